Background: an optimization exercise with open tools, aiming at small area and a short achievable clock period. Do not read the settings as production practice. RTL that was checked went through simulation tests only; none was proved equivalent to the original. Runs are listed by start time; runs that overlapped did not see each other's results, and the first one shown may already differ from the original design. Not every run is shown, and edits may drop behaviour that the tests do not exercise. The RTL of runs 3 and 4 was laid out without a check of its function.

`flow/config.mk`:
```
export PLATFORM = sky130hd
export DESIGN_NAME = dct_row_top
export DESIGN_NICKNAME = dct_row_top
export VERILOG_FILES = /design/flow/design.v
export SDC_FILE = /design/flow/constraint.sdc
export NUM_CORES = 4
export LEC_CHECK = 0
export CAP_MARGIN = 20
export CORE_MARGIN = 2
export CORE_UTILIZATION = 40
export SLEW_MARGIN = 20
```
`flow/constraint.sdc`:
```
create_clock -name core_clock -period 6.0 [get_ports {clk_i}]
set_input_delay 1.2000 -clock core_clock [delete_from_list [all_inputs] [get_ports {clk_i}]]
set_output_delay 1.2000 -clock core_clock [all_outputs]
set_load 0.01 [all_outputs]
```
`flow/design.v`:
```
`default_nettype none
package dct_pkg;
  localparam int PX_WIDTH         = 8;
  localparam int ROW_LEN          = 8;
  localparam int HALF_LEN         = ROW_LEN / 2;
  localparam int IDX_WIDTH        = 3;
  localparam int OPND_WIDTH       = PX_WIDTH + 2;   
  localparam int COEF_FRACT_WIDTH = 10;
  localparam int COEF_WIDTH       = 12;
  localparam int PROD_WIDTH       = 22;
  localparam int ACC_WIDTH        = 24;
  localparam int OUT_WIDTH        = 12;
  localparam int MAC_LATENCY      = 3;
  typedef logic        [PX_WIDTH - 1 : 0]   px_t;
  typedef logic signed [OPND_WIDTH - 1 : 0] opnd_t;
  typedef logic signed [COEF_WIDTH - 1 : 0] coef_t;
  typedef logic signed [PROD_WIDTH - 1 : 0] prod_t;
  typedef logic signed [ACC_WIDTH - 1 : 0]  acc_t;
  typedef logic signed [OUT_WIDTH - 1 : 0]  out_t;
  localparam acc_t ROUND_BIAS = acc_t'( 1 << ( COEF_FRACT_WIDTH - 1 ) );
  localparam logic [ROW_LEN * HALF_LEN * COEF_WIDTH - 1 : 0] COEF_FLAT = {
    12'he0a, 12'h1aa, 12'hee4, 12'h064,
    12'hf3c, 12'h1d9, 12'he27, 12'h0c4,
    12'h1aa, 12'h064, 12'he0a, 12'h11c,
    12'h16a, 12'he96, 12'he96, 12'h16a,
    12'hee4, 12'he0a, 12'hf9c, 12'h1aa,
    12'he27, 12'hf3c, 12'h0c4, 12'h1d9,
    12'h064, 12'h11c, 12'h1aa, 12'h1f6,
    12'h16a, 12'h16a, 12'h16a, 12'h16a
  };
  function automatic logic signed [COEF_WIDTH - 1 : 0] coef_at(input logic [IDX_WIDTH - 1 : 0] k,
                                                               input integer i);
    coef_at = $signed( COEF_FLAT[( k * HALF_LEN + i ) * COEF_WIDTH +: COEF_WIDTH] );
  endfunction
endpackage
`default_nettype wire
`timescale 1ns/1ps
`default_nettype none
module dct_row_buffer (
  input  logic                                      clk_i,
  input  logic                                      rst_i,
  input  logic                                      px_valid_i,
  input  dct_pkg::px_t                              px_data_i,
  output logic                                      row_valid_o,
  output dct_pkg::px_t [dct_pkg::ROW_LEN - 1 : 0]   row_px_o
);
dct_pkg::px_t [dct_pkg::ROW_LEN - 1 : 0] half_q [2];
logic [dct_pkg::IDX_WIDTH - 1 : 0]       px_cnt;
logic                                    fill_sel;    
logic                                    row_done;
assign row_done = px_valid_i && ( &px_cnt );
always_ff @( posedge clk_i, posedge rst_i )
  if( rst_i )
    px_cnt <= '0;
  else
    if( px_valid_i )
      px_cnt <= px_cnt + 1'b1;
always_ff @( posedge clk_i, posedge rst_i )
  if( rst_i )
    fill_sel <= 1'b0;
  else
    if( row_done )
      fill_sel <= !fill_sel;
always_ff @( posedge clk_i, posedge rst_i )
  if( rst_i )
    row_valid_o <= 1'b0;
  else
    row_valid_o <= row_done;
always_ff @( posedge clk_i )
  if( px_valid_i )
    half_q[fill_sel][px_cnt] <= px_data_i;
assign row_px_o = half_q[!fill_sel];
endmodule
`default_nettype wire
`timescale 1ns/1ps
`default_nettype none
module dct_butterfly_seq (
  input  logic                                        clk_i,
  input  logic                                        rst_i,
  input  logic                                        row_valid_i,
  input  dct_pkg::px_t  [dct_pkg::ROW_LEN - 1 : 0]    row_px_i,
  output logic                                        opnd_valid_o,
  output dct_pkg::opnd_t [dct_pkg::HALF_LEN - 1 : 0]  opnd_o,
  output dct_pkg::coef_t [dct_pkg::HALF_LEN - 1 : 0]  coef_o,
  output logic [dct_pkg::IDX_WIDTH - 1 : 0]           opnd_index_o
);
dct_pkg::opnd_t                    sum_q  [dct_pkg::HALF_LEN];
dct_pkg::opnd_t                    diff_q [dct_pkg::HALF_LEN];
logic [dct_pkg::IDX_WIDTH - 1 : 0] idx_cnt;
logic                              busy;
always_ff @( posedge clk_i )
  if( row_valid_i )
    for( int i = 0; i < dct_pkg::HALF_LEN; i++ )
      begin
        sum_q[i]  <= $signed( { 2'b00, row_px_i[i] } ) +
                     $signed( { 2'b00, row_px_i[dct_pkg::ROW_LEN - 1 - i] } );
        diff_q[i] <= $signed( { 2'b00, row_px_i[i] } ) -
                     $signed( { 2'b00, row_px_i[dct_pkg::ROW_LEN - 1 - i] } );
      end
always_ff @( posedge clk_i, posedge rst_i )
  if( rst_i )
    begin
      busy    <= 1'b0;
      idx_cnt <= '0;
    end
  else
    if( row_valid_i )
      begin
        busy    <= 1'b1;
        idx_cnt <= '0;
      end
    else
      if( busy )
        begin
          idx_cnt <= idx_cnt + 1'b1;
          if( &idx_cnt )
            busy <= 1'b0;    
        end
always_ff @( posedge clk_i, posedge rst_i )
  if( rst_i )
    begin
      opnd_valid_o <= 1'b0;
      opnd_index_o <= '0;
    end
  else
    begin
      opnd_valid_o <= busy;
      if( busy )
        opnd_index_o <= idx_cnt;
    end
always_ff @( posedge clk_i )
  if( busy )
    for( int i = 0; i < dct_pkg::HALF_LEN; i++ )
      begin
        opnd_o[i] <= idx_cnt[0] ? diff_q[i] : sum_q[i];
        coef_o[i] <= dct_pkg::coef_at( idx_cnt, i );
      end
endmodule
`default_nettype wire
`timescale 1ns/1ps
`default_nettype none
module dct_mac (
  input  logic                                        clk_i,
  input  logic                                        rst_i,
  input  logic                                        opnd_valid_i,
  input  dct_pkg::opnd_t [dct_pkg::HALF_LEN - 1 : 0]  opnd_i,
  input  dct_pkg::coef_t [dct_pkg::HALF_LEN - 1 : 0]  coef_i,
  input  logic [dct_pkg::IDX_WIDTH - 1 : 0]           opnd_index_i,
  output logic                                        coef_valid_o,
  output dct_pkg::out_t                               coef_data_o,
  output logic [dct_pkg::IDX_WIDTH - 1 : 0]           coef_index_o
);
dct_pkg::prod_t                         prod_q [dct_pkg::HALF_LEN];
dct_pkg::acc_t                          pair_q [2];
dct_pkg::acc_t                          acc_sum;
logic [dct_pkg::MAC_LATENCY - 1 : 0]    valid_d;
logic [dct_pkg::MAC_LATENCY - 1 : 0][dct_pkg::IDX_WIDTH - 1 : 0] index_d;
always_ff @( posedge clk_i )
  for( int i = 0; i < dct_pkg::HALF_LEN; i++ )
    prod_q[i] <= dct_pkg::prod_t'( $signed( opnd_i[i] ) ) *
                 dct_pkg::prod_t'( $signed( coef_i[i] ) );
always_ff @( posedge clk_i )
  for( int j = 0; j < 2; j++ )
    pair_q[j] <= dct_pkg::acc_t'( prod_q[2 * j] ) + dct_pkg::acc_t'( prod_q[2 * j + 1] );
assign acc_sum = pair_q[0] + pair_q[1] + dct_pkg::ROUND_BIAS;
always_ff @( posedge clk_i )
  coef_data_o <= acc_sum[dct_pkg::COEF_FRACT_WIDTH +: dct_pkg::OUT_WIDTH];
always_ff @( posedge clk_i, posedge rst_i )
  if( rst_i )
    begin
      valid_d <= '0;
      index_d <= '0;
    end
  else
    begin
      valid_d <= { valid_d[dct_pkg::MAC_LATENCY - 2 : 0], opnd_valid_i };
      index_d <= { index_d[dct_pkg::MAC_LATENCY - 2 : 0], opnd_index_i };
    end
assign coef_valid_o = valid_d[dct_pkg::MAC_LATENCY - 1];
assign coef_index_o = index_d[dct_pkg::MAC_LATENCY - 1];
endmodule
`default_nettype wire
`timescale 1ns/1ps
`default_nettype none
module dct_row_top (
  input  logic                              clk_i,
  input  logic                              rst_i,
  input  logic                              px_valid_i,
  input  dct_pkg::px_t                      px_data_i,
  output logic                              coef_valid_o,
  output dct_pkg::out_t                     coef_data_o,
  output logic [dct_pkg::IDX_WIDTH - 1 : 0] coef_index_o
);
logic                                        row_valid;
dct_pkg::px_t   [dct_pkg::ROW_LEN - 1 : 0]   row_px;
logic                                        opnd_valid;
dct_pkg::opnd_t [dct_pkg::HALF_LEN - 1 : 0]  opnd;
dct_pkg::coef_t [dct_pkg::HALF_LEN - 1 : 0]  coef;
logic [dct_pkg::IDX_WIDTH - 1 : 0]           opnd_index;
dct_row_buffer i_row_buffer (
  .clk_i        ( clk_i        ),
  .rst_i        ( rst_i        ),
  .px_valid_i   ( px_valid_i   ),
  .px_data_i    ( px_data_i    ),
  .row_valid_o  ( row_valid    ),
  .row_px_o     ( row_px       )
);
dct_butterfly_seq i_butterfly_seq (
  .clk_i        ( clk_i        ),
  .rst_i        ( rst_i        ),
  .row_valid_i  ( row_valid    ),
  .row_px_i     ( row_px       ),
  .opnd_valid_o ( opnd_valid   ),
  .opnd_o       ( opnd         ),
  .coef_o       ( coef         ),
  .opnd_index_o ( opnd_index   )
);
dct_mac i_mac (
  .clk_i        ( clk_i        ),
  .rst_i        ( rst_i        ),
  .opnd_valid_i ( opnd_valid   ),
  .opnd_i       ( opnd         ),
  .coef_i       ( coef         ),
  .opnd_index_i ( opnd_index   ),
  .coef_valid_o ( coef_valid_o ),
  .coef_data_o  ( coef_data_o  ),
  .coef_index_o ( coef_index_o )
);
endmodule
`default_nettype wire
```
`flow/run.sh`:
```
#!/bin/bash
# synth_recipe.tcl (not shown) runs the flow's synth.tcl, then flattens the netlist and writes it again
# the make line also repeats each setting of config.mk as NAME=value (left out here)
make -C /OpenROAD-flow-scripts/flow DESIGN_CONFIG=/design/flow/config.mk WORK_HOME=/design/flow/orfs CLKGATE_MAP_FILE= SYNTH_SCRIPT=/design/flow/synth_recipe.tcl finish
```
==> flow_metrics.py, run 1 <==
metrics = {
    "worst_setup_path": {
        "crit_cells": 19,
        "critPathArrivalTime_ns": 6.11,
        "worst-path-buf-inv": 5,
        "path_class": "reg2reg",
        "reg2regPathDepth": 19,
        "worst_setup_path_end_kind": "register",
        "max_stage_delay_ns": 0.57,
        "start_kind": "register",
        "required_ns": 6.52,
        "cp_max_fo": 10,
        "path_cells": "and2_1, fa_1, inv_1, fa_1, inv_1, fa_1, fa_1, inv_1, fa_1, inv_1, ha_1, or3_1, o311a_1, o41ai_1, buf_4, o2111ai_1, a31o_2, a21oi_1, xnor2_1",
        "crit_top_cell": "fa_1",
        "crit_slowest_cell": "edfxtp_1",
        "critPathTopFamily": "adder cells",
    },
    "logic_synthesis": {
        "synth-seq-cells": 448,
        "synthCells": 3650,
        "async_flop_share_pct": 5.58,
        "synthFlopType": "edfxtp_1",
        "seq_area_frac_synth_pct": 31.5,
        "synth_nets": 4442,
        "yosys_warnings": 7,
        "yosysUniqueCellTypes": 70,
        "syn_area_sq_um": 37700,
        "synth-edff-count": 279,
        "avgSynthCellArea_sq_um": 10.3,
    },
    "clock_network": {
        "cts_tree": "done",
        "post_cts_resize_count": 0,
        "clock_latency_ns": 0.61,
        "cts_buffer_depth": 3,
        "htreeDepth": 2,
        "cts-hold-fix-buffers": 0,
        "numCtsBuffers": 51,
        "postCtsSetupRepairBufs": 0,
        "root_buffer": "clkbuf_16",
        "clk_pin_slew_ns": 0.06,
        "cts_num_sinks": 448,
    },
    "route": {
        "dr.pass1.iters": 5,
        "vias": 23600,
        "drc": 0,
        "drtIter0Drc": 1099,
        "wl_per_cell_microns": 15.7,
        "vias_per_cell": 4.79,
        "wl_microns": 77600,
        "ant_nets": 0,
    },
    "grt": {
        "antenna_found_initial": 0,
        "grtUsageMet2_pct": 26.6,
        "use_met1_pct": 22.9,
        "grt-busiest-layer": "met2",
        "grtUsageTotal_pct": 16.2,
        "grt_pass1_wl_microns": 127000,
        "grt_overflow": 0,
        "first_global_vias": 23900,
        "use_met3_pct": 1.99,
        "grt_max_degree": 73,
    },
    "sta": {
        "setup_ws_ns": 0.407,
        "period_share_pct": 93.2,
        "rsz0062_at_grt": "no",
        "setup-violations-final": 0,
        "finalCriticalPeriod_ns": 5.59,
        "slew_headroom_pct": 38.3,
        "skew_ns": 0.0244,
        "slew_viol_final": 0,
        "tightest_slew_ns": 0.918,
        "hold_viol": 0,
        "fmax_ghz": 0.179,
        "whs_ns": 0.346,
        "finalSetupTns_ns": 0,
    },
    "finish": {
        "utilization_pct": 44.1,
        "final_net_count": 4433,
        "drive_gt1_share_pct": 5.46,
        "final_cell_mix": "652 x inv_1, 391 x ha_1, 390 x fa_1",
        "final_common_cell": "inv_1",
        "syn2layout_area_growth_pct": 9.08,
        "diodes": 0,
    },
    "floorplan": {
        "die-area_sq_um": 96700,
        "io_pins": 27,
        "core_area_sq_um": 93300,
        "num_rows": 112,
        "die_height_microns": 311,
        "initial_utilization_pct": 40.4,
        "die_x_microns": 311,
    },
    "placement": {
        "io_buffer_count": 26,
        "place_worst_setup_slack_ns": 0.319,
        "hpwl_microns": 61900,
        "gp_congestion": 0.856,
    },
    "job": {
        "cap_violations": 0,
    },
    "status": {
        "outcome": "timing/DRC/antenna clean",
    },
    "hold_path": {
        "hold_depth": 0,
        "hp-class": "reg2reg",
    },
}
-- cell usage after synthesis, types with 4 or more instances --
| cell | instances | area [sq um] |
|---|---|---|
| o31a_1 | 8 | 70.1 |
| dfrtp_1 | 25 | 626 |
| and3_1 | 16 | 100 |
| dfxtp_1 | 144 | 2880 |
| o22ai_1 | 12 | 75.1 |
| o21a_1 | 14 | 105 |
| clkbuf_1 | 114 | 428 |
| a31oi_1 | 10 | 62.6 |
| and2_1 | 259 | 1620 |
| edfxtp_1 | 279 | 8380 |
| nand2_1 | 311 | 1170 |
| inv_1 | 652 | 2450 |
| mux2i_1 | 47 | 470 |
| nand3_1 | 27 | 135 |
| xor2_1 | 51 | 447 |
| ha_1 | 391 | 4890 |
| or2_2 | 7 | 43.8 |
| nor3_1 | 34 | 170 |
| o2111ai_1 | 8 | 70.1 |
| a21o_1 | 51 | 383 |
| buf_1 | 4 | 15.0 |
| fa_1 | 390 | 7810 |
| o21bai_1 | 43 | 323 |
| nor2_1 | 139 | 522 |
| nand2b_1 | 33 | 206 |
| mux2_2 | 61 | 687 |
| o21ai_0 | 88 | 440 |
| a211o_1 | 8 | 70.1 |
| nor2b_1 | 20 | 125 |
| o311ai_0 | 4 | 35.0 |
| a21oi_1 | 153 | 766 |
| xnor2_1 | 143 | 1250 |
| a211oi_1 | 11 | 82.6 |
| or3_1 | 7 | 43.8 |
| o31ai_1 | 11 | 82.6 |
| o211ai_1 | 12 | 90.1 |
-- sequential cells by signal, summed over array words and instances (netlist names), 9 cells and up --
| name | flops |
|---|---|
| i_mac.coef_data_o | 12 |
| i_butterfly_seq.sum_q | 35 |
| i_mac.index_d | 9 |
| i_row_buffer.half_q | 128 |
| i_butterfly_seq.opnd_o | 40 |
| i_butterfly_seq.coef_o | 43 |
| i_mac.prod_q | 88 |
| i_mac.pair_q | 44 |
| i_butterfly_seq.diff_q | 33 |
-- layout make-up --
type	count	area (sq um)
Sequential cell	448	11900
Clock inverter	25	320
Fill cell	8880	52200
Multi-Input combinational cell	2427	22900
Timing Repair Buffer	59	508
Inverter	654	2450
Clock buffer	70	1460
Tap cell	1254	1570
-- worst paths after layout --
check / startpoint / to / slack, ns
setup / recovery: i_butterfly_seq.coef_o[3] / i_mac.prod_q[0][20] / 0.41
hold / removal: i_mac.index_d[2] / i_mac.index_d[5] / 0.35
setup reg to reg: i_butterfly_seq.coef_o[3] / i_mac.prod_q[0][20] / 0.41
hold reg to reg: i_mac.index_d[2] / i_mac.index_d[5] / 0.35
max in group asynchronous: rst_i / i_butterfly_seq.busy / 4.71
min in group asynchronous: rst_i / i_row_buffer.fill_sel / 0.97
-- routing by layer --
layer  vias to the layer above  part of all wire, %
met4                         0                  1.8
met5                         -                    0
met1                     11400                   48
met2                       416                   46
met3                        80                  3.5
li1                      11800                    -
-- kinds of logic (layout without fill, tap and decap cells) --
| group | count (synthesis) | after routing | share of synthesized area (%) |
|---|---|---|---|
| and+or+nand+nor | 872 | 872 | 11.4 |
| adders and majority gates | 783 | 783 | 33.7 |
| buffers and inverters | 775 | 808 | 7.75 |
| AOI/OAI and AO/OA | 470 | 470 | 8.06 |
| DFF | 448 | 448 | 31.5 |
| xor gates and xnor gates | 194 | 194 | 4.51 |
| muxes | 108 | 108 | 3.07 |
-- metrics by stage --
stage	cell area, sq um	instances
4_1_cts	41100	4935
5_1_grt	41100	4937
6_report	41100	4937
3_5_place_dp	39300	4840
2_1_floorplan	37700	3650
3_3_place_gp	39300	4840
Power of run 1 is left out: the tool's default activity adds up to more than one toggle a clock period on the data nets, which glitch-free logic cannot reach.
==> run 2, diff against run 1 <==
==> flow/design.v (replaced) <==
`timescale 1ns/1ps
`default_nettype none
module dct_row_top (
  input  logic        clk_i,
  input  logic        rst_i,
  input  logic        px_valid_i,
  input  logic [7:0]  px_data_i,
  output logic        coef_valid_o,
  output logic [11:0] coef_data_o,
  output logic [2:0]  coef_index_o
);
logic [2:0] px_cnt;
logic [7:0] xs0, xs1, xs2, xs3, xs4, xs5, xs6;
logic [7:0] y0, y1, y2, y3, y4, y5, y6, y7;
logic       row_done;
assign row_done = px_valid_i & (&px_cnt);
always_ff @(posedge clk_i, posedge rst_i)
  if (rst_i) px_cnt <= 3'd0;
  else if (px_valid_i) px_cnt <= px_cnt + 3'd1;
always_ff @(posedge clk_i)
  if (px_valid_i) begin
    xs0 <= px_data_i; xs1 <= xs0; xs2 <= xs1; xs3 <= xs2; xs4 <= xs3; xs5 <= xs4; xs6 <= xs5;
  end
always_ff @(posedge clk_i)
  if (row_done) begin
    y0 <= xs6; y1 <= xs5; y2 <= xs4; y3 <= xs3; y4 <= xs2; y5 <= xs1; y6 <= xs0; y7 <= px_data_i;
  end
logic       busy;
logic [2:0] kc, kc_nx;
logic [3:0] n1, n2, n1_nx, n2_nx;
logic       odd;
assign kc_nx = row_done ? 3'd0 : kc + 3'd1;
always_comb begin
  case (kc_nx)
    3'd0: begin n1_nx = 4'b0000; n2_nx = 4'b0000; end
    3'd1: begin n1_nx = 4'b0000; n2_nx = 4'b1111; end
    3'd2: begin n1_nx = 4'b0000; n2_nx = 4'b0000; end
    3'd3: begin n1_nx = 4'b1110; n2_nx = 4'b0001; end
    3'd4: begin n1_nx = 4'b0000; n2_nx = 4'b0000; end
    3'd5: begin n1_nx = 4'b0010; n2_nx = 4'b1101; end
    3'd6: begin n1_nx = 4'b0000; n2_nx = 4'b0000; end
    3'd7: begin n1_nx = 4'b1010; n2_nx = 4'b0101; end
    default: begin n1_nx = 4'b0000; n2_nx = 4'b0000; end
  endcase
end
always_ff @(posedge clk_i, posedge rst_i)
  if (rst_i) begin busy <= 1'b0; kc <= 3'd0; end
  else if (row_done) begin busy <= 1'b1; kc <= 3'd0; end
  else if (busy) begin kc <= kc + 3'd1; if (&kc) busy <= 1'b0; end
always_ff @(posedge clk_i) begin
  n1 <= n1_nx; n2 <= n2_nx; odd <= kc_nx[0];
end
logic [8:0] u0, u1, u2, u3;
logic a0, a3, ca, b1, b2, cb;           
logic a0_nx, a3_nx, ca_nx, b1_nx, b2_nx, cb_nx;
always_comb begin
  case (kc)
    3'd0: begin a0_nx = 1'b0; a3_nx = 1'b0; ca_nx = 1'b0; b1_nx = 1'b0; b2_nx = 1'b0; cb_nx = 1'b0; end
    3'd2: begin a0_nx = 1'b0; a3_nx = 1'b1; ca_nx = 1'b1; b1_nx = 1'b0; b2_nx = 1'b1; cb_nx = 1'b1; end
    3'd4: begin a0_nx = 1'b0; a3_nx = 1'b0; ca_nx = 1'b0; b1_nx = 1'b1; b2_nx = 1'b1; cb_nx = 1'b0; end
    3'd6: begin a0_nx = 1'b0; a3_nx = 1'b1; ca_nx = 1'b1; b1_nx = 1'b1; b2_nx = 1'b0; cb_nx = 1'b1; end
    default: begin a0_nx = 1'b0; a3_nx = 1'b0; ca_nx = 1'b0; b1_nx = 1'b0; b2_nx = 1'b0; cb_nx = 1'b0; end
  endcase
end
logic [2:0] ku;
logic       vu;
always_ff @(posedge clk_i) begin
  u0 <= 9'(y0 ^ {8{n1[0]}}) + 9'(y7 ^ {8{n2[0]}}) + 9'(odd);
  u1 <= 9'(y1 ^ {8{n1[1]}}) + 9'(y6 ^ {8{n2[1]}}) + 9'(odd);
  u2 <= 9'(y2 ^ {8{n1[2]}}) + 9'(y5 ^ {8{n2[2]}}) + 9'(odd);
  u3 <= 9'(y3 ^ {8{n1[3]}}) + 9'(y4 ^ {8{n2[3]}}) + 9'(odd);
  ku <= kc;
  a0 <= a0_nx; a3 <= a3_nx; ca <= ca_nx; b1 <= b1_nx; b2 <= b2_nx; cb <= cb_nx;
end
always_ff @(posedge clk_i, posedge rst_i)
  if (rst_i) vu <= 1'b0; else vu <= busy;
logic [9:0] al, be;
logic [9:0] vp;
logic [9:0] vq;
logic [9:0] vr;
logic [9:0] vs;
logic c_k0, c_k4, c_k26, c_odd;    
logic       vv;
assign al = 10'(u0 ^ {9{a0}}) + 10'(u3 ^ {9{a3}}) + 10'(ca);
assign be = 10'(u1 ^ {9{b1}}) + 10'(u2 ^ {9{b2}}) + 10'(cb);
always_ff @(posedge clk_i) begin
  case (ku)
    3'd0: begin vp <= al; vq <= be; vr <= '0; vs <= al; end
    3'd1: begin vp <= {1'b0, u0}; vq <= {1'b0, u1}; vr <= {1'b0, u2}; vs <= {1'b0, u3}; end
    3'd2: begin vp <= al; vq <= be; vr <= be; vs <= al; end
    3'd3: begin vp <= {1'b0, u2}; vq <= {1'b0, u0}; vr <= {1'b0, u3}; vs <= {1'b0, u1}; end
    3'd4: begin vp <= al; vq <= be; vr <= '0; vs <= al; end
    3'd5: begin vp <= {1'b0, u1}; vq <= {1'b0, u3}; vr <= {1'b0, u0}; vs <= {1'b0, u2}; end
    3'd6: begin vp <= be; vq <= al; vr <= al; vs <= be; end
    3'd7: begin vp <= {1'b0, u3}; vq <= {1'b0, u2}; vr <= {1'b0, u1}; vs <= {1'b0, u0}; end
    default: ;
  endcase
  c_k0 <= (ku == 3'd0); c_k4 <= (ku == 3'd4); c_k26 <= (ku == 3'd2) | (ku == 3'd6); c_odd <= ku[0];
end
always_ff @(posedge clk_i, posedge rst_i)
  if (rst_i) vv <= 1'b0; else vv <= vu;
logic row_p0_en;
logic row_p0_ng;
logic [9:0] row_p0;
assign row_p0 = ((vp & {10{row_p0_en}}) ^ {10{row_p0_ng}});
logic [9:0] row_p1;
assign row_p1 = ~vp;
logic row_p3_ng;
logic [9:0] row_p3;
assign row_p3 = (vp ^ {10{row_p3_ng}});
logic [9:0] row_p9;
assign row_p9 = vp;
logic row_q1_en;
logic [9:0] row_q1;
assign row_q1 = (vq & {10{row_q1_en}});
logic [9:0] row_q3;
assign row_q3 = vq;
logic row_q5_ng;
logic [9:0] row_q5;
assign row_q5 = (vq ^ {10{row_q5_ng}});
logic [9:0] row_q7;
assign row_q7 = ~vq;
logic row_q9_en;
logic [9:0] row_q9;
assign row_q9 = (vq & {10{row_q9_en}});
logic [9:0] row_r2;
assign row_r2 = ~vr;
logic [9:0] row_r5;
assign row_r5 = vr;
logic [9:0] row_r8;
assign row_r8 = vr;
logic [9:0] row_s2;
assign row_s2 = vs;
logic [9:0] row_s5;
assign row_s5 = ~vs;
logic row_s7_en;
logic row_s7_ng;
logic [9:0] row_s7;
assign row_s7 = ((vs & {10{row_s7_en}}) ^ {10{row_s7_ng}});
always_ff @(posedge clk_i) begin
  row_p0_en <= (ku == 3'd2) | (ku == 3'd6);
  row_p0_ng <= (ku == 3'd2) | (ku == 3'd6);
  row_p3_ng <= ~((ku == 3'd0) | (ku == 3'd4));
  row_q1_en <= ~((ku == 3'd2) | (ku == 3'd6));
  row_q5_ng <= (ku == 3'd0) | (ku == 3'd4);
  row_q9_en <= ~((ku == 3'd2) | (ku == 3'd6));
  row_s7_en <= ~((ku == 3'd2) | (ku == 3'd6));
  row_s7_ng <= (ku == 3'd0) | (ku == 3'd4);
end
logic [21:0] kconst;
assign kconst[0] = (c_k26);
assign kconst[1] = 1'b1;
assign kconst[2] = ~(c_k4);
assign kconst[3] = ~(c_k0);
assign kconst[4] = (c_k4);
assign kconst[5] = (c_k26 | c_odd);
assign kconst[6] = (c_k0);
assign kconst[7] = (c_k26 | c_odd);
assign kconst[8] = (c_k0);
assign kconst[9] = ~(c_k26);
assign kconst[10] = (c_k4 | c_k26);
assign kconst[11] = ~(c_k4);
assign kconst[12] = 1'b0;
assign kconst[13] = (c_k0 | c_odd);
assign kconst[14] = (c_k0 | c_k4);
assign kconst[15] = (c_k0);
assign kconst[16] = (c_k4);
assign kconst[17] = (c_k0);
assign kconst[18] = (c_k4);
assign kconst[19] = ~(c_k4);
assign kconst[20] = 1'b1;
assign kconst[21] = 1'b1;
wire cs1 = row_p1[7] ^ row_q3[5];
wire cc1 = row_p1[7] & row_q3[5];
wire cs2 = row_p1[8] ^ row_p9[0] ^ row_q3[6];
wire cc2 = (row_p1[8] & row_p9[0]) | (row_p1[8] & row_q3[6]) | (row_p9[0] & row_q3[6]);
wire cs3 = row_q7[2] ^ row_r2[7] ^ row_r5[4];
wire cc3 = (row_q7[2] & row_r2[7]) | (row_q7[2] & row_r5[4]) | (row_r2[7] & row_r5[4]);
wire cs4 = row_p1[9] ^ row_p9[1] ^ row_q3[7];
wire cc4 = (row_p1[9] & row_p9[1]) | (row_p1[9] & row_q3[7]) | (row_p9[1] & row_q3[7]);
wire cs5 = row_q7[3] ^ row_r2[8] ^ row_r5[5];
wire cc5 = (row_q7[3] & row_r2[8]) | (row_q7[3] & row_r5[5]) | (row_r2[8] & row_r5[5]);
wire cs6 = row_p9[2] ^ row_q3[8] ^ row_q7[4];
wire cc6 = (row_p9[2] & row_q3[8]) | (row_p9[2] & row_q7[4]) | (row_q3[8] & row_q7[4]);
wire cs7 = row_p1[4] ^ row_q3[2] ^ row_r2[3];
wire cc7 = (row_p1[4] & row_q3[2]) | (row_p1[4] & row_r2[3]) | (row_q3[2] & row_r2[3]);
wire cs8 = row_p1[5] ^ row_q3[3] ^ row_r2[4];
wire cc8 = (row_p1[5] & row_q3[3]) | (row_p1[5] & row_r2[4]) | (row_q3[3] & row_r2[4]);
wire cs9 = row_r5[1] ^ row_s2[4];
wire cc9 = row_r5[1] & row_s2[4];
wire cs10 = row_p1[6] ^ row_q3[4] ^ row_q7[0];
wire cc10 = (row_p1[6] & row_q3[4]) | (row_p1[6] & row_q7[0]) | (row_q3[4] & row_q7[0]);
wire cs11 = row_r2[5] ^ row_r5[2] ^ row_s2[5];
wire cc11 = (row_r2[5] & row_r5[2]) | (row_r2[5] & row_s2[5]) | (row_r5[2] & row_s2[5]);
wire cs12 = row_s5[2] ^ row_p0[7] ^ row_p3[4];
wire cc12 = (row_s5[2] & row_p0[7]) | (row_s5[2] & row_p3[4]) | (row_p0[7] & row_p3[4]);
wire cs13 = row_q7[1] ^ row_r2[6] ^ row_r5[3];
wire cc13 = (row_q7[1] & row_r2[6]) | (row_q7[1] & row_r5[3]) | (row_r2[6] & row_r5[3]);
wire cs14 = row_r8[0] ^ row_s2[6] ^ row_s5[3];
wire cc14 = (row_r8[0] & row_s2[6]) | (row_r8[0] & row_s5[3]) | (row_s2[6] & row_s5[3]);
wire cs15 = cs1 ^ row_p0[8] ^ row_p3[5];
wire cc15 = (cs1 & row_p0[8]) | (cs1 & row_p3[5]) | (row_p0[8] & row_p3[5]);
wire cs16 = row_q1[7] ^ row_q5[3];
wire cc16 = row_q1[7] & row_q5[3];
wire cs17 = row_r8[1] ^ row_s2[7] ^ row_s5[4];
wire cc17 = (row_r8[1] & row_s2[7]) | (row_r8[1] & row_s5[4]) | (row_s2[7] & row_s5[4]);
wire cs18 = cc1 ^ row_p0[9] ^ row_p3[6];
wire cc18 = (cc1 & row_p0[9]) | (cc1 & row_p3[6]) | (row_p0[9] & row_p3[6]);
wire cs19 = row_q1[8] ^ row_q5[4] ^ row_q9[0];
wire cc19 = (row_q1[8] & row_q5[4]) | (row_q1[8] & row_q9[0]) | (row_q5[4] & row_q9[0]);
wire cs20 = row_s7[2] ^ kconst[9] ^ cs2;
wire cc20 = (row_s7[2] & kconst[9]) | (row_s7[2] & cs2) | (kconst[9] & cs2);
wire cs21 = row_r8[2] ^ row_s2[8] ^ row_s5[5];
wire cc21 = (row_r8[2] & row_s2[8]) | (row_r8[2] & row_s5[5]) | (row_s2[8] & row_s5[5]);
wire cs22 = row_p3[7] ^ row_q1[9] ^ row_q5[5];
wire cc22 = (row_p3[7] & row_q1[9]) | (row_p3[7] & row_q5[5]) | (row_q1[9] & row_q5[5]);
wire cs23 = row_q9[1] ^ row_s7[3] ^ kconst[10];
wire cc23 = (row_q9[1] & row_s7[3]) | (row_q9[1] & kconst[10]) | (row_s7[3] & kconst[10]);
wire cs24 = cc2 ^ cc3 ^ cs4;
wire cc24 = (cc2 & cc3) | (cc2 & cs4) | (cc3 & cs4);
wire cs25 = row_r2[9] ^ row_r5[6] ^ row_r8[3];
wire cc25 = (row_r2[9] & row_r5[6]) | (row_r2[9] & row_r8[3]) | (row_r5[6] & row_r8[3]);
wire cs26 = row_s2[9] ^ row_s5[6] ^ row_p3[8];
wire cc26 = (row_s2[9] & row_s5[6]) | (row_s2[9] & row_p3[8]) | (row_s5[6] & row_p3[8]);
wire cs27 = row_q5[6] ^ row_q9[2] ^ row_s7[4];
wire cc27 = (row_q5[6] & row_q9[2]) | (row_q5[6] & row_s7[4]) | (row_q9[2] & row_s7[4]);
wire cs28 = kconst[11] ^ cc4 ^ cc5;
wire cc28 = (kconst[11] & cc4) | (kconst[11] & cc5) | (cc4 & cc5);
wire cs29 = row_p9[3] ^ row_q3[9] ^ row_q7[5];
wire cc29 = (row_p9[3] & row_q3[9]) | (row_p9[3] & row_q7[5]) | (row_q3[9] & row_q7[5]);
wire cs30 = row_r5[7] ^ row_r8[4] ^ row_s5[7];
wire cc30 = (row_r5[7] & row_r8[4]) | (row_r5[7] & row_s5[7]) | (row_r8[4] & row_s5[7]);
wire cs31 = row_p3[9] ^ row_q5[7] ^ row_q9[3];
wire cc31 = (row_p3[9] & row_q5[7]) | (row_p3[9] & row_q9[3]) | (row_q5[7] & row_q9[3]);
wire cs32 = row_p9[4] ^ row_q7[6] ^ row_r5[8];
wire cc32 = (row_p9[4] & row_q7[6]) | (row_p9[4] & row_r5[8]) | (row_q7[6] & row_r5[8]);
wire cs33 = row_r8[5] ^ row_s5[8];
wire cc33 = row_r8[5] & row_s5[8];
wire cs34 = row_p9[5] ^ row_q7[7] ^ row_r5[9];
wire cc34 = (row_p9[5] & row_q7[7]) | (row_p9[5] & row_r5[9]) | (row_q7[7] & row_r5[9]);
wire cs35 = row_p1[2] ^ row_q3[0] ^ row_r2[1];
wire cc35 = (row_p1[2] & row_q3[0]) | (row_p1[2] & row_r2[1]) | (row_q3[0] & row_r2[1]);
wire cs36 = row_p1[3] ^ row_q3[1] ^ row_r2[2];
wire cc36 = (row_p1[3] & row_q3[1]) | (row_p1[3] & row_r2[2]) | (row_q3[1] & row_r2[2]);
wire cs37 = row_s2[2] ^ row_p0[4];
wire cc37 = row_s2[2] & row_p0[4];
wire cs38 = row_r5[0] ^ row_s2[3] ^ row_s5[0];
wire cc38 = (row_r5[0] & row_s2[3]) | (row_r5[0] & row_s5[0]) | (row_s2[3] & row_s5[0]);
wire cs39 = row_p0[5] ^ row_p3[2] ^ row_q1[4];
wire cc39 = (row_p0[5] & row_p3[2]) | (row_p0[5] & row_q1[4]) | (row_p3[2] & row_q1[4]);
wire cs40 = row_q5[0] ^ kconst[5];
wire cc40 = row_q5[0] & kconst[5];
wire cs41 = row_s5[1] ^ cs9 ^ row_p0[6];
wire cc41 = (row_s5[1] & cs9) | (row_s5[1] & row_p0[6]) | (cs9 & row_p0[6]);
wire cs42 = row_p3[3] ^ row_q1[5] ^ row_q5[1];
wire cc42 = (row_p3[3] & row_q1[5]) | (row_p3[3] & row_q5[1]) | (row_q1[5] & row_q5[1]);
wire cs43 = kconst[6] ^ cc7 ^ cs8;
wire cc43 = (kconst[6] & cc7) | (kconst[6] & cs8) | (cc7 & cs8);
wire cs44 = cc9 ^ row_q1[6] ^ row_q5[2];
wire cc44 = (cc9 & row_q1[6]) | (cc9 & row_q5[2]) | (row_q1[6] & row_q5[2]);
wire cs45 = row_s7[0] ^ kconst[7] ^ cc8;
wire cc45 = (row_s7[0] & kconst[7]) | (row_s7[0] & cc8) | (kconst[7] & cc8);
wire cs46 = cs10 ^ cs11 ^ cs12;
wire cc46 = (cs10 & cs11) | (cs10 & cs12) | (cs11 & cs12);
wire cs47 = row_s7[1] ^ kconst[8] ^ cc10;
wire cc47 = (row_s7[1] & kconst[8]) | (row_s7[1] & cc10) | (kconst[8] & cc10);
wire cs48 = cc11 ^ cs13 ^ cs14;
wire cc48 = (cc11 & cs13) | (cc11 & cs14) | (cs13 & cs14);
wire cs49 = cs16 ^ cc12 ^ cs15;
wire cc49 = (cs16 & cc12) | (cs16 & cs15) | (cc12 & cs15);
wire cs50 = cc13 ^ cc14 ^ cs17;
wire cc50 = (cc13 & cc14) | (cc13 & cs17) | (cc14 & cs17);
wire cs51 = cs3 ^ cc16 ^ cc15;
wire cc51 = (cs3 & cc16) | (cs3 & cc15) | (cc16 & cc15);
wire cs52 = cs18 ^ cs19 ^ cs20;
wire cc52 = (cs18 & cs19) | (cs18 & cs20) | (cs19 & cs20);
wire cs53 = cc17 ^ cs21 ^ cs5;
wire cc53 = (cc17 & cs21) | (cc17 & cs5) | (cs21 & cs5);
wire cs54 = cc18 ^ cc19 ^ cs22;
wire cc54 = (cc18 & cc19) | (cc18 & cs22) | (cc19 & cs22);
wire cs55 = cs23 ^ cc20 ^ cs24;
wire cc55 = (cs23 & cc20) | (cs23 & cs24) | (cc20 & cs24);
wire cs56 = cc21 ^ cs25 ^ cs6;
wire cc56 = (cc21 & cs25) | (cc21 & cs6) | (cs25 & cs6);
wire cs57 = cc22 ^ cs26 ^ cs27;
wire cc57 = (cc22 & cs26) | (cc22 & cs27) | (cs26 & cs27);
wire cs58 = cc23 ^ cc24 ^ cs28;
wire cc58 = (cc23 & cc24) | (cc23 & cs28) | (cc24 & cs28);
wire cs59 = row_s7[5] ^ cc25 ^ cc6;
wire cc59 = (row_s7[5] & cc25) | (row_s7[5] & cc6) | (cc25 & cc6);
wire cs60 = cs29 ^ cs30 ^ cc26;
wire cc60 = (cs29 & cs30) | (cs29 & cc26) | (cs30 & cc26);
wire cs61 = cc27 ^ cs31 ^ cc28;
wire cc61 = (cc27 & cs31) | (cc27 & cc28) | (cs31 & cc28);
wire cs62 = cs33 ^ row_q5[8] ^ row_q9[4];
wire cc62 = (cs33 & row_q5[8]) | (cs33 & row_q9[4]) | (row_q5[8] & row_q9[4]);
wire cs63 = row_s7[6] ^ kconst[13] ^ cc29;
wire cc63 = (row_s7[6] & kconst[13]) | (row_s7[6] & cc29) | (kconst[13] & cc29);
wire cs64 = cc30 ^ cs32 ^ cc31;
wire cc64 = (cc30 & cs32) | (cc30 & cc31) | (cs32 & cc31);
wire cs65 = row_r8[6] ^ row_s5[9] ^ cc33;
wire cc65 = (row_r8[6] & row_s5[9]) | (row_r8[6] & cc33) | (row_s5[9] & cc33);
wire cs66 = row_q5[9] ^ row_q9[5] ^ row_s7[7];
wire cc66 = (row_q5[9] & row_q9[5]) | (row_q5[9] & row_s7[7]) | (row_q9[5] & row_s7[7]);
wire cs67 = kconst[14] ^ cc32 ^ cs34;
wire cc67 = (kconst[14] & cc32) | (kconst[14] & cs34) | (cc32 & cs34);
wire cs68 = row_p9[6] ^ row_q7[8] ^ row_r8[7];
wire cc68 = (row_p9[6] & row_q7[8]) | (row_p9[6] & row_r8[7]) | (row_q7[8] & row_r8[7]);
wire cs69 = row_q9[6] ^ row_s7[8] ^ kconst[15];
wire cc69 = (row_q9[6] & row_s7[8]) | (row_q9[6] & kconst[15]) | (row_s7[8] & kconst[15]);
wire cs70 = row_p9[7] ^ row_q7[9] ^ row_r8[8];
wire cc70 = (row_p9[7] & row_q7[9]) | (row_p9[7] & row_r8[8]) | (row_q7[9] & row_r8[8]);
wire cs71 = row_p1[1] ^ row_r2[0] ^ row_s2[0];
wire cc71 = (row_p1[1] & row_r2[0]) | (row_p1[1] & row_s2[0]) | (row_r2[0] & row_s2[0]);
wire cs72 = row_s2[1] ^ row_p0[3] ^ row_p3[0];
wire cc72 = (row_s2[1] & row_p0[3]) | (row_s2[1] & row_p3[0]) | (row_p0[3] & row_p3[0]);
wire cs73 = row_q1[2] ^ kconst[3];
wire cc73 = row_q1[2] & kconst[3];
wire cs74 = row_p3[1] ^ row_q1[3] ^ kconst[4];
wire cc74 = (row_p3[1] & row_q1[3]) | (row_p3[1] & kconst[4]) | (row_q1[3] & kconst[4]);
wire cs75 = cc35 ^ cs36 ^ cs37;
wire cc75 = (cc35 & cs36) | (cc35 & cs37) | (cs36 & cs37);
wire cs76 = cc36 ^ cs38 ^ cs7;
wire cc76 = (cc36 & cs38) | (cc36 & cs7) | (cs38 & cs7);
wire cs77 = cc37 ^ cs40 ^ cs39;
wire cc77 = (cc37 & cs40) | (cc37 & cs39) | (cs40 & cs39);
wire cs78 = cc38 ^ cc40 ^ cc39;
wire cc78 = (cc38 & cc40) | (cc38 & cc39) | (cc40 & cc39);
wire cs79 = cs41 ^ cs42 ^ cs43;
wire cc79 = (cs41 & cs42) | (cs41 & cs43) | (cs42 & cs43);
wire cs80 = cc41 ^ cc42 ^ cs44;
wire cc80 = (cc41 & cc42) | (cc41 & cs44) | (cc42 & cs44);
wire cs81 = cc43 ^ cs45 ^ cs46;
wire cc81 = (cc43 & cs45) | (cc43 & cs46) | (cs45 & cs46);
wire cs82 = cc44 ^ cc45 ^ cs47;
wire cc82 = (cc44 & cc45) | (cc44 & cs47) | (cc45 & cs47);
wire cs83 = cs48 ^ cc46 ^ cs49;
wire cc83 = (cs48 & cc46) | (cs48 & cs49) | (cc46 & cs49);
wire cs84 = cc47 ^ cc48 ^ cs50;
wire cc84 = (cc47 & cc48) | (cc47 & cs50) | (cc48 & cs50);
wire cs85 = cc49 ^ cs51 ^ cs52;
wire cc85 = (cc49 & cs51) | (cc49 & cs52) | (cs51 & cs52);
wire cs86 = cc50 ^ cs53 ^ cc51;
wire cc86 = (cc50 & cs53) | (cc50 & cc51) | (cs53 & cc51);
wire cs87 = cs54 ^ cc52 ^ cs55;
wire cc87 = (cs54 & cc52) | (cs54 & cs55) | (cc52 & cs55);
wire cs88 = cc53 ^ cs56 ^ cc54;
wire cc88 = (cc53 & cs56) | (cc53 & cc54) | (cs56 & cc54);
wire cs89 = cs57 ^ cc55 ^ cs58;
wire cc89 = (cs57 & cc55) | (cs57 & cs58) | (cc55 & cs58);
wire cs90 = cc56 ^ cs59 ^ cc57;
wire cc90 = (cc56 & cs59) | (cc56 & cc57) | (cs59 & cc57);
wire cs91 = cs60 ^ cc58 ^ cs61;
wire cc91 = (cs60 & cc58) | (cs60 & cs61) | (cc58 & cs61);
wire cs92 = cs62 ^ cc59 ^ cs63;
wire cc92 = (cs62 & cc59) | (cs62 & cs63) | (cc59 & cs63);
wire cs93 = cc60 ^ cs64 ^ cc61;
wire cc93 = (cc60 & cs64) | (cc60 & cc61) | (cs64 & cc61);
wire cs94 = cs65 ^ cc62 ^ cs66;
wire cc94 = (cs65 & cc62) | (cs65 & cs66) | (cc62 & cs66);
wire cs95 = cc63 ^ cs67 ^ cc64;
wire cc95 = (cc63 & cs67) | (cc63 & cc64) | (cs67 & cc64);
wire cs96 = cc34 ^ cs68 ^ cc65;
wire cc96 = (cc34 & cs68) | (cc34 & cc65) | (cs68 & cc65);
wire cs97 = cc66 ^ cs69 ^ cc67;
wire cc97 = (cc66 & cs69) | (cc66 & cc67) | (cs69 & cc67);
wire cs98 = row_q9[7] ^ row_s7[9] ^ kconst[16];
wire cc98 = (row_q9[7] & row_s7[9]) | (row_q9[7] & kconst[16]) | (row_s7[9] & kconst[16]);
wire cs99 = cc68 ^ cs70 ^ cc69;
wire cc99 = (cc68 & cs70) | (cc68 & cc69) | (cs70 & cc69);
wire cs100 = row_p9[8] ^ row_r8[9] ^ row_q9[8];
wire cc100 = (row_p9[8] & row_r8[9]) | (row_p9[8] & row_q9[8]) | (row_r8[9] & row_q9[8]);
wire cs101 = kconst[17] ^ cc70;
wire cc101 = kconst[17] & cc70;
wire cs102 = row_p9[9] ^ row_q9[9];
wire cc102 = row_p9[9] & row_q9[9];
logic cq_0_0;
always_ff @(posedge clk_i) cq_0_0 <= row_p0[0];
logic cq_0_1;
always_ff @(posedge clk_i) cq_0_1 <= kconst[0];
logic cq_1_1;
always_ff @(posedge clk_i) cq_1_1 <= row_p1[0];
logic cq_1_2;
always_ff @(posedge clk_i) cq_1_2 <= row_p0[1];
logic cq_1_3;
always_ff @(posedge clk_i) cq_1_3 <= row_q1[0];
logic cq_2_0;
always_ff @(posedge clk_i) cq_2_0 <= cs71;
logic cq_2_1;
always_ff @(posedge clk_i) cq_2_1 <= row_p0[2];
logic cq_2_2;
always_ff @(posedge clk_i) cq_2_2 <= row_q1[1];
logic cq_2_3;
always_ff @(posedge clk_i) cq_2_3 <= kconst[2];
logic cq_3_0;
always_ff @(posedge clk_i) cq_3_0 <= cc71;
logic cq_3_1;
always_ff @(posedge clk_i) cq_3_1 <= cs72;
logic cq_3_2;
always_ff @(posedge clk_i) cq_3_2 <= cs73;
logic cq_3_3;
always_ff @(posedge clk_i) cq_3_3 <= cs35;
logic cq_4_0;
always_ff @(posedge clk_i) cq_4_0 <= cc72;
logic cq_4_1;
always_ff @(posedge clk_i) cq_4_1 <= cc73;
logic cq_4_2;
always_ff @(posedge clk_i) cq_4_2 <= cs74;
logic cq_4_3;
always_ff @(posedge clk_i) cq_4_3 <= cs75;
logic cq_5_0;
always_ff @(posedge clk_i) cq_5_0 <= cc74;
logic cq_5_1;
always_ff @(posedge clk_i) cq_5_1 <= cc75;
logic cq_5_2;
always_ff @(posedge clk_i) cq_5_2 <= cs76;
logic cq_5_3;
always_ff @(posedge clk_i) cq_5_3 <= cs77;
logic cq_6_0;
always_ff @(posedge clk_i) cq_6_0 <= cc76;
logic cq_6_1;
always_ff @(posedge clk_i) cq_6_1 <= cc77;
logic cq_6_2;
always_ff @(posedge clk_i) cq_6_2 <= cs78;
logic cq_6_3;
always_ff @(posedge clk_i) cq_6_3 <= cs79;
logic cq_7_0;
always_ff @(posedge clk_i) cq_7_0 <= cc78;
logic cq_7_1;
always_ff @(posedge clk_i) cq_7_1 <= cc79;
logic cq_7_2;
always_ff @(posedge clk_i) cq_7_2 <= cs80;
logic cq_7_3;
always_ff @(posedge clk_i) cq_7_3 <= cs81;
logic cq_8_0;
always_ff @(posedge clk_i) cq_8_0 <= cc80;
logic cq_8_1;
always_ff @(posedge clk_i) cq_8_1 <= cc81;
logic cq_8_2;
always_ff @(posedge clk_i) cq_8_2 <= cs82;
logic cq_8_3;
always_ff @(posedge clk_i) cq_8_3 <= cs83;
logic cq_9_0;
always_ff @(posedge clk_i) cq_9_0 <= cc82;
logic cq_9_1;
always_ff @(posedge clk_i) cq_9_1 <= cc83;
logic cq_9_2;
always_ff @(posedge clk_i) cq_9_2 <= cs84;
logic cq_9_3;
always_ff @(posedge clk_i) cq_9_3 <= cs85;
logic cq_10_0;
always_ff @(posedge clk_i) cq_10_0 <= cc84;
logic cq_10_1;
always_ff @(posedge clk_i) cq_10_1 <= cc85;
logic cq_10_2;
always_ff @(posedge clk_i) cq_10_2 <= cs86;
logic cq_10_3;
always_ff @(posedge clk_i) cq_10_3 <= cs87;
logic cq_11_0;
always_ff @(posedge clk_i) cq_11_0 <= cc86;
logic cq_11_1;
always_ff @(posedge clk_i) cq_11_1 <= cc87;
logic cq_11_2;
always_ff @(posedge clk_i) cq_11_2 <= cs88;
logic cq_11_3;
always_ff @(posedge clk_i) cq_11_3 <= cs89;
logic cq_12_0;
always_ff @(posedge clk_i) cq_12_0 <= cc88;
logic cq_12_1;
always_ff @(posedge clk_i) cq_12_1 <= cc89;
logic cq_12_2;
always_ff @(posedge clk_i) cq_12_2 <= cs90;
logic cq_12_3;
always_ff @(posedge clk_i) cq_12_3 <= cs91;
logic cq_13_0;
always_ff @(posedge clk_i) cq_13_0 <= cc90;
logic cq_13_1;
always_ff @(posedge clk_i) cq_13_1 <= cc91;
logic cq_13_2;
always_ff @(posedge clk_i) cq_13_2 <= cs92;
logic cq_13_3;
always_ff @(posedge clk_i) cq_13_3 <= cs93;
logic cq_14_0;
always_ff @(posedge clk_i) cq_14_0 <= cc92;
logic cq_14_1;
always_ff @(posedge clk_i) cq_14_1 <= cc93;
logic cq_14_2;
always_ff @(posedge clk_i) cq_14_2 <= cs94;
logic cq_14_3;
always_ff @(posedge clk_i) cq_14_3 <= cs95;
logic cq_15_0;
always_ff @(posedge clk_i) cq_15_0 <= cc94;
logic cq_15_1;
always_ff @(posedge clk_i) cq_15_1 <= cc95;
logic cq_15_2;
always_ff @(posedge clk_i) cq_15_2 <= cs96;
logic cq_15_3;
always_ff @(posedge clk_i) cq_15_3 <= cs97;
logic cq_16_0;
always_ff @(posedge clk_i) cq_16_0 <= cc96;
logic cq_16_1;
always_ff @(posedge clk_i) cq_16_1 <= cc97;
logic cq_16_2;
always_ff @(posedge clk_i) cq_16_2 <= cs98;
logic cq_16_3;
always_ff @(posedge clk_i) cq_16_3 <= cs99;
logic cq_17_0;
always_ff @(posedge clk_i) cq_17_0 <= cc98;
logic cq_17_1;
always_ff @(posedge clk_i) cq_17_1 <= cc99;
logic cq_17_2;
always_ff @(posedge clk_i) cq_17_2 <= cs100;
logic cq_17_3;
always_ff @(posedge clk_i) cq_17_3 <= cs101;
logic cq_18_0;
always_ff @(posedge clk_i) cq_18_0 <= cc100;
logic cq_18_1;
always_ff @(posedge clk_i) cq_18_1 <= cc101;
logic cq_18_2;
always_ff @(posedge clk_i) cq_18_2 <= cs102;
logic cq_18_3;
always_ff @(posedge clk_i) cq_18_3 <= kconst[18];
logic cq_19_0;
always_ff @(posedge clk_i) cq_19_0 <= cc102;
logic cq_19_1;
always_ff @(posedge clk_i) cq_19_1 <= kconst[19];
logic vc;
always_ff @(posedge clk_i, posedge rst_i)
  if (rst_i) vc <= 1'b0; else vc <= vv;
wire cs103 = 1'b1 ^ cq_1_1;
wire cc103 = 1'b1 & cq_1_1;
wire cs104 = cq_2_0 ^ cq_2_1 ^ cq_2_2;
wire cc104 = (cq_2_0 & cq_2_1) | (cq_2_0 & cq_2_2) | (cq_2_1 & cq_2_2);
wire cs105 = cq_3_0 ^ cq_3_1 ^ cq_3_2;
wire cc105 = (cq_3_0 & cq_3_1) | (cq_3_0 & cq_3_2) | (cq_3_1 & cq_3_2);
wire cs106 = cq_4_0 ^ cq_4_1 ^ cq_4_2;
wire cc106 = (cq_4_0 & cq_4_1) | (cq_4_0 & cq_4_2) | (cq_4_1 & cq_4_2);
wire cs107 = cq_5_0 ^ cq_5_1 ^ cq_5_2;
wire cc107 = (cq_5_0 & cq_5_1) | (cq_5_0 & cq_5_2) | (cq_5_1 & cq_5_2);
wire cs108 = cq_6_0 ^ cq_6_1 ^ cq_6_2;
wire cc108 = (cq_6_0 & cq_6_1) | (cq_6_0 & cq_6_2) | (cq_6_1 & cq_6_2);
wire cs109 = cq_7_0 ^ cq_7_1 ^ cq_7_2;
wire cc109 = (cq_7_0 & cq_7_1) | (cq_7_0 & cq_7_2) | (cq_7_1 & cq_7_2);
wire cs110 = cq_8_0 ^ cq_8_1 ^ cq_8_2;
wire cc110 = (cq_8_0 & cq_8_1) | (cq_8_0 & cq_8_2) | (cq_8_1 & cq_8_2);
wire cs111 = cq_9_0 ^ cq_9_1 ^ cq_9_2;
wire cc111 = (cq_9_0 & cq_9_1) | (cq_9_0 & cq_9_2) | (cq_9_1 & cq_9_2);
wire cs112 = cq_10_0 ^ cq_10_1 ^ cq_10_2;
wire cc112 = (cq_10_0 & cq_10_1) | (cq_10_0 & cq_10_2) | (cq_10_1 & cq_10_2);
wire cs113 = cq_11_0 ^ cq_11_1 ^ cq_11_2;
wire cc113 = (cq_11_0 & cq_11_1) | (cq_11_0 & cq_11_2) | (cq_11_1 & cq_11_2);
wire cs114 = cq_12_0 ^ cq_12_1 ^ cq_12_2;
wire cc114 = (cq_12_0 & cq_12_1) | (cq_12_0 & cq_12_2) | (cq_12_1 & cq_12_2);
wire cs115 = cq_13_0 ^ cq_13_1 ^ cq_13_2;
wire cc115 = (cq_13_0 & cq_13_1) | (cq_13_0 & cq_13_2) | (cq_13_1 & cq_13_2);
wire cs116 = cq_14_0 ^ cq_14_1 ^ cq_14_2;
wire cc116 = (cq_14_0 & cq_14_1) | (cq_14_0 & cq_14_2) | (cq_14_1 & cq_14_2);
wire cs117 = cq_15_0 ^ cq_15_1 ^ cq_15_2;
wire cc117 = (cq_15_0 & cq_15_1) | (cq_15_0 & cq_15_2) | (cq_15_1 & cq_15_2);
wire cs118 = cq_16_0 ^ cq_16_1 ^ cq_16_2;
wire cc118 = (cq_16_0 & cq_16_1) | (cq_16_0 & cq_16_2) | (cq_16_1 & cq_16_2);
wire cs119 = cq_17_0 ^ cq_17_1 ^ cq_17_2;
wire cc119 = (cq_17_0 & cq_17_1) | (cq_17_0 & cq_17_2) | (cq_17_1 & cq_17_2);
wire cs120 = cq_18_0 ^ cq_18_1 ^ cq_18_2;
wire cc120 = (cq_18_0 & cq_18_1) | (cq_18_0 & cq_18_2) | (cq_18_1 & cq_18_2);
wire cs121 = cq_1_2 ^ cq_1_3;
wire cc121 = cq_1_2 & cq_1_3;
wire cs122 = cq_2_3 ^ cc103 ^ cs104;
wire cc122 = (cq_2_3 & cc103) | (cq_2_3 & cs104) | (cc103 & cs104);
wire cs123 = cq_3_3 ^ cc104 ^ cs105;
wire cc123 = (cq_3_3 & cc104) | (cq_3_3 & cs105) | (cc104 & cs105);
wire cs124 = cq_4_3 ^ cc105 ^ cs106;
wire cc124 = (cq_4_3 & cc105) | (cq_4_3 & cs106) | (cc105 & cs106);
wire cs125 = cq_5_3 ^ cc106 ^ cs107;
wire cc125 = (cq_5_3 & cc106) | (cq_5_3 & cs107) | (cc106 & cs107);
wire cs126 = cq_6_3 ^ cc107 ^ cs108;
wire cc126 = (cq_6_3 & cc107) | (cq_6_3 & cs108) | (cc107 & cs108);
wire cs127 = cq_7_3 ^ cc108 ^ cs109;
wire cc127 = (cq_7_3 & cc108) | (cq_7_3 & cs109) | (cc108 & cs109);
wire cs128 = cq_8_3 ^ cc109 ^ cs110;
wire cc128 = (cq_8_3 & cc109) | (cq_8_3 & cs110) | (cc109 & cs110);
wire cs129 = cq_9_3 ^ cc110 ^ cs111;
wire cc129 = (cq_9_3 & cc110) | (cq_9_3 & cs111) | (cc110 & cs111);
wire cs130 = cq_10_3 ^ cc111 ^ cs112;
wire cc130 = (cq_10_3 & cc111) | (cq_10_3 & cs112) | (cc111 & cs112);
wire cs131 = cq_11_3 ^ cc112 ^ cs113;
wire cc131 = (cq_11_3 & cc112) | (cq_11_3 & cs113) | (cc112 & cs113);
wire cs132 = cq_12_3 ^ cc113 ^ cs114;
wire cc132 = (cq_12_3 & cc113) | (cq_12_3 & cs114) | (cc113 & cs114);
wire cs133 = cq_13_3 ^ cc114 ^ cs115;
wire cc133 = (cq_13_3 & cc114) | (cq_13_3 & cs115) | (cc114 & cs115);
wire cs134 = cq_14_3 ^ cc115 ^ cs116;
wire cc134 = (cq_14_3 & cc115) | (cq_14_3 & cs116) | (cc115 & cs116);
wire cs135 = cq_15_3 ^ cc116 ^ cs117;
wire cc135 = (cq_15_3 & cc116) | (cq_15_3 & cs117) | (cc116 & cs117);
wire cs136 = cq_16_3 ^ cc117 ^ cs118;
wire cc136 = (cq_16_3 & cc117) | (cq_16_3 & cs118) | (cc117 & cs118);
wire cs137 = cq_17_3 ^ cc118 ^ cs119;
wire cc137 = (cq_17_3 & cc118) | (cq_17_3 & cs119) | (cc118 & cs119);
wire cs138 = cq_18_3 ^ cc119 ^ cs120;
wire cc138 = (cq_18_3 & cc119) | (cq_18_3 & cs120) | (cc119 & cs120);
wire cs139 = cq_19_0 ^ cq_19_1 ^ cc120;
wire cc139 = (cq_19_0 & cq_19_1) | (cq_19_0 & cc120) | (cq_19_1 & cc120);
logic [21:0] fa, fb, fsum;
assign fa = {1'b1, cc139, cc138, cc137, cc136, cc135, cc134, cc133, cc132, cc131, cc130, cc129, cc128, cc127, cc126, cc125, cc124, cc123, cc122, cc121, cs121, cq_0_0};
assign fb = {1'b0, 1'b1, cs139, cs138, cs137, cs136, cs135, cs134, cs133, cs132, cs131, cs130, cs129, cs128, cs127, cs126, cs125, cs124, cs123, cs122, cs103, cq_0_1};
assign fsum = fa + fb;
always_ff @(posedge clk_i) coef_data_o <= fsum[21:10];
always_ff @(posedge clk_i, posedge rst_i)
  if (rst_i) coef_valid_o <= 1'b0; else coef_valid_o <= vc;
always_ff @(posedge clk_i, posedge rst_i)
  if (rst_i) coef_index_o <= 3'd0; else if (coef_valid_o) coef_index_o <= coef_index_o + 3'd1;
endmodule
`default_nettype wire
--- a/flow/config.mk
+++ b/flow/config.mk
@@ -8,4 +8,6 @@
 export CAP_MARGIN = 20
 export CORE_MARGIN = 2
 export CORE_UTILIZATION = 40
+export CTS_BUF_LIST = sky130_fd_sc_hd__clkbuf_4
+export SETUP_SLACK_MARGIN = 3.2
 export SLEW_MARGIN = 20
==> flow_metrics.py, run 2 <==
metrics = {
    "status": {
        "outcome": "timing/DRC/antenna clean",
    },
    "finish": {
        "layout.cells.non_filler": 2177,
        "final_common_cell": "inv_1",
        "final_net_count": 1808,
        "largest_register_ffs": 12,
        "regMostFlops": "coef_data_o",
        "final_area_sq_um": 19200,
        "syn2layout_area_growth_pct": 12.2,
        "final_cell_mix": "245 x inv_1, 167 x dfxtp_1, 136 x fa_1",
        "nFillCells": 3886,
        "drive_gt1_share_pct": 14.9,
    },
    "logic_synthesis": {
        "syn_area_sq_um": 17100,
        "yosys.area.top_type_share_pct": 21.1,
        "synth_commonest_cells": "248 x inv_1, 181 x dfxtp_1, 138 x fa_1",
        "seq_area_frac_synth_pct": 44.2,
        "synthFlopType": "dfxtp_1",
        "synth_nets": 1738,
        "synth_area_leader_cell": "dfxtp_1",
        "async_flop_share_pct": 4.44,
        "synthTopCellsByArea": "dfxtp_1 21%, edfxtp_1 21%, fa_1 16%",
        "yosysUniqueCellTypes": 69,
        "avgSynthCellArea_sq_um": 11.4,
        "yosys_warnings": 1,
        "synth-edff-count": 120,
        "synth-seq-cells": 315,
        "synthCells": 1508,
        "synth.most_common_cell": "inv_1",
    },
    "route": {
        "dr_wl_met3_microns": 1270,
        "vias_per_cell": 4.81,
        "drc": 0,
        "ant_nets": 0,
        "drtIter0Drc": 568,
        "vias": 10500,
        "wl_per_cell_microns": 16.4,
        "route.met2.wl_microns": 17600,
        "drt-met1-wl_microns": 15300,
        "top_layer_used": "met4",
        "dr.pass1.iters": 5,
        "wl_microns": 35600,
    },
    "clock_network": {
        "cts_num_sinks": 315,
        "cts_buffer_depth": 3,
        "clock_latency_ns": 0.77,
        "clk_pin_slew_ns": 0.07,
        "cts_tree": "done",
        "numCtsBuffers": 81,
        "root_buffer": "clkbuf_4",
        "htreeDepth": 3,
    },
    "worst_setup_path": {
        "start_kind": "register",
        "critPathArrivalTime_ns": 3.57,
        "required_ns": 6.68,
        "worst_setup_path_end_kind": "register",
        "reg2reg_slack_ns": 3.10,
        "path_class": "reg2reg",
        "cp_max_fo": 4,
    },
    "sta": {
        "period_share_pct": 48.3,
        "finalCriticalPeriod_ns": 2.90,
        "slew_viol_final": 0,
        "whs_ns": 0.351,
        "skew_ns": 0.0688,
        "setup-violations-final": 0,
        "slew_headroom_pct": 39.2,
        "finalSetupTns_ns": 0,
        "tightest_slew_ns": 0.912,
        "fmax_ghz": 0.345,
        "rsz0062_at_grt": "yes",
        "hold_viol": 0,
    },
    "placement": {
        "hpwl_microns": 26800,
        "post_dp_cell_area_sq_um": 17900,
        "dp_cells": 2028,
        "io_buffer_count": 26,
        "gp_congestion": 0.885,
    },
    "floorplan": {
        "die-area_sq_um": 44500,
        "core_area_sq_um": 42100,
        "die_height_microns": 211,
        "initial_utilization_pct": 40.7,
        "die_x_microns": 211,
        "io_pins": 27,
        "num_rows": 75,
    },
    "grt": {
        "grtUsageTotal_pct": 16.7,
        "antenna_found_initial": 1,
        "grt_pass1_wl_microns": 57700,
        "grt_overflow": 0,
        "first_global_vias": 11200,
        "grt_max_degree": 60,
    },
    "job": {
        "cap_violations": 0,
    },
    "hold_path": {
        "hp-class": "reg2reg",
    },
}
run 2: changes by cell type after synthesis, sizes merged, moves of 38 or more:
cell    change
a21oi      -79
and2      -248
clkbuf     -79
edfxtp    -159
fa        -252
ha        -310
inv       -404
nand2     -234
nor2       -70
o21ai      -42
o21bai     -38
xnor2     -100
xor2       +61
run 2: logic make-up after synthesis:
group	Yosys count	share of synthesized area, %
AO/OA/AOI/OAI	253	10.1
XOR/XNOR	155	7.92
adder cells (fa/ha/maj)	219	22.0
buffers and inverters	302	6.76
flip-flops	315	44.2
multiplexers	45	3.13
AND/OR/NAND/NOR	219	5.86
run 2: critical path, cell delays in order (launching register included):
cell and delay [ns]:
dfxtp_2 0.32, inv_2 0.04, fa_1 0.48, fa_1 0.51
inv_2 0.05, ha_4 0.22, a21o_1 0.16, a21o_1 0.19
a2111oi_4 0.35, o31ai_4 0.13, a311oi_2 0.27, xnor2_1 0.15
run 2: per-layer routing:
metal  global-route usage [%]  vias up
met1                     20.1     5008
met2                     28.7      220
met3                     3.08       82
met4                     8.23        0
met5                        0        -
li1                         -     5164
run 2: repair_timing:
action                                  in CTS  in global routing
setup buffers                                1                  5
resized for setup                           43                 35
hold endpoints to repair                     0                  0
cloned                                       0                  0
hold buffers                                 0                  0
endpoints found under the setup margin      52                 38
pin swaps                                    5                 13
run 2: worst paths after layout:
check / start / end / cells past startpoint
hold reg to reg: vc / coef_valid_o / 0
hold / removal: vc / coef_valid_o / 0
max in group asynchronous: rst_i / px_cnt[2] / 2
setup reg to reg: cq_4_0 / coef_data_o[6] / 11
min in group asynchronous: rst_i / kc[0] / 2
setup / recovery: cq_4_0 / coef_data_o[6] / 11
run 2: through the flow:
stage / utilization (%) / setup slack [ns]
2_1_floorplan: - / 3.20
3_3_place_gp: 42.5 / 2.81
3_5_place_dp: 42.5 / 2.80
4_1_cts: 45.2 / 3.06
5_1_grt: 45.6 / 2.96
6_report: 45.6 / 3.10
run 2: cell type report:
cell class	instances	area, sq um	share of cell area, %
well taps	539	674	3.51
diodes	2	5.00	0.0260
multi-input cells	891	8650	45.0
inverters	248	931	4.84
flip-flops and latches	315	7600	39.6
repair buffers	41	352	1.83
clock buffers	117	878	4.57
clock inverters	24	128	0.664
Power of run 2 is left out for the same reason.
==> run 3, diff against run 2 <==
--- a/flow/design.v
+++ b/flow/design.v
@@ -53,12 +53,13 @@
 logic [8:0] u0, u1, u2, u3;
 logic a0, a3, ca, b1, b2, cb;           
 logic a0_nx, a3_nx, ca_nx, b1_nx, b2_nx, cb_nx;
+logic sw, k04, oddu, o1, o3, o5, o7;    
 always_comb begin
   case (kc)
     3'd0: begin a0_nx = 1'b0; a3_nx = 1'b0; ca_nx = 1'b0; b1_nx = 1'b0; b2_nx = 1'b0; cb_nx = 1'b0; end
     3'd2: begin a0_nx = 1'b0; a3_nx = 1'b1; ca_nx = 1'b1; b1_nx = 1'b0; b2_nx = 1'b1; cb_nx = 1'b1; end
     3'd4: begin a0_nx = 1'b0; a3_nx = 1'b0; ca_nx = 1'b0; b1_nx = 1'b1; b2_nx = 1'b1; cb_nx = 1'b0; end
-    3'd6: begin a0_nx = 1'b0; a3_nx = 1'b1; ca_nx = 1'b1; b1_nx = 1'b1; b2_nx = 1'b0; cb_nx = 1'b1; end
+    3'd6: begin a0_nx = 1'b0; a3_nx = 1'b1; ca_nx = 1'b1; b1_nx = 1'b0; b2_nx = 1'b1; cb_nx = 1'b1; end
     default: begin a0_nx = 1'b0; a3_nx = 1'b0; ca_nx = 1'b0; b1_nx = 1'b0; b2_nx = 1'b0; cb_nx = 1'b0; end
   endcase
 end
@@ -71,6 +72,8 @@
   u3 <= 9'(y3 ^ {8{n1[3]}}) + 9'(y4 ^ {8{n2[3]}}) + 9'(odd);
   ku <= kc;
   a0 <= a0_nx; a3 <= a3_nx; ca <= ca_nx; b1 <= b1_nx; b2 <= b2_nx; cb <= cb_nx;
+  sw <= (kc == 3'd6); k04 <= (kc == 3'd0) | (kc == 3'd4); oddu <= kc[0];
+  o1 <= (kc == 3'd1); o3 <= (kc == 3'd3); o5 <= (kc == 3'd5); o7 <= (kc == 3'd7);
 end
 always_ff @(posedge clk_i, posedge rst_i)
   if (rst_i) vu <= 1'b0; else vu <= busy;
@@ -81,20 +84,26 @@
 logic [9:0] vs;
 logic c_k0, c_k4, c_k26, c_odd;    
 logic       vv;
-assign al = 10'(u0 ^ {9{a0}}) + 10'(u3 ^ {9{a3}}) + 10'(ca);
-assign be = 10'(u1 ^ {9{b1}}) + 10'(u2 ^ {9{b2}}) + 10'(cb);
+logic [8:0] ua, ub, uc, ud;
+assign ua = sw ? u2 : u0;
+assign ub = sw ? u1 : u3;
+assign uc = sw ? u0 : u1;
+assign ud = sw ? u3 : u2;
+assign al = 10'(ua ^ {9{a0}}) + 10'(ub ^ {9{a3}}) + 10'(ca);
+assign be = 10'(uc ^ {9{b1}}) + 10'(ud ^ {9{b2}}) + 10'(cb);
+logic [8:0] pm_p;
+assign pm_p = ({9{o1}} & u0) | ({9{o3}} & u2) | ({9{o5}} & u1) | ({9{o7}} & u3);
+logic [8:0] pm_q;
+assign pm_q = ({9{o1}} & u1) | ({9{o3}} & u0) | ({9{o5}} & u3) | ({9{o7}} & u2);
+logic [8:0] pm_r;
+assign pm_r = ({9{o1}} & u2) | ({9{o3}} & u3) | ({9{o5}} & u0) | ({9{o7}} & u1);
+logic [8:0] pm_s;
+assign pm_s = ({9{o1}} & u3) | ({9{o3}} & u1) | ({9{o5}} & u2) | ({9{o7}} & u0);
 always_ff @(posedge clk_i) begin
-  case (ku)
-    3'd0: begin vp <= al; vq <= be; vr <= '0; vs <= al; end
-    3'd1: begin vp <= {1'b0, u0}; vq <= {1'b0, u1}; vr <= {1'b0, u2}; vs <= {1'b0, u3}; end
-    3'd2: begin vp <= al; vq <= be; vr <= be; vs <= al; end
-    3'd3: begin vp <= {1'b0, u2}; vq <= {1'b0, u0}; vr <= {1'b0, u3}; vs <= {1'b0, u1}; end
-    3'd4: begin vp <= al; vq <= be; vr <= '0; vs <= al; end
-    3'd5: begin vp <= {1'b0, u1}; vq <= {1'b0, u3}; vr <= {1'b0, u0}; vs <= {1'b0, u2}; end
-    3'd6: begin vp <= be; vq <= al; vr <= al; vs <= be; end
-    3'd7: begin vp <= {1'b0, u3}; vq <= {1'b0, u2}; vr <= {1'b0, u1}; vs <= {1'b0, u0}; end
-    default: ;
-  endcase
+  vp <= oddu ? {1'b0, pm_p} : al;
+  vq <= oddu ? {1'b0, pm_q} : be;
+  vr <= oddu ? {1'b0, pm_r} : (be & {10{~k04}});
+  vs <= oddu ? {1'b0, pm_s} : al;
   c_k0 <= (ku == 3'd0); c_k4 <= (ku == 3'd4); c_k26 <= (ku == 3'd2) | (ku == 3'd6); c_odd <= ku[0];
 end
 always_ff @(posedge clk_i, posedge rst_i)
@@ -310,70 +319,6 @@
 wire cc69 = (row_q9[6] & row_s7[8]) | (row_q9[6] & kconst[15]) | (row_s7[8] & kconst[15]);
 wire cs70 = row_p9[7] ^ row_q7[9] ^ row_r8[8];
 wire cc70 = (row_p9[7] & row_q7[9]) | (row_p9[7] & row_r8[8]) | (row_q7[9] & row_r8[8]);
-wire cs71 = row_p1[1] ^ row_r2[0] ^ row_s2[0];
-wire cc71 = (row_p1[1] & row_r2[0]) | (row_p1[1] & row_s2[0]) | (row_r2[0] & row_s2[0]);
-wire cs72 = row_s2[1] ^ row_p0[3] ^ row_p3[0];
-wire cc72 = (row_s2[1] & row_p0[3]) | (row_s2[1] & row_p3[0]) | (row_p0[3] & row_p3[0]);
-wire cs73 = row_q1[2] ^ kconst[3];
-wire cc73 = row_q1[2] & kconst[3];
-wire cs74 = row_p3[1] ^ row_q1[3] ^ kconst[4];
-wire cc74 = (row_p3[1] & row_q1[3]) | (row_p3[1] & kconst[4]) | (row_q1[3] & kconst[4]);
-wire cs75 = cc35 ^ cs36 ^ cs37;
-wire cc75 = (cc35 & cs36) | (cc35 & cs37) | (cs36 & cs37);
-wire cs76 = cc36 ^ cs38 ^ cs7;
-wire cc76 = (cc36 & cs38) | (cc36 & cs7) | (cs38 & cs7);
-wire cs77 = cc37 ^ cs40 ^ cs39;
-wire cc77 = (cc37 & cs40) | (cc37 & cs39) | (cs40 & cs39);
-wire cs78 = cc38 ^ cc40 ^ cc39;
-wire cc78 = (cc38 & cc40) | (cc38 & cc39) | (cc40 & cc39);
-wire cs79 = cs41 ^ cs42 ^ cs43;
-wire cc79 = (cs41 & cs42) | (cs41 & cs43) | (cs42 & cs43);
-wire cs80 = cc41 ^ cc42 ^ cs44;
-wire cc80 = (cc41 & cc42) | (cc41 & cs44) | (cc42 & cs44);
-wire cs81 = cc43 ^ cs45 ^ cs46;
-wire cc81 = (cc43 & cs45) | (cc43 & cs46) | (cs45 & cs46);
-wire cs82 = cc44 ^ cc45 ^ cs47;
-wire cc82 = (cc44 & cc45) | (cc44 & cs47) | (cc45 & cs47);
-wire cs83 = cs48 ^ cc46 ^ cs49;
-wire cc83 = (cs48 & cc46) | (cs48 & cs49) | (cc46 & cs49);
-wire cs84 = cc47 ^ cc48 ^ cs50;
-wire cc84 = (cc47 & cc48) | (cc47 & cs50) | (cc48 & cs50);
-wire cs85 = cc49 ^ cs51 ^ cs52;
-wire cc85 = (cc49 & cs51) | (cc49 & cs52) | (cs51 & cs52);
-wire cs86 = cc50 ^ cs53 ^ cc51;
-wire cc86 = (cc50 & cs53) | (cc50 & cc51) | (cs53 & cc51);
-wire cs87 = cs54 ^ cc52 ^ cs55;
-wire cc87 = (cs54 & cc52) | (cs54 & cs55) | (cc52 & cs55);
-wire cs88 = cc53 ^ cs56 ^ cc54;
-wire cc88 = (cc53 & cs56) | (cc53 & cc54) | (cs56 & cc54);
-wire cs89 = cs57 ^ cc55 ^ cs58;
-wire cc89 = (cs57 & cc55) | (cs57 & cs58) | (cc55 & cs58);
-wire cs90 = cc56 ^ cs59 ^ cc57;
-wire cc90 = (cc56 & cs59) | (cc56 & cc57) | (cs59 & cc57);
-wire cs91 = cs60 ^ cc58 ^ cs61;
-wire cc91 = (cs60 & cc58) | (cs60 & cs61) | (cc58 & cs61);
-wire cs92 = cs62 ^ cc59 ^ cs63;
-wire cc92 = (cs62 & cc59) | (cs62 & cs63) | (cc59 & cs63);
-wire cs93 = cc60 ^ cs64 ^ cc61;
-wire cc93 = (cc60 & cs64) | (cc60 & cc61) | (cs64 & cc61);
-wire cs94 = cs65 ^ cc62 ^ cs66;
-wire cc94 = (cs65 & cc62) | (cs65 & cs66) | (cc62 & cs66);
-wire cs95 = cc63 ^ cs67 ^ cc64;
-wire cc95 = (cc63 & cs67) | (cc63 & cc64) | (cs67 & cc64);
-wire cs96 = cc34 ^ cs68 ^ cc65;
-wire cc96 = (cc34 & cs68) | (cc34 & cc65) | (cs68 & cc65);
-wire cs97 = cc66 ^ cs69 ^ cc67;
-wire cc97 = (cc66 & cs69) | (cc66 & cc67) | (cs69 & cc67);
-wire cs98 = row_q9[7] ^ row_s7[9] ^ kconst[16];
-wire cc98 = (row_q9[7] & row_s7[9]) | (row_q9[7] & kconst[16]) | (row_s7[9] & kconst[16]);
-wire cs99 = cc68 ^ cs70 ^ cc69;
-wire cc99 = (cc68 & cs70) | (cc68 & cc69) | (cs70 & cc69);
-wire cs100 = row_p9[8] ^ row_r8[9] ^ row_q9[8];
-wire cc100 = (row_p9[8] & row_r8[9]) | (row_p9[8] & row_q9[8]) | (row_r8[9] & row_q9[8]);
-wire cs101 = kconst[17] ^ cc70;
-wire cc101 = kconst[17] & cc70;
-wire cs102 = row_p9[9] ^ row_q9[9];
-wire cc102 = row_p9[9] & row_q9[9];
 logic cq_0_0;
 always_ff @(posedge clk_i) cq_0_0 <= row_p0[0];
 logic cq_0_1;
@@ -385,229 +330,436 @@
 logic cq_1_3;
 always_ff @(posedge clk_i) cq_1_3 <= row_q1[0];
 logic cq_2_0;
-always_ff @(posedge clk_i) cq_2_0 <= cs71;
+always_ff @(posedge clk_i) cq_2_0 <= row_p1[1];
 logic cq_2_1;
-always_ff @(posedge clk_i) cq_2_1 <= row_p0[2];
+always_ff @(posedge clk_i) cq_2_1 <= row_r2[0];
 logic cq_2_2;
-always_ff @(posedge clk_i) cq_2_2 <= row_q1[1];
+always_ff @(posedge clk_i) cq_2_2 <= row_s2[0];
 logic cq_2_3;
-always_ff @(posedge clk_i) cq_2_3 <= kconst[2];
+always_ff @(posedge clk_i) cq_2_3 <= row_p0[2];
+logic cq_2_4;
+always_ff @(posedge clk_i) cq_2_4 <= row_q1[1];
+logic cq_2_5;
+always_ff @(posedge clk_i) cq_2_5 <= kconst[2];
 logic cq_3_0;
-always_ff @(posedge clk_i) cq_3_0 <= cc71;
+always_ff @(posedge clk_i) cq_3_0 <= cs35;
 logic cq_3_1;
-always_ff @(posedge clk_i) cq_3_1 <= cs72;
+always_ff @(posedge clk_i) cq_3_1 <= row_s2[1];
 logic cq_3_2;
-always_ff @(posedge clk_i) cq_3_2 <= cs73;
+always_ff @(posedge clk_i) cq_3_2 <= row_p0[3];
 logic cq_3_3;
-always_ff @(posedge clk_i) cq_3_3 <= cs35;
+always_ff @(posedge clk_i) cq_3_3 <= row_p3[0];
+logic cq_3_4;
+always_ff @(posedge clk_i) cq_3_4 <= row_q1[2];
+logic cq_3_5;
+always_ff @(posedge clk_i) cq_3_5 <= kconst[3];
 logic cq_4_0;
-always_ff @(posedge clk_i) cq_4_0 <= cc72;
+always_ff @(posedge clk_i) cq_4_0 <= cc35;
 logic cq_4_1;
-always_ff @(posedge clk_i) cq_4_1 <= cc73;
+always_ff @(posedge clk_i) cq_4_1 <= cs36;
 logic cq_4_2;
-always_ff @(posedge clk_i) cq_4_2 <= cs74;
+always_ff @(posedge clk_i) cq_4_2 <= cs37;
 logic cq_4_3;
-always_ff @(posedge clk_i) cq_4_3 <= cs75;
+always_ff @(posedge clk_i) cq_4_3 <= row_p3[1];
+logic cq_4_4;
+always_ff @(posedge clk_i) cq_4_4 <= row_q1[3];
+logic cq_4_5;
+always_ff @(posedge clk_i) cq_4_5 <= kconst[4];
 logic cq_5_0;
-always_ff @(posedge clk_i) cq_5_0 <= cc74;
+always_ff @(posedge clk_i) cq_5_0 <= cc36;
 logic cq_5_1;
-always_ff @(posedge clk_i) cq_5_1 <= cc75;
+always_ff @(posedge clk_i) cq_5_1 <= cc37;
 logic cq_5_2;
-always_ff @(posedge clk_i) cq_5_2 <= cs76;
+always_ff @(posedge clk_i) cq_5_2 <= cs38;
 logic cq_5_3;
-always_ff @(posedge clk_i) cq_5_3 <= cs77;
+always_ff @(posedge clk_i) cq_5_3 <= cs39;
+logic cq_5_4;
+always_ff @(posedge clk_i) cq_5_4 <= cs40;
+logic cq_5_5;
+always_ff @(posedge clk_i) cq_5_5 <= cs7;
 logic cq_6_0;
-always_ff @(posedge clk_i) cq_6_0 <= cc76;
+always_ff @(posedge clk_i) cq_6_0 <= cc38;
 logic cq_6_1;
-always_ff @(posedge clk_i) cq_6_1 <= cc77;
+always_ff @(posedge clk_i) cq_6_1 <= cc39;
 logic cq_6_2;
-always_ff @(posedge clk_i) cq_6_2 <= cs78;
+always_ff @(posedge clk_i) cq_6_2 <= cc40;
 logic cq_6_3;
-always_ff @(posedge clk_i) cq_6_3 <= cs79;
+always_ff @(posedge clk_i) cq_6_3 <= cs41;
+logic cq_6_4;
+always_ff @(posedge clk_i) cq_6_4 <= cs42;
+logic cq_6_5;
+always_ff @(posedge clk_i) cq_6_5 <= cs43;
 logic cq_7_0;
-always_ff @(posedge clk_i) cq_7_0 <= cc78;
+always_ff @(posedge clk_i) cq_7_0 <= cc41;
 logic cq_7_1;
-always_ff @(posedge clk_i) cq_7_1 <= cc79;
+always_ff @(posedge clk_i) cq_7_1 <= cc42;
 logic cq_7_2;
-always_ff @(posedge clk_i) cq_7_2 <= cs80;
+always_ff @(posedge clk_i) cq_7_2 <= cc43;
 logic cq_7_3;
-always_ff @(posedge clk_i) cq_7_3 <= cs81;
+always_ff @(posedge clk_i) cq_7_3 <= cs44;
+logic cq_7_4;
+always_ff @(posedge clk_i) cq_7_4 <= cs45;
+logic cq_7_5;
+always_ff @(posedge clk_i) cq_7_5 <= cs46;
 logic cq_8_0;
-always_ff @(posedge clk_i) cq_8_0 <= cc80;
+always_ff @(posedge clk_i) cq_8_0 <= cc44;
 logic cq_8_1;
-always_ff @(posedge clk_i) cq_8_1 <= cc81;
+always_ff @(posedge clk_i) cq_8_1 <= cc45;
 logic cq_8_2;
-always_ff @(posedge clk_i) cq_8_2 <= cs82;
+always_ff @(posedge clk_i) cq_8_2 <= cc46;
 logic cq_8_3;
-always_ff @(posedge clk_i) cq_8_3 <= cs83;
+always_ff @(posedge clk_i) cq_8_3 <= cs47;
+logic cq_8_4;
+always_ff @(posedge clk_i) cq_8_4 <= cs48;
+logic cq_8_5;
+always_ff @(posedge clk_i) cq_8_5 <= cs49;
 logic cq_9_0;
-always_ff @(posedge clk_i) cq_9_0 <= cc82;
+always_ff @(posedge clk_i) cq_9_0 <= cc47;
 logic cq_9_1;
-always_ff @(posedge clk_i) cq_9_1 <= cc83;
+always_ff @(posedge clk_i) cq_9_1 <= cc48;
 logic cq_9_2;
-always_ff @(posedge clk_i) cq_9_2 <= cs84;
+always_ff @(posedge clk_i) cq_9_2 <= cc49;
 logic cq_9_3;
-always_ff @(posedge clk_i) cq_9_3 <= cs85;
+always_ff @(posedge clk_i) cq_9_3 <= cs50;
+logic cq_9_4;
+always_ff @(posedge clk_i) cq_9_4 <= cs51;
+logic cq_9_5;
+always_ff @(posedge clk_i) cq_9_5 <= cs52;
 logic cq_10_0;
-always_ff @(posedge clk_i) cq_10_0 <= cc84;
+always_ff @(posedge clk_i) cq_10_0 <= cc50;
 logic cq_10_1;
-always_ff @(posedge clk_i) cq_10_1 <= cc85;
+always_ff @(posedge clk_i) cq_10_1 <= cc51;
 logic cq_10_2;
-always_ff @(posedge clk_i) cq_10_2 <= cs86;
+always_ff @(posedge clk_i) cq_10_2 <= cc52;
 logic cq_10_3;
-always_ff @(posedge clk_i) cq_10_3 <= cs87;
+always_ff @(posedge clk_i) cq_10_3 <= cs53;
+logic cq_10_4;
+always_ff @(posedge clk_i) cq_10_4 <= cs54;
+logic cq_10_5;
+always_ff @(posedge clk_i) cq_10_5 <= cs55;
 logic cq_11_0;
-always_ff @(posedge clk_i) cq_11_0 <= cc86;
+always_ff @(posedge clk_i) cq_11_0 <= cc53;
 logic cq_11_1;
-always_ff @(posedge clk_i) cq_11_1 <= cc87;
+always_ff @(posedge clk_i) cq_11_1 <= cc54;
 logic cq_11_2;
-always_ff @(posedge clk_i) cq_11_2 <= cs88;
+always_ff @(posedge clk_i) cq_11_2 <= cc55;
 logic cq_11_3;
-always_ff @(posedge clk_i) cq_11_3 <= cs89;
+always_ff @(posedge clk_i) cq_11_3 <= cs56;
+logic cq_11_4;
+always_ff @(posedge clk_i) cq_11_4 <= cs57;
+logic cq_11_5;
+always_ff @(posedge clk_i) cq_11_5 <= cs58;
 logic cq_12_0;
-always_ff @(posedge clk_i) cq_12_0 <= cc88;
+always_ff @(posedge clk_i) cq_12_0 <= cc56;
 logic cq_12_1;
-always_ff @(posedge clk_i) cq_12_1 <= cc89;
+always_ff @(posedge clk_i) cq_12_1 <= cc57;
 logic cq_12_2;
-always_ff @(posedge clk_i) cq_12_2 <= cs90;
+always_ff @(posedge clk_i) cq_12_2 <= cc58;
 logic cq_12_3;
-always_ff @(posedge clk_i) cq_12_3 <= cs91;
+always_ff @(posedge clk_i) cq_12_3 <= cs59;
+logic cq_12_4;
+always_ff @(posedge clk_i) cq_12_4 <= cs60;
+logic cq_12_5;
+always_ff @(posedge clk_i) cq_12_5 <= cs61;
 logic cq_13_0;
-always_ff @(posedge clk_i) cq_13_0 <= cc90;
+always_ff @(posedge clk_i) cq_13_0 <= cc59;
 logic cq_13_1;
-always_ff @(posedge clk_i) cq_13_1 <= cc91;
+always_ff @(posedge clk_i) cq_13_1 <= cc60;
 logic cq_13_2;
-always_ff @(posedge clk_i) cq_13_2 <= cs92;
+always_ff @(posedge clk_i) cq_13_2 <= cc61;
 logic cq_13_3;
-always_ff @(posedge clk_i) cq_13_3 <= cs93;
+always_ff @(posedge clk_i) cq_13_3 <= cs62;
+logic cq_13_4;
+always_ff @(posedge clk_i) cq_13_4 <= cs63;
+logic cq_13_5;
+always_ff @(posedge clk_i) cq_13_5 <= cs64;
 logic cq_14_0;
-always_ff @(posedge clk_i) cq_14_0 <= cc92;
+always_ff @(posedge clk_i) cq_14_0 <= cc62;
 logic cq_14_1;
-always_ff @(posedge clk_i) cq_14_1 <= cc93;
+always_ff @(posedge clk_i) cq_14_1 <= cc63;
 logic cq_14_2;
-always_ff @(posedge clk_i) cq_14_2 <= cs94;
+always_ff @(posedge clk_i) cq_14_2 <= cc64;
 logic cq_14_3;
-always_ff @(posedge clk_i) cq_14_3 <= cs95;
+always_ff @(posedge clk_i) cq_14_3 <= cs65;
+logic cq_14_4;
+always_ff @(posedge clk_i) cq_14_4 <= cs66;
+logic cq_14_5;
+always_ff @(posedge clk_i) cq_14_5 <= cs67;
 logic cq_15_0;
-always_ff @(posedge clk_i) cq_15_0 <= cc94;
+always_ff @(posedge clk_i) cq_15_0 <= cc65;
 logic cq_15_1;
-always_ff @(posedge clk_i) cq_15_1 <= cc95;
+always_ff @(posedge clk_i) cq_15_1 <= cc66;
 logic cq_15_2;
-always_ff @(posedge clk_i) cq_15_2 <= cs96;
+always_ff @(posedge clk_i) cq_15_2 <= cc67;
 logic cq_15_3;
-always_ff @(posedge clk_i) cq_15_3 <= cs97;
+always_ff @(posedge clk_i) cq_15_3 <= cs68;
+logic cq_15_4;
+always_ff @(posedge clk_i) cq_15_4 <= cs69;
+logic cq_15_5;
+always_ff @(posedge clk_i) cq_15_5 <= cc34;
 logic cq_16_0;
-always_ff @(posedge clk_i) cq_16_0 <= cc96;
+always_ff @(posedge clk_i) cq_16_0 <= cc68;
 logic cq_16_1;
-always_ff @(posedge clk_i) cq_16_1 <= cc97;
+always_ff @(posedge clk_i) cq_16_1 <= cc69;
 logic cq_16_2;
-always_ff @(posedge clk_i) cq_16_2 <= cs98;
+always_ff @(posedge clk_i) cq_16_2 <= cs70;
 logic cq_16_3;
-always_ff @(posedge clk_i) cq_16_3 <= cs99;
+always_ff @(posedge clk_i) cq_16_3 <= row_q9[7];
+logic cq_16_4;
+always_ff @(posedge clk_i) cq_16_4 <= row_s7[9];
+logic cq_16_5;
+always_ff @(posedge clk_i) cq_16_5 <= kconst[16];
 logic cq_17_0;
-always_ff @(posedge clk_i) cq_17_0 <= cc98;
+always_ff @(posedge clk_i) cq_17_0 <= cc70;
 logic cq_17_1;
-always_ff @(posedge clk_i) cq_17_1 <= cc99;
+always_ff @(posedge clk_i) cq_17_1 <= row_p9[8];
 logic cq_17_2;
-always_ff @(posedge clk_i) cq_17_2 <= cs100;
+always_ff @(posedge clk_i) cq_17_2 <= row_r8[9];
 logic cq_17_3;
-always_ff @(posedge clk_i) cq_17_3 <= cs101;
+always_ff @(posedge clk_i) cq_17_3 <= row_q9[8];
+logic cq_17_4;
+always_ff @(posedge clk_i) cq_17_4 <= kconst[17];
 logic cq_18_0;
-always_ff @(posedge clk_i) cq_18_0 <= cc100;
+always_ff @(posedge clk_i) cq_18_0 <= row_p9[9];
 logic cq_18_1;
-always_ff @(posedge clk_i) cq_18_1 <= cc101;
+always_ff @(posedge clk_i) cq_18_1 <= row_q9[9];
 logic cq_18_2;
-always_ff @(posedge clk_i) cq_18_2 <= cs102;
-logic cq_18_3;
-always_ff @(posedge clk_i) cq_18_3 <= kconst[18];
+always_ff @(posedge clk_i) cq_18_2 <= kconst[18];
 logic cq_19_0;
-always_ff @(posedge clk_i) cq_19_0 <= cc102;
-logic cq_19_1;
-always_ff @(posedge clk_i) cq_19_1 <= kconst[19];
+always_ff @(posedge clk_i) cq_19_0 <= kconst[19];
 logic vc;
 always_ff @(posedge clk_i, posedge rst_i)
   if (rst_i) vc <= 1'b0; else vc <= vv;
+wire cs71 = cq_2_0 ^ cq_2_1 ^ cq_2_2;
+wire cc71 = (cq_2_0 & cq_2_1) | (cq_2_0 & cq_2_2) | (cq_2_1 & cq_2_2);
+wire cs72 = cq_3_0 ^ cq_3_1 ^ cq_3_2;
+wire cc72 = (cq_3_0 & cq_3_1) | (cq_3_0 & cq_3_2) | (cq_3_1 & cq_3_2);
+wire cs73 = cq_3_3 ^ cq_3_4;
+wire cc73 = cq_3_3 & cq_3_4;
+wire cs74 = cq_4_0 ^ cq_4_1 ^ cq_4_2;
+wire cc74 = (cq_4_0 & cq_4_1) | (cq_4_0 & cq_4_2) | (cq_4_1 & cq_4_2);
+wire cs75 = cq_4_3 ^ cq_4_4 ^ cq_4_5;
+wire cc75 = (cq_4_3 & cq_4_4) | (cq_4_3 & cq_4_5) | (cq_4_4 & cq_4_5);
+wire cs76 = cq_5_0 ^ cq_5_1 ^ cq_5_2;
+wire cc76 = (cq_5_0 & cq_5_1) | (cq_5_0 & cq_5_2) | (cq_5_1 & cq_5_2);
+wire cs77 = cq_5_3 ^ cq_5_4 ^ cq_5_5;
+wire cc77 = (cq_5_3 & cq_5_4) | (cq_5_3 & cq_5_5) | (cq_5_4 & cq_5_5);
+wire cs78 = cq_6_0 ^ cq_6_1 ^ cq_6_2;
+wire cc78 = (cq_6_0 & cq_6_1) | (cq_6_0 & cq_6_2) | (cq_6_1 & cq_6_2);
+wire cs79 = cq_6_3 ^ cq_6_4 ^ cq_6_5;
+wire cc79 = (cq_6_3 & cq_6_4) | (cq_6_3 & cq_6_5) | (cq_6_4 & cq_6_5);
+wire cs80 = cq_7_0 ^ cq_7_1 ^ cq_7_2;
+wire cc80 = (cq_7_0 & cq_7_1) | (cq_7_0 & cq_7_2) | (cq_7_1 & cq_7_2);
+wire cs81 = cq_7_3 ^ cq_7_4 ^ cq_7_5;
+wire cc81 = (cq_7_3 & cq_7_4) | (cq_7_3 & cq_7_5) | (cq_7_4 & cq_7_5);
+wire cs82 = cq_8_0 ^ cq_8_1 ^ cq_8_2;
+wire cc82 = (cq_8_0 & cq_8_1) | (cq_8_0 & cq_8_2) | (cq_8_1 & cq_8_2);
+wire cs83 = cq_8_3 ^ cq_8_4 ^ cq_8_5;
+wire cc83 = (cq_8_3 & cq_8_4) | (cq_8_3 & cq_8_5) | (cq_8_4 & cq_8_5);
+wire cs84 = cq_9_0 ^ cq_9_1 ^ cq_9_2;
+wire cc84 = (cq_9_0 & cq_9_1) | (cq_9_0 & cq_9_2) | (cq_9_1 & cq_9_2);
+wire cs85 = cq_9_3 ^ cq_9_4 ^ cq_9_5;
+wire cc85 = (cq_9_3 & cq_9_4) | (cq_9_3 & cq_9_5) | (cq_9_4 & cq_9_5);
+wire cs86 = cq_10_0 ^ cq_10_1 ^ cq_10_2;
+wire cc86 = (cq_10_0 & cq_10_1) | (cq_10_0 & cq_10_2) | (cq_10_1 & cq_10_2);
+wire cs87 = cq_10_3 ^ cq_10_4 ^ cq_10_5;
+wire cc87 = (cq_10_3 & cq_10_4) | (cq_10_3 & cq_10_5) | (cq_10_4 & cq_10_5);
+wire cs88 = cq_11_0 ^ cq_11_1 ^ cq_11_2;
+wire cc88 = (cq_11_0 & cq_11_1) | (cq_11_0 & cq_11_2) | (cq_11_1 & cq_11_2);
+wire cs89 = cq_11_3 ^ cq_11_4 ^ cq_11_5;
+wire cc89 = (cq_11_3 & cq_11_4) | (cq_11_3 & cq_11_5) | (cq_11_4 & cq_11_5);
+wire cs90 = cq_12_0 ^ cq_12_1 ^ cq_12_2;
+wire cc90 = (cq_12_0 & cq_12_1) | (cq_12_0 & cq_12_2) | (cq_12_1 & cq_12_2);
+wire cs91 = cq_12_3 ^ cq_12_4 ^ cq_12_5;
+wire cc91 = (cq_12_3 & cq_12_4) | (cq_12_3 & cq_12_5) | (cq_12_4 & cq_12_5);
+wire cs92 = cq_13_0 ^ cq_13_1 ^ cq_13_2;
+wire cc92 = (cq_13_0 & cq_13_1) | (cq_13_0 & cq_13_2) | (cq_13_1 & cq_13_2);
+wire cs93 = cq_13_3 ^ cq_13_4 ^ cq_13_5;
+wire cc93 = (cq_13_3 & cq_13_4) | (cq_13_3 & cq_13_5) | (cq_13_4 & cq_13_5);
+wire cs94 = cq_14_0 ^ cq_14_1 ^ cq_14_2;
+wire cc94 = (cq_14_0 & cq_14_1) | (cq_14_0 & cq_14_2) | (cq_14_1 & cq_14_2);
+wire cs95 = cq_14_3 ^ cq_14_4 ^ cq_14_5;
+wire cc95 = (cq_14_3 & cq_14_4) | (cq_14_3 & cq_14_5) | (cq_14_4 & cq_14_5);
+wire cs96 = cq_15_0 ^ cq_15_1 ^ cq_15_2;
+wire cc96 = (cq_15_0 & cq_15_1) | (cq_15_0 & cq_15_2) | (cq_15_1 & cq_15_2);
+wire cs97 = cq_15_3 ^ cq_15_4 ^ cq_15_5;
+wire cc97 = (cq_15_3 & cq_15_4) | (cq_15_3 & cq_15_5) | (cq_15_4 & cq_15_5);
+wire cs98 = cq_16_0 ^ cq_16_1 ^ cq_16_2;
+wire cc98 = (cq_16_0 & cq_16_1) | (cq_16_0 & cq_16_2) | (cq_16_1 & cq_16_2);
+wire cs99 = cq_16_3 ^ cq_16_4 ^ cq_16_5;
+wire cc99 = (cq_16_3 & cq_16_4) | (cq_16_3 & cq_16_5) | (cq_16_4 & cq_16_5);
+wire cs100 = cq_17_0 ^ cq_17_1 ^ cq_17_2;
+wire cc100 = (cq_17_0 & cq_17_1) | (cq_17_0 & cq_17_2) | (cq_17_1 & cq_17_2);
+wire cs101 = cq_17_3 ^ cq_17_4;
+wire cc101 = cq_17_3 & cq_17_4;
+wire cs102 = cq_18_0 ^ cq_18_1;
+wire cc102 = cq_18_0 & cq_18_1;
 wire cs103 = 1'b1 ^ cq_1_1;
 wire cc103 = 1'b1 & cq_1_1;
-wire cs104 = cq_2_0 ^ cq_2_1 ^ cq_2_2;
-wire cc104 = (cq_2_0 & cq_2_1) | (cq_2_0 & cq_2_2) | (cq_2_1 & cq_2_2);
-wire cs105 = cq_3_0 ^ cq_3_1 ^ cq_3_2;
-wire cc105 = (cq_3_0 & cq_3_1) | (cq_3_0 & cq_3_2) | (cq_3_1 & cq_3_2);
-wire cs106 = cq_4_0 ^ cq_4_1 ^ cq_4_2;
-wire cc106 = (cq_4_0 & cq_4_1) | (cq_4_0 & cq_4_2) | (cq_4_1 & cq_4_2);
-wire cs107 = cq_5_0 ^ cq_5_1 ^ cq_5_2;
-wire cc107 = (cq_5_0 & cq_5_1) | (cq_5_0 & cq_5_2) | (cq_5_1 & cq_5_2);
-wire cs108 = cq_6_0 ^ cq_6_1 ^ cq_6_2;
-wire cc108 = (cq_6_0 & cq_6_1) | (cq_6_0 & cq_6_2) | (cq_6_1 & cq_6_2);
-wire cs109 = cq_7_0 ^ cq_7_1 ^ cq_7_2;
-wire cc109 = (cq_7_0 & cq_7_1) | (cq_7_0 & cq_7_2) | (cq_7_1 & cq_7_2);
-wire cs110 = cq_8_0 ^ cq_8_1 ^ cq_8_2;
-wire cc110 = (cq_8_0 & cq_8_1) | (cq_8_0 & cq_8_2) | (cq_8_1 & cq_8_2);
-wire cs111 = cq_9_0 ^ cq_9_1 ^ cq_9_2;
-wire cc111 = (cq_9_0 & cq_9_1) | (cq_9_0 & cq_9_2) | (cq_9_1 & cq_9_2);
-wire cs112 = cq_10_0 ^ cq_10_1 ^ cq_10_2;
-wire cc112 = (cq_10_0 & cq_10_1) | (cq_10_0 & cq_10_2) | (cq_10_1 & cq_10_2);
-wire cs113 = cq_11_0 ^ cq_11_1 ^ cq_11_2;
-wire cc113 = (cq_11_0 & cq_11_1) | (cq_11_0 & cq_11_2) | (cq_11_1 & cq_11_2);
-wire cs114 = cq_12_0 ^ cq_12_1 ^ cq_12_2;
-wire cc114 = (cq_12_0 & cq_12_1) | (cq_12_0 & cq_12_2) | (cq_12_1 & cq_12_2);
-wire cs115 = cq_13_0 ^ cq_13_1 ^ cq_13_2;
-wire cc115 = (cq_13_0 & cq_13_1) | (cq_13_0 & cq_13_2) | (cq_13_1 & cq_13_2);
-wire cs116 = cq_14_0 ^ cq_14_1 ^ cq_14_2;
-wire cc116 = (cq_14_0 & cq_14_1) | (cq_14_0 & cq_14_2) | (cq_14_1 & cq_14_2);
-wire cs117 = cq_15_0 ^ cq_15_1 ^ cq_15_2;
-wire cc117 = (cq_15_0 & cq_15_1) | (cq_15_0 & cq_15_2) | (cq_15_1 & cq_15_2);
-wire cs118 = cq_16_0 ^ cq_16_1 ^ cq_16_2;
-wire cc118 = (cq_16_0 & cq_16_1) | (cq_16_0 & cq_16_2) | (cq_16_1 & cq_16_2);
-wire cs119 = cq_17_0 ^ cq_17_1 ^ cq_17_2;
-wire cc119 = (cq_17_0 & cq_17_1) | (cq_17_0 & cq_17_2) | (cq_17_1 & cq_17_2);
-wire cs120 = cq_18_0 ^ cq_18_1 ^ cq_18_2;
-wire cc120 = (cq_18_0 & cq_18_1) | (cq_18_0 & cq_18_2) | (cq_18_1 & cq_18_2);
+wire cs104 = cq_2_3 ^ cq_2_4 ^ cq_2_5;
+wire cc104 = (cq_2_3 & cq_2_4) | (cq_2_3 & cq_2_5) | (cq_2_4 & cq_2_5);
+wire cs105 = cq_3_5 ^ cs73 ^ cc71;
+wire cc105 = (cq_3_5 & cs73) | (cq_3_5 & cc71) | (cs73 & cc71);
+wire cs106 = cc73 ^ cc72 ^ cs74;
+wire cc106 = (cc73 & cc72) | (cc73 & cs74) | (cc72 & cs74);
+wire cs107 = cc74 ^ cc75 ^ cs76;
+wire cc107 = (cc74 & cc75) | (cc74 & cs76) | (cc75 & cs76);
+wire cs108 = cc76 ^ cc77 ^ cs78;
+wire cc108 = (cc76 & cc77) | (cc76 & cs78) | (cc77 & cs78);
+wire cs109 = cc78 ^ cc79 ^ cs80;
+wire cc109 = (cc78 & cc79) | (cc78 & cs80) | (cc79 & cs80);
+wire cs110 = cc80 ^ cc81 ^ cs82;
+wire cc110 = (cc80 & cc81) | (cc80 & cs82) | (cc81 & cs82);
+wire cs111 = cc82 ^ cc83 ^ cs84;
+wire cc111 = (cc82 & cc83) | (cc82 & cs84) | (cc83 & cs84);
+wire cs112 = cc84 ^ cc85 ^ cs86;
+wire cc112 = (cc84 & cc85) | (cc84 & cs86) | (cc85 & cs86);
+wire cs113 = cc86 ^ cc87 ^ cs88;
+wire cc113 = (cc86 & cc87) | (cc86 & cs88) | (cc87 & cs88);
+wire cs114 = cc88 ^ cc89 ^ cs90;
+wire cc114 = (cc88 & cc89) | (cc88 & cs90) | (cc89 & cs90);
+wire cs115 = cc90 ^ cc91 ^ cs92;
+wire cc115 = (cc90 & cc91) | (cc90 & cs92) | (cc91 & cs92);
+wire cs116 = cc92 ^ cc93 ^ cs94;
+wire cc116 = (cc92 & cc93) | (cc92 & cs94) | (cc93 & cs94);
+wire cs117 = cc94 ^ cc95 ^ cs96;
+wire cc117 = (cc94 & cc95) | (cc94 & cs96) | (cc95 & cs96);
+wire cs118 = cc96 ^ cc97 ^ cs98;
+wire cc118 = (cc96 & cc97) | (cc96 & cs98) | (cc97 & cs98);
+wire cs119 = cs101 ^ cc98 ^ cc99;
+wire cc119 = (cs101 & cc98) | (cs101 & cc99) | (cc98 & cc99);
+wire cs120 = cq_18_2 ^ cc101 ^ cs102;
+wire cc120 = (cq_18_2 & cc101) | (cq_18_2 & cs102) | (cc101 & cs102);
 wire cs121 = cq_1_2 ^ cq_1_3;
 wire cc121 = cq_1_2 & cq_1_3;
-wire cs122 = cq_2_3 ^ cc103 ^ cs104;
-wire cc122 = (cq_2_3 & cc103) | (cq_2_3 & cs104) | (cc103 & cs104);
-wire cs123 = cq_3_3 ^ cc104 ^ cs105;
-wire cc123 = (cq_3_3 & cc104) | (cq_3_3 & cs105) | (cc104 & cs105);
-wire cs124 = cq_4_3 ^ cc105 ^ cs106;
-wire cc124 = (cq_4_3 & cc105) | (cq_4_3 & cs106) | (cc105 & cs106);
-wire cs125 = cq_5_3 ^ cc106 ^ cs107;
-wire cc125 = (cq_5_3 & cc106) | (cq_5_3 & cs107) | (cc106 & cs107);
-wire cs126 = cq_6_3 ^ cc107 ^ cs108;
-wire cc126 = (cq_6_3 & cc107) | (cq_6_3 & cs108) | (cc107 & cs108);
-wire cs127 = cq_7_3 ^ cc108 ^ cs109;
-wire cc127 = (cq_7_3 & cc108) | (cq_7_3 & cs109) | (cc108 & cs109);
-wire cs128 = cq_8_3 ^ cc109 ^ cs110;
-wire cc128 = (cq_8_3 & cc109) | (cq_8_3 & cs110) | (cc109 & cs110);
-wire cs129 = cq_9_3 ^ cc110 ^ cs111;
-wire cc129 = (cq_9_3 & cc110) | (cq_9_3 & cs111) | (cc110 & cs111);
-wire cs130 = cq_10_3 ^ cc111 ^ cs112;
-wire cc130 = (cq_10_3 & cc111) | (cq_10_3 & cs112) | (cc111 & cs112);
-wire cs131 = cq_11_3 ^ cc112 ^ cs113;
-wire cc131 = (cq_11_3 & cc112) | (cq_11_3 & cs113) | (cc112 & cs113);
-wire cs132 = cq_12_3 ^ cc113 ^ cs114;
-wire cc132 = (cq_12_3 & cc113) | (cq_12_3 & cs114) | (cc113 & cs114);
-wire cs133 = cq_13_3 ^ cc114 ^ cs115;
-wire cc133 = (cq_13_3 & cc114) | (cq_13_3 & cs115) | (cc114 & cs115);
-wire cs134 = cq_14_3 ^ cc115 ^ cs116;
-wire cc134 = (cq_14_3 & cc115) | (cq_14_3 & cs116) | (cc115 & cs116);
-wire cs135 = cq_15_3 ^ cc116 ^ cs117;
-wire cc135 = (cq_15_3 & cc116) | (cq_15_3 & cs117) | (cc116 & cs117);
-wire cs136 = cq_16_3 ^ cc117 ^ cs118;
-wire cc136 = (cq_16_3 & cc117) | (cq_16_3 & cs118) | (cc117 & cs118);
-wire cs137 = cq_17_3 ^ cc118 ^ cs119;
-wire cc137 = (cq_17_3 & cc118) | (cq_17_3 & cs119) | (cc118 & cs119);
-wire cs138 = cq_18_3 ^ cc119 ^ cs120;
-wire cc138 = (cq_18_3 & cc119) | (cq_18_3 & cs120) | (cc119 & cs120);
-wire cs139 = cq_19_0 ^ cq_19_1 ^ cc120;
-wire cc139 = (cq_19_0 & cq_19_1) | (cq_19_0 & cc120) | (cq_19_1 & cc120);
+wire cs122 = cc103 ^ cs104 ^ cs71;
+wire cc122 = (cc103 & cs104) | (cc103 & cs71) | (cs104 & cs71);
+wire cs123 = cc104 ^ cs72 ^ cs105;
+wire cc123 = (cc104 & cs72) | (cc104 & cs105) | (cs72 & cs105);
+wire cs124 = cs75 ^ cc105 ^ cs106;
+wire cc124 = (cs75 & cc105) | (cs75 & cs106) | (cc105 & cs106);
+wire cs125 = cs77 ^ cc106 ^ cs107;
+wire cc125 = (cs77 & cc106) | (cs77 & cs107) | (cc106 & cs107);
+wire cs126 = cs79 ^ cc107 ^ cs108;
+wire cc126 = (cs79 & cc107) | (cs79 & cs108) | (cc107 & cs108);
+wire cs127 = cs81 ^ cc108 ^ cs109;
+wire cc127 = (cs81 & cc108) | (cs81 & cs109) | (cc108 & cs109);
+wire cs128 = cs83 ^ cc109 ^ cs110;
+wire cc128 = (cs83 & cc109) | (cs83 & cs110) | (cc109 & cs110);
+wire cs129 = cs85 ^ cc110 ^ cs111;
+wire cc129 = (cs85 & cc110) | (cs85 & cs111) | (cc110 & cs111);
+wire cs130 = cs87 ^ cc111 ^ cs112;
+wire cc130 = (cs87 & cc111) | (cs87 & cs112) | (cc111 & cs112);
+wire cs131 = cs89 ^ cc112 ^ cs113;
+wire cc131 = (cs89 & cc112) | (cs89 & cs113) | (cc112 & cs113);
+wire cs132 = cs91 ^ cc113 ^ cs114;
+wire cc132 = (cs91 & cc113) | (cs91 & cs114) | (cc113 & cs114);
+wire cs133 = cs93 ^ cc114 ^ cs115;
+wire cc133 = (cs93 & cc114) | (cs93 & cs115) | (cc114 & cs115);
+wire cs134 = cs95 ^ cc115 ^ cs116;
+wire cc134 = (cs95 & cc115) | (cs95 & cs116) | (cc115 & cs116);
+wire cs135 = cs97 ^ cc116 ^ cs117;
+wire cc135 = (cs97 & cc116) | (cs97 & cs117) | (cc116 & cs117);
+wire cs136 = cs99 ^ cc117 ^ cs118;
+wire cc136 = (cs99 & cc117) | (cs99 & cs118) | (cc117 & cs118);
+wire cs137 = cs100 ^ cc118 ^ cs119;
+wire cc137 = (cs100 & cc118) | (cs100 & cs119) | (cc118 & cs119);
+wire cs138 = cc100 ^ cs120 ^ cc119;
+wire cc138 = (cc100 & cs120) | (cc100 & cc119) | (cs120 & cc119);
+wire cs139 = cq_19_0 ^ cc102 ^ cc120;
+wire cc139 = (cq_19_0 & cc102) | (cq_19_0 & cc120) | (cc102 & cc120);
+logic cr_0_0;
+always_ff @(posedge clk_i) cr_0_0 <= cq_0_0;
+logic cr_0_1;
+always_ff @(posedge clk_i) cr_0_1 <= cq_0_1;
+logic cr_1_0;
+always_ff @(posedge clk_i) cr_1_0 <= cs121;
+logic cr_1_1;
+always_ff @(posedge clk_i) cr_1_1 <= cs103;
+logic cr_2_0;
+always_ff @(posedge clk_i) cr_2_0 <= cc121;
+logic cr_2_1;
+always_ff @(posedge clk_i) cr_2_1 <= cs122;
+logic cr_3_0;
+always_ff @(posedge clk_i) cr_3_0 <= cc122;
+logic cr_3_1;
+always_ff @(posedge clk_i) cr_3_1 <= cs123;
+logic cr_4_0;
+always_ff @(posedge clk_i) cr_4_0 <= cc123;
+logic cr_4_1;
+always_ff @(posedge clk_i) cr_4_1 <= cs124;
+logic cr_5_0;
+always_ff @(posedge clk_i) cr_5_0 <= cc124;
+logic cr_5_1;
+always_ff @(posedge clk_i) cr_5_1 <= cs125;
+logic cr_6_0;
+always_ff @(posedge clk_i) cr_6_0 <= cc125;
+logic cr_6_1;
+always_ff @(posedge clk_i) cr_6_1 <= cs126;
+logic cr_7_0;
+always_ff @(posedge clk_i) cr_7_0 <= cc126;
+logic cr_7_1;
+always_ff @(posedge clk_i) cr_7_1 <= cs127;
+logic cr_8_0;
+always_ff @(posedge clk_i) cr_8_0 <= cc127;
+logic cr_8_1;
+always_ff @(posedge clk_i) cr_8_1 <= cs128;
+logic cr_9_0;
+always_ff @(posedge clk_i) cr_9_0 <= cc128;
+logic cr_9_1;
+always_ff @(posedge clk_i) cr_9_1 <= cs129;
+logic cr_10_0;
+always_ff @(posedge clk_i) cr_10_0 <= cc129;
+logic cr_10_1;
+always_ff @(posedge clk_i) cr_10_1 <= cs130;
+logic cr_11_0;
+always_ff @(posedge clk_i) cr_11_0 <= cc130;
+logic cr_11_1;
+always_ff @(posedge clk_i) cr_11_1 <= cs131;
+logic cr_12_0;
+always_ff @(posedge clk_i) cr_12_0 <= cc131;
+logic cr_12_1;
+always_ff @(posedge clk_i) cr_12_1 <= cs132;
+logic cr_13_0;
+always_ff @(posedge clk_i) cr_13_0 <= cc132;
+logic cr_13_1;
+always_ff @(posedge clk_i) cr_13_1 <= cs133;
+logic cr_14_0;
+always_ff @(posedge clk_i) cr_14_0 <= cc133;
+logic cr_14_1;
+always_ff @(posedge clk_i) cr_14_1 <= cs134;
+logic cr_15_0;
+always_ff @(posedge clk_i) cr_15_0 <= cc134;
+logic cr_15_1;
+always_ff @(posedge clk_i) cr_15_1 <= cs135;
+logic cr_16_0;
+always_ff @(posedge clk_i) cr_16_0 <= cc135;
+logic cr_16_1;
+always_ff @(posedge clk_i) cr_16_1 <= cs136;
+logic cr_17_0;
+always_ff @(posedge clk_i) cr_17_0 <= cc136;
+logic cr_17_1;
+always_ff @(posedge clk_i) cr_17_1 <= cs137;
+logic cr_18_0;
+always_ff @(posedge clk_i) cr_18_0 <= cc137;
+logic cr_18_1;
+always_ff @(posedge clk_i) cr_18_1 <= cs138;
+logic cr_19_0;
+always_ff @(posedge clk_i) cr_19_0 <= cc138;
+logic cr_19_1;
+always_ff @(posedge clk_i) cr_19_1 <= cs139;
+logic cr_20_0;
+always_ff @(posedge clk_i) cr_20_0 <= cc139;
+logic vc2;
+always_ff @(posedge clk_i, posedge rst_i)
+  if (rst_i) vc2 <= 1'b0; else vc2 <= vc;
 logic [21:0] fa, fb, fsum;
-assign fa = {1'b1, cc139, cc138, cc137, cc136, cc135, cc134, cc133, cc132, cc131, cc130, cc129, cc128, cc127, cc126, cc125, cc124, cc123, cc122, cc121, cs121, cq_0_0};
-assign fb = {1'b0, 1'b1, cs139, cs138, cs137, cs136, cs135, cs134, cs133, cs132, cs131, cs130, cs129, cs128, cs127, cs126, cs125, cs124, cs123, cs122, cs103, cq_0_1};
+assign fa = {1'b1, cr_20_0, cr_19_0, cr_18_0, cr_17_0, cr_16_0, cr_15_0, cr_14_0, cr_13_0, cr_12_0, cr_11_0, cr_10_0, cr_9_0, cr_8_0, cr_7_0, cr_6_0, cr_5_0, cr_4_0, cr_3_0, cr_2_0, cr_1_0, cr_0_0};
+assign fb = {1'b0, 1'b1, cr_19_1, cr_18_1, cr_17_1, cr_16_1, cr_15_1, cr_14_1, cr_13_1, cr_12_1, cr_11_1, cr_10_1, cr_9_1, cr_8_1, cr_7_1, cr_6_1, cr_5_1, cr_4_1, cr_3_1, cr_2_1, cr_1_1, cr_0_1};
 assign fsum = fa + fb;
 always_ff @(posedge clk_i) coef_data_o <= fsum[21:10];
 always_ff @(posedge clk_i, posedge rst_i)
-  if (rst_i) coef_valid_o <= 1'b0; else coef_valid_o <= vc;
+  if (rst_i) coef_valid_o <= 1'b0; else coef_valid_o <= vc2;
 always_ff @(posedge clk_i, posedge rst_i)
   if (rst_i) coef_index_o <= 3'd0; else if (coef_valid_o) coef_index_o <= coef_index_o + 3'd1;
 endmodule
--- a/flow/config.mk
+++ b/flow/config.mk
@@ -9,5 +9,5 @@
 export CORE_MARGIN = 2
 export CORE_UTILIZATION = 40
 export CTS_BUF_LIST = sky130_fd_sc_hd__clkbuf_4
-export SETUP_SLACK_MARGIN = 3.2
+export SETUP_SLACK_MARGIN = 3.4
 export SLEW_MARGIN = 20
==> flow_metrics.py, run 3 <==
metrics = {
    "status": {
        "outcome": "timing/DRC/antenna clean",
    },
    "worst_setup_path": {
        "reg2regPathDepth": 11,
        "required_ns": 6.64,
        "worst_setup_path_end_kind": "register",
        "path_cells": "mux2i_1, xor2_1, fa_2, fa_2, nor2b_2, o21ai_2, buf_4, a21boi_2, o21a_1, o21a_1, o41ai_2",
        "crit_path_start": "sw",
        "critPathArrivalTime_ns": 3.23,
        "cp_max_fo": 5,
        "path_class": "reg2reg",
        "start_kind": "register",
        "max_stage_delay_ns": 0.40,
        "crit_slowest_cell": "fa_2",
        "r2r-start": "sw",
    },
    "finish": {
        "final_common_cell": "dfxtp_1",
        "syn2layout_area_growth_pct": 12.8,
        "layout.cells.non_filler": 2251,
        "utilization_pct": 45.5,
        "largest_register_ffs": 12,
        "regMostFlops": "coef_data_o",
        "final_net_count": 1822,
        "drive_gt1_share_pct": 16.0,
        "final_cell_mix": "239 x dfxtp_1, 232 x inv_1, 134 x fa_1",
    },
    "logic_synthesis": {
        "synth_nets": 1718,
        "synthFlopType": "dfxtp_1",
        "synthTopCellsByArea": "dfxtp_1 28%, edfxtp_1 20%, fa_1 15%",
        "synth-seq-cells": 390,
        "avgSynthCellArea_sq_um": 12.2,
        "syn_area_sq_um": 18200,
        "synthCells": 1486,
        "synth_area_leader_cell": "dfxtp_1",
        "async_flop_share_pct": 3.85,
        "synth.most_common_cell": "dfxtp_1",
        "synth_commonest_cells": "255 x dfxtp_1, 232 x inv_1, 138 x fa_1",
        "yosys_warnings": 1,
        "synth-edff-count": 120,
        "yosys.area.top_type_share_pct": 28.1,
        "seq_area_frac_synth_pct": 50.0,
        "yosysUniqueCellTypes": 56,
    },
    "sta": {
        "period_share_pct": 43.2,
        "fmax_ghz": 0.386,
        "skew_ns": 0.0395,
        "finalCriticalPeriod_ns": 2.59,
        "tightest_slew_ns": 0.861,
        "hold_viol": 0,
        "finalSetupTns_ns": 0,
        "setup-violations-final": 0,
        "rsz0062_at_grt": "yes",
        "slew_headroom_pct": 42.5,
        "slew_viol_final": 0,
    },
    "clock_network": {
        "cts_num_sinks": 390,
        "root_buffer": "clkbuf_4",
        "numCtsBuffers": 99,
        "clock_latency_ns": 0.80,
        "cts-hold-fix-buffers": 0,
        "cts_tree": "done",
        "clk_pin_slew_ns": 0.06,
        "cts_buffer_depth": 3,
        "htreeDepth": 3,
    },
    "floorplan": {
        "initial_utilization_pct": 40.3,
        "io_pins": 27,
        "num_rows": 78,
        "core_area_sq_um": 45100,
        "die-area_sq_um": 47100,
        "die_height_microns": 217,
        "die_x_microns": 217,
    },
    "grt": {
        "grt_overflow": 0,
        "antenna_found_initial": 2,
        "grt_pass1_wl_microns": 57200,
        "first_global_vias": 11200,
        "grt_max_degree": 73,
        "grtUsageTotal_pct": 15.6,
    },
    "route": {
        "drtIter0Drc": 671,
        "wl_microns": 35300,
        "dr.pass1.iters": 7,
        "ant_nets": 0,
        "vias": 10600,
        "drc": 0,
        "vias_per_cell": 4.72,
        "wl_per_cell_microns": 15.7,
    },
    "hold_path": {
        "min-delay-start": "cq_0_0",
        "hp-class": "reg2reg",
        "hold_depth": 0,
    },
    "placement": {
        "io_buffer_count": 26,
        "dp_cells": 2069,
        "hpwl_microns": 25700,
        "gp_congestion": 0.854,
    },
    "job": {
        "cap_violations": 0,
    },
}
run 3: cell types whose count changed after synthesis, sizes merged, moves of 15 or more:
| cell | delta |
|---|---|
| dfxtp | +74 |
| a21oi | -38 |
| xor2 | -27 |
| nor2 | -23 |
| xnor2 | +23 |
| mux2i | +20 |
| o21ai | -20 |
| nand2 | -18 |
| a31oi | +17 |
| inv | -16 |
| a222oi | +15 |
run 3: kinds of logic after synthesis:
family	after synthesis	share of synthesized area, %
buf+inv	283	5.89
xor+xnor	151	7.28
fa+ha+maj	221	20.9
mux	48	2.75
compound gates	220	8.71
simple gates	173	4.47
flops	390	50.0
run 3: per-stage QoR:
stage                     hold WS (ns)  worst slack (ns)  instance area (sq um)
final                            0.330              3.41                  20500
after global routing             0.341              3.28                  20500
after CTS                        0.336              3.35                  20200
after detailed placement         0.322              2.47                  19000
after global placement           0.312              2.55                  19000
after floorplan                  0.310              3.40                  18200
run 3: critical path, delay by kind of cell, from the launching register on:
kind            cells  cell delay, ns
mux                 1            0.22
xor+xnor            1            0.11
simple gates        1            0.13
compound gates      5            0.65
buf+inv             1            0.15
flops               1            0.39
fa+ha+maj           2            0.79
run 3: final timing paths:
path                        endpoint  slack, ns
setup / recovery               vr[6]       3.41
setup reg to reg               vr[6]       3.41
min in group asynchronous         vc       0.76
hold reg to reg               cr_0_0       0.33
max in group asynchronous  px_cnt[0]       4.85
hold / removal                cr_0_0       0.33
run 3: layout make-up:
cell class	instances	area [sq um]
Fill cell	4180	24600
Timing Repair Buffer	54	434
Inverter	232	871
Clock buffer	133	998
Tap cell	600	751
Clock inverter	26	129
Sequential cell	390	9120
Antenna cell	3	7.51
Multi-Input combinational cell	813	8190
run 3: layer usage:
metal	up-vias	GRT usage [%]	share of wire [%]
met4	0	6.85	3.0
met3	62	4.12	4.7
li1	5178	-	-
met2	251	26.4	49
met1	5132	18.8	43
met5	-	0	0
run 3: what timing repair did:
action	in CTS	in global routing
setup buffers	9	11
resized for setup	90	38
pin swaps	8	13
endpoints found under the setup margin	58	73
Power of run 3 is left out for the same reason.
==> run 4, diff against run 3 <==
--- a/flow/config.mk
+++ b/flow/config.mk
@@ -9,5 +9,5 @@
 export CORE_MARGIN = 2
 export CORE_UTILIZATION = 40
 export CTS_BUF_LIST = sky130_fd_sc_hd__clkbuf_4
-export SETUP_SLACK_MARGIN = 3.4
+export SETUP_SLACK_MARGIN = 3.6
 export SLEW_MARGIN = 20
==> flow_metrics.py, run 4 <==
metrics = {
    "floorplan": {
        "die_height_microns": 217,
        "initial_utilization_pct": 40.3,
        "die-area_sq_um": 47100,
        "io_pins": 27,
        "die_x_microns": 217,
        "core_area_sq_um": 45100,
        "num_rows": 78,
    },
    "logic_synthesis": {
        "synth_area_leader_cell": "dfxtp_1",
        "synth-seq-cells": 390,
        "avgSynthCellArea_sq_um": 12.2,
        "synthTopCellsByArea": "dfxtp_1 28%, edfxtp_1 20%, fa_1 15%",
        "synth_commonest_cells": "255 x dfxtp_1, 232 x inv_1, 138 x fa_1",
        "yosys.area.top_type_share_pct": 28.1,
        "synthFlopType": "dfxtp_1",
        "syn_area_sq_um": 18200,
        "synthCells": 1486,
        "yosys_warnings": 1,
        "synth.most_common_cell": "dfxtp_1",
        "yosysUniqueCellTypes": 56,
        "seq_area_frac_synth_pct": 50.0,
        "async_flop_share_pct": 3.85,
        "synth-edff-count": 120,
        "synth_nets": 1718,
    },
    "sta": {
        "fmax_ghz": 0.388,
        "period_share_pct": 42.9,
        "finalSetupTns_ns": 0,
        "slew_viol_final": 0,
        "hold_viol": 0,
        "skew_ns": 0.0488,
        "setup-violations-final": 0,
        "slew_headroom_pct": 49.2,
        "tightest_slew_ns": 0.762,
        "rsz0062_at_grt": "yes",
        "finalCriticalPeriod_ns": 2.58,
    },
    "grt": {
        "antenna_found_initial": 2,
        "grt_max_degree": 73,
        "use_met3_pct": 4.26,
        "grt_pass1_wl_microns": 57000,
        "grtUsageMet2_pct": 26.5,
        "grtUsageTotal_pct": 15.6,
        "grt_overflow": 0,
        "first_global_vias": 11200,
        "grt-busiest-layer": "met2",
        "use_met1_pct": 18.6,
    },
    "worst_setup_path": {
        "start_kind": "register",
        "crit_slowest_cell": "fa_2",
        "critPathArrivalTime_ns": 3.27,
        "required_ns": 6.70,
        "crit_top_cell": "fa_2",
        "worst_setup_path_end_kind": "register",
        "path_cells": "mux2i_4, xor2_2, fa_2, fa_2, nor2b_2, o21ai_2, a21oi_2, o21a_1, nor3_2, o41ai_2",
        "path_class": "reg2reg",
        "worst-path-buf-inv": 0,
        "critPathTopFamily": "adder cells",
        "cp_max_fo": 4,
        "max_stage_delay_ns": 0.42,
    },
    "clock_network": {
        "htreeDepth": 3,
        "clk_pin_slew_ns": 0.06,
        "cts_tree": "done",
        "numCtsBuffers": 98,
        "clock_latency_ns": 0.82,
        "cts_buffer_depth": 3,
        "root_buffer": "clkbuf_4",
        "cts_num_sinks": 390,
        "cts-hold-fix-buffers": 0,
    },
    "placement": {
        "io_buffer_count": 26,
        "hpwl_microns": 25700,
        "post_dp_cell_area_sq_um": 19000,
        "gp_congestion": 0.827,
    },
    "finish": {
        "final_area_sq_um": 20700,
        "syn2layout_area_growth_pct": 14.2,
        "final_common_cell": "dfxtp_1",
        "regMostFlops": "coef_data_o",
        "final_cell_mix": "234 x dfxtp_1, 232 x inv_1, 142 x clkbuf_4",
        "final_net_count": 1822,
        "drive_gt1_share_pct": 17.8,
        "largest_register_ffs": 12,
        "nFillCells": 4185,
    },
    "route": {
        "drc": 0,
        "dr.pass1.iters": 7,
        "wl_per_cell_microns": 15.6,
        "ant_nets": 0,
        "vias": 10600,
        "vias_per_cell": 4.68,
        "wl_microns": 35400,
        "drtIter0Drc": 868,
    },
    "job": {
        "cap_violations": 0,
    },
    "status": {
        "outcome": "timing/DRC/antenna clean",
    },
    "hold_path": {
        "hp-class": "reg2reg",
    },
}
run 4: cell counts after synthesis:
Identical to the previous run, type by type.
run 4: final timing paths:
kind | startpoint | endpoint | slack [ns] | depth (start not counted)
max | sw | vr[8] | 3.42 | 10
min | cq_0_0 | cr_0_0 | 0.33 | 0
max reg2reg | sw | vr[8] | 3.42 | 10
min reg2reg | cq_0_0 | cr_0_0 | 0.33 | 0
max in group asynchronous | rst_i | coef_index_o[2] | 4.85 | 2
min in group asynchronous | rst_i | px_cnt[1] | 0.74 | 2
run 4: cell type report:
| type | count | area (sq um) | area share, % |
|---|---|---|---|
| flip-flops and latches | 390 | 9130 | 44.0 |
| multi-input cells | 813 | 8280 | 39.9 |
| clock buffers | 142 | 1070 | 5.14 |
| inverters | 232 | 871 | 4.20 |
| well taps | 600 | 751 | 3.62 |
| repair buffers | 55 | 469 | 2.26 |
| clock inverters | 27 | 173 | 0.832 |
| diodes | 4 | 10.0 | 0.0482 |
run 4: through the flow:
step | hold slack (ns) | cells | setup WS (ns) | util [%]
2_1_floorplan | 0.310 | 1486 | 3.60 | -
3_3_place_gp | 0.313 | 2066 | 2.70 | 42.2
3_5_place_dp | 0.313 | 2066 | 2.69 | 42.2
4_1_cts | 0.329 | 2248 | 3.37 | 45.5
5_1_grt | 0.341 | 2263 | 3.33 | 46.0
6_report | 0.328 | 2263 | 3.42 | 46.0
run 4: logic make-up (layout without fill, tap and decap cells):
kind of cell               after synthesis  after routing  synth area share (%)
and+or+nand+nor                        173            173                  4.47
DFF                                    390            390                  50.0
adders and majority gates              221            221                  20.9
xor gates and xnor gates               151            151                  7.28
AOI/OAI and AO/OA                      220            220                  8.71
buffers and inverters                  283            456                  5.89
muxes                                   48             48                  2.75
other                                    0              4                     0
run 4: timing repair:
action | CTS | global route
resized for setup | 123 | 24
setup endpoints to repair | 97 | 51
setup buffers | 13 | 11
cloned | 0 | 0
pin swaps | 11 | 23
run 4: worst reg2reg max path, delay by kind of cell (launching register included):
family	cells	cell delay, ns
DFF	1	0.41
and+or+nand+nor	2	0.19
AOI/OAI and AO/OA	4	0.70
muxes	1	0.27
xor gates and xnor gates	1	0.10
adders and majority gates	2	0.80
run 4: layer usage:
layer	part of all wire (%)	vias to the layer above	wire length, microns
met5	0	-	0
met2	50	229	17600
li1	-	5174	-
met1	43	5138	15200
met3	4.6	61	1630
met4	2.6	0	916
Power of run 4 is left out for the same reason.
==> run 5, diff against run 4 <==
--- a/flow/design.v
+++ b/flow/design.v
@@ -319,6 +319,70 @@
 wire cc69 = (row_q9[6] & row_s7[8]) | (row_q9[6] & kconst[15]) | (row_s7[8] & kconst[15]);
 wire cs70 = row_p9[7] ^ row_q7[9] ^ row_r8[8];
 wire cc70 = (row_p9[7] & row_q7[9]) | (row_p9[7] & row_r8[8]) | (row_q7[9] & row_r8[8]);
+wire cs71 = row_p1[1] ^ row_r2[0] ^ row_s2[0];
+wire cc71 = (row_p1[1] & row_r2[0]) | (row_p1[1] & row_s2[0]) | (row_r2[0] & row_s2[0]);
+wire cs72 = row_s2[1] ^ row_p0[3] ^ row_p3[0];
+wire cc72 = (row_s2[1] & row_p0[3]) | (row_s2[1] & row_p3[0]) | (row_p0[3] & row_p3[0]);
+wire cs73 = row_q1[2] ^ kconst[3];
+wire cc73 = row_q1[2] & kconst[3];
+wire cs74 = row_p3[1] ^ row_q1[3] ^ kconst[4];
+wire cc74 = (row_p3[1] & row_q1[3]) | (row_p3[1] & kconst[4]) | (row_q1[3] & kconst[4]);
+wire cs75 = cc35 ^ cs36 ^ cs37;
+wire cc75 = (cc35 & cs36) | (cc35 & cs37) | (cs36 & cs37);
+wire cs76 = cc36 ^ cs38 ^ cs7;
+wire cc76 = (cc36 & cs38) | (cc36 & cs7) | (cs38 & cs7);
+wire cs77 = cc37 ^ cs40 ^ cs39;
+wire cc77 = (cc37 & cs40) | (cc37 & cs39) | (cs40 & cs39);
+wire cs78 = cc38 ^ cc40 ^ cc39;
+wire cc78 = (cc38 & cc40) | (cc38 & cc39) | (cc40 & cc39);
+wire cs79 = cs41 ^ cs42 ^ cs43;
+wire cc79 = (cs41 & cs42) | (cs41 & cs43) | (cs42 & cs43);
+wire cs80 = cc41 ^ cc42 ^ cs44;
+wire cc80 = (cc41 & cc42) | (cc41 & cs44) | (cc42 & cs44);
+wire cs81 = cc43 ^ cs45 ^ cs46;
+wire cc81 = (cc43 & cs45) | (cc43 & cs46) | (cs45 & cs46);
+wire cs82 = cc44 ^ cc45 ^ cs47;
+wire cc82 = (cc44 & cc45) | (cc44 & cs47) | (cc45 & cs47);
+wire cs83 = cs48 ^ cc46 ^ cs49;
+wire cc83 = (cs48 & cc46) | (cs48 & cs49) | (cc46 & cs49);
+wire cs84 = cc47 ^ cc48 ^ cs50;
+wire cc84 = (cc47 & cc48) | (cc47 & cs50) | (cc48 & cs50);
+wire cs85 = cc49 ^ cs51 ^ cs52;
+wire cc85 = (cc49 & cs51) | (cc49 & cs52) | (cs51 & cs52);
+wire cs86 = cc50 ^ cs53 ^ cc51;
+wire cc86 = (cc50 & cs53) | (cc50 & cc51) | (cs53 & cc51);
+wire cs87 = cs54 ^ cc52 ^ cs55;
+wire cc87 = (cs54 & cc52) | (cs54 & cs55) | (cc52 & cs55);
+wire cs88 = cc53 ^ cs56 ^ cc54;
+wire cc88 = (cc53 & cs56) | (cc53 & cc54) | (cs56 & cc54);
+wire cs89 = cs57 ^ cc55 ^ cs58;
+wire cc89 = (cs57 & cc55) | (cs57 & cs58) | (cc55 & cs58);
+wire cs90 = cc56 ^ cs59 ^ cc57;
+wire cc90 = (cc56 & cs59) | (cc56 & cc57) | (cs59 & cc57);
+wire cs91 = cs60 ^ cc58 ^ cs61;
+wire cc91 = (cs60 & cc58) | (cs60 & cs61) | (cc58 & cs61);
+wire cs92 = cs62 ^ cc59 ^ cs63;
+wire cc92 = (cs62 & cc59) | (cs62 & cs63) | (cc59 & cs63);
+wire cs93 = cc60 ^ cs64 ^ cc61;
+wire cc93 = (cc60 & cs64) | (cc60 & cc61) | (cs64 & cc61);
+wire cs94 = cs65 ^ cc62 ^ cs66;
+wire cc94 = (cs65 & cc62) | (cs65 & cs66) | (cc62 & cs66);
+wire cs95 = cc63 ^ cs67 ^ cc64;
+wire cc95 = (cc63 & cs67) | (cc63 & cc64) | (cs67 & cc64);
+wire cs96 = cc34 ^ cs68 ^ cc65;
+wire cc96 = (cc34 & cs68) | (cc34 & cc65) | (cs68 & cc65);
+wire cs97 = cc66 ^ cs69 ^ cc67;
+wire cc97 = (cc66 & cs69) | (cc66 & cc67) | (cs69 & cc67);
+wire cs98 = row_q9[7] ^ row_s7[9] ^ kconst[16];
+wire cc98 = (row_q9[7] & row_s7[9]) | (row_q9[7] & kconst[16]) | (row_s7[9] & kconst[16]);
+wire cs99 = cc68 ^ cs70 ^ cc69;
+wire cc99 = (cc68 & cs70) | (cc68 & cc69) | (cs70 & cc69);
+wire cs100 = row_p9[8] ^ row_r8[9] ^ row_q9[8];
+wire cc100 = (row_p9[8] & row_r8[9]) | (row_p9[8] & row_q9[8]) | (row_r8[9] & row_q9[8]);
+wire cs101 = kconst[17] ^ cc70;
+wire cc101 = kconst[17] & cc70;
+wire cs102 = row_p9[9] ^ row_q9[9];
+wire cc102 = row_p9[9] & row_q9[9];
 logic cq_0_0;
 always_ff @(posedge clk_i) cq_0_0 <= row_p0[0];
 logic cq_0_1;
@@ -330,388 +394,230 @@
 logic cq_1_3;
 always_ff @(posedge clk_i) cq_1_3 <= row_q1[0];
 logic cq_2_0;
-always_ff @(posedge clk_i) cq_2_0 <= row_p1[1];
+always_ff @(posedge clk_i) cq_2_0 <= cs71;
 logic cq_2_1;
-always_ff @(posedge clk_i) cq_2_1 <= row_r2[0];
+always_ff @(posedge clk_i) cq_2_1 <= row_p0[2];
 logic cq_2_2;
-always_ff @(posedge clk_i) cq_2_2 <= row_s2[0];
+always_ff @(posedge clk_i) cq_2_2 <= row_q1[1];
 logic cq_2_3;
-always_ff @(posedge clk_i) cq_2_3 <= row_p0[2];
-logic cq_2_4;
-always_ff @(posedge clk_i) cq_2_4 <= row_q1[1];
-logic cq_2_5;
-always_ff @(posedge clk_i) cq_2_5 <= kconst[2];
+always_ff @(posedge clk_i) cq_2_3 <= kconst[2];
 logic cq_3_0;
-always_ff @(posedge clk_i) cq_3_0 <= cs35;
+always_ff @(posedge clk_i) cq_3_0 <= cc71;
 logic cq_3_1;
-always_ff @(posedge clk_i) cq_3_1 <= row_s2[1];
+always_ff @(posedge clk_i) cq_3_1 <= cs72;
 logic cq_3_2;
-always_ff @(posedge clk_i) cq_3_2 <= row_p0[3];
+always_ff @(posedge clk_i) cq_3_2 <= cs73;
 logic cq_3_3;
-always_ff @(posedge clk_i) cq_3_3 <= row_p3[0];
-logic cq_3_4;
-always_ff @(posedge clk_i) cq_3_4 <= row_q1[2];
-logic cq_3_5;
-always_ff @(posedge clk_i) cq_3_5 <= kconst[3];
+always_ff @(posedge clk_i) cq_3_3 <= cs35;
 logic cq_4_0;
-always_ff @(posedge clk_i) cq_4_0 <= cc35;
+always_ff @(posedge clk_i) cq_4_0 <= cc72;
 logic cq_4_1;
-always_ff @(posedge clk_i) cq_4_1 <= cs36;
+always_ff @(posedge clk_i) cq_4_1 <= cc73;
 logic cq_4_2;
-always_ff @(posedge clk_i) cq_4_2 <= cs37;
+always_ff @(posedge clk_i) cq_4_2 <= cs74;
 logic cq_4_3;
-always_ff @(posedge clk_i) cq_4_3 <= row_p3[1];
-logic cq_4_4;
-always_ff @(posedge clk_i) cq_4_4 <= row_q1[3];
-logic cq_4_5;
-always_ff @(posedge clk_i) cq_4_5 <= kconst[4];
+always_ff @(posedge clk_i) cq_4_3 <= cs75;
 logic cq_5_0;
-always_ff @(posedge clk_i) cq_5_0 <= cc36;
+always_ff @(posedge clk_i) cq_5_0 <= cc74;
 logic cq_5_1;
-always_ff @(posedge clk_i) cq_5_1 <= cc37;
+always_ff @(posedge clk_i) cq_5_1 <= cc75;
 logic cq_5_2;
-always_ff @(posedge clk_i) cq_5_2 <= cs38;
+always_ff @(posedge clk_i) cq_5_2 <= cs76;
 logic cq_5_3;
-always_ff @(posedge clk_i) cq_5_3 <= cs39;
-logic cq_5_4;
-always_ff @(posedge clk_i) cq_5_4 <= cs40;
-logic cq_5_5;
-always_ff @(posedge clk_i) cq_5_5 <= cs7;
+always_ff @(posedge clk_i) cq_5_3 <= cs77;
 logic cq_6_0;
-always_ff @(posedge clk_i) cq_6_0 <= cc38;
+always_ff @(posedge clk_i) cq_6_0 <= cc76;
 logic cq_6_1;
-always_ff @(posedge clk_i) cq_6_1 <= cc39;
+always_ff @(posedge clk_i) cq_6_1 <= cc77;
 logic cq_6_2;
-always_ff @(posedge clk_i) cq_6_2 <= cc40;
+always_ff @(posedge clk_i) cq_6_2 <= cs78;
 logic cq_6_3;
-always_ff @(posedge clk_i) cq_6_3 <= cs41;
-logic cq_6_4;
-always_ff @(posedge clk_i) cq_6_4 <= cs42;
-logic cq_6_5;
-always_ff @(posedge clk_i) cq_6_5 <= cs43;
+always_ff @(posedge clk_i) cq_6_3 <= cs79;
 logic cq_7_0;
-always_ff @(posedge clk_i) cq_7_0 <= cc41;
+always_ff @(posedge clk_i) cq_7_0 <= cc78;
 logic cq_7_1;
-always_ff @(posedge clk_i) cq_7_1 <= cc42;
+always_ff @(posedge clk_i) cq_7_1 <= cc79;
 logic cq_7_2;
-always_ff @(posedge clk_i) cq_7_2 <= cc43;
+always_ff @(posedge clk_i) cq_7_2 <= cs80;
 logic cq_7_3;
-always_ff @(posedge clk_i) cq_7_3 <= cs44;
-logic cq_7_4;
-always_ff @(posedge clk_i) cq_7_4 <= cs45;
-logic cq_7_5;
-always_ff @(posedge clk_i) cq_7_5 <= cs46;
+always_ff @(posedge clk_i) cq_7_3 <= cs81;
 logic cq_8_0;
-always_ff @(posedge clk_i) cq_8_0 <= cc44;
+always_ff @(posedge clk_i) cq_8_0 <= cc80;
 logic cq_8_1;
-always_ff @(posedge clk_i) cq_8_1 <= cc45;
+always_ff @(posedge clk_i) cq_8_1 <= cc81;
 logic cq_8_2;
-always_ff @(posedge clk_i) cq_8_2 <= cc46;
+always_ff @(posedge clk_i) cq_8_2 <= cs82;
 logic cq_8_3;
-always_ff @(posedge clk_i) cq_8_3 <= cs47;
-logic cq_8_4;
-always_ff @(posedge clk_i) cq_8_4 <= cs48;
-logic cq_8_5;
-always_ff @(posedge clk_i) cq_8_5 <= cs49;
+always_ff @(posedge clk_i) cq_8_3 <= cs83;
 logic cq_9_0;
-always_ff @(posedge clk_i) cq_9_0 <= cc47;
+always_ff @(posedge clk_i) cq_9_0 <= cc82;
 logic cq_9_1;
-always_ff @(posedge clk_i) cq_9_1 <= cc48;
+always_ff @(posedge clk_i) cq_9_1 <= cc83;
 logic cq_9_2;
-always_ff @(posedge clk_i) cq_9_2 <= cc49;
+always_ff @(posedge clk_i) cq_9_2 <= cs84;
 logic cq_9_3;
-always_ff @(posedge clk_i) cq_9_3 <= cs50;
-logic cq_9_4;
-always_ff @(posedge clk_i) cq_9_4 <= cs51;
-logic cq_9_5;
-always_ff @(posedge clk_i) cq_9_5 <= cs52;
+always_ff @(posedge clk_i) cq_9_3 <= cs85;
 logic cq_10_0;
-always_ff @(posedge clk_i) cq_10_0 <= cc50;
+always_ff @(posedge clk_i) cq_10_0 <= cc84;
 logic cq_10_1;
-always_ff @(posedge clk_i) cq_10_1 <= cc51;
+always_ff @(posedge clk_i) cq_10_1 <= cc85;
 logic cq_10_2;
-always_ff @(posedge clk_i) cq_10_2 <= cc52;
+always_ff @(posedge clk_i) cq_10_2 <= cs86;
 logic cq_10_3;
-always_ff @(posedge clk_i) cq_10_3 <= cs53;
-logic cq_10_4;
-always_ff @(posedge clk_i) cq_10_4 <= cs54;
-logic cq_10_5;
-always_ff @(posedge clk_i) cq_10_5 <= cs55;
+always_ff @(posedge clk_i) cq_10_3 <= cs87;
 logic cq_11_0;
-always_ff @(posedge clk_i) cq_11_0 <= cc53;
+always_ff @(posedge clk_i) cq_11_0 <= cc86;
 logic cq_11_1;
-always_ff @(posedge clk_i) cq_11_1 <= cc54;
+always_ff @(posedge clk_i) cq_11_1 <= cc87;
 logic cq_11_2;
-always_ff @(posedge clk_i) cq_11_2 <= cc55;
+always_ff @(posedge clk_i) cq_11_2 <= cs88;
 logic cq_11_3;
-always_ff @(posedge clk_i) cq_11_3 <= cs56;
-logic cq_11_4;
-always_ff @(posedge clk_i) cq_11_4 <= cs57;
-logic cq_11_5;
-always_ff @(posedge clk_i) cq_11_5 <= cs58;
+always_ff @(posedge clk_i) cq_11_3 <= cs89;
 logic cq_12_0;
-always_ff @(posedge clk_i) cq_12_0 <= cc56;
+always_ff @(posedge clk_i) cq_12_0 <= cc88;
 logic cq_12_1;
-always_ff @(posedge clk_i) cq_12_1 <= cc57;
+always_ff @(posedge clk_i) cq_12_1 <= cc89;
 logic cq_12_2;
-always_ff @(posedge clk_i) cq_12_2 <= cc58;
+always_ff @(posedge clk_i) cq_12_2 <= cs90;
 logic cq_12_3;
-always_ff @(posedge clk_i) cq_12_3 <= cs59;
-logic cq_12_4;
-always_ff @(posedge clk_i) cq_12_4 <= cs60;
-logic cq_12_5;
-always_ff @(posedge clk_i) cq_12_5 <= cs61;
+always_ff @(posedge clk_i) cq_12_3 <= cs91;
 logic cq_13_0;
-always_ff @(posedge clk_i) cq_13_0 <= cc59;
+always_ff @(posedge clk_i) cq_13_0 <= cc90;
 logic cq_13_1;
-always_ff @(posedge clk_i) cq_13_1 <= cc60;
+always_ff @(posedge clk_i) cq_13_1 <= cc91;
 logic cq_13_2;
-always_ff @(posedge clk_i) cq_13_2 <= cc61;
+always_ff @(posedge clk_i) cq_13_2 <= cs92;
 logic cq_13_3;
-always_ff @(posedge clk_i) cq_13_3 <= cs62;
-logic cq_13_4;
-always_ff @(posedge clk_i) cq_13_4 <= cs63;
-logic cq_13_5;
-always_ff @(posedge clk_i) cq_13_5 <= cs64;
+always_ff @(posedge clk_i) cq_13_3 <= cs93;
 logic cq_14_0;
-always_ff @(posedge clk_i) cq_14_0 <= cc62;
+always_ff @(posedge clk_i) cq_14_0 <= cc92;
 logic cq_14_1;
-always_ff @(posedge clk_i) cq_14_1 <= cc63;
+always_ff @(posedge clk_i) cq_14_1 <= cc93;
 logic cq_14_2;
-always_ff @(posedge clk_i) cq_14_2 <= cc64;
+always_ff @(posedge clk_i) cq_14_2 <= cs94;
 logic cq_14_3;
-always_ff @(posedge clk_i) cq_14_3 <= cs65;
-logic cq_14_4;
-always_ff @(posedge clk_i) cq_14_4 <= cs66;
-logic cq_14_5;
-always_ff @(posedge clk_i) cq_14_5 <= cs67;
+always_ff @(posedge clk_i) cq_14_3 <= cs95;
 logic cq_15_0;
-always_ff @(posedge clk_i) cq_15_0 <= cc65;
+always_ff @(posedge clk_i) cq_15_0 <= cc94;
 logic cq_15_1;
-always_ff @(posedge clk_i) cq_15_1 <= cc66;
+always_ff @(posedge clk_i) cq_15_1 <= cc95;
 logic cq_15_2;
-always_ff @(posedge clk_i) cq_15_2 <= cc67;
+always_ff @(posedge clk_i) cq_15_2 <= cs96;
 logic cq_15_3;
-always_ff @(posedge clk_i) cq_15_3 <= cs68;
-logic cq_15_4;
-always_ff @(posedge clk_i) cq_15_4 <= cs69;
-logic cq_15_5;
-always_ff @(posedge clk_i) cq_15_5 <= cc34;
+always_ff @(posedge clk_i) cq_15_3 <= cs97;
 logic cq_16_0;
-always_ff @(posedge clk_i) cq_16_0 <= cc68;
+always_ff @(posedge clk_i) cq_16_0 <= cc96;
 logic cq_16_1;
-always_ff @(posedge clk_i) cq_16_1 <= cc69;
+always_ff @(posedge clk_i) cq_16_1 <= cc97;
 logic cq_16_2;
-always_ff @(posedge clk_i) cq_16_2 <= cs70;
+always_ff @(posedge clk_i) cq_16_2 <= cs98;
 logic cq_16_3;
-always_ff @(posedge clk_i) cq_16_3 <= row_q9[7];
-logic cq_16_4;
-always_ff @(posedge clk_i) cq_16_4 <= row_s7[9];
-logic cq_16_5;
-always_ff @(posedge clk_i) cq_16_5 <= kconst[16];
+always_ff @(posedge clk_i) cq_16_3 <= cs99;
 logic cq_17_0;
-always_ff @(posedge clk_i) cq_17_0 <= cc70;
+always_ff @(posedge clk_i) cq_17_0 <= cc98;
 logic cq_17_1;
-always_ff @(posedge clk_i) cq_17_1 <= row_p9[8];
+always_ff @(posedge clk_i) cq_17_1 <= cc99;
 logic cq_17_2;
-always_ff @(posedge clk_i) cq_17_2 <= row_r8[9];
+always_ff @(posedge clk_i) cq_17_2 <= cs100;
 logic cq_17_3;
-always_ff @(posedge clk_i) cq_17_3 <= row_q9[8];
-logic cq_17_4;
-always_ff @(posedge clk_i) cq_17_4 <= kconst[17];
+always_ff @(posedge clk_i) cq_17_3 <= cs101;
 logic cq_18_0;
-always_ff @(posedge clk_i) cq_18_0 <= row_p9[9];
+always_ff @(posedge clk_i) cq_18_0 <= cc100;
 logic cq_18_1;
-always_ff @(posedge clk_i) cq_18_1 <= row_q9[9];
+always_ff @(posedge clk_i) cq_18_1 <= cc101;
 logic cq_18_2;
-always_ff @(posedge clk_i) cq_18_2 <= kconst[18];
+always_ff @(posedge clk_i) cq_18_2 <= cs102;
+logic cq_18_3;
+always_ff @(posedge clk_i) cq_18_3 <= kconst[18];
 logic cq_19_0;
-always_ff @(posedge clk_i) cq_19_0 <= kconst[19];
+always_ff @(posedge clk_i) cq_19_0 <= cc102;
+logic cq_19_1;
+always_ff @(posedge clk_i) cq_19_1 <= kconst[19];
 logic vc;
 always_ff @(posedge clk_i, posedge rst_i)
   if (rst_i) vc <= 1'b0; else vc <= vv;
-wire cs71 = cq_2_0 ^ cq_2_1 ^ cq_2_2;
-wire cc71 = (cq_2_0 & cq_2_1) | (cq_2_0 & cq_2_2) | (cq_2_1 & cq_2_2);
-wire cs72 = cq_3_0 ^ cq_3_1 ^ cq_3_2;
-wire cc72 = (cq_3_0 & cq_3_1) | (cq_3_0 & cq_3_2) | (cq_3_1 & cq_3_2);
-wire cs73 = cq_3_3 ^ cq_3_4;
-wire cc73 = cq_3_3 & cq_3_4;
-wire cs74 = cq_4_0 ^ cq_4_1 ^ cq_4_2;
-wire cc74 = (cq_4_0 & cq_4_1) | (cq_4_0 & cq_4_2) | (cq_4_1 & cq_4_2);
-wire cs75 = cq_4_3 ^ cq_4_4 ^ cq_4_5;
-wire cc75 = (cq_4_3 & cq_4_4) | (cq_4_3 & cq_4_5) | (cq_4_4 & cq_4_5);
-wire cs76 = cq_5_0 ^ cq_5_1 ^ cq_5_2;
-wire cc76 = (cq_5_0 & cq_5_1) | (cq_5_0 & cq_5_2) | (cq_5_1 & cq_5_2);
-wire cs77 = cq_5_3 ^ cq_5_4 ^ cq_5_5;
-wire cc77 = (cq_5_3 & cq_5_4) | (cq_5_3 & cq_5_5) | (cq_5_4 & cq_5_5);
-wire cs78 = cq_6_0 ^ cq_6_1 ^ cq_6_2;
-wire cc78 = (cq_6_0 & cq_6_1) | (cq_6_0 & cq_6_2) | (cq_6_1 & cq_6_2);
-wire cs79 = cq_6_3 ^ cq_6_4 ^ cq_6_5;
-wire cc79 = (cq_6_3 & cq_6_4) | (cq_6_3 & cq_6_5) | (cq_6_4 & cq_6_5);
-wire cs80 = cq_7_0 ^ cq_7_1 ^ cq_7_2;
-wire cc80 = (cq_7_0 & cq_7_1) | (cq_7_0 & cq_7_2) | (cq_7_1 & cq_7_2);
-wire cs81 = cq_7_3 ^ cq_7_4 ^ cq_7_5;
-wire cc81 = (cq_7_3 & cq_7_4) | (cq_7_3 & cq_7_5) | (cq_7_4 & cq_7_5);
-wire cs82 = cq_8_0 ^ cq_8_1 ^ cq_8_2;
-wire cc82 = (cq_8_0 & cq_8_1) | (cq_8_0 & cq_8_2) | (cq_8_1 & cq_8_2);
-wire cs83 = cq_8_3 ^ cq_8_4 ^ cq_8_5;
-wire cc83 = (cq_8_3 & cq_8_4) | (cq_8_3 & cq_8_5) | (cq_8_4 & cq_8_5);
-wire cs84 = cq_9_0 ^ cq_9_1 ^ cq_9_2;
-wire cc84 = (cq_9_0 & cq_9_1) | (cq_9_0 & cq_9_2) | (cq_9_1 & cq_9_2);
-wire cs85 = cq_9_3 ^ cq_9_4 ^ cq_9_5;
-wire cc85 = (cq_9_3 & cq_9_4) | (cq_9_3 & cq_9_5) | (cq_9_4 & cq_9_5);
-wire cs86 = cq_10_0 ^ cq_10_1 ^ cq_10_2;
-wire cc86 = (cq_10_0 & cq_10_1) | (cq_10_0 & cq_10_2) | (cq_10_1 & cq_10_2);
-wire cs87 = cq_10_3 ^ cq_10_4 ^ cq_10_5;
-wire cc87 = (cq_10_3 & cq_10_4) | (cq_10_3 & cq_10_5) | (cq_10_4 & cq_10_5);
-wire cs88 = cq_11_0 ^ cq_11_1 ^ cq_11_2;
-wire cc88 = (cq_11_0 & cq_11_1) | (cq_11_0 & cq_11_2) | (cq_11_1 & cq_11_2);
-wire cs89 = cq_11_3 ^ cq_11_4 ^ cq_11_5;
-wire cc89 = (cq_11_3 & cq_11_4) | (cq_11_3 & cq_11_5) | (cq_11_4 & cq_11_5);
-wire cs90 = cq_12_0 ^ cq_12_1 ^ cq_12_2;
-wire cc90 = (cq_12_0 & cq_12_1) | (cq_12_0 & cq_12_2) | (cq_12_1 & cq_12_2);
-wire cs91 = cq_12_3 ^ cq_12_4 ^ cq_12_5;
-wire cc91 = (cq_12_3 & cq_12_4) | (cq_12_3 & cq_12_5) | (cq_12_4 & cq_12_5);
-wire cs92 = cq_13_0 ^ cq_13_1 ^ cq_13_2;
-wire cc92 = (cq_13_0 & cq_13_1) | (cq_13_0 & cq_13_2) | (cq_13_1 & cq_13_2);
-wire cs93 = cq_13_3 ^ cq_13_4 ^ cq_13_5;
-wire cc93 = (cq_13_3 & cq_13_4) | (cq_13_3 & cq_13_5) | (cq_13_4 & cq_13_5);
-wire cs94 = cq_14_0 ^ cq_14_1 ^ cq_14_2;
-wire cc94 = (cq_14_0 & cq_14_1) | (cq_14_0 & cq_14_2) | (cq_14_1 & cq_14_2);
-wire cs95 = cq_14_3 ^ cq_14_4 ^ cq_14_5;
-wire cc95 = (cq_14_3 & cq_14_4) | (cq_14_3 & cq_14_5) | (cq_14_4 & cq_14_5);
-wire cs96 = cq_15_0 ^ cq_15_1 ^ cq_15_2;
-wire cc96 = (cq_15_0 & cq_15_1) | (cq_15_0 & cq_15_2) | (cq_15_1 & cq_15_2);
-wire cs97 = cq_15_3 ^ cq_15_4 ^ cq_15_5;
-wire cc97 = (cq_15_3 & cq_15_4) | (cq_15_3 & cq_15_5) | (cq_15_4 & cq_15_5);
-wire cs98 = cq_16_0 ^ cq_16_1 ^ cq_16_2;
-wire cc98 = (cq_16_0 & cq_16_1) | (cq_16_0 & cq_16_2) | (cq_16_1 & cq_16_2);
-wire cs99 = cq_16_3 ^ cq_16_4 ^ cq_16_5;
-wire cc99 = (cq_16_3 & cq_16_4) | (cq_16_3 & cq_16_5) | (cq_16_4 & cq_16_5);
-wire cs100 = cq_17_0 ^ cq_17_1 ^ cq_17_2;
-wire cc100 = (cq_17_0 & cq_17_1) | (cq_17_0 & cq_17_2) | (cq_17_1 & cq_17_2);
-wire cs101 = cq_17_3 ^ cq_17_4;
-wire cc101 = cq_17_3 & cq_17_4;
-wire cs102 = cq_18_0 ^ cq_18_1;
-wire cc102 = cq_18_0 & cq_18_1;
 wire cs103 = 1'b1 ^ cq_1_1;
 wire cc103 = 1'b1 & cq_1_1;
-wire cs104 = cq_2_3 ^ cq_2_4 ^ cq_2_5;
-wire cc104 = (cq_2_3 & cq_2_4) | (cq_2_3 & cq_2_5) | (cq_2_4 & cq_2_5);
-wire cs105 = cq_3_5 ^ cs73 ^ cc71;
-wire cc105 = (cq_3_5 & cs73) | (cq_3_5 & cc71) | (cs73 & cc71);
-wire cs106 = cc73 ^ cc72 ^ cs74;
-wire cc106 = (cc73 & cc72) | (cc73 & cs74) | (cc72 & cs74);
-wire cs107 = cc74 ^ cc75 ^ cs76;
-wire cc107 = (cc74 & cc75) | (cc74 & cs76) | (cc75 & cs76);
-wire cs108 = cc76 ^ cc77 ^ cs78;
-wire cc108 = (cc76 & cc77) | (cc76 & cs78) | (cc77 & cs78);
-wire cs109 = cc78 ^ cc79 ^ cs80;
-wire cc109 = (cc78 & cc79) | (cc78 & cs80) | (cc79 & cs80);
-wire cs110 = cc80 ^ cc81 ^ cs82;
-wire cc110 = (cc80 & cc81) | (cc80 & cs82) | (cc81 & cs82);
-wire cs111 = cc82 ^ cc83 ^ cs84;
-wire cc111 = (cc82 & cc83) | (cc82 & cs84) | (cc83 & cs84);
-wire cs112 = cc84 ^ cc85 ^ cs86;
-wire cc112 = (cc84 & cc85) | (cc84 & cs86) | (cc85 & cs86);
-wire cs113 = cc86 ^ cc87 ^ cs88;
-wire cc113 = (cc86 & cc87) | (cc86 & cs88) | (cc87 & cs88);
-wire cs114 = cc88 ^ cc89 ^ cs90;
-wire cc114 = (cc88 & cc89) | (cc88 & cs90) | (cc89 & cs90);
-wire cs115 = cc90 ^ cc91 ^ cs92;
-wire cc115 = (cc90 & cc91) | (cc90 & cs92) | (cc91 & cs92);
-wire cs116 = cc92 ^ cc93 ^ cs94;
-wire cc116 = (cc92 & cc93) | (cc92 & cs94) | (cc93 & cs94);
-wire cs117 = cc94 ^ cc95 ^ cs96;
-wire cc117 = (cc94 & cc95) | (cc94 & cs96) | (cc95 & cs96);
-wire cs118 = cc96 ^ cc97 ^ cs98;
-wire cc118 = (cc96 & cc97) | (cc96 & cs98) | (cc97 & cs98);
-wire cs119 = cs101 ^ cc98 ^ cc99;
-wire cc119 = (cs101 & cc98) | (cs101 & cc99) | (cc98 & cc99);
-wire cs120 = cq_18_2 ^ cc101 ^ cs102;
-wire cc120 = (cq_18_2 & cc101) | (cq_18_2 & cs102) | (cc101 & cs102);
+wire cs104 = cq_2_0 ^ cq_2_1 ^ cq_2_2;
+wire cc104 = (cq_2_0 & cq_2_1) | (cq_2_0 & cq_2_2) | (cq_2_1 & cq_2_2);
+wire cs105 = cq_3_0 ^ cq_3_1 ^ cq_3_2;
+wire cc105 = (cq_3_0 & cq_3_1) | (cq_3_0 & cq_3_2) | (cq_3_1 & cq_3_2);
+wire cs106 = cq_4_0 ^ cq_4_1 ^ cq_4_2;
+wire cc106 = (cq_4_0 & cq_4_1) | (cq_4_0 & cq_4_2) | (cq_4_1 & cq_4_2);
+wire cs107 = cq_5_0 ^ cq_5_1 ^ cq_5_2;
+wire cc107 = (cq_5_0 & cq_5_1) | (cq_5_0 & cq_5_2) | (cq_5_1 & cq_5_2);
+wire cs108 = cq_6_0 ^ cq_6_1 ^ cq_6_2;
+wire cc108 = (cq_6_0 & cq_6_1) | (cq_6_0 & cq_6_2) | (cq_6_1 & cq_6_2);
+wire cs109 = cq_7_0 ^ cq_7_1 ^ cq_7_2;
+wire cc109 = (cq_7_0 & cq_7_1) | (cq_7_0 & cq_7_2) | (cq_7_1 & cq_7_2);
+wire cs110 = cq_8_0 ^ cq_8_1 ^ cq_8_2;
+wire cc110 = (cq_8_0 & cq_8_1) | (cq_8_0 & cq_8_2) | (cq_8_1 & cq_8_2);
+wire cs111 = cq_9_0 ^ cq_9_1 ^ cq_9_2;
+wire cc111 = (cq_9_0 & cq_9_1) | (cq_9_0 & cq_9_2) | (cq_9_1 & cq_9_2);
+wire cs112 = cq_10_0 ^ cq_10_1 ^ cq_10_2;
+wire cc112 = (cq_10_0 & cq_10_1) | (cq_10_0 & cq_10_2) | (cq_10_1 & cq_10_2);
+wire cs113 = cq_11_0 ^ cq_11_1 ^ cq_11_2;
+wire cc113 = (cq_11_0 & cq_11_1) | (cq_11_0 & cq_11_2) | (cq_11_1 & cq_11_2);
+wire cs114 = cq_12_0 ^ cq_12_1 ^ cq_12_2;
+wire cc114 = (cq_12_0 & cq_12_1) | (cq_12_0 & cq_12_2) | (cq_12_1 & cq_12_2);
+wire cs115 = cq_13_0 ^ cq_13_1 ^ cq_13_2;
+wire cc115 = (cq_13_0 & cq_13_1) | (cq_13_0 & cq_13_2) | (cq_13_1 & cq_13_2);
+wire cs116 = cq_14_0 ^ cq_14_1 ^ cq_14_2;
+wire cc116 = (cq_14_0 & cq_14_1) | (cq_14_0 & cq_14_2) | (cq_14_1 & cq_14_2);
+wire cs117 = cq_15_0 ^ cq_15_1 ^ cq_15_2;
+wire cc117 = (cq_15_0 & cq_15_1) | (cq_15_0 & cq_15_2) | (cq_15_1 & cq_15_2);
+wire cs118 = cq_16_0 ^ cq_16_1 ^ cq_16_2;
+wire cc118 = (cq_16_0 & cq_16_1) | (cq_16_0 & cq_16_2) | (cq_16_1 & cq_16_2);
+wire cs119 = cq_17_0 ^ cq_17_1 ^ cq_17_2;
+wire cc119 = (cq_17_0 & cq_17_1) | (cq_17_0 & cq_17_2) | (cq_17_1 & cq_17_2);
+wire cs120 = cq_18_0 ^ cq_18_1 ^ cq_18_2;
+wire cc120 = (cq_18_0 & cq_18_1) | (cq_18_0 & cq_18_2) | (cq_18_1 & cq_18_2);
 wire cs121 = cq_1_2 ^ cq_1_3;
 wire cc121 = cq_1_2 & cq_1_3;
-wire cs122 = cc103 ^ cs104 ^ cs71;
-wire cc122 = (cc103 & cs104) | (cc103 & cs71) | (cs104 & cs71);
-wire cs123 = cc104 ^ cs72 ^ cs105;
-wire cc123 = (cc104 & cs72) | (cc104 & cs105) | (cs72 & cs105);
-wire cs124 = cs75 ^ cc105 ^ cs106;
-wire cc124 = (cs75 & cc105) | (cs75 & cs106) | (cc105 & cs106);
-wire cs125 = cs77 ^ cc106 ^ cs107;
-wire cc125 = (cs77 & cc106) | (cs77 & cs107) | (cc106 & cs107);
-wire cs126 = cs79 ^ cc107 ^ cs108;
-wire cc126 = (cs79 & cc107) | (cs79 & cs108) | (cc107 & cs108);
-wire cs127 = cs81 ^ cc108 ^ cs109;
-wire cc127 = (cs81 & cc108) | (cs81 & cs109) | (cc108 & cs109);
-wire cs128 = cs83 ^ cc109 ^ cs110;
-wire cc128 = (cs83 & cc109) | (cs83 & cs110) | (cc109 & cs110);
-wire cs129 = cs85 ^ cc110 ^ cs111;
-wire cc129 = (cs85 & cc110) | (cs85 & cs111) | (cc110 & cs111);
-wire cs130 = cs87 ^ cc111 ^ cs112;
-wire cc130 = (cs87 & cc111) | (cs87 & cs112) | (cc111 & cs112);
-wire cs131 = cs89 ^ cc112 ^ cs113;
-wire cc131 = (cs89 & cc112) | (cs89 & cs113) | (cc112 & cs113);
-wire cs132 = cs91 ^ cc113 ^ cs114;
-wire cc132 = (cs91 & cc113) | (cs91 & cs114) | (cc113 & cs114);
-wire cs133 = cs93 ^ cc114 ^ cs115;
-wire cc133 = (cs93 & cc114) | (cs93 & cs115) | (cc114 & cs115);
-wire cs134 = cs95 ^ cc115 ^ cs116;
-wire cc134 = (cs95 & cc115) | (cs95 & cs116) | (cc115 & cs116);
-wire cs135 = cs97 ^ cc116 ^ cs117;
-wire cc135 = (cs97 & cc116) | (cs97 & cs117) | (cc116 & cs117);
-wire cs136 = cs99 ^ cc117 ^ cs118;
-wire cc136 = (cs99 & cc117) | (cs99 & cs118) | (cc117 & cs118);
-wire cs137 = cs100 ^ cc118 ^ cs119;
-wire cc137 = (cs100 & cc118) | (cs100 & cs119) | (cc118 & cs119);
-wire cs138 = cc100 ^ cs120 ^ cc119;
-wire cc138 = (cc100 & cs120) | (cc100 & cc119) | (cs120 & cc119);
-wire cs139 = cq_19_0 ^ cc102 ^ cc120;
-wire cc139 = (cq_19_0 & cc102) | (cq_19_0 & cc120) | (cc102 & cc120);
-logic cr_0_0;
-always_ff @(posedge clk_i) cr_0_0 <= cq_0_0;
-logic cr_0_1;
-always_ff @(posedge clk_i) cr_0_1 <= cq_0_1;
-logic cr_1_0;
-always_ff @(posedge clk_i) cr_1_0 <= cs121;
-logic cr_1_1;
-always_ff @(posedge clk_i) cr_1_1 <= cs103;
-logic cr_2_0;
-always_ff @(posedge clk_i) cr_2_0 <= cc121;
-logic cr_2_1;
-always_ff @(posedge clk_i) cr_2_1 <= cs122;
-logic cr_3_0;
-always_ff @(posedge clk_i) cr_3_0 <= cc122;
-logic cr_3_1;
-always_ff @(posedge clk_i) cr_3_1 <= cs123;
-logic cr_4_0;
-always_ff @(posedge clk_i) cr_4_0 <= cc123;
-logic cr_4_1;
-always_ff @(posedge clk_i) cr_4_1 <= cs124;
-logic cr_5_0;
-always_ff @(posedge clk_i) cr_5_0 <= cc124;
-logic cr_5_1;
-always_ff @(posedge clk_i) cr_5_1 <= cs125;
-logic cr_6_0;
-always_ff @(posedge clk_i) cr_6_0 <= cc125;
-logic cr_6_1;
-always_ff @(posedge clk_i) cr_6_1 <= cs126;
-logic cr_7_0;
-always_ff @(posedge clk_i) cr_7_0 <= cc126;
-logic cr_7_1;
-always_ff @(posedge clk_i) cr_7_1 <= cs127;
-logic cr_8_0;
-always_ff @(posedge clk_i) cr_8_0 <= cc127;
-logic cr_8_1;
-always_ff @(posedge clk_i) cr_8_1 <= cs128;
-logic cr_9_0;
-always_ff @(posedge clk_i) cr_9_0 <= cc128;
-logic cr_9_1;
-always_ff @(posedge clk_i) cr_9_1 <= cs129;
+wire cs122 = cq_2_3 ^ cc103 ^ cs104;
+wire cc122 = (cq_2_3 & cc103) | (cq_2_3 & cs104) | (cc103 & cs104);
+wire cs123 = cq_3_3 ^ cc104 ^ cs105;
+wire cc123 = (cq_3_3 & cc104) | (cq_3_3 & cs105) | (cc104 & cs105);
+wire cs124 = cq_4_3 ^ cc105 ^ cs106;
+wire cc124 = (cq_4_3 & cc105) | (cq_4_3 & cs106) | (cc105 & cs106);
+wire cs125 = cq_5_3 ^ cc106 ^ cs107;
+wire cc125 = (cq_5_3 & cc106) | (cq_5_3 & cs107) | (cc106 & cs107);
+wire cs126 = cq_6_3 ^ cc107 ^ cs108;
+wire cc126 = (cq_6_3 & cc107) | (cq_6_3 & cs108) | (cc107 & cs108);
+wire cs127 = cq_7_3 ^ cc108 ^ cs109;
+wire cc127 = (cq_7_3 & cc108) | (cq_7_3 & cs109) | (cc108 & cs109);
+wire cs128 = cq_8_3 ^ cc109 ^ cs110;
+wire cc128 = (cq_8_3 & cc109) | (cq_8_3 & cs110) | (cc109 & cs110);
+wire cs129 = cq_9_3 ^ cc110 ^ cs111;
+wire cc129 = (cq_9_3 & cc110) | (cq_9_3 & cs111) | (cc110 & cs111);
+wire cs130 = cq_10_3 ^ cc111 ^ cs112;
+wire cc130 = (cq_10_3 & cc111) | (cq_10_3 & cs112) | (cc111 & cs112);
+wire cs131 = cq_11_3 ^ cc112 ^ cs113;
+wire cc131 = (cq_11_3 & cc112) | (cq_11_3 & cs113) | (cc112 & cs113);
+wire cs132 = cq_12_3 ^ cc113 ^ cs114;
+wire cc132 = (cq_12_3 & cc113) | (cq_12_3 & cs114) | (cc113 & cs114);
+wire cs133 = cq_13_3 ^ cc114 ^ cs115;
+wire cc133 = (cq_13_3 & cc114) | (cq_13_3 & cs115) | (cc114 & cs115);
+wire cs134 = cq_14_3 ^ cc115 ^ cs116;
+wire cc134 = (cq_14_3 & cc115) | (cq_14_3 & cs116) | (cc115 & cs116);
+wire cs135 = cq_15_3 ^ cc116 ^ cs117;
+wire cc135 = (cq_15_3 & cc116) | (cq_15_3 & cs117) | (cc116 & cs117);
+wire cs136 = cq_16_3 ^ cc117 ^ cs118;
+wire cc136 = (cq_16_3 & cc117) | (cq_16_3 & cs118) | (cc117 & cs118);
+wire cs137 = cq_17_3 ^ cc118 ^ cs119;
+wire cc137 = (cq_17_3 & cc118) | (cq_17_3 & cs119) | (cc118 & cs119);
+wire cs138 = cq_18_3 ^ cc119 ^ cs120;
+wire cc138 = (cq_18_3 & cc119) | (cq_18_3 & cs120) | (cc119 & cs120);
+wire cs139 = cq_19_0 ^ cq_19_1 ^ cc120;
+wire cc139 = (cq_19_0 & cq_19_1) | (cq_19_0 & cc120) | (cq_19_1 & cc120);
+logic [10:0] lowsum;
+assign lowsum = {1'b0, cc128, cc127, cc126, cc125, cc124, cc123, cc122, cc121, cs121, cq_0_0} + {1'b0, cs129, cs128, cs127, cs126, cs125, cs124, cs123, cs122, cs103, cq_0_1};
 logic cr_10_0;
 always_ff @(posedge clk_i) cr_10_0 <= cc129;
 logic cr_10_1;
 always_ff @(posedge clk_i) cr_10_1 <= cs130;
+logic cr_10_2;
+always_ff @(posedge clk_i) cr_10_2 <= lowsum[10];
 logic cr_11_0;
 always_ff @(posedge clk_i) cr_11_0 <= cc130;
 logic cr_11_1;
@@ -753,9 +659,31 @@
 logic vc2;
 always_ff @(posedge clk_i, posedge rst_i)
   if (rst_i) vc2 <= 1'b0; else vc2 <= vc;
+wire cs140 = cr_10_0 ^ cr_10_1;
+wire cc140 = cr_10_0 & cr_10_1;
+wire cs141 = cr_11_0 ^ cr_11_1;
+wire cc141 = cr_11_0 & cr_11_1;
+wire cs142 = cr_12_0 ^ cr_12_1;
+wire cc142 = cr_12_0 & cr_12_1;
+wire cs143 = cr_13_0 ^ cr_13_1;
+wire cc143 = cr_13_0 & cr_13_1;
+wire cs144 = cr_14_0 ^ cr_14_1;
+wire cc144 = cr_14_0 & cr_14_1;
+wire cs145 = cr_15_0 ^ cr_15_1;
+wire cc145 = cr_15_0 & cr_15_1;
+wire cs146 = cr_16_0 ^ cr_16_1;
+wire cc146 = cr_16_0 & cr_16_1;
+wire cs147 = cr_17_0 ^ cr_17_1;
+wire cc147 = cr_17_0 & cr_17_1;
+wire cs148 = cr_18_0 ^ cr_18_1;
+wire cc148 = cr_18_0 & cr_18_1;
+wire cs149 = cr_19_0 ^ cr_19_1;
+wire cc149 = cr_19_0 & cr_19_1;
+wire cs150 = 1'b1 ^ cr_20_0;
+wire cc150 = 1'b1 & cr_20_0;
 logic [21:0] fa, fb, fsum;
-assign fa = {1'b1, cr_20_0, cr_19_0, cr_18_0, cr_17_0, cr_16_0, cr_15_0, cr_14_0, cr_13_0, cr_12_0, cr_11_0, cr_10_0, cr_9_0, cr_8_0, cr_7_0, cr_6_0, cr_5_0, cr_4_0, cr_3_0, cr_2_0, cr_1_0, cr_0_0};
-assign fb = {1'b0, 1'b1, cr_19_1, cr_18_1, cr_17_1, cr_16_1, cr_15_1, cr_14_1, cr_13_1, cr_12_1, cr_11_1, cr_10_1, cr_9_1, cr_8_1, cr_7_1, cr_6_1, cr_5_1, cr_4_1, cr_3_1, cr_2_1, cr_1_1, cr_0_1};
+assign fa = {cc150, cc149, cc148, cc147, cc146, cc145, cc144, cc143, cc142, cc141, cc140, cs140, 1'b0, 1'b0, 1'b0, 1'b0, 1'b0, 1'b0, 1'b0, 1'b0, 1'b0, 1'b0};
+assign fb = {1'b1, cs150, cs149, cs148, cs147, cs146, cs145, cs144, cs143, cs142, cs141, cr_10_2, 1'b0, 1'b0, 1'b0, 1'b0, 1'b0, 1'b0, 1'b0, 1'b0, 1'b0, 1'b0};
 assign fsum = fa + fb;
 always_ff @(posedge clk_i) coef_data_o <= fsum[21:10];
 always_ff @(posedge clk_i, posedge rst_i)
==> flow_metrics.py, run 5 <==
metrics = {
    "grt": {
        "first_global_vias": 11100,
        "antenna_found_initial": 2,
        "grt_max_degree": 69,
        "grt_overflow": 0,
        "grtUsageTotal_pct": 16.5,
        "grt_pass1_wl_microns": 57200,
    },
    "logic_synthesis": {
        "synth-seq-cells": 344,
        "synthFlopType": "dfxtp_1",
        "yosysUniqueCellTypes": 66,
        "synth_comb_area_leader": "adder cells",
        "synth-edff-count": 120,
        "synth-xor-area-share_pct": 7.50,
        "avgSynthCellArea_sq_um": 12.2,
        "synthAdderAreaFrac_pct": 22.8,
        "yosys.area.top_type_share_pct": 24.0,
        "synthCells": 1430,
        "synthTopCellsByArea": "dfxtp_1 24%, edfxtp_1 21%, fa_1 16%",
        "synth-simple-area-share_pct": 4.63,
        "synth_nets": 1674,
        "synth_commonest_cells": "209 x dfxtp_1, 200 x inv_1, 139 x fa_1",
        "syn_area_sq_um": 17400,
        "async_flop_share_pct": 4.36,
        "muxShareOfSynthArea_pct": 2.86,
        "seq_area_frac_synth_pct": 46.9,
        "synth.most_common_cell": "dfxtp_1",
        "synth_area_leader_cell": "dfxtp_1",
        "synth-compound-area-share_pct": 9.76,
        "yosys_warnings": 1,
    },
    "worst_setup_path": {
        "worst_setup_path_end_kind": "register",
        "critPathArrivalTime_ns": 3.24,
        "path_class": "reg2reg",
        "required_ns": 6.60,
        "cp_max_fo": 6,
        "start_kind": "register",
    },
    "finish": {
        "multi_input_comb_area_sq_um": 8640,
        "final_common_cell": "inv_1",
        "largest_register_ffs": 12,
        "drive_gt1_share_pct": 21.5,
        "final_net_count": 1792,
        "regMostFlops": "coef_data_o",
        "syn2layout_area_growth_pct": 16.3,
        "final_cell_mix": "190 x inv_1, 175 x dfxtp_1, 136 x clkbuf_4",
        "layout.cells.non_filler": 2211,
        "nFillCells": 3960,
        "regArea_sq_um": 8250,
    },
    "job": {
        "cap_violations": 0,
    },
    "route": {
        "wl_per_cell_microns": 16.1,
        "vias_per_cell": 4.79,
        "drc": 0,
        "dr.pass1.iters": 5,
        "ant_nets": 0,
        "wl_microns": 35600,
        "drtIter0Drc": 745,
        "vias": 10600,
    },
    "clock_network": {
        "cts_tree": "done",
        "htreeDepth": 3,
        "clk_pin_slew_ns": 0.06,
        "cts_buffer_depth": 3,
        "root_buffer": "clkbuf_4",
        "cts-hold-fix-buffers": 0,
        "clock_latency_ns": 0.81,
        "numCtsBuffers": 91,
        "cts_num_sinks": 344,
    },
    "sta": {
        "finalCriticalPeriod_ns": 2.65,
        "finalSetupTns_ns": 0,
        "setup-violations-final": 0,
        "period_share_pct": 44.1,
        "setup_ws_ns": 3.35,
        "hold_viol": 0,
        "rsz0062_at_grt": "yes",
        "slew_viol_final": 0,
        "fmax_ghz": 0.378,
        "slew_headroom_pct": 43.8,
        "whs_ns": 0.346,
        "skew_ns": 0.0654,
        "tightest_slew_ns": 0.843,
    },
    "floorplan": {
        "die-area_sq_um": 45200,
        "initial_utilization_pct": 40.5,
        "die_x_microns": 213,
        "die_height_microns": 213,
        "io_pins": 27,
        "core_area_sq_um": 43000,
        "num_rows": 76,
    },
    "placement": {
        "place_worst_setup_slack_ns": 2.56,
        "io_buffer_count": 26,
        "hpwl_microns": 25700,
        "gp_congestion": 0.875,
        "dp_cells": 1997,
    },
    "hold_path": {
        "hp-class": "reg2reg",
    },
    "status": {
        "outcome": "timing/DRC/antenna clean",
    },
}
run 5: worst paths after layout:
kind / to / slack [ns] / from / cells past startpoint
max: vr[6] / 3.35 / sw / 11
max reg2reg: vr[6] / 3.35 / sw / 11
max in group asynchronous: kc[1] / 4.85 / rst_i / 2
min: vc2 / 0.35 / vc / 0
min reg2reg: vc2 / 0.35 / vc / 0
min in group asynchronous: coef_index_o[2] / 0.77 / rst_i / 2
run 5: what timing repair did:
action / in CTS / in global routing
setup endpoints to repair: 85 / 57
gates cloned: 0 / 1
pin swaps: 35 / 29
resized for setup: 142 / 57
setup buffers: 26 / 16
run 5: layout make-up:
cell class	count	share of cell area [%]
multi-input cells	833	42.7
clock inverters	29	0.859
clock buffers	136	5.04
repair buffers	76	3.18
inverters	202	3.77
well taps	585	3.62
diodes	6	0.0742
flip-flops and latches	344	40.8
run 5: routing by layer:
layer	up-vias	GRT usage, %	routed length (microns)
li1	5101	-	-
met2	256	28.5	17900
met5	-	0	0
met3	83	4.25	1690
met1	5160	19.6	14800
met4	0	6.78	1140
run 5: cell families after synthesis:
family / Yosys count
flops: 344
buf+inv: 253
fa+ha+maj: 233
compound gates: 232
simple gates: 171
xor+xnor: 149
mux: 48
run 5: critical path: stages, from the launching register on:
cell and delay [ns]:
dfxtp_4 0.40, mux2i_2 0.23, xor2_1 0.12, fa_2 0.42, fa_2 0.39, nor2b_4 0.13
o31a_1 0.20, buf_6 0.13, o21ai_4 0.05, buf_6 0.12, a21boi_4 0.17, o41ai_4 0.10
run 5: through the flow:
step                area [sq um]  utilization [%]
finish                     20200             47.1
global route               20200             47.1
CTS                        19800             46.2
detailed placement         18300             42.6
global placement           18300             42.5
floorplan                  17500                -
Power of run 5 is left out for the same reason.
==> run 6, diff against run 5 <==
--- a/flow/config.mk
+++ b/flow/config.mk
@@ -9,5 +9,5 @@
 export CORE_MARGIN = 2
 export CORE_UTILIZATION = 40
 export CTS_BUF_LIST = sky130_fd_sc_hd__clkbuf_4
-export SETUP_SLACK_MARGIN = 3.6
+export SETUP_SLACK_MARGIN = 3.4
 export SLEW_MARGIN = 20
==> flow_metrics.py, run 6 <==
metrics = {
    "status": {
        "outcome": "timing/DRC/antenna clean",
    },
    "logic_synthesis": {
        "avgSynthCellArea_sq_um": 12.2,
        "syn_area_sq_um": 17400,
        "synthTopCellsByArea": "dfxtp_1 24%, edfxtp_1 21%, fa_1 16%",
        "synth.most_common_cell": "dfxtp_1",
        "synthCells": 1430,
        "yosys_warnings": 1,
        "synth_area_leader_cell": "dfxtp_1",
        "async_flop_share_pct": 4.36,
        "synth_nets": 1674,
        "seq_area_frac_synth_pct": 46.9,
        "synth-edff-count": 120,
        "synth_commonest_cells": "209 x dfxtp_1, 200 x inv_1, 139 x fa_1",
        "yosys.area.top_type_share_pct": 24.0,
        "synthFlopType": "dfxtp_1",
        "synth-seq-cells": 344,
        "yosysUniqueCellTypes": 66,
    },
    "finish": {
        "final_common_cell": "inv_1",
        "final_net_count": 1777,
        "largest_register_ffs": 12,
        "regMostFlops": "coef_data_o",
        "final_cell_mix": "194 x inv_1, 182 x dfxtp_1, 137 x fa_1",
        "drive_gt1_share_pct": 17.9,
        "syn2layout_area_growth_pct": 14.2,
        "nFillCells": 4020,
    },
    "route": {
        "vias_per_cell": 4.78,
        "drc": 0,
        "vias": 10400,
        "dr.pass1.iters": 10,
        "ant_nets": 0,
        "wl_microns": 34700,
        "drtIter0Drc": 587,
        "wl_per_cell_microns": 15.9,
    },
    "grt": {
        "grt_pass1_wl_microns": 55800,
        "grt_overflow": 0,
        "grt_max_degree": 69,
        "first_global_vias": 10900,
        "antenna_found_initial": 2,
        "grtUsageTotal_pct": 16.1,
    },
    "sta": {
        "slew_headroom_pct": 51.6,
        "period_share_pct": 43.4,
        "rsz0062_at_grt": "yes",
        "tightest_slew_ns": 0.726,
        "setup-violations-final": 0,
        "finalSetupTns_ns": 0,
        "fmax_ghz": 0.384,
        "hold_viol": 0,
        "skew_ns": 0.0824,
        "slew_viol_final": 0,
        "finalCriticalPeriod_ns": 2.60,
    },
    "floorplan": {
        "die_x_microns": 213,
        "die-area_sq_um": 45200,
        "num_rows": 76,
        "io_pins": 27,
        "initial_utilization_pct": 40.5,
        "core_area_sq_um": 43000,
        "die_height_microns": 213,
    },
    "clock_network": {
        "cts_tree": "done",
        "clock_latency_ns": 0.83,
        "clk_pin_slew_ns": 0.06,
        "cts_buffer_depth": 3,
        "htreeDepth": 3,
        "numCtsBuffers": 87,
        "cts_num_sinks": 344,
        "root_buffer": "clkbuf_4",
    },
    "worst_setup_path": {
        "path_class": "reg2reg",
        "cp_max_fo": 8,
        "required_ns": 6.70,
        "crit_slowest_cell": "dfxtp_4",
        "worst_setup_path_end_kind": "register",
        "critPathArrivalTime_ns": 3.30,
        "worst-path-buf-inv": 3,
        "max_stage_delay_ns": 0.37,
        "critPathTopFamily": "compound AO/OA/AOI/OAI gates",
        "path_cells": "buf_8, buf_12, buf_16, mux2i_4, xnor2_2, ha_1, o21ai_1, a21bo_1, a41oi_2, nor3_1, o41ai_1",
        "start_kind": "register",
    },
    "placement": {
        "hpwl_microns": 25600,
        "io_buffer_count": 26,
        "gp_congestion": 0.868,
    },
    "job": {
        "cap_violations": 0,
    },
    "hold_path": {
        "hp-class": "reg2reg",
    },
}
-- run 6: cell counts after synthesis --
No cell type changed its count.
-- run 6: per-layer routing --
metal,wire [microns],GRT usage [%],vias to the layer above
met5,0,0,-
met3,1290,3.96,75
met2,17300,27.5,219
li1,-,-,5052
met1,15000,19.5,5055
met4,1120,6.63,0
-- run 6: kinds of logic (layout without fill, tap and decap cells) --
| kind of cell | count (synthesis) | after routing | synth area share (%) |
|---|---|---|---|
| multiplexers | 48 | 48 | 2.86 |
| adder cells (fa/ha/maj) | 233 | 233 | 22.8 |
| other | 0 | 4 | 0 |
| buffers and inverters | 253 | 412 | 5.59 |
| AO/OA/AOI/OAI | 232 | 232 | 9.76 |
| XOR/XNOR | 149 | 149 | 7.50 |
| flip-flops | 344 | 344 | 46.9 |
| AND/OR/NAND/NOR | 171 | 171 | 4.63 |
-- run 6: what timing repair did --
| item | 4_1_cts | 5_1_grt |
|---|---|---|
| pin swaps | 12 | 30 |
| gates resized for setup | 98 | 52 |
| cloned | 0 | 1 |
| endpoints found under the setup margin | 87 | 32 |
| setup buffers | 14 | 18 |
| hold buffers | 0 | 0 |
-- run 6: area by class of cell --
cell class | instances | area [sq um] | share of cell area (%)
Multi-Input combinational cell | 833 | 8510 | 42.8
Sequential cell | 344 | 8210 | 41.3
Clock buffer | 119 | 893 | 4.50
Inverter | 202 | 758 | 3.82
Tap cell | 585 | 732 | 3.68
Timing Repair Buffer | 65 | 576 | 2.90
Clock inverter | 26 | 179 | 0.901
Antenna cell | 4 | 10.0 | 0.0504
-- run 6: worst paths after layout --
path	from	endpoint	slack, ns	depth (start not counted)
max in group asynchronous	rst_i	px_cnt[1]	4.87	2
min in group asynchronous	rst_i	coef_index_o[2]	0.75	2
max reg2reg	sw	vr[7]	3.40	11
min reg2reg	vv	vc	0.34	0
min	vv	vc	0.34	0
max	sw	vr[7]	3.40	11
-- run 6: metrics by stage --
stage	setup WS (ns)	cell area [sq um]	instances	utilization, %	hold slack, ns
global route	3.27	19900	2178	46.2	0.343
detailed placement	2.50	18200	1996	42.4	0.335
finish	3.40	19900	2178	46.2	0.343
floorplan	3.41	17400	1430	-	0.331
global placement	2.56	18200	1996	42.4	0.336
CTS	3.35	19500	2155	45.3	0.340
-- run 6: worst reg2reg max path: cells and delay by family, from the launching register on --
kind / cells / cell delay (ns)
compound gates: 4 / 0.89
buf+inv: 3 / 0.43
flops: 1 / 0.37
fa+ha+maj: 1 / 0.37
mux: 1 / 0.20
xor+xnor: 1 / 0.14
simple gates: 1 / 0.11
Power of run 6 is left out for the same reason.
==> run 7, diff against run 6 <==
--- a/flow/design.v
+++ b/flow/design.v
@@ -53,13 +53,14 @@
 logic [8:0] u0, u1, u2, u3;
 logic a0, a3, ca, b1, b2, cb;           
 logic a0_nx, a3_nx, ca_nx, b1_nx, b2_nx, cb_nx;
-logic sw, k04, oddu, o1, o3, o5, o7;    
+logic oddu, o1, o3, o5, o7;    
+logic ep_a, ep_b, eq_a, eq_b, er_a, er_b, es_a, es_b;
 always_comb begin
   case (kc)
     3'd0: begin a0_nx = 1'b0; a3_nx = 1'b0; ca_nx = 1'b0; b1_nx = 1'b0; b2_nx = 1'b0; cb_nx = 1'b0; end
     3'd2: begin a0_nx = 1'b0; a3_nx = 1'b1; ca_nx = 1'b1; b1_nx = 1'b0; b2_nx = 1'b1; cb_nx = 1'b1; end
     3'd4: begin a0_nx = 1'b0; a3_nx = 1'b0; ca_nx = 1'b0; b1_nx = 1'b1; b2_nx = 1'b1; cb_nx = 1'b0; end
-    3'd6: begin a0_nx = 1'b0; a3_nx = 1'b1; ca_nx = 1'b1; b1_nx = 1'b0; b2_nx = 1'b1; cb_nx = 1'b1; end
+    3'd6: begin a0_nx = 1'b0; a3_nx = 1'b1; ca_nx = 1'b1; b1_nx = 1'b1; b2_nx = 1'b0; cb_nx = 1'b1; end
     default: begin a0_nx = 1'b0; a3_nx = 1'b0; ca_nx = 1'b0; b1_nx = 1'b0; b2_nx = 1'b0; cb_nx = 1'b0; end
   endcase
 end
@@ -72,7 +73,15 @@
   u3 <= 9'(y3 ^ {8{n1[3]}}) + 9'(y4 ^ {8{n2[3]}}) + 9'(odd);
   ku <= kc;
   a0 <= a0_nx; a3 <= a3_nx; ca <= ca_nx; b1 <= b1_nx; b2 <= b2_nx; cb <= cb_nx;
-  sw <= (kc == 3'd6); k04 <= (kc == 3'd0) | (kc == 3'd4); oddu <= kc[0];
+  oddu <= kc[0];
+  ep_a <= (kc == 3'd0) | (kc == 3'd2) | (kc == 3'd4);
+  ep_b <= (kc == 3'd6);
+  eq_a <= (kc == 3'd6);
+  eq_b <= (kc == 3'd0) | (kc == 3'd2) | (kc == 3'd4);
+  er_a <= (kc == 3'd6);
+  er_b <= (kc == 3'd2);
+  es_a <= (kc == 3'd0) | (kc == 3'd2) | (kc == 3'd4);
+  es_b <= (kc == 3'd6);
   o1 <= (kc == 3'd1); o3 <= (kc == 3'd3); o5 <= (kc == 3'd5); o7 <= (kc == 3'd7);
 end
 always_ff @(posedge clk_i, posedge rst_i)
@@ -84,13 +93,8 @@
 logic [9:0] vs;
 logic c_k0, c_k4, c_k26, c_odd;    
 logic       vv;
-logic [8:0] ua, ub, uc, ud;
-assign ua = sw ? u2 : u0;
-assign ub = sw ? u1 : u3;
-assign uc = sw ? u0 : u1;
-assign ud = sw ? u3 : u2;
-assign al = 10'(ua ^ {9{a0}}) + 10'(ub ^ {9{a3}}) + 10'(ca);
-assign be = 10'(uc ^ {9{b1}}) + 10'(ud ^ {9{b2}}) + 10'(cb);
+assign al = 10'(u0 ^ {9{a0}}) + 10'(u3 ^ {9{a3}}) + 10'(ca);
+assign be = 10'(u1 ^ {9{b1}}) + 10'(u2 ^ {9{b2}}) + 10'(cb);
 logic [8:0] pm_p;
 assign pm_p = ({9{o1}} & u0) | ({9{o3}} & u2) | ({9{o5}} & u1) | ({9{o7}} & u3);
 logic [8:0] pm_q;
@@ -100,10 +104,10 @@
 logic [8:0] pm_s;
 assign pm_s = ({9{o1}} & u3) | ({9{o3}} & u1) | ({9{o5}} & u2) | ({9{o7}} & u0);
 always_ff @(posedge clk_i) begin
-  vp <= oddu ? {1'b0, pm_p} : al;
-  vq <= oddu ? {1'b0, pm_q} : be;
-  vr <= oddu ? {1'b0, pm_r} : (be & {10{~k04}});
-  vs <= oddu ? {1'b0, pm_s} : al;
+  vp <= ({10{oddu}} & {1'b0, pm_p}) | ({10{ep_a}} & al) | ({10{ep_b}} & be);
+  vq <= ({10{oddu}} & {1'b0, pm_q}) | ({10{eq_a}} & al) | ({10{eq_b}} & be);
+  vr <= ({10{oddu}} & {1'b0, pm_r}) | ({10{er_a}} & al) | ({10{er_b}} & be);
+  vs <= ({10{oddu}} & {1'b0, pm_s}) | ({10{es_a}} & al) | ({10{es_b}} & be);
   c_k0 <= (ku == 3'd0); c_k4 <= (ku == 3'd4); c_k26 <= (ku == 3'd2) | (ku == 3'd6); c_odd <= ku[0];
 end
 always_ff @(posedge clk_i, posedge rst_i)
==> flow_metrics.py, run 7 <==
metrics = {
    "hold_path": {
        "min-delay-start": "vc",
        "min_to": "vc2",
        "hold_depth": 0,
        "hp-class": "reg2reg",
    },
    "grt": {
        "grt_pass1_wl_microns": 53600,
        "first_global_vias": 10500,
        "grt_max_degree": 60,
        "grt_overflow": 0,
        "grtUsageTotal_pct": 15.7,
        "antenna_found_initial": 2,
    },
    "finish": {
        "drive_gt1_share_pct": 16.2,
        "largest_register_ffs": 12,
        "final_common_cell": "inv_1",
        "final_cell_mix": "191 x inv_1, 179 x dfxtp_1, 140 x clkbuf_4",
        "nFillCells": 3848,
        "regMostFlops": "coef_data_o",
        "utilization_pct": 45.6,
        "syn2layout_area_growth_pct": 12.6,
        "final_net_count": 1704,
    },
    "route": {
        "vias": 9848,
        "wl_microns": 32700,
        "dr.pass1.iters": 5,
        "wl_per_cell_microns": 15.8,
        "vias_per_cell": 4.76,
        "drtIter0Drc": 612,
        "ant_nets": 0,
        "drc": 0,
    },
    "logic_synthesis": {
        "synth-xor-area-share_pct": 8.31,
        "muxShareOfSynthArea_pct": 0.464,
        "yosys_warnings": 1,
        "synth-simple-area-share_pct": 4.08,
        "synthTopCellsByArea": "dfxtp_1 25%, edfxtp_1 21%, fa_1 16%",
        "avgSynthCellArea_sq_um": 12.4,
        "seq_area_frac_synth_pct": 48.2,
        "synth.most_common_cell": "dfxtp_1",
        "synth-edff-count": 120,
        "async_flop_share_pct": 4.35,
        "synthFlopType": "dfxtp_1",
        "synthAdderAreaFrac_pct": 23.3,
        "synth_comb_area_leader": "adder cells",
        "syn_area_sq_um": 17000,
        "synth-seq-cells": 345,
        "synthCells": 1374,
        "synth-compound-area-share_pct": 10.3,
        "synth_commonest_cells": "210 x dfxtp_1, 194 x inv_1, 139 x fa_1",
        "synth_nets": 1618,
        "yosys.area.top_type_share_pct": 24.8,
        "yosysUniqueCellTypes": 54,
        "synth_area_leader_cell": "dfxtp_1",
    },
    "sta": {
        "slew_viol_final": 0,
        "period_share_pct": 42.7,
        "fmax_ghz": 0.390,
        "tightest_slew_ns": 0.941,
        "setup_ws_ns": 3.44,
        "skew_ns": 0.0592,
        "setup-violations-final": 0,
        "finalSetupTns_ns": 0,
        "slew_headroom_pct": 37.2,
        "rsz0062_at_grt": "yes",
        "hold_viol": 0,
        "finalCriticalPeriod_ns": 2.56,
    },
    "placement": {
        "gp_congestion": 0.894,
        "hpwl_microns": 24800,
        "place_worst_setup_slack_ns": 3.03,
        "io_buffer_count": 26,
    },
    "worst_setup_path": {
        "reg2regPathDepth": 7,
        "cp_max_fo": 3,
        "path_class": "reg2reg",
        "start_kind": "register",
        "r2r-end": "cq_8_3",
        "critPathArrivalTime_ns": 3.19,
        "required_ns": 6.63,
        "r2r-start": "vp[7]",
        "crit_path_start": "vp[7]",
        "reg2reg_slack_ns": 3.44,
        "worst_setup_path_end_kind": "register",
    },
    "floorplan": {
        "initial_utilization_pct": 40.5,
        "core_area_sq_um": 41900,
        "die_x_microns": 210,
        "die-area_sq_um": 44100,
        "io_pins": 27,
        "num_rows": 75,
        "die_height_microns": 210,
    },
    "job": {
        "cap_violations": 0,
    },
    "status": {
        "outcome": "timing/DRC/antenna clean",
    },
    "clock_network": {
        "clk_pin_slew_ns": 0.06,
        "cts_num_sinks": 345,
        "root_buffer": "clkbuf_4",
        "numCtsBuffers": 91,
        "htreeDepth": 3,
        "clock_latency_ns": 0.81,
        "cts_tree": "done",
        "cts_buffer_depth": 3,
    },
}
run 7: cell count changes after synthesis, sizes merged, moves of 12 or more:
cell,change
a31oi,-12
mux2i,-31
nand2,+12
nor2,-25
a22oi,+32
a222oi,-12
a221o,+18
xor2,+16
run 7: routing by layer:
layer | vias up | wire (microns) | track usage [%]
met5 | - | 0 | 0
met4 | 0 | 1050 | 7.26
met3 | 67 | 1190 | 4.11
met2 | 172 | 16300 | 26.4
met1 | 4810 | 14200 | 18.8
li1 | 4799 | - | -
run 7: cells by family after synthesis:
| group | count (synthesis) |
|---|---|
| DFF | 345 |
| adders and majority gates | 233 |
| AOI/OAI and AO/OA | 242 |
| xor gates and xnor gates | 161 |
| muxes | 7 |
| and+or+nand+nor | 148 |
| buffers and inverters | 238 |
run 7: worst max-delay path by stage:
stage | to | slack [ns] | cells past startpoint
6_report | cq_8_3 | 3.44 | 7
5_1_grt | coef_valid_o | 3.34 | 1
4_1_cts | coef_valid_o | 3.38 | 1
3_5_place_dp | vq[8] | 3.03 | 10
3_3_place_gp | vp[8] | 3.12 | 10
2_1_floorplan | y0[0] | 3.42 | 2
run 7: metrics by stage:
step / hold WS, ns / std cells / cell area (sq um)
after detailed placement: 0.336 / 1898 / 17800
final: 0.345 / 2070 / 19100
after CTS: 0.348 / 2064 / 19000
after global placement: 0.333 / 1898 / 17800
after floorplan: 0.331 / 1374 / 17000
after global routing: 0.353 / 2070 / 19100
run 7: layout make-up:
cell class / count / area, sq um / area share, %
Timing Repair Buffer: 37 / 258 / 1.35
Antenna cell: 5 / 12.5 / 0.0655
Clock inverter: 19 / 114 / 0.596
Sequential cell: 345 / 8250 / 43.2
Multi-Input combinational cell: 791 / 8020 / 42.0
Inverter: 194 / 732 / 3.83
Clock buffer: 140 / 1050 / 5.50
Tap cell: 539 / 674 / 3.53
run 7: critical path, stage by stage (launching register included):
cell and delay, ns:
dfxtp_1 0.39, inv_1 0.17, ha_1 0.32, inv_1 0.05, fa_1 0.52, inv_1 0.05, fa_1 0.50, fa_1 0.42
run 7: what timing repair did:
action | CTS | global route
pin swaps | 4 | 10
endpoints found under the hold margin | 0 | 0
setup endpoints to repair | 47 | 33
hold buffers | 0 | 0
gates resized for setup | 87 | 35
setup buffers | 7 | 1
Power of run 7 is left out for the same reason.
==> run 8, diff against run 7 <==
--- a/flow/config.mk
+++ b/flow/config.mk
@@ -9,5 +9,5 @@
 export CORE_MARGIN = 2
 export CORE_UTILIZATION = 40
 export CTS_BUF_LIST = sky130_fd_sc_hd__clkbuf_4
-export SETUP_SLACK_MARGIN = 3.4
+export SETUP_SLACK_MARGIN = 3.5
 export SLEW_MARGIN = 20
==> flow_metrics.py, run 8 <==
metrics = {
    "floorplan": {
        "die_height_microns": 210,
        "die-area_sq_um": 44100,
        "num_rows": 75,
        "initial_utilization_pct": 40.5,
        "core_area_sq_um": 41900,
        "die_x_microns": 210,
        "io_pins": 27,
    },
    "finish": {
        "syn2layout_area_growth_pct": 13.5,
        "final_common_cell": "inv_1",
        "drive_gt1_share_pct": 17.2,
        "largest_register_ffs": 12,
        "final_net_count": 1713,
        "regMostFlops": "coef_data_o",
        "final_cell_mix": "189 x inv_1, 176 x dfxtp_1, 133 x clkbuf_4",
    },
    "logic_synthesis": {
        "synth.most_common_cell": "dfxtp_1",
        "async_flop_share_pct": 4.35,
        "synthCells": 1374,
        "yosysUniqueCellTypes": 54,
        "seq_area_frac_synth_pct": 48.2,
        "synthFlopType": "dfxtp_1",
        "synth_area_leader_cell": "dfxtp_1",
        "synth-seq-cells": 345,
        "avgSynthCellArea_sq_um": 12.4,
        "yosys_warnings": 1,
        "synth_nets": 1618,
        "synthTopCellsByArea": "dfxtp_1 25%, edfxtp_1 21%, fa_1 16%",
        "synth_commonest_cells": "210 x dfxtp_1, 194 x inv_1, 139 x fa_1",
        "yosys.area.top_type_share_pct": 24.8,
        "syn_area_sq_um": 17000,
        "synth-edff-count": 120,
    },
    "worst_setup_path": {
        "required_ns": 6.67,
        "path_cells": "inv_1, fa_1, inv_1, fa_1, ha_4, a21o_1, a21o_1, a2111oi_4, o21bai_1",
        "reg2regPathDepth": 9,
        "worst-path-buf-inv": 2,
        "path_class": "reg2reg",
        "critPathArrivalTime_ns": 3.22,
        "start_kind": "register",
        "critPathTopFamily": "adder cells",
        "crit_slowest_cell": "fa_1",
        "max_stage_delay_ns": 0.53,
        "reg2reg_slack_ns": 3.45,
        "cp_max_fo": 2,
        "crit_cells": 9,
        "worst_setup_path_end_kind": "register",
    },
    "route": {
        "wl_per_cell_microns": 15.8,
        "drc": 0,
        "vias": 9845,
        "dr.pass1.iters": 5,
        "drtIter0Drc": 505,
        "wl_microns": 33100,
        "ant_nets": 0,
        "vias_per_cell": 4.72,
    },
    "placement": {
        "io_buffer_count": 26,
        "hpwl_microns": 25000,
        "gp_congestion": 0.881,
    },
    "grt": {
        "first_global_vias": 10400,
        "grt_max_degree": 60,
        "grtUsageTotal_pct": 15.8,
        "grt_overflow": 0,
        "grt_pass1_wl_microns": 53900,
        "antenna_found_initial": 2,
    },
    "sta": {
        "finalSetupTns_ns": 0,
        "slew_viol_final": 0,
        "fmax_ghz": 0.392,
        "finalCriticalPeriod_ns": 2.55,
        "tightest_slew_ns": 0.951,
        "setup-violations-final": 0,
        "hold_viol": 0,
        "skew_ns": 0.0580,
        "period_share_pct": 42.5,
        "rsz0062_at_grt": "yes",
        "slew_headroom_pct": 36.5,
    },
    "clock_network": {
        "clk_pin_slew_ns": 0.07,
        "numCtsBuffers": 89,
        "cts-hold-fix-buffers": 0,
        "cts_num_sinks": 345,
        "root_buffer": "clkbuf_4",
        "cts_buffer_depth": 3,
        "clock_latency_ns": 0.83,
        "htreeDepth": 3,
        "cts_tree": "done",
    },
    "status": {
        "outcome": "timing/DRC/antenna clean",
    },
    "job": {
        "cap_violations": 0,
    },
    "hold_path": {
        "hold_depth": 0,
        "hp-class": "reg2reg",
    },
}
[run 8: changes by cell type in the layout (fill, tap and decap cells not counted), moves of 3 or more]
| cell | before | now |
|---|---|---|
| fa_2 | 3 | 7 |
| dfxtp_4 | 10 | 15 |
| diode_2 | 5 | 11 |
| clkinv_1 | 10 | 19 |
| fa_1 | 136 | 132 |
| buf_4 | 11 | 20 |
| clkbuf_4 | 140 | 133 |
| buf_6 | 0 | 3 |
| dfxtp_1 | 179 | 176 |
[run 8: metrics by stage]
step | instance area [sq um] | hold slack [ns] | instances | utilization, % | setup slack (ns)
3_5_place_dp | 17800 | 0.336 | 1899 | 42.5 | 3.10
3_3_place_gp | 17800 | 0.333 | 1899 | 42.5 | 3.14
2_1_floorplan | 17000 | 0.331 | 1374 | - | 3.43
5_1_grt | 19300 | 0.367 | 2088 | 46.0 | 3.32
6_report | 19300 | 0.348 | 2088 | 46.0 | 3.45
4_1_cts | 19000 | 0.352 | 2066 | 45.3 | 3.41
[run 8: cells by family (layout without fill, tap and decap cells)]
| kind of cell | after synthesis | in the layout | synth area share [%] |
|---|---|---|---|
| compound gates | 242 | 242 | 10.3 |
| xor+xnor | 161 | 161 | 8.31 |
| fa+ha+maj | 233 | 233 | 23.3 |
| buf+inv | 238 | 402 | 5.34 |
| flops | 345 | 345 | 48.2 |
| mux | 7 | 7 | 0.464 |
| other cells | 0 | 11 | 0 |
| simple gates | 148 | 148 | 4.08 |
[run 8: path summary, 6_finish.rpt]
path	from	end
worst min-delay path	vv	vc
max in group asynchronous	rst_i	kc[1]
worst max register to register	cq_5_0	cr_10_2
min in group asynchronous	rst_i	busy
worst min register to register	vv	vc
worst max-delay path	cq_5_0	cr_10_2
[run 8: layout make-up]
type / instances / area [sq um]
Clock buffer: 133 / 998
Multi-Input combinational cell: 791 / 8100
Fill cell: 3832 / 22700
Antenna cell: 11 / 27.5
Sequential cell: 345 / 8260
Timing Repair Buffer: 48 / 369
Clock inverter: 27 / 114
Inverter: 194 / 734
Tap cell: 539 / 674
[run 8: what timing repair did]
| item | CTS | global route |
|---|---|---|
| endpoints found under the setup margin | 62 | 39 |
| setup buffers | 7 | 11 |
| resized for setup | 110 | 37 |
| pin swaps | 11 | 9 |
[run 8: layer usage]
layer / GRT usage (%) / share of wire (%) / up-vias
met5: 0 / 0 / -
met4: 6.99 / 3.4 / 0
met1: 19.0 / 43 / 4755
met3: 3.92 / 3.7 / 72
met2: 27.0 / 50 / 189
li1: - / - / 4829
Power of run 8 is left out for the same reason.
==> run 9, diff against run 8 <==
--- a/flow/design.v
+++ b/flow/design.v
@@ -616,12 +616,12 @@
 wire cc139 = (cq_19_0 & cq_19_1) | (cq_19_0 & cc120) | (cq_19_1 & cc120);
 logic [10:0] lowsum;
 assign lowsum = {1'b0, cc128, cc127, cc126, cc125, cc124, cc123, cc122, cc121, cs121, cq_0_0} + {1'b0, cs129, cs128, cs127, cs126, cs125, cs124, cs123, cs122, cs103, cq_0_1};
+logic cr_lowc;
+always_ff @(posedge clk_i) cr_lowc <= lowsum[10];
 logic cr_10_0;
 always_ff @(posedge clk_i) cr_10_0 <= cc129;
 logic cr_10_1;
 always_ff @(posedge clk_i) cr_10_1 <= cs130;
-logic cr_10_2;
-always_ff @(posedge clk_i) cr_10_2 <= lowsum[10];
 logic cr_11_0;
 always_ff @(posedge clk_i) cr_11_0 <= cc130;
 logic cr_11_1;
@@ -663,32 +663,12 @@
 logic vc2;
 always_ff @(posedge clk_i, posedge rst_i)
   if (rst_i) vc2 <= 1'b0; else vc2 <= vc;
-wire cs140 = cr_10_0 ^ cr_10_1;
-wire cc140 = cr_10_0 & cr_10_1;
-wire cs141 = cr_11_0 ^ cr_11_1;
-wire cc141 = cr_11_0 & cr_11_1;
-wire cs142 = cr_12_0 ^ cr_12_1;
-wire cc142 = cr_12_0 & cr_12_1;
-wire cs143 = cr_13_0 ^ cr_13_1;
-wire cc143 = cr_13_0 & cr_13_1;
-wire cs144 = cr_14_0 ^ cr_14_1;
-wire cc144 = cr_14_0 & cr_14_1;
-wire cs145 = cr_15_0 ^ cr_15_1;
-wire cc145 = cr_15_0 & cr_15_1;
-wire cs146 = cr_16_0 ^ cr_16_1;
-wire cc146 = cr_16_0 & cr_16_1;
-wire cs147 = cr_17_0 ^ cr_17_1;
-wire cc147 = cr_17_0 & cr_17_1;
-wire cs148 = cr_18_0 ^ cr_18_1;
-wire cc148 = cr_18_0 & cr_18_1;
-wire cs149 = cr_19_0 ^ cr_19_1;
-wire cc149 = cr_19_0 & cr_19_1;
-wire cs150 = 1'b1 ^ cr_20_0;
-wire cc150 = 1'b1 & cr_20_0;
 logic [21:0] fa, fb, fsum;
-assign fa = {cc150, cc149, cc148, cc147, cc146, cc145, cc144, cc143, cc142, cc141, cc140, cs140, 1'b0, 1'b0, 1'b0, 1'b0, 1'b0, 1'b0, 1'b0, 1'b0, 1'b0, 1'b0};
-assign fb = {1'b1, cs150, cs149, cs148, cs147, cs146, cs145, cs144, cs143, cs142, cs141, cr_10_2, 1'b0, 1'b0, 1'b0, 1'b0, 1'b0, 1'b0, 1'b0, 1'b0, 1'b0, 1'b0};
-assign fsum = fa + fb;
+assign fa = {1'b1, cr_20_0, cr_19_0, cr_18_0, cr_17_0, cr_16_0, cr_15_0, cr_14_0, cr_13_0, cr_12_0, cr_11_0, cr_10_0, 1'b0, 1'b0, 1'b0, 1'b0, 1'b0, 1'b0, 1'b0, 1'b0, 1'b0, 1'b0};
+assign fb = {1'b0, 1'b1, cr_19_1, cr_18_1, cr_17_1, cr_16_1, cr_15_1, cr_14_1, cr_13_1, cr_12_1, cr_11_1, cr_10_1, 1'b0, 1'b0, 1'b0, 1'b0, 1'b0, 1'b0, 1'b0, 1'b0, 1'b0, 1'b0};
+logic [12:0] fhi;
+assign fhi = {fa[21:10], 1'b1} + {fb[21:10], cr_lowc};
+assign fsum = {fhi[12:1], 10'd0};
 always_ff @(posedge clk_i) coef_data_o <= fsum[21:10];
 always_ff @(posedge clk_i, posedge rst_i)
   if (rst_i) coef_valid_o <= 1'b0; else coef_valid_o <= vc2;
==> flow/flow/run.sh (new file) <==
#!/bin/bash
# Standard ORFS layout with one extra step between synthesis and floorplan:
# flow/pol.py re-chooses the polarity of every full adder (a full adder is self-dual)
# so that Yosys' extract_fa leaves fewer inverters. Registers are not touched.
set -euo pipefail
R=$PWD/orfs/results/$FLOW_PLATFORM/dct_row_top/base
bash standard.sh "$R/1_2_yosys.v" > synth.log 2>&1
cp "$R/1_2_yosys.v" "$PWD/1_2_yosys.before_pol.v"
python3 flow/pol.py "$PWD/1_2_yosys.before_pol.v" "$R/1_2_yosys.v" > pol.log 2>&1
bash standard.sh finish > layout.log 2>&1
==> flow/flow/pol.py (new file) <==
#!/usr/bin/env python3
"""Full-adder polarity optimisation of a Yosys netlist (sky130hd cells).

A full adder is self-dual: FA(~a, ~b, ~c) = (~sum, ~cout). Yosys' extract_fa leaves many
inverters between full adders; this pass chooses, for each sky130_fd_sc_hd__fa_* cell, whether
it computes the true or the complemented function, so that as few inverters as possible are
needed, then rebuilds the inverters. The logic function of every register input and output port
is unchanged; no register is touched.

usage: pol.py IN.v OUT.v
"""
import re, sys, collections, random

OUT_PINS = {'X', 'Y', 'Q', 'Q_N', 'SUM', 'COUT', 'HI', 'LO'}

def main(src, dst):
    text = open(src).read()
    m = re.search(r'^\s*module\s+(\S+)\s*\((.*?)\);', text, re.M | re.S)
    head_end = m.end()
    end = text.rindex('endmodule')
    body = text[head_end:end]
    # split body into statements
    inst_re = re.compile(r'^(\s*)(sky130_fd_sc_hd__\w+)\s+(\S+)\s*\((.*?)\);\s*$', re.M | re.S)
    pin_re = re.compile(r'\.(\w+)\(\s*(.*?)\s*\)\s*(?:,|$)', re.S)
    cells = []
    decls = []
    pos = 0
    others = []
    for mm in inst_re.finditer(body):
        others.append(body[pos:mm.start()])
        pos = mm.end()
        typ, name, pins = mm.group(2), mm.group(3), mm.group(4)
        pl = []
        for pm in pin_re.finditer(pins.strip()):
            pl.append([pm.group(1), pm.group(2).strip()])
        cells.append({'type': typ, 'name': name, 'pins': pl})
    tail = body[pos:]
    # ports
    ports_out = set()
    for mm in re.finditer(r'^\s*output\s+(\[(\d+):(\d+)\]\s*)?(\S+?)\s*;', text, re.M):
        if mm.group(1):
            hi, lo = int(mm.group(2)), int(mm.group(3))
            for i in range(min(hi, lo), max(hi, lo) + 1):
                ports_out.add('%s[%d]' % (mm.group(4), i))
        else:
            ports_out.add(mm.group(4))
    assigns = re.findall(r'^\s*assign\s+(.*?)\s*=\s*(.*?)\s*;', body, re.M)
    assert not assigns, 'assign statements not handled: %r' % assigns[:3]

    def isinv(c):
        return re.fullmatch(r'sky130_fd_sc_hd__(clk)?inv_\d+', c['type']) is not None
    def isfa(c):
        return re.fullmatch(r'sky130_fd_sc_hd__fa_\d+', c['type']) is not None
    def isxor(c):
        return re.fullmatch(r'sky130_fd_sc_hd__x(n)?or[23]_\d+', c['type']) is not None

    driver = {}
    for ci, c in enumerate(cells):
        for p, n in c['pins']:
            if p in OUT_PINS:
                driver[n] = (ci, p)
    invin = {}
    for ci, c in enumerate(cells):
        if isinv(c):
            d = dict(c['pins'])
            invin[d['Y']] = d['A']
    def resolve(n):
        par = 0
        seen = 0
        while n in invin:
            n = invin[n]; par ^= 1; seen += 1
            assert seen < 100
        return n, par
    keep_inv = set()
    for ci, c in enumerate(cells):
        if isinv(c) and dict(c['pins'])['Y'] in ports_out:
            keep_inv.add(ci)
    fa_ids = [ci for ci, c in enumerate(cells) if isfa(c)]
    fa_of_base = {}
    for ci in fa_ids:
        for p, n in cells[ci]['pins']:
            if p in ('SUM', 'COUT'):
                fa_of_base[n] = ci
    # consumers: (cell index or None for port, pin index, base, parity)
    cons = collections.defaultdict(list)   # base -> list of (ci, pinidx, par)
    for ci, c in enumerate(cells):
        if isinv(c) and ci not in keep_inv:
            continue
        for k, (p, n) in enumerate(c['pins']):
            if p in OUT_PINS:
                continue
            b, par = resolve(n)
            cons[b].append((ci, k, par))
    xor_ids = [ci for ci, c in enumerate(cells) if isxor(c)]
    xor_of_base = {}
    for ci in xor_ids:
        for p, n in cells[ci]['pins']:
            if p in OUT_PINS:
                xor_of_base[n] = ci
    pol = {ci: 0 for ci in fa_ids}
    xpol = {ci: 0 for ci in xor_ids}
    def pdrv(b):
        ci = fa_of_base.get(b)
        if ci is not None: return pol[ci]
        ci = xor_of_base.get(b)
        if ci is not None: return xpol[ci]
        return 0
    def need(ci, par):
        return par ^ (pol[ci] if ci in pol else 0)
    def cost_base(b):
        pd = pdrv(b)
        return 1 if any(ci not in xpol and need(ci, par) != pd for ci, k, par in cons.get(b, [])) else 0
    # bases touched by each FA
    touch = collections.defaultdict(set)
    for ci in fa_ids:
        for p, n in cells[ci]['pins']:
            if p in ('SUM', 'COUT'):
                touch[ci].add(n)
            else:
                touch[ci].add(resolve(n)[0])
    for ci in xor_ids:
        for p, n in cells[ci]['pins']:
            if p in OUT_PINS:
                touch[ci].add(n)
    allbases = set(cons.keys())
    before = sum(1 for ci, c in enumerate(cells) if isinv(c))
    start = sum(cost_base(b) for b in allbases)
    rnd = random.Random(1)
    improved = True
    it = 0
    while improved and it < 50:
        improved = False
        it += 1
        order = fa_ids + xor_ids
        rnd.shuffle(order)
        for ci in order:
            t = touch[ci]
            d = pol if ci in pol else xpol
            c0 = sum(cost_base(b) for b in t)
            d[ci] ^= 1
            c1 = sum(cost_base(b) for b in t)
            if c1 < c0:
                improved = True
            elif c1 > c0 or rnd.random() < 0.5:
                d[ci] ^= 1
    final = sum(cost_base(b) for b in allbases)
    # rebuild
    newinv = {}
    out_cells = []
    nid = [0]
    newwires = []
    def invnet(b):
        if b not in newinv:
            nid[0] += 1
            w = 'pol_n%d' % nid[0]
            newwires.append(w)
            newinv[b] = w
        return newinv[b]
    for ci, c in enumerate(cells):
        if isinv(c) and ci not in keep_inv:
            continue
        if ci in xpol:
            # inputs straight from the base nets; the cell type absorbs every inversion
            t = 1 if 'xnor' in c['type'] else 0
            t ^= xpol[ci]
            pins = []
            outn = None
            for p, n in c['pins']:
                if p in OUT_PINS:
                    outn = n; continue
                b, par = resolve(n)
                t ^= par ^ pdrv(b)
                pins.append((p, b))
            m = re.fullmatch(r'sky130_fd_sc_hd__x(n)?or([23])_(\d+)', c['type'])
            typ = 'sky130_fd_sc_hd__%s%s_%s' % ('xnor' if t else 'xor', m.group(2), m.group(3))
            pins.append(('Y' if t else 'X', outn))
            out_cells.append((typ, c['name'], pins))
            continue
        pins = []
        for p, n in c['pins']:
            if p in OUT_PINS:
                pins.append((p, n)); continue
            b, par = resolve(n)
            q = need(ci, par)
            if q == pdrv(b):
                pins.append((p, b))
            else:
                pins.append((p, invnet(b)))
        out_cells.append((c['type'], c['name'], pins))
    for b, w in newinv.items():
        nid[0] += 1
        out_cells.append(('sky130_fd_sc_hd__inv_1', 'pol_inv%d' % nid[0], [('A', b), ('Y', w)]))
    lines = [text[:head_end]]
    lines.append(''.join(others[:1]))
    for w in newwires:
        lines.append('  wire %s;\n' % w)
    for typ, name, pins in out_cells:
        lines.append('  %s %s (\n%s\n  );\n' % (typ, name, ',\n'.join('    .%s(%s)' % (p, n + ' ' if n.startswith('\\') else n) for p, n in pins)))
    lines.append(tail)
    lines.append(text[end:])
    open(dst, 'w').write(''.join(lines))
    flipped = sum(pol.values()) + sum(xpol.values())
    sys.stderr.write('pol: inverters %d -> %d (needed before opt %d), %d of %d full adders flipped\n'
                     % (before, final + len(keep_inv), start, flipped, len(fa_ids)))

if __name__ == '__main__':
    main(sys.argv[1], sys.argv[2])
==> flow/standard.sh (new file) <==
#!/bin/bash
# synth_recipe.tcl (not shown) runs the flow's synth.tcl, then flattens the netlist and writes it again
# the make line also repeats each setting of config.mk as NAME=value (left out here)
make -C /OpenROAD-flow-scripts/flow DESIGN_CONFIG=/design/flow/config.mk WORK_HOME=/design/flow/orfs CLKGATE_MAP_FILE= SYNTH_SCRIPT=/design/flow/synth_recipe.tcl "${@:-finish}"
--- a/flow/config.mk
+++ b/flow/config.mk
@@ -9,5 +9,5 @@
 export CORE_MARGIN = 2
 export CORE_UTILIZATION = 40
 export CTS_BUF_LIST = sky130_fd_sc_hd__clkbuf_4
-export SETUP_SLACK_MARGIN = 3.5
+export SETUP_SLACK_MARGIN = 3.4
 export SLEW_MARGIN = 20
removed: flow/run.sh
==> flow_metrics.py, run 9 <==
metrics = {
    "finish": {
        "utilization_pct": 45.8,
        "final_common_cell": "dfxtp_1",
        "final_cell_mix": "188 x dfxtp_1, 137 x fa_1, 122 x clkbuf_4",
        "regMostFlops": "coef_data_o",
        "final_net_count": 1592,
        "regArea_sq_um": 8230,
        "nFillCells": 3766,
        "largest_register_ffs": 12,
        "drive_gt1_share_pct": 15.0,
        "multi_input_comb_area_sq_um": 7920,
        "syn2layout_area_growth_pct": 13.2,
    },
    "grt": {
        "antenna_found_initial": 1,
        "grt_pass1_wl_microns": 52300,
        "grtUsageTotal_pct": 15.5,
        "first_global_vias": 10000,
        "grt_overflow": 0,
        "grt_max_degree": 60,
    },
    "clock_network": {
        "cts-hold-fix-buffers": 0,
        "cts_buffer_depth": 3,
        "cts_tree": "done",
        "cts_num_sinks": 345,
        "clock_latency_ns": 0.77,
        "clk_pin_slew_ns": 0.06,
        "root_buffer": "clkbuf_4",
        "numCtsBuffers": 90,
        "htreeDepth": 3,
    },
    "sta": {
        "fmax_ghz": 0.396,
        "finalCriticalPeriod_ns": 2.52,
        "slew_viol_final": 0,
        "slew_headroom_pct": 43.6,
        "finalSetupTns_ns": 0,
        "setup_ws_ns": 3.48,
        "hold_viol": 0,
        "skew_ns": 0.0472,
        "setup-violations-final": 0,
        "period_share_pct": 42.0,
        "rsz0062_at_grt": "yes",
        "whs_ns": 0.348,
        "tightest_slew_ns": 0.845,
    },
    "placement": {
        "place_worst_setup_slack_ns": 3.03,
        "hpwl_microns": 24400,
        "io_buffer_count": 26,
        "gp_congestion": 0.873,
    },
    "logic_synthesis": {
        "avgSynthCellArea_sq_um": 13.0,
        "syn_area_sq_um": 16500,
        "synthCells": 1270,
        "yosys_warnings": 1,
        "synth_nets": 1503,
    },
    "floorplan": {
        "die-area_sq_um": 42900,
        "die_height_microns": 207,
        "io_pins": 27,
        "core_area_sq_um": 40700,
        "num_rows": 74,
        "initial_utilization_pct": 40.5,
        "die_x_microns": 207,
    },
    "route": {
        "dr.pass1.iters": 4,
        "drc": 0,
        "drtIter0Drc": 598,
        "vias": 9483,
        "vias_per_cell": 4.85,
        "wl_per_cell_microns": 16.5,
        "ant_nets": 0,
        "wl_microns": 32300,
    },
    "worst_setup_path": {
        "path_cells": "inv_1, fa_1, fa_1, fa_1, inv_1, fa_1",
        "max_stage_delay_ns": 0.52,
        "required_ns": 6.61,
        "path_class": "reg2reg",
        "start_kind": "register",
        "worst_setup_path_end_kind": "register",
        "cp_max_fo": 3,
        "crit_slowest_cell": "fa_1",
        "crit_top_cell": "fa_1",
        "critPathArrivalTime_ns": 3.14,
    },
    "hold_path": {
        "hp-class": "reg2reg",
    },
    "job": {
        "cap_violations": 0,
    },
    "status": {
        "outcome": "timing/DRC/antenna clean",
    },
}
run 9: what timing repair did:
item / CTS / global route
gates resized for setup: 60 / 29
endpoints found under the setup margin: 50 / 21
endpoints found under the hold margin: 0 / 0
pin swaps: 1 / 11
setup buffers: 7 / 3
run 9: path summary, 6_finish.rpt:
check,startpoint,endpoint,slack (ns),depth (start not counted)
worst max-delay path,vq[6],cq_9_3,3.48,6
worst min-delay path,vc2,coef_valid_o,0.35,0
max in group asynchronous,rst_i,px_cnt[2],4.85,2
min in group asynchronous,rst_i,kc[0],0.78,2
worst max register to register,vq[6],cq_9_3,3.48,6
worst min register to register,vc2,coef_valid_o,0.35,0
run 9: final cells by class:
type                            instances  share of cell area, %
Multi-Input combinational cell        793                   42.4
Tap cell                              532                   3.56
Sequential cell                       345                   44.1
Antenna cell                            1                 0.0134
Timing Repair Buffer                   43                   1.94
Clock buffer                          122                   4.90
Inverter                               86                   1.73
Clock inverter                         35                   1.34
run 9: critical path, delay by kind of cell (launching register included):
family / cells / cell delay (ns)
buffers and inverters: 2 / 0.17
adder cells (fa/ha/maj): 4 / 1.85
flip-flops: 1 / 0.36
run 9: per-stage QoR:
stage | instance area, sq um | cells
global placement | 17300 | 1789
finish | 18700 | 1957
detailed placement | 17300 | 1789
floorplan | 16500 | 1270
CTS | 18600 | 1953
global route | 18700 | 1957
run 9: layer usage:
layer / routed length, microns / share of wire, % / GRT usage [%]
met1: 14000 / 43 / 18.8
met2: 16000 / 50 / 26.1
met3: 1080 / 3.3 / 3.00
met4: 1210 / 3.7 / 8.28
met5: 0 / 0 / 0
Power of run 9 is left out for the same reason.
==> run 10, diff against run 9 <==
==> flow/run.sh (new file) <==
#!/bin/bash
# synth_recipe.tcl (not shown) runs the flow's synth.tcl, then flattens the netlist and writes it again
# the make line also repeats each setting of config.mk as NAME=value (left out here)
make -C /OpenROAD-flow-scripts/flow DESIGN_CONFIG=/design/flow/config.mk WORK_HOME=/design/flow/orfs CLKGATE_MAP_FILE= SYNTH_SCRIPT=/design/flow/synth_recipe.tcl finish
--- a/flow/config.mk
+++ b/flow/config.mk
@@ -8,6 +8,6 @@
 export CAP_MARGIN = 20
 export CORE_MARGIN = 2
 export CORE_UTILIZATION = 40
-export CTS_BUF_LIST = sky130_fd_sc_hd__clkbuf_4
+export CTS_BUF_LIST = sky130_fd_sc_hd__clkbuf_8
 export SETUP_SLACK_MARGIN = 3.4
 export SLEW_MARGIN = 20
removed: flow/flow/run.sh
removed: flow/flow/pol.py
removed: flow/standard.sh
==> flow_metrics.py, run 10 <==
metrics = {
    "status": {
        "outcome": "timing/DRC/antenna clean",
    },
    "sta": {
        "slew_viol_final": 0,
        "finalCriticalPeriod_ns": 2.58,
        "tightest_slew_ns": 0.879,
        "hold_viol": 0,
        "setup-violations-final": 0,
        "skew_ns": 0.0212,
        "period_share_pct": 43.0,
        "fmax_ghz": 0.387,
        "rsz0062_at_grt": "yes",
        "finalSetupTns_ns": 0,
        "slew_headroom_pct": 41.3,
    },
    "finish": {
        "nFillCells": 3820,
        "final_net_count": 1659,
        "final_cell_mix": "201 x inv_1, 179 x dfxtp_1, 136 x fa_1",
        "regArea_sq_um": 8250,
        "syn2layout_area_growth_pct": 12.5,
        "final_common_cell": "inv_1",
        "regMostFlops": "coef_data_o",
        "diodes": 0,
        "drive_gt1_share_pct": 11.0,
        "largest_register_ffs": 12,
        "multi_input_comb_area_sq_um": 7940,
    },
    "logic_synthesis": {
        "synth_area_leader_cell": "dfxtp_1",
        "avgSynthCellArea_sq_um": 12.3,
        "yosys_warnings": 1,
        "syn_area_sq_um": 16900,
        "synthTopCellsByArea": "dfxtp_1 25%, edfxtp_1 21%, fa_1 16%",
        "yosys.area.top_type_share_pct": 24.9,
        "synth.most_common_cell": "dfxtp_1",
        "synth_commonest_cells": "210 x dfxtp_1, 189 x inv_1, 139 x fa_1",
        "async_flop_share_pct": 4.35,
        "synthFlopType": "dfxtp_1",
        "synth_nets": 1607,
        "yosysUniqueCellTypes": 58,
        "synthCells": 1374,
        "synth-edff-count": 120,
        "synth-seq-cells": 345,
        "seq_area_frac_synth_pct": 48.5,
    },
    "grt": {
        "grt_max_degree": 61,
        "grt_pass1_wl_microns": 52400,
        "antenna_found_initial": 0,
        "grtUsageTotal_pct": 15.3,
        "first_global_vias": 10100,
        "grt_overflow": 0,
    },
    "worst_setup_path": {
        "cp_max_fo": 2,
        "required_ns": 6.49,
        "path_class": "reg2reg",
        "start_kind": "register",
        "max_stage_delay_ns": 0.54,
        "worst_setup_path_end_kind": "register",
        "crit_slowest_cell": "fa_1",
        "critPathArrivalTime_ns": 3.08,
        "path_cells": "inv_2, fa_1, inv_2, fa_1, ha_4, a21o_1, a21o_1, a2111oi_4, o21bai_1",
    },
    "clock_network": {
        "clock_latency_ns": 0.62,
        "cts_tree": "done",
        "clk_pin_slew_ns": 0.06,
        "root_buffer": "clkbuf_8",
        "cts_num_sinks": 345,
        "cts-hold-fix-buffers": 0,
        "htreeDepth": 2,
        "numCtsBuffers": 56,
        "cts_buffer_depth": 3,
    },
    "route": {
        "wl_microns": 32300,
        "vias_per_cell": 4.77,
        "vias": 9560,
        "drtIter0Drc": 454,
        "drc": 0,
        "ant_nets": 0,
        "wl_per_cell_microns": 16.1,
        "dr.pass1.iters": 5,
    },
    "floorplan": {
        "die_x_microns": 209,
        "num_rows": 75,
        "core_area_sq_um": 41800,
        "die-area_sq_um": 43900,
        "io_pins": 27,
        "die_height_microns": 209,
        "initial_utilization_pct": 40.4,
    },
    "hold_path": {
        "hp-class": "reg2reg",
    },
    "placement": {
        "hpwl_microns": 24500,
        "gp_congestion": 0.902,
        "io_buffer_count": 26,
    },
    "job": {
        "cap_violations": 0,
    },
}
==> run 10: layout make-up <==
class                   instances  share of cell area (%)
well taps                     539                    3.55
multi-input cells             793                    41.8
inverters                     190                    3.75
flip-flops and latches        345                    43.4
clock buffers                  61                    4.42
clock inverters                37                    1.11
repair buffers                 40                    1.89
==> run 10: path summary, 6_finish.rpt <==
kind	from	slack [ns]	endpoint	depth (start not counted)
max	cq_5_0	3.42	cr_lowc	9
min	vc2	0.34	coef_valid_o	0
max reg2reg	cq_5_0	3.42	cr_lowc	9
min reg2reg	vc2	0.34	coef_valid_o	0
max in group asynchronous	rst_i	4.67	kc[0]	2
min in group asynchronous	rst_i	0.94	vu	2
==> run 10: critical path, delay by kind of cell (launching register included) <==
kind / cells / cell delay (ns)
AO/OA/AOI/OAI: 4 / 0.80
flip-flops: 1 / 0.32
buffers and inverters: 2 / 0.07
adder cells (fa/ha/maj): 3 / 1.29
==> run 10: what timing repair did <==
item	CTS	global route
endpoints found under the setup margin	97	67
gates cloned	0	0
resized for setup	44	43
setup buffers	5	3
pin swaps	4	11
==> run 10: kinds of logic after synthesis <==
group | share of synthesized area [%]
AND/OR/NAND/NOR | 4.62
adder cells (fa/ha/maj) | 22.6
XOR/XNOR | 8.20
multiplexers | 0.459
AO/OA/AOI/OAI | 10.3
flip-flops | 48.5
buffers and inverters | 5.31
==> run 10: per-stage QoR <==
stage	utilization (%)	instances	cell area [sq um]	setup WS (ns)	hold slack [ns]
after floorplan	-	1374	16900	3.42	0.331
after global placement	42.3	1898	17700	2.38	0.333
after detailed placement	42.4	1899	17700	2.35	0.336
after CTS	45.1	2002	18800	3.39	0.348
after global routing	45.5	2005	19000	3.29	0.363
final	45.5	2005	19000	3.42	0.345
==> run 10: metal layers <==
metal | GRT usage [%] | part of all wire [%]
met4 | 6.90 | 3.8
met3 | 2.80 | 3.3
met1 | 18.9 | 44
met2 | 26.1 | 49
met5 | 0 | 0
Power of run 10 is left out for the same reason.
==> run 11, diff against run 10 <==
==> flow/flow/run.sh (new file) <==
#!/bin/bash
# Standard ORFS layout with one extra step between synthesis and floorplan:
# flow/pol.py re-chooses the polarity of every full adder (a full adder is self-dual)
# so that Yosys' extract_fa leaves fewer inverters. Registers are not touched.
set -euo pipefail
R=$PWD/orfs/results/$FLOW_PLATFORM/dct_row_top/base
bash standard.sh "$R/1_2_yosys.v" > synth.log 2>&1
cp "$R/1_2_yosys.v" "$PWD/1_2_yosys.before_pol.v"
python3 flow/pol.py "$PWD/1_2_yosys.before_pol.v" "$R/1_2_yosys.v" > pol.log 2>&1
bash standard.sh finish > layout.log 2>&1
==> flow/flow/pol.py: back to that of run 9 <==
==> flow/standard.sh (new file) <==
#!/bin/bash
# synth_recipe.tcl (not shown) runs the flow's synth.tcl, then flattens the netlist and writes it again
# the make line also repeats each setting of config.mk as NAME=value (left out here)
make -C /OpenROAD-flow-scripts/flow DESIGN_CONFIG=/design/flow/config.mk WORK_HOME=/design/flow/orfs CLKGATE_MAP_FILE= SYNTH_SCRIPT=/design/flow/synth_recipe.tcl "${@:-finish}"
--- a/flow/config.mk
+++ b/flow/config.mk
@@ -7,7 +7,8 @@
 export LEC_CHECK = 0
 export CAP_MARGIN = 20
 export CORE_MARGIN = 2
-export CORE_UTILIZATION = 40
-export CTS_BUF_LIST = sky130_fd_sc_hd__clkbuf_8
+export CORE_UTILIZATION = 60
+export CTS_BUF_LIST = sky130_fd_sc_hd__clkbuf_4
+export PLACE_DENSITY = 0.75
 export SETUP_SLACK_MARGIN = 3.4
 export SLEW_MARGIN = 20
removed: flow/run.sh
==> flow_metrics.py, run 11 <==
metrics = {
    "finish": {
        "utilization_pct": 67.8,
        "final_common_cell": "dfxtp_1",
        "regMostFlops": "coef_data_o",
        "final_net_count": 1585,
        "nFillCells": 1963,
        "final_cell_mix": "187 x dfxtp_1, 137 x fa_1, 132 x clkbuf_4",
        "drive_gt1_share_pct": 14.9,
        "multi_input_comb_area_sq_um": 7890,
        "largest_register_ffs": 12,
        "regArea_sq_um": 8240,
        "syn2layout_area_growth_pct": 10.8,
    },
    "status": {
        "outcome": "timing/DRC/antenna clean",
    },
    "clock_network": {
        "cts_tree": "done",
        "clk_pin_slew_ns": 0.06,
        "cts_num_sinks": 345,
        "numCtsBuffers": 85,
        "cts_buffer_depth": 3,
        "root_buffer": "clkbuf_4",
        "htreeDepth": 3,
        "clock_latency_ns": 0.71,
    },
    "grt": {
        "grt_overflow": 0,
        "first_global_vias": 9959,
        "grt_pass1_wl_microns": 49300,
        "grt_max_degree": 60,
        "grtUsageTotal_pct": 22.3,
        "antenna_found_initial": 1,
    },
    "floorplan": {
        "die_height_microns": 170,
        "num_rows": 60,
        "io_pins": 27,
        "die_x_microns": 170,
        "initial_utilization_pct": 61.2,
        "die-area_sq_um": 28800,
        "core_area_sq_um": 27000,
    },
    "logic_synthesis": {
        "synthCells": 1270,
        "synth_nets": 1503,
        "avgSynthCellArea_sq_um": 13.0,
        "syn_area_sq_um": 16500,
        "yosys_warnings": 1,
    },
    "route": {
        "vias_per_cell": 5.44,
        "drtIter0Drc": 424,
        "dr.pass1.iters": 5,
        "wl_microns": 30600,
        "ant_nets": 0,
        "drc": 0,
        "wl_per_cell_microns": 17.5,
        "vias": 9513,
    },
    "placement": {
        "hpwl_microns": 23000,
        "place_worst_setup_slack_ns": 3.03,
        "io_buffer_count": 26,
        "gp_congestion": 0.960,
    },
    "sta": {
        "setup_ws_ns": 3.45,
        "fmax_ghz": 0.393,
        "period_share_pct": 42.4,
        "tightest_slew_ns": 0.844,
        "skew_ns": 0.0416,
        "finalSetupTns_ns": 0,
        "setup-violations-final": 0,
        "slew_viol_final": 0,
        "slew_headroom_pct": 43.7,
        "hold_viol": 0,
        "finalCriticalPeriod_ns": 2.55,
        "rsz0062_at_grt": "yes",
    },
    "worst_setup_path": {
        "path_class": "reg2reg",
        "critPathArrivalTime_ns": 3.10,
        "worst_setup_path_end_kind": "register",
        "required_ns": 6.56,
        "start_kind": "register",
        "cp_max_fo": 3,
    },
    "hold_path": {
        "hp-class": "reg2reg",
    },
    "job": {
        "cap_violations": 0,
    },
}
[run 11: cell count changes in the layout (fill, tap and decap cells not counted), moves of 4 or more]
cell | before | now
dlygate4sd2_1 | 16 | 12
dfxtp_2 | 19 | 11
clkbuf_8 | 61 | 0
buf_4 | 10 | 15
clkinv_2 | 10 | 1
clkbuf_4 | 0 | 132
dfxtp_1 | 179 | 187
inv_1 | 201 | 84
clkinvlp_4 | 0 | 4
[run 11: path summary, 6_finish.rpt]
kind | from | end | slack, ns | cells after the start
min in group asynchronous | rst_i | px_cnt[1] | 0.83 | 2
setup reg to reg | vp[1] | cq_10_3 | 3.45 | 6
setup / recovery | vp[1] | cq_10_3 | 3.45 | 6
hold / removal | vc2 | coef_valid_o | 0.34 | 0
max in group asynchronous | rst_i | kc[0] | 4.80 | 2
hold reg to reg | vc2 | coef_valid_o | 0.34 | 0
[run 11: cell type report]
type,count,area share [%]
Antenna cell,2,0.0274
Clock buffer,132,5.42
Clock inverter,10,0.294
Inverter,86,1.77
Multi-Input combinational cell,793,43.2
Sequential cell,345,45.1
Tap cell,341,2.33
Timing Repair Buffer,41,1.90
[run 11: stage by stage]
| step | cell area (sq um) | cells | hold WS (ns) |
|---|---|---|---|
| 2_1_floorplan | 16500 | 1270 | 0.331 |
| 3_3_place_gp | 17100 | 1598 | 0.334 |
| 3_5_place_dp | 17100 | 1598 | 0.336 |
| 4_1_cts | 18200 | 1745 | 0.345 |
| 5_1_grt | 18300 | 1750 | 0.352 |
| 6_report | 18300 | 1750 | 0.343 |
[run 11: worst max-delay path, stage by stage (launching register included)]
cell and delay (ns):
dfxtp_4 0.37, inv_2 0.07, fa_1 0.50, fa_1 0.51
inv_1 0.05, fa_1 0.49, fa_1 0.40
[run 11: layer usage]
metal  vias up  share of wire [%]  global-route usage [%]  routed length (microns)
met3        70                4.0                    4.13                     1210
met5         -                  0                       0                        0
met1      4634                 41                    25.8                    12400
li1       4571                  -                       -                        -
met2       238                 52                    39.5                    15800
met4         0                3.8                    11.6                     1170
[run 11: what timing repair did]
item | 4_1_cts | 5_1_grt
setup buffers | 5 | 3
hold buffers | 0 | 0
pin swaps | 1 | 11
setup endpoints to repair | 50 | 19
resized for setup | 48 | 24
Power of run 11 is left out for the same reason.
==> run 12, diff against run 11 <==
--- a/flow/flow/run.sh
+++ b/flow/flow/run.sh
@@ -7,4 +7,6 @@
 bash standard.sh "$R/1_2_yosys.v" > synth.log 2>&1
 cp "$R/1_2_yosys.v" "$PWD/1_2_yosys.before_pol.v"
 python3 flow/pol.py "$PWD/1_2_yosys.before_pol.v" "$R/1_2_yosys.v" > pol.log 2>&1
+# clock tree: the standard arguments, without the dummy loads CTS adds for balancing
+export CTS_ARGS="-sink_clustering_enable -repair_clock_nets -dont_use_dummy_load -buf_list sky130_fd_sc_hd__clkbuf_4"
 bash standard.sh finish > layout.log 2>&1
--- a/flow/config.mk
+++ b/flow/config.mk
@@ -7,8 +7,7 @@
 export LEC_CHECK = 0
 export CAP_MARGIN = 20
 export CORE_MARGIN = 2
-export CORE_UTILIZATION = 60
+export CORE_UTILIZATION = 40
 export CTS_BUF_LIST = sky130_fd_sc_hd__clkbuf_4
-export PLACE_DENSITY = 0.75
 export SETUP_SLACK_MARGIN = 3.4
 export SLEW_MARGIN = 20
==> flow_metrics.py, run 12 <==
metrics = {
    "status": {
        "outcome": "timing/DRC/antenna clean",
    },
    "finish": {
        "final_area_sq_um": 18200,
        "largest_register_ffs": 12,
        "multi_input_comb_area_sq_um": 7920,
        "drive_gt1_share_pct": 12.1,
        "regMostFlops": "coef_data_o",
        "syn2layout_area_growth_pct": 10.1,
        "nFillCells": 3790,
        "final_common_cell": "dfxtp_1",
        "final_cell_mix": "189 x dfxtp_1, 137 x fa_1, 120 x edfxtp_1",
        "final_net_count": 1590,
        "regArea_sq_um": 8230,
    },
    "floorplan": {
        "die_x_microns": 207,
        "core_area_sq_um": 40700,
        "num_rows": 74,
        "initial_utilization_pct": 40.5,
        "die_height_microns": 207,
        "die-area_sq_um": 42900,
        "io_pins": 27,
    },
    "route": {
        "ant_nets": 0,
        "vias": 9383,
        "wl_per_cell_microns": 17.0,
        "drtIter0Drc": 539,
        "drc": 0,
        "vias_per_cell": 4.97,
        "wl_microns": 32100,
        "dr.pass1.iters": 5,
    },
    "placement": {
        "gp_congestion": 0.873,
        "post_dp_cell_area_sq_um": 17300,
        "io_buffer_count": 26,
        "hpwl_microns": 24400,
    },
    "worst_setup_path": {
        "required_ns": 6.63,
        "crit_slowest_cell": "fa_1",
        "r2r-end": "cq_10_3",
        "crit_path_start": "vp[1]",
        "worst_setup_path_end_kind": "register",
        "path_cells": "inv_2, fa_1, fa_1, inv_1, fa_1, fa_1",
        "reg2regPathDepth": 6,
        "max_stage_delay_ns": 0.52,
        "cp_max_fo": 3,
        "crit_cells": 6,
        "reg2reg_slack_ns": 3.44,
        "start_kind": "register",
        "worst-path-buf-inv": 2,
        "r2r-start": "vp[1]",
        "crit_top_cell": "fa_1",
        "path_class": "reg2reg",
        "critPathArrivalTime_ns": 3.18,
        "endpoint": "cq_10_3",
        "critPathTopFamily": "adder cells",
    },
    "logic_synthesis": {
        "yosys_warnings": 1,
        "synth_nets": 1503,
        "syn_area_sq_um": 16500,
        "avgSynthCellArea_sq_um": 13.0,
        "synthCells": 1270,
    },
    "clock_network": {
        "cts_buffer_depth": 3,
        "root_buffer": "clkbuf_4",
        "numCtsBuffers": 90,
        "cts_num_sinks": 345,
        "clock_latency_ns": 0.75,
        "clk_pin_slew_ns": 0.06,
        "htreeDepth": 3,
        "cts_tree": "done",
    },
    "sta": {
        "period_share_pct": 42.6,
        "setup-violations-final": 0,
        "fmax_ghz": 0.391,
        "slew_viol_final": 0,
        "finalSetupTns_ns": 0,
        "rsz0062_at_grt": "yes",
        "skew_ns": 0.0746,
        "finalCriticalPeriod_ns": 2.56,
        "tightest_slew_ns": 0.846,
        "slew_headroom_pct": 43.5,
        "hold_viol": 0,
    },
    "grt": {
        "grtUsageTotal_pct": 15.3,
        "grt_max_degree": 60,
        "first_global_vias": 9863,
        "antenna_found_initial": 1,
        "grt_overflow": 0,
        "grt_pass1_wl_microns": 51800,
    },
    "hold_path": {
        "hp-class": "reg2reg",
    },
    "job": {
        "cap_violations": 0,
    },
}
-- run 12: routing by layer --
| layer | global-route usage [%] | share of wire, % | wire (microns) |
|---|---|---|---|
| met4 | 7.73 | 3.5 | 1120 |
| met2 | 26.0 | 50 | 16000 |
| met5 | 0 | 0 | 0 |
| met1 | 18.7 | 43 | 14000 |
| met3 | 2.97 | 3.1 | 1010 |
-- run 12: layout make-up --
cell class / instances / share of cell area [%]
timing repair buffer: 41 / 1.87
clock buffer: 90 / 3.72
sequential: 345 / 45.4
multi-input combinational: 793 / 43.6
inverter: 86 / 1.78
tap: 532 / 3.67
antenna: 1 / 0.0138
-- run 12: worst min-delay path by stage --
stage	startpoint	end	slack, ns	depth (start not counted)
after floorplan	vc2	coef_valid_o	0.33	0
after global placement	vc2	coef_valid_o	0.34	0
after detailed placement	vc2	coef_valid_o	0.33	0
after CTS	vu	vv	0.35	0
after global routing	vu	vv	0.36	0
final	vu	vv	0.35	0
-- run 12: stage by stage --
stage	cells	setup slack (ns)	hold slack (ns)	utilization [%]
3_3_place_gp	1789	3.08	0.337	42.5
6_report	1888	3.44	0.348	44.6
3_5_place_dp	1789	3.03	0.335	42.5
4_1_cts	1884	3.31	0.351	44.3
2_1_floorplan	1270	3.42	0.331	-
5_1_grt	1888	3.35	0.356	44.6
-- run 12: timing repair --
action                     CTS  global route
gates resized for setup     52            31
hold buffers                 0             0
setup buffers                5             3
pin swaps                    1             9
setup endpoints to repair   44            56
Power of run 12 is left out for the same reason.
==> run 13, diff against run 12 <==
--- a/flow/flow/run.sh
+++ b/flow/flow/run.sh
@@ -8,5 +8,5 @@
 cp "$R/1_2_yosys.v" "$PWD/1_2_yosys.before_pol.v"
 python3 flow/pol.py "$PWD/1_2_yosys.before_pol.v" "$R/1_2_yosys.v" > pol.log 2>&1
 # clock tree: the standard arguments, without the dummy loads CTS adds for balancing
-export CTS_ARGS="-sink_clustering_enable -repair_clock_nets -dont_use_dummy_load -buf_list sky130_fd_sc_hd__clkbuf_4"
+export CTS_ARGS="-sink_clustering_enable -repair_clock_nets -dont_use_dummy_load -buf_list sky130_fd_sc_hd__clkbuf_8"
 bash standard.sh finish > layout.log 2>&1
==> flow_metrics.py, run 13 <==
metrics = {
    "sta": {
        "fmax_ghz": 0.396,
        "rsz0062_at_grt": "no",
        "slew_viol_final": 0,
        "finalCriticalPeriod_ns": 2.52,
        "whs_ns": 0.345,
        "period_share_pct": 42.1,
        "setup-violations-final": 0,
        "slew_headroom_pct": 43.6,
        "skew_ns": 0.0554,
        "hold_viol": 0,
        "finalSetupTns_ns": 0,
        "tightest_slew_ns": 0.845,
    },
    "floorplan": {
        "die_x_microns": 207,
        "num_rows": 74,
        "core_area_sq_um": 40700,
        "die-area_sq_um": 42900,
        "initial_utilization_pct": 40.5,
        "io_pins": 27,
        "die_height_microns": 207,
    },
    "worst_setup_path": {
        "crit_slowest_cell": "fa_1",
        "cp_max_fo": 2,
        "worst_setup_path_end_kind": "register",
        "critPathArrivalTime_ns": 3.03,
        "path_cells": "xor2_1, fa_1, fa_1, a21o_1, a21oi_1, o21bai_1, a21oi_1, o21ai_1",
        "max_stage_delay_ns": 0.48,
        "crit_cells": 8,
        "required_ns": 6.50,
        "start_kind": "register",
        "r2r-end": "u1[8]",
        "r2r-start": "y6[0]",
        "reg2reg_slack_ns": 3.48,
        "reg2regPathDepth": 8,
        "crit_path_start": "y6[0]",
        "worst-path-buf-inv": 0,
        "critPathTopFamily": "adder cells",
        "endpoint": "u1[8]",
        "path_class": "reg2reg",
    },
    "placement": {
        "io_buffer_count": 26,
        "hpwl_microns": 24400,
        "dp_cells": 1789,
        "gp_congestion": 0.873,
    },
    "clock_network": {
        "clk_pin_slew_ns": 0.05,
        "root_buffer": "clkbuf_8",
        "htreeDepth": 2,
        "cts_num_sinks": 345,
        "numCtsBuffers": 55,
        "cts_tree": "done",
        "clock_latency_ns": 0.62,
        "cts_buffer_depth": 3,
    },
    "route": {
        "wl_microns": 32000,
        "vias_per_cell": 4.93,
        "wl_per_cell_microns": 17.3,
        "vias": 9127,
        "dr.pass1.iters": 5,
        "drc": 0,
        "ant_nets": 0,
        "drtIter0Drc": 569,
    },
    "logic_synthesis": {
        "syn_area_sq_um": 16500,
        "yosys_warnings": 1,
        "synthCells": 1270,
        "synth_nets": 1503,
        "avgSynthCellArea_sq_um": 13.0,
    },
    "finish": {
        "syn2layout_area_growth_pct": 10.4,
        "multi_input_comb_area_sq_um": 7900,
        "final_net_count": 1553,
        "drive_gt1_share_pct": 9.26,
        "final_cell_mix": "188 x dfxtp_1, 137 x fa_1, 120 x edfxtp_1",
        "diodes": 0,
        "regArea_sq_um": 8230,
        "nFillCells": 3747,
        "largest_register_ffs": 12,
        "regMostFlops": "coef_data_o",
        "layout.cells.non_filler": 1850,
        "final_common_cell": "dfxtp_1",
    },
    "grt": {
        "grt_pass1_wl_microns": 51400,
        "first_global_vias": 9635,
        "grtUsageTotal_pct": 15.2,
        "grt_max_degree": 60,
        "grt_overflow": 0,
        "antenna_found_initial": 0,
    },
    "job": {
        "cap_violations": 0,
    },
    "status": {
        "outcome": "timing/DRC/antenna clean",
    },
    "hold_path": {
        "hp-class": "reg2reg",
    },
}
[run 13: worst min-delay path by stage]
stage	start	to	depth (start not counted)
after floorplan	vc2	coef_valid_o	0
after global placement	vc2	coef_valid_o	0
after detailed placement	vc2	coef_valid_o	0
after CTS	vc2	coef_valid_o	0
after global routing	vu	vv	0
final	vc2	coef_valid_o	0
[run 13: per-stage QoR]
step | worst slack, ns | cell area, sq um | utilization (%)
3_3_place_gp | 3.08 | 17300 | 42.5
4_1_cts | 3.39 | 18100 | 44.4
6_report | 3.48 | 18200 | 44.7
2_1_floorplan | 3.42 | 16500 | -
5_1_grt | 3.40 | 18200 | 44.7
3_5_place_dp | 3.03 | 17300 | 42.5
[run 13: area by class of cell]
| cell class | instances | area share (%) |
|---|---|---|
| inverters | 86 | 1.77 |
| multi-input cells | 793 | 43.4 |
| clock buffers | 55 | 4.16 |
| well taps | 532 | 3.66 |
| repair buffers | 39 | 1.83 |
| flip-flops and latches | 345 | 45.2 |
[run 13: worst reg2reg max path, cell delays in order (launching register included)]
cell and delay (ns):
edfxtp_1 0.42, xor2_1 0.19, fa_1 0.45, fa_1 0.48
a21o_1 0.19, a21oi_1 0.24, o21bai_1 0.12, a21oi_1 0.23
o21ai_1 0.10
[run 13: what timing repair did]
item / in CTS / in global routing
pin swaps: 1 / 11
setup buffers: 2 / 4
resized for setup: 37 / 27
setup endpoints to repair: 44 / 55
hold buffers: 0 / 0
[run 13: routing by layer]
| layer | wire length (microns) | track usage [%] | vias to the layer above |
|---|---|---|---|
| li1 | - | - | 4424 |
| met2 | 15500 | 25.5 | 170 |
| met4 | 1180 | 6.55 | 0 |
| met1 | 14100 | 18.9 | 4465 |
| met3 | 1210 | 3.41 | 68 |
| met5 | 0 | 0 | - |
Power of run 13 is left out for the same reason.
==> run 14, diff against run 13 <==
--- a/flow/flow/run.sh
+++ b/flow/flow/run.sh
@@ -8,5 +8,5 @@
 cp "$R/1_2_yosys.v" "$PWD/1_2_yosys.before_pol.v"
 python3 flow/pol.py "$PWD/1_2_yosys.before_pol.v" "$R/1_2_yosys.v" > pol.log 2>&1
 # clock tree: the standard arguments, without the dummy loads CTS adds for balancing
-export CTS_ARGS="-sink_clustering_enable -repair_clock_nets -dont_use_dummy_load -buf_list sky130_fd_sc_hd__clkbuf_8"
+export CTS_ARGS="-sink_clustering_enable -repair_clock_nets -dont_use_dummy_load -buf_list sky130_fd_sc_hd__clkbuf_4"
 bash standard.sh finish > layout.log 2>&1
--- a/flow/flow/pol.py
+++ b/flow/flow/pol.py
@@ -143,6 +143,28 @@
                 improved = True
             elif c1 > c0 or rnd.random() < 0.5:
                 d[ci] ^= 1
+    # simulated annealing from the greedy result
+    import math
+    cur = sum(cost_base(b) for b in allbases)
+    best_state = (dict(pol), dict(xpol), cur)
+    allv = fa_ids + xor_ids
+    T = 2.0
+    for step in range(200000):
+        ci = allv[rnd.randrange(len(allv))]
+        t = touch[ci]
+        d = pol if ci in pol else xpol
+        c0 = sum(cost_base(b) for b in t)
+        d[ci] ^= 1
+        c1 = sum(cost_base(b) for b in t)
+        delta = c1 - c0
+        if delta <= 0 or rnd.random() < math.exp(-delta / T):
+            cur += delta
+            if cur < best_state[2]:
+                best_state = (dict(pol), dict(xpol), cur)
+        else:
+            d[ci] ^= 1
+        T = max(0.05, T * 0.99997)
+    pol.clear(); pol.update(best_state[0]); xpol.clear(); xpol.update(best_state[1])
     final = sum(cost_base(b) for b in allbases)
     # rebuild
     newinv = {}
--- a/flow/config.mk
+++ b/flow/config.mk
@@ -7,7 +7,7 @@
 export LEC_CHECK = 0
 export CAP_MARGIN = 20
 export CORE_MARGIN = 2
-export CORE_UTILIZATION = 40
-export CTS_BUF_LIST = sky130_fd_sc_hd__clkbuf_4
+export CORE_UTILIZATION = 60
+export PLACE_DENSITY = 0.75
 export SETUP_SLACK_MARGIN = 3.4
 export SLEW_MARGIN = 20
==> flow_metrics.py, run 14 <==
metrics = {
    "logic_synthesis": {
        "yosys_warnings": 1,
        "synth_nets": 1494,
        "synthCells": 1261,
        "avgSynthCellArea_sq_um": 13.1,
        "syn_area_sq_um": 16500,
    },
    "placement": {
        "io_buffer_count": 26,
        "hpwl_microns": 23200,
        "gp_congestion": 0.930,
        "post_dp_cell_area_sq_um": 17000,
    },
    "sta": {
        "finalCriticalPeriod_ns": 2.54,
        "tightest_slew_ns": 0.877,
        "rsz0062_at_grt": "yes",
        "finalSetupTns_ns": 0,
        "slew_viol_final": 0,
        "setup-violations-final": 0,
        "slew_headroom_pct": 41.4,
        "skew_ns": 0.0954,
        "hold_viol": 0,
        "fmax_ghz": 0.394,
        "period_share_pct": 42.3,
    },
    "route": {
        "vias": 9381,
        "ant_nets": 0,
        "vias_per_cell": 5.57,
        "dr.pass1.iters": 5,
        "drtIter0Drc": 487,
        "wl_microns": 30600,
        "wl_per_cell_microns": 18.2,
        "drc": 0,
    },
    "grt": {
        "grtUsageTotal_pct": 22.6,
        "grt_pass1_wl_microns": 50000,
        "grt_max_degree": 60,
        "grt_overflow": 0,
        "antenna_found_initial": 1,
        "first_global_vias": 10200,
    },
    "finish": {
        "nFillCells": 2008,
        "final_net_count": 1575,
        "largest_register_ffs": 12,
        "regMostFlops": "coef_data_o",
        "final_common_cell": "dfxtp_1",
        "final_area_sq_um": 17800,
        "final_cell_mix": "192 x dfxtp_1, 133 x fa_1, 120 x edfxtp_1",
        "drive_gt1_share_pct": 11.6,
        "syn2layout_area_growth_pct": 8.44,
    },
    "clock_network": {
        "clk_pin_slew_ns": 0.06,
        "htreeDepth": 3,
        "cts_tree": "done",
        "cts_buffer_depth": 3,
        "cts-hold-fix-buffers": 0,
        "clock_latency_ns": 0.70,
        "cts_num_sinks": 345,
        "numCtsBuffers": 84,
        "root_buffer": "clkbuf_4",
    },
    "floorplan": {
        "die_height_microns": 170,
        "core_area_sq_um": 27000,
        "io_pins": 27,
        "initial_utilization_pct": 61.1,
        "die_x_microns": 170,
        "die-area_sq_um": 28800,
        "num_rows": 60,
    },
    "worst_setup_path": {
        "required_ns": 6.50,
        "worst-path-buf-inv": 1,
        "start_kind": "register",
        "path_cells": "xor2_1, fa_2, fa_2, a21oi_2, nor2b_2, a311oi_2, buf_4, xnor2_2, a221o_1",
        "worst_setup_path_end_kind": "register",
        "critPathArrivalTime_ns": 3.05,
        "path_class": "reg2reg",
        "crit_slowest_cell": "fa_2",
        "reg2regPathDepth": 9,
        "crit_top_cell": "fa_2",
        "max_stage_delay_ns": 0.39,
        "cp_max_fo": 5,
        "critPathTopFamily": "compound AO/OA/AOI/OAI gates",
        "crit_cells": 9,
    },
    "status": {
        "outcome": "timing/DRC/antenna clean",
    },
    "job": {
        "cap_violations": 0,
    },
    "hold_path": {
        "hp-class": "reg2reg",
        "hold_depth": 0,
    },
}
run 14: routing by layer:
metal	routed length, microns	share of wire [%]	GRT usage, %
met2	15900	52	40.4
met1	12300	40	26.2
met4	1230	4.0	11.3
met3	1210	3.9	3.85
met5	0	0	0
run 14: metrics by stage:
stage	std cells	hold WS, ns	utilization, %	setup slack, ns
floorplan	1261	0.331	-	3.44
global placement	1589	0.333	63.2	3.13
CTS	1679	0.345	65.9	3.39
detailed placement	1589	0.335	63.2	3.09
finish	1683	0.340	66.2	3.46
global route	1682	0.350	66.2	3.39
run 14: path summary, 6_finish.rpt:
| kind | start | slack, ns | end |
|---|---|---|---|
| max reg2reg | u2[0] | 3.46 | vq[6] |
| min in group asynchronous | rst_i | 0.85 | px_cnt[0] |
| min reg2reg | vc2 | 0.34 | coef_valid_o |
| max | u2[0] | 3.46 | vq[6] |
| max in group asynchronous | rst_i | 4.70 | kc[2] |
| min | vc2 | 0.34 | coef_valid_o |
run 14: timing repair:
action / CTS / global route
setup buffers: 6 / 2
pin swaps: 5 / 5
gates resized for setup: 48 / 16
setup endpoints to repair: 40 / 19
run 14: cell type report:
type / instances / area (sq um) / area share, %
repair buffers: 41 / 348 / 1.95
well taps: 341 / 427 / 2.39
inverters: 77 / 289 / 1.62
flip-flops and latches: 345 / 8230 / 46.1
multi-input cells: 793 / 7920 / 44.4
diodes: 2 / 5.00 / 0.0280
clock buffers: 84 / 631 / 3.53
Power of run 14 is left out for the same reason.
==> run 15, diff against run 14 <==
--- a/flow/flow/run.sh
+++ b/flow/flow/run.sh
@@ -8,5 +8,5 @@
 cp "$R/1_2_yosys.v" "$PWD/1_2_yosys.before_pol.v"
 python3 flow/pol.py "$PWD/1_2_yosys.before_pol.v" "$R/1_2_yosys.v" > pol.log 2>&1
 # clock tree: the standard arguments, without the dummy loads CTS adds for balancing
-export CTS_ARGS="-sink_clustering_enable -repair_clock_nets -dont_use_dummy_load -buf_list sky130_fd_sc_hd__clkbuf_4"
+export CTS_ARGS="-sink_clustering_enable -repair_clock_nets -dont_use_dummy_load -buf_list sky130_fd_sc_hd__clkbuf_8"
 bash standard.sh finish > layout.log 2>&1
==> flow_metrics.py, run 15 <==
metrics = {
    "worst_setup_path": {
        "worst_setup_path_end_kind": "register",
        "cp_max_fo": 5,
        "crit_top_cell": "fa_2",
        "critPathArrivalTime_ns": 2.96,
        "critPathTopFamily": "compound AO/OA/AOI/OAI gates",
        "max_stage_delay_ns": 0.37,
        "required_ns": 6.45,
        "start_kind": "register",
        "worst-path-buf-inv": 1,
        "path_cells": "xor2_1, fa_2, fa_2, a21oi_2, nor2b_2, a311oi_2, buf_4, xnor2_1, a221o_1",
        "path_class": "reg2reg",
        "crit_slowest_cell": "fa_2",
    },
    "route": {
        "wl_per_cell_microns": 18.4,
        "vias": 9211,
        "drc": 0,
        "dr.pass1.iters": 5,
        "wl_microns": 30300,
        "vias_per_cell": 5.60,
        "drtIter0Drc": 492,
        "ant_nets": 0,
    },
    "sta": {
        "tightest_slew_ns": 0.859,
        "period_share_pct": 41.9,
        "finalCriticalPeriod_ns": 2.51,
        "setup-violations-final": 0,
        "finalSetupTns_ns": 0,
        "whs_ns": 0.346,
        "slew_headroom_pct": 42.6,
        "skew_ns": 0.0426,
        "rsz0062_at_grt": "no",
        "slew_viol_final": 0,
        "fmax_ghz": 0.398,
        "hold_viol": 0,
    },
    "grt": {
        "antenna_found_initial": 0,
        "grt_max_degree": 60,
        "first_global_vias": 9845,
        "grtUsageTotal_pct": 22.1,
        "grt_pass1_wl_microns": 49400,
        "grt_overflow": 0,
    },
    "clock_network": {
        "cts-hold-fix-buffers": 0,
        "root_buffer": "clkbuf_8",
        "cts_num_sinks": 345,
        "htreeDepth": 2,
        "numCtsBuffers": 52,
        "clk_pin_slew_ns": 0.06,
        "cts_buffer_depth": 3,
        "clock_latency_ns": 0.56,
        "cts_tree": "done",
    },
    "placement": {
        "gp_congestion": 0.930,
        "io_buffer_count": 26,
        "hpwl_microns": 23200,
        "post_dp_cell_area_sq_um": 17000,
    },
    "finish": {
        "largest_register_ffs": 12,
        "final_net_count": 1540,
        "final_area_sq_um": 17900,
        "diodes": 0,
        "utilization_pct": 66.4,
        "final_common_cell": "dfxtp_1",
        "regMostFlops": "coef_data_o",
        "drive_gt1_share_pct": 8.81,
        "final_cell_mix": "191 x dfxtp_1, 137 x fa_1, 120 x edfxtp_1",
        "syn2layout_area_growth_pct": 8.69,
    },
    "floorplan": {
        "die_x_microns": 170,
        "die_height_microns": 170,
        "initial_utilization_pct": 61.1,
        "die-area_sq_um": 28800,
        "core_area_sq_um": 27000,
        "io_pins": 27,
        "num_rows": 60,
    },
    "logic_synthesis": {
        "syn_area_sq_um": 16500,
        "synth_nets": 1494,
        "avgSynthCellArea_sq_um": 13.1,
        "synthCells": 1261,
        "yosys_warnings": 1,
    },
    "status": {
        "outcome": "timing/DRC/antenna clean",
    },
    "job": {
        "cap_violations": 0,
    },
    "hold_path": {
        "hp-class": "reg2reg",
    },
}
==> run 15: changes by cell type in the layout (fill, tap and decap cells not counted), sizes merged <==
cell / delta
clkbuf: -32
buf: -3
dlygate4sd2: -1
dlymetal6s2s: +1
diode: -2
==> run 15: timing repair <==
item / CTS / global route
gates resized for setup: 40 / 20
setup buffers: 4 / 1
pin swaps: 5 / 3
setup endpoints to repair: 34 / 19
==> run 15: cell type report <==
cell class,instances,area [sq um]
repair buffers,38,329
multi-input cells,793,7900
well taps,341,427
fillers,1989,9060
inverters,77,289
flip-flops and latches,345,8230
clock buffers,52,716
==> run 15: path summary, 6_finish.rpt <==
path                            startpoint  slack (ns)  cells after the start           end
worst max-delay path                 u2[0]        3.49                      9         vq[6]
max in group asynchronous            rst_i        4.61                      2     px_cnt[2]
worst max register to register       u2[0]        3.49                      9         vq[6]
worst min register to register         vc2        0.35                      0  coef_valid_o
min in group asynchronous            rst_i        1.00                      2     px_cnt[0]
worst min-delay path                   vc2        0.35                      0  coef_valid_o
==> run 15: per-layer routing <==
layer  global-route usage, %  vias to the layer above  wire length [microns]  part of all wire [%]
met1                    26.2                     4538                  12400                    41
met5                       0                        -                      0                     0
li1                        -                     4394                      -                     -
met2                    40.1                      201                  15600                    52
met3                    3.24                       78                    999                   3.3
met4                    9.48                        0                   1250                   4.1
==> run 15: stage by stage <==
step | worst slack [ns] | instances
4_1_cts | 3.39 | 1645
5_1_grt | 3.38 | 1646
3_5_place_dp | 3.09 | 1589
3_3_place_gp | 3.13 | 1589
6_report | 3.49 | 1646
2_1_floorplan | 3.44 | 1261
Power of run 15 is left out for the same reason.
==> run 16, diff against run 15 <==
--- a/flow/config.mk
+++ b/flow/config.mk
@@ -5,6 +5,7 @@
 export SDC_FILE = /design/flow/constraint.sdc
 export NUM_CORES = 4
 export LEC_CHECK = 0
+export ABC_AREA = 1
 export CAP_MARGIN = 20
 export CORE_MARGIN = 2
 export CORE_UTILIZATION = 60
==> flow_metrics.py, run 16 <==
metrics = {
    "status": {
        "outcome": "timing/DRC/antenna clean",
    },
    "worst_setup_path": {
        "critPathArrivalTime_ns": 2.93,
        "worst_setup_path_end_kind": "register",
        "crit_path_start": "row_p0_ng",
        "r2r-start": "row_p0_ng",
        "endpoint": "cq_8_3",
        "path_class": "reg2reg",
        "r2r-end": "cq_8_3",
        "start_kind": "register",
        "required_ns": 6.41,
        "reg2reg_slack_ns": 3.48,
        "crit_top_cell": "fa_1",
        "max_stage_delay_ns": 0.51,
        "critPathTopFamily": "adder cells",
        "worst-path-buf-inv": 2,
        "reg2regPathDepth": 6,
        "cp_max_fo": 9,
        "crit_slowest_cell": "fa_1",
        "crit_cells": 6,
        "path_cells": "inv_1, or2_2, inv_1, fa_1, fa_1, fa_1",
    },
    "placement": {
        "hpwl_microns": 25400,
        "io_buffer_count": 26,
        "gp_congestion": 0.913,
        "dp_cells": 1803,
    },
    "grt": {
        "grt_max_degree": 61,
        "grtUsageTotal_pct": 23.2,
        "grt_pass1_wl_microns": 51900,
        "antenna_found_initial": 0,
        "grt_overflow": 0,
        "first_global_vias": 10400,
    },
    "floorplan": {
        "initial_utilization_pct": 61.5,
        "die_x_microns": 171,
        "num_rows": 60,
        "io_pins": 27,
        "core_area_sq_um": 27100,
        "die-area_sq_um": 29100,
        "die_height_microns": 171,
    },
    "clock_network": {
        "root_buffer": "clkbuf_8",
        "cts_tree": "done",
        "cts_num_sinks": 345,
        "clk_pin_slew_ns": 0.06,
        "cts_buffer_depth": 3,
        "cts-hold-fix-buffers": 0,
        "htreeDepth": 2,
        "numCtsBuffers": 54,
        "clock_latency_ns": 0.59,
    },
    "sta": {
        "setup-violations-final": 0,
        "tightest_slew_ns": 1.07,
        "hold_viol": 0,
        "fmax_ghz": 0.397,
        "whs_ns": 0.341,
        "finalCriticalPeriod_ns": 2.52,
        "slew_viol_final": 0,
        "skew_ns": 0.0551,
        "rsz0062_at_grt": "yes",
        "slew_headroom_pct": 28.1,
        "period_share_pct": 42.0,
        "finalSetupTns_ns": 0,
    },
    "finish": {
        "utilization_pct": 66.4,
        "final_net_count": 1721,
        "regMostFlops": "coef_data_o",
        "drive_gt1_share_pct": 6.39,
        "diodes": 0,
        "final_cell_mix": "198 x dfxtp_1, 186 x nand2_1, 159 x inv_1",
        "layout.cells.non_filler": 1858,
        "syn2layout_area_growth_pct": 7.98,
        "final_common_cell": "dfxtp_1",
        "largest_register_ffs": 12,
    },
    "hold_path": {
        "hp-class": "reg2reg",
    },
    "logic_synthesis": {
        "synth_nets": 1672,
        "synthCells": 1439,
        "yosys_warnings": 1,
        "syn_area_sq_um": 16700,
        "avgSynthCellArea_sq_um": 11.6,
    },
    "route": {
        "wl_per_cell_microns": 17.3,
        "wl_microns": 32100,
        "drtIter0Drc": 576,
        "vias": 9870,
        "vias_per_cell": 5.31,
        "dr.pass1.iters": 5,
        "ant_nets": 0,
        "drc": 0,
    },
    "job": {
        "cap_violations": 0,
    },
}
==> run 16: worst min path at each step <==
stage | start | cells after the start | to | slack (ns)
floorplan | vc2 | 0 | coef_valid_o | 0.33
global placement | vu | 0 | vv | 0.33
detailed placement | vc | 0 | vc2 | 0.34
CTS | vc | 0 | vc2 | 0.34
global route | vc | 0 | vc2 | 0.35
finish | vc | 0 | vc2 | 0.34
==> run 16: cell type report <==
cell class	instances	area (sq um)
well taps	372	465
inverters	165	623
fillers	2090	9110
multi-input cells	892	7690
clock buffers	54	743
repair buffers	30	273
flip-flops and latches	345	8200
==> run 16: routing by layer <==
| layer | track usage, % | vias to the layer above | wire, microns |
|---|---|---|---|
| met1 | 26.7 | 4741 | 12900 |
| li1 | - | 4808 | - |
| met5 | 0 | - | 0 |
| met4 | 7.92 | 0 | 985 |
| met3 | 3.54 | 68 | 1180 |
| met2 | 43.9 | 253 | 17100 |
==> run 16: timing repair <==
item | in CTS | in global routing
resized for setup | 21 | 7
setup buffers | 0 | 0
endpoints found under the hold margin | 0 | 0
cloned | 0 | 0
setup endpoints to repair | 23 | 16
==> run 16: worst reg2reg max path, cell delays in order (launching register included) <==
cell and delay, ns:
dfxtp_1 0.43, inv_1 0.22, or2_2 0.32, inv_1 0.08
fa_1 0.43, fa_1 0.51, fa_1 0.41
==> run 16: metrics by stage <==
step,worst slack [ns],cell area [sq um]
2_1_floorplan,3.34,16700
3_3_place_gp,3.31,17200
3_5_place_dp,3.28,17200
4_1_cts,3.43,18000
5_1_grt,3.40,18000
6_report,3.48,18000
Power of run 16 is left out for the same reason.
==> run 17, diff against run 16 <==
--- a/flow/config.mk
+++ b/flow/config.mk
@@ -5,10 +5,9 @@
 export SDC_FILE = /design/flow/constraint.sdc
 export NUM_CORES = 4
 export LEC_CHECK = 0
-export ABC_AREA = 1
 export CAP_MARGIN = 20
 export CORE_MARGIN = 2
 export CORE_UTILIZATION = 60
 export PLACE_DENSITY = 0.75
-export SETUP_SLACK_MARGIN = 3.4
+export SETUP_SLACK_MARGIN = 3.6
 export SLEW_MARGIN = 20
==> flow_metrics.py, run 17 <==
metrics = {
    "clock_network": {
        "numCtsBuffers": 53,
        "cts_num_sinks": 345,
        "clock_latency_ns": 0.56,
        "cts-hold-fix-buffers": 0,
        "htreeDepth": 2,
        "clk_pin_slew_ns": 0.05,
        "cts_buffer_depth": 3,
        "root_buffer": "clkbuf_8",
        "cts_tree": "done",
    },
    "worst_setup_path": {
        "reg2regPathDepth": 9,
        "critPathArrivalTime_ns": 2.96,
        "cp_max_fo": 4,
        "crit_path_start": "b1",
        "required_ns": 6.42,
        "start_kind": "register",
        "endpoint": "vr[8]",
        "worst_setup_path_end_kind": "register",
        "path_class": "reg2reg",
        "r2r-start": "b1",
        "reg2reg_slack_ns": 3.46,
        "r2r-end": "vr[8]",
    },
    "finish": {
        "drive_gt1_share_pct": 13.6,
        "nFillCells": 1906,
        "regMostFlops": "coef_data_o",
        "final_net_count": 1560,
        "syn2layout_area_growth_pct": 10.9,
        "diodes": 0,
        "multi_input_comb_area_sq_um": 8070,
        "largest_register_ffs": 12,
        "regArea_sq_um": 8260,
        "final_common_cell": "dfxtp_1",
        "final_cell_mix": "180 x dfxtp_1, 125 x fa_1, 120 x edfxtp_1",
    },
    "status": {
        "outcome": "timing/DRC/antenna clean",
    },
    "sta": {
        "finalCriticalPeriod_ns": 2.54,
        "whs_ns": 0.345,
        "slew_headroom_pct": 43.2,
        "tightest_slew_ns": 0.850,
        "skew_ns": 0.0505,
        "setup_ws_ns": 3.46,
        "rsz0062_at_grt": "yes",
        "period_share_pct": 42.3,
        "setup-violations-final": 0,
        "fmax_ghz": 0.394,
        "slew_viol_final": 0,
        "hold_viol": 0,
        "finalSetupTns_ns": 0,
    },
    "floorplan": {
        "die_height_microns": 170,
        "die_x_microns": 170,
        "initial_utilization_pct": 61.1,
        "io_pins": 27,
        "core_area_sq_um": 27000,
        "num_rows": 60,
        "die-area_sq_um": 28800,
    },
    "route": {
        "drtIter0Drc": 524,
        "dr.pass1.iters": 6,
        "vias": 9279,
        "vias_per_cell": 5.57,
        "drt-met1-wl_microns": 12500,
        "drc": 0,
        "wl_per_cell_microns": 18.4,
        "ant_nets": 0,
        "dr_wl_met3_microns": 1140,
        "top_layer_used": "met4",
        "wl_microns": 30600,
        "route.met2.wl_microns": 15800,
    },
    "logic_synthesis": {
        "syn_area_sq_um": 16500,
        "avgSynthCellArea_sq_um": 13.1,
        "yosys_warnings": 1,
        "synthCells": 1261,
        "synth_nets": 1494,
    },
    "placement": {
        "gp_congestion": 0.939,
        "io_buffer_count": 26,
        "place_worst_setup_slack_ns": 3.08,
        "hpwl_microns": 23200,
    },
    "grt": {
        "antenna_found_initial": 0,
        "first_global_vias": 9806,
        "grtUsageTotal_pct": 22.2,
        "grt_overflow": 0,
        "grt_max_degree": 60,
        "grt_pass1_wl_microns": 49800,
    },
    "hold_path": {
        "hp-class": "reg2reg",
    },
    "job": {
        "cap_violations": 0,
    },
}
run 17: worst max-delay path: stages (launching register included):
cell	delay, ns
dfxtp_4	0.35
xor2_2	0.18
fa_2	0.38
fa_2	0.37
a21oi_2	0.14
nor2b_2	0.06
a311oi_2	0.32
a21oi_2	0.12
xor2_2	0.19
a221o_1	0.31
run 17: layout make-up:
type / instances / share of cell area, %
repair buffers: 57 / 2.62
flip-flops and latches: 345 / 45.2
well taps: 341 / 2.34
multi-input cells: 793 / 44.2
clock buffers: 53 / 4.00
inverters: 77 / 1.58
run 17: worst min-delay path by stage:
stage                     start           end  slack (ns)  depth (start not counted)
final                       vc2  coef_valid_o        0.35                          0
after global routing         vu            vv        0.36                          0
after floorplan             vc2  coef_valid_o        0.33                          0
after CTS                    vu            vv        0.35                          0
after global placement       vu            vv        0.33                          0
after detailed placement     vu            vv        0.33                          0
run 17: layer usage:
layer  up-vias  global-route usage, %
met2       206                   40.2
met5         -                      0
met1      4556                   27.1
met4         0                   7.80
li1       4437                      -
met3        80                   3.50
run 17: per-stage QoR:
| step | std cells | cell area [sq um] | utilization, % |
|---|---|---|---|
| after global placement | 1589 | 17000 | 63.2 |
| after detailed placement | 1589 | 17000 | 63.2 |
| final | 1666 | 18300 | 67.7 |
| after global routing | 1666 | 18300 | 67.7 |
| after CTS | 1655 | 18000 | 66.9 |
| after floorplan | 1261 | 16500 | - |
run 17: repair_timing:
| item | 4_1_cts | 5_1_grt |
|---|---|---|
| setup buffers | 13 | 11 |
| gates resized for setup | 88 | 34 |
| endpoints found under the setup margin | 102 | 41 |
| pin swaps | 13 | 14 |
Power of run 17 is left out for the same reason.
==> run 18, diff against run 17 <==
--- a/flow/config.mk
+++ b/flow/config.mk
@@ -9,5 +9,6 @@
 export CORE_MARGIN = 2
 export CORE_UTILIZATION = 60
 export PLACE_DENSITY = 0.75
-export SETUP_SLACK_MARGIN = 3.6
+export SETUP_SLACK_MARGIN = 3.5
 export SLEW_MARGIN = 20
+export TNS_END_PERCENT = 100
==> flow_metrics.py, run 18 <==
metrics = {
    "status": {
        "outcome": "timing/DRC/antenna clean",
    },
    "job": {
        "cap_violations": 0,
    },
    "worst_setup_path": {
        "cp_max_fo": 4,
        "reg2regPathDepth": 9,
        "required_ns": 6.42,
        "crit_slowest_cell": "fa_2",
        "reg2reg_slack_ns": 3.48,
        "path_cells": "xor2_2, fa_2, fa_2, a21oi_2, nor2b_2, a311oi_2, a21oi_2, xor2_2, a221o_1",
        "start_kind": "register",
        "worst_setup_path_end_kind": "register",
        "r2r-start": "b1",
        "max_stage_delay_ns": 0.37,
        "r2r-end": "vr[8]",
        "path_class": "reg2reg",
        "critPathArrivalTime_ns": 2.94,
    },
    "finish": {
        "drive_gt1_share_pct": 10.2,
        "utilization_pct": 66.7,
        "regMostFlops": "coef_data_o",
        "diodes": 0,
        "regArea_sq_um": 8250,
        "final_net_count": 1545,
        "largest_register_ffs": 12,
        "layout.cells.non_filler": 1651,
        "final_common_cell": "dfxtp_1",
        "multi_input_comb_area_sq_um": 7930,
        "nFillCells": 1913,
        "final_cell_mix": "185 x dfxtp_1, 133 x fa_1, 120 x edfxtp_1",
        "final_area_sq_um": 18000,
        "syn2layout_area_growth_pct": 9.24,
    },
    "placement": {
        "gp_congestion": 0.954,
        "io_buffer_count": 26,
        "post_dp_cell_area_sq_um": 17000,
        "hpwl_microns": 23300,
        "dp_cells": 1589,
    },
    "sta": {
        "slew_viol_final": 0,
        "fmax_ghz": 0.397,
        "skew_ns": 0.0571,
        "finalCriticalPeriod_ns": 2.52,
        "finalSetupTns_ns": 0,
        "hold_viol": 0,
        "setup-violations-final": 0,
        "period_share_pct": 41.9,
        "tightest_slew_ns": 0.858,
        "slew_headroom_pct": 42.7,
        "rsz0062_at_grt": "yes",
    },
    "floorplan": {
        "core_area_sq_um": 27000,
        "num_rows": 60,
        "die_height_microns": 170,
        "die-area_sq_um": 28800,
        "initial_utilization_pct": 61.1,
        "die_x_microns": 170,
        "io_pins": 27,
    },
    "hold_path": {
        "hp-class": "reg2reg",
        "min-delay-start": "vu",
        "min_to": "vv",
        "hold_depth": 0,
    },
    "route": {
        "drtIter0Drc": 503,
        "vias_per_cell": 5.55,
        "wl_microns": 30200,
        "vias": 9170,
        "wl_per_cell_microns": 18.3,
        "drc": 0,
        "dr.pass1.iters": 5,
        "ant_nets": 0,
    },
    "clock_network": {
        "cts_buffer_depth": 3,
        "cts_tree": "done",
        "numCtsBuffers": 53,
        "cts-hold-fix-buffers": 0,
        "root_buffer": "clkbuf_8",
        "cts_num_sinks": 345,
        "htreeDepth": 2,
        "clk_pin_slew_ns": 0.06,
        "clock_latency_ns": 0.57,
    },
    "grt": {
        "first_global_vias": 9757,
        "grt_max_degree": 60,
        "grtUsageTotal_pct": 22.0,
        "grt_overflow": 0,
        "grt_pass1_wl_microns": 49200,
        "antenna_found_initial": 0,
    },
    "logic_synthesis": {
        "synthCells": 1261,
        "syn_area_sq_um": 16500,
        "avgSynthCellArea_sq_um": 13.1,
        "yosys_warnings": 1,
        "synth_nets": 1494,
    },
}
==> run 18: per-layer routing <==
| metal | up-vias | global-route usage [%] | share of wire (%) |
|---|---|---|---|
| met3 | 76 | 2.94 | 3.4 |
| met1 | 4495 | 26.7 | 41 |
| li1 | 4399 | - | - |
| met4 | 0 | 8.77 | 3.6 |
| met2 | 200 | 39.8 | 52 |
| met5 | - | 0 | 0 |
==> run 18: through the flow <==
| step | setup WS (ns) | hold WS, ns |
|---|---|---|
| 2_1_floorplan | 3.51 | 0.331 |
| 3_3_place_gp | 3.13 | 0.333 |
| 3_5_place_dp | 3.10 | 0.336 |
| 4_1_cts | 3.41 | 0.342 |
| 5_1_grt | 3.39 | 0.355 |
| 6_report | 3.48 | 0.341 |
==> run 18: what timing repair did <==
action | 4_1_cts | 5_1_grt
endpoints found under the hold margin | 0 | 0
setup buffers | 6 | 3
endpoints found under the setup margin | 54 | 64
pin swaps | 4 | 9
gates resized for setup | 50 | 29
==> run 18: cell type report <==
class	instances	area share (%)
multi-input combinational	793	44.1
inverter	77	1.61
timing repair buffer	42	2.00
tap	341	2.37
clock buffer	53	4.06
sequential	345	45.9
==> run 18: how the worst max path moves through the flow <==
stage | slack, ns | to | depth (start not counted) | startpoint
floorplan | 3.51 | cq_10_3 | 5 | vp[9]
global route | 3.39 | vp[8] | 9 | b1
finish | 3.48 | vr[8] | 9 | b1
CTS | 3.41 | vr[8] | 9 | b1
global placement | 3.13 | y0[7] | 3 | px_valid_i
detailed placement | 3.10 | y0[7] | 3 | px_valid_i
==> run 18: worst max-delay path: cells and delay by family (launching register included) <==
family / cells / cell delay [ns]
AOI/OAI and AO/OA: 4 / 0.88
DFF: 1 / 0.35
and+or+nand+nor: 1 / 0.06
xor gates and xnor gates: 2 / 0.35
adders and majority gates: 2 / 0.73
Power of run 18 is left out for the same reason.
==> run 19, diff against run 18 <==
--- a/flow/design.v
+++ b/flow/design.v
@@ -27,20 +27,19 @@
   end
 logic       busy;
 logic [2:0] kc, kc_nx;
-logic [3:0] n1, n2, n1_nx, n2_nx;
-logic       odd;
+logic [3:0] n1, n2, ci, n1_nx, n2_nx, ci_nx;
 assign kc_nx = row_done ? 3'd0 : kc + 3'd1;
 always_comb begin
   case (kc_nx)
-    3'd0: begin n1_nx = 4'b0000; n2_nx = 4'b0000; end
-    3'd1: begin n1_nx = 4'b0000; n2_nx = 4'b1111; end
-    3'd2: begin n1_nx = 4'b0000; n2_nx = 4'b0000; end
-    3'd3: begin n1_nx = 4'b1110; n2_nx = 4'b0001; end
-    3'd4: begin n1_nx = 4'b0000; n2_nx = 4'b0000; end
-    3'd5: begin n1_nx = 4'b0010; n2_nx = 4'b1101; end
-    3'd6: begin n1_nx = 4'b0000; n2_nx = 4'b0000; end
-    3'd7: begin n1_nx = 4'b1010; n2_nx = 4'b0101; end
-    default: begin n1_nx = 4'b0000; n2_nx = 4'b0000; end
+    3'd0: begin n1_nx = 4'b0000; n2_nx = 4'b0000; ci_nx = 4'b0000; end
+    3'd1: begin n1_nx = 4'b0000; n2_nx = 4'b1111; ci_nx = 4'b1111; end
+    3'd2: begin n1_nx = 4'b1100; n2_nx = 4'b1100; ci_nx = 4'b1100; end
+    3'd3: begin n1_nx = 4'b1110; n2_nx = 4'b0001; ci_nx = 4'b1111; end
+    3'd4: begin n1_nx = 4'b0110; n2_nx = 4'b0110; ci_nx = 4'b0110; end
+    3'd5: begin n1_nx = 4'b0010; n2_nx = 4'b1101; ci_nx = 4'b1111; end
+    3'd6: begin n1_nx = 4'b1010; n2_nx = 4'b1010; ci_nx = 4'b1010; end
+    3'd7: begin n1_nx = 4'b1010; n2_nx = 4'b0101; ci_nx = 4'b1111; end
+    default: begin n1_nx = 4'b0000; n2_nx = 4'b0000; ci_nx = 4'b0000; end
   endcase
 end
 always_ff @(posedge clk_i, posedge rst_i)
@@ -48,31 +47,21 @@
   else if (row_done) begin busy <= 1'b1; kc <= 3'd0; end
   else if (busy) begin kc <= kc + 3'd1; if (&kc) busy <= 1'b0; end
 always_ff @(posedge clk_i) begin
-  n1 <= n1_nx; n2 <= n2_nx; odd <= kc_nx[0];
+  n1 <= n1_nx; n2 <= n2_nx; ci <= ci_nx;
 end
 logic [8:0] u0, u1, u2, u3;
-logic a0, a3, ca, b1, b2, cb;           
-logic a0_nx, a3_nx, ca_nx, b1_nx, b2_nx, cb_nx;
+logic ca, cb;           
 logic oddu, o1, o3, o5, o7;    
 logic ep_a, ep_b, eq_a, eq_b, er_a, er_b, es_a, es_b;
-always_comb begin
-  case (kc)
-    3'd0: begin a0_nx = 1'b0; a3_nx = 1'b0; ca_nx = 1'b0; b1_nx = 1'b0; b2_nx = 1'b0; cb_nx = 1'b0; end
-    3'd2: begin a0_nx = 1'b0; a3_nx = 1'b1; ca_nx = 1'b1; b1_nx = 1'b0; b2_nx = 1'b1; cb_nx = 1'b1; end
-    3'd4: begin a0_nx = 1'b0; a3_nx = 1'b0; ca_nx = 1'b0; b1_nx = 1'b1; b2_nx = 1'b1; cb_nx = 1'b0; end
-    3'd6: begin a0_nx = 1'b0; a3_nx = 1'b1; ca_nx = 1'b1; b1_nx = 1'b1; b2_nx = 1'b0; cb_nx = 1'b1; end
-    default: begin a0_nx = 1'b0; a3_nx = 1'b0; ca_nx = 1'b0; b1_nx = 1'b0; b2_nx = 1'b0; cb_nx = 1'b0; end
-  endcase
-end
 logic [2:0] ku;
 logic       vu;
 always_ff @(posedge clk_i) begin
-  u0 <= 9'(y0 ^ {8{n1[0]}}) + 9'(y7 ^ {8{n2[0]}}) + 9'(odd);
-  u1 <= 9'(y1 ^ {8{n1[1]}}) + 9'(y6 ^ {8{n2[1]}}) + 9'(odd);
-  u2 <= 9'(y2 ^ {8{n1[2]}}) + 9'(y5 ^ {8{n2[2]}}) + 9'(odd);
-  u3 <= 9'(y3 ^ {8{n1[3]}}) + 9'(y4 ^ {8{n2[3]}}) + 9'(odd);
+  u0 <= 9'(y0 ^ {8{n1[0]}}) + 9'(y7 ^ {8{n2[0]}}) + 9'(ci[0]);
+  u1 <= 9'(y1 ^ {8{n1[1]}}) + 9'(y6 ^ {8{n2[1]}}) + 9'(ci[1]);
+  u2 <= 9'(y2 ^ {8{n1[2]}}) + 9'(y5 ^ {8{n2[2]}}) + 9'(ci[2]);
+  u3 <= 9'(y3 ^ {8{n1[3]}}) + 9'(y4 ^ {8{n2[3]}}) + 9'(ci[3]);
   ku <= kc;
-  a0 <= a0_nx; a3 <= a3_nx; ca <= ca_nx; b1 <= b1_nx; b2 <= b2_nx; cb <= cb_nx;
+  ca <= (kc == 3'd2) | (kc == 3'd6); cb <= (kc == 3'd2) | (kc == 3'd6);
   oddu <= kc[0];
   ep_a <= (kc == 3'd0) | (kc == 3'd2) | (kc == 3'd4);
   ep_b <= (kc == 3'd6);
@@ -93,8 +82,8 @@
 logic [9:0] vs;
 logic c_k0, c_k4, c_k26, c_odd;    
 logic       vv;
-assign al = 10'(u0 ^ {9{a0}}) + 10'(u3 ^ {9{a3}}) + 10'(ca);
-assign be = 10'(u1 ^ {9{b1}}) + 10'(u2 ^ {9{b2}}) + 10'(cb);
+assign al = 10'(u0) + 10'(u3) + 10'(ca);
+assign be = 10'(u1) + 10'(u2) + 10'(cb);
 logic [8:0] pm_p;
 assign pm_p = ({9{o1}} & u0) | ({9{o3}} & u2) | ({9{o5}} & u1) | ({9{o7}} & u3);
 logic [8:0] pm_q;
--- a/flow/config.mk
+++ b/flow/config.mk
@@ -9,6 +9,5 @@
 export CORE_MARGIN = 2
 export CORE_UTILIZATION = 60
 export PLACE_DENSITY = 0.75
-export SETUP_SLACK_MARGIN = 3.5
+export SETUP_SLACK_MARGIN = 3.4
 export SLEW_MARGIN = 20
-export TNS_END_PERCENT = 100
==> flow_metrics.py, run 19 <==
metrics = {
    "route": {
        "drc": 0,
        "dr_wl_met3_microns": 1130,
        "vias": 9038,
        "drt-met1-wl_microns": 12100,
        "vias_per_cell": 5.54,
        "ant_nets": 0,
        "wl_per_cell_microns": 18.2,
        "route.met2.wl_microns": 15300,
        "dr.pass1.iters": 5,
        "wl_microns": 29600,
        "top_layer_used": "met4",
        "drtIter0Drc": 423,
    },
    "clock_network": {
        "numCtsBuffers": 54,
        "cts_buffer_depth": 3,
        "root_buffer": "clkbuf_8",
        "htreeDepth": 2,
        "cts_tree": "done",
        "cts_num_sinks": 346,
        "cts-hold-fix-buffers": 0,
        "clk_pin_slew_ns": 0.05,
        "clock_latency_ns": 0.57,
    },
    "sta": {
        "finalCriticalPeriod_ns": 2.51,
        "fmax_ghz": 0.399,
        "tightest_slew_ns": 0.921,
        "slew_viol_final": 0,
        "rsz0062_at_grt": "yes",
        "slew_headroom_pct": 38.2,
        "finalSetupTns_ns": 0,
        "setup-violations-final": 0,
        "hold_viol": 0,
        "skew_ns": 0.0544,
        "period_share_pct": 41.8,
    },
    "finish": {
        "nFillCells": 1942,
        "final_net_count": 1530,
        "syn2layout_area_growth_pct": 9.27,
        "largest_register_ffs": 12,
        "drive_gt1_share_pct": 9.23,
        "diodes": 0,
        "final_common_cell": "dfxtp_1",
        "regMostFlops": "coef_data_o",
        "final_cell_mix": "197 x dfxtp_1, 135 x fa_1, 120 x edfxtp_1",
    },
    "floorplan": {
        "initial_utilization_pct": 60.8,
        "die-area_sq_um": 28500,
        "die_height_microns": 169,
        "io_pins": 27,
        "core_area_sq_um": 26800,
        "die_x_microns": 169,
        "num_rows": 60,
    },
    "worst_setup_path": {
        "required_ns": 6.42,
        "critPathArrivalTime_ns": 2.93,
        "crit_slowest_cell": "fa_1",
        "max_stage_delay_ns": 0.52,
        "path_class": "reg2reg",
        "worst_setup_path_end_kind": "register",
        "cp_max_fo": 4,
        "start_kind": "register",
        "crit_top_cell": "fa_1",
        "path_cells": "inv_1, fa_1, fa_1, fa_1, fa_1",
    },
    "grt": {
        "grt_max_degree": 37,
        "first_global_vias": 9628,
        "grtUsageTotal_pct": 21.9,
        "antenna_found_initial": 0,
        "grt_pass1_wl_microns": 48500,
        "grt_overflow": 0,
    },
    "placement": {
        "hpwl_microns": 22900,
        "io_buffer_count": 26,
        "gp_congestion": 0.908,
    },
    "job": {
        "cap_violations": 0,
    },
    "logic_synthesis": {
        "avgSynthCellArea_sq_um": 13.2,
        "synthCells": 1238,
        "syn_area_sq_um": 16300,
        "synth_nets": 1477,
        "yosys_warnings": 1,
    },
    "status": {
        "outcome": "timing/DRC/antenna clean",
    },
    "hold_path": {
        "hp-class": "reg2reg",
    },
}
-- run 19: layout make-up --
cell class,instances,area (sq um),share of cell area (%)
Sequential cell,346,8230,46.2
Inverter,89,338,1.90
Tap cell,341,427,2.40
Multi-Input combinational cell,764,7710,43.3
Timing Repair inverter,1,5.00,0.0281
Clock buffer,54,743,4.17
Timing Repair Buffer,35,344,1.93
-- run 19: worst max-delay path: cells and delay by family, from the launching register on --
family | cells | cell delay (ns)
adders and majority gates | 4 | 1.90
buffers and inverters | 1 | 0.10
DFF | 1 | 0.40
-- run 19: metrics by stage --
| stage | hold slack (ns) | utilization [%] | worst slack, ns | cells | instance area [sq um] |
|---|---|---|---|---|---|
| after CTS | 0.347 | 66.1 | 3.39 | 1629 | 17700 |
| after floorplan | 0.331 | - | 3.09 | 1238 | 16300 |
| after global routing | 0.353 | 66.4 | 3.37 | 1630 | 17800 |
| final | 0.344 | 66.4 | 3.49 | 1630 | 17800 |
| after detailed placement | 0.335 | 63.1 | 2.90 | 1574 | 16900 |
| after global placement | 0.332 | 63.1 | 2.96 | 1573 | 16900 |
-- run 19: path summary, 6_finish.rpt --
path / slack [ns] / start / to / cells past startpoint
worst max-delay path: 3.49 / vq[2] / cq_10_3 / 5
worst min-delay path: 0.34 / vc2 / coef_valid_o / 0
worst max register to register: 3.49 / vq[2] / cq_10_3 / 5
worst min register to register: 0.34 / vc2 / coef_valid_o / 0
max in group asynchronous: 4.64 / rst_i / px_cnt[1] / 2
min in group asynchronous: 0.98 / rst_i / vv / 2
-- run 19: repair_timing --
action	4_1_cts	5_1_grt
setup buffers	0	1
gates resized for setup	24	30
pin swaps	2	10
setup endpoints to repair	53	27
gates cloned	1	0
-- run 19: routing by layer --
layer / up-vias / track usage [%]
met3: 72 / 3.34
li1: 4338 / -
met2: 219 / 39.6
met4: 0 / 8.77
met1: 4409 / 26.3
met5: - / 0
Power of run 19 is left out for the same reason.
==> run 20, diff against run 19 <==
--- a/flow/config.mk
+++ b/flow/config.mk
@@ -7,7 +7,7 @@
 export LEC_CHECK = 0
 export CAP_MARGIN = 20
 export CORE_MARGIN = 2
-export CORE_UTILIZATION = 60
-export PLACE_DENSITY = 0.75
+export CORE_UTILIZATION = 70
+export PLACE_DENSITY = 0.85
 export SETUP_SLACK_MARGIN = 3.4
 export SLEW_MARGIN = 20
==> flow_metrics.py, run 20 <==
metrics = {
    "finish": {
        "diodes": 0,
        "final_cell_mix": "195 x dfxtp_1, 136 x fa_1, 120 x edfxtp_1",
        "drive_gt1_share_pct": 8.51,
        "regMostFlops": "coef_data_o",
        "largest_register_ffs": 12,
        "final_net_count": 1522,
        "final_common_cell": "dfxtp_1",
        "syn2layout_area_growth_pct": 8.21,
        "final_area_sq_um": 17600,
    },
    "clock_network": {
        "cts-hold-fix-buffers": 0,
        "numCtsBuffers": 52,
        "clock_latency_ns": 0.57,
        "postCtsSetupRepairBufs": 0,
        "htreeDepth": 2,
        "cts_num_sinks": 346,
        "root_buffer": "clkbuf_8",
        "clk_pin_slew_ns": 0.06,
        "cts_tree": "done",
        "cts_buffer_depth": 3,
    },
    "grt": {
        "use_met3_pct": 4.32,
        "grt_overflow": 0,
        "grt-busiest-layer": "met2",
        "grt_pass1_wl_microns": 49300,
        "use_met1_pct": 30.4,
        "first_global_vias": 9761,
        "antenna_found_initial": 1,
        "grtUsageMet2_pct": 48.7,
        "grt_max_degree": 60,
        "grtUsageTotal_pct": 26.4,
    },
    "worst_setup_path": {
        "r2r-end": "cq_11_3",
        "start_kind": "register",
        "worst_setup_path_end_kind": "register",
        "critPathTopFamily": "adder cells",
        "crit_slowest_cell": "fa_1",
        "max_stage_delay_ns": 0.54,
        "required_ns": 6.41,
        "path_cells": "inv_2, fa_1, fa_1, fa_1, fa_1",
        "reg2reg_slack_ns": 3.50,
        "cp_max_fo": 5,
        "crit_top_cell": "fa_1",
        "path_class": "reg2reg",
        "reg2regPathDepth": 5,
        "worst-path-buf-inv": 1,
        "r2r-start": "vp[9]",
        "critPathArrivalTime_ns": 2.91,
    },
    "route": {
        "wl_per_cell_microns": 19.2,
        "dr.pass1.iters": 5,
        "drtIter0Drc": 431,
        "vias": 9157,
        "vias_per_cell": 5.74,
        "wl_microns": 30600,
        "ant_nets": 0,
        "drc": 0,
    },
    "hold_path": {
        "hp-class": "reg2reg",
        "hold_depth": 0,
        "min_to": "coef_valid_o",
        "min-delay-start": "vc2",
    },
    "sta": {
        "period_share_pct": 41.7,
        "fmax_ghz": 0.399,
        "slew_headroom_pct": 46.2,
        "finalCriticalPeriod_ns": 2.50,
        "slew_viol_final": 0,
        "hold_viol": 0,
        "tightest_slew_ns": 0.806,
        "finalSetupTns_ns": 0,
        "rsz0062_at_grt": "yes",
        "skew_ns": 0.0607,
        "setup-violations-final": 0,
    },
    "floorplan": {
        "io_pins": 27,
        "die-area_sq_um": 24500,
        "initial_utilization_pct": 71.5,
        "core_area_sq_um": 22800,
        "die_x_microns": 157,
        "num_rows": 55,
        "die_height_microns": 157,
    },
    "logic_synthesis": {
        "synthCells": 1238,
        "synth_nets": 1477,
        "avgSynthCellArea_sq_um": 13.2,
        "yosys_warnings": 1,
        "syn_area_sq_um": 16300,
    },
    "job": {
        "cap_violations": 0,
    },
    "placement": {
        "io_buffer_count": 26,
        "hpwl_microns": 23700,
        "post_dp_cell_area_sq_um": 16800,
        "gp_congestion": 0.942,
    },
    "status": {
        "outcome": "timing/DRC/antenna clean",
    },
}
run 20: layer usage:
| metal | vias to the layer above | wire length (microns) |
|---|---|---|
| met5 | - | 0 |
| met4 | 0 | 1300 |
| met2 | 233 | 16400 |
| li1 | 4315 | - |
| met1 | 4528 | 11800 |
| met3 | 81 | 1190 |
run 20: worst register-to-register path, stage by stage, from the launching register on:
cell and delay, ns:
dfxtp_2 0.40, inv_2 0.09, fa_1 0.49, fa_1 0.42, fa_1 0.54, fa_1 0.43
run 20: final cells by class:
class / count / area [sq um]
Sequential cell: 346 / 8230
Multi-Input combinational cell: 764 / 7690
Fill cell: 1380 / 5150
Clock buffer: 52 / 716
Tap cell: 313 / 392
Inverter: 89 / 338
Timing Repair Buffer: 30 / 265
run 20: how the worst max path moves through the flow:
| stage | startpoint | end | slack, ns | cells past startpoint |
|---|---|---|---|---|
| 6_report | vp[9] | cq_11_3 | 3.50 | 5 |
| 2_1_floorplan | px_valid_i | n2[1] | 3.09 | 4 |
| 3_3_place_gp | px_valid_i | y2[7] | 3.23 | 4 |
| 5_1_grt | y6[0] | u1[8] | 3.36 | 10 |
| 3_5_place_dp | px_valid_i | y5[7] | 3.18 | 4 |
| 4_1_cts | n2[1] | u1[8] | 3.37 | 10 |
run 20: repair_timing:
item,CTS,global route
pin swaps,2,9
resized for setup,29,18
setup endpoints to repair,33,17
hold endpoints to repair,0,0
run 20: metrics by stage:
stage / utilization [%] / worst slack, ns / hold slack, ns / cells
floorplan: - / 3.09 / 0.331 / 1238
global placement: 74.0 / 3.23 / 0.332 / 1542
detailed placement: 74.0 / 3.18 / 0.335 / 1542
CTS: 77.1 / 3.37 / 0.342 / 1594
global route: 77.4 / 3.36 / 0.347 / 1594
finish: 77.4 / 3.50 / 0.342 / 1594
Power of run 20 is left out for the same reason.
==> run 21, diff against run 20 <==
--- a/flow/config.mk
+++ b/flow/config.mk
@@ -7,7 +7,7 @@
 export LEC_CHECK = 0
 export CAP_MARGIN = 20
 export CORE_MARGIN = 2
-export CORE_UTILIZATION = 70
-export PLACE_DENSITY = 0.85
+export CORE_UTILIZATION = 80
+export PLACE_DENSITY = 0.92
 export SETUP_SLACK_MARGIN = 3.4
 export SLEW_MARGIN = 20
==> flow_metrics.py, run 21 <==
metrics = {
    "worst_setup_path": {
        "worst-path-buf-inv": 1,
        "critPathArrivalTime_ns": 1.37,
        "path_class": "reg2out",
        "crit_path_start": "coef_data_o[3]",
        "path_cells": "clkdlybuf4s50_1",
        "max_stage_delay_ns": 0.52,
        "critPathTopFamily": "buffers and inverters",
        "start_kind": "register",
        "required_ns": 4.80,
        "reg2reg_slack_ns": 3.44,
        "crit_slowest_cell": "clkdlybuf4s50_1",
        "cp_max_fo": 1,
        "reg2regPathDepth": 4,
        "crit_cells": 1,
        "r2r-start": "vp[0]",
        "endpoint": "coef_data_o[3]",
        "worst_setup_path_end_kind": "output port",
        "r2r-end": "cq_9_3",
    },
    "clock_network": {
        "cts_buffer_depth": 3,
        "cts_num_sinks": 346,
        "clock_latency_ns": 0.56,
        "numCtsBuffers": 50,
        "htreeDepth": 2,
        "cts_tree": "done",
        "root_buffer": "clkbuf_8",
        "cts-hold-fix-buffers": 0,
        "clk_pin_slew_ns": 0.06,
    },
    "finish": {
        "regMostFlops": "coef_data_o",
        "layout.cells.non_filler": 1552,
        "drive_gt1_share_pct": 9.44,
        "largest_register_ffs": 12,
        "final_area_sq_um": 17700,
        "final_cell_mix": "194 x dfxtp_1, 132 x fa_1, 120 x edfxtp_1",
        "final_common_cell": "dfxtp_1",
        "syn2layout_area_growth_pct": 8.38,
        "final_net_count": 1523,
        "diodes": 0,
    },
    "placement": {
        "hpwl_microns": 25300,
        "post_dp_cell_area_sq_um": 16800,
        "io_buffer_count": 26,
        "gp_congestion": 0.925,
        "dp_cells": 1499,
    },
    "floorplan": {
        "initial_utilization_pct": 81.0,
        "die-area_sq_um": 21500,
        "num_rows": 52,
        "die_height_microns": 147,
        "core_area_sq_um": 20100,
        "die_x_microns": 147,
        "io_pins": 27,
    },
    "logic_synthesis": {
        "yosys_warnings": 1,
        "synth_nets": 1477,
        "synthCells": 1238,
        "syn_area_sq_um": 16300,
        "avgSynthCellArea_sq_um": 13.2,
    },
    "sta": {
        "slew_viol_final": 0,
        "hold_viol": 0,
        "fmax_ghz": 0.389,
        "finalSetupTns_ns": 0,
        "skew_ns": 0.0431,
        "tightest_slew_ns": 0.825,
        "setup-violations-final": 0,
        "period_share_pct": 42.8,
        "finalCriticalPeriod_ns": 2.57,
        "slew_headroom_pct": 44.9,
        "rsz0062_at_grt": "yes",
        "whs_ns": 0.350,
    },
    "route": {
        "vias": 9814,
        "drc": 0,
        "wl_microns": 36200,
        "drtIter0Drc": 771,
        "ant_nets": 0,
        "wl_per_cell_microns": 23.3,
        "vias_per_cell": 6.32,
        "dr.pass1.iters": 7,
    },
    "hold_path": {
        "hp-class": "reg2reg",
    },
    "grt": {
        "grt_pass1_wl_microns": 55700,
        "grt_max_degree": 60,
        "first_global_vias": 10500,
        "antenna_found_initial": 1,
        "grt_overflow": 0,
        "grtUsageTotal_pct": 34.1,
    },
    "status": {
        "outcome": "timing/DRC/antenna clean",
    },
    "job": {
        "cap_violations": 0,
    },
}
[run 21: metal layers]
| layer | vias to the layer above | track usage (%) | wire length (microns) | share of wire [%] |
|---|---|---|---|---|
| met1 | 4883 | 37.9 | 12700 | 35 |
| met3 | 132 | 4.72 | 1890 | 5.2 |
| met5 | - | 0 | 0 | 0 |
| met2 | 475 | 64.8 | 19800 | 55 |
| li1 | 4324 | - | - | - |
| met4 | 0 | 15.5 | 1820 | 5.0 |
[run 21: cell type report]
type	count	area [sq um]
clock buffers	50	688
flip-flops and latches	346	8240
inverters	89	338
repair buffers	33	322
fillers	847	2440
multi-input cells	764	7740
well taps	270	338
[run 21: worst min-delay path by stage]
stage                     start      endpoint  cells after the start
after floorplan             vc2  coef_valid_o                      0
after global placement      vc2  coef_valid_o                      0
after global routing         vv            vc                      0
final                        vu            vv                      0
after CTS                    vu            vv                      0
after detailed placement     vu            vv                      0
[run 21: repair_timing]
item | 4_1_cts | 5_1_grt
setup buffers | 0 | 3
pin swaps | 6 | 15
resized for setup | 26 | 33
setup endpoints to repair | 32 | 27
[run 21: stage by stage]
stage | util [%] | setup slack (ns)
floorplan | - | 3.09
global placement | 83.5 | 3.18
detailed placement | 83.5 | 3.10
CTS | 87.2 | 3.35
global route | 87.8 | 3.33
finish | 87.8 | 3.43
Power of run 21 is left out for the same reason.
==> run 22, diff against run 21 <==
--- a/flow/config.mk
+++ b/flow/config.mk
@@ -7,7 +7,7 @@
 export LEC_CHECK = 0
 export CAP_MARGIN = 20
 export CORE_MARGIN = 2
-export CORE_UTILIZATION = 80
-export PLACE_DENSITY = 0.92
-export SETUP_SLACK_MARGIN = 3.4
+export CORE_UTILIZATION = 70
+export PLACE_DENSITY = 0.85
+export SETUP_SLACK_MARGIN = 3.3
 export SLEW_MARGIN = 20
==> flow_metrics.py, run 22 <==
metrics = {
    "clock_network": {
        "clock_latency_ns": 0.59,
        "root_buffer": "clkbuf_8",
        "clk_pin_slew_ns": 0.06,
        "cts_buffer_depth": 3,
        "cts_num_sinks": 346,
        "cts_tree": "done",
        "numCtsBuffers": 52,
        "htreeDepth": 2,
    },
    "worst_setup_path": {
        "critPathArrivalTime_ns": 1.44,
        "start_kind": "register",
        "critPathTopFamily": "buffers and inverters",
        "worst-path-buf-inv": 1,
        "reg2reg_slack_ns": 3.36,
        "max_stage_delay_ns": 0.54,
        "worst_setup_path_end_kind": "output port",
        "crit_slowest_cell": "clkdlybuf4s50_1",
        "path_class": "reg2out",
        "crit_path_start": "coef_index_o[2]",
        "cp_max_fo": 2,
        "required_ns": 4.80,
        "path_cells": "clkdlybuf4s50_1",
        "r2r-start": "vp[8]",
    },
    "floorplan": {
        "initial_utilization_pct": 71.5,
        "die_height_microns": 157,
        "die_x_microns": 157,
        "die-area_sq_um": 24500,
        "num_rows": 55,
        "io_pins": 27,
        "core_area_sq_um": 22800,
    },
    "route": {
        "drc": 0,
        "wl_microns": 30500,
        "vias_per_cell": 5.80,
        "ant_nets": 0,
        "vias": 9247,
        "wl_per_cell_microns": 19.1,
        "dr.pass1.iters": 5,
        "drtIter0Drc": 464,
    },
    "hold_path": {
        "min-delay-start": "vc2",
        "hp-class": "reg2reg",
    },
    "grt": {
        "first_global_vias": 9847,
        "grt_max_degree": 60,
        "grtUsageTotal_pct": 26.2,
        "antenna_found_initial": 1,
        "grt_overflow": 0,
        "grt_pass1_wl_microns": 49100,
    },
    "status": {
        "outcome": "timing/DRC/antenna clean",
    },
    "finish": {
        "final_net_count": 1523,
        "syn2layout_area_growth_pct": 8.31,
        "nFillCells": 1435,
        "final_area_sq_um": 17600,
        "final_cell_mix": "199 x dfxtp_1, 136 x fa_1, 120 x edfxtp_1",
        "drive_gt1_share_pct": 8.11,
        "regMostFlops": "coef_data_o",
        "largest_register_ffs": 12,
        "diodes": 0,
        "final_common_cell": "dfxtp_1",
        "utilization_pct": 77.5,
    },
    "logic_synthesis": {
        "avgSynthCellArea_sq_um": 13.2,
        "syn_area_sq_um": 16300,
        "synth_nets": 1477,
        "yosys_warnings": 1,
        "synthCells": 1238,
    },
    "sta": {
        "setup-violations-final": 0,
        "fmax_ghz": 0.379,
        "tightest_slew_ns": 0.827,
        "slew_viol_final": 0,
        "period_share_pct": 44.0,
        "slew_headroom_pct": 44.8,
        "finalSetupTns_ns": 0,
        "rsz0062_at_grt": "no",
        "hold_viol": 0,
        "finalCriticalPeriod_ns": 2.64,
        "skew_ns": 0.0617,
    },
    "placement": {
        "gp_congestion": 0.918,
        "hpwl_microns": 23200,
        "post_dp_cell_area_sq_um": 16800,
        "io_buffer_count": 26,
    },
    "job": {
        "cap_violations": 0,
    },
}
[run 22: cell count changes in the layout (fill, tap and decap cells not counted), sizes merged]
cell           before  now
clkdlybuf4s50      12   22
dlymetal6s2s        8    0
buf                 8    6
clkbuf             50   52
dlygate4sd2         5    3
[run 22: what timing repair did]
item                                   CTS  global route
setup endpoints to repair               13            11
resized for setup                       11            17
hold buffers                             0             0
endpoints found under the hold margin    0             0
pin swaps                                0             3
setup buffers                            1             0
[run 22: area by class of cell]
type	instances	area [sq um]	area share, %
Clock buffer	52	716	4.06
Inverter	89	338	1.91
Multi-Input combinational cell	764	7690	43.6
Sequential cell	346	8230	46.6
Tap cell	313	392	2.22
Timing Repair Buffer	31	289	1.64
[run 22: per-stage QoR]
stage               worst slack (ns)  hold slack [ns]  std cells
finish                          3.36            0.335       1595
global route                    3.30            0.359       1595
detailed placement              3.03            0.336       1542
floorplan                       3.09            0.331       1238
global placement                3.08            0.332       1542
CTS                             3.31            0.341       1595
[run 22: per-layer routing]
metal	part of all wire [%]	vias to the layer above	track usage (%)
li1	-	4324	-
met1	38	4576	30.2
met4	4.6	0	12.6
met2	53	248	47.8
met3	3.9	99	3.90
met5	0	-	0
[run 22: path summary, 6_finish.rpt]
check,to,cells past startpoint
max,coef_index_o[2],1
min,coef_valid_o,0
max reg2reg,cq_9_3,5
min reg2reg,coef_valid_o,0
max in group asynchronous,coef_index_o[2],2
min in group asynchronous,coef_index_o[0],2
Power of run 22 is left out for the same reason.
==> run 23, diff against run 22 <==
--- a/flow/config.mk
+++ b/flow/config.mk
@@ -9,5 +9,6 @@
 export CORE_MARGIN = 2
 export CORE_UTILIZATION = 70
 export PLACE_DENSITY = 0.85
-export SETUP_SLACK_MARGIN = 3.3
+export SETUP_SLACK_MARGIN = 3.45
 export SLEW_MARGIN = 20
+export TNS_END_PERCENT = 100
==> flow_metrics.py, run 23 <==
metrics = {
    "status": {
        "outcome": "timing/DRC/antenna clean",
    },
    "finish": {
        "diodes": 0,
        "final_cell_mix": "190 x dfxtp_1, 133 x fa_1, 120 x edfxtp_1",
        "drive_gt1_share_pct": 9.65,
        "utilization_pct": 77.7,
        "final_common_cell": "dfxtp_1",
        "syn2layout_area_growth_pct": 8.67,
        "regMostFlops": "coef_data_o",
        "largest_register_ffs": 12,
        "final_net_count": 1526,
        "final_area_sq_um": 17700,
    },
    "floorplan": {
        "initial_utilization_pct": 71.5,
        "num_rows": 55,
        "io_pins": 27,
        "die_height_microns": 157,
        "die_x_microns": 157,
        "die-area_sq_um": 24500,
        "core_area_sq_um": 22800,
    },
    "logic_synthesis": {
        "avgSynthCellArea_sq_um": 13.2,
        "synthCells": 1238,
        "synth_nets": 1477,
        "yosys_warnings": 1,
        "syn_area_sq_um": 16300,
    },
    "sta": {
        "finalCriticalPeriod_ns": 2.51,
        "slew_headroom_pct": 46.3,
        "setup-violations-final": 0,
        "finalSetupTns_ns": 0,
        "slew_viol_final": 0,
        "hold_viol": 0,
        "tightest_slew_ns": 0.804,
        "fmax_ghz": 0.398,
        "period_share_pct": 41.9,
        "skew_ns": 0.0397,
        "setup_ws_ns": 3.49,
        "rsz0062_at_grt": "yes",
    },
    "route": {
        "drc": 0,
        "vias": 9155,
        "wl_microns": 30400,
        "drt-met1-wl_microns": 11700,
        "drtIter0Drc": 370,
        "wl_per_cell_microns": 19.0,
        "dr.pass1.iters": 6,
        "dr_wl_met3_microns": 1080,
        "ant_nets": 0,
        "top_layer_used": "met4",
        "vias_per_cell": 5.73,
        "route.met2.wl_microns": 16300,
    },
    "hold_path": {
        "hp-class": "reg2reg",
        "min-delay-start": "vc2",
        "hold_depth": 0,
        "min_to": "coef_valid_o",
    },
    "worst_setup_path": {
        "worst_setup_path_end_kind": "register",
        "reg2regPathDepth": 9,
        "path_class": "reg2reg",
        "crit_slowest_cell": "fa_1",
        "r2r-end": "cr_lowc",
        "start_kind": "register",
        "cp_max_fo": 2,
        "max_stage_delay_ns": 0.55,
        "required_ns": 6.40,
        "r2r-start": "cq_2_1",
        "reg2reg_slack_ns": 3.49,
        "critPathArrivalTime_ns": 2.92,
        "path_cells": "fa_1, fa_1, ha_1, a21oi_2, nand2_1, a211oi_2, o21bai_1, a211oi_2, o21ai_1",
    },
    "clock_network": {
        "cts_tree": "done",
        "clk_pin_slew_ns": 0.05,
        "root_buffer": "clkbuf_8",
        "htreeDepth": 2,
        "numCtsBuffers": 53,
        "clock_latency_ns": 0.55,
        "cts_buffer_depth": 3,
        "cts_num_sinks": 346,
    },
    "grt": {
        "grtUsageTotal_pct": 26.3,
        "grt_max_degree": 60,
        "first_global_vias": 10000,
        "grt_pass1_wl_microns": 49500,
        "grt_overflow": 0,
        "antenna_found_initial": 0,
    },
    "job": {
        "cap_violations": 0,
    },
    "placement": {
        "io_buffer_count": 26,
        "gp_congestion": 0.938,
        "place_worst_setup_slack_ns": 3.13,
        "post_dp_cell_area_sq_um": 16800,
        "hpwl_microns": 23400,
    },
}
==> run 23: through the flow <==
step                      hold WS, ns  instances
after floorplan                 0.331       1238
after global placement          0.332       1542
after detailed placement        0.335       1542
after CTS                       0.345       1595
after global routing            0.353       1598
final                           0.347       1598
==> run 23: how the worst max path moves through the flow <==
stage               startpoint       to  cells after the start  slack [ns]
finish                  cq_2_1  cr_lowc                      9        3.49
global route            cq_2_1  cr_lowc                      9        3.30
CTS                      n2[3]    u3[6]                      9        3.45
detailed placement  px_valid_i    y7[6]                      4        3.13
global placement    px_valid_i    y2[6]                      4        3.17
floorplan           px_valid_i    n2[1]                      4        3.09
==> run 23: layout make-up <==
class	instances	area [sq um]
Multi-Input combinational cell	764	7710
Sequential cell	346	8250
Inverter	89	338
Timing Repair Buffer	33	288
Fill cell	1377	5070
Tap cell	313	392
Clock buffer	53	729
==> run 23: repair_timing <==
| item | 4_1_cts | 5_1_grt |
|---|---|---|
| setup endpoints to repair | 40 | 16 |
| resized for setup | 42 | 21 |
| pin swaps | 5 | 15 |
| setup buffers | 0 | 3 |
| endpoints found under the hold margin | 0 | 0 |
| hold buffers | 0 | 0 |
==> run 23: per-layer routing <==
layer  up-vias  global-route usage [%]
li1       4326                       -
met1      4517                    29.9
met2       226                    49.7
met3        86                    3.82
met4         0                    10.6
met5         -                       0
==> run 23: worst max-delay path: cells and delay by family, from the launching register on <==
family                   cells  cell delay, ns
flip-flops                   1            0.32
AO/OA/AOI/OAI                5            0.69
AND/OR/NAND/NOR              1            0.07
adder cells (fa/ha/maj)      3            1.31
Power of run 23 is left out for the same reason.
==> run 24, diff against run 23 <==
--- a/flow/config.mk
+++ b/flow/config.mk
@@ -7,8 +7,7 @@
 export LEC_CHECK = 0
 export CAP_MARGIN = 20
 export CORE_MARGIN = 2
-export CORE_UTILIZATION = 70
-export PLACE_DENSITY = 0.85
-export SETUP_SLACK_MARGIN = 3.45
+export CORE_UTILIZATION = 65
+export PLACE_DENSITY = 0.8
+export SETUP_SLACK_MARGIN = 3.4
 export SLEW_MARGIN = 20
-export TNS_END_PERCENT = 100
==> flow_metrics.py, run 24 <==
metrics = {
    "logic_synthesis": {
        "syn_area_sq_um": 16300,
        "avgSynthCellArea_sq_um": 13.2,
        "synth_nets": 1477,
        "synthCells": 1238,
        "yosys_warnings": 1,
    },
    "grt": {
        "grt_overflow": 0,
        "grtUsageTotal_pct": 23.7,
        "grt_pass1_wl_microns": 48200,
        "antenna_found_initial": 0,
        "first_global_vias": 9663,
        "grt_max_degree": 60,
    },
    "worst_setup_path": {
        "path_cells": "fa_2, fa_2, inv_1, nor2b_1, o211ai_1, a21boi_1, o41ai_2, xnor2_2, a221o_1",
        "cp_max_fo": 5,
        "crit_top_cell": "fa_2",
        "worst_setup_path_end_kind": "register",
        "crit_slowest_cell": "fa_2",
        "max_stage_delay_ns": 0.39,
        "start_kind": "register",
        "r2r-start": "u2[0]",
        "crit_path_start": "u2[0]",
        "path_class": "reg2reg",
        "required_ns": 6.43,
        "critPathArrivalTime_ns": 2.97,
    },
    "sta": {
        "hold_viol": 0,
        "skew_ns": 0.0523,
        "slew_viol_final": 0,
        "slew_headroom_pct": 47.6,
        "tightest_slew_ns": 0.785,
        "fmax_ghz": 0.394,
        "finalSetupTns_ns": 0,
        "setup_ws_ns": 3.46,
        "whs_ns": 0.346,
        "finalCriticalPeriod_ns": 2.54,
        "setup-violations-final": 0,
        "rsz0062_at_grt": "yes",
        "period_share_pct": 42.3,
    },
    "floorplan": {
        "die_height_microns": 162,
        "die_x_microns": 162,
        "num_rows": 57,
        "initial_utilization_pct": 66.6,
        "core_area_sq_um": 24500,
        "die-area_sq_um": 26400,
        "io_pins": 27,
    },
    "route": {
        "dr.pass1.iters": 4,
        "wl_microns": 29900,
        "drc": 0,
        "ant_nets": 0,
        "vias": 9069,
        "drtIter0Drc": 412,
        "wl_per_cell_microns": 18.6,
        "vias_per_cell": 5.65,
    },
    "clock_network": {
        "htreeDepth": 2,
        "cts-hold-fix-buffers": 0,
        "clk_pin_slew_ns": 0.05,
        "cts_tree": "done",
        "clock_latency_ns": 0.57,
        "numCtsBuffers": 53,
        "root_buffer": "clkbuf_8",
        "cts_num_sinks": 346,
        "cts_buffer_depth": 3,
    },
    "finish": {
        "final_area_sq_um": 17700,
        "regMostFlops": "coef_data_o",
        "drive_gt1_share_pct": 8.89,
        "diodes": 0,
        "final_common_cell": "dfxtp_1",
        "syn2layout_area_growth_pct": 8.48,
        "largest_register_ffs": 12,
        "final_cell_mix": "196 x dfxtp_1, 134 x fa_1, 120 x edfxtp_1",
        "final_net_count": 1523,
    },
    "job": {
        "cap_violations": 0,
    },
    "hold_path": {
        "min-delay-start": "vc2",
        "hp-class": "reg2reg",
    },
    "placement": {
        "post_dp_cell_area_sq_um": 16900,
        "place_worst_setup_slack_ns": 3.12,
        "gp_congestion": 0.886,
        "hpwl_microns": 23100,
        "io_buffer_count": 26,
    },
    "status": {
        "outcome": "timing/DRC/antenna clean",
    },
}
-- run 24: cell types whose count changed in the layout (fill, tap and decap cells not counted), moves of 2 or more --
cell / previous run / this run
buf_4: 7 / 4
dfxtp_1: 190 / 196
dfxtp_2: 13 / 11
dfxtp_4: 8 / 4
-- run 24: timing repair --
item,in CTS,in global routing
resized for setup,30,22
setup endpoints to repair,36,20
setup buffers,0,0
pin swaps,3,3
-- run 24: worst max-delay path: cells and delay by family (launching register included) --
kind	cells	cell delay, ns
and+or+nand+nor	1	0.05
buffers and inverters	1	0.06
AOI/OAI and AO/OA	4	1.02
xor gates and xnor gates	1	0.14
adders and majority gates	2	0.76
DFF	1	0.37
-- run 24: final timing paths --
kind	cells past startpoint	slack, ns	endpoint
max	9	3.46	vp[8]
min	0	0.35	coef_valid_o
max reg2reg	9	3.46	vp[8]
min reg2reg	0	0.35	coef_valid_o
max in group asynchronous	2	4.60	px_cnt[0]
min in group asynchronous	2	0.99	coef_index_o[2]
-- run 24: metrics by stage --
stage | utilization [%] | cells
CTS | 71.9 | 1606
global placement | 68.9 | 1553
floorplan | - | 1238
detailed placement | 68.9 | 1553
global route | 72.3 | 1606
finish | 72.3 | 1606
-- run 24: final cells by class --
class,count,area [sq um]
Tap cell,324,405
Sequential cell,346,8230
Inverter,89,338
Timing Repair Buffer,30,265
Fill cell,1676,6790
Multi-Input combinational cell,764,7710
Clock buffer,53,729
-- run 24: per-layer routing --
metal	global-route usage, %	part of all wire [%]	up-vias
met1	27.7	40	4429
met4	10.5	4.2	0
li1	-	-	4324
met5	0	0	-
met3	3.23	3.8	90
met2	43.6	52	226
Power of run 24 is left out for the same reason.
==> run 25, diff against run 24 <==
--- a/flow/config.mk
+++ b/flow/config.mk
@@ -7,7 +7,8 @@
 export LEC_CHECK = 0
 export CAP_MARGIN = 20
 export CORE_MARGIN = 2
-export CORE_UTILIZATION = 65
-export PLACE_DENSITY = 0.8
+export CORE_UTILIZATION = 70
+export GPL_ROUTABILITY_DRIVEN = 0
+export PLACE_DENSITY = 0.85
 export SETUP_SLACK_MARGIN = 3.4
 export SLEW_MARGIN = 20
==> flow_metrics.py, run 25 <==
metrics = {
    "status": {
        "outcome": "timing/DRC/antenna clean",
    },
    "placement": {
        "post_dp_cell_area_sq_um": 16800,
        "hpwl_microns": 23200,
        "io_buffer_count": 26,
        "place_worst_setup_slack_ns": 2.98,
    },
    "clock_network": {
        "numCtsBuffers": 52,
        "clk_pin_slew_ns": 0.06,
        "cts_tree": "done",
        "clock_latency_ns": 0.57,
        "htreeDepth": 2,
        "cts_buffer_depth": 3,
        "root_buffer": "clkbuf_8",
        "cts_num_sinks": 346,
    },
    "route": {
        "vias": 9305,
        "vias_per_cell": 5.83,
        "drc": 0,
        "wl_per_cell_microns": 19.1,
        "dr.pass1.iters": 5,
        "drtIter0Drc": 391,
        "wl_microns": 30500,
        "ant_nets": 0,
    },
    "sta": {
        "setup_ws_ns": 3.38,
        "fmax_ghz": 0.382,
        "hold_viol": 0,
        "period_share_pct": 43.7,
        "setup-violations-final": 0,
        "skew_ns": 0.0528,
        "tightest_slew_ns": 0.810,
        "rsz0062_at_grt": "yes",
        "finalCriticalPeriod_ns": 2.62,
        "slew_headroom_pct": 45.9,
        "slew_viol_final": 0,
        "finalSetupTns_ns": 0,
    },
    "floorplan": {
        "die_height_microns": 157,
        "initial_utilization_pct": 71.5,
        "core_area_sq_um": 22800,
        "die-area_sq_um": 24500,
        "num_rows": 55,
        "io_pins": 27,
        "die_x_microns": 157,
    },
    "finish": {
        "syn2layout_area_growth_pct": 8.54,
        "final_cell_mix": "193 x dfxtp_1, 136 x fa_1, 120 x edfxtp_1",
        "diodes": 0,
        "drive_gt1_share_pct": 8.73,
        "nFillCells": 1352,
        "final_common_cell": "dfxtp_1",
        "final_area_sq_um": 17700,
        "regMostFlops": "coef_data_o",
        "final_net_count": 1524,
        "largest_register_ffs": 12,
    },
    "worst_setup_path": {
        "reg2reg_slack_ns": 3.38,
        "start_kind": "register",
        "r2r-end": "cq_10_3",
        "worst_setup_path_end_kind": "register",
        "path_class": "reg2reg",
        "max_stage_delay_ns": 0.57,
        "r2r-start": "vp[9]",
        "crit_slowest_cell": "fa_1",
        "cp_max_fo": 4,
        "crit_top_cell": "fa_1",
        "crit_path_start": "vp[9]",
        "reg2regPathDepth": 5,
        "required_ns": 6.43,
        "critPathArrivalTime_ns": 3.05,
        "path_cells": "clkinvlp_4, fa_1, fa_1, fa_1, fa_1",
    },
    "hold_path": {
        "hp-class": "reg2reg",
        "hold_depth": 0,
        "min-delay-start": "vc",
        "min_to": "vc2",
    },
    "grt": {
        "grt_overflow": 0,
        "first_global_vias": 9990,
        "antenna_found_initial": 1,
        "grtUsageTotal_pct": 26.0,
        "grt_pass1_wl_microns": 49000,
        "grt_max_degree": 60,
    },
    "logic_synthesis": {
        "yosys_warnings": 1,
        "syn_area_sq_um": 16300,
        "synthCells": 1238,
        "synth_nets": 1477,
        "avgSynthCellArea_sq_um": 13.2,
    },
    "job": {
        "cap_violations": 0,
    },
}
==> run 25: how the worst max path moves through the flow <==
stage	to	cells past startpoint
after CTS	cq_10_3	5
after global routing	cq_10_3	5
after detailed placement	cq_10_3	4
after global placement	y6[2]	4
after floorplan	n2[1]	4
final	cq_10_3	5
==> run 25: area by class of cell <==
cell class | instances | area [sq um] | share of cell area, %
flip-flops and latches | 346 | 8250 | 46.6
multi-input cells | 764 | 7690 | 43.5
clock buffers | 52 | 716 | 4.05
well taps | 313 | 392 | 2.21
inverters | 89 | 342 | 1.93
repair buffers | 32 | 303 | 1.71
==> run 25: worst max-delay path: cells and delay by family, from the launching register on <==
| family | cells | cell delay [ns] |
|---|---|---|
| DFF | 1 | 0.37 |
| buffers and inverters | 1 | 0.12 |
| adders and majority gates | 4 | 2.00 |
==> run 25: what timing repair did <==
item,in CTS,in global routing
hold buffers,0,0
pin swaps,0,6
setup endpoints to repair,39,26
setup buffers,0,4
gates resized for setup,26,26
==> run 25: metal layers <==
metal / up-vias / share of wire, % / track usage [%]
li1: 4325 / - / -
met1: 4569 / 39 / 29.9
met2: 283 / 51 / 47.2
met3: 128 / 4.1 / 3.74
met4: 0 / 5.8 / 13.8
met5: - / 0 / 0
==> run 25: per-stage QoR <==
step                std cells  hold WS (ns)  utilization [%]
finish                   1596         0.340             77.6
global route             1596         0.354             77.6
CTS                      1592         0.343             77.1
detailed placement       1540         0.336             73.9
global placement         1540         0.332             73.9
floorplan                1238         0.331                -
Power of run 25 is left out for the same reason.

port drivers added, routing unchanged:
Ports are ideal in the flow. The routed layouts listed here were re-timed in OpenROAD.
Step 1 assumes that a clkbuf_16 drives the clock port and a buf_2 every other input.
Step 2, shift: input delay + t, output delay - t, t = (earliest + latest rising clock arrival at the registers) / 2. This alone moves slack from input paths to output paths.
a / b / c = no drivers / after step 1 / after step 2; a / b = the first two.
| run | t, ns | setup WS [ns] | latest minus earliest clock arrival (ns) | worst slew at a driven data input, ns |
|---|---|---|---|---|
| run 1 | 0.661 | 0.407 / 0.407 / 0.407 | 0.028 / 0.027 | 0.04 |
| run 2 | 0.782 | 3.103 / 3.103 / 3.061 | 0.070 / 0.070 | 0.03 |
| run 3 | 0.828 | 3.409 / 3.409 / 2.847 | 0.040 / 0.040 | 0.04 |
| run 4 | 0.843 | 3.424 / 3.424 / 3.374 | 0.050 / 0.049 | 0.04 |
| run 5 | 0.823 | 3.354 / 3.354 / 3.314 | 0.066 / 0.066 | 0.03 |
| run 6 | 0.832 | 3.398 / 3.398 / 2.917 | 0.083 / 0.082 | 0.03 |
| run 7 | 0.825 | 3.437 / 3.437 / 3.133 | 0.065 / 0.065 | 0.04 |
| run 8 | 0.848 | 3.450 / 3.434 / 3.186 | 0.058 / 0.058 | 0.04 |
| run 9 | 0.786 | 3.478 / 3.461 / 3.379 | 0.061 / 0.060 | 0.04 |
| run 10 | 0.666 | 3.418 / 3.418 / 2.968 | 0.026 / 0.026 | 0.03 |
| run 11 | 0.732 | 3.454 / 3.440 / 3.405 | 0.045 / 0.045 | 0.03 |
| run 12 | 0.751 | 3.441 / 3.441 / 3.388 | 0.096 / 0.096 | 0.04 |
| run 13 | 0.651 | 3.476 / 3.445 / 3.399 | 0.064 / 0.065 | 0.04 |
| run 14 | 0.699 | 3.459 / 3.446 / 3.350 | 0.095 / 0.096 | 0.04 |
| run 15 | 0.582 | 3.488 / 3.488 / 3.116 | 0.050 / 0.050 | 0.03 |
| run 16 | 0.603 | 3.481 / 3.461 / 3.331 | 0.063 / 0.062 | 0.03 |
| run 17 | 0.579 | 3.461 / 3.461 / 3.421 | 0.053 / 0.053 | 0.04 |
| run 18 | 0.581 | 3.484 / 3.484 / 3.402 | 0.057 / 0.058 | 0.03 |
| run 19 | 0.591 | 3.492 / 3.480 / 3.274 | 0.061 / 0.061 | 0.04 |
| run 20 | 0.591 | 3.497 / 3.453 / 3.140 | 0.064 / 0.065 | 0.07 |
| run 21 | 0.592 | 3.430 / 3.387 / 3.021 | 0.067 / 0.066 | 0.09 |
| run 22 | 0.603 | 3.360 / 3.312 / 2.993 | 0.063 / 0.063 | 0.07 |
| run 23 | 0.579 | 3.486 / 3.486 / 3.124 | 0.041 / 0.041 | 0.04 |
| run 24 | 0.592 | 3.460 / 3.460 / 3.124 | 0.058 / 0.058 | 0.05 |
| run 25 | 0.591 | 3.380 / 3.380 / 3.040 | 0.054 / 0.053 | 0.08 |
After both steps every run listed still meets setup and hold. For run 3, which loses most, drivers alone change the setup slack by 0.000 ns; drivers and shift together by -0.562 ns.
